Background: an optimization exercise with open tools, aiming at small area, a short achievable clock period and few clock cycles per item. Do not read the settings as production practice.
RTL that was checked went through simulation tests only; none was proved equivalent to the original.
The runs stand in the order in which they began. Some may have run side by side, so a run need not build on the results above it, and the first need not be the original design.
Some runs may be left out. An edit can pass the tests and still lose a function that they never use.
For runs 5, 6, 9, 12 to 16, 21, 22, 27, 28 and 37, only the layout was checked, not whether the RTL still works.
Power figures rest on the tool's default switching activity, not on a simulated workload.

===== flow/design.v =====
package uvsig_pkg;
    localparam int MAX_DIVISIONS = 256;
    localparam int DIV_W         = 9;
    localparam int CNT_W         = 8;
    localparam int IDX_W         = 16;
    localparam logic CFG_VDIV = 1'b0;
    localparam logic CFG_HDIV = 1'b1;
    localparam logic [1:0] PH_BAND = 2'd0;
    localparam logic [1:0] PH_CAP  = 2'd1;
    localparam logic [1:0] PH_WRAP = 2'd2;
    localparam logic [DIV_W-1:0] DIV_MIN = DIV_W'(3);
    localparam logic [DIV_W-1:0] DIV_MAX = DIV_W'(MAX_DIVISIONS);
    typedef struct packed {
        logic [1:0]       phase;
        logic             half;
        logic [CNT_W-1:0] band;
        logic [CNT_W-1:0] col;
        logic [CNT_W-1:0] col1;
        logic             last;
    } tri_desc_t;
    function automatic logic [DIV_W-1:0] clamp_div(input logic [DIV_W-1:0] v);
        logic [DIV_W-1:0] r;
        begin
            if (v < DIV_MIN)
            begin
                r = DIV_MIN;
            end
            else if (v > DIV_MAX)
            begin
                r = DIV_MAX;
            end
            else
            begin
                r = v;
            end
            clamp_div = r;
        end
    endfunction
endpackage
import uvsig_pkg::*;
module uvsig_seq (
    input  logic                          clk,
    input  logic                          rst_n,
    input  logic                          in_valid,
    output logic                          in_ready,
    input  logic                          restart,
    input  logic [uvsig_pkg::DIV_W-1:0]   vdiv,
    input  logic [uvsig_pkg::DIV_W-1:0]   hdiv,
    output logic                          desc_valid,
    output uvsig_pkg::tri_desc_t          desc,
    input  logic                          desc_ready
);
    logic [CNT_W-1:0] band_reg, band_next;
    logic [CNT_W-1:0] col_reg, col_next;
    logic [1:0]       phase_reg, phase_next;
    logic             half_reg, half_next;
    logic             dvalid_reg;
    uvsig_pkg::tri_desc_t   desc_reg;
    uvsig_pkg::tri_desc_t   desc_next;
    logic [CNT_W-1:0] band_cur, col_cur, col1;
    logic [1:0]       phase_cur;
    logic             half_cur;
    logic             col_wrap, cap_end, band_end, accept;
    assign in_ready   = !dvalid_reg || desc_ready;
    assign accept     = in_valid && in_ready;
    assign desc_valid = dvalid_reg;
    assign desc       = desc_reg;
    always_comb
    begin
        band_cur  = restart ? '0 : band_reg;
        col_cur   = restart ? '0 : col_reg;
        phase_cur = restart ? PH_BAND : phase_reg;
        half_cur  = restart ? 1'b0 : half_reg;
        col_wrap = {1'b0, col_cur} >= (hdiv - DIV_W'(1));
        cap_end  = {1'b0, col_cur} >= (hdiv - DIV_W'(2));
        band_end = {1'b0, band_cur} >= (vdiv - DIV_W'(3));
        col1     = col_wrap ? '0 : col_cur + CNT_W'(1);
        band_next  = band_cur;
        col_next   = col_cur;
        phase_next = phase_cur;
        half_next  = !half_cur;
        desc_next.phase = phase_cur;
        desc_next.half  = half_cur;
        desc_next.band  = band_cur;
        desc_next.col   = col_cur;
        desc_next.col1  = col1;
        desc_next.last  = 1'b0;
        case (phase_cur)
            PH_BAND:
            begin
                if (half_cur)
                begin
                    if (col_wrap)
                    begin
                        col_next = '0;
                        if (band_end)
                        begin
                            band_next  = '0;
                            phase_next = PH_CAP;
                        end
                        else
                        begin
                            band_next = band_cur + CNT_W'(1);
                        end
                    end
                    else
                    begin
                        col_next = col1;
                    end
                end
            end
            PH_CAP:
            begin
                if (half_cur)
                begin
                    if (cap_end)
                    begin
                        col_next   = '0;
                        phase_next = PH_WRAP;
                    end
                    else
                    begin
                        col_next = col_cur + CNT_W'(1);
                    end
                end
            end
            default:
            begin
                if (half_cur)
                begin
                    desc_next.last = 1'b1;
                    band_next      = '0;
                    col_next       = '0;
                    phase_next     = PH_BAND;
                    half_next      = 1'b0;
                end
            end
        endcase
    end
    always_ff @(posedge clk or negedge rst_n)
    begin
        if (!rst_n)
        begin
            band_reg   <= '0;
            col_reg    <= '0;
            phase_reg  <= PH_BAND;
            half_reg   <= 1'b0;
            dvalid_reg <= 1'b0;
        end
        else
        begin
            if (accept)
            begin
                band_reg   <= band_next;
                col_reg    <= col_next;
                phase_reg  <= phase_next;
                half_reg   <= half_next;
                dvalid_reg <= 1'b1;
            end
            else if (desc_ready)
            begin
                dvalid_reg <= 1'b0;
            end
        end
    end
    always_ff @(posedge clk)
    begin
        if (accept)
        begin
            desc_reg <= desc_next;
        end
    end
endmodule
import uvsig_pkg::*;
module uvsig_calc (
    input  logic                          clk,
    input  logic                          rst_n,
    input  logic [uvsig_pkg::DIV_W-1:0]   vdiv,
    input  logic [uvsig_pkg::DIV_W-1:0]   hdiv,
    input  logic                          desc_valid,
    input  uvsig_pkg::tri_desc_t          desc,
    output logic                          desc_ready,
    output logic                          out_valid,
    input  logic                          out_ready,
    output logic [uvsig_pkg::IDX_W-1:0]   first_index,
    output logic [uvsig_pkg::IDX_W-1:0]   second_index,
    output logic [uvsig_pkg::IDX_W-1:0]   third_index,
    output logic                          last_triangle
);
    logic [2*DIV_W-1:0]       north_prod, sring_prod;
    logic [CNT_W+DIV_W-1:0]   ring_prod;
    logic [IDX_W-1:0]         north_reg, sring_reg;
    logic [IDX_W-1:0]         ring_base_reg;
    uvsig_pkg::tri_desc_t           bdesc_reg;
    logic                     bvalid_reg, ovalid_reg;
    logic                     adv_b, adv_c;
    logic [IDX_W-1:0] h16, c16, c1_16, r1, south;
    logic [IDX_W-1:0] a_next, b_next, d_next;
    logic [IDX_W-1:0] a_reg, b_reg, d_reg;
    logic             last_reg;
    assign adv_c      = !ovalid_reg || out_ready;
    assign adv_b      = !bvalid_reg || adv_c;
    assign desc_ready = adv_b;
    assign north_prod = {{DIV_W{1'b0}}, vdiv - DIV_W'(1)} * {{DIV_W{1'b0}}, hdiv};
    assign sring_prod = {{DIV_W{1'b0}}, vdiv - DIV_W'(2)} * {{DIV_W{1'b0}}, hdiv};
    assign ring_prod  = {{DIV_W{1'b0}}, desc.band} * {{CNT_W{1'b0}}, hdiv};
    always_ff @(posedge clk)
    begin
        north_reg <= north_prod[IDX_W-1:0];
        sring_reg <= sring_prod[IDX_W-1:0];
    end
    always_comb
    begin
        h16    = {{(IDX_W-DIV_W){1'b0}}, hdiv};
        c16    = {{(IDX_W-CNT_W){1'b0}}, bdesc_reg.col};
        c1_16  = {{(IDX_W-CNT_W){1'b0}}, bdesc_reg.col1};
        r1     = ring_base_reg + h16;
        south  = north_reg + IDX_W'(1);
        a_next = '0;
        b_next = '0;
        d_next = '0;
        case (bdesc_reg.phase)
            PH_BAND:
            begin
                if (!bdesc_reg.half)
                begin
                    a_next = ring_base_reg + c16;
                    b_next = r1 + c16;
                    d_next = ring_base_reg + c1_16;
                end
                else
                begin
                    a_next = ring_base_reg + c1_16;
                    b_next = r1 + c16;
                    d_next = r1 + c1_16;
                end
            end
            PH_CAP:
            begin
                if (!bdesc_reg.half)
                begin
                    a_next = north_reg;
                    b_next = c16;
                    d_next = c1_16;
                end
                else
                begin
                    a_next = sring_reg + c1_16;
                    b_next = sring_reg + c16;
                    d_next = south;
                end
            end
            default:
            begin
                if (!bdesc_reg.half)
                begin
                    a_next = north_reg;
                    b_next = h16 - IDX_W'(1);
                    d_next = '0;
                end
                else
                begin
                    a_next = sring_reg;
                    b_next = sring_reg + h16 - IDX_W'(1);
                    d_next = south;
                end
            end
        endcase
    end
    always_ff @(posedge clk or negedge rst_n)
    begin
        if (!rst_n)
        begin
            bvalid_reg <= 1'b0;
            ovalid_reg <= 1'b0;
        end
        else
        begin
            if (adv_b)
            begin
                bvalid_reg <= desc_valid;
            end
            if (adv_c)
            begin
                ovalid_reg <= bvalid_reg;
            end
        end
    end
    always_ff @(posedge clk)
    begin
        if (adv_b && desc_valid)
        begin
            bdesc_reg     <= desc;
            ring_base_reg <= ring_prod[IDX_W-1:0];
        end
        if (adv_c && bvalid_reg)
        begin
            a_reg    <= a_next;
            b_reg    <= b_next;
            d_reg    <= d_next;
            last_reg <= bdesc_reg.last;
        end
    end
    assign out_valid     = ovalid_reg;
    assign first_index   = a_reg;
    assign second_index  = b_reg;
    assign third_index   = d_reg;
    assign last_triangle = last_reg;
endmodule
import uvsig_pkg::*;
module uv_sphere_index_generator (
    input  logic                          clk,
    input  logic                          rst_n,
    input  logic                          cfg_write,
    input  logic                          cfg_index,
    input  logic [uvsig_pkg::DIV_W-1:0]   cfg_data,
    input  logic                          in_valid,
    output logic                          in_ready,
    input  logic                          restart,
    output logic                          out_valid,
    input  logic                          out_ready,
    output logic [uvsig_pkg::IDX_W-1:0]   first_index,
    output logic [uvsig_pkg::IDX_W-1:0]   second_index,
    output logic [uvsig_pkg::IDX_W-1:0]   third_index,
    output logic                          last_triangle
);
    logic [DIV_W-1:0] vdiv_reg, hdiv_reg;
    logic [DIV_W-1:0] vdiv_c, hdiv_c;
    logic      desc_valid, desc_ready;
    uvsig_pkg::tri_desc_t desc;
    always_ff @(posedge clk or negedge rst_n)
    begin
        if (!rst_n)
        begin
            vdiv_reg <= DIV_MIN;
            hdiv_reg <= DIV_MIN;
        end
        else if (cfg_write)
        begin
            case (cfg_index)
                CFG_VDIV: vdiv_reg <= cfg_data;
                CFG_HDIV: hdiv_reg <= cfg_data;
                default:  vdiv_reg <= vdiv_reg;
            endcase
        end
    end
    assign vdiv_c = uvsig_pkg::clamp_div(vdiv_reg);
    assign hdiv_c = uvsig_pkg::clamp_div(hdiv_reg);
    uvsig_seq u_seq (
        .clk        (clk),
        .rst_n      (rst_n),
        .in_valid   (in_valid),
        .in_ready   (in_ready),
        .restart    (restart),
        .vdiv       (vdiv_c),
        .hdiv       (hdiv_c),
        .desc_valid (desc_valid),
        .desc       (desc),
        .desc_ready (desc_ready)
    );
    uvsig_calc u_calc (
        .clk           (clk),
        .rst_n         (rst_n),
        .vdiv          (vdiv_c),
        .hdiv          (hdiv_c),
        .desc_valid    (desc_valid),
        .desc          (desc),
        .desc_ready    (desc_ready),
        .out_valid     (out_valid),
        .out_ready     (out_ready),
        .first_index   (first_index),
        .second_index  (second_index),
        .third_index   (third_index),
        .last_triangle (last_triangle)
    );
endmodule

===== flow/run.sh =====
#!/bin/bash
# synth_recipe.tcl (not shown) runs the flow's synth.tcl, then flattens the netlist and writes it again
# the make line also repeats each setting of config.mk as NAME=value (left out here)
make -C /OpenROAD-flow-scripts/flow DESIGN_CONFIG=/design/flow/config.mk WORK_HOME=/design/flow/orfs CLKGATE_MAP_FILE= SYNTH_SCRIPT=/design/flow/synth_recipe.tcl finish

===== flow/config.mk =====
export PLATFORM = sky130hd
export DESIGN_NAME = uv_sphere_index_generator
export DESIGN_NICKNAME = uv_sphere_index_generator
export VERILOG_FILES = /design/flow/design.v
export SDC_FILE = /design/flow/constraint.sdc
export NUM_CORES = 4
export LEC_CHECK = 0
export CAP_MARGIN = 20
export CORE_MARGIN = 2
export CORE_UTILIZATION = 40
export SLEW_MARGIN = 20

===== flow/constraint.sdc =====
create_clock -name core_clock -period 5.5 [get_ports {clk}]
set_input_delay 1.1000 -clock core_clock [delete_from_list [all_inputs] [get_ports {clk}]]
set_output_delay 1.1000 -clock core_clock [all_outputs]
set_load 0.01 [all_outputs]

==> summary.txt, run 1 <==
Critical path
  – Crit-path cells: nor3_4 -> and2_4 -> buf_4 -> nor4_1 -> xnor2_1 -> nand2_1 -> buf_4 -> and2_1 -> fa_1 -> inv_1 -> fa_1 -> fa_1 -> fa_1 -> inv_1 -> ha_1 -> a21o_1 -> o21ai_0 -> mux2i_1 -> nand2_1
  – Worst reg2reg setup slack: around 0.26 ns
  – Setup Crit Path Kind: flip-flop to flip-flop
  – Max incr delay on CP: just under 0.6 ns
  – Crit-path leading delay family: adder cells
  – Crit-path max FO: 6
  – Crit path DAT: between 5 and 6 ns
  – CP required: between 5 and 6 ns
  – Startpoint class of the critical path: flip-flop
  – CP max stage cell: fa_1
  – Buf/Inv on CP: 4
  – CP endpoint kind: flip-flop
  – Most numerous cell on the critical path: fa_1

Placement
  – Gpl congestion: ~0.95
  – Placed cells: between 3000 and 4000
  – PortBufs: 66
  – DP Area: approximately 22000 sq um
  – Dpl hpwl: 50200 microns

Timing
  – Period utilisation layout: a little over nine tenths
  – F_max: 191 MHz
  – Worst hold margin: roughly 0.42 ns
  – Finish-stage setup viols: 0
  – Hold Vio Cnt, Final: 0
  – Worst-case clock skew: between 0.01 and 0.015 ns
  – Fin. max-slew vios: 0
  – Relative slew slack: a little under a third
  – Slew @ Worst Pin: approximately 1.0 ns
  – Minimum clock period: approximately 5.2 ns

Logic synthesis
  – Post-synth EDFFs: between 100 and 150
  – Synth Area per Inst: slightly below 9 sq um
  – Synth unique cells: 85
  – Fraction of the mapped netlist area in compound gates: 14.8%
  – Multiplexer share of the synthesized area: approximately 1.9%
  – Ys flop type: edfxtp_1
  – Post-synthesis sequential area ratio: between 20% and 30%
  – Synth async-reset ratio: between 20% and 30%
  – Ys Warns: 3
  – Largest family of logic cells by synthesized area: adder cells
  – Mapped cell area: between 20000 and 25000 sq um
  – Top cells by area, synth: edfxtp_1, fa_1, ha_1
  – Simple-gate share of the synthesized area: 16.8%
  – Area leader, netlist: edfxtp_1
  – Adder-cell share of the synthesized area: 27.9%
  – Syn Inst Count: 2280
  – Commonest cells in the netlist: inv_1, nand2_1, ha_1, nor2_1, fa_1
  – Synth top area share: between 10% and 20%
  – Count leader, synth: inv_1
  – Yosys reg bits: 185
  – Post-synthesis xor/xnor area fraction: 6.85%

Global routing
  – Largest net degree at the start of global routing: 45
  – Grt ovf: 0
  – First-pass GRT wire length: around 96000 microns
  – Initial antenna violation count: 0
  – Total Routing Usage GR: a little under a quarter
  – Vias in the first global route: ~17000

Layout
  – Register area: a little over 5000 sq um
  – Max reg flops: 28
  – ANT cells: 0
  – Area delta synth->final: 13.7%
  – Share of layout cells above drive strength 1: under 10%
  – Fin area: between 20000 and 25000 sq um
  – Final core utilization: between 40 and 50%
  – # nets final: 2770
  – Final Non-Filler Cells: a little over 3000
  – Fill cells: between 4000 and 5000
  – Multi-input logic area: roughly 14000 sq um

Routing
  – WL final: just over 60000 microns
  – Via count: between 15000 and 20000
  – First-pass DRT Iterations: 5
  – Drt drc: 0
  – WL/cell: between 20 and 25 microns
  – DRT iter0 DRCs: 1151
  – Final ANT Viol Nets: 0
  – Avg Vias per Cell: around 5.5

Clocking
  – Clk latency of the worst-skew pair: 0.50 ns
  – Clock Sinks: roughly 190
  – CTS tree: built
  – Clock H-tree levels: 4
  – Clk slew on worst S/H paths: 0.08 ns
  – Root Driver: clkbuf_16
  – CTS buffer count: 17
  – Clk buf depth: 2

Power
  – P_leak: a little over 0.01 uW
  – Power per cell area: about 520 nW/um^2
  – Max VDD drop: between 0.2 and 0.3 mV

Floorplan
  – IO Count: 67
  – Die X: 229 microns
  – Die height: between 200 and 250 microns
  – Cell row count: 82
  – Core box area: 50000 sq um
  – Initial Utilization: around two fifths
  – Die ar.: 52300 sq um

Flow run
  – Max Cap Viol: 0

Min path
  – HP Class: flip-flop to flip-flop

Outcome
  – Outcome: timing/DRC/antenna clean
-- cells in the final DEF, fill, tap and decap left out, drive strengths merged, types with 28 or more instances in the layout --
| master | n |
|---|---|
| xnor2 | 103 |
| nor3 | 53 |
| dfrtp | 36 |
| buf | 103 |
| nor2b | 43 |
| nand3 | 49 |
| clkdlybuf4s50 | 65 |
| edfxtp | 113 |
| fa | 147 |
| and2 | 61 |
| nand2b | 28 |
| o21ai | 93 |
| nand2 | 227 |
| xor2 | 54 |
| a21o | 32 |
| inv | 286 |
| dfxtp | 32 |
| nor2 | 199 |
| a21oi | 117 |
| ha | 215 |
-- final timing paths --
check / endpoint / startpoint / cells past startpoint
setup / recovery: u_calc.sring_reg[14]$_DFF_P_ / vdiv_reg[4]$_DFFE_PN0P_ / 19
hold / removal: u_calc.last_reg$_DFFE_PP_ / u_calc.bdesc_reg[0]$_DFFE_PP_ / 0
setup reg to reg: u_calc.sring_reg[14]$_DFF_P_ / vdiv_reg[4]$_DFFE_PN0P_ / 19
hold reg to reg: u_calc.last_reg$_DFFE_PP_ / u_calc.bdesc_reg[0]$_DFFE_PP_ / 0
max in group asynchronous: hdiv_reg[6]$_DFFE_PN0P_ / rst_n / 1
min in group asynchronous: u_seq.col_reg[4]$_DFFE_PN0P_ / rst_n / 1
-- area by class of cell --
cell class              instances  area share (%)
repair buffers                168            6.32
multi-input cells            1736            60.7
clock inverters                15           0.856
well taps                     672            3.66
inverters                     284            4.64
clock buffers                  17            1.85
flip-flops and latches        185            22.0
-- layer usage --
layer	vias to the layer above	wire length [microns]	track usage [%]	part of all wire (%)
met5	-	0	0	0
met4	0	2250	9.95	3.7
met3	106	2740	2.73	4.4
met2	497	29600	40.4	48
met1	8222	27000	31.0	44
li1	7993	-	-	-
-- what timing repair did --
action	in CTS	in global routing
pin swaps	0	7
gates resized for setup	2	33
endpoints found under the setup margin	4	14
hold buffers	0	0
setup buffers	0	1
-- logic make-up (layout without fill, tap and decap cells) --
kind of cell	count (synthesis)	in the layout
other cells	2	7
simple gates	725	725
mux	35	35
flops	185	185
compound gates	450	450
xor+xnor	157	157
buf+inv	364	484
fa+ha+maj	362	362
-- power by group --
part / total [uW] / switching (uW) / internal [uW]
Sequential: 2370 / 433 / 1940
Combinational: 8190 / 4680 / 3510
Clock: 1310 / 655 / 657
Total: 11900 / 5770 / 6100
-- per-stage QoR --
stage,TNS (ns),power (uW),setup WS (ns)
after global routing,-0.151,13000,-0.0727
after global placement,0,10300,0.0817
after detailed placement,-0.0116,10400,-0.0116
after floorplan,0,7860,0.00397
after CTS,0,11800,0.0110
final,0,11900,0.255
-- worst register-to-register path: stages (launching register included) --
cell     delay [ns]
dfrtp_1        0.40
nor3_4         0.06
and2_4         0.16
buf_4          0.13
nor4_1         0.32
xnor2_1        0.18
nand2_1        0.21
buf_4          0.24
and2_1         0.17
fa_1           0.50
inv_1          0.05
fa_1           0.50
fa_1           0.52
fa_1           0.59
inv_1          0.06
ha_1           0.37
a21o_1         0.21
o21ai_0        0.20
mux2i_1        0.21
nand2_1        0.06
Testbench counts, summed over its fixed seeds: cycles 115,392, items 115,072.
==> run 2: changes to the inputs <==
==> flow/design.v (replaced) <==
package uvsig_pkg;
    localparam int DIV_W = 9;
    localparam int CNT_W = 8;
    localparam int IDX_W = 16;
endpackage
module uvsig_calc (
    input  logic        cap,
    input  logic        half,
    input  logic        wf,        
    input  logic [7:0]  col,
    input  logic [15:0] r0,
    input  logic [15:0] r1,
    output logic [15:0] first_index,
    output logic [15:0] second_index,
    output logic [15:0] third_index
);
    logic [7:0]  off;
    logic        ci;
    logic [15:0] a_base, b_base, d_base;
    logic [7:0]  a_off, d_off;
    logic        a_ci, d_ci;
    assign off = wf ? 8'd0 : col;
    assign ci  = !wf;
    always_comb
    begin
        if (!cap)
        begin
            a_base = r0;
            a_off  = half ? off : col;
            a_ci   = half & ci;
            b_base = r1;
            d_base = half ? r1 : r0;
            d_off  = off;
            d_ci   = ci;
        end
        else if (!half)
        begin
            a_base = r1;
            a_off  = 8'd0;
            a_ci   = 1'b0;
            b_base = 16'd0;
            d_base = 16'd0;
            d_off  = off;
            d_ci   = ci;
        end
        else
        begin
            a_base = r0;
            a_off  = off;
            a_ci   = ci;
            b_base = r0;
            d_base = r1;
            d_off  = 8'd0;
            d_ci   = 1'b1;
        end
    end
    assign first_index  = a_base + {8'd0, a_off} + {15'd0, a_ci};
    assign second_index = b_base + {8'd0, col};
    assign third_index  = d_base + {8'd0, d_off} + {15'd0, d_ci};
endmodule
module uv_sphere_index_generator (
    input  logic         clk,
    input  logic         rst_n,
    input  logic         cfg_write,
    input  logic         cfg_index,
    input  logic [8:0]   cfg_data,
    input  logic         in_valid,
    output logic         in_ready,
    input  logic         restart,
    output logic         out_valid,
    input  logic         out_ready,
    output logic [15:0]  first_index,
    output logic [15:0]  second_index,
    output logic [15:0]  third_index,
    output logic         last_triangle
);
    logic [7:0] vm2, hm1;
    logic       lo3, hi256;
    logic [7:0] cfg_m1;
    logic       cap, wrp, half, wf;
    logic [7:0] band, col;
    logic [15:0] r0, r1;
    logic       ov, busy, stale;
    logic [3:0] step;
    assign lo3    = (cfg_data[8:2] == 7'd0);
    assign hi256  = cfg_data[8] && (cfg_data[7:0] != 8'd0);
    assign cfg_m1 = cfg_data[7:0] - 8'd1;
    always_ff @(posedge clk or negedge rst_n)
    begin
        if (!rst_n)
        begin
            vm2 <= 8'd1;
            hm1 <= 8'd2;
        end
        else if (cfg_write)
        begin
            if (cfg_index)
                hm1 <= lo3 ? 8'd2 : (hi256 ? 8'd255 : cfg_m1);
            else
                vm2 <= lo3 ? 8'd1 : (hi256 ? 8'd254 : cfg_m1 - 8'd1);
        end
    end
    logic acc, last;
    assign in_ready  = !busy && (!ov || out_ready);
    assign acc       = in_valid && in_ready;
    assign last      = wrp && half;
    assign out_valid = ov;
    logic [8:0] col_inc, band_inc;
    logic       cge, cap_end, band_end, natural;
    assign col_inc  = {1'b0, col} + 9'd1;
    assign band_inc = {1'b0, band} + 9'd1;
    assign cge      = col >= hm1;
    assign cap_end  = col_inc >= {1'b0, hm1};
    assign band_end = band_inc >= {1'b0, vm2};
    assign natural  = band_inc[7:0] == vm2;
    logic       n_cap, n_wrp, n_half;
    logic [7:0] n_band, n_col;
    logic       n_start, n_step, n_fix, upd;
    assign upd = acc || (cfg_write && !stale);
    always_comb
    begin
        n_cap   = cap;
        n_wrp   = wrp;
        n_half  = !half;
        n_band  = band;
        n_col   = col;
        n_start = 1'b0;
        n_step  = 1'b0;
        n_fix   = 1'b0;
        if ((in_valid && restart) || (last && !stale))
        begin
            n_start = 1'b1;
        end
        else if (stale)
        begin
            n_half = half;
            n_fix  = 1'b1;
            if (wrp)
                n_col = hm1;
        end
        else if (half)
        begin
            if (!cap)
            begin
                if (cge)
                begin
                    n_col  = 8'd0;
                    n_step = 1'b1;
                    if (band_end)
                    begin
                        n_band = 8'd0;
                        n_cap  = 1'b1;
                        if (!natural)
                            n_fix = 1'b1;
                    end
                    else
                    begin
                        n_band = band_inc[7:0];
                    end
                end
                else
                begin
                    n_col = col_inc[7:0];
                end
            end
            else
            begin
                if (cap_end)
                begin
                    n_col = hm1;
                    n_wrp = 1'b1;
                end
                else
                begin
                    n_col = col_inc[7:0];
                end
            end
        end
        else if (wrp)
        begin
            n_col = hm1;
        end
        if (n_start)
        begin
            n_cap  = 1'b0;
            n_wrp  = 1'b0;
            n_half = 1'b0;
            n_band = 8'd0;
            n_col  = 8'd0;
        end
    end
    logic [7:0]  mult;
    logic        mbit, horner, add_h;
    logic [15:0] add_a, add_s;
    assign mult   = cap ? vm2 : band;
    assign mbit   = mult[3'd7 - step[2:0]];
    assign horner = busy && !step[3];
    assign add_h  = horner ? mbit : 1'b1;
    assign add_a  = horner ? {r1[14:0], 1'b0} : r1;
    assign add_s  = add_a + {8'd0, hm1 & {8{add_h}}} + {15'd0, add_h};
    always_ff @(posedge clk or negedge rst_n)
    begin
        if (!rst_n)
        begin
            cap   <= 1'b1;
            wrp   <= 1'b1;
            half  <= 1'b1;
            ov    <= 1'b0;
            busy  <= 1'b0;
            stale <= 1'b0;
            step  <= 4'd0;
        end
        else
        begin
            if (upd)
            begin
                cap   <= n_cap;
                wrp   <= n_wrp;
                half  <= n_half;
            end
            if (cfg_write)
                stale <= 1'b1;
            if (acc)
            begin
                ov    <= !n_fix;
                busy  <= n_fix;
                stale <= 1'b0;
                step  <= 4'd0;
            end
            else
            begin
                if (out_ready)
                    ov <= 1'b0;
                if (busy)
                begin
                    step <= step + 4'd1;
                    if (step[3])
                    begin
                        busy <= 1'b0;
                        ov   <= 1'b1;
                    end
                end
            end
        end
    end
    always_ff @(posedge clk)
    begin
        if (upd)
        begin
            band <= n_band;
            col  <= n_col;
            wf   <= n_col >= hm1;
            if (n_start)
            begin
                r0 <= 16'd0;
                r1 <= {7'd0, {1'b0, hm1} + 9'd1};
            end
            else if (n_fix)
            begin
                r1 <= 16'd0;
            end
            else if (n_step)
            begin
                r0 <= r1;
                r1 <= add_s;
            end
        end
        else if (busy)
        begin
            if (step[3])
                r0 <= r1;
            r1 <= add_s;
        end
    end
    assign last_triangle = last;
    uvsig_calc u_calc (
        .cap          (cap),
        .half         (half),
        .wf           (wf),
        .col          (col),
        .r0           (r0),
        .r1           (r1),
        .first_index  (first_index),
        .second_index (second_index),
        .third_index  (third_index)
    );
endmodule
==> run 2 against run 1 <==
Cell area is 61% lower. Sequential cell count is 110 lower. Hold slack better by 0.085 ns. Cell count is 60% lower. Non-clock buffer count is 88 lower. Utilization is 0.59 points higher. Synthesized cell count is 60% lower. Wire length is 67% lower. Maximum frequency is 2.3% higher. Global-route usage is 3.8 points lower. Register-to-register slack better by 0.58 ns. Count of clock-buffer cells in the layout is 8 lower. Largest cell class unchanged. Highest routed layer unchanged.
==> summary.txt, run 2 <==
Layout
  – Fill cells: 1892 (was 4867)
  – Fin area: 9000 sq um (was 23000 sq um)
  – Register area: 2130 sq um (was 5040 sq um)
  – Commonest non-fill, non-tap cell in the layout: nor2_1 (was inv_1)
  – Multi-input logic area: 5320 sq um (was 13900 sq um)
  – Area delta synth->final: 15.3% (was 13.7%)
  – ANT cells: 0 (unchanged)
  – Share of layout cells above drive strength 1: 7.17% (was 8.77%)
  – # nets final: 1050 (was 2770)
  – Commonest non-fill, non-tap cells in the layout: nor2_1, nand2_1, ha_1, clkdlybuf4s50_1, xnor2_1 (was inv_1, nand2_1, ha_1, nor2_1, fa_1)

Critical path
  – R2r startpoint: col[0]$_DFFE_PN_ (was vdiv_reg[4]$_DFFE_PN0P_)
  – Max incr delay on CP: 0.76 ns (was 0.59 ns)
  – Crit path DAT: 4.02 ns (was 5.62 ns)
  – Setup Crit Path Kind: flip-flop to output pin (was flip-flop to flip-flop)
  – Crit-path max FO: 20 (was 6)
  – Levels on crit path: 13 (was 19)
  – CP max stage cell: dfstp_2 (was fa_1)
  – CP endpoint kind: output pin (was flip-flop)
  – Crit Reg-Reg Endpoint: wf$_DFFE_PN_ (was u_calc.sring_reg[14]$_DFF_P_)
  – Crit-path leading delay family: compound AO/OA/AOI/OAI gates (was adder cells)
  – R2r worst-path depth: 16 (was 19)
  – Worst reg2reg setup slack: 0.84 ns (was 0.26 ns)
  – Buf/Inv on CP: 2 (was 4)
  – Crit-path cells: nand2b_1 -> nor2_1 -> a21oi_1 -> fa_1 -> inv_1 -> fa_1 -> a21oi_1 -> o211ai_1 -> o31ai_1 -> or2_2 -> nor2_1 -> xnor2_1 -> clkdlybuf4s50_1 (was nor3_4 -> and2_4 -> buf_4 -> nor4_1 -> xnor2_1 -> nand2_1 -> buf_4 -> and2_1 -> fa_1 -> inv_1 -> fa_1 -> fa_1 -> fa_1 -> inv_1 -> ha_1 -> a21o_1 -> o21ai_0 -> mux2i_1 -> nand2_1)
  – Startpoint class of the critical path: flip-flop (unchanged)
  – CP required: 4.40 ns (was 5.88 ns)
  – Critical Path Start: half$_DFFE_PN1P_ (was vdiv_reg[4]$_DFFE_PN0P_)
  – Setup crit end: first_index[12] (was u_calc.sring_reg[14]$_DFF_P_)

Clocking
  – Clk slew on worst S/H paths: 0.06 ns (was 0.08 ns)
  – Post-cts sizing count: 0 (was 2)
  – Clock Sinks: 75 (was 185)
  – Clk latency of the worst-skew pair: 0.34 ns (was 0.50 ns)
  – Post-CTS setup buffers: 0 (unchanged)
  – Clock H-tree levels: 3 (was 4)
  – Root Driver: clkbuf_16 (unchanged)
  – CTS buffer count: 9 (was 17)
  – # hold bufs at CTS: 0 (unchanged)
  – CTS tree: built (unchanged)
  – Clk buf depth: 2 (unchanged)

Floorplan
  – Die X: 144 microns (was 229 microns)
  – Die height: 144 microns (was 229 microns)
  – Initial Utilization: 40.4% (about the same)
  – IO Count: 67 (unchanged)
  – Core box area: 19300 sq um (was 50000 sq um)
  – Die ar.: 20600 sq um (was 52300 sq um)
  – Cell row count: 51 (was 82)

Placement
  – PortBufs: 66 (unchanged)
  – DP Area: 8720 sq um (was 22200 sq um)
  – Dpl hpwl: 15900 microns (was 50200 microns)
  – Gpl congestion: 0.877 (was 0.948)

Global routing
  – Vias in the first global route: 6480 (was 16938)
  – Grt ovf: 0 (unchanged)
  – Initial antenna violation count: 0 (unchanged)
  – Largest net degree at the start of global routing: 27 (was 45)
  – Total Routing Usage GR: 20.0% (was 23.9%)
  – First-pass GRT wire length: 32900 microns (was 95800 microns)

Logic synthesis
  – Synth async-reset ratio: 34.7% (was 21.6%)
  – Synth top area share: 18.9% (was 16.8%)
  – Ys flop type: edfxtp_1 (unchanged)
  – Post-synthesis sequential area ratio: 27.3% (was 25.0%)
  – Area leader, netlist: edfxtp_1 (unchanged)
  – Yosys reg bits: 75 (was 185)
  – Count leader, synth: nor2_1 (was inv_1)
  – Synth Area per Inst: 8.61 sq um (was 8.85 sq um)
  – Synth unique cells: 82 (was 85)
  – Post-synth EDFFs: 49 (was 113)
  – Commonest cells in the netlist: nor2_1, nand2_1, ha_1, xnor2_1 (was inv_1, nand2_1, ha_1, nor2_1, fa_1)
  – Ys Warns: 2 (was 3)
  – Top cells by area, synth: edfxtp_1, ha_1, dfrtp_1 (was edfxtp_1, fa_1, ha_1)
  – Syn Inst Count: 906 (was 2280)
  – Mapped cell area: 7800 sq um (was 20200 sq um)

Outcome
  – Outcome: timing/DRC/antenna clean (unchanged)

Routing
  – First-pass DRT Iterations: 5 (unchanged)
  – Via count: 6811 (was 16818)
  – DRT iter0 DRCs: 392 (was 1151)
  – WL final: 20300 microns (was 61600 microns)
  – Drt drc: 0 (unchanged)
  – WL/cell: 16.6 microns (was 20.0 microns)
  – Final ANT Viol Nets: 0 (unchanged)
  – Avg Vias per Cell: 5.55 (was 5.47)

Timing
  – Hold Vio Cnt, Final: 0 (unchanged)
  – Setup tns final: 0 ns (unchanged)
  – Worst hold margin: 0.505 ns (was 0.420 ns)
  – F_max: 195 MHz (was 191 MHz)
  – Minimum clock period: 5.12 ns (was 5.24 ns)
  – Slew @ Worst Pin: 0.867 ns (was 1.03 ns)
  – Finish-stage setup viols: 0 (unchanged)
  – Period utilisation layout: 93.2% (was 95.4%)
  – Worst-case clock skew: 0.0119 ns (was 0.0122 ns)
  – Relative slew slack: 42.0% (was 31.1%)
  – RSZ-0062 raised after global routing: no
  – Fin. max-slew vios: 0 (unchanged)

Min path
  – HP Class: flip-flop to flip-flop (unchanged)

Flow run
  – Max Cap Viol: 0 (unchanged)
==> run 2: cell count changes in the layout (fill, tap and decap cells not counted), sizes merged, moves of 47 or more <==
cell | previous run | this run
xnor2 | 103 | 56
edfxtp | 113 | 49
buf | 103 | 14
nand2 | 227 | 74
inv | 286 | 48
ha | 215 | 70
fa | 147 | 7
nor2 | 199 | 89
a21oi | 117 | 47
==> run 2: routing by layer <==
metal  wire [microns]  track usage (%)  up-vias
met4              297             5.31        0
met5                0                0        -
met2             9900             34.9      174
li1                 -                -     3403
met3              737             2.17       18
met1             9390             26.5     3216
==> run 2: final cells by class <==
cell class	instances	area share (%)
multi-input cells	744	59.2
clock buffers	9	2.50
clock inverters	7	0.487
well taps	265	3.69
repair buffers	80	8.51
flip-flops and latches	75	23.7
inverters	47	1.96
==> run 2: worst reg2reg max path: stages, from the launching register on <==
cell	delay, ns
edfxtp_1	0.59
ha_1	0.34
xor2_1	0.17
ha_1	0.31
o21ai_0	0.17
a21oi_1	0.06
o41ai_1	0.52
a21oi_2	0.32
and4_1	0.32
a211oi_1	0.26
ha_1	0.27
nand2b_1	0.14
a21oi_1	0.18
nor2b_1	0.07
o21ai_0	0.25
a21oi_1	0.12
o41a_1	0.32
==> run 2: per-stage QoR <==
stage,setup slack [ns],utilization (%),std cells
CTS,0.276,46.5,1227
global placement,0.653,45.1,1211
floorplan,1.21,-,906
detailed placement,0.641,45.1,1211
finish,0.375,46.5,1227
global route,0.0155,46.5,1227
==> run 2: worst min path at each step <==
| stage | startpoint | endpoint | slack, ns | cells past startpoint |
|---|---|---|---|---|
| floorplan | vm2[1]$_DFFE_PN0P_ | vm2[1]$_DFFE_PN0P_ | 0.46 | 2 |
| global placement | vm2[0]$_DFFE_PN1P_ | vm2[0]$_DFFE_PN1P_ | 0.49 | 2 |
| detailed placement | vm2[6]$_DFFE_PN0P_ | vm2[6]$_DFFE_PN0P_ | 0.50 | 2 |
| CTS | vm2[0]$_DFFE_PN1P_ | vm2[0]$_DFFE_PN1P_ | 0.51 | 2 |
| global route | vm2[0]$_DFFE_PN1P_ | vm2[0]$_DFFE_PN1P_ | 0.53 | 2 |
| finish | vm2[0]$_DFFE_PN1P_ | vm2[0]$_DFFE_PN1P_ | 0.50 | 2 |
==> run 2: logic make-up after synthesis <==
group / count (synthesis) / synth area share, %
xor+xnor: 84 / 9.43
simple gates: 321 / 20.7
compound gates: 233 / 20.4
mux: 29 / 4.62
buf+inv: 87 / 4.60
fa+ha+maj: 77 / 13.0
flops: 75 / 27.3
Testbench counts for the RTL of run 2, summed over its fixed seeds: cycles 115,264, items 115,072.
Power of run 2 is not shown: the default activity estimate is doubtful for this run.
==> run 3: changes to the inputs <==
--- a/flow/config.mk
+++ b/flow/config.mk
@@ -5,7 +5,9 @@
 export SDC_FILE = /design/flow/constraint.sdc
 export NUM_CORES = 4
 export LEC_CHECK = 0
+export ABC_CLOCK_PERIOD_IN_PS = 2500
 export CAP_MARGIN = 20
 export CORE_MARGIN = 2
 export CORE_UTILIZATION = 40
+export SETUP_SLACK_MARGIN = 2.5
 export SLEW_MARGIN = 20
==> run 3 against run 2 <==
Cell area up 26%. Sequential cell count stayed put. First-iteration DRC count rose by 9.7%. Wire length is 21% higher. Still clean on timing, DRC and antenna.
==> summary.txt, run 3 <==
Outcome
  – Outcome: timing/DRC/antenna clean (unchanged)

Global routing
  – Largest net degree at the start of global routing: 27 (unchanged)
  – Vias in the first global route: 7461 (was 6480)
  – Initial antenna violation count: 0 (unchanged)
  – Grt ovf: 0 (unchanged)
  – First-pass GRT wire length: 38900 microns (was 32900 microns)
  – Total Routing Usage GR: 23.8% (was 20.0%)

Logic synthesis
  – Mapped cell area: 7800 sq um (unchanged)
  – Syn Inst Count: 906 (unchanged)
  – Ys Warns: 2 (unchanged)
  – Top cells by area, synth: edfxtp_1, ha_1, dfrtp_1 (unchanged)
  – Synth async-reset ratio: 34.7% (unchanged)
  – Area leader, netlist: edfxtp_1 (unchanged)
  – Synth unique cells: 82 (unchanged)
  – Yosys reg bits: 75 (unchanged)
  – Post-synth EDFFs: 49 (unchanged)
  – Post-synthesis sequential area ratio: 27.3% (unchanged)
  – Synth Area per Inst: 8.61 sq um (unchanged)
  – Commonest cells in the netlist: nor2_1, nand2_1, ha_1, xnor2_1 (unchanged)
  – Synth top area share: 18.9% (unchanged)
  – Ys flop type: edfxtp_1 (unchanged)
  – Count leader, synth: nor2_1 (unchanged)

Placement
  – Placed cells: 1209 (was 1211)
  – DP Area: 9090 sq um (was 8720 sq um)
  – Gpl congestion: 0.904 (was 0.877)
  – Dpl hpwl: 16600 microns (was 15900 microns)
  – PortBufs: 66 (unchanged)

Timing
  – Minimum clock period: 4.34 ns (was 5.12 ns)
  – Relative slew slack: 55.3% (was 42.0%)
  – Worst-case clock skew: 0.00940 ns (was 0.0119 ns)
  – Setup tns final: 0 ns (unchanged)
  – Fin. max-slew vios: 0 (unchanged)
  – Worst hold margin: 0.506 ns (was 0.505 ns)
  – Slew @ Worst Pin: 0.668 ns (was 0.867 ns)
  – Finish-stage setup viols: 0 (unchanged)
  – RSZ-0062 raised after global routing: yes (was no)
  – Period utilisation layout: 78.9% (was 93.2%)
  – Hold Vio Cnt, Final: 0 (unchanged)
  – F_max: 230 MHz (was 195 MHz)

Routing
  – Via count: 7660 (was 6811)
  – Drt drc: 0 (unchanged)
  – WL/cell: 17.9 microns (was 16.6 microns)
  – DRT iter0 DRCs: 430 (was 392)
  – WL final: 24700 microns (was 20300 microns)
  – Final ANT Viol Nets: 0 (unchanged)
  – Avg Vias per Cell: 5.57 (was 5.55)
  – First-pass DRT Iterations: 5 (unchanged)

Clocking
  – # hold bufs at CTS: 0 (unchanged)
  – Clk buf depth: 2 (unchanged)
  – Clk latency of the worst-skew pair: 0.35 ns (was 0.34 ns)
  – Clk slew on worst S/H paths: 0.06 ns (about the same)
  – CTS tree: built (unchanged)
  – Root Driver: clkbuf_16 (unchanged)
  – CTS buffer count: 9 (unchanged)
  – Clock Sinks: 75 (unchanged)
  – Clock H-tree levels: 3 (unchanged)

Critical path
  – Setup Crit Path Kind: flip-flop to output pin (unchanged)
  – Crit path DAT: 3.24 ns (was 4.02 ns)
  – CP endpoint kind: output pin (unchanged)
  – Crit-path max FO: 4 (was 20)
  – CP required: 4.40 ns (about the same)
  – Startpoint class of the critical path: flip-flop (unchanged)

Layout
  – # nets final: 1198 (was 1050)
  – Fin area: 11400 sq um (was 9000 sq um)
  – Area delta synth->final: 45.8% (was 15.3%)
  – Commonest non-fill, non-tap cell in the layout: buf_4 (was nor2_1)
  – Share of layout cells above drive strength 1: 41.4% (was 7.17%)
  – Final Non-Filler Cells: 1375 (was 1227)
  – Commonest non-fill, non-tap cells in the layout: buf_4, nor2_1, nand2_1, edfxtp_1, ha_1 (was nor2_1, nand2_1, ha_1, clkdlybuf4s50_1, xnor2_1)
  – ANT cells: 0 (unchanged)

Min path
  – HP Class: flip-flop to flip-flop (unchanged)

Floorplan
  – Die height: 144 microns (unchanged)
  – IO Count: 67 (unchanged)
  – Die ar.: 20600 sq um (unchanged)
  – Die X: 144 microns (unchanged)
  – Cell row count: 51 (unchanged)
  – Initial Utilization: 40.4% (unchanged)
  – Core box area: 19300 sq um (unchanged)

Flow run
  – Max Cap Viol: 0 (unchanged)
-- run 3: cell count changes in the layout (fill, tap and decap cells not counted), moves of 19 or more --
| cell | delta |
|---|---|
| buf_2 | +45 |
| buf_4 | +104 |
| buf_6 | +35 |
| clkdlybuf4s50_1 | -54 |
| ha_1 | -24 |
| nor2_1 | -19 |
| o21ai_0 | -23 |
-- run 3: path summary, 6_finish.rpt --
| check | to | startpoint | cells past startpoint | slack [ns] |
|---|---|---|---|---|
| max in group asynchronous | wrp$_DFFE_PN1P_ | rst_n | 2 | 4.05 |
| setup / recovery | second_index[14] | half$_DFFE_PN1P_ | 16 | 1.16 |
| setup reg to reg | r1[5]$_DFFE_PP_ | cap$_DFFE_PN1P_ | 16 | 1.49 |
| hold reg to reg | vm2[0]$_DFFE_PN1P_ | vm2[0]$_DFFE_PN1P_ | 2 | 0.51 |
| hold / removal | vm2[0]$_DFFE_PN1P_ | vm2[0]$_DFFE_PN1P_ | 2 | 0.51 |
| min in group asynchronous | step[3]$_DFFE_PN0P_ | rst_n | 2 | 1.13 |
-- run 3: kinds of logic after synthesis --
family	synth area share, %
AND/OR/NAND/NOR	20.7
AO/OA/AOI/OAI	20.4
buffers and inverters	4.60
XOR/XNOR	9.43
adder cells (fa/ha/maj)	13.0
flip-flops	27.3
multiplexers	4.62
-- run 3: routing by layer --
metal | GRT usage (%) | wire, microns
met5 | 0 | 0
met4 | 9.75 | 828
met3 | 2.60 | 941
met2 | 41.3 | 12200
met1 | 30.3 | 10700
-- run 3: area by class of cell --
class | instances | area [sq um]
fill | 1602 | 7960
multi-input combinational | 748 | 6570
sequential | 75 | 2130
timing repair buffer | 224 | 1840
tap | 265 | 332
clock buffer | 9 | 225
inverter | 47 | 185
clock inverter | 7 | 98.8
-- run 3: per-stage QoR --
stage,setup WS [ns],utilization [%]
after floorplan,1.57,-
after global placement,0.885,47.0
final,1.16,58.9
after detailed placement,0.826,47.0
after CTS,1.16,56.0
after global routing,1.04,58.9
-- run 3: repair_timing --
action                     4_1_cts  5_1_grt
setup buffers                  119       27
resized for setup              333       86
pin swaps                       85       61
setup endpoints to repair      121      115
gates cloned                     3        1
-- run 3: worst max-delay path, stage by stage (launching register included) --
cell     delay [ns]
dfstp_2        0.62
buf_6          0.12
and2_4         0.19
buf_4          0.15
nand2_1        0.07
o21ai_2        0.07
ha_2           0.20
fa_2           0.20
a21o_1         0.17
nand2_2        0.09
a21oi_4        0.18
o41ai_4        0.08
buf_6          0.15
buf_4          0.13
nor3_2         0.18
xnor2_1        0.13
buf_2          0.15
Power of run 3 is not shown: the default activity estimate is doubtful for this run.
==> run 4: changes to the inputs <==
--- a/flow/config.mk
+++ b/flow/config.mk
@@ -5,7 +5,6 @@
 export SDC_FILE = /design/flow/constraint.sdc
 export NUM_CORES = 4
 export LEC_CHECK = 0
-export ABC_CLOCK_PERIOD_IN_PS = 2500
 export CAP_MARGIN = 20
 export CORE_MARGIN = 2
 export CORE_UTILIZATION = 40
==> run 4 against run 3 <==
Register-to-register slack hardly changed. Cell count stayed put. Synthesized area did not move. Wire length unchanged. Global-route usage stayed put. Sequential cell count did not move. Hold slack stayed put. Synthesized cell count stayed put. Setup slack is the same. Clock skew unchanged. Critical path depth stayed put. Highest routed layer unchanged.
==> summary.txt, run 4 <==
Timing
  – Relative slew slack: 55.3% (unchanged)
  – Finish-stage setup viols: 0 (unchanged)
  – Period utilisation layout: 78.9% (unchanged)
  – F_max: 230 MHz (unchanged)
  – Minimum clock period: 4.34 ns (unchanged)
  – Worst-case clock skew: 0.00940 ns (unchanged)
  – Setup tns final: 0 ns (unchanged)
  – Slew @ Worst Pin: 0.668 ns (unchanged)
  – Fin. max-slew vios: 0 (unchanged)
  – Hold Vio Cnt, Final: 0 (unchanged)
  – RSZ-0062 raised after global routing: yes (unchanged)

Layout
  – ANT cells: 0 (unchanged)
  – Share of layout cells above drive strength 1: 41.4% (unchanged)
  – Fin area: 11400 sq um (unchanged)
  – Commonest non-fill, non-tap cell in the layout: buf_4 (unchanged)
  – Area delta synth->final: 45.8% (unchanged)
  – Commonest non-fill, non-tap cells in the layout: buf_4, nor2_1, nand2_1, edfxtp_1, ha_1 (unchanged)
  – # nets final: 1198 (unchanged)

Clocking
  – Clk buf depth: 2 (unchanged)
  – Clk slew on worst S/H paths: 0.06 ns (about the same)
  – Root Driver: clkbuf_16 (unchanged)
  – Clock H-tree levels: 3 (unchanged)
  – CTS buffer count: 9 (unchanged)
  – # hold bufs at CTS: 0 (unchanged)
  – CTS tree: built (unchanged)
  – Clock Sinks: 75 (unchanged)
  – Clk latency of the worst-skew pair: 0.35 ns (about the same)

Logic synthesis
  – Yosys reg bits: 75 (unchanged)
  – Simple-gate share of the synthesized area: 20.7% (unchanged)
  – Ys Warns: 2 (unchanged)
  – Post-synth EDFFs: 49 (unchanged)
  – Ys flop type: edfxtp_1 (unchanged)
  – Synth unique cells: 82 (unchanged)
  – Area leader, netlist: edfxtp_1 (unchanged)
  – Post-synthesis xor/xnor area fraction: 9.43% (unchanged)
  – Mapped cell area: 7800 sq um (unchanged)
  – Post-synthesis sequential area ratio: 27.3% (unchanged)
  – Count leader, synth: nor2_1 (unchanged)
  – Largest family of logic cells by synthesized area: simple AND/OR/NAND/NOR gates (unchanged)
  – Fraction of the mapped netlist area in compound gates: 20.4% (unchanged)
  – Synth async-reset ratio: 34.7% (unchanged)
  – Syn Inst Count: 906 (unchanged)
  – Synth top area share: 18.9% (unchanged)
  – Top cells by area, synth: edfxtp_1, ha_1, dfrtp_1 (unchanged)
  – Adder-cell share of the synthesized area: 13.0% (unchanged)
  – Commonest cells in the netlist: nor2_1, nand2_1, ha_1, xnor2_1 (unchanged)
  – Synth Area per Inst: 8.61 sq um (unchanged)
  – Multiplexer share of the synthesized area: 4.62% (unchanged)

Critical path
  – CP endpoint kind: output pin (unchanged)
  – Startpoint class of the critical path: flip-flop (unchanged)
  – Buf/Inv on CP: 5 (unchanged)
  – CP required: 4.40 ns (about the same)
  – Crit-path leading delay family: buffers and inverters (unchanged)
  – CP max stage cell: dfstp_2 (unchanged)
  – Crit-path max FO: 4 (unchanged)
  – Crit-path cells: buf_6 -> and2_4 -> buf_4 -> nand2_1 -> o21ai_2 -> ha_2 -> fa_2 -> a21o_1 -> nand2_2 -> a21oi_4 -> o41ai_4 -> buf_6 -> buf_4 -> nor3_2 -> xnor2_1 -> buf_2 (unchanged)
  – Crit path DAT: 3.24 ns (about the same)
  – Setup Crit Path Kind: flip-flop to output pin (unchanged)
  – Max incr delay on CP: 0.62 ns (about the same)

Routing
  – WL/cell: 17.9 microns (unchanged)
  – Final ANT Viol Nets: 0 (unchanged)
  – WL final: 24700 microns (unchanged)
  – Avg Vias per Cell: 5.57 (unchanged)
  – Drt drc: 0 (unchanged)
  – Via count: 7660 (unchanged)
  – DRT iter0 DRCs: 430 (unchanged)
  – First-pass DRT Iterations: 5 (unchanged)

Outcome
  – Outcome: timing/DRC/antenna clean (unchanged)

Floorplan
  – Die height: 144 microns (unchanged)
  – Core box area: 19300 sq um (unchanged)
  – Die X: 144 microns (unchanged)
  – Cell row count: 51 (unchanged)
  – Die ar.: 20600 sq um (unchanged)
  – Initial Utilization: 40.4% (unchanged)
  – IO Count: 67 (unchanged)

Placement
  – PortBufs: 66 (unchanged)
  – Gpl congestion: 0.904 (unchanged)
  – Dpl hpwl: 16600 microns (unchanged)
  – DP Area: 9090 sq um (unchanged)

Global routing
  – Vias in the first global route: 7461 (unchanged)
  – Grt ovf: 0 (unchanged)
  – Initial antenna violation count: 0 (unchanged)
  – First-pass GRT wire length: 38900 microns (unchanged)
  – Largest net degree at the start of global routing: 27 (unchanged)
  – Total Routing Usage GR: 23.8% (unchanged)

Min path
  – HP Class: flip-flop to flip-flop (unchanged)

Flow run
  – Max Cap Viol: 0 (unchanged)
==> run 4: stage by stage <==
step                hold slack (ns)  worst slack (ns)  cells  utilization (%)
global route                  0.547              1.04   1375             58.9
global placement              0.494             0.885   1209             47.0
finish                        0.506              1.16   1375             58.9
floorplan                     0.465              1.57    906                -
detailed placement            0.501             0.826   1209             47.0
CTS                           0.510              1.16   1347             56.0
==> run 4: cells by family after synthesis <==
family	after synthesis
flip-flops	75
AND/OR/NAND/NOR	321
buffers and inverters	87
multiplexers	29
adder cells (fa/ha/maj)	77
XOR/XNOR	84
AO/OA/AOI/OAI	233
==> run 4: final timing paths <==
kind / start / endpoint / slack, ns / depth (start not counted)
max: half$_DFFE_PN1P_ / second_index[14] / 1.16 / 16
min: vm2[0]$_DFFE_PN1P_ / vm2[0]$_DFFE_PN1P_ / 0.51 / 2
max reg2reg: cap$_DFFE_PN1P_ / r1[5]$_DFFE_PP_ / 1.49 / 16
min reg2reg: vm2[0]$_DFFE_PN1P_ / vm2[0]$_DFFE_PN1P_ / 0.51 / 2
max in group asynchronous: rst_n / wrp$_DFFE_PN1P_ / 4.05 / 2
min in group asynchronous: rst_n / step[3]$_DFFE_PN0P_ / 1.13 / 2
==> run 4: worst register-to-register path: stages, from the launching register on <==
cell and delay [ns]:
dfstp_2 0.59, buf_6 0.12, buf_12 0.11, mux4_2 0.51, mux4_2 0.54, nor2_4 0.15
buf_12 0.14, nor2_4 0.05, ha_1 0.26, nor2b_4 0.13, o31a_1 0.30, buf_4 0.16
buf_6 0.12, or4_4 0.42, nand3_2 0.10, o211ai_1 0.09, nand2_1 0.10
==> run 4: repair_timing <==
item,CTS,global route
pin swaps,85,61
setup buffers,119,27
gates resized for setup,333,86
setup endpoints to repair,121,115
gates cloned,3,1
==> run 4: final cells by class <==
type | instances | area [sq um]
inverter | 47 | 185
sequential | 75 | 2130
tap | 265 | 332
timing repair buffer | 224 | 1840
multi-input combinational | 748 | 6570
fill | 1602 | 7960
clock inverter | 7 | 98.8
clock buffer | 9 | 225
==> run 4: layer usage <==
layer / global-route usage, % / share of wire (%) / up-vias
li1: - / - / 3698
met1: 30.3 / 43 / 3710
met2: 41.3 / 50 / 205
met3: 2.60 / 3.8 / 47
met4: 9.75 / 3.4 / 0
met5: 0 / 0 / -
Power of run 4 is not shown: the default activity estimate is doubtful for this run.
==> run 5: changes to the inputs <==
--- a/flow/design.v
+++ b/flow/design.v
@@ -4,59 +4,65 @@
     localparam int IDX_W = 16;
 endpackage
 module uvsig_calc (
-    input  logic        cap,
-    input  logic        half,
-    input  logic        wf,        
-    input  logic [7:0]  col,
     input  logic [15:0] r0,
     input  logic [15:0] r1,
+    input  logic [7:0]  col,
+    input  logic        a_r1,      
+    input  logic        a_oe,      
+    input  logic        a_ci,      
+    input  logic        b_r0,      
+    input  logic        b_r1,      
+    input  logic        d_r0,      
+    input  logic        d_r1,      
+    input  logic        d_oe,      
+    input  logic        d_ci,      
     output logic [15:0] first_index,
     output logic [15:0] second_index,
     output logic [15:0] third_index
 );
-    logic [7:0]  off;
-    logic        ci;
-    logic [15:0] a_base, b_base, d_base;
-    logic [7:0]  a_off, d_off;
-    logic        a_ci, d_ci;
-    assign off = wf ? 8'd0 : col;
-    assign ci  = !wf;
-    always_comb
-    begin
-        if (!cap)
-        begin
-            a_base = r0;
-            a_off  = half ? off : col;
-            a_ci   = half & ci;
-            b_base = r1;
-            d_base = half ? r1 : r0;
-            d_off  = off;
-            d_ci   = ci;
-        end
-        else if (!half)
-        begin
-            a_base = r1;
-            a_off  = 8'd0;
-            a_ci   = 1'b0;
-            b_base = 16'd0;
-            d_base = 16'd0;
-            d_off  = off;
-            d_ci   = ci;
-        end
-        else
-        begin
-            a_base = r0;
-            a_off  = off;
-            a_ci   = ci;
-            b_base = r0;
-            d_base = r1;
-            d_off  = 8'd0;
-            d_ci   = 1'b1;
+    function automatic logic [15:0] add16_8(input logic [15:0] a, input logic [7:0] b, input logic ci);
+        logic [7:0] p, g, gg, pp, gn, pn;
+        logic [8:0] c;
+        logic [7:0] hi, hinc;
+        logic [7:0] run;
+        begin
+            p = a[7:0] ^ b;
+            g = a[7:0] & b;
+            gg = g;
+            pp = p;
+            gg[0] = g[0] | (p[0] & ci);
+            pp[0] = 1'b0;
+            for (int d = 1; d < 8; d = d * 2)
+            begin
+                gn = gg;
+                pn = pp;
+                for (int i = d; i < 8; i++)
+                begin
+                    gn[i] = gg[i] | (pp[i] & gg[i-d]);
+                    pn[i] = pp[i] & pp[i-d];
+                end
+                gg = gn;
+                pp = pn;
+            end
+            c[0] = ci;
+            for (int i = 1; i < 9; i++)
+                c[i] = gg[i-1];
+            hi = a[15:8];
+            run[0] = 1'b1;
+            for (int i = 1; i < 8; i++)
+                run[i] = run[i-1] & hi[i-1];
+            for (int i = 0; i < 8; i++)
+                hinc[i] = hi[i] ^ run[i];
+            add16_8 = {c[8] ? hinc : hi, p ^ c[7:0]};
         end
-    end
-    assign first_index  = a_base + {8'd0, a_off} + {15'd0, a_ci};
-    assign second_index = b_base + {8'd0, col};
-    assign third_index  = d_base + {8'd0, d_off} + {15'd0, d_ci};
+    endfunction
+    logic [15:0] a_base, b_base, d_base;
+    assign a_base = a_r1 ? r1 : r0;
+    assign b_base = (r0 & {16{b_r0}}) | (r1 & {16{b_r1}});
+    assign d_base = (r0 & {16{d_r0}}) | (r1 & {16{d_r1}});
+    assign first_index  = add16_8(a_base, col & {8{a_oe}}, a_ci);
+    assign second_index = add16_8(b_base, col, 1'b0);
+    assign third_index  = add16_8(d_base, col & {8{d_oe}}, d_ci);
 endmodule
 module uv_sphere_index_generator (
     input  logic         clk,
@@ -81,6 +87,8 @@
     logic [7:0] band, col;
     logic [15:0] r0, r1;
     logic       ov, busy, stale;
+    logic       mb;
+    logic       a_r1, a_oe, a_ci, b_r0, b_r1, d_r0, d_r1, d_oe, d_ci;
     logic [3:0] step;
     assign lo3    = (cfg_data[8:2] == 7'd0);
     assign hi256  = cfg_data[8] && (cfg_data[7:0] != 8'd0);
@@ -193,7 +201,7 @@
     logic        mbit, horner, add_h;
     logic [15:0] add_a, add_s;
     assign mult   = cap ? vm2 : band;
-    assign mbit   = mult[3'd7 - step[2:0]];
+    assign mbit   = mb;
     assign horner = busy && !step[3];
     assign add_h  = horner ? mbit : 1'b1;
     assign add_a  = horner ? {r1[14:0], 1'b0} : r1;
@@ -243,13 +251,31 @@
             end
         end
     end
+    logic n_wf;
+    assign n_wf = n_col >= hm1;
     always_ff @(posedge clk)
     begin
+        if (acc)
+            mb <= n_cap ? vm2[7] : n_band[7];
+        else
+            mb <= mult[3'd6 - step[2:0]];
+        if (upd)
+        begin
+            a_r1 <= n_cap && !n_half;
+            a_oe <= (!n_cap && !n_half) || (!(n_cap && !n_half) && !n_wf);
+            a_ci <= n_half && !n_wf;
+            b_r0 <= n_cap && n_half;
+            b_r1 <= !n_cap;
+            d_r0 <= !n_cap && !n_half;
+            d_r1 <= n_half;
+            d_oe <= !n_wf && !(n_cap && n_half);
+            d_ci <= (n_cap && n_half) || !n_wf;
+        end
         if (upd)
         begin
             band <= n_band;
             col  <= n_col;
-            wf   <= n_col >= hm1;
+            wf   <= n_wf;
             if (n_start)
             begin
                 r0 <= 16'd0;
@@ -274,9 +300,15 @@
     end
     assign last_triangle = last;
     uvsig_calc u_calc (
-        .cap          (cap),
-        .half         (half),
-        .wf           (wf),
+        .a_r1         (a_r1),
+        .a_oe         (a_oe),
+        .a_ci         (a_ci),
+        .b_r0         (b_r0),
+        .b_r1         (b_r1),
+        .d_r0         (d_r0),
+        .d_r1         (d_r1),
+        .d_oe         (d_oe),
+        .d_ci         (d_ci),
         .col          (col),
         .r0           (r0),
         .r1           (r1),
--- a/flow/config.mk
+++ b/flow/config.mk
@@ -8,5 +8,4 @@
 export CAP_MARGIN = 20
 export CORE_MARGIN = 2
 export CORE_UTILIZATION = 40
-export SETUP_SLACK_MARGIN = 2.5
 export SLEW_MARGIN = 20
==> run 5 against run 4 <==
Die area rose by 0.92%. Setup slack worse by 0.72 ns. Count of clock-buffer cells in the layout grew 1. Cell area fell by 20%. Synthesized area rose by 0.95%. Utilization down 12 points. Critical path depth decreased by 5. Maximum frequency down 14%. First-iteration DRC count is 20% lower. Clock skew down 0.0029 ns. Sequential share of layout area grew 7.4 points.
==> summary.txt, run 5 <==
Floorplan
  – Die height: 144 microns (about the same)
  – Die X: 144 microns (about the same)
  – IO Count: 67 (unchanged)
  – Die ar.: 20800 sq um (was 20600 sq um)
  – Cell row count: 51 (unchanged)
  – Core box area: 19400 sq um (was 19300 sq um)
  – Initial Utilization: 40.6% (was 40.4%)

Logic synthesis
  – Post-synthesis sequential area ratio: 30.3% (was 27.3%)
  – Commonest cells in the netlist: ha_1, nand2_1, nor2_1, edfxtp_1, inv_1 (was nor2_1, nand2_1, ha_1, xnor2_1)
  – Synth unique cells: 78 (was 82)
  – Area leader, netlist: edfxtp_1 (unchanged)
  – Syn Inst Count: 831 (was 906)
  – Yosys reg bits: 84 (was 75)
  – Synth top area share: 21.7% (was 18.9%)
  – Mapped cell area: 7880 sq um (was 7800 sq um)
  – Count leader, synth: ha_1 (was nor2_1)
  – Synth Area per Inst: 9.48 sq um (was 8.61 sq um)
  – Synth async-reset ratio: 31.0% (was 34.7%)
  – Ys Warns: 2 (unchanged)
  – Post-synth EDFFs: 57 (was 49)
  – Top cells by area, synth: edfxtp_1, ha_1, dfrtp_1 (unchanged)
  – Ys flop type: edfxtp_1 (unchanged)

Routing
  – Drt drc: 0 (unchanged)
  – Final ANT Viol Nets: 0 (unchanged)
  – First-pass DRT Iterations: 4 (was 5)
  – DRT iter0 DRCs: 342 (was 430)
  – WL final: 19000 microns (was 24700 microns)
  – Avg Vias per Cell: 5.46 (was 5.57)
  – WL/cell: 16.5 microns (was 17.9 microns)
  – Via count: 6282 (was 7660)

Min path
  – HP Class: flip-flop to flip-flop (unchanged)
  – Hold path start: vm2[0]$_DFFE_PN1P_ (unchanged)

Clocking
  – Post-CTS setup buffers: 0 (was 119)
  – Clk slew on worst S/H paths: 0.06 ns (about the same)
  – CTS buffer count: 9 (unchanged)
  – Clock Sinks: 84 (was 75)
  – Root Driver: clkbuf_16 (unchanged)
  – CTS tree: built (unchanged)
  – Clock H-tree levels: 3 (unchanged)
  – Clk buf depth: 2 (unchanged)
  – Clk latency of the worst-skew pair: 0.34 ns (was 0.35 ns)
  – Post-cts sizing count: 0 (was 333)
  – # hold bufs at CTS: 0 (unchanged)

Timing
  – Worst-case clock skew: 0.00654 ns (was 0.00940 ns)
  – Fin. max-slew vios: 0 (unchanged)
  – Finish-stage setup viols: 0 (unchanged)
  – Relative slew slack: 29.6% (was 55.3%)
  – Hold Vio Cnt, Final: 0 (unchanged)
  – Period utilisation layout: 91.9% (was 78.9%)
  – F_max: 198 MHz (was 230 MHz)
  – RSZ-0062 raised after global routing: no (was yes)
  – Minimum clock period: 5.06 ns (was 4.34 ns)
  – Slew @ Worst Pin: 1.05 ns (was 0.668 ns)
  – Setup tns final: 0 ns (unchanged)

Critical path
  – Crit path DAT: 3.96 ns (was 3.24 ns)
  – CP endpoint kind: output pin (unchanged)
  – Setup Crit Path Kind: flip-flop to output pin (unchanged)
  – Crit-path max FO: 16 (was 4)
  – CP required: 4.40 ns (about the same)
  – Startpoint class of the critical path: flip-flop (unchanged)
  – R2r startpoint: col[0]$_DFFE_PN_ (was cap$_DFFE_PN1P_)
  – Critical Path Start: d_r0$_DFFE_PN_ (was half$_DFFE_PN1P_)

Global routing
  – Grt ovf: 0 (unchanged)
  – Vias in the first global route: 6031 (was 7461)
  – First-pass GRT wire length: 30900 microns (was 38900 microns)
  – Total Routing Usage GR: 18.8% (was 23.8%)
  – Largest net degree at the start of global routing: 27 (unchanged)
  – Initial antenna violation count: 0 (unchanged)

Layout
  – Commonest non-fill, non-tap cell in the layout: ha_1 (was buf_4)
  – # nets final: 990 (was 1198)
  – ANT cells: 0 (unchanged)
  – Fill cells: 1860 (was 1602)
  – Final Non-Filler Cells: 1151 (was 1375)
  – Commonest non-fill, non-tap cells in the layout: ha_1, nand2_1, clkdlybuf4s50_1, nor2_1, edfxtp_1 (was buf_4, nor2_1, nand2_1, edfxtp_1, ha_1)
  – Final core utilization: 47.1% (was 58.9%)
  – Area delta synth->final: 16.0% (was 45.8%)
  – Share of layout cells above drive strength 1: 9.93% (was 41.4%)

Placement
  – Dpl hpwl: 14800 microns (was 16600 microns)
  – PortBufs: 66 (unchanged)
  – Placed cells: 1135 (was 1209)
  – Gpl congestion: 0.931 (was 0.904)

Flow run
  – Max Cap Viol: 0 (unchanged)

Outcome
  – Outcome: timing/DRC/antenna clean (unchanged)
run 5: layer usage:
metal  routed length, microns  track usage [%]  vias to the layer above
li1                         -                -                     3147
met1                     8900             25.1                     2944
met2                     8830             31.4                      167
met3                      936             2.85                       24
met4                      315             5.67                        0
met5                        0                0                        -
run 5: worst max-delay path, cell delays in order, from the launching register on:
cell             delay (ns)
edfxtp_1               0.69
a22o_1                 0.27
fa_1                   0.20
inv_1                  0.06
fa_1                   0.40
nor2b_1                0.13
o21ai_0                0.11
a21boi_0               0.25
o21ai_0                0.17
a21oi_2                0.45
mux2_2                 0.41
clkdlybuf4s50_1        0.48
run 5: cell type report:
type                    instances  area, sq um  area share, %
inverters                      50          188           2.05
clock inverters                 6          138           1.51
clock buffers                  10          229           2.51
repair buffers                 73          713           7.81
well taps                     265          332           3.63
multi-input cells             663         5150           56.4
flip-flops and latches         84         2390           26.1
run 5: stage by stage:
step	hold slack, ns	setup slack (ns)	instance area, sq um
after floorplan	0.466	1.19	7880
after global placement	0.503	0.903	8760
after detailed placement	0.508	0.817	8770
after CTS	0.516	0.437	9140
after global routing	0.542	0.0987	9140
final	0.510	0.445	9140
run 5: kinds of logic (layout without fill, tap and decap cells):
group / count (synthesis) / in the layout / share of synthesized area [%]
AO/OA/AOI/OAI: 216 / 216 / 19.5
XOR/XNOR: 62 / 62 / 6.89
AND/OR/NAND/NOR: 243 / 243 / 15.7
adder cells (fa/ha/maj): 93 / 93 / 15.4
multiplexers: 49 / 49 / 7.75
flip-flops: 84 / 84 / 30.3
buffers and inverters: 84 / 139 / 4.40
run 5: path summary, 6_finish.rpt:
check	slack [ns]	endpoint	depth (start not counted)
worst max register to register	0.87	a_oe$_DFFE_PN_	18
worst min register to register	0.51	vm2[0]$_DFFE_PN1P_	2
worst max-delay path	0.44	third_index[12]	11
min in group asynchronous	1.13	busy$_DFF_PN0_	2
max in group asynchronous	4.06	wrp$_DFFE_PN1P_	2
worst min-delay path	0.51	vm2[0]$_DFFE_PN1P_	2
Power of run 5 is not shown: the default activity estimate is doubtful for this run.
==> run 6: changes to the inputs <==
--- a/flow/config.mk
+++ b/flow/config.mk
@@ -8,4 +8,5 @@
 export CAP_MARGIN = 20
 export CORE_MARGIN = 2
 export CORE_UTILIZATION = 40
+export SETUP_SLACK_MARGIN = 2.0
 export SLEW_MARGIN = 20
==> run 6 against run 5 <==
Maximum frequency is 18% higher. Utilization is 4.5 points higher. Clock skew is 0.0051 ns higher. Critical path depth is 2 higher. Critical path type unchanged. Sequential cell count stayed put. Hold slack better by 0.0042 ns. Via count is 5.3% higher. Synthesized cell count stayed put.
==> summary.txt, run 6 <==
Outcome
  – Outcome: timing/DRC/antenna clean (unchanged)

Routing
  – WL/cell: 16.4 microns (was 16.5 microns)
  – DRT iter0 DRCs: 352 (was 342)
  – Via count: 6612 (was 6282)
  – WL final: 20000 microns (was 19000 microns)
  – Drt drc: 0 (unchanged)
  – Final ANT Viol Nets: 0 (unchanged)
  – First-pass DRT Iterations: 5 (was 4)
  – Avg Vias per Cell: 5.43 (was 5.46)

Critical path
  – Max incr delay on CP: 0.49 ns (was 0.69 ns)
  – Startpoint class of the critical path: flip-flop (unchanged)
  – Critical Path Start: r1[0]$_DFFE_PP_ (was d_r0$_DFFE_PN_)
  – CP endpoint kind: output pin (unchanged)
  – Crit path DAT: 3.19 ns (was 3.96 ns)
  – Crit-path max FO: 4 (was 16)
  – R2r startpoint: col[0]$_DFFE_PN_ (unchanged)
  – Buf/Inv on CP: 3 (was 2)
  – Crit-path leading delay family: compound AO/OA/AOI/OAI gates (unchanged)
  – CP max stage cell: edfxtp_1 (unchanged)
  – Setup Crit Path Kind: flip-flop to output pin (unchanged)
  – CP required: 4.40 ns (about the same)
  – Crit-path cells: a22o_1 -> ha_2 -> fa_2 -> a21oi_2 -> nor2_2 -> nor2_2 -> o21bai_2 -> a2111o_1 -> nand2_4 -> buf_6 -> buf_6 -> mux2_4 -> buf_6 (was a22o_1 -> fa_1 -> inv_1 -> fa_1 -> nor2b_1 -> o21ai_0 -> a21boi_0 -> o21ai_0 -> a21oi_2 -> mux2_2 -> clkdlybuf4s50_1)
  – Most numerous cell on the critical path: buf_6

Placement
  – PortBufs: 66 (unchanged)
  – Gpl congestion: 0.849 (was 0.931)
  – Dpl hpwl: 14800 microns (about the same)

Clocking
  – Clk slew on worst S/H paths: 0.06 ns (about the same)
  – CTS buffer count: 9 (unchanged)
  – CTS tree: built (unchanged)
  – Clock Sinks: 84 (unchanged)
  – Clk buf depth: 2 (unchanged)
  – Root Driver: clkbuf_16 (unchanged)
  – Clock H-tree levels: 3 (unchanged)
  – Clk latency of the worst-skew pair: 0.35 ns (was 0.34 ns)

Min path
  – Hold path start: vm2[0]$_DFFE_PN1P_ (unchanged)
  – HP Class: flip-flop to flip-flop (unchanged)

Logic synthesis
  – Largest family of logic cells by synthesized area: compound AO/OA/AOI/OAI gates (unchanged)
  – Post-synthesis sequential area ratio: 30.3% (unchanged)
  – Synth top area share: 21.7% (unchanged)
  – Commonest cells in the netlist: ha_1, nand2_1, nor2_1, edfxtp_1, inv_1 (unchanged)
  – Mapped cell area: 7880 sq um (unchanged)
  – Yosys reg bits: 84 (unchanged)
  – Ys Warns: 2 (unchanged)
  – Synth unique cells: 78 (unchanged)
  – Adder-cell share of the synthesized area: 15.4% (unchanged)
  – Synth Area per Inst: 9.48 sq um (unchanged)
  – Ys flop type: edfxtp_1 (unchanged)
  – Fraction of the mapped netlist area in compound gates: 19.5% (unchanged)
  – Synth async-reset ratio: 31.0% (unchanged)
  – Syn Inst Count: 831 (unchanged)
  – Top cells by area, synth: edfxtp_1, ha_1, dfrtp_1 (unchanged)
  – Area leader, netlist: edfxtp_1 (unchanged)
  – Post-synthesis xor/xnor area fraction: 6.89% (unchanged)
  – Simple-gate share of the synthesized area: 15.7% (unchanged)
  – Post-synth EDFFs: 57 (unchanged)
  – Multiplexer share of the synthesized area: 7.75% (unchanged)
  – Count leader, synth: ha_1 (unchanged)

Timing
  – Slew @ Worst Pin: 0.629 ns (was 1.05 ns)
  – F_max: 233 MHz (was 198 MHz)
  – Worst-case clock skew: 0.0116 ns (was 0.00654 ns)
  – Minimum clock period: 4.29 ns (was 5.06 ns)
  – Fin. max-slew vios: 0 (unchanged)
  – RSZ-0062 raised after global routing: yes (was no)
  – Period utilisation layout: 78.0% (was 91.9%)
  – Setup tns final: 0 ns (unchanged)
  – Hold Vio Cnt, Final: 0 (unchanged)
  – Relative slew slack: 57.9% (was 29.6%)
  – Finish-stage setup viols: 0 (unchanged)

Global routing
  – First-pass GRT wire length: 31900 microns (was 30900 microns)
  – Grt ovf: 0 (unchanged)
  – Initial antenna violation count: 0 (unchanged)
  – Largest net degree at the start of global routing: 27 (unchanged)
  – Vias in the first global route: 6284 (was 6031)
  – Total Routing Usage GR: 19.5% (was 18.8%)

Floorplan
  – IO Count: 67 (unchanged)
  – Die X: 144 microns (unchanged)
  – Core box area: 19400 sq um (unchanged)
  – Initial Utilization: 40.6% (unchanged)
  – Die ar.: 20800 sq um (unchanged)
  – Die height: 144 microns (unchanged)
  – Cell row count: 51 (unchanged)

Layout
  – Share of layout cells above drive strength 1: 27.1% (was 9.93%)
  – Commonest non-fill, non-tap cells in the layout: ha_1, nand2_1, edfxtp_1, nor2_1, buf_4 (was ha_1, nand2_1, clkdlybuf4s50_1, nor2_1, edfxtp_1)
  – # nets final: 1057 (was 990)
  – Commonest non-fill, non-tap cell in the layout: ha_1 (unchanged)
  – Multi-input logic area: 5570 sq um (was 5150 sq um)
  – Register area: 2390 sq um (about the same)
  – Area delta synth->final: 26.9% (was 16.0%)
  – Fill cells: 1806 (was 1860)
  – ANT cells: 0 (unchanged)

Flow run
  – Max Cap Viol: 0 (unchanged)
## run 6: path summary, 6_finish.rpt
| path | end | slack [ns] | cells past startpoint |
|---|---|---|---|
| setup / recovery | second_index[10] | 1.21 | 13 |
| hold / removal | vm2[0]$_DFFE_PN1P_ | 0.51 | 2 |
| setup reg to reg | a_oe$_DFFE_PN_ | 1.59 | 17 |
| hold reg to reg | vm2[0]$_DFFE_PN1P_ | 0.51 | 2 |
| max in group asynchronous | hm1[1]$_DFFE_PN1P_ | 4.05 | 2 |
| min in group asynchronous | ov$_DFF_PN0_ | 1.13 | 2 |
## run 6: worst register-to-register path: cells and delay by family, from the launching register on
family                     cells  cell delay (ns)
and+or+nand+nor                1             0.32
AOI/OAI and AO/OA             11             1.98
DFF                            1             0.45
buffers and inverters          1             0.18
adders and majority gates      3             0.66
xor gates and xnor gates       1             0.18
## run 6: cell type report
class,count,share of cell area (%)
clock buffer,11,2.33
sequential,84,23.9
multi-input combinational,663,55.7
inverter,50,1.88
timing repair buffer,140,12.5
clock inverter,5,0.375
tap,265,3.32
## run 6: logic make-up after synthesis
group                    after synthesis
AND/OR/NAND/NOR                      243
AO/OA/AOI/OAI                        216
adder cells (fa/ha/maj)               93
buffers and inverters                 84
flip-flops                            84
XOR/XNOR                              62
multiplexers                          49
## run 6: what timing repair did
| item | CTS | global route |
|---|---|---|
| hold buffers | 0 | 0 |
| endpoints found under the setup margin | 62 | 55 |
| gates cloned | 0 | 0 |
| gates resized for setup | 192 | 61 |
| pin swaps | 31 | 34 |
| setup buffers | 49 | 15 |
## run 6: through the flow
| stage | hold WS, ns | setup slack (ns) | cell area, sq um | cells | util, % |
|---|---|---|---|---|---|
| 2_1_floorplan | 0.466 | 1.72 | 8120 | 831 | - |
| 6_report | 0.514 | 1.21 | 10000 | 1218 | 51.6 |
| 4_1_cts | 0.515 | 1.08 | 9650 | 1203 | 49.7 |
| 3_5_place_dp | 0.506 | 0.943 | 8950 | 1138 | 46.1 |
| 3_3_place_gp | 0.504 | 1.00 | 8950 | 1138 | 46.1 |
| 5_1_grt | 0.533 | 1.06 | 10000 | 1218 | 51.6 |
## run 6: layer usage
| layer | up-vias | track usage (%) | share of wire [%] |
|---|---|---|---|
| met2 | 160 | 33.2 | 48 |
| met3 | 30 | 2.05 | 3.4 |
| met1 | 3132 | 25.7 | 47 |
| met4 | 0 | 7.00 | 2.3 |
| met5 | - | 0 | 0 |
| li1 | 3290 | - | - |
Power of run 6 is not shown: the default activity estimate is doubtful for this run.
==> run 7: changes to the inputs <==
==> flow/design.v (replaced) <==
package uvsig_pkg;
    localparam int DIV_W = 9;
    localparam int CNT_W = 8;
    localparam int IDX_W = 16;
endpackage
module uvsig_calc (
    input  logic [15:0] r0,
    input  logic [15:0] r1,
    input  logic [7:0]  col,
    input  logic        a_r1,      
    input  logic        a_oe,      
    input  logic        a_ci,      
    input  logic        b_r0,      
    input  logic        b_r1,      
    input  logic        d_r0,      
    input  logic        d_r1,      
    input  logic        d_oe,      
    input  logic        d_ci,      
    output logic [15:0] first_index,
    output logic [15:0] second_index,
    output logic [15:0] third_index
);
    function automatic logic [15:0] add16_8(input logic [15:0] a, input logic [7:0] b, input logic ci);
        logic [7:0] p, g, gg, pp, gn, pn;
        logic [8:0] c;
        logic [7:0] hi, hinc;
        logic [7:0] run;
        begin
            p = a[7:0] ^ b;
            g = a[7:0] & b;
            gg = g;
            pp = p;
            gg[0] = g[0] | (p[0] & ci);
            pp[0] = 1'b0;
            for (int d = 1; d < 8; d = d * 2)
            begin
                gn = gg;
                pn = pp;
                for (int i = d; i < 8; i++)
                begin
                    gn[i] = gg[i] | (pp[i] & gg[i-d]);
                    pn[i] = pp[i] & pp[i-d];
                end
                gg = gn;
                pp = pn;
            end
            c[0] = ci;
            for (int i = 1; i < 9; i++)
                c[i] = gg[i-1];
            hi = a[15:8];
            run[0] = 1'b1;
            for (int i = 1; i < 8; i++)
                run[i] = run[i-1] & hi[i-1];
            for (int i = 0; i < 8; i++)
                hinc[i] = hi[i] ^ run[i];
            add16_8 = {c[8] ? hinc : hi, p ^ c[7:0]};
        end
    endfunction
    logic [15:0] a_base, b_base, d_base;
    assign a_base = a_r1 ? r1 : r0;
    assign b_base = (r0 & {16{b_r0}}) | (r1 & {16{b_r1}});
    assign d_base = (r0 & {16{d_r0}}) | (r1 & {16{d_r1}});
    assign first_index  = add16_8(a_base, col & {8{a_oe}}, a_ci);
    assign second_index = add16_8(b_base, col, 1'b0);
    assign third_index  = add16_8(d_base, col & {8{d_oe}}, d_ci);
endmodule
module uv_sphere_index_generator (
    input  logic         clk,
    input  logic         rst_n,
    input  logic         cfg_write,
    input  logic         cfg_index,
    input  logic [8:0]   cfg_data,
    input  logic         in_valid,
    output logic         in_ready,
    input  logic         restart,
    output logic         out_valid,
    input  logic         out_ready,
    output logic [15:0]  first_index,
    output logic [15:0]  second_index,
    output logic [15:0]  third_index,
    output logic         last_triangle
);
    logic [7:0] vm2, hm1;
    logic       lo3, hi256;
    logic [7:0] cfg_m1;
    logic [8:0] hval;
    assign lo3    = (cfg_data[8:2] == 7'd0);
    assign hi256  = cfg_data[8] && (cfg_data[7:0] != 8'd0);
    assign cfg_m1 = cfg_data[7:0] - 8'd1;
    assign hval   = {1'b0, hm1} + 9'd1;
    always_ff @(posedge clk or negedge rst_n)
    begin
        if (!rst_n)
        begin
            vm2 <= 8'd1;
            hm1 <= 8'd2;
        end
        else if (cfg_write)
        begin
            if (cfg_index)
                hm1 <= lo3 ? 8'd2 : (hi256 ? 8'd255 : cfg_m1);
            else
                vm2 <= lo3 ? 8'd1 : (hi256 ? 8'd254 : cfg_m1 - 8'd1);
        end
    end
    logic       ov, rq_v, rq_rs, sp, stale, busy;
    logic [3:0] step;
    logic       mb;
    logic        cap, wrp, half, wf;
    logic [7:0]  band, col;
    logic [15:0] r0, r1;
    logic        a_r1, a_oe, a_ci, b_r0, b_r1, d_r0, d_r1, d_oe, d_ci;
    logic [15:0] oa, ob, od;
    logic        ol;
    logic src_v, src_rs, rs, out_free, emit;
    assign in_ready = !rq_v;
    assign src_v    = rq_v || in_valid;
    assign src_rs   = rq_v ? rq_rs : restart;
    assign rs       = src_rs || sp;
    assign out_free = !ov || out_ready;
    assign emit     = src_v && out_free && (rs || !(stale || busy));
    logic [8:0] col_inc, band_inc;
    logic       c1ge, cge, band_end, natural, last;
    assign col_inc  = {1'b0, col} + 9'd1;
    assign band_inc = {1'b0, band} + 9'd1;
    assign c1ge     = col_inc >= {1'b0, hm1};
    assign cge      = col >= hm1;
    assign band_end = band_inc >= {1'b0, vm2};
    assign natural  = band_inc[7:0] == vm2;
    assign last     = wrp && half;
    logic       n_cap, n_wrp, n_half, n_wf;
    logic [7:0] n_band, n_col;
    logic       n_base0, n_step, n_bad;
    logic       fin, start_rc;
    assign fin      = busy && step[3];
    assign start_rc = stale && !busy && !sp;
    always_comb
    begin
        n_cap   = cap;
        n_wrp   = wrp;
        n_half  = !half;
        n_wf    = wf;
        n_band  = band;
        n_col   = col;
        n_base0 = 1'b0;
        n_step  = 1'b0;
        n_bad   = 1'b0;
        if (!emit)
        begin
            n_half = half;
            n_wf   = wrp || cge;
            if (wrp)
                n_col = hm1;
        end
        else if (rs || last)
        begin
            n_base0 = 1'b1;
            n_cap   = 1'b0;
            n_wrp   = 1'b0;
            n_half  = rs;
            n_wf    = 1'b0;
            n_band  = 8'd0;
            n_col   = 8'd0;
        end
        else if (half)
        begin
            if (!cap)
            begin
                if (wf)
                begin
                    n_col  = 8'd0;
                    n_wf   = 1'b0;
                    n_step = 1'b1;
                    if (band_end)
                    begin
                        n_band = 8'd0;
                        n_cap  = 1'b1;
                        n_bad  = !natural;
                    end
                    else
                    begin
                        n_band = band_inc[7:0];
                    end
                end
                else
                begin
                    n_col = col_inc[7:0];
                    n_wf  = c1ge;
                end
            end
            else
            begin
                if (c1ge)
                begin
                    n_col = hm1;
                    n_wrp = 1'b1;
                    n_wf  = 1'b1;
                end
                else
                begin
                    n_col = col_inc[7:0];
                    n_wf  = 1'b0;
                end
            end
        end
    end
    logic [7:0]  mult;
    logic        horner, add_h;
    logic [15:0] add_a, add_s;
    assign mult   = cap ? vm2 : band;
    assign horner = busy && !step[3];
    assign add_h  = horner ? mb : 1'b1;
    assign add_a  = horner ? {r1[14:0], 1'b0} : r1;
    assign add_s  = add_a + {8'd0, hm1 & {8{add_h}}} + {15'd0, add_h};
    always_ff @(posedge clk or negedge rst_n)
    begin
        if (!rst_n)
        begin
            ov    <= 1'b0;
            rq_v  <= 1'b0;
            sp    <= 1'b1;
            stale <= 1'b0;
            busy  <= 1'b0;
            step  <= 4'd0;
        end
        else
        begin
            if (emit)
                ov <= 1'b1;
            else if (out_ready)
                ov <= 1'b0;
            if (rq_v)
                rq_v <= !emit;
            else
                rq_v <= in_valid && !emit;
            if (emit)
                sp <= 1'b0;
            if (cfg_write)
            begin
                stale <= 1'b1;
                busy  <= 1'b0;
            end
            else if (emit)
            begin
                if (rs)
                begin
                    stale <= 1'b0;
                    busy  <= 1'b0;
                end
                else if (n_bad)
                begin
                    stale <= 1'b1;
                end
            end
            else if (start_rc)
            begin
                busy <= 1'b1;
                step <= 4'd0;
            end
            else if (busy)
            begin
                step <= step + 4'd1;
                if (step[3])
                begin
                    busy  <= 1'b0;
                    stale <= 1'b0;
                end
            end
        end
    end
    logic [15:0] t_a, t_b, t_d;
    uvsig_calc u_calc (
        .r0           (r0),
        .r1           (r1),
        .col          (col),
        .a_r1         (a_r1),
        .a_oe         (a_oe),
        .a_ci         (a_ci),
        .b_r0         (b_r0),
        .b_r1         (b_r1),
        .d_r0         (d_r0),
        .d_r1         (d_r1),
        .d_oe         (d_oe),
        .d_ci         (d_ci),
        .first_index  (t_a),
        .second_index (t_b),
        .third_index  (t_d)
    );
    always_ff @(posedge clk)
    begin
        if (!rq_v && in_valid && !emit)
            rq_rs <= restart;
        if (emit)
        begin
            oa <= rs ? 16'd0 : t_a;
            ob <= rs ? {7'd0, hval} : t_b;
            od <= rs ? 16'd1 : t_d;
            ol <= !rs && last;
        end
        if (start_rc)
            mb <= mult[7];
        else
            mb <= mult[3'd6 - step[2:0]];
        if (emit || fin)
        begin
            cap  <= n_cap;
            wrp  <= n_wrp;
            half <= n_half;
            band <= n_band;
            col  <= n_col;
            wf   <= n_wf;
            a_r1 <= n_cap && !n_half;
            a_oe <= (!n_cap && !n_half) || (!(n_cap && !n_half) && !n_wf);
            a_ci <= n_half && !n_wf;
            b_r0 <= n_cap && n_half;
            b_r1 <= !n_cap;
            d_r0 <= !n_cap && !n_half;
            d_r1 <= n_half;
            d_oe <= !n_wf && !(n_cap && n_half);
            d_ci <= (n_cap && n_half) || !n_wf;
        end
        if (emit)
        begin
            if (n_base0)
            begin
                r0 <= 16'd0;
                r1 <= {7'd0, hval};
            end
            else if (n_step)
            begin
                r0 <= r1;
                r1 <= add_s;
            end
        end
        else if (start_rc)
        begin
            r1 <= 16'd0;
        end
        else if (busy)
        begin
            if (step[3])
                r0 <= r1;
            r1 <= add_s;
        end
    end
    assign out_valid     = ov;
    assign first_index   = oa;
    assign second_index  = ob;
    assign third_index   = od;
    assign last_triangle = ol;
endmodule
--- a/flow/config.mk
+++ b/flow/config.mk
@@ -8,5 +8,5 @@
 export CAP_MARGIN = 20
 export CORE_MARGIN = 2
 export CORE_UTILIZATION = 40
-export SETUP_SLACK_MARGIN = 2.0
+export SETUP_SLACK_MARGIN = 3.0
 export SLEW_MARGIN = 20
==> run 7 against run 6 <==
Sequential share of layout area rose by 5.6 points. Wire length rose by 35%. Count of clock-buffer cells in the layout rose by 6. Maximum frequency rose by 51%. Die area rose by 19%. Utilization rose by 6.1 points. Global-route usage rose by 2.6 points. Via count rose by 20%. Non-clock buffer count rose by 64. Cell count rose by 19%. Hold slack got worse by 0.024 ns. Critical path type is now flip-flop to flip-flop.
==> summary.txt, run 7 <==
Routing
  – First-pass DRT Iterations: 5 (unchanged)
  – DRT iter0 DRCs: 406 (was 352)
  – Via count: 7941 (was 6612)
  – Drt drc: 0 (unchanged)
  – WL/cell: 18.7 microns (was 16.4 microns)
  – Avg Vias per Cell: 5.49 (was 5.43)
  – M1 WL: 11000 microns (was 9310 microns)
  – Top sig layer: met4 (unchanged)
  – WL final: 27000 microns (was 20000 microns)
  – Met3 wirelength from detailed routing: 1460 microns (was 671 microns)
  – Final ANT Viol Nets: 0 (unchanged)
  – Met2 WL: 13500 microns (was 9540 microns)

Floorplan
  – Core box area: 23300 sq um (was 19400 sq um)
  – Die height: 157 microns (was 144 microns)
  – Die X: 157 microns (was 144 microns)
  – IO Count: 67 (unchanged)
  – Die ar.: 24700 sq um (was 20800 sq um)
  – Cell row count: 56 (was 51)
  – Initial Utilization: 40.4% (was 40.6%)

Global routing
  – First-pass GRT wire length: 41900 microns (was 31900 microns)
  – Largest net degree at the start of global routing: 30 (was 27)
  – Initial antenna violation count: 1 (was 0)
  – Vias in the first global route: 7943 (was 6284)
  – Grt ovf: 0 (unchanged)
  – Total Routing Usage GR: 22.0% (was 19.5%)

Logic synthesis
  – Area leader, netlist: edfxtp_1 (unchanged)
  – Post-synth EDFFs: 110 (was 57)
  – Ys flop type: edfxtp_1 (unchanged)
  – Synth unique cells: 71 (was 78)
  – Syn Inst Count: 919 (was 831)
  – Synth async-reset ratio: 18.4% (was 31.0%)
  – Post-synthesis xor/xnor area fraction: 5.40% (was 6.89%)
  – Yosys reg bits: 136 (was 84)
  – Mapped cell area: 9400 sq um (was 7880 sq um)
  – Ys Warns: 2 (unchanged)
  – Top cells by area, synth: edfxtp_1, ha_1, dfrtp_1 (unchanged)
  – Synth Area per Inst: 10.2 sq um (was 9.48 sq um)
  – Post-synthesis sequential area ratio: 42.1% (was 30.3%)
  – Adder-cell share of the synthesized area: 11.9% (was 15.4%)
  – Largest family of logic cells by synthesized area: simple AND/OR/NAND/NOR gates (was compound AO/OA/AOI/OAI gates)
  – Multiplexer share of the synthesized area: 5.82% (was 7.75%)
  – Commonest cells in the netlist: edfxtp_1, nand2_1, nor2_1, ha_1, o21ai_0 (was ha_1, nand2_1, nor2_1, edfxtp_1, inv_1)
  – Synth top area share: 35.1% (was 21.7%)
  – Count leader, synth: edfxtp_1 (was ha_1)
  – Fraction of the mapped netlist area in compound gates: 15.6% (was 19.5%)
  – Simple-gate share of the synthesized area: 16.4% (was 15.7%)

Timing
  – Slew @ Worst Pin: 0.870 ns (was 0.629 ns)
  – Worst-case clock skew: 0.0133 ns (was 0.0116 ns)
  – Period utilisation layout: 51.6% (was 78.0%)
  – Fin. max-slew vios: 0 (unchanged)
  – Finish-stage setup viols: 0 (unchanged)
  – Setup tns final: 0 ns (unchanged)
  – F_max: 352 MHz (was 233 MHz)
  – RSZ-0062 raised after global routing: yes (unchanged)
  – Hold Vio Cnt, Final: 0 (unchanged)
  – Worst hold margin: 0.490 ns (was 0.514 ns)
  – Minimum clock period: 2.84 ns (was 4.29 ns)
  – Relative slew slack: 42.0% (was 57.9%)

Critical path
  – Startpoint class of the critical path: flip-flop (unchanged)
  – Crit-path max FO: 6 (was 4)
  – Crit path DAT: 3.03 ns (was 3.19 ns)
  – R2r worst-path depth: 12 (was 17)
  – R2r startpoint: step[3]$_DFFE_PN0P_ (was col[0]$_DFFE_PN_)
  – CP required: 5.69 ns (was 4.40 ns)
  – Setup Crit Path Kind: flip-flop to flip-flop (was flip-flop to output pin)
  – CP endpoint kind: flip-flop (was output pin)
  – Crit Reg-Reg Endpoint: r1[15]$_DFFE_PP_ (was a_oe$_DFFE_PN_)
  – Worst reg2reg setup slack: 2.66 ns (was 1.59 ns)

Clocking
  – Clock H-tree levels: 4 (was 3)
  – Clock Sinks: 136 (was 84)
  – CTS tree: built (unchanged)
  – CTS buffer count: 17 (was 9)
  – Clk latency of the worst-skew pair: 0.44 ns (was 0.35 ns)
  – Root Driver: clkbuf_16 (unchanged)
  – Clk slew on worst S/H paths: 0.07 ns (was 0.06 ns)
  – Clk buf depth: 2 (unchanged)

Placement
  – DP Area: 10700 sq um (was 8950 sq um)
  – PortBufs: 66 (unchanged)
  – Gpl congestion: 0.866 (was 0.849)
  – Placed cells: 1274 (was 1138)
  – Dpl hpwl: 16900 microns (was 14800 microns)

Flow run
  – Max Cap Viol: 0 (unchanged)

Min path
  – Hold path start: vm2[5]$_DFFE_PN0P_ (was vm2[0]$_DFFE_PN1P_)
  – Hold endpoint: vm2[5]$_DFFE_PN0P_ (was vm2[0]$_DFFE_PN1P_)
  – HP Class: flip-flop to flip-flop (unchanged)
  – Hold Crit Depth: 2 (unchanged)

Layout
  – Share of layout cells above drive strength 1: 34.6% (was 27.1%)
  – Fin area: 13400 sq um (was 10000 sq um)
  – Final Non-Filler Cells: 1446 (was 1218)
  – Commonest non-fill, non-tap cell in the layout: edfxtp_1 (was ha_1)
  – # nets final: 1214 (was 1057)
  – Area delta synth->final: 42.6% (was 26.9%)
  – Commonest non-fill, non-tap cells in the layout: edfxtp_1, buf_4, nand2_1, nor2_1, ha_1 (was ha_1, nand2_1, edfxtp_1, nor2_1, buf_4)
  – Fill cells: 1996 (was 1806)

Outcome
  – Outcome: timing/DRC/antenna clean (unchanged)
-- run 7: metal layers --
| metal | global-route usage, % | vias to the layer above |
|---|---|---|
| met5 | 0 | - |
| met4 | 9.09 | 0 |
| met3 | 4.49 | 67 |
| met2 | 37.7 | 249 |
| met1 | 27.1 | 3831 |
| li1 | - | 3794 |
-- run 7: timing repair --
item                                   CTS  global route
endpoints found under the hold margin    0             0
setup endpoints to repair              180           114
gates cloned                             8             0
pin swaps                               70            70
hold buffers                             0             0
setup buffers                          101            30
resized for setup                      137            97
-- run 7: cell families after synthesis --
logic type               count (synthesis)
AND/OR/NAND/NOR                        315
AO/OA/AOI/OAI                          209
flip-flops                             136
adder cells (fa/ha/maj)                 85
buffers and inverters                   70
XOR/XNOR                                58
multiplexers                            46
-- run 7: worst max path at each step --
stage                                   start              endpoint  slack (ns)
final                     step[3]$_DFFE_PN0P_      r1[15]$_DFFE_PP_        2.66
after global routing      step[3]$_DFFE_PN0P_      r1[15]$_DFFE_PP_        2.58
after CTS                     r0[0]$_DFFE_PP_  ob[10]$_SDFFCE_PN0P_        2.72
after detailed placement              restart       r1[6]$_DFFE_PP_        1.85
after global placement                restart       r1[3]$_DFFE_PP_        1.89
after floorplan                a_r1$_DFFE_PP_  oa[15]$_SDFFCE_PN0P_        2.55
-- run 7: worst max-delay path, cell delays in order, from the launching register on --
cell and delay [ns]:
dfrtp_2 0.43, nand2b_4 0.19, nor2_4 0.13, buf_12 0.13, buf_4 0.11, nor2_1 0.05
ha_1 0.41, nand2_2 0.12, a211oi_4 0.39, buf_12 0.16, o2111ai_4 0.14, nor3_2 0.26
nor3b_2 0.06
-- run 7: stage by stage --
step	utilization [%]	setup slack, ns
5_1_grt	57.6	2.58
6_report	57.6	2.66
3_5_place_dp	46.1	1.85
4_1_cts	54.7	2.72
2_1_floorplan	-	2.55
3_3_place_gp	46.1	1.89
-- run 7: layout make-up --
type                    instances  area, sq um  area share (%)
multi-input cells             717         6360            47.5
flip-flops and latches        136         3960            29.5
repair buffers                204         1910            14.3
clock buffers                  17          425            3.17
well taps                     319          399            2.98
inverters                      35          170            1.27
clock inverters                15          159            1.19
repair inverters                2         17.5           0.131
diodes                          1         2.50          0.0187
Testbench counts for the RTL of run 7, summed over its fixed seeds: cycles 115,264, items 115,072.
Power of run 7 is not shown: the default activity estimate is doubtful for this run.
==> run 8: changes to the inputs <==
--- a/flow/config.mk
+++ b/flow/config.mk
@@ -8,5 +8,5 @@
 export CAP_MARGIN = 20
 export CORE_MARGIN = 2
 export CORE_UTILIZATION = 40
-export SETUP_SLACK_MARGIN = 3.0
+export SETUP_SLACK_MARGIN = 2.5
 export SLEW_MARGIN = 20
==> run 8 against run 7 <==
Still clean. Cell count down 7.3%. Maximum frequency down 2.8%. Clock skew decreased by 0.0016 ns. Utilization fell by 7.7 points. Hold slack improved by 0.025 ns. Critical path depth shrank 5. Register-to-register slack lost 0.03 ns. Sequential cell count is the same. Setup slack got worse by 0.082 ns. Die area did not move. Global-route usage shrank 2.8 points.
==> summary.txt, run 8 <==
Outcome
  – Outcome: timing/DRC/antenna clean (unchanged)

Logic synthesis
  – Yosys reg bits: 136 (unchanged)
  – Syn Inst Count: 919 (unchanged)
  – Synth top area share: 35.1% (unchanged)
  – Mapped cell area: 9400 sq um (unchanged)
  – Commonest cells in the netlist: edfxtp_1, nand2_1, nor2_1, ha_1, o21ai_0 (unchanged)
  – Top cells by area, synth: edfxtp_1, ha_1, dfrtp_1 (unchanged)
  – Ys flop type: edfxtp_1 (unchanged)
  – Synth Area per Inst: 10.2 sq um (unchanged)
  – Ys Warns: 2 (unchanged)
  – Count leader, synth: edfxtp_1 (unchanged)
  – Post-synth EDFFs: 110 (unchanged)
  – Post-synthesis sequential area ratio: 42.1% (unchanged)
  – Synth unique cells: 71 (unchanged)
  – Area leader, netlist: edfxtp_1 (unchanged)
  – Synth async-reset ratio: 18.4% (unchanged)

Timing
  – Period utilisation layout: 53.1% (was 51.6%)
  – Setup tns final: 0 ns (unchanged)
  – Minimum clock period: 2.92 ns (was 2.84 ns)
  – Min setup slack post-route: 2.58 ns (was 2.66 ns)
  – RSZ-0062 raised after global routing: yes (unchanged)
  – Hold Vio Cnt, Final: 0 (unchanged)
  – Fin. max-slew vios: 0 (unchanged)
  – Finish-stage setup viols: 0 (unchanged)
  – Worst-case clock skew: 0.0118 ns (was 0.0133 ns)
  – F_max: 342 MHz (was 352 MHz)
  – Slew @ Worst Pin: 0.790 ns (was 0.870 ns)
  – Relative slew slack: 47.4% (was 42.0%)

Routing
  – WL final: 23000 microns (was 27000 microns)
  – Met2 WL: 11100 microns (was 13500 microns)
  – DRT iter0 DRCs: 438 (was 406)
  – M1 WL: 10300 microns (was 11000 microns)
  – Final ANT Viol Nets: 0 (unchanged)
  – Top sig layer: met4 (unchanged)
  – Drt drc: 0 (unchanged)
  – Via count: 7256 (was 7941)
  – Avg Vias per Cell: 5.41 (was 5.49)
  – WL/cell: 17.2 microns (was 18.7 microns)
  – Met3 wirelength from detailed routing: 1020 microns (was 1460 microns)
  – First-pass DRT Iterations: 5 (unchanged)

Floorplan
  – Die X: 157 microns (unchanged)
  – Initial Utilization: 40.4% (unchanged)
  – Core box area: 23300 sq um (unchanged)
  – IO Count: 67 (unchanged)
  – Die height: 157 microns (unchanged)
  – Cell row count: 56 (unchanged)
  – Die ar.: 24700 sq um (unchanged)

Critical path
  – Setup Crit Path Kind: input pin to flip-flop (was flip-flop to flip-flop)
  – CP required: 5.78 ns (was 5.69 ns)
  – Startpoint class of the critical path: input pin (was flip-flop)
  – CP endpoint kind: flip-flop (unchanged)
  – Crit path DAT: 3.20 ns (was 3.03 ns)
  – Max incr delay on CP: 0.58 ns (was 0.43 ns)
  – Crit-path max FO: 5 (was 6)
  – CP max stage cell: or4_4 (was dfrtp_2)
  – Crit-path cells: clkdlybuf4s50_1 -> or4_4 -> o21a_1 -> or2_4 -> nor3_2 -> nor4b_2 -> a2111oi_2 (was nand2b_4 -> nor2_4 -> buf_12 -> buf_4 -> nor2_1 -> ha_1 -> nand2_2 -> a211oi_4 -> buf_12 -> o2111ai_4 -> nor3_2 -> nor3b_2)

Placement
  – Dpl ws: 1.57 ns (was 1.85 ns)
  – Dpl hpwl: 16600 microns (was 16900 microns)
  – Gpl congestion: 0.872 (was 0.866)
  – PortBufs: 66 (unchanged)

Clocking
  – # hold bufs at CTS: 0 (unchanged)
  – Clk latency of the worst-skew pair: 0.43 ns (was 0.44 ns)
  – Clk slew on worst S/H paths: 0.06 ns (was 0.07 ns)
  – Clock Sinks: 136 (unchanged)
  – CTS tree: built (unchanged)
  – CTS buffer count: 17 (unchanged)
  – Clock H-tree levels: 4 (unchanged)
  – Clk buf depth: 2 (unchanged)
  – Root Driver: clkbuf_16 (unchanged)

Min path
  – HP Class: flip-flop to flip-flop (unchanged)

Layout
  – ANT cells: 0 (was 1)
  – Commonest non-fill, non-tap cells in the layout: edfxtp_1, nand2_1, nor2_1, ha_1, clkdlybuf4s50_1 (was edfxtp_1, buf_4, nand2_1, nor2_1, ha_1)
  – Commonest non-fill, non-tap cell in the layout: edfxtp_1 (unchanged)
  – Share of layout cells above drive strength 1: 15.1% (was 34.6%)
  – Fill cells: 2173 (was 1996)
  – Area delta synth->final: 23.5% (was 42.6%)
  – # nets final: 1109 (was 1214)

Global routing
  – Largest net degree at the start of global routing: 59 (was 30)
  – Initial antenna violation count: 0 (was 1)
  – Grt ovf: 0 (unchanged)
  – Vias in the first global route: 6955 (was 7943)
  – First-pass GRT wire length: 36900 microns (was 41900 microns)
  – Total Routing Usage GR: 19.3% (was 22.0%)

Flow run
  – Max Cap Viol: 0 (unchanged)
==> run 8: cell counts after synthesis <==
Identical to the previous run, type by type.
==> run 8: stage by stage <==
stage,util [%],cells,cell area [sq um],hold slack (ns)
3_3_place_gp,44.9,1277,10400,0.498
4_1_cts,48.9,1326,11400,0.517
2_1_floorplan,-,919,9480,0.455
5_1_grt,49.9,1340,11600,0.552
3_5_place_dp,44.9,1277,10400,0.508
6_report,49.9,1340,11600,0.516
==> run 8: final timing paths <==
kind / startpoint / slack (ns) / cells after the start / to
setup / recovery: cfg_data[1] / 2.58 / 7 / vm2[7]$_DFFE_PN0P_
hold / removal: vm2[0]$_DFFE_PN1P_ / 0.52 / 2 / vm2[0]$_DFFE_PN1P_
setup reg to reg: b_r0$_DFFE_PP_ / 2.63 / 11 / ob[14]$_SDFFCE_PN0P_
hold reg to reg: vm2[0]$_DFFE_PN1P_ / 0.52 / 2 / vm2[0]$_DFFE_PN1P_
max in group asynchronous: rst_n / 4.15 / 2 / sp$_DFFE_PN1P_
min in group asynchronous: rst_n / 1.04 / 2 / hm1[2]$_DFFE_PN0P_
==> run 8: cells by family (layout without fill, tap and decap cells) <==
group | count (synthesis) | in the layout | synth area share [%]
xor gates and xnor gates | 58 | 58 | 5.40
buffers and inverters | 70 | 172 | 2.86
adders and majority gates | 85 | 85 | 11.9
AOI/OAI and AO/OA | 209 | 209 | 15.6
muxes | 46 | 46 | 5.82
DFF | 136 | 136 | 42.1
and+or+nand+nor | 315 | 315 | 16.4
==> run 8: metal layers <==
layer	up-vias	track usage (%)
met3	37	3.41
met4	0	5.93
met1	3448	25.2
met2	197	32.5
met5	-	0
li1	3574	-
==> run 8: repair_timing <==
item	in CTS	in global routing
setup endpoints to repair	118	56
gates resized for setup	25	32
pin swaps	6	5
setup buffers	17	14
==> run 8: area by class of cell <==
| class | instances | area (sq um) | area share (%) |
|---|---|---|---|
| Tap cell | 319 | 399 | 3.44 |
| Inverter | 35 | 140 | 1.21 |
| Clock buffer | 17 | 425 | 3.66 |
| Timing Repair Buffer | 105 | 1050 | 9.04 |
| Sequential cell | 136 | 3950 | 34.1 |
| Multi-Input combinational cell | 713 | 5430 | 46.7 |
| Clock inverter | 15 | 213 | 1.83 |
==> run 8: critical path, delay by kind of cell <==
kind	cells	cell delay (ns)
AOI/OAI and AO/OA	2	0.27
buffers and inverters	1	0.44
and+or+nand+nor	4	1.40
Power of run 8 is not shown: the default activity estimate is doubtful for this run.
==> run 9: changes to the inputs <==
--- a/flow/design.v
+++ b/flow/design.v
@@ -1,36 +1,12 @@
 package uvsig_pkg;
-    localparam int DIV_W = 9;
-    localparam int CNT_W = 8;
-    localparam int IDX_W = 16;
-endpackage
-module uvsig_calc (
-    input  logic [15:0] r0,
-    input  logic [15:0] r1,
-    input  logic [7:0]  col,
-    input  logic        a_r1,      
-    input  logic        a_oe,      
-    input  logic        a_ci,      
-    input  logic        b_r0,      
-    input  logic        b_r1,      
-    input  logic        d_r0,      
-    input  logic        d_r1,      
-    input  logic        d_oe,      
-    input  logic        d_ci,      
-    output logic [15:0] first_index,
-    output logic [15:0] second_index,
-    output logic [15:0] third_index
-);
-    function automatic logic [15:0] add16_8(input logic [15:0] a, input logic [7:0] b, input logic ci);
-        logic [7:0] p, g, gg, pp, gn, pn;
+    function automatic logic [8:0] add8(input logic [7:0] a, input logic [7:0] b, input logic ci);
+        logic [7:0] p, gg, pp, gn, pn;
         logic [8:0] c;
-        logic [7:0] hi, hinc;
-        logic [7:0] run;
         begin
-            p = a[7:0] ^ b;
-            g = a[7:0] & b;
-            gg = g;
+            p  = a ^ b;
+            gg = a;
             pp = p;
-            gg[0] = g[0] | (p[0] & ci);
+            gg[0] = p[0] ? ci : a[0];
             pp[0] = 1'b0;
             for (int d = 1; d < 8; d = d * 2)
             begin
@@ -38,7 +14,7 @@
                 pn = pp;
                 for (int i = d; i < 8; i++)
                 begin
-                    gn[i] = gg[i] | (pp[i] & gg[i-d]);
+                    gn[i] = pp[i] ? gg[i-d] : gg[i];
                     pn[i] = pp[i] & pp[i-d];
                 end
                 gg = gn;
@@ -47,23 +23,60 @@
             c[0] = ci;
             for (int i = 1; i < 9; i++)
                 c[i] = gg[i-1];
-            hi = a[15:8];
-            run[0] = 1'b1;
+            add8 = {c[8], p ^ c[7:0]};
+        end
+    endfunction
+    function automatic logic [8:0] inc8(input logic [7:0] x);
+        logic [8:0] r;
+        logic [7:0] lowmask;
+        begin
+            r[0] = !x[0];
             for (int i = 1; i < 8; i++)
-                run[i] = run[i-1] & hi[i-1];
-            for (int i = 0; i < 8; i++)
-                hinc[i] = hi[i] ^ run[i];
-            add16_8 = {c[8] ? hinc : hi, p ^ c[7:0]};
+            begin
+                lowmask = 8'((9'd1 << i) - 9'd1);
+                r[i] = x[i] ^ (&(x | ~lowmask));
+            end
+            r[8] = &x;
+            inc8 = r;
+        end
+    endfunction
+    function automatic logic [15:0] add16_8(input logic [15:0] a, input logic [7:0] b, input logic ci);
+        logic [8:0] lo;
+        logic [8:0] hi;
+        begin
+            lo = add8(a[7:0], b, ci);
+            hi = inc8(a[15:8]);
+            add16_8 = {lo[8] ? hi[7:0] : a[15:8], lo[7:0]};
         end
     endfunction
+endpackage
+import uvsig_pkg::*;
+module uvsig_calc (
+    input  logic [15:0] r0,
+    input  logic [15:0] r1,
+    input  logic [7:0]  col,
+    input  logic        a_r1,      
+    input  logic        a_oe,      
+    input  logic        a_ci,      
+    input  logic        b_r0,      
+    input  logic        b_r1,      
+    input  logic        d_r0,      
+    input  logic        d_r1,      
+    input  logic        d_oe,      
+    input  logic        d_ci,      
+    output logic [15:0] first_index,
+    output logic [15:0] second_index,
+    output logic [15:0] third_index
+);
     logic [15:0] a_base, b_base, d_base;
     assign a_base = a_r1 ? r1 : r0;
     assign b_base = (r0 & {16{b_r0}}) | (r1 & {16{b_r1}});
     assign d_base = (r0 & {16{d_r0}}) | (r1 & {16{d_r1}});
-    assign first_index  = add16_8(a_base, col & {8{a_oe}}, a_ci);
-    assign second_index = add16_8(b_base, col, 1'b0);
-    assign third_index  = add16_8(d_base, col & {8{d_oe}}, d_ci);
+    assign first_index  = uvsig_pkg::add16_8(a_base, col & {8{a_oe}}, a_ci);
+    assign second_index = uvsig_pkg::add16_8(b_base, col, 1'b0);
+    assign third_index  = uvsig_pkg::add16_8(d_base, col & {8{d_oe}}, d_ci);
 endmodule
+import uvsig_pkg::*;
 module uv_sphere_index_generator (
     input  logic         clk,
     input  logic         rst_n,
@@ -87,7 +100,7 @@
     assign lo3    = (cfg_data[8:2] == 7'd0);
     assign hi256  = cfg_data[8] && (cfg_data[7:0] != 8'd0);
     assign cfg_m1 = cfg_data[7:0] - 8'd1;
-    assign hval   = {1'b0, hm1} + 9'd1;
+    assign hval   = uvsig_pkg::inc8(hm1);
     always_ff @(posedge clk or negedge rst_n)
     begin
         if (!rst_n)
@@ -105,7 +118,7 @@
     end
     logic       ov, rq_v, rq_rs, sp, stale, busy;
     logic [3:0] step;
-    logic       mb;
+    logic       mb, hz;
     logic        cap, wrp, half, wf;
     logic [7:0]  band, col;
     logic [15:0] r0, r1;
@@ -121,8 +134,8 @@
     assign emit     = src_v && out_free && (rs || !(stale || busy));
     logic [8:0] col_inc, band_inc;
     logic       c1ge, cge, band_end, natural, last;
-    assign col_inc  = {1'b0, col} + 9'd1;
-    assign band_inc = {1'b0, band} + 9'd1;
+    assign col_inc  = uvsig_pkg::inc8(col);
+    assign band_inc = uvsig_pkg::inc8(band);
     assign c1ge     = col_inc >= {1'b0, hm1};
     assign cge      = col >= hm1;
     assign band_end = band_inc >= {1'b0, vm2};
@@ -208,10 +221,10 @@
     logic        horner, add_h;
     logic [15:0] add_a, add_s;
     assign mult   = cap ? vm2 : band;
-    assign horner = busy && !step[3];
+    assign horner = hz;
     assign add_h  = horner ? mb : 1'b1;
     assign add_a  = horner ? {r1[14:0], 1'b0} : r1;
-    assign add_s  = add_a + {8'd0, hm1 & {8{add_h}}} + {15'd0, add_h};
+    assign add_s  = uvsig_pkg::add16_8(add_a, hm1 & {8{add_h}}, add_h);
     always_ff @(posedge clk or negedge rst_n)
     begin
         if (!rst_n)
@@ -221,10 +234,12 @@
             sp    <= 1'b1;
             stale <= 1'b0;
             busy  <= 1'b0;
+            hz    <= 1'b0;
             step  <= 4'd0;
         end
         else
         begin
+            hz <= 1'b0;
             if (emit)
                 ov <= 1'b1;
             else if (out_ready)
@@ -255,10 +270,12 @@
             else if (start_rc)
             begin
                 busy <= 1'b1;
+                hz   <= 1'b1;
                 step <= 4'd0;
             end
             else if (busy)
             begin
+                hz   <= !step[3] && (step[2:0] != 3'd7);
                 step <= step + 4'd1;
                 if (step[3])
                 begin
==> run 9 against run 8 <==
Critical path depth is 4 higher. Cell area up 8.0%. Non-clock buffer count rose by 26. Register-to-register slack got worse by 0.17 ns. Maximum frequency fell by 3.9%. Setup slack worse by 0.12 ns. First-iteration DRC count is 13% higher. Sequential share of layout area decreased by 2.3 points. Wire length grew 15%. Die area grew 6.4%. Clock skew is essentially flat. Critical endpoint is now ob[9]$_SDFFCE_PN0P_.
==> summary.txt, run 9 <==
Critical path
  – CP endpoint kind: flip-flop (unchanged)
  – CP max stage cell: edfxtp_1 (was or4_4)
  – Crit-path max FO: 3 (was 5)
  – R2r startpoint: b_r0$_DFFE_PP_ (unchanged)
  – CP required: 5.67 ns (was 5.78 ns)
  – Most numerous cell on the critical path: maj3_2
  – Crit-path cells: buf_6 -> a22o_4 -> maj3_2 -> maj3_2 -> a221oi_2 -> nor2_2 -> maj3_2 -> o21ai_4 -> buf_6 -> mux2i_2 -> nor2_1 (was clkdlybuf4s50_1 -> or4_4 -> o21a_1 -> or2_4 -> nor3_2 -> nor4b_2 -> a2111oi_2)
  – Worst reg2reg setup slack: 2.46 ns (was 2.63 ns)
  – Setup Crit Path Kind: flip-flop to flip-flop (was input pin to flip-flop)
  – Max incr delay on CP: 0.42 ns (was 0.58 ns)
  – Crit path DAT: 3.21 ns (was 3.20 ns)
  – Startpoint class of the critical path: flip-flop (was input pin)
  – R2r worst-path depth: 11 (unchanged)
  – Crit Reg-Reg Endpoint: ob[9]$_SDFFCE_PN0P_ (was ob[14]$_SDFFCE_PN0P_)

Clocking
  – Clock H-tree levels: 4 (unchanged)
  – Clk latency of the worst-skew pair: 0.43 ns (about the same)
  – Root Driver: clkbuf_16 (unchanged)
  – Clock Sinks: 137 (was 136)
  – Clk slew on worst S/H paths: 0.06 ns (about the same)
  – CTS tree: built (unchanged)
  – CTS buffer count: 17 (unchanged)
  – Clk buf depth: 2 (unchanged)

Timing
  – Worst-case clock skew: 0.0116 ns (was 0.0118 ns)
  – Setup tns final: 0 ns (unchanged)
  – F_max: 329 MHz (was 342 MHz)
  – Fin. max-slew vios: 0 (unchanged)
  – Period utilisation layout: 55.2% (was 53.1%)
  – Slew @ Worst Pin: 0.691 ns (was 0.790 ns)
  – RSZ-0062 raised after global routing: yes (unchanged)
  – Hold Vio Cnt, Final: 0 (unchanged)
  – Minimum clock period: 3.04 ns (was 2.92 ns)
  – Relative slew slack: 53.5% (was 47.4%)
  – Finish-stage setup viols: 0 (unchanged)

Layout
  – ANT cells: 0 (unchanged)
  – Fill cells: 2219 (was 2173)
  – Area delta synth->final: 25.2% (was 23.5%)
  – Commonest non-fill, non-tap cell in the layout: edfxtp_1 (unchanged)
  – Commonest non-fill, non-tap cells in the layout: edfxtp_1, nand2_1, nor2_1, clkdlybuf4s50_1, o21ai_0 (was edfxtp_1, nand2_1, nor2_1, ha_1, clkdlybuf4s50_1)
  – Share of layout cells above drive strength 1: 17.8% (was 15.1%)
  – Final core utilization: 51.2% (was 49.9%)
  – Fin area: 12500 sq um (was 11600 sq um)
  – # nets final: 1228 (was 1109)

Outcome
  – Outcome: timing/DRC/antenna clean (unchanged)

Logic synthesis
  – Top cells by area, synth: edfxtp_1, ha_1, dfrtp_1 (unchanged)
  – Post-synthesis sequential area ratio: 39.7% (was 42.1%)
  – Synth top area share: 33.0% (was 35.1%)
  – Ys flop type: edfxtp_1 (unchanged)
  – Ys Warns: 2 (unchanged)
  – Post-synth EDFFs: 110 (unchanged)
  – Count leader, synth: edfxtp_1 (unchanged)
  – Mapped cell area: 10000 sq um (was 9400 sq um)
  – Synth unique cells: 68 (was 71)
  – Commonest cells in the netlist: edfxtp_1, nand2_1, nor2_1, o21ai_0 (was edfxtp_1, nand2_1, nor2_1, ha_1, o21ai_0)
  – Yosys reg bits: 137 (was 136)
  – Synth Area per Inst: 9.27 sq um (was 10.2 sq um)
  – Synth async-reset ratio: 19.0% (was 18.4%)
  – Syn Inst Count: 1080 (was 919)
  – Area leader, netlist: edfxtp_1 (unchanged)

Floorplan
  – Core box area: 24500 sq um (was 23300 sq um)
  – Initial Utilization: 40.9% (was 40.4%)
  – Die X: 162 microns (was 157 microns)
  – Die height: 162 microns (was 157 microns)
  – IO Count: 67 (unchanged)
  – Cell row count: 57 (was 56)
  – Die ar.: 26300 sq um (was 24700 sq um)

Placement
  – Dpl hpwl: 17400 microns (was 16600 microns)
  – PortBufs: 66 (unchanged)
  – DP Area: 10900 sq um (was 10400 sq um)
  – Gpl congestion: 0.860 (was 0.872)

Routing
  – DRT iter0 DRCs: 497 (was 438)
  – WL final: 26400 microns (was 23000 microns)
  – First-pass DRT Iterations: 5 (unchanged)
  – Via count: 8361 (was 7256)
  – Avg Vias per Cell: 5.58 (was 5.41)
  – WL/cell: 17.6 microns (was 17.2 microns)
  – Drt drc: 0 (unchanged)
  – Final ANT Viol Nets: 0 (unchanged)

Global routing
  – Initial antenna violation count: 0 (unchanged)
  – Total Routing Usage GR: 20.0% (was 19.3%)
  – Largest net degree at the start of global routing: 57 (was 59)
  – First-pass GRT wire length: 41100 microns (was 36900 microns)
  – Vias in the first global route: 7651 (was 6955)
  – Grt ovf: 0 (unchanged)

Min path
  – Hold endpoint: vm2[0]$_DFFE_PN1P_ (unchanged)
  – HP Class: flip-flop to flip-flop (unchanged)
  – Hold path start: vm2[0]$_DFFE_PN1P_ (unchanged)
  – Hold Crit Depth: 2 (unchanged)

Flow run
  – Max Cap Viol: 0 (unchanged)
-- run 9: logic make-up (layout without fill, tap and decap cells) --
family	count (synthesis)	in the layout	synth area share [%]
adders and majority gates	63	63	7.61
and+or+nand+nor	333	333	15.2
DFF	137	137	39.7
buffers and inverters	120	213	4.67
AOI/OAI and AO/OA	280	281	18.6
muxes	49	49	5.61
xor gates and xnor gates	98	98	8.57
-- run 9: critical path, delay by kind of cell, from the launching register on --
kind / cells / cell delay, ns
buf+inv: 2 / 0.30
mux: 1 / 0.23
flops: 1 / 0.42
fa+ha+maj: 3 / 1.00
simple gates: 2 / 0.14
compound gates: 3 / 0.69
-- run 9: what timing repair did --
action,in CTS,in global routing
gates cloned,3,0
hold endpoints to repair,0,0
setup buffers,37,19
pin swaps,20,28
endpoints found under the setup margin,175,124
hold buffers,0,0
gates resized for setup,54,64
-- run 9: layer usage --
| metal | part of all wire, % | global-route usage [%] | vias up |
|---|---|---|---|
| met3 | 5.0 | 3.70 | 24 |
| met1 | 45 | 27.0 | 4033 |
| met2 | 48 | 33.1 | 236 |
| li1 | - | - | 4068 |
| met4 | 1.7 | 5.55 | 0 |
| met5 | 0 | 0 | - |
-- run 9: stage by stage --
stage	hold WS, ns	setup WS, ns	std cells
floorplan	0.466	2.41	1080
global route	0.535	2.34	1498
detailed placement	0.493	1.37	1407
CTS	0.503	2.38	1479
finish	0.497	2.46	1498
global placement	0.491	1.45	1407
-- run 9: final cells by class --
type / instances / area (sq um) / share of cell area [%]
clock inverters: 8 / 53.8 / 0.429
well taps: 324 / 405 / 3.23
multi-input cells: 824 / 6100 / 48.7
inverters: 50 / 200 / 1.60
flip-flops and latches: 137 / 3980 / 31.8
repair buffers: 131 / 1280 / 10.2
clock buffers: 24 / 514 / 4.10
-- run 9: how the worst max path moves through the flow --
stage / slack, ns / start / cells after the start / to
finish: 2.46 / b_r0$_DFFE_PP_ / 11 / ob[9]$_SDFFCE_PN0P_
CTS: 2.38 / r1[0]$_DFFE_PP_ / 11 / ob[9]$_SDFFCE_PN0P_
detailed placement: 1.37 / restart / 10 / band[2]$_SDFFCE_PP0P_
global route: 2.34 / b_r0$_DFFE_PP_ / 11 / ob[9]$_SDFFCE_PN0P_
global placement: 1.45 / restart / 10 / r1[12]$_DFFE_PP_
floorplan: 2.41 / b_r0$_DFFE_PP_ / 13 / ob[11]$_SDFFCE_PN0P_
Power of run 9 is not shown: the default activity estimate is doubtful for this run.
==> run 10: changes to the inputs <==
==> flow/design.v: back to that of run 7 <==
--- a/flow/config.mk
+++ b/flow/config.mk
@@ -7,6 +7,6 @@
 export LEC_CHECK = 0
 export CAP_MARGIN = 20
 export CORE_MARGIN = 2
-export CORE_UTILIZATION = 40
+export CORE_UTILIZATION = 65
 export SETUP_SLACK_MARGIN = 2.5
 export SLEW_MARGIN = 20
==> run 10 against run 9 <==
Setup slack improved by 0.027 ns. Global-route usage increased by 12 points. Via count decreased by 5.2%. Register-to-register slack improved by 0.12 ns. Die area decreased by 41%. Non-clock buffer count decreased by 25. Sequential cell count decreased by 1. Wire length decreased by 3.9%. Critical path type is now input pin to flip-flop. Largest cell class unchanged.
==> summary.txt, run 10 <==
Global routing
  – Initial antenna violation count: 0 (unchanged)
  – Largest net degree at the start of global routing: 59 (was 57)
  – Total Routing Usage GR: 32.4% (was 20.0%)
  – Vias in the first global route: 7583 (was 7651)
  – First-pass GRT wire length: 39800 microns (was 41100 microns)
  – Grt ovf: 0 (unchanged)

Clocking
  – CTS buffer count: 17 (unchanged)
  – Clock H-tree levels: 4 (unchanged)
  – CTS tree: built (unchanged)
  – Clk slew on worst S/H paths: 0.06 ns (about the same)
  – Clk latency of the worst-skew pair: 0.44 ns (was 0.43 ns)
  – Root Driver: clkbuf_16 (unchanged)
  – Clock Sinks: 136 (was 137)
  – Clk buf depth: 2 (unchanged)

Logic synthesis
  – Syn Inst Count: 919 (was 1080)
  – Area leader, netlist: edfxtp_1 (unchanged)
  – Count leader, synth: edfxtp_1 (unchanged)
  – Synth async-reset ratio: 18.4% (was 19.0%)
  – Synth unique cells: 71 (was 68)
  – Mapped cell area: 9400 sq um (was 10000 sq um)
  – Post-synthesis sequential area ratio: 42.1% (was 39.7%)
  – Ys flop type: edfxtp_1 (unchanged)
  – Post-synth EDFFs: 110 (unchanged)
  – Synth top area share: 35.1% (was 33.0%)
  – Commonest cells in the netlist: edfxtp_1, nand2_1, nor2_1, ha_1, o21ai_0 (was edfxtp_1, nand2_1, nor2_1, o21ai_0)
  – Ys Warns: 2 (unchanged)
  – Synth Area per Inst: 10.2 sq um (was 9.27 sq um)
  – Top cells by area, synth: edfxtp_1, ha_1, dfrtp_1 (unchanged)
  – Yosys reg bits: 136 (was 137)

Min path
  – Hold Crit Depth: 2 (unchanged)
  – HP Class: flip-flop to flip-flop (unchanged)

Layout
  – # nets final: 1110 (was 1228)
  – Commonest non-fill, non-tap cells in the layout: edfxtp_1, nand2_1, nor2_1, ha_1, clkdlybuf4s50_1 (was edfxtp_1, nand2_1, nor2_1, clkdlybuf4s50_1, o21ai_0)
  – Area delta synth->final: 21.8% (was 25.2%)
  – Register area: 3960 sq um (was 3980 sq um)
  – Multi-input logic area: 5450 sq um (was 6100 sq um)
  – ANT cells: 0 (unchanged)
  – Fill cells: 812 (was 2219)
  – Commonest non-fill, non-tap cell in the layout: edfxtp_1 (unchanged)
  – Fin area: 11400 sq um (was 12500 sq um)
  – Share of layout cells above drive strength 1: 15.5% (was 17.8%)

Timing
  – Finish-stage setup viols: 0 (unchanged)
  – F_max: 332 MHz (was 329 MHz)
  – Slew @ Worst Pin: 0.859 ns (was 0.691 ns)
  – Period utilisation layout: 54.8% (was 55.2%)
  – Hold Vio Cnt, Final: 0 (unchanged)
  – RSZ-0062 raised after global routing: yes (unchanged)
  – Fin. max-slew vios: 0 (unchanged)
  – Setup tns final: 0 ns (unchanged)
  – Relative slew slack: 42.7% (was 53.5%)
  – Worst-case clock skew: 0.0147 ns (was 0.0116 ns)
  – Minimum clock period: 3.01 ns (was 3.04 ns)

Routing
  – Avg Vias per Cell: 6.60 (was 5.58)
  – Final ANT Viol Nets: 0 (unchanged)
  – WL final: 25400 microns (was 26400 microns)
  – WL/cell: 21.1 microns (was 17.6 microns)
  – Via count: 7928 (was 8361)
  – DRT iter0 DRCs: 963 (was 497)
  – First-pass DRT Iterations: 8 (was 5)
  – Drt drc: 0 (unchanged)

Critical path
  – Levels on crit path: 7 (was 11)
  – Max incr delay on CP: 0.46 ns (was 0.42 ns)
  – CP max stage cell: or3_1 (was edfxtp_1)
  – R2r worst-path depth: 9 (was 11)
  – CP required: 5.66 ns (was 5.67 ns)
  – Crit-path max FO: 17 (was 3)
  – CP endpoint kind: flip-flop (unchanged)
  – Startpoint class of the critical path: input pin (was flip-flop)
  – Crit path DAT: 3.17 ns (was 3.21 ns)
  – Setup Crit Path Kind: input pin to flip-flop (was flip-flop to flip-flop)
  – Crit-path cells: clkdlybuf4s50_1 -> mux2_4 -> or2_2 -> or3_1 -> o21ai_2 -> inv_1 -> mux2i_1 (was buf_6 -> a22o_4 -> maj3_2 -> maj3_2 -> a221oi_2 -> nor2_2 -> maj3_2 -> o21ai_4 -> buf_6 -> mux2i_2 -> nor2_1)
  – Buf/Inv on CP: 2 (unchanged)
  – Worst reg2reg setup slack: 2.58 ns (was 2.46 ns)
  – Crit-path leading delay family: simple AND/OR/NAND/NOR gates (was adder cells)

Placement
  – DP Area: 10300 sq um (was 10900 sq um)
  – PortBufs: 66 (unchanged)
  – Gpl congestion: 1.02 (was 0.860)
  – Dpl hpwl: 17500 microns (was 17400 microns)

Floorplan
  – Initial Utilization: 67.2% (was 40.9%)
  – Cell row count: 43 (was 57)
  – IO Count: 67 (unchanged)
  – Die ar.: 15400 sq um (was 26300 sq um)
  – Die X: 124 microns (was 162 microns)
  – Core box area: 14000 sq um (was 24500 sq um)
  – Die height: 124 microns (was 162 microns)

Outcome
  – Outcome: timing/DRC/antenna clean (unchanged)

Flow run
  – Max Cap Viol: 0 (unchanged)
==> run 10: cell count changes in the layout (fill, tap and decap cells not counted), sizes merged, moves of 18 or more <==
| cell | previous run | this run |
|---|---|---|
| ha | 51 | 78 |
| xnor2 | 59 | 37 |
| a21oi | 59 | 38 |
| buf | 62 | 41 |
| inv | 55 | 35 |
| o21ai | 72 | 52 |
| nand2 | 106 | 87 |
| and2 | 21 | 39 |
| xor2 | 39 | 21 |
==> run 10: repair_timing <==
| item | CTS | global route |
|---|---|---|
| setup endpoints to repair | 111 | 66 |
| hold buffers | 0 | 0 |
| pin swaps | 6 | 6 |
| resized for setup | 25 | 35 |
| hold endpoints to repair | 0 | 0 |
| setup buffers | 15 | 19 |
==> run 10: metrics by stage <==
stage                     util, %  setup WS [ns]  instances  hold slack, ns
after floorplan                 -           2.50        919           0.455
after global placement       73.3           1.69       1136           0.501
after detailed placement     73.3           1.58       1136           0.507
after CTS                    79.9           2.49       1183           0.515
after global routing         81.8           2.41       1202           0.540
final                        81.8           2.49       1202           0.511
==> run 10: cell families after synthesis <==
group / synth area share, %
simple gates: 16.4
flops: 42.1
buf+inv: 2.86
compound gates: 15.6
fa+ha+maj: 11.9
mux: 5.82
xor+xnor: 5.40
==> run 10: cell type report <==
class,count,share of cell area [%]
Clock buffer,18,3.75
Clock inverter,14,1.99
Inverter,35,1.22
Multi-Input combinational cell,713,47.6
Sequential cell,136,34.5
Tap cell,180,1.97
Timing Repair Buffer,106,8.95
==> run 10: routing by layer <==
metal | vias up | GRT usage [%] | routed length [microns]
li1 | 3575 | - | -
met4 | 0 | 15.0 | 1320
met3 | 114 | 5.63 | 1890
met5 | - | 0 | 0
met2 | 474 | 55.6 | 12500
met1 | 3765 | 40.1 | 9710
==> run 10: final timing paths <==
check,from,endpoint
min in group asynchronous,rst_n,hm1[0]$_DFFE_PN0P_
max in group asynchronous,rst_n,step[3]$_DFFE_PN0P_
worst min-delay path,vm2[0]$_DFFE_PN1P_,vm2[0]$_DFFE_PN1P_
worst max register to register,col[0]$_DFFE_PP_,col[6]$_DFFE_PP_
worst max-delay path,restart,a_oe$_DFFE_PP_
worst min register to register,vm2[0]$_DFFE_PN1P_,vm2[0]$_DFFE_PN1P_
==> run 10: worst reg2reg max path, stage by stage, from the launching register on <==
cell and delay [ns]:
edfxtp_1 0.49, ha_1 0.30, xor2_1 0.25, ha_1 0.30, a21o_1 0.16, a311oi_1 0.33, o21ai_2 0.16, o21ai_2 0.22
o21ai_2 0.16, a22o_1 0.28
Testbench counts for the RTL of run 10, summed over its fixed seeds: cycles 115,264, items 115,072.
Power of run 10 is not shown: the default activity estimate is doubtful for this run.
==> run 11: changes to the inputs <==
--- a/flow/config.mk
+++ b/flow/config.mk
@@ -5,8 +5,9 @@
 export SDC_FILE = /design/flow/constraint.sdc
 export NUM_CORES = 4
 export LEC_CHECK = 0
+export ABC_AREA = 1
 export CAP_MARGIN = 20
 export CORE_MARGIN = 2
-export CORE_UTILIZATION = 65
+export CORE_UTILIZATION = 40
 export SETUP_SLACK_MARGIN = 2.5
 export SLEW_MARGIN = 20
==> run 11 against run 10 <==
Sequential share of layout area down 0.53 points. Clock skew down 0.0050 ns. Global-route usage fell by 13 points. First-iteration DRC count fell by 50%. Critical endpoint is now col[6]$_DFFE_PP_. Highest routed layer unchanged.
==> summary.txt, run 11 <==
Outcome
  – Outcome: timing/DRC/antenna clean (unchanged)

Floorplan
  – Cell row count: 56 (was 43)
  – Die height: 159 microns (was 124 microns)
  – Core box area: 23500 sq um (was 14000 sq um)
  – Initial Utilization: 40.9% (was 67.2%)
  – Die ar.: 25300 sq um (was 15400 sq um)
  – Die X: 159 microns (was 124 microns)
  – IO Count: 67 (unchanged)

Logic synthesis
  – Synth top area share: 34.3% (was 35.1%)
  – Count leader, synth: nand2_1 (was edfxtp_1)
  – Yosys reg bits: 136 (unchanged)
  – Synth unique cells: 51 (was 71)
  – Top cells by area, synth: edfxtp_1, ha_1, nand2_1 (was edfxtp_1, ha_1, dfrtp_1)
  – Area leader, netlist: edfxtp_1 (unchanged)
  – Ys flop type: edfxtp_1 (unchanged)
  – Post-synth EDFFs: 110 (unchanged)
  – Ys Warns: 2 (unchanged)
  – Syn Inst Count: 1214 (was 919)
  – Commonest cells in the netlist: nand2_1, inv_1, nor2_1, edfxtp_1, o21ai_0 (was edfxtp_1, nand2_1, nor2_1, ha_1, o21ai_0)
  – Synth Area per Inst: 7.93 sq um (was 10.2 sq um)
  – Synth async-reset ratio: 18.4% (unchanged)
  – Mapped cell area: 9630 sq um (was 9400 sq um)
  – Post-synthesis sequential area ratio: 41.0% (was 42.1%)

Layout
  – # nets final: 1410 (was 1110)
  – ANT cells: 0 (unchanged)
  – Register area: 3950 sq um (was 3960 sq um)
  – Area delta synth->final: 20.7% (was 21.8%)
  – Share of layout cells above drive strength 1: 9.61% (was 15.5%)
  – Final Non-Filler Cells: 1641 (was 1202)
  – Multi-input logic area: 4890 sq um (was 5450 sq um)
  – Commonest non-fill, non-tap cell in the layout: nand2_1 (was edfxtp_1)
  – Final core utilization: 49.4% (was 81.8%)
  – Commonest non-fill, non-tap cells in the layout: nand2_1, inv_1, nor2_1, edfxtp_1, o21ai_0 (was edfxtp_1, nand2_1, nor2_1, ha_1, clkdlybuf4s50_1)
  – Fill cells: 2336 (was 812)

Placement
  – Dpl hpwl: 18400 microns (was 17500 microns)
  – Placed cells: 1579 (was 1136)
  – Gpl congestion: 0.912 (was 1.02)
  – PortBufs: 66 (unchanged)

Timing
  – F_max: 349 MHz (was 332 MHz)
  – Relative slew slack: 49.5% (was 42.7%)
  – RSZ-0062 raised after global routing: yes (unchanged)
  – Slew @ Worst Pin: 0.752 ns (was 0.859 ns)
  – Finish-stage setup viols: 0 (unchanged)
  – Fin. max-slew vios: 0 (unchanged)
  – Minimum clock period: 2.86 ns (was 3.01 ns)
  – Hold Vio Cnt, Final: 0 (unchanged)
  – Worst-case clock skew: 0.00969 ns (was 0.0147 ns)
  – Period utilisation layout: 52.0% (was 54.8%)
  – Setup tns final: 0 ns (unchanged)

Clocking
  – Clk slew on worst S/H paths: 0.06 ns (about the same)
  – CTS buffer count: 17 (unchanged)
  – CTS tree: built (unchanged)
  – Root Driver: clkbuf_16 (unchanged)
  – Clk buf depth: 2 (unchanged)
  – Clock Sinks: 136 (unchanged)
  – Clock H-tree levels: 4 (unchanged)
  – Clk latency of the worst-skew pair: 0.43 ns (was 0.44 ns)
  – # hold bufs at CTS: 0 (unchanged)

Critical path
  – Crit-path max FO: 29 (was 17)
  – Setup Crit Path Kind: input pin to flip-flop (unchanged)
  – Crit path DAT: 2.92 ns (was 3.17 ns)
  – Startpoint class of the critical path: input pin (unchanged)
  – CP required: 5.56 ns (was 5.66 ns)
  – CP endpoint kind: flip-flop (unchanged)

Routing
  – DRT iter0 DRCs: 483 (was 963)
  – Via count: 8221 (was 7928)
  – Drt drc: 0 (unchanged)
  – WL final: 24900 microns (was 25400 microns)
  – First-pass DRT Iterations: 5 (was 8)
  – Final ANT Viol Nets: 0 (unchanged)
  – Avg Vias per Cell: 5.01 (was 6.60)
  – WL/cell: 15.2 microns (was 21.1 microns)

Global routing
  – Vias in the first global route: 7708 (was 7583)
  – First-pass GRT wire length: 39200 microns (was 39800 microns)
  – Total Routing Usage GR: 19.5% (was 32.4%)
  – Initial antenna violation count: 0 (unchanged)
  – Grt ovf: 0 (unchanged)
  – Largest net degree at the start of global routing: 49 (was 59)

Min path
  – HP Class: flip-flop to flip-flop (unchanged)

Flow run
  – Max Cap Viol: 0 (unchanged)
[run 11: cell count changes after synthesis, sizes merged, moves of 34 or more]
cell,previous run,this run
o21ai,52,109
a22o,37,1
and2,39,1
o22ai,10,44
inv,34,215
nor2,83,126
nand2,87,264
[run 11: worst max-delay path, cell delays in order]
cell	delay [ns]
clkdlybuf4s50_1	0.42
inv_1	0.06
nor2_1	0.06
nor3_4	0.15
o21ai_2	0.11
nand2_4	0.25
inv_12	0.12
o31ai_2	0.64
[run 11: area by class of cell]
cell class                 instances  share of cell area, %
clock buffer                      17                   3.66
clock inverter                    15                   1.47
inverter                         217                   7.21
multi-input combinational        836                   42.1
sequential                       136                   34.0
tap                              319                   3.43
timing repair buffer              99                   8.03
timing repair inverter             2                  0.118
[run 11: routing by layer]
metal / vias to the layer above / track usage, % / wire (microns)
met5: - / 0 / 0
met4: 0 / 6.20 / 620
met3: 35 / 3.54 / 1130
met2: 192 / 33.9 / 12100
met1: 3762 / 24.6 / 11000
li1: 4232 / - / -
[run 11: cells by family (layout without fill, tap and decap cells)]
kind of cell / after synthesis / after routing / synth area share [%]
XOR/XNOR: 28 / 28 / 2.55
AO/OA/AOI/OAI: 246 / 246 / 14.3
buffers and inverters: 242 / 350 / 9.69
AND/OR/NAND/NOR: 477 / 477 / 20.8
adder cells (fa/ha/maj): 85 / 85 / 11.6
flip-flops: 136 / 136 / 41.0
[run 11: final timing paths]
path | from | to | slack [ns] | depth (start not counted)
max | restart | col[6]$_DFFE_PP_ | 2.64 | 8
min | vm2[0]$_DFFE_PN1P_ | vm2[0]$_DFFE_PN1P_ | 0.54 | 2
max reg2reg | step[3]$_DFFE_PN0P_ | r1[12]$_DFFE_PP_ | 2.65 | 15
min reg2reg | vm2[0]$_DFFE_PN1P_ | vm2[0]$_DFFE_PN1P_ | 0.54 | 2
max in group asynchronous | rst_n | sp$_DFFE_PN1P_ | 4.16 | 2
min in group asynchronous | rst_n | step[1]$_DFFE_PN0P_ | 1.04 | 2
[run 11: metrics by stage]
stage | area, sq um | hold slack (ns) | setup WS [ns]
3_3_place_gp | 10600 | 0.526 | 1.46
4_1_cts | 11400 | 0.536 | 2.53
2_1_floorplan | 9640 | 0.489 | 2.51
3_5_place_dp | 10600 | 0.523 | 1.40
6_report | 11600 | 0.541 | 2.64
5_1_grt | 11600 | 0.554 | 2.41
[run 11: what timing repair did]
action | 4_1_cts | 5_1_grt
pin swaps | 2 | 4
gates resized for setup | 18 | 21
cloned | 1 | 1
setup endpoints to repair | 91 | 56
setup buffers | 10 | 18
Power of run 11 is not shown: the default activity estimate is doubtful for this run.
==> run 12: changes to the inputs <==
--- a/flow/design.v
+++ b/flow/design.v
@@ -80,7 +80,7 @@
     output logic [15:0]  third_index,
     output logic         last_triangle
 );
-    logic [7:0] vm2, hm1;
+    logic [7:0] vm3, hm1;
     logic       lo3, hi256;
     logic [7:0] cfg_m1;
     logic [8:0] hval;
@@ -92,7 +92,7 @@
     begin
         if (!rst_n)
         begin
-            vm2 <= 8'd1;
+            vm3 <= 8'd0;
             hm1 <= 8'd2;
         end
         else if (cfg_write)
@@ -100,10 +100,10 @@
             if (cfg_index)
                 hm1 <= lo3 ? 8'd2 : (hi256 ? 8'd255 : cfg_m1);
             else
-                vm2 <= lo3 ? 8'd1 : (hi256 ? 8'd254 : cfg_m1 - 8'd1);
+                vm3 <= lo3 ? 8'd0 : (hi256 ? 8'd253 : cfg_data[7:0] - 8'd3);
         end
     end
-    logic       ov, rq_v, rq_rs, sp, stale, busy;
+    logic       ov, rq_v, sp, stale, busy;
     logic [3:0] step;
     logic       mb;
     logic        cap, wrp, half, wf;
@@ -112,27 +112,28 @@
     logic        a_r1, a_oe, a_ci, b_r0, b_r1, d_r0, d_r1, d_oe, d_ci;
     logic [15:0] oa, ob, od;
     logic        ol;
-    logic src_v, src_rs, rs, out_free, emit;
+    logic src_v, rs, out_free, emit, wreset;
     assign in_ready = !rq_v;
     assign src_v    = rq_v || in_valid;
-    assign src_rs   = rq_v ? rq_rs : restart;
-    assign rs       = src_rs || sp;
+    assign rs       = (!rq_v && restart) || sp;
     assign out_free = !ov || out_ready;
-    assign emit     = src_v && out_free && (rs || !(stale || busy));
+    assign wreset   = src_v && rs;
+    assign emit     = src_v && !rs && out_free && !stale && !busy;
     logic [8:0] col_inc, band_inc;
     logic       c1ge, cge, band_end, natural, last;
     assign col_inc  = {1'b0, col} + 9'd1;
     assign band_inc = {1'b0, band} + 9'd1;
     assign c1ge     = col_inc >= {1'b0, hm1};
     assign cge      = col >= hm1;
-    assign band_end = band_inc >= {1'b0, vm2};
-    assign natural  = band_inc[7:0] == vm2;
+    assign band_end = band >= vm3;
+    assign natural  = band == vm3;
     assign last     = wrp && half;
     logic       n_cap, n_wrp, n_half, n_wf;
     logic [7:0] n_band, n_col;
     logic       n_base0, n_step, n_bad;
-    logic       fin, start_rc;
+    logic       fin, done, start_rc;
     assign fin      = busy && step[3];
+    assign done     = fin && (step[0] || !cap);
     assign start_rc = stale && !busy && !sp;
     always_comb
     begin
@@ -145,19 +146,19 @@
         n_base0 = 1'b0;
         n_step  = 1'b0;
         n_bad   = 1'b0;
-        if (!emit)
+        if (!emit && !wreset)
         begin
             n_half = half;
             n_wf   = wrp || cge;
             if (wrp)
                 n_col = hm1;
         end
-        else if (rs || last)
+        else if (wreset || last)
         begin
             n_base0 = 1'b1;
             n_cap   = 1'b0;
             n_wrp   = 1'b0;
-            n_half  = rs;
+            n_half  = 1'b0;
             n_wf    = 1'b0;
             n_band  = 8'd0;
             n_col   = 8'd0;
@@ -207,7 +208,7 @@
     logic [7:0]  mult;
     logic        horner, add_h;
     logic [15:0] add_a, add_s;
-    assign mult   = cap ? vm2 : band;
+    assign mult   = cap ? vm3 : band;
     assign horner = busy && !step[3];
     assign add_h  = horner ? mb : 1'b1;
     assign add_a  = horner ? {r1[14:0], 1'b0} : r1;
@@ -233,24 +234,22 @@
                 rq_v <= !emit;
             else
                 rq_v <= in_valid && !emit;
-            if (emit)
+            if (wreset)
                 sp <= 1'b0;
             if (cfg_write)
             begin
                 stale <= 1'b1;
                 busy  <= 1'b0;
             end
+            else if (wreset)
+            begin
+                stale <= 1'b0;
+                busy  <= 1'b0;
+            end
             else if (emit)
             begin
-                if (rs)
-                begin
-                    stale <= 1'b0;
-                    busy  <= 1'b0;
-                end
-                else if (n_bad)
-                begin
+                if (n_bad)
                     stale <= 1'b1;
-                end
             end
             else if (start_rc)
             begin
@@ -260,7 +259,7 @@
             else if (busy)
             begin
                 step <= step + 4'd1;
-                if (step[3])
+                if (done)
                 begin
                     busy  <= 1'b0;
                     stale <= 1'b0;
@@ -288,20 +287,18 @@
     );
     always_ff @(posedge clk)
     begin
-        if (!rq_v && in_valid && !emit)
-            rq_rs <= restart;
         if (emit)
         begin
-            oa <= rs ? 16'd0 : t_a;
-            ob <= rs ? {7'd0, hval} : t_b;
-            od <= rs ? 16'd1 : t_d;
-            ol <= !rs && last;
+            oa <= t_a;
+            ob <= t_b;
+            od <= t_d;
+            ol <= last;
         end
         if (start_rc)
             mb <= mult[7];
         else
             mb <= mult[3'd6 - step[2:0]];
-        if (emit || fin)
+        if (emit || wreset || done)
         begin
             cap  <= n_cap;
             wrp  <= n_wrp;
@@ -319,7 +316,7 @@
             d_oe <= !n_wf && !(n_cap && n_half);
             d_ci <= (n_cap && n_half) || !n_wf;
         end
-        if (emit)
+        if (emit || wreset)
         begin
             if (n_base0)
             begin
==> run 12 against run 11 <==
Still clean on timing, DRC and antenna. Die area shrank 4.0%. Wire length shrank 11%. Synthesized cell count is 11% lower. Cell count down 10%. Register-to-register slack about the same. Via count decreased by 8.3%. First-iteration DRC count rose by 3.1%. Critical path type unchanged. Largest cell class unchanged.
==> summary.txt, run 12 <==
Outcome
  – Outcome: timing/DRC/antenna clean (unchanged)

Min path
  – HP Class: flip-flop to flip-flop (unchanged)

Layout
  – # nets final: 1276 (was 1410)
  – Commonest non-fill, non-tap cells in the layout: nand2_1, inv_1, edfxtp_1, nor2_1, o21ai_0 (was nand2_1, inv_1, nor2_1, edfxtp_1, o21ai_0)
  – Commonest non-fill, non-tap cell in the layout: nand2_1 (unchanged)
  – Share of layout cells above drive strength 1: 9.01% (was 9.61%)
  – Area delta synth->final: 19.3% (was 20.7%)
  – Fill cells: 2135 (was 2336)
  – ANT cells: 0 (unchanged)

Global routing
  – Vias in the first global route: 7111 (was 7708)
  – Initial antenna violation count: 0 (unchanged)
  – Total Routing Usage GR: 18.5% (was 19.5%)
  – Grt ovf: 0 (unchanged)
  – First-pass GRT wire length: 35700 microns (was 39200 microns)
  – Largest net degree at the start of global routing: 51 (was 49)

Logic synthesis
  – Synth async-reset ratio: 18.5% (was 18.4%)
  – Top cells by area, synth: edfxtp_1, ha_1, nand2_1 (unchanged)
  – Fraction of the mapped netlist area in compound gates: 13.0% (was 14.3%)
  – Ys Warns: 2 (unchanged)
  – Synth top area share: 35.4% (was 34.3%)
  – Post-synth EDFFs: 109 (was 110)
  – Multiplexer share of the synthesized area: 0.732% (was 0%)
  – Post-synthesis xor/xnor area fraction: 4.65% (was 2.55%)
  – Yosys reg bits: 135 (was 136)
  – Simple-gate share of the synthesized area: 18.5% (was 20.8%)
  – Commonest cells in the netlist: nand2_1, inv_1, edfxtp_1, nor2_1, o21ai_0 (was nand2_1, inv_1, nor2_1, edfxtp_1, o21ai_0)
  – Largest family of logic cells by synthesized area: simple AND/OR/NAND/NOR gates (unchanged)
  – Mapped cell area: 9230 sq um (was 9630 sq um)
  – Synth Area per Inst: 8.50 sq um (was 7.93 sq um)
  – Ys flop type: edfxtp_1 (unchanged)
  – Synth unique cells: 50 (was 51)
  – Area leader, netlist: edfxtp_1 (unchanged)
  – Adder-cell share of the synthesized area: 12.1% (was 11.6%)
  – Syn Inst Count: 1086 (was 1214)
  – Post-synthesis sequential area ratio: 42.5% (was 41.0%)
  – Count leader, synth: nand2_1 (unchanged)

Critical path
  – Crit path DAT: 2.96 ns (was 2.92 ns)
  – Setup Crit Path Kind: input pin to flip-flop (unchanged)
  – CP required: 5.55 ns (was 5.56 ns)
  – Crit-path max FO: 13 (was 29)
  – CP endpoint kind: flip-flop (unchanged)
  – Startpoint class of the critical path: input pin (unchanged)

Floorplan
  – Core box area: 22600 sq um (was 23500 sq um)
  – Initial Utilization: 40.8% (was 40.9%)
  – Die ar.: 24300 sq um (was 25300 sq um)
  – Die height: 156 microns (was 159 microns)
  – Cell row count: 55 (was 56)
  – IO Count: 67 (unchanged)
  – Die X: 156 microns (was 159 microns)

Placement
  – Gpl congestion: 0.903 (was 0.912)
  – Dpl hpwl: 16700 microns (was 18400 microns)
  – PortBufs: 66 (unchanged)

Timing
  – F_max: 343 MHz (was 349 MHz)
  – Worst-case clock skew: 0.00984 ns (was 0.00969 ns)
  – Finish-stage setup viols: 0 (unchanged)
  – Minimum clock period: 2.91 ns (was 2.86 ns)
  – Hold Vio Cnt, Final: 0 (unchanged)
  – Setup tns final: 0 ns (unchanged)
  – RSZ-0062 raised after global routing: yes (unchanged)
  – Relative slew slack: 55.5% (was 49.5%)
  – Fin. max-slew vios: 0 (unchanged)
  – Period utilisation layout: 53.0% (was 52.0%)
  – Slew @ Worst Pin: 0.667 ns (was 0.752 ns)

Routing
  – Drt drc: 0 (unchanged)
  – Met3 wirelength from detailed routing: 1130 microns (about the same)
  – WL/cell: 15.0 microns (was 15.2 microns)
  – Via count: 7540 (was 8221)
  – M1 WL: 9930 microns (was 11000 microns)
  – Top sig layer: met4 (unchanged)
  – First-pass DRT Iterations: 6 (was 5)
  – Avg Vias per Cell: 5.12 (was 5.01)
  – WL final: 22100 microns (was 24900 microns)
  – Final ANT Viol Nets: 0 (unchanged)
  – DRT iter0 DRCs: 498 (was 483)
  – Met2 WL: 10700 microns (was 12100 microns)

Clocking
  – Clock Sinks: 135 (was 136)
  – Clock H-tree levels: 4 (unchanged)
  – Root Driver: clkbuf_16 (unchanged)
  – CTS tree: built (unchanged)
  – Clk slew on worst S/H paths: 0.06 ns (about the same)
  – CTS buffer count: 17 (unchanged)
  – # hold bufs at CTS: 0 (unchanged)
  – Clk latency of the worst-skew pair: 0.42 ns (was 0.43 ns)
  – Clk buf depth: 2 (unchanged)

Flow run
  – Max Cap Viol: 0 (unchanged)
[run 12: changes by cell type in the layout (fill, tap and decap cells not counted), moves of 6 or more]
| cell | delta |
|---|---|
| buf_4 | -9 |
| o21ai_1 | -10 |
| mux2_2 | +6 |
| o21ai_0 | -7 |
| a21oi_1 | -17 |
| nor2_1 | -33 |
| clkinv_4 | -6 |
| xor2_1 | +21 |
| nand3_1 | -7 |
| nand2_1 | -22 |
| inv_1 | -40 |
[run 12: routing by layer]
layer | track usage [%] | vias up
li1 | - | 3831
met4 | 5.20 | 0
met5 | 0 | -
met3 | 3.50 | 33
met2 | 31.8 | 211
met1 | 23.9 | 3465
[run 12: logic make-up (layout without fill, tap and decap cells)]
kind of cell,after synthesis,count (layout)
and+or+nand+nor,404,405
muxes,6,6
DFF,135,135
adders and majority gates,85,85
buffers and inverters,200,301
AOI/OAI and AO/OA,207,207
xor gates and xnor gates,49,49
[run 12: cell type report]
type | count | area (sq um) | area share (%)
Inverter | 178 | 681 | 6.18
Clock inverter | 15 | 159 | 1.44
Timing Repair Buffer | 91 | 898 | 8.15
Sequential cell | 135 | 3920 | 35.6
Multi-Input combinational cell | 752 | 4580 | 41.5
Tap cell | 285 | 357 | 3.24
Clock buffer | 17 | 425 | 3.86
[run 12: timing repair]
item | 4_1_cts | 5_1_grt
pin swaps | 5 | 1
gates resized for setup | 4 | 5
cloned | 0 | 1
endpoints found under the setup margin | 66 | 50
setup buffers | 7 | 15
endpoints found under the hold margin | 0 | 0
[run 12: critical path, cell delays in order]
cell             delay, ns
clkdlybuf4s50_1       0.46
nor2_4                0.14
nor2_4                0.05
o21ai_4               0.44
nor2_1                0.15
a211oi_2              0.61
[run 12: through the flow]
step	cells	worst slack (ns)	cell area [sq um]	utilization, %	hold slack, ns
CTS	1457	2.23	10900	48.1	0.504
finish	1473	2.59	11000	48.7	0.497
global route	1473	2.45	11000	48.7	0.533
detailed placement	1418	1.76	10200	45.0	0.494
global placement	1418	1.89	10200	45.0	0.497
floorplan	1086	2.50	9260	-	0.457
[run 12: final timing paths]
| check | slack, ns | depth (start not counted) | endpoint | startpoint |
|---|---|---|---|---|
| setup / recovery | 2.59 | 6 | col[3]$_DFFE_PP_ | out_ready |
| hold / removal | 0.50 | 2 | sp$_DFFE_PN1P_ | sp$_DFFE_PN1P_ |
| setup reg to reg | 2.65 | 11 | od[14]$_DFFE_PP_ | d_r0$_DFFE_PP_ |
| hold reg to reg | 0.50 | 2 | sp$_DFFE_PN1P_ | sp$_DFFE_PN1P_ |
| max in group asynchronous | 4.15 | 2 | hm1[1]$_DFFE_PN1P_ | rst_n |
| min in group asynchronous | 1.04 | 2 | step[0]$_DFFE_PN0P_ | rst_n |
Power of run 12 is not shown: the default activity estimate is doubtful for this run.
==> run 13: changes to the inputs <==
--- a/flow/config.mk
+++ b/flow/config.mk
@@ -9,5 +9,5 @@
 export CAP_MARGIN = 20
 export CORE_MARGIN = 2
 export CORE_UTILIZATION = 40
-export SETUP_SLACK_MARGIN = 2.5
+export SETUP_SLACK_MARGIN = 3.0
 export SLEW_MARGIN = 20
==> run 13 against run 12 <==
Still clean. Count of clock-buffer cells in the layout grew 1. Cell count grew 4.7%. Die area is the same. Clock skew is essentially flat. Critical path depth grew 12. Hold slack gained 0.037 ns. First-iteration DRC count shrank 0.80%. Largest cell class unchanged.
==> summary.txt, run 13 <==
Placement
  – Dpl hpwl: 16600 microns (was 16700 microns)
  – Gpl congestion: 0.943 (was 0.903)
  – Dpl ws: 1.85 ns (was 1.76 ns)
  – DP Area: 10300 sq um (was 10200 sq um)
  – PortBufs: 66 (unchanged)

Timing
  – Minimum clock period: 2.59 ns (was 2.91 ns)
  – Period utilisation layout: 47.1% (was 53.0%)
  – Worst hold margin: 0.534 ns (was 0.497 ns)
  – F_max: 386 MHz (was 343 MHz)
  – RSZ-0062 raised after global routing: yes (unchanged)
  – Fin. max-slew vios: 0 (unchanged)
  – Slew @ Worst Pin: 0.612 ns (was 0.667 ns)
  – Setup tns final: 0 ns (unchanged)
  – Worst-case clock skew: 0.00971 ns (was 0.00984 ns)
  – Relative slew slack: 59.2% (was 55.5%)
  – Min setup slack post-route: 2.91 ns (was 2.59 ns)
  – Finish-stage setup viols: 0 (unchanged)
  – Hold Vio Cnt, Final: 0 (unchanged)

Critical path
  – CP required: 5.68 ns (was 5.55 ns)
  – Startpoint class of the critical path: flip-flop (was input pin)
  – Worst reg2reg setup slack: 2.91 ns (was 2.65 ns)
  – Crit path DAT: 2.77 ns (was 2.96 ns)
  – Crit-path max FO: 4 (was 13)
  – Setup Crit Path Kind: flip-flop to flip-flop (was input pin to flip-flop)
  – CP endpoint kind: flip-flop (unchanged)

Global routing
  – First-pass GRT wire length: 36900 microns (was 35700 microns)
  – Initial antenna violation count: 0 (unchanged)
  – Grt ovf: 0 (unchanged)
  – Total Routing Usage GR: 19.3% (was 18.5%)
  – Vias in the first global route: 7416 (was 7111)
  – Largest net degree at the start of global routing: 50 (was 51)

Logic synthesis
  – Synth unique cells: 50 (unchanged)
  – Ys Warns: 2 (unchanged)
  – Mapped cell area: 9230 sq um (unchanged)
  – Fraction of the mapped netlist area in compound gates: 13.0% (unchanged)
  – Syn Inst Count: 1086 (unchanged)
  – Synth async-reset ratio: 18.5% (unchanged)
  – Post-synthesis sequential area ratio: 42.5% (unchanged)
  – Synth top area share: 35.4% (unchanged)
  – Simple-gate share of the synthesized area: 18.5% (unchanged)
  – Area leader, netlist: edfxtp_1 (unchanged)
  – Post-synth EDFFs: 109 (unchanged)
  – Largest family of logic cells by synthesized area: simple AND/OR/NAND/NOR gates (unchanged)
  – Adder-cell share of the synthesized area: 12.1% (unchanged)
  – Post-synthesis xor/xnor area fraction: 4.65% (unchanged)
  – Count leader, synth: nand2_1 (unchanged)
  – Multiplexer share of the synthesized area: 0.732% (unchanged)
  – Commonest cells in the netlist: nand2_1, inv_1, edfxtp_1, nor2_1, o21ai_0 (unchanged)
  – Yosys reg bits: 135 (unchanged)
  – Ys flop type: edfxtp_1 (unchanged)
  – Synth Area per Inst: 8.50 sq um (unchanged)
  – Top cells by area, synth: edfxtp_1, ha_1, nand2_1 (unchanged)

Routing
  – Via count: 7957 (was 7540)
  – Avg Vias per Cell: 5.16 (was 5.12)
  – WL/cell: 15.8 microns (was 15.0 microns)
  – DRT iter0 DRCs: 494 (was 498)
  – Final ANT Viol Nets: 0 (unchanged)
  – WL final: 24400 microns (was 22100 microns)
  – First-pass DRT Iterations: 7 (was 6)
  – Drt drc: 0 (unchanged)

Clocking
  – Clk latency of the worst-skew pair: 0.42 ns (about the same)
  – Clock Sinks: 135 (unchanged)
  – CTS tree: built (unchanged)
  – Clk slew on worst S/H paths: 0.06 ns (about the same)
  – Clock H-tree levels: 4 (unchanged)
  – Root Driver: clkbuf_16 (unchanged)
  – Clk buf depth: 2 (unchanged)
  – CTS buffer count: 17 (unchanged)

Floorplan
  – Die X: 156 microns (unchanged)
  – Initial Utilization: 40.8% (unchanged)
  – IO Count: 67 (unchanged)
  – Cell row count: 55 (unchanged)
  – Die height: 156 microns (unchanged)
  – Core box area: 22600 sq um (unchanged)
  – Die ar.: 24300 sq um (unchanged)

Layout
  – Fill cells: 1975 (was 2135)
  – Multi-input logic area: 5100 sq um (was 4580 sq um)
  – ANT cells: 0 (unchanged)
  – Fin area: 12200 sq um (was 11000 sq um)
  – Share of layout cells above drive strength 1: 22.7% (was 9.01%)
  – Commonest non-fill, non-tap cell in the layout: nand2_1 (unchanged)
  – Commonest non-fill, non-tap cells in the layout: nand2_1, inv_1, edfxtp_1, nor2_1, buf_4 (was nand2_1, inv_1, edfxtp_1, nor2_1, o21ai_0)
  – Register area: 3920 sq um (about the same)
  – Area delta synth->final: 31.8% (was 19.3%)
  – # nets final: 1345 (was 1276)

Min path
  – HP Class: flip-flop to flip-flop (unchanged)

Flow run
  – Max Cap Viol: 0 (unchanged)

Outcome
  – Outcome: timing/DRC/antenna clean (unchanged)
[run 13: cell counts after synthesis]
No cell type changed its count.
[run 13: repair_timing]
action | in CTS | in global routing
gates cloned | 4 | 3
resized for setup | 57 | 101
setup buffers | 46 | 40
pin swaps | 33 | 33
hold buffers | 0 | 0
endpoints found under the setup margin | 170 | 84
[run 13: path summary, 6_finish.rpt]
path,startpoint,end,cells after the start
worst max-delay path,step[3]$_DFFE_PN0P_,r1[6]$_DFFE_PP_,18
worst min-delay path,step[2]$_DFFE_PN0P_,step[2]$_DFFE_PN0P_,2
worst max register to register,step[3]$_DFFE_PN0P_,r1[6]$_DFFE_PP_,18
worst min register to register,step[2]$_DFFE_PN0P_,step[2]$_DFFE_PN0P_,2
max in group asynchronous,rst_n,hm1[1]$_DFFE_PN1P_,2
min in group asynchronous,rst_n,hm1[0]$_DFFE_PN0P_,2
[run 13: area by class of cell]
type / count / area share, %
multi-input cells: 753 / 41.9
flip-flops and latches: 135 / 32.2
clock buffers: 18 / 3.53
well taps: 285 / 2.93
repair buffers: 157 / 12.2
clock inverters: 14 / 1.44
repair inverters: 2 / 0.0925
inverters: 178 / 5.75
[run 13: per-stage QoR]
step | instances | utilization, %
after global placement | 1417 | 45.3
after global routing | 1542 | 53.8
after floorplan | 1086 | -
after detailed placement | 1417 | 45.3
final | 1542 | 53.8
after CTS | 1499 | 50.8
[run 13: cell families after synthesis]
logic type,after synthesis
AO/OA/AOI/OAI,207
XOR/XNOR,49
adder cells (fa/ha/maj),85
buffers and inverters,200
flip-flops,135
multiplexers,6
AND/OR/NAND/NOR,404
[run 13: worst max-delay path, stage by stage (launching register included)]
cell	delay [ns]
dfrtp_2	0.42
inv_4	0.08
nand2_8	0.05
or2_4	0.26
buf_6	0.14
nand2_2	0.05
inv_2	0.04
fa_2	0.41
inv_2	0.08
fa_2	0.24
o21ai_4	0.07
nand2_1	0.08
nand2_1	0.06
nand2_1	0.05
nand2_1	0.06
nor2_1	0.10
nor2_1	0.05
nand2_1	0.05
o21ai_1	0.05
[run 13: layer usage]
layer | wire length [microns] | track usage (%) | up-vias
met5 | 0 | 0 | -
met3 | 1360 | 3.50 | 61
li1 | - | - | 3990
met2 | 11700 | 32.5 | 265
met4 | 770 | 7.82 | 0
met1 | 10500 | 24.6 | 3641
Power of run 13 is not shown: the default activity estimate is doubtful for this run.
==> run 14: changes to the inputs <==
==> flow/flow/run.sh (new file) <==
#!/bin/bash
# The standard layout, with the port buffers made of plain buffers
# (sky130_fd_sc_hd__buf_2) rather than the cell buffer_ports picks by itself.
set -euo pipefail
bash standard.sh finish "BUFFER_PORTS_ARGS=-buffer_cell sky130_fd_sc_hd__buf_2" > flow_make.log 2>&1
==> flow/standard.sh (new file) <==
#!/bin/bash
# synth_recipe.tcl (not shown) runs the flow's synth.tcl, then flattens the netlist and writes it again
# the make line also repeats each setting of config.mk as NAME=value (left out here)
make -C /OpenROAD-flow-scripts/flow DESIGN_CONFIG=/design/flow/config.mk WORK_HOME=/design/flow/orfs CLKGATE_MAP_FILE= SYNTH_SCRIPT=/design/flow/synth_recipe.tcl "${@:-finish}"
--- a/flow/config.mk
+++ b/flow/config.mk
@@ -9,5 +9,5 @@
 export CAP_MARGIN = 20
 export CORE_MARGIN = 2
 export CORE_UTILIZATION = 40
-export SETUP_SLACK_MARGIN = 3.0
+export SETUP_SLACK_MARGIN = 2.5
 export SLEW_MARGIN = 20
removed: flow/run.sh
==> run 14 against run 13 <==
Still clean. Clock skew is 0.0053 ns higher. Global-route usage is 0.86 points lower. Non-clock buffer count is 80 lower. Largest cell class unchanged.
==> summary.txt, run 14 <==
Outcome
  – Outcome: timing/DRC/antenna clean (unchanged)

Timing
  – Hold Vio Cnt, Final: 0 (unchanged)
  – Worst-case clock skew: 0.0150 ns (was 0.00971 ns)
  – Finish-stage setup viols: 0 (unchanged)
  – Relative slew slack: 37.2% (was 59.2%)
  – Period utilisation layout: 52.2% (was 47.1%)
  – Slew @ Worst Pin: 0.941 ns (was 0.612 ns)
  – RSZ-0062 raised after global routing: no (was yes)
  – Minimum clock period: 2.87 ns (was 2.59 ns)
  – Fin. max-slew vios: 0 (unchanged)
  – Setup tns final: 0 ns (unchanged)
  – F_max: 348 MHz (was 386 MHz)

Layout
  – Commonest non-fill, non-tap cells in the layout: nand2_1, inv_1, edfxtp_1, nor2_1, o21ai_0 (was nand2_1, inv_1, edfxtp_1, nor2_1, buf_4)
  – Final Non-Filler Cells: 1460 (was 1542)
  – Commonest non-fill, non-tap cell in the layout: nand2_1 (unchanged)
  – Area delta synth->final: 14.3% (was 31.8%)
  – # nets final: 1263 (was 1345)
  – Share of layout cells above drive strength 1: 14.0% (was 22.7%)
  – Fin area: 10600 sq um (was 12200 sq um)
  – ANT cells: 0 (unchanged)

Logic synthesis
  – Count leader, synth: nand2_1 (unchanged)
  – Synth top area share: 35.4% (unchanged)
  – Yosys reg bits: 135 (unchanged)
  – Post-synthesis sequential area ratio: 42.5% (unchanged)
  – Mapped cell area: 9230 sq um (unchanged)
  – Ys Warns: 2 (unchanged)
  – Commonest cells in the netlist: nand2_1, inv_1, edfxtp_1, nor2_1, o21ai_0 (unchanged)
  – Post-synth EDFFs: 109 (unchanged)
  – Synth unique cells: 50 (unchanged)
  – Synth Area per Inst: 8.50 sq um (unchanged)
  – Ys flop type: edfxtp_1 (unchanged)
  – Synth async-reset ratio: 18.5% (unchanged)
  – Area leader, netlist: edfxtp_1 (unchanged)
  – Syn Inst Count: 1086 (unchanged)
  – Top cells by area, synth: edfxtp_1, ha_1, nand2_1 (unchanged)

Global routing
  – Met1 global-route usage: 24.6% (about the same)
  – First-pass GRT wire length: 35700 microns (was 36900 microns)
  – Met2 GRT Util: 31.0% (was 32.5%)
  – Vias in the first global route: 7148 (was 7416)
  – Largest net degree at the start of global routing: 51 (was 50)
  – Grt ovf: 0 (unchanged)
  – Met3 usage: 3.00% (was 3.50%)
  – Total Routing Usage GR: 18.4% (was 19.3%)
  – Most Crowded Layer GR: met2 (unchanged)
  – Initial antenna violation count: 0 (unchanged)

Critical path
  – R2r worst-path depth: 9 (was 18)
  – CP endpoint kind: flip-flop (unchanged)
  – CP required: 5.67 ns (was 5.68 ns)
  – Startpoint class of the critical path: flip-flop (unchanged)
  – Crit Reg-Reg Endpoint: od[14]$_DFFE_PP_ (was r1[6]$_DFFE_PP_)
  – Worst reg2reg setup slack: 2.63 ns (was 2.91 ns)
  – Crit-path max FO: 16 (was 4)
  – Crit path DAT: 3.05 ns (was 2.77 ns)
  – R2r startpoint: d_r0$_DFFE_PP_ (was step[3]$_DFFE_PN0P_)
  – Setup Crit Path Kind: flip-flop to flip-flop (unchanged)

Min path
  – Hold path start: sp$_DFFE_PN1P_ (was step[2]$_DFFE_PN0P_)
  – HP Class: flip-flop to flip-flop (unchanged)
  – Hold endpoint: sp$_DFFE_PN1P_ (was step[2]$_DFFE_PN0P_)
  – Hold Crit Depth: 2 (unchanged)

Floorplan
  – IO Count: 67 (unchanged)
  – Cell row count: 55 (unchanged)
  – Core box area: 22600 sq um (unchanged)
  – Initial Utilization: 40.8% (unchanged)
  – Die X: 156 microns (unchanged)
  – Die ar.: 24300 sq um (unchanged)
  – Die height: 156 microns (unchanged)

Routing
  – Drt drc: 0 (unchanged)
  – Avg Vias per Cell: 5.16 (about the same)
  – Final ANT Viol Nets: 0 (unchanged)
  – First-pass DRT Iterations: 7 (unchanged)
  – WL final: 21600 microns (was 24400 microns)
  – WL/cell: 14.8 microns (was 15.8 microns)
  – DRT iter0 DRCs: 448 (was 494)
  – Via count: 7531 (was 7957)

Clocking
  – Clock Sinks: 135 (unchanged)
  – # hold bufs at CTS: 0 (unchanged)
  – Clk slew on worst S/H paths: 0.06 ns (about the same)
  – Clk latency of the worst-skew pair: 0.43 ns (was 0.42 ns)
  – Clk buf depth: 2 (unchanged)
  – Clock H-tree levels: 4 (unchanged)
  – CTS buffer count: 17 (unchanged)
  – Root Driver: clkbuf_16 (unchanged)
  – CTS tree: built (unchanged)

Placement
  – Dpl hpwl: 16500 microns (was 16600 microns)
  – PortBufs: 66 (unchanged)
  – Placed cells: 1416 (was 1417)
  – DP Area: 9840 sq um (was 10300 sq um)
  – Gpl congestion: 0.929 (was 0.943)

Flow run
  – Max Cap Viol: 0 (unchanged)
run 14: cell count changes in the layout (fill, tap and decap cells not counted), sizes merged:
cell	before	now
buf	89	76
inv	178	185
clkinv	9	4
clkdlybuf4s50	62	0
clkdlybuf4s15	1	0
clkbuf	20	18
nor2	90	89
bufinv	3	1
dlygate4sd2	3	0
run 14: stage by stage:
step | hold WS (ns) | setup slack, ns | utilization, %
finish | 0.512 | 2.63 | 46.6
global placement | 0.498 | 2.22 | 43.4
detailed placement | 0.510 | 2.14 | 43.4
CTS | 0.518 | 2.52 | 46.4
global route | 0.535 | 2.50 | 46.6
floorplan | 0.457 | 2.50 | -
run 14: repair_timing:
item	in CTS	in global routing
setup buffers	6	3
gates resized for setup	3	5
endpoints found under the setup margin	24	40
cloned	1	1
pin swaps	1	1
run 14: final cells by class:
cell class / count / area [sq um]
repair inverters: 1 / 5.00
repair buffers: 77 / 425
fillers: 2208 / 12100
inverters: 178 / 677
clock inverters: 15 / 158
clock buffers: 17 / 425
flip-flops and latches: 135 / 3920
multi-input cells: 752 / 4590
well taps: 285 / 357
run 14: routing by layer:
metal  part of all wire [%]  up-vias
met3                    3.7       31
li1                       -     3814
met4                    1.9        0
met1                     48     3501
met5                      0        -
met2                     47      185
run 14: logic make-up (layout without fill, tap and decap cells):
kind of cell	Yosys count	count (layout)	synth area share, %
AOI/OAI and AO/OA	207	207	13.0
xor gates and xnor gates	49	49	4.65
adders and majority gates	85	85	12.1
buffers and inverters	200	288	8.59
DFF	135	135	42.5
muxes	6	6	0.732
and+or+nand+nor	404	405	18.5
run 14: critical path, cell delays in order, from the launching register on:
cell and delay [ns]:
edfxtp_1 0.36, inv_1 0.41, o22ai_1 0.25, ha_1 0.25
ha_1 0.19, ha_1 0.20, ha_1 0.20, ha_1 0.23
ha_1 0.28, mux2_2 0.26
run 14: how the worst max path moves through the flow:
stage / start / to / slack [ns]
final: d_r0$_DFFE_PP_ / od[14]$_DFFE_PP_ / 2.63
after global routing: busy$_DFFE_PN0P_ / r1[14]$_DFFE_PP_ / 2.50
after CTS: b_r0$_DFFE_PP_ / ob[15]$_DFFE_PP_ / 2.52
after detailed placement: restart / col[1]$_DFFE_PP_ / 2.14
after global placement: a_r1$_DFFE_PP_ / oa[15]$_DFFE_PP_ / 2.22
after floorplan: out_ready / stale$_DFFE_PN0P_ / 2.50
Power of run 14 is not shown: the default activity estimate is doubtful for this run.
==> run 15: changes to the inputs <==
--- a/flow/design.v
+++ b/flow/design.v
@@ -103,13 +103,13 @@
                 vm3 <= lo3 ? 8'd0 : (hi256 ? 8'd253 : cfg_data[7:0] - 8'd3);
         end
     end
-    logic       ov, rq_v, sp, stale, busy;
+    logic       ov, rq_v, sp, stale, busy, rdy;
     logic [3:0] step;
     logic       mb;
     logic        cap, wrp, half, wf;
     logic [7:0]  band, col;
     logic [15:0] r0, r1;
-    logic        a_r1, a_oe, a_ci, b_r0, b_r1, d_r0, d_r1, d_oe, d_ci;
+    logic        a_r1, a_oe, a_ci, b_r0, d_r0, d_oe, d_ci;
     logic [15:0] oa, ob, od;
     logic        ol;
     logic src_v, rs, out_free, emit, wreset;
@@ -118,7 +118,7 @@
     assign rs       = (!rq_v && restart) || sp;
     assign out_free = !ov || out_ready;
     assign wreset   = src_v && rs;
-    assign emit     = src_v && !rs && out_free && !stale && !busy;
+    assign emit     = rdy && out_free && (rq_v || (in_valid && !restart));
     logic [8:0] col_inc, band_inc;
     logic       c1ge, cge, band_end, natural, last;
     assign col_inc  = {1'b0, col} + 9'd1;
@@ -146,14 +146,24 @@
         n_base0 = 1'b0;
         n_step  = 1'b0;
         n_bad   = 1'b0;
-        if (!emit && !wreset)
+        if (wreset)
+        begin
+            n_base0 = 1'b1;
+            n_cap   = 1'b0;
+            n_wrp   = 1'b0;
+            n_half  = 1'b0;
+            n_wf    = 1'b0;
+            n_band  = 8'd0;
+            n_col   = 8'd0;
+        end
+        else if (busy)
         begin
             n_half = half;
             n_wf   = wrp || cge;
             if (wrp)
                 n_col = hm1;
         end
-        else if (wreset || last)
+        else if (last)
         begin
             n_base0 = 1'b1;
             n_cap   = 1'b0;
@@ -213,6 +223,37 @@
     assign add_h  = horner ? mb : 1'b1;
     assign add_a  = horner ? {r1[14:0], 1'b0} : r1;
     assign add_s  = add_a + {8'd0, hm1 & {8{add_h}}} + {15'd0, add_h};
+    logic sp_n, stale_n, busy_n;
+    always_comb
+    begin
+        sp_n    = sp && !wreset;
+        stale_n = stale;
+        busy_n  = busy;
+        if (cfg_write)
+        begin
+            stale_n = 1'b1;
+            busy_n  = 1'b0;
+        end
+        else if (wreset)
+        begin
+            stale_n = 1'b0;
+            busy_n  = 1'b0;
+        end
+        else if (emit)
+        begin
+            if (n_bad)
+                stale_n = 1'b1;
+        end
+        else if (start_rc)
+        begin
+            busy_n = 1'b1;
+        end
+        else if (done)
+        begin
+            busy_n  = 1'b0;
+            stale_n = 1'b0;
+        end
+    end
     always_ff @(posedge clk or negedge rst_n)
     begin
         if (!rst_n)
@@ -222,6 +263,7 @@
             sp    <= 1'b1;
             stale <= 1'b0;
             busy  <= 1'b0;
+            rdy   <= 1'b0;
             step  <= 4'd0;
         end
         else
@@ -234,37 +276,14 @@
                 rq_v <= !emit;
             else
                 rq_v <= in_valid && !emit;
-            if (wreset)
-                sp <= 1'b0;
-            if (cfg_write)
-            begin
-                stale <= 1'b1;
-                busy  <= 1'b0;
-            end
-            else if (wreset)
-            begin
-                stale <= 1'b0;
-                busy  <= 1'b0;
-            end
-            else if (emit)
-            begin
-                if (n_bad)
-                    stale <= 1'b1;
-            end
-            else if (start_rc)
-            begin
-                busy <= 1'b1;
+            sp    <= sp_n;
+            stale <= stale_n;
+            busy  <= busy_n;
+            rdy   <= !sp_n && !stale_n && !busy_n;
+            if (start_rc)
                 step <= 4'd0;
-            end
             else if (busy)
-            begin
                 step <= step + 4'd1;
-                if (done)
-                begin
-                    busy  <= 1'b0;
-                    stale <= 1'b0;
-                end
-            end
         end
     end
     logic [15:0] t_a, t_b, t_d;
@@ -276,9 +295,9 @@
         .a_oe         (a_oe),
         .a_ci         (a_ci),
         .b_r0         (b_r0),
-        .b_r1         (b_r1),
+        .b_r1         (!cap),
         .d_r0         (d_r0),
-        .d_r1         (d_r1),
+        .d_r1         (half),
         .d_oe         (d_oe),
         .d_ci         (d_ci),
         .first_index  (t_a),
@@ -310,9 +329,7 @@
             a_oe <= (!n_cap && !n_half) || (!(n_cap && !n_half) && !n_wf);
             a_ci <= n_half && !n_wf;
             b_r0 <= n_cap && n_half;
-            b_r1 <= !n_cap;
             d_r0 <= !n_cap && !n_half;
-            d_r1 <= n_half;
             d_oe <= !n_wf && !(n_cap && n_half);
             d_ci <= (n_cap && n_half) || !n_wf;
         end
==> run 15 against run 14 <==
Sequential cell count is the same. Cell area grew 2.0%. Largest cell class unchanged. Maximum frequency is 0.72% higher. Still clean on timing, DRC and antenna. Die area increased by 1.6%. Global-route usage is 0.33 points higher. Setup slack better by 0.020 ns. Register-to-register slack improved by 0.02 ns. Cell count up 6.0%. Sequential share of layout area fell by 0.76 points.
==> summary.txt, run 15 <==
Layout
  – Commonest non-fill, non-tap cell in the layout: nand2_1 (unchanged)
  – Commonest non-fill, non-tap cells in the layout: nand2_1, inv_1, edfxtp_1, nor2_1, ha_1 (was nand2_1, inv_1, edfxtp_1, nor2_1, o21ai_0)
  – Area delta synth->final: 14.7% (was 14.3%)
  – # nets final: 1318 (was 1263)
  – Fin area: 10800 sq um (was 10600 sq um)
  – Share of layout cells above drive strength 1: 13.5% (was 14.0%)
  – ANT cells: 0 (unchanged)
  – Final Non-Filler Cells: 1548 (was 1460)

Logic synthesis
  – Synth top area share: 34.5% (was 35.4%)
  – Ys flop type: edfxtp_1 (unchanged)
  – Top cells by area, synth: edfxtp_1, nand2_1, ha_1 (was edfxtp_1, ha_1, nand2_1)
  – Post-synthesis sequential area ratio: 41.7% (was 42.5%)
  – Area leader, netlist: edfxtp_1 (unchanged)
  – Synth async-reset ratio: 19.3% (was 18.5%)
  – Synth Area per Inst: 8.26 sq um (was 8.50 sq um)
  – Mapped cell area: 9390 sq um (was 9230 sq um)
  – Ys Warns: 2 (unchanged)
  – Count leader, synth: nand2_1 (unchanged)
  – Syn Inst Count: 1137 (was 1086)
  – Commonest cells in the netlist: nand2_1, inv_1, edfxtp_1, nor2_1, ha_1 (was nand2_1, inv_1, edfxtp_1, nor2_1, o21ai_0)
  – Yosys reg bits: 135 (unchanged)
  – Synth unique cells: 50 (unchanged)
  – Post-synth EDFFs: 108 (was 109)

Critical path
  – Most numerous cell on the critical path: ha_1 (unchanged)
  – CP required: 5.67 ns (about the same)
  – Setup Crit Path Kind: flip-flop to flip-flop (unchanged)
  – CP endpoint kind: flip-flop (unchanged)
  – Max incr delay on CP: 0.42 ns (was 0.41 ns)
  – Critical Path Start: d_r0$_DFFE_PP_ (unchanged)
  – CP max stage cell: inv_1 (unchanged)
  – R2r startpoint: d_r0$_DFFE_PP_ (unchanged)
  – Buf/Inv on CP: 1 (unchanged)
  – Crit path DAT: 3.03 ns (was 3.05 ns)
  – Crit-path max FO: 16 (unchanged)
  – Crit-path leading delay family: adder cells (unchanged)
  – Crit-path cells: inv_1 -> o22ai_1 -> ha_1 -> ha_1 -> ha_1 -> ha_1 -> ha_1 -> ha_1 -> mux2_2 (unchanged)
  – Startpoint class of the critical path: flip-flop (unchanged)

Global routing
  – Vias in the first global route: 7467 (was 7148)
  – Total Routing Usage GR: 18.8% (was 18.4%)
  – Met1 global-route usage: 23.5% (was 24.6%)
  – First-pass GRT wire length: 36400 microns (was 35700 microns)
  – Met2 GRT Util: 32.4% (was 31.0%)
  – Met3 usage: 2.92% (was 3.00%)
  – Grt ovf: 0 (unchanged)
  – Most Crowded Layer GR: met2 (unchanged)
  – Largest net degree at the start of global routing: 51 (unchanged)
  – Initial antenna violation count: 0 (unchanged)

Power
  – Final Power: roughly 3700 uW
  – Max VDD drop: 0.173 mV
  – Power per cell area: about 340 nW/um^2
  – P_leak: just over 0.005 uW

Timing
  – Period utilisation layout: 51.9% (was 52.2%)
  – RSZ-0062 raised after global routing: yes (was no)
  – Slew @ Worst Pin: 1.02 ns (was 0.941 ns)
  – Worst-case clock skew: 0.0128 ns (was 0.0150 ns)
  – Hold Vio Cnt, Final: 0 (unchanged)
  – Finish-stage setup viols: 0 (unchanged)
  – Worst hold margin: 0.505 ns (was 0.512 ns)
  – Relative slew slack: 32.3% (was 37.2%)
  – F_max: 351 MHz (was 348 MHz)
  – Setup tns final: 0 ns (unchanged)
  – Fin. max-slew vios: 0 (unchanged)
  – Minimum clock period: 2.85 ns (was 2.87 ns)

Routing
  – Drt drc: 0 (unchanged)
  – WL final: 22200 microns (was 21600 microns)
  – WL/cell: 14.3 microns (was 14.8 microns)
  – Via count: 7750 (was 7531)
  – Final ANT Viol Nets: 0 (unchanged)
  – DRT iter0 DRCs: 522 (was 448)
  – First-pass DRT Iterations: 5 (was 7)
  – Avg Vias per Cell: 5.01 (was 5.16)

Floorplan
  – Initial Utilization: 40.4% (was 40.8%)
  – Die X: 157 microns (was 156 microns)
  – Core box area: 23300 sq um (was 22600 sq um)
  – IO Count: 67 (unchanged)
  – Die ar.: 24700 sq um (was 24300 sq um)
  – Cell row count: 56 (was 55)
  – Die height: 157 microns (was 156 microns)

Clocking
  – # hold bufs at CTS: 0 (unchanged)
  – Clk buf depth: 2 (unchanged)
  – Clock H-tree levels: 4 (unchanged)
  – Root Driver: clkbuf_16 (unchanged)
  – CTS buffer count: 17 (unchanged)
  – Clock Sinks: 135 (unchanged)
  – CTS tree: built (unchanged)
  – Clk latency of the worst-skew pair: 0.43 ns (about the same)
  – Clk slew on worst S/H paths: 0.06 ns (about the same)

Flow run
  – Max Cap Viol: 0 (unchanged)

Placement
  – Placed cells: 1504 (was 1416)
  – Gpl congestion: 0.881 (was 0.929)
  – PortBufs: 66 (unchanged)
  – DP Area: 10000 sq um (was 9840 sq um)
  – Dpl hpwl: 16800 microns (was 16500 microns)

Min path
  – HP Class: flip-flop to flip-flop (unchanged)
  – Hold path start: step[3]$_DFFE_PN0P_ (was sp$_DFFE_PN1P_)

Outcome
  – Outcome: timing/DRC/antenna clean (unchanged)
==> run 15: what timing repair did <==
item                       in CTS  in global routing
setup endpoints to repair      30                 24
gates cloned                    1                  1
gates resized for setup         3                  4
setup buffers                   5                  5
pin swaps                       1                  1
==> run 15: area by class of cell <==
| type | count | area, sq um |
|---|---|---|
| clock buffer | 17 | 425 |
| clock inverter | 15 | 175 |
| fill | 2366 | 12500 |
| inverter | 191 | 724 |
| multi-input combinational | 791 | 4680 |
| sequential | 135 | 3920 |
| tap | 319 | 399 |
| timing repair buffer | 79 | 440 |
| timing repair inverter | 1 | 5.00 |
==> run 15: worst paths after layout <==
kind                       cells after the start             endpoint  slack [ns]
setup / recovery                               9     od[14]$_DFFE_PP_        2.65
hold / removal                                 1  step[3]$_DFFE_PN0P_        0.51
setup reg to reg                               9     od[14]$_DFFE_PP_        2.65
hold reg to reg                                1  step[3]$_DFFE_PN0P_        0.51
max in group asynchronous                      1       busy$_DFF_PN0_        4.38
min in group asynchronous                      1   vm3[6]$_DFFE_PN0P_        0.68
==> run 15: cells by family after synthesis <==
group           synth area share (%)
simple gates                    20.8
buf+inv                         8.81
compound gates                  12.2
flops                           41.7
fa+ha+maj                       12.0
xor+xnor                        3.64
mux                            0.720
==> run 15: stage by stage <==
step	util, %	setup WS (ns)
after floorplan	-	2.69
after global placement	43.2	2.07
after detailed placement	43.2	1.96
after CTS	46.0	2.54
after global routing	46.3	2.44
final	46.3	2.65
==> run 15: power breakdown <==
group          leakage, uW  switching [uW]  internal [uW]
Combinational      0.00353             761            424
Sequential         0.00133            81.2           1270
Clock             0.000287             452            713
Total              0.00514            1290           2410
==> run 15: worst register-to-register path, delay by kind of cell (launching register included) <==
kind                       cells  cell delay, ns
DFF                            1            0.35
buffers and inverters          1            0.42
muxes                          1            0.26
AOI/OAI and AO/OA              1            0.25
adders and majority gates      6            1.32
==> run 15: per-layer routing <==
layer | vias to the layer above | part of all wire [%] | wire length [microns]
met3 | 43 | 4.3 | 957
li1 | 3951 | - | -
met4 | 0 | 2.7 | 608
met1 | 3542 | 45 | 10000
met5 | - | 0 | 0
met2 | 214 | 48 | 10600
==> run 16: changes to the inputs <==
--- a/flow/config.mk
+++ b/flow/config.mk
@@ -9,5 +9,5 @@
 export CAP_MARGIN = 20
 export CORE_MARGIN = 2
 export CORE_UTILIZATION = 40
-export SETUP_SLACK_MARGIN = 2.5
+export SETUP_SLACK_MARGIN = 3.0
 export SLEW_MARGIN = 20
==> run 16 against run 15 <==
Hold slack better by 0.020 ns. Synthesized cell count stayed put. Count of clock-buffer cells in the layout stayed put. Sequential power hardly changed. Combinational power is 19% higher. Global-route usage is 1.1 points higher. Register-to-register slack better by 0.28 ns. Clock skew is 0.0042 ns higher. Sequential share of layout area is 3.0 points lower. Sequential cell count stayed put. Critical endpoint is now od[10]$_DFFE_PP_.
==> summary.txt, run 16 <==
Outcome
  – Outcome: timing/DRC/antenna clean (unchanged)

Critical path
  – CP endpoint kind: flip-flop (unchanged)
  – Setup Crit Path Kind: flip-flop to flip-flop (unchanged)
  – Crit path DAT: 2.75 ns (was 3.03 ns)
  – Most numerous cell on the critical path: fa_2 (was ha_1)
  – Startpoint class of the critical path: flip-flop (unchanged)
  – CP max stage cell: edfxtp_1 (was inv_1)
  – Crit-path cells: clkinvlp_4 -> buf_6 -> o22ai_4 -> fa_2 -> inv_2 -> fa_2 -> o21ai_2 -> nand2_2 -> o211ai_4 -> mux2_4 (was inv_1 -> o22ai_1 -> ha_1 -> ha_1 -> ha_1 -> ha_1 -> ha_1 -> ha_1 -> mux2_2)
  – Crit-path max FO: 8 (was 16)
  – Buf/Inv on CP: 3 (was 1)
  – Max incr delay on CP: 0.40 ns (was 0.42 ns)
  – Crit-path leading delay family: adder cells (unchanged)
  – CP required: 5.68 ns (was 5.67 ns)

Placement
  – Dpl hpwl: 17200 microns (was 16800 microns)
  – Gpl congestion: 0.868 (was 0.881)
  – DP Area: 10200 sq um (was 10000 sq um)
  – PortBufs: 66 (unchanged)
  – Dpl ws: 2.14 ns (was 1.96 ns)

Layout
  – Share of layout cells above drive strength 1: 23.2% (was 13.5%)
  – Register area: 3920 sq um (unchanged)
  – Area delta synth->final: 24.9% (was 14.7%)
  – Commonest non-fill, non-tap cell in the layout: nand2_1 (unchanged)
  – Fin area: 11700 sq um (was 10800 sq um)
  – Final core utilization: 50.4% (was 46.3%)
  – ANT cells: 0 (unchanged)
  – # nets final: 1357 (was 1318)
  – Multi-input logic area: 5230 sq um (was 4680 sq um)
  – Fill cells: 2223 (was 2366)
  – Commonest non-fill, non-tap cells in the layout: nand2_1, inv_1, edfxtp_1, nor2_1, ha_1 (unchanged)

Routing
  – Via count: 8151 (was 7750)
  – Final ANT Viol Nets: 0 (unchanged)
  – WL final: 24400 microns (was 22200 microns)
  – First-pass DRT Iterations: 5 (unchanged)
  – DRT iter0 DRCs: 649 (was 522)
  – Avg Vias per Cell: 5.14 (was 5.01)
  – Drt drc: 0 (unchanged)
  – WL/cell: 15.4 microns (was 14.3 microns)

Floorplan
  – Die height: 157 microns (unchanged)
  – Initial Utilization: 40.4% (unchanged)
  – Die X: 157 microns (unchanged)
  – Cell row count: 56 (unchanged)
  – Die ar.: 24700 sq um (unchanged)
  – Core box area: 23300 sq um (unchanged)
  – IO Count: 67 (unchanged)

Power
  – Max VDD drop: 0.241 mV (was 0.173 mV)
  – Power per cell area: 335 nW/um^2 (was 344 nW/um^2)
  – P_leak: 0.00544 uW (was 0.00514 uW)

Timing
  – Slew @ Worst Pin: 0.617 ns (was 1.02 ns)
  – Fin. max-slew vios: 0 (unchanged)
  – Relative slew slack: 58.9% (was 32.3%)
  – Min setup slack post-route: 2.93 ns (was 2.65 ns)
  – Finish-stage setup viols: 0 (unchanged)
  – Minimum clock period: 2.57 ns (was 2.85 ns)
  – F_max: 389 MHz (was 351 MHz)
  – Setup tns final: 0 ns (unchanged)
  – Hold Vio Cnt, Final: 0 (unchanged)
  – Worst-case clock skew: 0.0170 ns (was 0.0128 ns)
  – Worst hold margin: 0.525 ns (was 0.505 ns)
  – Period utilisation layout: 46.8% (was 51.9%)
  – RSZ-0062 raised after global routing: yes (unchanged)

Clocking
  – CTS tree: built (unchanged)
  – Root Driver: clkbuf_16 (unchanged)
  – CTS buffer count: 17 (unchanged)
  – Clock Sinks: 135 (unchanged)
  – Clk latency of the worst-skew pair: 0.43 ns (about the same)
  – Clk buf depth: 2 (unchanged)
  – Clock H-tree levels: 4 (unchanged)
  – Clk slew on worst S/H paths: 0.06 ns (about the same)

Global routing
  – Initial antenna violation count: 0 (unchanged)
  – Largest net degree at the start of global routing: 33 (was 51)
  – First-pass GRT wire length: 38400 microns (was 36400 microns)
  – Grt ovf: 0 (unchanged)
  – Total Routing Usage GR: 19.9% (was 18.8%)
  – Vias in the first global route: 7663 (was 7467)

Logic synthesis
  – Yosys reg bits: 135 (unchanged)
  – Area leader, netlist: edfxtp_1 (unchanged)
  – Syn Inst Count: 1137 (unchanged)
  – Ys Warns: 2 (unchanged)
  – Ys flop type: edfxtp_1 (unchanged)
  – Synth Area per Inst: 8.26 sq um (unchanged)
  – Synth unique cells: 50 (unchanged)
  – Commonest cells in the netlist: nand2_1, inv_1, edfxtp_1, nor2_1, ha_1 (unchanged)
  – Count leader, synth: nand2_1 (unchanged)
  – Mapped cell area: 9390 sq um (unchanged)
  – Synth async-reset ratio: 19.3% (unchanged)
  – Post-synthesis sequential area ratio: 41.7% (unchanged)
  – Post-synth EDFFs: 108 (unchanged)
  – Top cells by area, synth: edfxtp_1, nand2_1, ha_1 (unchanged)
  – Synth top area share: 34.5% (unchanged)

Flow run
  – Max Cap Viol: 0 (unchanged)

Min path
  – HP Class: flip-flop to flip-flop (unchanged)
## run 16: cell count changes in the layout (fill, tap and decap cells not counted), moves of 7 or more
cell	before	now
buf_4	12	36
ha_1	79	70
inv_1	178	163
inv_2	10	19
nand2_1	264	244
nand2_2	7	16
nand2_4	4	13
nand3_1	53	38
nand3_2	1	14
o21ai_0	62	55
## run 16: timing repair
item | in CTS | in global routing
setup buffers | 28 | 19
endpoints found under the setup margin | 123 | 88
pin swaps | 11 | 39
cloned | 4 | 1
hold buffers | 0 | 0
gates resized for setup | 28 | 96
## run 16: final cells by class
type                       instances  area share, %
inverter                         191           6.37
tap                              319           3.40
multi-input combinational        792           44.6
clock inverter                    15           1.32
clock buffer                      17           3.63
timing repair inverter             2          0.128
timing repair buffer             116           7.11
sequential                       135           33.4
## run 16: power by group
group / switching [uW] / internal [uW]
logic: 874 / 547
registers: 88.6 / 1270
clock network: 502 / 640
## run 16: routing by layer
metal  vias up  global-route usage (%)  part of all wire (%)
met4         0                    8.57                   2.7
met2       259                    32.8                    48
met5         -                       0                     0
li1       4023                       -                     -
met3        43                    4.16                   5.8
met1      3826                    25.4                    44
## run 16: tightest hold or removal path, stage by stage (launching register included)
cell,delay [ns]
dfstp_2,0.37
inv_2,0.09
nor2_1,0.07
## run 16: path summary, 6_finish.rpt
path / startpoint / end / slack, ns / cells after the start
worst max-delay path: half$_DFFE_PP_ / od[10]$_DFFE_PP_ / 2.93 / 10
worst min-delay path: sp$_DFF_PN1_ / sp$_DFF_PN1_ / 0.53 / 2
worst max register to register: half$_DFFE_PP_ / od[10]$_DFFE_PP_ / 2.93 / 10
worst min register to register: sp$_DFF_PN1_ / sp$_DFF_PN1_ / 0.53 / 2
max in group asynchronous: rst_n / busy$_DFF_PN0_ / 4.38 / 1
min in group asynchronous: rst_n / step[0]$_DFFE_PN0P_ / 0.68 / 1
## run 16: through the flow
step / power [uW] / instances
floorplan: 2290 / 1137
global placement: 2570 / 1503
detailed placement: 2590 / 1503
CTS: 3780 / 1567
global route: 4160 / 1587
finish: 3930 / 1587
## run 16: logic make-up (layout without fill, tap and decap cells)
| group | after synthesis | after routing | synth area share [%] |
|---|---|---|---|
| adder cells (fa/ha/maj) | 86 | 86 | 12.0 |
| multiplexers | 6 | 6 | 0.720 |
| flip-flops | 135 | 135 | 41.7 |
| XOR/XNOR | 39 | 39 | 3.64 |
| AND/OR/NAND/NOR | 458 | 460 | 20.8 |
| AO/OA/AOI/OAI | 201 | 201 | 12.2 |
| buffers and inverters | 212 | 341 | 8.81 |
==> run 17: changes to the inputs <==
--- a/flow/design.v
+++ b/flow/design.v
@@ -1,8 +1,29 @@
 package uvsig_pkg;
-    localparam int DIV_W = 9;
-    localparam int CNT_W = 8;
-    localparam int IDX_W = 16;
+    function automatic logic [8:0] inc8(input logic [7:0] x);
+        logic [8:0] r;
+        logic [7:0] lowmask;
+        begin
+            r[0] = !x[0];
+            for (int i = 1; i < 8; i++)
+            begin
+                lowmask = 8'((9'd1 << i) - 9'd1);
+                r[i] = x[i] ^ (&(x | ~lowmask));
+            end
+            r[8] = &x;
+            inc8 = r;
+        end
+    endfunction
+    function automatic logic [15:0] add16_8(input logic [15:0] a, input logic [7:0] b, input logic ci);
+        logic [8:0] lo;
+        logic [8:0] hi;
+        begin
+            lo = {1'b0, a[7:0]} + {1'b0, b} + {8'd0, ci};
+            hi = inc8(a[15:8]);
+            add16_8 = {lo[8] ? hi[7:0] : a[15:8], lo[7:0]};
+        end
+    endfunction
 endpackage
+import uvsig_pkg::*;
 module uvsig_calc (
     input  logic [15:0] r0,
     input  logic [15:0] r1,
@@ -20,50 +41,15 @@
     output logic [15:0] second_index,
     output logic [15:0] third_index
 );
-    function automatic logic [15:0] add16_8(input logic [15:0] a, input logic [7:0] b, input logic ci);
-        logic [7:0] p, g, gg, pp, gn, pn;
-        logic [8:0] c;
-        logic [7:0] hi, hinc;
-        logic [7:0] run;
-        begin
-            p = a[7:0] ^ b;
-            g = a[7:0] & b;
-            gg = g;
-            pp = p;
-            gg[0] = g[0] | (p[0] & ci);
-            pp[0] = 1'b0;
-            for (int d = 1; d < 8; d = d * 2)
-            begin
-                gn = gg;
-                pn = pp;
-                for (int i = d; i < 8; i++)
-                begin
-                    gn[i] = gg[i] | (pp[i] & gg[i-d]);
-                    pn[i] = pp[i] & pp[i-d];
-                end
-                gg = gn;
-                pp = pn;
-            end
-            c[0] = ci;
-            for (int i = 1; i < 9; i++)
-                c[i] = gg[i-1];
-            hi = a[15:8];
-            run[0] = 1'b1;
-            for (int i = 1; i < 8; i++)
-                run[i] = run[i-1] & hi[i-1];
-            for (int i = 0; i < 8; i++)
-                hinc[i] = hi[i] ^ run[i];
-            add16_8 = {c[8] ? hinc : hi, p ^ c[7:0]};
-        end
-    endfunction
     logic [15:0] a_base, b_base, d_base;
     assign a_base = a_r1 ? r1 : r0;
     assign b_base = (r0 & {16{b_r0}}) | (r1 & {16{b_r1}});
     assign d_base = (r0 & {16{d_r0}}) | (r1 & {16{d_r1}});
-    assign first_index  = add16_8(a_base, col & {8{a_oe}}, a_ci);
-    assign second_index = add16_8(b_base, col, 1'b0);
-    assign third_index  = add16_8(d_base, col & {8{d_oe}}, d_ci);
+    assign first_index  = uvsig_pkg::add16_8(a_base, col & {8{a_oe}}, a_ci);
+    assign second_index = uvsig_pkg::add16_8(b_base, col, 1'b0);
+    assign third_index  = uvsig_pkg::add16_8(d_base, col & {8{d_oe}}, d_ci);
 endmodule
+import uvsig_pkg::*;
 module uv_sphere_index_generator (
     input  logic         clk,
     input  logic         rst_n,
@@ -87,7 +73,7 @@
     assign lo3    = (cfg_data[8:2] == 7'd0);
     assign hi256  = cfg_data[8] && (cfg_data[7:0] != 8'd0);
     assign cfg_m1 = cfg_data[7:0] - 8'd1;
-    assign hval   = {1'b0, hm1} + 9'd1;
+    assign hval   = uvsig_pkg::inc8(hm1);
     always_ff @(posedge clk or negedge rst_n)
     begin
         if (!rst_n)
@@ -105,7 +91,7 @@
     end
     logic       ov, rq_v, sp, stale, busy, rdy;
     logic [3:0] step;
-    logic       mb;
+    logic       mb, hz;
     logic        cap, wrp, half, wf;
     logic [7:0]  band, col;
     logic [15:0] r0, r1;
@@ -121,8 +107,8 @@
     assign emit     = rdy && out_free && (rq_v || (in_valid && !restart));
     logic [8:0] col_inc, band_inc;
     logic       c1ge, cge, band_end, natural, last;
-    assign col_inc  = {1'b0, col} + 9'd1;
-    assign band_inc = {1'b0, band} + 9'd1;
+    assign col_inc  = uvsig_pkg::inc8(col);
+    assign band_inc = uvsig_pkg::inc8(band);
     assign c1ge     = col_inc >= {1'b0, hm1};
     assign cge      = col >= hm1;
     assign band_end = band >= vm3;
@@ -219,10 +205,10 @@
     logic        horner, add_h;
     logic [15:0] add_a, add_s;
     assign mult   = cap ? vm3 : band;
-    assign horner = busy && !step[3];
+    assign horner = hz;
     assign add_h  = horner ? mb : 1'b1;
     assign add_a  = horner ? {r1[14:0], 1'b0} : r1;
-    assign add_s  = add_a + {8'd0, hm1 & {8{add_h}}} + {15'd0, add_h};
+    assign add_s  = uvsig_pkg::add16_8(add_a, hm1 & {8{add_h}}, add_h);
     logic sp_n, stale_n, busy_n;
     always_comb
     begin
@@ -264,6 +250,7 @@
             stale <= 1'b0;
             busy  <= 1'b0;
             rdy   <= 1'b0;
+            hz    <= 1'b0;
             step  <= 4'd0;
         end
         else
@@ -280,6 +267,7 @@
             stale <= stale_n;
             busy  <= busy_n;
             rdy   <= !sp_n && !stale_n && !busy_n;
+            hz <= busy_n && (start_rc || (step[2:0] != 3'd7 && !step[3]));
             if (start_rc)
                 step <= 4'd0;
             else if (busy)
==> flow/flow/run.sh (replaced) <==
#!/bin/bash
# The standard layout, with two changes: the port buffers are plain buffers
# (sky130_fd_sc_hd__buf_2) rather than the cell buffer_ports picks by itself,
# and synthesis leaves adders to ABC instead of mapping them to full/half
# adder cells first (ADDER_MAP_FILE empty). Registers are unchanged.
set -euo pipefail
bash standard.sh finish "BUFFER_PORTS_ARGS=-buffer_cell sky130_fd_sc_hd__buf_2" "ADDER_MAP_FILE=" > flow_make.log 2>&1
--- a/flow/config.mk
+++ b/flow/config.mk
@@ -9,5 +9,5 @@
 export CAP_MARGIN = 20
 export CORE_MARGIN = 2
 export CORE_UTILIZATION = 40
-export SETUP_SLACK_MARGIN = 3.0
+export SETUP_SLACK_MARGIN = 2.5
 export SLEW_MARGIN = 20
==> run 17 against run 16 <==
Sequential cell count is 1 higher. Register-to-register slack worse by 0.24 ns. Sequential power is 8% lower. Setup slack worse by 0.24 ns. Maximum frequency is 8.4% lower. Via count is 1.0% higher. Utilization is 4.7 points lower. First-iteration DRC count is 2.2% lower. Clock skew is 0.0057 ns lower. Non-clock buffer count is 46 lower. Largest power group is now sequential cells.
==> summary.txt, run 17 <==
Critical path
  – R2r worst-path depth: 8 (was 10)
  – Startpoint class of the critical path: flip-flop (unchanged)
  – Most numerous cell on the critical path: nand2_1 (was fa_2)
  – Worst reg2reg setup slack: 2.69 ns (was 2.93 ns)
  – CP endpoint kind: flip-flop (unchanged)
  – Max incr delay on CP: 0.84 ns (was 0.40 ns)
  – Crit-path leading delay family: simple AND/OR/NAND/NOR gates (was adder cells)
  – Crit-path cells: buf_4 -> inv_2 -> nand2_1 -> inv_1 -> nor4_2 -> o21a_1 -> nand2_1 -> nand2_1 (was clkinvlp_4 -> buf_6 -> o22ai_4 -> fa_2 -> inv_2 -> fa_2 -> o21ai_2 -> nand2_2 -> o211ai_4 -> mux2_4)
  – CP max stage cell: edfxtp_1 (unchanged)
  – R2r startpoint: cap$_DFFE_PP_ (was half$_DFFE_PP_)
  – Buf/Inv on CP: 3 (unchanged)
  – Crit-path max FO: 20 (was 8)
  – Setup Crit Path Kind: flip-flop to flip-flop (unchanged)
  – CP required: 5.80 ns (was 5.68 ns)
  – Crit path DAT: 3.11 ns (was 2.75 ns)
  – Critical Path Start: cap$_DFFE_PP_ (was half$_DFFE_PP_)
  – Crit Reg-Reg Endpoint: col[7]$_SDFFCE_PP0P_ (was od[10]$_DFFE_PP_)

Clocking
  – Clock H-tree levels: 4 (unchanged)
  – Root Driver: clkbuf_16 (unchanged)
  – # hold bufs at CTS: 0 (unchanged)
  – Clk latency of the worst-skew pair: 0.43 ns (about the same)
  – Clock Sinks: 136 (was 135)
  – Clk buf depth: 2 (unchanged)
  – CTS tree: built (unchanged)
  – CTS buffer count: 17 (unchanged)
  – Clk slew on worst S/H paths: 0.07 ns (was 0.06 ns)

Global routing
  – Grt ovf: 0 (unchanged)
  – First-pass GRT wire length: 37300 microns (was 38400 microns)
  – Largest net degree at the start of global routing: 54 (was 33)
  – Initial antenna violation count: 0 (unchanged)
  – Vias in the first global route: 7771 (was 7663)
  – Total Routing Usage GR: 19.2% (was 19.9%)

Flow run
  – Max Cap Viol: 0 (unchanged)

Outcome
  – Outcome: timing/DRC/antenna clean (unchanged)

Min path
  – Hold endpoint: sp$_DFF_PN1_ (unchanged)
  – HP Class: flip-flop to flip-flop (unchanged)
  – Hold Crit Depth: 2 (unchanged)
  – Hold path start: sp$_DFF_PN1_ (unchanged)

Logic synthesis
  – Synth top area share: 35.1% (was 34.5%)
  – Mapped cell area: 9230 sq um (was 9390 sq um)
  – Syn Inst Count: 1228 (was 1137)
  – Post-synthesis sequential area ratio: 42.7% (was 41.7%)
  – Top cells by area, synth: edfxtp_1, nand2_1, inv_1 (was edfxtp_1, nand2_1, ha_1)
  – Synth unique cells: 55 (was 50)
  – Commonest cells in the netlist: nand2_1, inv_1, nor2_1, edfxtp_1, nand3_1 (was nand2_1, inv_1, edfxtp_1, nor2_1, ha_1)
  – Yosys reg bits: 136 (was 135)
  – Ys flop type: edfxtp_1 (unchanged)
  – Ys Warns: 2 (unchanged)
  – Area leader, netlist: edfxtp_1 (unchanged)
  – Synth async-reset ratio: 19.9% (was 19.3%)
  – Count leader, synth: nand2_1 (unchanged)
  – Post-synth EDFFs: 108 (unchanged)
  – Synth Area per Inst: 7.52 sq um (was 8.26 sq um)

Placement
  – PortBufs: 66 (unchanged)
  – DP Area: 9760 sq um (was 10200 sq um)
  – Dpl ws: 2.18 ns (was 2.14 ns)
  – Gpl congestion: 0.890 (was 0.868)
  – Dpl hpwl: 17300 microns (was 17200 microns)

Layout
  – Multi-input logic area: 4430 sq um (was 5230 sq um)
  – Commonest non-fill, non-tap cell in the layout: nand2_1 (unchanged)
  – Register area: 3940 sq um (was 3920 sq um)
  – Area delta synth->final: 12.2% (was 24.9%)
  – # nets final: 1300 (was 1357)
  – Fill cells: 2263 (was 2223)
  – Fin area: 10400 sq um (was 11700 sq um)
  – Share of layout cells above drive strength 1: 12.5% (was 23.2%)
  – ANT cells: 0 (unchanged)
  – Commonest non-fill, non-tap cells in the layout: nand2_1, inv_1, nor2_1, edfxtp_1, nand3_1 (was nand2_1, inv_1, edfxtp_1, nor2_1, ha_1)

Timing
  – Minimum clock period: 2.81 ns (was 2.57 ns)
  – RSZ-0062 raised after global routing: no (was yes)
  – Relative slew slack: 38.8% (was 58.9%)
  – Slew @ Worst Pin: 0.910 ns (was 0.617 ns)
  – F_max: 356 MHz (was 389 MHz)
  – Worst-case clock skew: 0.0114 ns (was 0.0170 ns)
  – Setup tns final: 0 ns (unchanged)
  – Period utilisation layout: 51.1% (was 46.8%)
  – Min setup slack post-route: 2.69 ns (was 2.93 ns)
  – Hold Vio Cnt, Final: 0 (unchanged)
  – Worst hold margin: 0.546 ns (was 0.525 ns)
  – Finish-stage setup viols: 0 (unchanged)
  – Fin. max-slew vios: 0 (unchanged)

Floorplan
  – Core box area: 22600 sq um (was 23300 sq um)
  – Die X: 156 microns (was 157 microns)
  – IO Count: 67 (unchanged)
  – Die ar.: 24300 sq um (was 24700 sq um)
  – Cell row count: 55 (was 56)
  – Initial Utilization: 40.8% (was 40.4%)
  – Die height: 156 microns (was 157 microns)

Routing
  – WL final: 22800 microns (was 24400 microns)
  – Drt drc: 0 (unchanged)
  – WL/cell: 14.4 microns (was 15.4 microns)
  – First-pass DRT Iterations: 5 (unchanged)
  – Via count: 8236 (was 8151)
  – Final ANT Viol Nets: 0 (unchanged)
  – DRT iter0 DRCs: 635 (was 649)
  – Avg Vias per Cell: 5.21 (was 5.14)

Power
  – Max VDD drop: 0.192 mV (was 0.241 mV)
  – Power per cell area: 293 nW/um^2 (was 335 nW/um^2)
  – P_leak: 0.00463 uW (was 0.00544 uW)
## run 17: cell count changes after synthesis, moves of 9 or more
cell      change
o21ai_1      +14
o21bai_1     +11
buf_2        +15
o21ai_0      +20
nand3_1      +34
a21oi_1      -12
nor2_1       +26
inv_1         -9
nand2_1      +42
xor2_1        +9
ha_1         -79
## run 17: final cells by class
class | instances | share of cell area [%]
clock buffers | 17 | 4.11
clock inverters | 15 | 1.33
inverters | 184 | 6.71
multi-input cells | 875 | 42.7
flip-flops and latches | 136 | 38.1
well taps | 285 | 3.44
repair buffers | 70 | 3.60
## run 17: worst max-delay path by stage
stage                     slack, ns  cells after the start                   end
after floorplan                2.70                      7  col[0]$_SDFFCE_PP0P_
after global placement         2.22                     12       r1[6]$_DFFE_PP_
after detailed placement       2.18                     12       r1[6]$_DFFE_PP_
after CTS                      2.57                     11      r1[11]$_DFFE_PP_
after global routing           2.52                      9      od[15]$_DFFE_PP_
final                          2.69                      8  col[7]$_SDFFCE_PP0P_
## run 17: routing by layer
| metal | track usage (%) | up-vias | part of all wire, % |
|---|---|---|---|
| li1 | - | 4178 | - |
| met2 | 32.2 | 235 | 47 |
| met4 | 8.69 | 0 | 3.3 |
| met3 | 2.61 | 45 | 4.3 |
| met1 | 24.6 | 3778 | 46 |
| met5 | 0 | - | 0 |
## run 17: cell families (layout without fill, tap and decap cells)
logic type | Yosys count | after routing | share of synthesized area, %
mux | 1 | 1 | 0.122
xor+xnor | 56 | 56 | 5.31
fa+ha+maj | 1 | 1 | 0.108
compound gates | 232 | 232 | 14.8
buf+inv | 218 | 286 | 9.70
simple gates | 584 | 585 | 27.2
flops | 136 | 136 | 42.7
## run 17: worst register-to-register path, stage by stage (launching register included)
cell      delay, ns
edfxtp_1       0.84
buf_4          0.39
inv_2          0.20
nand2_1        0.13
inv_1          0.07
nor4_2         0.75
o21a_1         0.22
nand2_1        0.05
nand2_1        0.04
## run 17: what timing repair did
action / CTS / global route
hold endpoints to repair: 0 / 0
endpoints found under the setup margin: 0 / 31
setup buffers: 0 / 1
resized for setup: 0 / 2
## run 17: stage by stage
step / util, % / total power (uW) / instances
3_5_place_dp: 43.1 / 1940 / 1548
6_report: 45.7 / 3030 / 1582
4_1_cts: 45.6 / 3050 / 1580
2_1_floorplan: - / 1800 / 1228
5_1_grt: 45.7 / 3200 / 1582
3_3_place_gp: 43.1 / 1930 / 1548
## run 17: where the power goes
part	switching [uW]	internal (uW)	leakage (uW)	total (uW)
clock	510	596	0.000272	1110
combinational	449	228	0.00302	677
sequential	52.6	1200	0.00134	1250
total	1010	2020	0.00463	3030
Testbench counts for the RTL of run 17, summed over its fixed seeds: cycles 115,328, items 115,072.
==> run 18: changes to the inputs <==
--- a/flow/config.mk
+++ b/flow/config.mk
@@ -9,5 +9,5 @@
 export CAP_MARGIN = 20
 export CORE_MARGIN = 2
 export CORE_UTILIZATION = 40
-export SETUP_SLACK_MARGIN = 2.5
+export SETUP_SLACK_MARGIN = 3.0
 export SLEW_MARGIN = 20
==> run 18 against run 17 <==
Total power up 0.88%. Utilization up 2.3 points. Critical endpoint is now d_oe$_DFFE_PP_. Largest cell class unchanged. Critical path depth up 2.
==> summary.txt, run 18 <==
Outcome
  – Outcome: timing/DRC/antenna clean (unchanged)

Logic synthesis
  – Top cells by area, synth: edfxtp_1, nand2_1, inv_1 (unchanged)
  – Synth Area per Inst: 7.52 sq um (unchanged)
  – Yosys reg bits: 136 (unchanged)
  – Ys flop type: edfxtp_1 (unchanged)
  – Count leader, synth: nand2_1 (unchanged)
  – Mapped cell area: 9230 sq um (unchanged)
  – Ys Warns: 2 (unchanged)
  – Post-synth EDFFs: 108 (unchanged)
  – Synth unique cells: 55 (unchanged)
  – Commonest cells in the netlist: nand2_1, inv_1, nor2_1, edfxtp_1, nand3_1 (unchanged)
  – Post-synthesis sequential area ratio: 42.7% (unchanged)
  – Synth top area share: 35.1% (unchanged)
  – Syn Inst Count: 1228 (unchanged)
  – Area leader, netlist: edfxtp_1 (unchanged)
  – Synth async-reset ratio: 19.9% (unchanged)

Routing
  – WL final: 25100 microns (was 22800 microns)
  – Final ANT Viol Nets: 0 (unchanged)
  – DRT iter0 DRCs: 619 (was 635)
  – Via count: 8518 (was 8236)
  – WL/cell: 15.4 microns (was 14.4 microns)
  – First-pass DRT Iterations: 6 (was 5)
  – Drt drc: 0 (unchanged)
  – Avg Vias per Cell: 5.23 (was 5.21)

Power
  – Logic pwr share: 23.6% (was 22.3%)
  – Sw Share: 32.6% (was 33.4%)
  – Net Sw Power: 997 uW (was 1010 uW)
  – P_leak: 0.00488 uW (was 0.00463 uW)
  – Power per cell area: 281 nW/um^2 (was 293 nW/um^2)
  – Internal: 2060 uW (was 2020 uW)
  – Clock share of power: 35.6% (was 36.5%)
  – Seq pwr share: 40.8% (was 41.2%)
  – Max VDD drop: 0.220 mV (was 0.192 mV)

Global routing
  – Largest net degree at the start of global routing: 33 (was 54)
  – Total Routing Usage GR: 20.7% (was 19.2%)
  – Vias in the first global route: 7882 (was 7771)
  – Initial antenna violation count: 1 (was 0)
  – First-pass GRT wire length: 39500 microns (was 37300 microns)
  – Grt ovf: 0 (unchanged)

Critical path
  – CP required: 5.69 ns (was 5.80 ns)
  – Setup Crit Path Kind: input pin to flip-flop (was flip-flop to flip-flop)
  – CP endpoint kind: flip-flop (unchanged)
  – Crit-path cells: buf_2 -> nand2_2 -> a21oi_4 -> buf_4 -> nor2_1 -> inv_1 -> a21oi_1 -> nand3_1 -> nand2_1 -> inv_1 (was buf_4 -> inv_2 -> nand2_1 -> inv_1 -> nor4_2 -> o21a_1 -> nand2_1 -> nand2_1)
  – Max incr delay on CP: 0.38 ns (was 0.84 ns)
  – Crit-path max FO: 5 (was 20)
  – Most numerous cell on the critical path: inv_1 (was nand2_1)
  – Crit-path leading delay family: simple AND/OR/NAND/NOR gates (unchanged)
  – Startpoint class of the critical path: input pin (was flip-flop)
  – Buf/Inv on CP: 4 (was 3)
  – R2r worst-path depth: 10 (was 8)
  – Worst reg2reg setup slack: 3.06 ns (was 2.69 ns)
  – Crit path DAT: 2.65 ns (was 3.11 ns)
  – Levels on crit path: 10 (was 8)
  – R2r startpoint: half$_DFFE_PP_ (was cap$_DFFE_PP_)
  – CP max stage cell: a21oi_1 (was edfxtp_1)
  – Crit Reg-Reg Endpoint: od[14]$_DFFE_PP_ (was col[7]$_SDFFCE_PP0P_)

Clocking
  – Clk slew on worst S/H paths: 0.06 ns (was 0.07 ns)
  – Clock Sinks: 136 (unchanged)
  – CTS buffer count: 17 (unchanged)
  – Clock H-tree levels: 4 (unchanged)
  – Clk buf depth: 2 (unchanged)
  – # hold bufs at CTS: 0 (unchanged)
  – Root Driver: clkbuf_16 (unchanged)
  – Clk latency of the worst-skew pair: 0.44 ns (was 0.43 ns)
  – CTS tree: built (unchanged)

Min path
  – Hold Crit Depth: 2 (unchanged)
  – HP Class: flip-flop to flip-flop (unchanged)
  – Hold path start: vm3[1]$_DFFE_PN0P_ (was sp$_DFF_PN1_)
  – Hold endpoint: vm3[1]$_DFFE_PN0P_ (was sp$_DFF_PN1_)

Timing
  – F_max: 407 MHz (was 356 MHz)
  – Period utilisation layout: 44.7% (was 51.1%)
  – Minimum clock period: 2.46 ns (was 2.81 ns)
  – Hold Vio Cnt, Final: 0 (unchanged)
  – Worst-case clock skew: 0.0179 ns (was 0.0114 ns)
  – RSZ-0062 raised after global routing: yes (was no)
  – Fin. max-slew vios: 0 (unchanged)
  – Setup tns final: 0 ns (unchanged)
  – Relative slew slack: 38.3% (was 38.8%)
  – Finish-stage setup viols: 0 (unchanged)
  – Slew @ Worst Pin: 0.918 ns (was 0.910 ns)

Layout
  – Commonest non-fill, non-tap cells in the layout: nand2_1, inv_1, nor2_1, edfxtp_1, nand3_1 (unchanged)
  – # nets final: 1347 (was 1300)
  – Commonest non-fill, non-tap cell in the layout: nand2_1 (unchanged)
  – Area delta synth->final: 17.8% (was 12.2%)
  – ANT cells: 0 (unchanged)
  – Share of layout cells above drive strength 1: 16.7% (was 12.5%)
  – Final Non-Filler Cells: 1629 (was 1582)

Floorplan
  – Die X: 156 microns (unchanged)
  – Die ar.: 24300 sq um (unchanged)
  – Die height: 156 microns (unchanged)
  – Cell row count: 55 (unchanged)
  – Initial Utilization: 40.8% (unchanged)
  – Core box area: 22600 sq um (unchanged)
  – IO Count: 67 (unchanged)

Placement
  – Dpl hpwl: 17500 microns (was 17300 microns)
  – PortBufs: 66 (unchanged)
  – Placed cells: 1547 (was 1548)
  – Gpl congestion: 0.954 (was 0.890)

Flow run
  – Max Cap Viol: 0 (unchanged)
[run 18: cell counts after synthesis]
Identical to the previous run, type by type.
[run 18: worst max path at each step]
stage | from | to | slack (ns)
final | restart | d_oe$_DFFE_PP_ | 3.04
after global routing | half$_DFFE_PP_ | od[15]$_DFFE_PP_ | 2.90
after CTS | hz$_DFF_PN0_ | r1[13]$_DFFE_PP_ | 3.01
after detailed placement | restart | r1[6]$_DFFE_PP_ | 2.08
after global placement | restart | r1[6]$_DFFE_PP_ | 2.13
after floorplan | in_valid | r1[0]$_DFFE_PP_ | 2.88
[run 18: power groups by stage]
stage                     clock, uW  combinational, uW  sequential (uW)
after floorplan                   0                555             1250
after global placement            0                674             1270
after detailed placement          0                682             1270
after CTS                      1100                688             1250
after global routing           1140                822             1250
final                          1090                723             1250
[run 18: worst register-to-register path: cells and delay by family (launching register included)]
family	cells	cell delay, ns
simple gates	5	0.75
buf+inv	3	0.55
compound gates	1	0.41
flops	1	0.35
xor+xnor	1	0.14
[run 18: kinds of logic (layout without fill, tap and decap cells)]
group / after synthesis / after routing / share of synthesized area [%]
mux: 1 / 1 / 0.122
compound gates: 232 / 233 / 14.8
fa+ha+maj: 1 / 1 / 0.108
buf+inv: 218 / 328 / 9.70
simple gates: 584 / 589 / 27.2
flops: 136 / 136 / 42.7
xor+xnor: 56 / 56 / 5.31
[run 18: stage by stage]
stage / utilization [%] / setup WS [ns] / hold slack, ns / cell area [sq um] / total power (uW)
floorplan: - / 2.88 / 0.475 / 9310 / 1800
global placement: 43.2 / 2.13 / 0.523 / 9790 / 1940
detailed placement: 43.2 / 2.08 / 0.532 / 9790 / 1950
CTS: 46.5 / 3.01 / 0.547 / 10500 / 3030
global route: 48.0 / 2.90 / 0.547 / 10900 / 3220
finish: 48.0 / 3.04 / 0.541 / 10900 / 3060
[run 18: metal layers]
layer / track usage, % / share of wire, % / vias up
met4: 8.08 / 3.1 / 0
met1: 26.4 / 44 / 3927
met3: 3.58 / 5.1 / 53
li1: - / - / 4279
met5: 0 / 0 / -
met2: 35.2 / 47 / 259
[run 18: area by class of cell]
cell class,count,area [sq um]
Multi-Input combinational cell,880,4600
Inverter,184,711
Clock buffer,17,425
Sequential cell,136,3940
Clock inverter,15,128
Timing Repair Buffer,110,702
Fill cell,2238,11800
Tap cell,285,357
Timing Repair inverter,2,10.0
[run 18: repair_timing]
action                     in CTS  in global routing
setup endpoints to repair     112                 60
resized for setup               3                 24
setup buffers                  15                 27
pin swaps                       4                  6
cloned                          4                  4
==> run 19: changes to the inputs <==
--- a/flow/config.mk
+++ b/flow/config.mk
@@ -9,5 +9,5 @@
 export CAP_MARGIN = 20
 export CORE_MARGIN = 2
 export CORE_UTILIZATION = 40
-export SETUP_SLACK_MARGIN = 3.0
+export SETUP_SLACK_MARGIN = 3.4
 export SLEW_MARGIN = 20
==> run 19 against run 18 <==
Largest cell class unchanged. Highest routed layer unchanged. Sequential power is essentially flat. Global-route usage grew 2.6 points. Non-clock buffer count grew 116. Synthesized area is the same. Synthesized cell count is the same. Maximum frequency grew 3.5%.
==> summary.txt, run 19 <==
Logic synthesis
  – Post-synth EDFFs: 108 (unchanged)
  – Area leader, netlist: edfxtp_1 (unchanged)
  – Synth Area per Inst: 7.52 sq um (unchanged)
  – Largest family of logic cells by synthesized area: simple AND/OR/NAND/NOR gates (unchanged)
  – Top cells by area, synth: edfxtp_1, nand2_1, inv_1 (unchanged)
  – Mapped cell area: 9230 sq um (unchanged)
  – Ys flop type: edfxtp_1 (unchanged)
  – Synth async-reset ratio: 19.9% (unchanged)
  – Fraction of the mapped netlist area in compound gates: 14.8% (unchanged)
  – Synth unique cells: 55 (unchanged)
  – Commonest cells in the netlist: nand2_1, inv_1, nor2_1, edfxtp_1, nand3_1 (unchanged)
  – Multiplexer share of the synthesized area: 0.122% (unchanged)
  – Post-synthesis xor/xnor area fraction: 5.31% (unchanged)
  – Synth top area share: 35.1% (unchanged)
  – Syn Inst Count: 1228 (unchanged)
  – Simple-gate share of the synthesized area: 27.2% (unchanged)
  – Count leader, synth: nand2_1 (unchanged)
  – Adder-cell share of the synthesized area: 0.108% (unchanged)
  – Ys Warns: 2 (unchanged)
  – Post-synthesis sequential area ratio: 42.7% (unchanged)
  – Yosys reg bits: 136 (unchanged)

Power
  – P_leak: 0.00587 uW (was 0.00488 uW)
  – Power per cell area: 264 nW/um^2 (was 281 nW/um^2)
  – Sw Share: 35.2% (was 32.6%)
  – Max VDD drop: 0.250 mV (was 0.220 mV)
  – Net Sw Power: 1260 uW (was 997 uW)
  – Internal: 2320 uW (was 2060 uW)
  – Logic pwr share: 32.0% (was 23.6%)
  – Seq pwr share: 35.0% (was 40.8%)
  – Final Power: 3590 uW (was 3060 uW)
  – Clock share of power: 33.0% (was 35.6%)

Placement
  – Gpl congestion: 0.915 (was 0.954)
  – PortBufs: 66 (unchanged)
  – Dpl ws: 2.04 ns (was 2.08 ns)
  – Dpl hpwl: 17400 microns (was 17500 microns)

Layout
  – ANT cells: 0 (unchanged)
  – Area delta synth->final: 47.5% (was 17.8%)
  – Commonest non-fill, non-tap cells in the layout: nand2_1, inv_1, edfxtp_1, buf_4, nor2_1 (was nand2_1, inv_1, nor2_1, edfxtp_1, nand3_1)
  – Share of layout cells above drive strength 1: 40.7% (was 16.7%)
  – # nets final: 1468 (was 1347)
  – Commonest non-fill, non-tap cell in the layout: nand2_1 (unchanged)
  – Final core utilization: 60.1% (was 48.0%)

Global routing
  – Total Routing Usage GR: 23.4% (was 20.7%)
  – Initial antenna violation count: 0 (was 1)
  – Largest net degree at the start of global routing: 28 (was 33)
  – Vias in the first global route: 8722 (was 7882)
  – First-pass GRT wire length: 44400 microns (was 39500 microns)
  – Grt ovf: 0 (unchanged)

Timing
  – F_max: 421 MHz (was 407 MHz)
  – Fin. max-slew vios: 0 (unchanged)
  – Worst-case clock skew: 0.0108 ns (was 0.0179 ns)
  – Relative slew slack: 46.6% (was 38.3%)
  – Finish-stage setup viols: 0 (unchanged)
  – Period utilisation layout: 43.2% (was 44.7%)
  – Hold Vio Cnt, Final: 0 (unchanged)
  – Slew @ Worst Pin: 0.799 ns (was 0.918 ns)
  – Minimum clock period: 2.38 ns (was 2.46 ns)
  – RSZ-0062 raised after global routing: yes (unchanged)
  – Worst hold margin: 0.531 ns (was 0.541 ns)
  – Min setup slack post-route: 3.12 ns (was 3.04 ns)
  – Setup tns final: 0 ns (unchanged)

Routing
  – First-pass DRT Iterations: 8 (was 6)
  – Via count: 9628 (was 8518)
  – Final ANT Viol Nets: 0 (unchanged)
  – WL/cell: 18.1 microns (was 15.4 microns)
  – Avg Vias per Cell: 5.50 (was 5.23)
  – DRT iter0 DRCs: 802 (was 619)
  – WL final: 31700 microns (was 25100 microns)
  – Drt drc: 0 (unchanged)

Floorplan
  – Die height: 156 microns (unchanged)
  – Core box area: 22600 sq um (unchanged)
  – Die X: 156 microns (unchanged)
  – Initial Utilization: 40.8% (unchanged)
  – Cell row count: 55 (unchanged)
  – IO Count: 67 (unchanged)
  – Die ar.: 24300 sq um (unchanged)

Flow run
  – Max Cap Viol: 0 (unchanged)

Clocking
  – Root Driver: clkbuf_16 (unchanged)
  – Clk slew on worst S/H paths: 0.07 ns (was 0.06 ns)
  – # hold bufs at CTS: 0 (unchanged)
  – CTS tree: built (unchanged)
  – Clk buf depth: 2 (unchanged)
  – Clk latency of the worst-skew pair: 0.43 ns (was 0.44 ns)
  – Clock H-tree levels: 4 (unchanged)
  – CTS buffer count: 17 (unchanged)
  – Clock Sinks: 136 (unchanged)

Critical path
  – Most numerous cell on the critical path: buf_6 (was inv_1)
  – CP required: 5.68 ns (was 5.69 ns)
  – Crit-path cells: buf_6 -> clkinvlp_4 -> o22ai_2 -> o21bai_2 -> nand2_4 -> buf_6 -> nor4_4 -> buf_6 -> nand2_8 -> nand3_1 -> nand2_1 (was buf_2 -> nand2_2 -> a21oi_4 -> buf_4 -> nor2_1 -> inv_1 -> a21oi_1 -> nand3_1 -> nand2_1 -> inv_1)
  – Startpoint class of the critical path: flip-flop (was input pin)
  – CP max stage cell: edfxtp_1 (was a21oi_1)
  – Crit-path max FO: 5 (unchanged)
  – Setup Crit Path Kind: flip-flop to flip-flop (was input pin to flip-flop)
  – R2r worst-path depth: 11 (was 10)
  – R2r startpoint: half$_DFFE_PP_ (unchanged)
  – Max incr delay on CP: 0.52 ns (was 0.38 ns)
  – Crit path DAT: 2.56 ns (was 2.65 ns)
  – CP endpoint kind: flip-flop (unchanged)
  – Worst reg2reg setup slack: 3.12 ns (was 3.06 ns)
  – Crit Reg-Reg Endpoint: od[11]$_DFFE_PP_ (was od[14]$_DFFE_PP_)

Min path
  – Hold Crit Depth: 2 (unchanged)
  – HP Class: flip-flop to flip-flop (unchanged)
  – Hold endpoint: vm3[1]$_DFFE_PN0P_ (unchanged)
  – Hold path start: vm3[1]$_DFFE_PN0P_ (unchanged)

Outcome
  – Outcome: timing/DRC/antenna clean (unchanged)
## run 19: area by class of cell
class                           count  area (sq um)
Multi-Input combinational cell    884          6010
Tap cell                          285           357
Clock inverter                     15           168
Inverter                          184           739
Sequential cell                   136          3950
Timing Repair Buffer              226          1950
Fill cell                        1801          9020
Timing Repair inverter              3          22.5
Clock buffer                       17           425
## run 19: cell families (layout without fill, tap and decap cells)
logic type,after synthesis,count (layout)
simple gates,584,593
buf+inv,218,445
flops,136,136
fa+ha+maj,1,1
xor+xnor,56,56
compound gates,232,233
mux,1,1
## run 19: worst max-delay path: cells and delay by family (launching register included)
family,cells,cell delay (ns)
buffers and inverters,4,0.70
flip-flops,1,0.52
AND/OR/NAND/NOR,5,0.47
AO/OA/AOI/OAI,2,0.42
## run 19: per-stage QoR
stage / cells / area [sq um]
after floorplan: 1228 / 9370
after global placement: 1546 / 9830
after detailed placement: 1546 / 9830
after CTS: 1684 / 12000
after global routing: 1750 / 13600
final: 1750 / 13600
## run 19: power groups by stage
stage / logic, uW / registers, uW / clock network, uW
2_1_floorplan: 559 / 1250 / 0
3_3_place_gp: 668 / 1270 / 0
3_5_place_dp: 679 / 1270 / 0
4_1_cts: 860 / 1250 / 1180
5_1_grt: 1230 / 1260 / 1230
6_report: 1150 / 1260 / 1180
## run 19: worst max-delay path by stage
stage               slack, ns  depth (start not counted)                to      startpoint
finish                   3.12                         11  od[11]$_DFFE_PP_  half$_DFFE_PP_
CTS                      3.33                         10  od[11]$_DFFE_PP_  half$_DFFE_PP_
global route             3.08                         12  r1[11]$_DFFE_PP_    hz$_DFF_PN0_
global placement         2.09                         10   r1[6]$_DFFE_PP_         restart
detailed placement       2.04                         10   r1[6]$_DFFE_PP_         restart
floorplan                2.88                          7   r1[0]$_DFFE_PP_        in_valid
## run 19: layer usage
layer / wire length, microns / global-route usage [%] / vias up
met5: 0 / 0 / -
met4: 1470 / 10.0 / 0
met3: 2070 / 3.36 / 95
met2: 15800 / 41.3 / 423
met1: 12400 / 28.4 / 4572
li1: - / - / 4538
## run 19: repair_timing
| action | in CTS | in global routing |
|---|---|---|
| setup buffers | 94 | 61 |
| endpoints found under the hold margin | 0 | 0 |
| gates cloned | 12 | 5 |
| gates resized for setup | 162 | 285 |
| pin swaps | 42 | 76 |
| endpoints found under the setup margin | 150 | 163 |
==> run 20: changes to the inputs <==
--- a/flow/design.v
+++ b/flow/design.v
@@ -93,6 +93,7 @@
     logic [3:0] step;
     logic       mb, hz;
     logic        cap, wrp, half, wf;
+    logic        c1r;        
     logic [7:0]  band, col;
     logic [15:0] r0, r1;
     logic        a_r1, a_oe, a_ci, b_r0, d_r0, d_oe, d_ci;
@@ -106,15 +107,16 @@
     assign wreset   = src_v && rs;
     assign emit     = rdy && out_free && (rq_v || (in_valid && !restart));
     logic [8:0] col_inc, band_inc;
-    logic       c1ge, cge, band_end, natural, last;
+    logic       c1ge, c2ge, cge, band_end, natural, last;
     assign col_inc  = uvsig_pkg::inc8(col);
     assign band_inc = uvsig_pkg::inc8(band);
     assign c1ge     = col_inc >= {1'b0, hm1};
     assign cge      = col >= hm1;
+    assign c2ge     = ({1'b0, col} + 9'd2) >= {1'b0, hm1};
     assign band_end = band >= vm3;
     assign natural  = band == vm3;
     assign last     = wrp && half;
-    logic       n_cap, n_wrp, n_half, n_wf;
+    logic       n_cap, n_wrp, n_half, n_wf, n_c1;
     logic [7:0] n_band, n_col;
     logic       n_base0, n_step, n_bad;
     logic       fin, done, start_rc;
@@ -127,6 +129,7 @@
         n_wrp   = wrp;
         n_half  = !half;
         n_wf    = wf;
+        n_c1    = c1r;
         n_band  = band;
         n_col   = col;
         n_base0 = 1'b0;
@@ -139,6 +142,7 @@
             n_wrp   = 1'b0;
             n_half  = 1'b0;
             n_wf    = 1'b0;
+            n_c1    = 1'b0;
             n_band  = 8'd0;
             n_col   = 8'd0;
         end
@@ -146,6 +150,7 @@
         begin
             n_half = half;
             n_wf   = wrp || cge;
+            n_c1   = wrp || c1ge;
             if (wrp)
                 n_col = hm1;
         end
@@ -156,6 +161,7 @@
             n_wrp   = 1'b0;
             n_half  = 1'b0;
             n_wf    = 1'b0;
+            n_c1    = 1'b0;
             n_band  = 8'd0;
             n_col   = 8'd0;
         end
@@ -167,6 +173,7 @@
                 begin
                     n_col  = 8'd0;
                     n_wf   = 1'b0;
+                    n_c1   = 1'b0;
                     n_step = 1'b1;
                     if (band_end)
                     begin
@@ -182,21 +189,24 @@
                 else
                 begin
                     n_col = col_inc[7:0];
-                    n_wf  = c1ge;
+                    n_wf  = c1r;
+                    n_c1  = c2ge;
                 end
             end
             else
             begin
-                if (c1ge)
+                if (c1r)
                 begin
                     n_col = hm1;
                     n_wrp = 1'b1;
                     n_wf  = 1'b1;
+                    n_c1  = 1'b1;
                 end
                 else
                 begin
                     n_col = col_inc[7:0];
                     n_wf  = 1'b0;
+                    n_c1  = c2ge;
                 end
             end
         end
@@ -313,6 +323,7 @@
             band <= n_band;
             col  <= n_col;
             wf   <= n_wf;
+            c1r  <= n_c1;
             a_r1 <= n_cap && !n_half;
             a_oe <= (!n_cap && !n_half) || (!(n_cap && !n_half) && !n_wf);
             a_ci <= n_half && !n_wf;
--- a/flow/config.mk
+++ b/flow/config.mk
@@ -9,5 +9,5 @@
 export CAP_MARGIN = 20
 export CORE_MARGIN = 2
 export CORE_UTILIZATION = 40
-export SETUP_SLACK_MARGIN = 3.4
+export SETUP_SLACK_MARGIN = 3.0
 export SLEW_MARGIN = 20
==> run 20 against run 19 <==
Still clean on timing, DRC and antenna. Utilization down 13 points. Non-clock buffer count down 146. Wire length down 16%.
==> summary.txt, run 20 <==
Min path
  – HP Class: flip-flop to flip-flop (unchanged)
  – Hold endpoint: vm3[1]$_DFFE_PN0P_ (unchanged)
  – Hold path start: vm3[1]$_DFFE_PN0P_ (unchanged)
  – Hold Crit Depth: 2 (unchanged)

Timing
  – Relative slew slack: 56.3% (was 46.6%)
  – Worst-case clock skew: 0.0152 ns (was 0.0108 ns)
  – Setup tns final: 0 ns (unchanged)
  – F_max: 416 MHz (was 421 MHz)
  – Min setup slack post-route: 3.10 ns (was 3.12 ns)
  – RSZ-0062 raised after global routing: yes (unchanged)
  – Fin. max-slew vios: 0 (unchanged)
  – Slew @ Worst Pin: 0.651 ns (was 0.799 ns)
  – Period utilisation layout: 43.7% (was 43.2%)
  – Hold Vio Cnt, Final: 0 (unchanged)
  – Finish-stage setup viols: 0 (unchanged)
  – Minimum clock period: 2.40 ns (was 2.38 ns)

Floorplan
  – Core box area: 23500 sq um (was 22600 sq um)
  – Die X: 159 microns (was 156 microns)
  – Die height: 159 microns (was 156 microns)
  – IO Count: 67 (unchanged)
  – Initial Utilization: 40.9% (was 40.8%)
  – Cell row count: 56 (was 55)
  – Die ar.: 25200 sq um (was 24300 sq um)

Logic synthesis
  – Ys Warns: 2 (unchanged)
  – Count leader, synth: nand2_1 (unchanged)
  – Post-synthesis sequential area ratio: 41.4% (was 42.7%)
  – Post-synth EDFFs: 109 (was 108)
  – Area leader, netlist: edfxtp_1 (unchanged)
  – Syn Inst Count: 1333 (was 1228)
  – Top cells by area, synth: edfxtp_1, nand2_1, inv_1 (unchanged)
  – Synth top area share: 34.1% (was 35.1%)
  – Synth Area per Inst: 7.19 sq um (was 7.52 sq um)
  – Yosys reg bits: 137 (was 136)
  – Mapped cell area: 9590 sq um (was 9230 sq um)
  – Synth unique cells: 52 (was 55)
  – Synth async-reset ratio: 19.7% (was 19.9%)
  – Ys flop type: edfxtp_1 (unchanged)
  – Commonest cells in the netlist: nand2_1, inv_1, nor2_1, edfxtp_1, nand3_1 (unchanged)

Routing
  – M1 WL: 12100 microns (was 12400 microns)
  – Met2 WL: 12300 microns (was 15800 microns)
  – DRT iter0 DRCs: 646 (was 802)
  – Drt drc: 0 (unchanged)
  – Top sig layer: met4 (unchanged)
  – WL/cell: 15.3 microns (was 18.1 microns)
  – Via count: 8816 (was 9628)
  – WL final: 26500 microns (was 31700 microns)
  – Avg Vias per Cell: 5.08 (was 5.50)
  – Final ANT Viol Nets: 0 (unchanged)
  – Met3 wirelength from detailed routing: 1400 microns (was 2070 microns)
  – First-pass DRT Iterations: 5 (was 8)

Global routing
  – Vias in the first global route: 8244 (was 8722)
  – Initial antenna violation count: 0 (unchanged)
  – Grt ovf: 0 (unchanged)
  – Largest net degree at the start of global routing: 34 (was 28)
  – Total Routing Usage GR: 21.2% (was 23.4%)
  – First-pass GRT wire length: 42900 microns (was 44400 microns)

Clocking
  – Clk buf depth: 2 (unchanged)
  – Clock Sinks: 137 (was 136)
  – CTS tree: built (unchanged)
  – Root Driver: clkbuf_16 (unchanged)
  – Clock H-tree levels: 4 (unchanged)
  – Clk slew on worst S/H paths: 0.06 ns (was 0.07 ns)
  – # hold bufs at CTS: 0 (unchanged)
  – CTS buffer count: 17 (unchanged)
  – Clk latency of the worst-skew pair: 0.43 ns (about the same)

Placement
  – PortBufs: 66 (unchanged)
  – Dpl hpwl: 19300 microns (was 17400 microns)
  – Placed cells: 1689 (was 1546)
  – Gpl congestion: 0.913 (was 0.915)
  – Dpl ws: 2.24 ns (was 2.04 ns)

Critical path
  – Startpoint class of the critical path: input pin (was flip-flop)
  – Critical Path Start: restart (was half$_DFFE_PP_)
  – Worst reg2reg setup slack: 3.16 ns (was 3.12 ns)
  – Crit-path max FO: 7 (was 5)
  – Crit path DAT: 2.58 ns (was 2.56 ns)
  – R2r worst-path depth: 6 (was 11)
  – Setup Crit Path Kind: input pin to flip-flop (was flip-flop to flip-flop)
  – Crit Reg-Reg Endpoint: hz$_DFF_PN0_ (was od[11]$_DFFE_PP_)
  – R2r startpoint: busy$_DFF_PN0_ (was half$_DFFE_PP_)
  – CP endpoint kind: flip-flop (unchanged)
  – CP required: 5.68 ns (about the same)

Layout
  – Final core utilization: 47.1% (was 60.1%)
  – Commonest non-fill, non-tap cell in the layout: nand2_1 (unchanged)
  – Commonest non-fill, non-tap cells in the layout: nand2_1, inv_1, nor2_1, edfxtp_1, nand3_1 (was nand2_1, inv_1, edfxtp_1, buf_4, nor2_1)
  – ANT cells: 0 (unchanged)
  – Fill cells: 2334 (was 1801)
  – Final Non-Filler Cells: 1737 (was 1750)
  – # nets final: 1421 (was 1468)
  – Area delta synth->final: 15.3% (was 47.5%)
  – Share of layout cells above drive strength 1: 13.8% (was 40.7%)

Power
  – Power per cell area: 288 nW/um^2 (was 264 nW/um^2)
  – Max VDD drop: 0.192 mV (was 0.250 mV)
  – P_leak: 0.00517 uW (was 0.00587 uW)

Outcome
  – Outcome: timing/DRC/antenna clean (unchanged)

Flow run
  – Max Cap Viol: 0 (unchanged)
## run 20: cell types whose count changed in the layout (fill, tap and decap cells not counted), sizes merged, moves of 5 or more
cell / delta
buf: -143
o21bai: -11
nand3: +12
and2: +6
nor3: -5
nand2: +97
inv: +15
## run 20: cells by family (layout without fill, tap and decap cells)
| kind of cell | after synthesis | count (layout) | share of synthesized area (%) |
|---|---|---|---|
| simple gates | 696 | 696 | 30.7 |
| xor+xnor | 50 | 50 | 4.57 |
| flops | 137 | 137 | 41.4 |
| compound gates | 224 | 224 | 13.8 |
| fa+ha+maj | 1 | 1 | 0.104 |
| buf+inv | 224 | 309 | 9.33 |
| mux | 1 | 1 | 0.117 |
## run 20: stage by stage
| step | hold slack (ns) | total power [uW] | cell area, sq um |
|---|---|---|---|
| after CTS | 0.553 | 3180 | 10900 |
| after global placement | 0.527 | 2010 | 10200 |
| after floorplan | 0.475 | 1840 | 9660 |
| final | 0.546 | 3180 | 11100 |
| after global routing | 0.604 | 3350 | 11100 |
| after detailed placement | 0.537 | 2020 | 10200 |
## run 20: final cells by class
class	count	area (sq um)	area share [%]
clock buffers	17	425	3.85
multi-input cells	972	4860	44.0
repair buffers	80	475	4.30
well taps	319	399	3.61
inverters	194	746	6.74
flip-flops and latches	137	3980	36.0
clock inverters	15	154	1.39
repair inverters	3	20.0	0.181
## run 20: worst max-delay path: stages
cell,delay (ns)
buf_2,0.07
nand2_1,0.13
a21oi_4,0.28
inv_1,0.13
nand2_4,0.13
inv_4,0.09
nand2_1,0.08
nand2_2,0.15
inv_1,0.20
nor2_1,0.07
o21ai_0,0.07
o21ai_1,0.07
## run 20: what timing repair did
item                       4_1_cts  5_1_grt
gates cloned                     2        1
pin swaps                        0        2
gates resized for setup          9       21
setup endpoints to repair      124       76
setup buffers                    8        5
## run 20: worst max path at each step
| stage | to | depth (start not counted) |
|---|---|---|
| 5_1_grt | col[3]$_SDFFCE_PP0P_ | 8 |
| 6_report | r1[4]$_DFFE_PP_ | 12 |
| 3_5_place_dp | hz$_DFF_PN0_ | 8 |
| 4_1_cts | hz$_DFF_PN0_ | 8 |
| 2_1_floorplan | hz$_DFF_PN0_ | 6 |
| 3_3_place_gp | hz$_DFF_PN0_ | 8 |
## run 20: where the power goes
part | internal [uW] | leakage, uW | switching [uW] | total [uW]
sequential | 1210 | 0.00135 | 71.3 | 1280
clock | 640 | 0.000275 | 517 | 1160
combinational | 250 | 0.00354 | 500 | 750
## run 20: layer usage
metal  vias to the layer above  GRT usage [%]
met5                         -              0
met4                         0           6.55
met3                        41           2.82
met2                       252           35.3
met1                      4009           28.6
li1                       4514              -
Testbench counts for the RTL of run 20, summed over its fixed seeds: cycles 115,328, items 115,072.
==> run 21: changes to the inputs <==
--- a/flow/design.v
+++ b/flow/design.v
@@ -89,7 +89,7 @@
                 vm3 <= lo3 ? 8'd0 : (hi256 ? 8'd253 : cfg_data[7:0] - 8'd3);
         end
     end
-    logic       ov, rq_v, sp, stale, busy, rdy;
+    logic       ov, rq_v, rq_rs, sp, stale, busy, rdy;
     logic [3:0] step;
     logic       mb, hz;
     logic        cap, wrp, half, wf;
@@ -99,13 +99,11 @@
     logic        a_r1, a_oe, a_ci, b_r0, d_r0, d_oe, d_ci;
     logic [15:0] oa, ob, od;
     logic        ol;
-    logic src_v, rs, out_free, emit, wreset;
+    logic out_free, emit, wreset;
     assign in_ready = !rq_v;
-    assign src_v    = rq_v || in_valid;
-    assign rs       = (!rq_v && restart) || sp;
     assign out_free = !ov || out_ready;
-    assign wreset   = src_v && rs;
-    assign emit     = rdy && out_free && (rq_v || (in_valid && !restart));
+    assign wreset   = rq_v && rq_rs;
+    assign emit     = rdy && out_free && (rq_v ? !rq_rs : (in_valid && !restart));
     logic [8:0] col_inc, band_inc;
     logic       c1ge, c2ge, cge, band_end, natural, last;
     assign col_inc  = uvsig_pkg::inc8(col);
@@ -304,6 +302,10 @@
     );
     always_ff @(posedge clk)
     begin
+        if (!rq_v)
+            rq_rs <= restart || sp;
+        else if (wreset)
+            rq_rs <= 1'b0;
         if (emit)
         begin
             oa <= t_a;
==> run 21 against run 20 <==
First-iteration DRC count rose by 10%. Critical path depth fell by 3. Critical path type unchanged. Utilization fell by 0.92 points. Setup slack improved by 0.0026 ns. Cell count fell by 1.2%. Highest routed layer unchanged. Die area rose by 2.0%. Global-route usage fell by 1.6 points. Hold slack got worse by 0.0036 ns.
==> summary.txt, run 21 <==
Critical path
  – Setup Crit Path Kind: input pin to flip-flop (unchanged)
  – CP endpoint kind: flip-flop (unchanged)
  – Crit-path leading delay family: compound AO/OA/AOI/OAI gates (was simple AND/OR/NAND/NOR gates)
  – Crit-path max FO: 11 (was 7)
  – CP max stage cell: o21a_2 (was a21oi_4)
  – R2r startpoint: busy$_DFF_PN0_ (unchanged)
  – Crit-path cells: buf_2 -> inv_4 -> nand2_2 -> a21oi_2 -> nand3_2 -> nand2_4 -> nor2_4 -> a31oi_1 -> o21a_2 (was buf_2 -> nand2_1 -> a21oi_4 -> inv_1 -> nand2_4 -> inv_4 -> nand2_1 -> nand2_2 -> inv_1 -> nor2_1 -> o21ai_0 -> o21ai_1)
  – Startpoint class of the critical path: input pin (unchanged)
  – Max incr delay on CP: 0.32 ns (was 0.28 ns)
  – Buf/Inv on CP: 2 (was 4)
  – Crit path DAT: 2.52 ns (was 2.58 ns)
  – CP required: 5.62 ns (was 5.68 ns)
  – Critical Path Start: restart (unchanged)

Global routing
  – First-pass GRT wire length: 40400 microns (was 42900 microns)
  – Initial antenna violation count: 0 (unchanged)
  – Grt ovf: 0 (unchanged)
  – Largest net degree at the start of global routing: 51 (was 34)
  – Total Routing Usage GR: 19.5% (was 21.2%)
  – Vias in the first global route: 7890 (was 8244)

Timing
  – Slew @ Worst Pin: 0.603 ns (was 0.651 ns)
  – Min setup slack post-route: 3.10 ns (about the same)
  – Worst-case clock skew: 0.00773 ns (was 0.0152 ns)
  – Finish-stage setup viols: 0 (unchanged)
  – Period utilisation layout: 43.7% (about the same)
  – Minimum clock period: 2.40 ns (about the same)
  – Fin. max-slew vios: 0 (unchanged)
  – F_max: 416 MHz (about the same)
  – Setup tns final: 0 ns (unchanged)
  – Hold Vio Cnt, Final: 0 (unchanged)
  – Relative slew slack: 59.8% (was 56.3%)
  – RSZ-0062 raised after global routing: yes (unchanged)

Logic synthesis
  – Area leader, netlist: edfxtp_1 (unchanged)
  – Top cells by area, synth: edfxtp_1, nand2_1, inv_1 (unchanged)
  – Adder-cell share of the synthesized area: 0.115% (was 0.104%)
  – Syn Inst Count: 1309 (was 1333)
  – Synth Area per Inst: 7.47 sq um (was 7.19 sq um)
  – Post-synthesis xor/xnor area fraction: 5.44% (was 4.57%)
  – Yosys reg bits: 138 (was 137)
  – Post-synth EDFFs: 110 (was 109)
  – Post-synthesis sequential area ratio: 40.9% (was 41.4%)
  – Count leader, synth: nand2_1 (unchanged)
  – Ys Warns: 2 (unchanged)
  – Fraction of the mapped netlist area in compound gates: 15.0% (was 13.8%)
  – Simple-gate share of the synthesized area: 29.1% (was 30.7%)
  – Synth async-reset ratio: 19.6% (was 19.7%)
  – Ys flop type: edfxtp_1 (unchanged)
  – Multiplexer share of the synthesized area: 0% (was 0.117%)
  – Commonest cells in the netlist: nand2_1, inv_1, nor2_1, edfxtp_1, o21ai_0 (was nand2_1, inv_1, nor2_1, edfxtp_1, nand3_1)
  – Largest family of logic cells by synthesized area: simple AND/OR/NAND/NOR gates (unchanged)
  – Mapped cell area: 9780 sq um (was 9590 sq um)
  – Synth top area share: 33.8% (was 34.1%)
  – Synth unique cells: 56 (was 52)

Floorplan
  – Core box area: 24200 sq um (was 23500 sq um)
  – Die height: 160 microns (was 159 microns)
  – IO Count: 67 (unchanged)
  – Initial Utilization: 40.5% (was 40.9%)
  – Die X: 160 microns (was 159 microns)
  – Cell row count: 57 (was 56)
  – Die ar.: 25700 sq um (was 25200 sq um)

Clocking
  – CTS tree: built (unchanged)
  – Clk latency of the worst-skew pair: 0.43 ns (about the same)
  – Clock Sinks: 138 (was 137)
  – CTS buffer count: 17 (unchanged)
  – Clk slew on worst S/H paths: 0.06 ns (about the same)
  – Clock H-tree levels: 4 (unchanged)
  – Clk buf depth: 2 (unchanged)
  – Root Driver: clkbuf_16 (unchanged)

Routing
  – Final ANT Viol Nets: 0 (unchanged)
  – First-pass DRT Iterations: 5 (unchanged)
  – WL/cell: 14.6 microns (was 15.3 microns)
  – WL final: 25000 microns (was 26500 microns)
  – Via count: 8756 (was 8816)
  – Drt drc: 0 (unchanged)
  – Avg Vias per Cell: 5.10 (was 5.08)
  – DRT iter0 DRCs: 713 (was 646)

Min path
  – HP Class: flip-flop to flip-flop (unchanged)
  – Hold path start: sp$_DFF_PN1_ (was vm3[1]$_DFFE_PN0P_)

Layout
  – Final core utilization: 46.2% (was 47.1%)
  – Commonest non-fill, non-tap cells in the layout: nand2_1, inv_1, nor2_1, edfxtp_1, o21ai_0 (was nand2_1, inv_1, nor2_1, edfxtp_1, nand3_1)
  – Area delta synth->final: 14.1% (was 15.3%)
  – # nets final: 1395 (was 1421)
  – ANT cells: 0 (unchanged)
  – Share of layout cells above drive strength 1: 16.3% (was 13.8%)
  – Final Non-Filler Cells: 1716 (was 1737)
  – Commonest non-fill, non-tap cell in the layout: nand2_1 (unchanged)

Outcome
  – Outcome: timing/DRC/antenna clean (unchanged)

Placement
  – Dpl ws: 2.18 ns (was 2.24 ns)
  – Dpl hpwl: 18700 microns (was 19300 microns)
  – Placed cells: 1666 (was 1689)
  – PortBufs: 66 (unchanged)
  – Gpl congestion: 0.901 (was 0.913)

Flow run
  – Max Cap Viol: 0 (unchanged)
run 21: changes by cell type after synthesis, sizes merged, moves of 6 or more:
| cell | before | now |
|---|---|---|
| a21oi | 39 | 60 |
| nand3 | 102 | 80 |
| buf | 22 | 29 |
| nand4 | 6 | 13 |
| o21bai | 4 | 10 |
| inv | 193 | 178 |
| nor2 | 128 | 152 |
| nand3b | 10 | 4 |
| nand2 | 421 | 368 |
run 21: worst min-delay path: cells and delay by family (launching register included):
| kind | cells | cell delay [ns] |
|---|---|---|
| flip-flops | 1 | 0.36 |
| AND/OR/NAND/NOR | 1 | 0.06 |
| buffers and inverters | 1 | 0.12 |
run 21: logic make-up (layout without fill, tap and decap cells):
| logic type | count (synthesis) | count (layout) |
|---|---|---|
| adders and majority gates | 1 | 1 |
| AOI/OAI and AO/OA | 246 | 246 |
| buffers and inverters | 216 | 299 |
| xor gates and xnor gates | 59 | 59 |
| and+or+nand+nor | 649 | 649 |
| DFF | 138 | 138 |
run 21: final cells by class:
| cell class | count | area (sq um) |
|---|---|---|
| repair inverters | 1 | 7.51 |
| clock inverters | 10 | 96.3 |
| multi-input cells | 955 | 4920 |
| repair buffers | 85 | 505 |
| flip-flops and latches | 138 | 4000 |
| inverters | 181 | 692 |
| clock buffers | 22 | 539 |
| well taps | 324 | 405 |
| fillers | 2403 | 13000 |
run 21: layer usage:
metal | wire length [microns] | vias up | GRT usage, %
li1 | - | 4444 | -
met1 | 11800 | 3991 | 26.8
met2 | 11400 | 281 | 32.3
met3 | 1380 | 40 | 2.69
met4 | 452 | 0 | 5.73
met5 | 0 | - | 0
run 21: stage by stage:
stage	cell area [sq um]	hold slack [ns]
after floorplan	9830	0.473
after global placement	10300	0.539
after detailed placement	10300	0.542
after CTS	11100	0.550
after global routing	11200	0.574
final	11200	0.543
run 21: final timing paths:
kind                                         to  slack (ns)  cells past startpoint
min reg2reg                        sp$_DFF_PN1_        0.54                      2
min                                sp$_DFF_PN1_        0.54                      2
max in group asynchronous          hz$_DFF_PN0_        4.39                      1
min in group asynchronous    vm3[5]$_DFFE_PN0P_        0.67                      1
max                        col[2]$_SDFFCE_PP0P_        3.10                      9
max reg2reg                     r1[0]$_DFFE_PP_        3.14                      7
run 21: repair_timing:
action / CTS / global route
gates resized for setup: 4 / 8
cloned: 1 / 0
setup buffers: 7 / 9
hold buffers: 0 / 0
setup endpoints to repair: 118 / 66
pin swaps: 1 / 0
Power of run 21 is not shown: the default activity estimate is doubtful for this run.
==> run 22: changes to the inputs <==
--- a/flow/design.v
+++ b/flow/design.v
@@ -275,7 +275,7 @@
             stale <= stale_n;
             busy  <= busy_n;
             rdy   <= !sp_n && !stale_n && !busy_n;
-            hz <= busy_n && (start_rc || (step[2:0] != 3'd7 && !step[3]));
+            hz <= start_rc || (busy && step[2:0] != 3'd7 && !step[3]);
             if (start_rc)
                 step <= 4'd0;
             else if (busy)
--- a/flow/config.mk
+++ b/flow/config.mk
@@ -9,5 +9,5 @@
 export CAP_MARGIN = 20
 export CORE_MARGIN = 2
 export CORE_UTILIZATION = 40
-export SETUP_SLACK_MARGIN = 3.0
+export SETUP_SLACK_MARGIN = 3.2
 export SLEW_MARGIN = 20
==> run 22 against run 21 <==
Global-route usage is 0.91 points higher. First-iteration DRC count is 0.42% higher. Critical path depth is 2 higher. Sequential cell count stayed put. Cell area is 3.3% higher. Critical endpoint is now r1[15]$_DFFE_PP_.
==> summary.txt, run 22 <==
Routing
  – First-pass DRT Iterations: 5 (unchanged)
  – WL final: 26800 microns (was 25000 microns)
  – DRT iter0 DRCs: 716 (was 713)
  – Final ANT Viol Nets: 0 (unchanged)
  – Via count: 9065 (was 8756)
  – WL/cell: 15.1 microns (was 14.6 microns)
  – Drt drc: 0 (unchanged)
  – Avg Vias per Cell: 5.08 (was 5.10)

Layout
  – Commonest non-fill, non-tap cells in the layout: nand2_1, inv_1, edfxtp_1, nor2_1, nand3_1 (was nand2_1, inv_1, nor2_1, edfxtp_1, o21ai_0)
  – Final Non-Filler Cells: 1783 (was 1716)
  – Commonest non-fill, non-tap cell in the layout: nand2_1 (unchanged)
  – Share of layout cells above drive strength 1: 17.7% (was 16.3%)
  – Final core utilization: 47.3% (was 46.2%)
  – Area delta synth->final: 16.0% (was 14.1%)
  – Register area: 4000 sq um (about the same)
  – Fill cells: 2439 (was 2403)
  – ANT cells: 0 (unchanged)
  – # nets final: 1462 (was 1395)
  – Multi-input logic area: 5040 sq um (was 4920 sq um)

Floorplan
  – Initial Utilization: 40.8% (was 40.5%)
  – Core box area: 24400 sq um (was 24200 sq um)
  – IO Count: 67 (unchanged)
  – Die X: 162 microns (was 160 microns)
  – Die height: 162 microns (was 160 microns)
  – Die ar.: 26100 sq um (was 25700 sq um)
  – Cell row count: 57 (unchanged)

Timing
  – Period utilisation layout: 40.7% (was 43.7%)
  – Relative slew slack: 57.2% (was 59.8%)
  – Hold Vio Cnt, Final: 0 (unchanged)
  – Minimum clock period: 2.24 ns (was 2.40 ns)
  – Worst-case clock skew: 0.0119 ns (was 0.00773 ns)
  – RSZ-0062 raised after global routing: yes (unchanged)
  – Finish-stage setup viols: 0 (unchanged)
  – Setup tns final: 0 ns (unchanged)
  – Slew @ Worst Pin: 0.636 ns (was 0.603 ns)
  – F_max: 447 MHz (was 416 MHz)
  – Fin. max-slew vios: 0 (unchanged)

Min path
  – HP Class: flip-flop to flip-flop (unchanged)

Critical path
  – Max incr delay on CP: 0.22 ns (was 0.32 ns)
  – CP required: 5.64 ns (was 5.62 ns)
  – Worst reg2reg setup slack: 3.31 ns (was 3.14 ns)
  – CP max stage cell: a21oi_4 (was o21a_2)
  – Crit-path max FO: 8 (was 11)
  – R2r startpoint: col[5]$_SDFFCE_PP0P_ (was busy$_DFF_PN0_)
  – Setup crit end: r1[15]$_DFFE_PP_ (was col[2]$_SDFFCE_PP0P_)
  – Crit-path cells: buf_4 -> inv_12 -> a21oi_2 -> nor2_2 -> nand2_4 -> inv_12 -> nor2_8 -> buf_4 -> buf_4 -> a21oi_4 -> clkbuf_16 (was buf_2 -> inv_4 -> nand2_2 -> a21oi_2 -> nand3_2 -> nand2_4 -> nor2_4 -> a31oi_1 -> o21a_2)
  – Most numerous cell on the critical path: buf_4
  – Setup Crit Path Kind: input pin to flip-flop (unchanged)
  – Crit path DAT: 2.38 ns (was 2.52 ns)
  – CP endpoint kind: flip-flop (unchanged)
  – R2r worst-path depth: 8 (was 7)
  – Crit Reg-Reg Endpoint: ob[10]$_DFFE_PP_ (was r1[0]$_DFFE_PP_)
  – Startpoint class of the critical path: input pin (unchanged)
  – Critical Path Start: restart (unchanged)

Flow run
  – Max Cap Viol: 0 (unchanged)

Global routing
  – Vias in the first global route: 8164 (was 7890)
  – Largest net degree at the start of global routing: 37 (was 51)
  – Grt ovf: 0 (unchanged)
  – Initial antenna violation count: 0 (unchanged)
  – Total Routing Usage GR: 20.4% (was 19.5%)
  – First-pass GRT wire length: 42200 microns (was 40400 microns)

Clocking
  – CTS buffer count: 17 (unchanged)
  – CTS tree: built (unchanged)
  – Clk slew on worst S/H paths: 0.06 ns (about the same)
  – Clock Sinks: 138 (unchanged)
  – Clk latency of the worst-skew pair: 0.43 ns (about the same)
  – Root Driver: clkbuf_16 (unchanged)
  – Clock H-tree levels: 4 (unchanged)
  – # hold bufs at CTS: 0 (unchanged)
  – Clk buf depth: 2 (unchanged)

Logic synthesis
  – Count leader, synth: nand2_1 (unchanged)
  – Synth top area share: 33.2% (was 33.8%)
  – Syn Inst Count: 1357 (was 1309)
  – Area leader, netlist: edfxtp_1 (unchanged)
  – Synth async-reset ratio: 19.6% (unchanged)
  – Synth unique cells: 55 (was 56)
  – Post-synthesis sequential area ratio: 40.2% (was 40.9%)
  – Post-synth EDFFs: 110 (unchanged)
  – Synth Area per Inst: 7.33 sq um (was 7.47 sq um)
  – Ys Warns: 2 (unchanged)
  – Mapped cell area: 9950 sq um (was 9780 sq um)
  – Ys flop type: edfxtp_1 (unchanged)
  – Yosys reg bits: 138 (unchanged)
  – Commonest cells in the netlist: nand2_1, inv_1, nor2_1, edfxtp_1, nand3_1 (was nand2_1, inv_1, nor2_1, edfxtp_1, o21ai_0)
  – Top cells by area, synth: edfxtp_1, nand2_1, inv_1 (unchanged)

Placement
  – PortBufs: 66 (unchanged)
  – Dpl hpwl: 19700 microns (was 18700 microns)
  – Placed cells: 1721 (was 1666)
  – Gpl congestion: 0.895 (was 0.901)

Outcome
  – Outcome: timing/DRC/antenna clean (unchanged)
run 22: final cells by class:
class / count / share of cell area [%]
clock inverter: 14 / 1.49
inverter: 204 / 7.09
tap: 324 / 3.51
multi-input combinational: 987 / 43.7
timing repair buffer: 96 / 5.61
timing repair inverter: 2 / 0.152
sequential: 138 / 34.7
clock buffer: 18 / 3.72
run 22: how the worst min path moves through the flow:
stage | startpoint | slack, ns | to | cells after the start
global placement | step[3]$_DFFE_PN0P_ | 0.50 | hz$_DFF_PN0_ | 1
CTS | step[3]$_DFFE_PN0P_ | 0.51 | hz$_DFF_PN0_ | 1
detailed placement | step[3]$_DFFE_PN0P_ | 0.50 | hz$_DFF_PN0_ | 1
floorplan | step[3]$_DFFE_PN0P_ | 0.46 | hz$_DFF_PN0_ | 1
finish | step[3]$_DFFE_PN0P_ | 0.50 | hz$_DFF_PN0_ | 1
global route | step[3]$_DFFE_PN0P_ | 0.54 | hz$_DFF_PN0_ | 1
run 22: timing repair:
item,4_1_cts,5_1_grt
cloned,2,2
resized for setup,8,23
pin swaps,3,3
setup endpoints to repair,102,93
setup buffers,8,18
run 22: cell families (layout without fill, tap and decap cells):
| logic type | count (synthesis) | count (layout) | synth area share, % |
|---|---|---|---|
| AND/OR/NAND/NOR | 703 | 703 | 31.1 |
| flip-flops | 138 | 138 | 40.2 |
| buffers and inverters | 232 | 334 | 9.91 |
| XOR/XNOR | 48 | 48 | 4.23 |
| AO/OA/AOI/OAI | 236 | 236 | 14.5 |
run 22: critical path, delay by kind of cell:
| kind | cells | cell delay [ns] |
|---|---|---|
| buf+inv | 6 | 0.74 |
| simple gates | 3 | 0.26 |
| compound gates | 2 | 0.26 |
run 22: stage by stage:
step           hold WS [ns]  area (sq um)  setup WS, ns
2_1_floorplan         0.456         10000          2.81
3_3_place_gp          0.498         10600          2.44
3_5_place_dp          0.500         10600          2.39
4_1_cts               0.508         11300          3.21
5_1_grt               0.536         11500          3.16
6_report              0.500         11500          3.26
run 22: routing by layer:
layer	wire length [microns]	track usage, %	up-vias
met5	0	0	-
met4	467	4.71	0
met1	12100	26.7	4181
met3	1350	3.78	29
li1	-	-	4623
met2	13000	35.4	232
Power of run 22 is not shown: the default activity estimate is doubtful for this run.
==> run 23: changes to the inputs <==
--- a/flow/design.v
+++ b/flow/design.v
@@ -89,7 +89,7 @@
                 vm3 <= lo3 ? 8'd0 : (hi256 ? 8'd253 : cfg_data[7:0] - 8'd3);
         end
     end
-    logic       ov, rq_v, rq_rs, sp, stale, busy, rdy;
+    logic       ov, rq_v, sp, stale, busy, rdy;
     logic [3:0] step;
     logic       mb, hz;
     logic        cap, wrp, half, wf;
@@ -99,11 +99,13 @@
     logic        a_r1, a_oe, a_ci, b_r0, d_r0, d_oe, d_ci;
     logic [15:0] oa, ob, od;
     logic        ol;
-    logic out_free, emit, wreset;
+    logic src_v, rs, out_free, emit, wreset;
     assign in_ready = !rq_v;
+    assign src_v    = rq_v || in_valid;
+    assign rs       = (!rq_v && restart) || sp;
     assign out_free = !ov || out_ready;
-    assign wreset   = rq_v && rq_rs;
-    assign emit     = rdy && out_free && (rq_v ? !rq_rs : (in_valid && !restart));
+    assign wreset   = src_v && rs;
+    assign emit     = rdy && out_free && (rq_v || (in_valid && !restart));
     logic [8:0] col_inc, band_inc;
     logic       c1ge, c2ge, cge, band_end, natural, last;
     assign col_inc  = uvsig_pkg::inc8(col);
@@ -275,7 +277,7 @@
             stale <= stale_n;
             busy  <= busy_n;
             rdy   <= !sp_n && !stale_n && !busy_n;
-            hz <= start_rc || (busy && step[2:0] != 3'd7 && !step[3]);
+            hz <= busy_n && (start_rc || (step[2:0] != 3'd7 && !step[3]));
             if (start_rc)
                 step <= 4'd0;
             else if (busy)
@@ -302,10 +304,6 @@
     );
     always_ff @(posedge clk)
     begin
-        if (!rq_v)
-            rq_rs <= restart || sp;
-        else if (wreset)
-            rq_rs <= 1'b0;
         if (emit)
         begin
             oa <= t_a;
==> run 23 against run 22 <==
Clock skew decreased by 0.0021 ns. Global-route usage increased by 0.46 points. Maximum frequency is 0.68% higher. Setup slack improved by 0.015 ns. Die area fell by 3.5%. Synthesized area shrank 3.6%. Sequential cell count down 1. Sequential share of layout area rose by 0.16 points. Critical path depth down 1. First-iteration DRC count rose by 5.6%. Non-clock buffer count is 1 higher. Hold slack better by 0.036 ns.
==> summary.txt, run 23 <==
Timing
  – Relative slew slack: 57.6% (was 57.2%)
  – Minimum clock period: 2.22 ns (was 2.24 ns)
  – Worst hold margin: 0.535 ns (was 0.500 ns)
  – Worst-case clock skew: 0.00981 ns (was 0.0119 ns)
  – Slew @ Worst Pin: 0.634 ns (was 0.636 ns)
  – Setup tns final: 0 ns (unchanged)
  – F_max: 450 MHz (was 447 MHz)
  – Finish-stage setup viols: 0 (unchanged)
  – Period utilisation layout: 40.4% (was 40.7%)
  – Hold Vio Cnt, Final: 0 (unchanged)
  – Fin. max-slew vios: 0 (unchanged)
  – RSZ-0062 raised after global routing: yes (unchanged)

Routing
  – Final ANT Viol Nets: 0 (unchanged)
  – Drt drc: 0 (unchanged)
  – Met2 WL: 12200 microns (was 13000 microns)
  – WL final: 26600 microns (was 26800 microns)
  – Met3 wirelength from detailed routing: 1430 microns (was 1350 microns)
  – DRT iter0 DRCs: 756 (was 716)
  – WL/cell: 15.1 microns (about the same)
  – M1 WL: 12100 microns (about the same)
  – Top sig layer: met4 (unchanged)
  – Avg Vias per Cell: 5.12 (was 5.08)
  – Via count: 8991 (was 9065)
  – First-pass DRT Iterations: 5 (unchanged)

Critical path
  – R2r startpoint: cap$_DFFE_PP_ (was col[5]$_SDFFCE_PP0P_)
  – Worst reg2reg setup slack: 3.28 ns (was 3.31 ns)
  – CP required: 5.69 ns (was 5.64 ns)
  – Crit-path max FO: 26 (was 8)
  – Crit-path cells: buf_12 -> inv_4 -> a22oi_1 -> or2_2 -> nand2_1 -> nor2_1 -> a21oi_2 -> nand2_2 -> nand2_1 -> o21ai_1 (was buf_4 -> inv_12 -> a21oi_2 -> nor2_2 -> nand2_4 -> inv_12 -> nor2_8 -> buf_4 -> buf_4 -> a21oi_4 -> clkbuf_16)
  – Setup Crit Path Kind: flip-flop to flip-flop (was input pin to flip-flop)
  – Crit Reg-Reg Endpoint: ob[14]$_DFFE_PP_ (was ob[10]$_DFFE_PP_)
  – Startpoint class of the critical path: flip-flop (was input pin)
  – R2r worst-path depth: 10 (was 8)
  – CP endpoint kind: flip-flop (unchanged)
  – Max incr delay on CP: 0.41 ns (was 0.22 ns)
  – CP max stage cell: edfxtp_1 (was a21oi_4)
  – Most numerous cell on the critical path: nand2_1 (was buf_4)
  – Crit path DAT: 2.41 ns (was 2.38 ns)

Global routing
  – Largest net degree at the start of global routing: 34 (was 37)
  – Grt ovf: 0 (unchanged)
  – Initial antenna violation count: 0 (unchanged)
  – Vias in the first global route: 8194 (was 8164)
  – Total Routing Usage GR: 20.9% (was 20.4%)
  – First-pass GRT wire length: 42200 microns (about the same)

Logic synthesis
  – Ys flop type: edfxtp_1 (unchanged)
  – Post-synthesis sequential area ratio: 41.4% (was 40.2%)
  – Post-synth EDFFs: 109 (was 110)
  – Synth async-reset ratio: 19.7% (was 19.6%)
  – Syn Inst Count: 1333 (was 1357)
  – Area leader, netlist: edfxtp_1 (unchanged)
  – Ys Warns: 2 (unchanged)
  – Count leader, synth: nand2_1 (unchanged)
  – Synth unique cells: 52 (was 55)
  – Synth Area per Inst: 7.19 sq um (was 7.33 sq um)
  – Mapped cell area: 9590 sq um (was 9950 sq um)
  – Yosys reg bits: 137 (was 138)
  – Synth top area share: 34.1% (was 33.2%)
  – Top cells by area, synth: edfxtp_1, nand2_1, inv_1 (unchanged)
  – Commonest cells in the netlist: nand2_1, inv_1, nor2_1, edfxtp_1, nand3_1 (unchanged)

Layout
  – # nets final: 1440 (was 1462)
  – Share of layout cells above drive strength 1: 17.2% (was 17.7%)
  – Commonest non-fill, non-tap cell in the layout: nand2_1 (unchanged)
  – Area delta synth->final: 18.9% (was 16.0%)
  – Commonest non-fill, non-tap cells in the layout: nand2_1, inv_1, nor2_1, edfxtp_1, nand3_1 (was nand2_1, inv_1, edfxtp_1, nor2_1, nand3_1)
  – Fill cells: 2326 (was 2439)
  – ANT cells: 0 (unchanged)

Clocking
  – Clk latency of the worst-skew pair: 0.44 ns (was 0.43 ns)
  – CTS tree: built (unchanged)
  – Clock Sinks: 137 (was 138)
  – CTS buffer count: 17 (unchanged)
  – # hold bufs at CTS: 0 (unchanged)
  – Clk slew on worst S/H paths: 0.06 ns (about the same)
  – Clk buf depth: 2 (unchanged)
  – Clock H-tree levels: 4 (unchanged)
  – Root Driver: clkbuf_16 (unchanged)

Floorplan
  – Die height: 159 microns (was 162 microns)
  – Die X: 159 microns (was 162 microns)
  – Cell row count: 56 (was 57)
  – Die ar.: 25200 sq um (was 26100 sq um)
  – IO Count: 67 (unchanged)
  – Core box area: 23500 sq um (was 24400 sq um)
  – Initial Utilization: 40.9% (was 40.8%)

Power
  – Sw Share: between 30% and 40%
  – Max VDD drop: about 0.20 mV
  – Net Sw Power: 1070 uW
  – Clock share of power: 35.0%
  – Power per cell area: roughly 280 nW/um^2
  – Seq pwr share: 40.0%
  – P_leak: approximately 0.0053 uW
  – Internal: roughly 2100 uW
  – Logic pwr share: 25.0%

Min path
  – HP Class: flip-flop to flip-flop (unchanged)
  – Hold path start: vm3[1]$_DFFE_PN0P_ (was step[3]$_DFFE_PN0P_)
  – Hold Crit Depth: 2 (was 1)
  – Hold endpoint: vm3[1]$_DFFE_PN0P_ (was hz$_DFF_PN0_)

Outcome
  – Outcome: timing/DRC/antenna clean (unchanged)

Placement
  – Dpl hpwl: 18900 microns (was 19700 microns)
  – PortBufs: 66 (unchanged)
  – Gpl congestion: 0.931 (was 0.895)

Flow run
  – Max Cap Viol: 0 (unchanged)
## run 23: cell types whose count changed after synthesis, moves of 6 or more
cell | previous run | this run
nand2_4 | 9 | 1
nand2_1 | 398 | 405
inv_2 | 19 | 8
nand4_1 | 14 | 6
o21ai_0 | 80 | 89
buf_2 | 10 | 16
clkbuf_1 | 2 | 8
nand3_1 | 84 | 97
a21oi_1 | 49 | 36
o21ai_2 | 11 | 4
## run 23: final cells by class
cell class | count | area, sq um | share of cell area (%)
Timing Repair Buffer | 97 | 646 | 5.66
Clock inverter | 15 | 143 | 1.25
Inverter | 194 | 758 | 6.65
Sequential cell | 137 | 3980 | 34.9
Clock buffer | 17 | 425 | 3.73
Tap cell | 319 | 399 | 3.50
Multi-Input combinational cell | 975 | 5040 | 44.2
Timing Repair inverter | 2 | 12.5 | 0.110
## run 23: routing by layer
layer | GRT usage (%) | vias to the layer above
met4 | 8.59 | 0
met1 | 28.0 | 4078
met3 | 3.19 | 59
met2 | 33.8 | 289
li1 | - | 4565
met5 | 0 | -
## run 23: metrics by stage
| stage | std cells | utilization [%] | setup slack, ns | area (sq um) | total power [uW] |
|---|---|---|---|---|---|
| detailed placement | 1690 | 43.7 | 2.26 | 10300 | 2020 |
| global placement | 1690 | 43.7 | 2.31 | 10300 | 2010 |
| floorplan | 1333 | - | 2.78 | 9680 | 1840 |
| CTS | 1735 | 46.9 | 3.05 | 11000 | 3150 |
| finish | 1756 | 48.6 | 3.28 | 11400 | 3180 |
| global route | 1756 | 48.6 | 3.17 | 11400 | 3350 |
## run 23: worst max-delay path by stage
stage                   start          endpoint  slack [ns]  depth (start not counted)
2_1_floorplan       out_ready      hz$_DFF_PN0_        2.78                          6
3_3_place_gp         in_valid      hz$_DFF_PN0_        2.31                          8
3_5_place_dp         in_valid      hz$_DFF_PN0_        2.26                          8
4_1_cts             out_ready      hz$_DFF_PN0_        3.05                          7
5_1_grt        b_r0$_DFFE_PP_  ob[13]$_DFFE_PP_        3.17                         10
6_report        cap$_DFFE_PP_  ob[14]$_DFFE_PP_        3.28                         10
## run 23: cell families after synthesis
kind of cell / Yosys count / share of synthesized area (%)
compound gates: 224 / 13.8
simple gates: 696 / 30.7
mux: 1 / 0.117
xor+xnor: 50 / 4.57
buf+inv: 224 / 9.33
flops: 137 / 41.4
fa+ha+maj: 1 / 0.104
## run 23: what timing repair did
action / CTS / global route
setup buffers: 12 / 17
setup endpoints to repair: 150 / 75
resized for setup: 20 / 58
gates cloned: 1 / 4
pin swaps: 2 / 7
hold endpoints to repair: 0 / 0
## run 23: power by group through the flow
| stage | clock, uW | sequential (uW) | combinational, uW |
|---|---|---|---|
| floorplan | 0 | 1260 | 587 |
| global placement | 0 | 1290 | 719 |
| detailed placement | 0 | 1290 | 727 |
| CTS | 1140 | 1270 | 742 |
| global route | 1180 | 1280 | 896 |
| finish | 1110 | 1270 | 793 |
## run 23: worst max-delay path, delay by kind of cell, from the launching register on
family | cells | cell delay, ns
buf+inv | 2 | 0.34
flops | 1 | 0.41
simple gates | 5 | 0.75
compound gates | 3 | 0.45
Testbench counts for the RTL of run 23, summed over its fixed seeds: cycles 115,328, items 115,072.
==> run 24: changes to the inputs <==
--- a/flow/config.mk
+++ b/flow/config.mk
@@ -9,5 +9,7 @@
 export CAP_MARGIN = 20
 export CORE_MARGIN = 2
 export CORE_UTILIZATION = 40
+export CTS_BUF_LIST = sky130_fd_sc_hd__clkbuf_8
+export CTS_CLUSTER_SIZE = 30
 export SETUP_SLACK_MARGIN = 3.2
 export SLEW_MARGIN = 20
==> run 24 against run 23 <==
Setup slack worse by 0.032 ns. Critical path depth down 6. First-iteration DRC count down 5.0%. Synthesized cell count unchanged. Maximum frequency down 1.4%. Total power down 9.5%. Clock skew up 0.0036 ns. Via count down 0.17%. Cell area down 1.8%. Largest power group unchanged. Highest routed layer unchanged.
==> summary.txt, run 24 <==
Timing
  – F_max: 444 MHz (was 450 MHz)
  – Hold Vio Cnt, Final: 0 (unchanged)
  – Period utilisation layout: 41.0% (was 40.4%)
  – Finish-stage setup viols: 0 (unchanged)
  – Slew @ Worst Pin: 0.745 ns (was 0.634 ns)
  – Fin. max-slew vios: 0 (unchanged)
  – RSZ-0062 raised after global routing: yes (unchanged)
  – Worst hold margin: 0.542 ns (was 0.535 ns)
  – Relative slew slack: 50.0% (was 57.6%)
  – Setup tns final: 0 ns (unchanged)
  – Minimum clock period: 2.25 ns (was 2.22 ns)
  – Worst-case clock skew: 0.0134 ns (was 0.00981 ns)

Critical path
  – CP max stage cell: clkinvlp_2 (was edfxtp_1)
  – Setup Crit Path Kind: input pin to flip-flop (was flip-flop to flip-flop)
  – Crit-path cells: buf_2 -> o21a_1 -> nand3_4 -> clkinvlp_2 (was buf_12 -> inv_4 -> a22oi_1 -> or2_2 -> nand2_1 -> nor2_1 -> a21oi_2 -> nand2_2 -> nand2_1 -> o21ai_1)
  – R2r worst-path depth: 9 (was 10)
  – Startpoint class of the critical path: input pin (was flip-flop)
  – CP required: 5.48 ns (was 5.69 ns)
  – CP endpoint kind: flip-flop (unchanged)
  – R2r startpoint: col[6]$_SDFFCE_PP0P_ (was cap$_DFFE_PP_)
  – Worst reg2reg setup slack: 3.30 ns (was 3.28 ns)
  – Max incr delay on CP: 0.65 ns (was 0.41 ns)
  – Crit Reg-Reg Endpoint: ob[11]$_DFFE_PP_ (was ob[14]$_DFFE_PP_)
  – Setup crit end: ob[1]$_DFFE_PP_ (was ob[14]$_DFFE_PP_)
  – Crit-path max FO: 13 (was 26)
  – Critical Path Start: out_ready (was cap$_DFFE_PP_)
  – Crit path DAT: 2.24 ns (was 2.41 ns)

Power
  – P_leak: 0.00522 uW (was 0.00531 uW)
  – Power per cell area: 257 nW/um^2 (was 279 nW/um^2)
  – Max VDD drop: 0.144 mV (was 0.202 mV)

Layout
  – Share of layout cells above drive strength 1: 17.3% (was 17.2%)
  – Area delta synth->final: 16.7% (was 18.9%)
  – Final Non-Filler Cells: 1758 (was 1756)
  – # nets final: 1442 (was 1440)
  – ANT cells: 0 (unchanged)
  – Commonest non-fill, non-tap cell in the layout: nand2_1 (unchanged)
  – Commonest non-fill, non-tap cells in the layout: nand2_1, inv_1, nor2_1, edfxtp_1, nand3_1 (unchanged)
  – Final core utilization: 47.7% (was 48.6%)

Floorplan
  – Die ar.: 25200 sq um (unchanged)
  – IO Count: 67 (unchanged)
  – Initial Utilization: 40.9% (unchanged)
  – Die X: 159 microns (unchanged)
  – Cell row count: 56 (unchanged)
  – Die height: 159 microns (unchanged)
  – Core box area: 23500 sq um (unchanged)

Clocking
  – # hold bufs at CTS: 0 (unchanged)
  – CTS tree: built (unchanged)
  – Clk buf depth: 2 (unchanged)
  – Clock Sinks: 137 (unchanged)
  – Root Driver: clkbuf_8 (was clkbuf_16)
  – Clk slew on worst S/H paths: 0.08 ns (was 0.06 ns)
  – Clock H-tree levels: 4 (unchanged)
  – CTS buffer count: 17 (unchanged)
  – Clk latency of the worst-skew pair: 0.47 ns (was 0.44 ns)

Logic synthesis
  – Top cells by area, synth: edfxtp_1, nand2_1, inv_1 (unchanged)
  – Ys Warns: 2 (unchanged)
  – Count leader, synth: nand2_1 (unchanged)
  – Area leader, netlist: edfxtp_1 (unchanged)
  – Syn Inst Count: 1333 (unchanged)
  – Synth top area share: 34.1% (unchanged)
  – Mapped cell area: 9590 sq um (unchanged)
  – Yosys reg bits: 137 (unchanged)
  – Synth Area per Inst: 7.19 sq um (unchanged)
  – Synth async-reset ratio: 19.7% (unchanged)
  – Post-synthesis sequential area ratio: 41.4% (unchanged)
  – Post-synth EDFFs: 109 (unchanged)
  – Synth unique cells: 52 (unchanged)
  – Ys flop type: edfxtp_1 (unchanged)
  – Commonest cells in the netlist: nand2_1, inv_1, nor2_1, edfxtp_1, nand3_1 (unchanged)

Global routing
  – First-pass GRT wire length: 42100 microns (was 42200 microns)
  – Largest net degree at the start of global routing: 34 (unchanged)
  – Initial antenna violation count: 0 (unchanged)
  – Grt ovf: 0 (unchanged)
  – Total Routing Usage GR: 20.8% (was 20.9%)
  – Vias in the first global route: 8181 (was 8194)

Routing
  – Drt drc: 0 (unchanged)
  – WL final: 26300 microns (was 26600 microns)
  – WL/cell: 15.0 microns (was 15.1 microns)
  – Final ANT Viol Nets: 0 (unchanged)
  – Via count: 8976 (was 8991)
  – DRT iter0 DRCs: 718 (was 756)
  – Avg Vias per Cell: 5.11 (was 5.12)
  – First-pass DRT Iterations: 6 (was 5)

Outcome
  – Outcome: timing/DRC/antenna clean (unchanged)

Flow run
  – Max Cap Viol: 0 (unchanged)

Min path
  – HP Class: flip-flop to flip-flop (unchanged)

Placement
  – PortBufs: 66 (unchanged)
  – Placed cells: 1690 (unchanged)
  – Dpl hpwl: 18900 microns (unchanged)
  – Gpl congestion: 0.931 (unchanged)
[run 24: cells by family after synthesis]
| kind of cell | share of synthesized area (%) |
|---|---|
| AOI/OAI and AO/OA | 13.8 |
| xor gates and xnor gates | 4.57 |
| adders and majority gates | 0.104 |
| buffers and inverters | 9.33 |
| DFF | 41.4 |
| muxes | 0.117 |
| and+or+nand+nor | 30.7 |
[run 24: repair_timing]
item / in CTS / in global routing
setup endpoints to repair: 134 / 81
setup buffers: 10 / 22
pin swaps: 2 / 6
gates resized for setup: 17 / 58
cloned: 1 / 3
[run 24: per-stage QoR]
step                      total power, uW  worst slack (ns)  instance area [sq um]
after global routing                 3050              3.17                  11200
after global placement               2010              2.31                  10300
after floorplan                      1840              2.78                   9680
after CTS                            2840              3.08                  10800
after detailed placement             2020              2.26                  10300
final                                2880              3.25                  11200
[run 24: cell type report]
type	count	area, sq um
Tap cell	319	399
Timing Repair inverter	2	12.5
Timing Repair Buffer	100	636
Inverter	194	753
Clock inverter	15	143
Fill cell	2348	12300
Clock buffer	17	234
Sequential cell	137	3980
Multi-Input combinational cell	974	5040
[run 24: power by group]
part	internal (uW)	switching [uW]
clock	365	449
combinational	274	518
sequential	1200	66.6
total	1840	1030
[run 24: critical path, delay by kind of cell]
family / cells / cell delay (ns)
buf+inv: 2 / 0.75
compound gates: 1 / 0.21
simple gates: 1 / 0.17
[run 24: worst min path at each step]
stage / from / end / slack (ns) / cells past startpoint
2_1_floorplan: vm3[1]$_DFFE_PN0P_ / vm3[1]$_DFFE_PN0P_ / 0.47 / 2
3_3_place_gp: vm3[1]$_DFFE_PN0P_ / vm3[1]$_DFFE_PN0P_ / 0.52 / 2
3_5_place_dp: vm3[1]$_DFFE_PN0P_ / vm3[1]$_DFFE_PN0P_ / 0.52 / 2
4_1_cts: vm3[1]$_DFFE_PN0P_ / vm3[1]$_DFFE_PN0P_ / 0.54 / 2
5_1_grt: vm3[1]$_DFFE_PN0P_ / vm3[1]$_DFFE_PN0P_ / 0.59 / 2
6_report: vm3[1]$_DFFE_PN0P_ / vm3[1]$_DFFE_PN0P_ / 0.54 / 2
[run 24: layer usage]
metal	wire length, microns	global-route usage (%)
met5	0	0
met4	740	7.80
met3	1600	3.32
met2	12300	34.2
met1	11700	27.7
==> run 25: changes to the inputs <==
--- a/flow/config.mk
+++ b/flow/config.mk
@@ -9,7 +9,6 @@
 export CAP_MARGIN = 20
 export CORE_MARGIN = 2
 export CORE_UTILIZATION = 40
-export CTS_BUF_LIST = sky130_fd_sc_hd__clkbuf_8
-export CTS_CLUSTER_SIZE = 30
+export CTS_BUF_LIST = sky130_fd_sc_hd__clkbuf_4 sky130_fd_sc_hd__clkbuf_8
 export SETUP_SLACK_MARGIN = 3.2
 export SLEW_MARGIN = 20
==> run 25 against run 24 <==
Maximum frequency unchanged. Total power unchanged. Sequential cell count unchanged. Clock skew unchanged. Global-route usage unchanged. Critical path depth unchanged. Cell count unchanged. Wire length unchanged. Critical path type unchanged. Largest cell class unchanged. Largest power group unchanged. Highest routed layer unchanged.
==> summary.txt, run 25 <==
Outcome
  – Outcome: timing/DRC/antenna clean (unchanged)

Global routing
  – First-pass GRT wire length: 42100 microns (unchanged)
  – Initial antenna violation count: 0 (unchanged)
  – Largest net degree at the start of global routing: 34 (unchanged)
  – Grt ovf: 0 (unchanged)
  – Total Routing Usage GR: 20.8% (unchanged)
  – Vias in the first global route: 8181 (unchanged)

Logic synthesis
  – Mapped cell area: 9590 sq um (unchanged)
  – Area leader, netlist: edfxtp_1 (unchanged)
  – Count leader, synth: nand2_1 (unchanged)
  – Syn Inst Count: 1333 (unchanged)
  – Post-synth EDFFs: 109 (unchanged)
  – Yosys reg bits: 137 (unchanged)
  – Synth Area per Inst: 7.19 sq um (unchanged)
  – Synth async-reset ratio: 19.7% (unchanged)
  – Top cells by area, synth: edfxtp_1, nand2_1, inv_1 (unchanged)
  – Ys flop type: edfxtp_1 (unchanged)
  – Commonest cells in the netlist: nand2_1, inv_1, nor2_1, edfxtp_1, nand3_1 (unchanged)
  – Ys Warns: 2 (unchanged)
  – Synth top area share: 34.1% (unchanged)
  – Synth unique cells: 52 (unchanged)
  – Post-synthesis sequential area ratio: 41.4% (unchanged)

Critical path
  – CP endpoint kind: flip-flop (unchanged)
  – CP required: 5.48 ns (about the same)
  – R2r startpoint: col[6]$_SDFFCE_PP0P_ (unchanged)
  – Crit path DAT: 2.24 ns (about the same)
  – Critical Path Start: out_ready (unchanged)
  – Setup Crit Path Kind: input pin to flip-flop (unchanged)
  – Startpoint class of the critical path: input pin (unchanged)
  – Crit-path max FO: 13 (unchanged)

Routing
  – Drt drc: 0 (unchanged)
  – Via count: 8976 (unchanged)
  – Final ANT Viol Nets: 0 (unchanged)
  – Avg Vias per Cell: 5.11 (unchanged)
  – WL final: 26300 microns (unchanged)
  – First-pass DRT Iterations: 6 (unchanged)
  – WL/cell: 15.0 microns (unchanged)
  – DRT iter0 DRCs: 718 (unchanged)

Timing
  – Period utilisation layout: 41.0% (unchanged)
  – Hold Vio Cnt, Final: 0 (unchanged)
  – F_max: 444 MHz (unchanged)
  – Fin. max-slew vios: 0 (unchanged)
  – Finish-stage setup viols: 0 (unchanged)
  – RSZ-0062 raised after global routing: yes (unchanged)
  – Minimum clock period: 2.25 ns (unchanged)
  – Setup tns final: 0 ns (unchanged)
  – Worst-case clock skew: 0.0134 ns (unchanged)
  – Relative slew slack: 50.0% (unchanged)
  – Slew @ Worst Pin: 0.745 ns (unchanged)
  – Worst hold margin: 0.542 ns (unchanged)

Floorplan
  – Cell row count: 56 (unchanged)
  – IO Count: 67 (unchanged)
  – Initial Utilization: 40.9% (unchanged)
  – Die ar.: 25200 sq um (unchanged)
  – Core box area: 23500 sq um (unchanged)
  – Die X: 159 microns (unchanged)
  – Die height: 159 microns (unchanged)

Min path
  – HP Class: flip-flop to flip-flop (unchanged)
  – Hold path start: vm3[1]$_DFFE_PN0P_ (unchanged)

Clocking
  – Clk buf depth: 2 (unchanged)
  – Clock Sinks: 137 (unchanged)
  – CTS buffer count: 17 (unchanged)
  – Root Driver: clkbuf_8 (unchanged)
  – Clk latency of the worst-skew pair: 0.47 ns (about the same)
  – Clock H-tree levels: 4 (unchanged)
  – Clk slew on worst S/H paths: 0.08 ns (about the same)
  – CTS tree: built (unchanged)

Layout
  – Commonest non-fill, non-tap cell in the layout: nand2_1 (unchanged)
  – # nets final: 1442 (unchanged)
  – Fill cells: 2348 (unchanged)
  – Share of layout cells above drive strength 1: 17.3% (unchanged)
  – ANT cells: 0 (unchanged)
  – Area delta synth->final: 16.7% (unchanged)
  – Commonest non-fill, non-tap cells in the layout: nand2_1, inv_1, nor2_1, edfxtp_1, nand3_1 (unchanged)

Placement
  – Gpl congestion: 0.931 (unchanged)
  – Dpl hpwl: 18900 microns (unchanged)
  – PortBufs: 66 (unchanged)

Flow run
  – Max Cap Viol: 0 (unchanged)

Power
  – Clock share of power: 28.3% (about the same)
  – Sw Share: 35.9% (unchanged)
  – Internal: 1840 uW (unchanged)
  – Seq pwr share: 44.2% (about the same)
  – Power per cell area: 257 nW/um^2 (unchanged)
  – Logic pwr share: 27.5% (about the same)
  – P_leak: 0.00522 uW (unchanged)
  – Max VDD drop: 0.144 mV (unchanged)
  – Net Sw Power: 1030 uW (unchanged)
run 25: cell counts in the layout (fill, tap and decap cells not counted):
No cell type changed its count.
run 25: per-layer routing:
| layer | routed length (microns) | part of all wire [%] | track usage (%) | vias to the layer above |
|---|---|---|---|---|
| met3 | 1600 | 6.1 | 3.32 | 58 |
| li1 | - | - | - | 4559 |
| met2 | 12300 | 47 | 34.2 | 295 |
| met5 | 0 | 0 | 0 | - |
| met1 | 11700 | 44 | 27.7 | 4064 |
| met4 | 740 | 2.8 | 7.80 | 0 |
run 25: path summary, 6_finish.rpt:
kind | slack (ns) | cells after the start | to
worst min-delay path | 0.54 | 2 | vm3[1]$_DFFE_PN0P_
max in group asynchronous | 4.42 | 1 | hm1[2]$_DFFE_PN0P_
worst max register to register | 3.30 | 9 | ob[11]$_DFFE_PP_
min in group asynchronous | 0.63 | 1 | vm3[6]$_DFFE_PN0P_
worst max-delay path | 3.25 | 4 | ob[1]$_DFFE_PP_
worst min register to register | 0.54 | 2 | vm3[1]$_DFFE_PN0P_
run 25: cells by family after synthesis:
logic type	count (synthesis)	synth area share (%)
XOR/XNOR	50	4.57
AND/OR/NAND/NOR	696	30.7
multiplexers	1	0.117
buffers and inverters	224	9.33
flip-flops	137	41.4
adder cells (fa/ha/maj)	1	0.104
AO/OA/AOI/OAI	224	13.8
run 25: what timing repair did:
action                                  CTS  global route
cloned                                    1             3
gates resized for setup                  17            58
endpoints found under the setup margin  134            81
setup buffers                            10            22
pin swaps                                 2             6
hold buffers                              0             0
run 25: cell type report:
| cell class | instances | area, sq um | share of cell area [%] |
|---|---|---|---|
| flip-flops and latches | 137 | 3980 | 35.5 |
| repair inverters | 2 | 12.5 | 0.112 |
| multi-input cells | 974 | 5040 | 45.0 |
| clock inverters | 15 | 143 | 1.27 |
| inverters | 194 | 753 | 6.73 |
| repair buffers | 100 | 636 | 5.68 |
| clock buffers | 17 | 234 | 2.09 |
| well taps | 319 | 399 | 3.57 |
run 25: critical path: stages:
cell and delay, ns:
buf_2 0.10, o21a_1 0.21, nand3_4 0.17, clkinvlp_2 0.65
run 25: power by group through the flow:
stage	Combinational, uW	Sequential (uW)	Clock (uW)
2_1_floorplan	587	1260	0
3_3_place_gp	719	1290	0
3_5_place_dp	727	1290	0
4_1_cts	742	1270	831
5_1_grt	897	1270	874
6_report	792	1270	814
run 25: stage by stage:
step / cell area, sq um / power [uW] / worst slack, ns / std cells / util, %
4_1_cts: 10800 / 2840 / 3.08 / 1733 / 46.0
6_report: 11200 / 2880 / 3.25 / 1758 / 47.7
3_5_place_dp: 10300 / 2020 / 2.26 / 1690 / 43.7
3_3_place_gp: 10300 / 2010 / 2.31 / 1690 / 43.7
2_1_floorplan: 9680 / 1840 / 2.78 / 1333 / -
5_1_grt: 11200 / 3050 / 3.17 / 1758 / 47.7
==> run 26: changes to the inputs <==
--- a/flow/config.mk
+++ b/flow/config.mk
@@ -5,10 +5,11 @@
 export SDC_FILE = /design/flow/constraint.sdc
 export NUM_CORES = 4
 export LEC_CHECK = 0
-export ABC_AREA = 1
+export ABC_AREA = 0
 export CAP_MARGIN = 20
 export CORE_MARGIN = 2
 export CORE_UTILIZATION = 40
-export CTS_BUF_LIST = sky130_fd_sc_hd__clkbuf_4 sky130_fd_sc_hd__clkbuf_8
+export CTS_BUF_LIST = sky130_fd_sc_hd__clkbuf_8
+export CTS_CLUSTER_SIZE = 30
 export SETUP_SLACK_MARGIN = 3.2
 export SLEW_MARGIN = 20
==> run 26 against run 25 <==
Synthesized area rose by 0.31%. Still clean. First-iteration DRC count increased by 20%. Critical path depth is 9 higher. Utilization up 6.1 points. Critical path type is now flip-flop to flip-flop. Sequential power grew 7%. Maximum frequency is 37% lower. Synthesized cell count down 21%. Total power rose by 16%. Clock power rose by 6.8%. Sequential cell count is the same.
==> summary.txt, run 26 <==
Outcome
  – Outcome: timing/DRC/antenna clean (unchanged)

Routing
  – DRT iter0 DRCs: 864 (was 718)
  – Via count: 8687 (was 8976)
  – Avg Vias per Cell: 5.65 (was 5.11)
  – WL final: 27300 microns (was 26300 microns)
  – First-pass DRT Iterations: 8 (was 6)
  – WL/cell: 17.7 microns (was 15.0 microns)
  – Final ANT Viol Nets: 0 (unchanged)
  – Drt drc: 0 (unchanged)

Power
  – P_leak: 0.00475 uW (was 0.00522 uW)
  – Final Power: 3340 uW (was 2880 uW)
  – Max VDD drop: 0.137 mV (was 0.144 mV)
  – Power per cell area: 264 nW/um^2 (was 257 nW/um^2)

Layout
  – ANT cells: 0 (unchanged)
  – Commonest non-fill, non-tap cells in the layout: edfxtp_1, nand2_1, buf_4, nor2_1, buf_2 (was nand2_1, inv_1, nor2_1, edfxtp_1, nand3_1)
  – Area delta synth->final: 31.5% (was 16.7%)
  – Final Non-Filler Cells: 1538 (was 1758)
  – Commonest non-fill, non-tap cell in the layout: edfxtp_1 (was nand2_1)
  – # nets final: 1222 (was 1442)
  – Fill cells: 2134 (was 2348)
  – Share of layout cells above drive strength 1: 35.1% (was 17.3%)

Placement
  – PortBufs: 66 (unchanged)
  – Placed cells: 1372 (was 1690)
  – Dpl hpwl: 17000 microns (was 18900 microns)
  – Gpl congestion: 0.859 (was 0.931)

Clocking
  – CTS buffer count: 17 (unchanged)
  – Clk latency of the worst-skew pair: 0.46 ns (was 0.47 ns)
  – Clk slew on worst S/H paths: 0.08 ns (about the same)
  – Root Driver: clkbuf_8 (unchanged)
  – Clock H-tree levels: 4 (unchanged)
  – # hold bufs at CTS: 0 (unchanged)
  – Clk buf depth: 2 (unchanged)
  – Clock Sinks: 137 (unchanged)
  – CTS tree: built (unchanged)

Timing
  – Setup tns final: 0 ns (unchanged)
  – Finish-stage setup viols: 0 (unchanged)
  – Worst-case clock skew: 0.0119 ns (was 0.0134 ns)
  – Period utilisation layout: 64.7% (was 41.0%)
  – Slew @ Worst Pin: 0.656 ns (was 0.745 ns)
  – Fin. max-slew vios: 0 (unchanged)
  – Worst hold margin: 0.500 ns (was 0.542 ns)
  – RSZ-0062 raised after global routing: yes (unchanged)
  – Hold Vio Cnt, Final: 0 (unchanged)
  – Relative slew slack: 56.3% (was 50.0%)
  – F_max: 281 MHz (was 444 MHz)
  – Minimum clock period: 3.56 ns (was 2.25 ns)

Floorplan
  – Cell row count: 56 (unchanged)
  – Die X: 159 microns (about the same)
  – Initial Utilization: 40.9% (about the same)
  – Core box area: 23500 sq um (about the same)
  – Die ar.: 25300 sq um (was 25200 sq um)
  – IO Count: 67 (unchanged)
  – Die height: 159 microns (about the same)

Critical path
  – R2r startpoint: hm1[1]$_DFFE_PN1P_ (was col[6]$_SDFFCE_PP0P_)
  – Startpoint class of the critical path: flip-flop (was input pin)
  – Crit-path max FO: 7 (was 13)
  – Crit path DAT: 3.76 ns (was 2.24 ns)
  – Critical Path Start: hm1[1]$_DFFE_PN1P_ (was out_ready)
  – Setup Crit Path Kind: flip-flop to flip-flop (was input pin to flip-flop)
  – CP required: 5.70 ns (was 5.48 ns)
  – CP endpoint kind: flip-flop (unchanged)

Logic synthesis
  – Ys flop type: edfxtp_1 (unchanged)
  – Commonest cells in the netlist: nand2_1, edfxtp_1, nor2_1, xnor2_1, a21oi_1 (was nand2_1, inv_1, nor2_1, edfxtp_1, nand3_1)
  – Syn Inst Count: 1057 (was 1333)
  – Synth top area share: 34.0% (was 34.1%)
  – Synth unique cells: 84 (was 52)
  – Area leader, netlist: edfxtp_1 (unchanged)
  – Post-synth EDFFs: 109 (unchanged)
  – Mapped cell area: 9620 sq um (was 9590 sq um)
  – Yosys reg bits: 137 (unchanged)
  – Synth Area per Inst: 9.10 sq um (was 7.19 sq um)
  – Synth async-reset ratio: 19.7% (unchanged)
  – Post-synthesis sequential area ratio: 41.3% (was 41.4%)
  – Top cells by area, synth: edfxtp_1, xnor2_1, dfrtp_1 (was edfxtp_1, nand2_1, inv_1)
  – Count leader, synth: nand2_1 (unchanged)
  – Ys Warns: 2 (unchanged)

Global routing
  – Largest net degree at the start of global routing: 52 (was 34)
  – Vias in the first global route: 8167 (was 8181)
  – Initial antenna violation count: 0 (unchanged)
  – Grt ovf: 0 (unchanged)
  – Total Routing Usage GR: 20.8% (about the same)
  – First-pass GRT wire length: 42800 microns (was 42100 microns)

Min path
  – Hold path start: ov$_DFFE_PN0P_ (was vm3[1]$_DFFE_PN0P_)
  – HP Class: flip-flop to flip-flop (unchanged)

Flow run
  – Max Cap Viol: 0 (unchanged)
## run 26: path summary, 6_finish.rpt
check / endpoint / slack, ns / cells past startpoint
max in group asynchronous: hz$_DFF_PN0_ / 4.37 / 1
min reg2reg: ov$_DFFE_PN0P_ / 0.50 / 2
max reg2reg: r1[15]$_DFFE_PP_ / 1.94 / 13
min in group asynchronous: vm3[4]$_DFFE_PN0P_ / 0.65 / 1
min: ov$_DFFE_PN0P_ / 0.50 / 2
max: r1[15]$_DFFE_PP_ / 1.94 / 13
## run 26: final cells by class
type,instances,area (sq um),share of cell area [%]
clock buffer,18,248,1.96
clock inverter,14,159,1.26
tap,319,399,3.16
inverter,38,155,1.23
multi-input combinational,808,6080,48.0
timing repair buffer,204,1630,12.9
sequential,137,3980,31.5
## run 26: routing by layer
layer  track usage, %  wire, microns
met4             5.45            538
met1             28.5          12300
met5                0              0
met3             3.10           1350
met2             34.4          13100
## run 26: kinds of logic (layout without fill, tap and decap cells)
family                   count (synthesis)  after routing  synth area share, %
AO/OA/AOI/OAI                          286            286                 20.6
flip-flops                             137            137                 41.3
AND/OR/NAND/NOR                        357            358                 17.5
multiplexers                            24             24                 2.58
XOR/XNOR                               114            114                 10.4
adder cells (fa/ha/maj)                 26             26                 2.86
buffers and inverters                  113            274                 4.73
## run 26: report_power, final
group	leakage, uW	switching [uW]	internal, uW
combinational	0.00319	560	553
sequential	0.00136	157	1200
clock	0.000211	413	456
## run 26: worst max-delay path, cell delays in order (launching register included)
cell      delay, ns
dfstp_4        0.51
buf_4          0.15
a21bo_2        0.20
a21oi_4        0.18
and4bb_2       0.30
a211oi_2       0.30
o22ai_2        0.16
maj3_2         0.36
o31a_1         0.30
a31oi_4        0.30
buf_4          0.18
nor3_4         0.05
a311oi_2       0.24
a211oi_2       0.07
## run 26: per-stage QoR
stage	setup slack (ns)	cell area, sq um	util [%]
final	1.94	12600	53.7
after global routing	1.81	12600	53.7
after CTS	2.04	12000	51.0
after detailed placement	1.67	10300	43.8
after global placement	1.72	10300	43.8
after floorplan	2.06	9950	-
## run 26: what timing repair did
action / CTS / global route
hold endpoints to repair: 0 / 0
setup endpoints to repair: 153 / 110
pin swaps: 69 / 50
cloned: 2 / 2
gates resized for setup: 108 / 83
setup buffers: 101 / 29
==> run 27: changes to the inputs <==
--- a/flow/design.v
+++ b/flow/design.v
@@ -97,6 +97,13 @@
     logic [7:0]  band, col;
     logic [15:0] r0, r1;
     logic        a_r1, a_oe, a_ci, b_r0, d_r0, d_oe, d_ci;
+    assign a_r1 = cap && !half;
+    assign a_oe = (!cap && !half) || (!(cap && !half) && !wf);
+    assign a_ci = half && !wf;
+    assign b_r0 = cap && half;
+    assign d_r0 = !cap && !half;
+    assign d_oe = !wf && !(cap && half);
+    assign d_ci = (cap && half) || !wf;
     logic [15:0] oa, ob, od;
     logic        ol;
     logic src_v, rs, out_free, emit, wreset;
@@ -324,13 +331,6 @@
             col  <= n_col;
             wf   <= n_wf;
             c1r  <= n_c1;
-            a_r1 <= n_cap && !n_half;
-            a_oe <= (!n_cap && !n_half) || (!(n_cap && !n_half) && !n_wf);
-            a_ci <= n_half && !n_wf;
-            b_r0 <= n_cap && n_half;
-            d_r0 <= !n_cap && !n_half;
-            d_oe <= !n_wf && !(n_cap && n_half);
-            d_ci <= (n_cap && n_half) || !n_wf;
         end
         if (emit || wreset)
         begin
--- a/flow/config.mk
+++ b/flow/config.mk
@@ -5,7 +5,7 @@
 export SDC_FILE = /design/flow/constraint.sdc
 export NUM_CORES = 4
 export LEC_CHECK = 0
-export ABC_AREA = 0
+export ABC_AREA = 1
 export CAP_MARGIN = 20
 export CORE_MARGIN = 2
 export CORE_UTILIZATION = 40
==> run 27 against run 26 <==
Largest power group unchanged. Cell area is 6.4% lower. Sequential share of layout area is 0.34 points higher. Largest cell class unchanged. Clock power is 14% lower. Die area is 1.4% lower.
==> summary.txt, run 27 <==
Global routing
  – Initial antenna violation count: 0 (unchanged)
  – Largest net degree at the start of global routing: 35 (was 52)
  – Grt ovf: 0 (unchanged)
  – Vias in the first global route: 8335 (was 8167)
  – First-pass GRT wire length: 41100 microns (was 42800 microns)
  – Total Routing Usage GR: 21.2% (was 20.8%)

Routing
  – WL/cell: 15.6 microns (was 17.7 microns)
  – Via count: 9371 (was 8687)
  – First-pass DRT Iterations: 6 (was 8)
  – WL final: 28000 microns (was 27300 microns)
  – Final ANT Viol Nets: 0 (unchanged)
  – DRT iter0 DRCs: 740 (was 864)
  – Avg Vias per Cell: 5.23 (was 5.65)
  – Drt drc: 0 (unchanged)

Floorplan
  – Die height: 158 microns (was 159 microns)
  – IO Count: 67 (unchanged)
  – Core box area: 23400 sq um (was 23500 sq um)
  – Die ar.: 25000 sq um (was 25300 sq um)
  – Cell row count: 56 (unchanged)
  – Initial Utilization: 40.5% (was 40.9%)
  – Die X: 158 microns (was 159 microns)

Layout
  – # nets final: 1476 (was 1222)
  – Area delta synth->final: 24.7% (was 31.5%)
  – Commonest non-fill, non-tap cells in the layout: nand2_1, inv_1, nor2_1, edfxtp_1, nand3_1 (was edfxtp_1, nand2_1, buf_4, nor2_1, buf_2)
  – Register area: 3760 sq um (was 3980 sq um)
  – Commonest non-fill, non-tap cell in the layout: nand2_1 (was edfxtp_1)
  – Fill cells: 2300 (was 2134)
  – Share of layout cells above drive strength 1: 25.7% (was 35.1%)
  – ANT cells: 0 (unchanged)
  – Multi-input logic area: 5650 sq um (was 6080 sq um)

Min path
  – HP Class: flip-flop to flip-flop (unchanged)
  – Hold path start: sp$_DFF_PN1_ (was ov$_DFFE_PN0P_)
  – Hold Crit Depth: 2 (unchanged)
  – Hold endpoint: sp$_DFF_PN1_ (was ov$_DFFE_PN0P_)

Logic synthesis
  – Post-synthesis sequential area ratio: 39.7% (was 41.3%)
  – Post-synth EDFFs: 102 (was 109)
  – Ys flop type: edfxtp_1 (unchanged)
  – Synth async-reset ratio: 20.8% (was 19.7%)
  – Synth top area share: 32.3% (was 34.0%)
  – Ys Warns: 2 (unchanged)
  – Area leader, netlist: edfxtp_1 (unchanged)
  – Synth Area per Inst: 7.12 sq um (was 9.10 sq um)
  – Yosys reg bits: 130 (was 137)
  – Top cells by area, synth: edfxtp_1, nand2_1, inv_1 (was edfxtp_1, xnor2_1, dfrtp_1)
  – Commonest cells in the netlist: nand2_1, inv_1, nor2_1, edfxtp_1, nand3_1 (was nand2_1, edfxtp_1, nor2_1, xnor2_1, a21oi_1)
  – Count leader, synth: nand2_1 (unchanged)
  – Synth unique cells: 56 (was 84)
  – Syn Inst Count: 1332 (was 1057)
  – Mapped cell area: 9490 sq um (was 9620 sq um)

Timing
  – Worst-case clock skew: 0.0182 ns (was 0.0119 ns)
  – Minimum clock period: 2.33 ns (was 3.56 ns)
  – F_max: 429 MHz (was 281 MHz)
  – Hold Vio Cnt, Final: 0 (unchanged)
  – Finish-stage setup viols: 0 (unchanged)
  – Fin. max-slew vios: 0 (unchanged)
  – Setup tns final: 0 ns (unchanged)
  – Period utilisation layout: 42.3% (was 64.7%)
  – Relative slew slack: 56.1% (was 56.3%)
  – RSZ-0062 raised after global routing: yes (unchanged)
  – Slew @ Worst Pin: 0.659 ns (was 0.656 ns)

Critical path
  – Crit-path cells: buf_6 -> buf_8 -> nor2_4 -> buf_6 -> nand2_2 -> o21ai_1 -> nand2_1 -> nand2_2 -> o21ai_2 -> a21oi_2 -> nand2_4 -> nand2_8 -> nand2_8 -> nand2_2 -> nand2_2 (was buf_4 -> a21bo_2 -> a21oi_4 -> and4bb_2 -> a211oi_2 -> o22ai_2 -> maj3_2 -> o31a_1 -> a31oi_4 -> buf_4 -> nor3_4 -> a311oi_2 -> a211oi_2)
  – CP endpoint kind: flip-flop (unchanged)
  – Most numerous cell on the critical path: nand2_2
  – R2r worst-path depth: 15 (was 13)
  – Startpoint class of the critical path: flip-flop (unchanged)
  – Crit Reg-Reg Endpoint: od[10]$_DFFE_PP_ (was r1[15]$_DFFE_PP_)
  – CP required: 5.74 ns (was 5.70 ns)
  – R2r startpoint: half$_SDFFCE_PP0P_ (was hm1[1]$_DFFE_PN1P_)
  – Crit path DAT: 2.57 ns (was 3.76 ns)
  – Crit-path max FO: 8 (was 7)
  – Setup Crit Path Kind: flip-flop to flip-flop (unchanged)
  – Critical Path Start: half$_SDFFCE_PP0P_ (was hm1[1]$_DFFE_PN1P_)
  – Max incr delay on CP: 0.43 ns (was 0.51 ns)
  – Worst reg2reg setup slack: 3.17 ns (was 1.94 ns)
  – CP max stage cell: edfxtp_1 (was dfstp_4)

Power
  – P_leak: 0.00540 uW (was 0.00475 uW)
  – Max VDD drop: 0.176 mV (was 0.137 mV)
  – Clock share of power: 27.6% (was 26.0%)
  – Net Sw Power: 993 uW (was 1130 uW)
  – Final Power: 2700 uW (was 3340 uW)
  – Power per cell area: 228 nW/um^2 (was 264 nW/um^2)
  – Internal: 1710 uW (was 2210 uW)
  – Sw Share: 36.8% (was 33.8%)
  – Seq pwr share: 44.5% (was 40.7%)
  – Logic pwr share: 27.9% (was 33.3%)

Clocking
  – Clk slew on worst S/H paths: 0.09 ns (was 0.08 ns)
  – Clk latency of the worst-skew pair: 0.47 ns (was 0.46 ns)
  – CTS buffer count: 17 (unchanged)
  – Root Driver: clkbuf_8 (unchanged)
  – Clock H-tree levels: 4 (unchanged)
  – Clock Sinks: 130 (was 137)
  – Clk buf depth: 2 (unchanged)
  – CTS tree: built (unchanged)

Flow run
  – Max Cap Viol: 0 (unchanged)

Placement
  – Gpl congestion: 0.902 (was 0.859)
  – Dpl hpwl: 19100 microns (was 17000 microns)
  – PortBufs: 66 (unchanged)

Outcome
  – Outcome: timing/DRC/antenna clean (unchanged)
## run 27: cell types whose count changed after synthesis, sizes merged, moves of 26 or more
| cell | previous run | this run |
|---|---|---|
| xnor2 | 72 | 22 |
| a22oi | 28 | 1 |
| inv | 36 | 186 |
| nor2 | 97 | 158 |
| nor2b | 29 | 0 |
| nand3 | 28 | 90 |
| maj3 | 26 | 0 |
| clkbuf | 53 | 8 |
| o21ai | 50 | 108 |
| nand2 | 110 | 427 |
## run 27: final cells by class
type / instances / share of cell area [%]
tap: 319 / 3.37
clock buffer: 17 / 1.98
sequential: 130 / 31.8
timing repair buffer: 128 / 7.81
inverter: 188 / 6.33
multi-input combinational: 994 / 47.7
timing repair inverter: 1 / 0.0634
clock inverter: 15 / 0.920
## run 27: metrics by stage
step | util, % | setup WS [ns] | instance area, sq um | hold slack, ns | cells
final | 50.6 | 3.17 | 11800 | 0.539 | 1792
after global routing | 50.6 | 3.04 | 11800 | 0.607 | 1792
after global placement | 43.2 | 2.39 | 10100 | 0.533 | 1691
after detailed placement | 43.2 | 2.34 | 10100 | 0.533 | 1691
after floorplan | - | 2.85 | 9570 | 0.464 | 1332
after CTS | 45.9 | 3.15 | 10800 | 0.545 | 1741
## run 27: timing repair
| action | 4_1_cts | 5_1_grt |
|---|---|---|
| setup buffers | 15 | 44 |
| setup endpoints to repair | 141 | 101 |
| hold buffers | 0 | 0 |
| gates resized for setup | 42 | 184 |
| cloned | 3 | 7 |
| endpoints found under the hold margin | 0 | 0 |
| pin swaps | 7 | 51 |
## run 27: worst max path at each step
stage	cells past startpoint	slack (ns)	to
finish	15	3.17	od[10]$_DFFE_PP_
global route	11	3.04	r1[6]$_DFFE_PP_
CTS	11	3.15	r1[6]$_DFFE_PP_
detailed placement	8	2.34	hz$_DFF_PN0_
global placement	8	2.39	hz$_DFF_PN0_
floorplan	7	2.85	hz$_DFF_PN0_
## run 27: power groups by stage
stage	logic [uW]	registers, uW	clock network, uW
global placement	644	1220	0
global route	844	1210	789
CTS	676	1200	752
floorplan	520	1190	0
detailed placement	651	1220	0
finish	754	1200	744
## run 27: cells by family after synthesis
kind of cell | after synthesis | synth area share [%]
simple gates | 721 | 32.7
flops | 130 | 39.7
xor+xnor | 46 | 4.33
compound gates | 219 | 13.6
buf+inv | 216 | 9.70
## run 27: layer usage
layer / track usage [%] / share of wire, %
met4: 9.82 / 3.8
met3: 3.12 / 5.4
met2: 35.8 / 48
met1: 26.8 / 43
met5: 0 / 0
## run 27: worst max-delay path: cells and delay by family (launching register included)
kind            cells  cell delay (ns)
compound gates      3             0.30
flops               1             0.43
buf+inv             3             0.44
simple gates        9             0.91
==> run 28: changes to the inputs <==
--- a/flow/design.v
+++ b/flow/design.v
@@ -41,13 +41,26 @@
     output logic [15:0] second_index,
     output logic [15:0] third_index
 );
-    logic [15:0] a_base, b_base, d_base;
-    assign a_base = a_r1 ? r1 : r0;
-    assign b_base = (r0 & {16{b_r0}}) | (r1 & {16{b_r1}});
-    assign d_base = (r0 & {16{d_r0}}) | (r1 & {16{d_r1}});
-    assign first_index  = uvsig_pkg::add16_8(a_base, col & {8{a_oe}}, a_ci);
-    assign second_index = uvsig_pkg::add16_8(b_base, col, 1'b0);
-    assign third_index  = uvsig_pkg::add16_8(d_base, col & {8{d_oe}}, d_ci);
+    logic [8:0] r0i, r1i;
+    assign r0i = uvsig_pkg::inc8(r0[15:8]);
+    assign r1i = uvsig_pkg::inc8(r1[15:8]);
+    function automatic logic [15:0] idx(input logic s0, input logic s1, input logic [15:0] x0,
+                                        input logic [15:0] x1, input logic [7:0] x0i,
+                                        input logic [7:0] x1i, input logic [7:0] b,
+                                        input logic ci);
+        logic [7:0] blo, bhi, binc;
+        logic [8:0] lo;
+        begin
+            blo  = (x0[7:0] & {8{s0}}) | (x1[7:0] & {8{s1}});
+            bhi  = (x0[15:8] & {8{s0}}) | (x1[15:8] & {8{s1}});
+            binc = (x0i & {8{s0}}) | (x1i & {8{s1}}) | {7'd0, !(s0 || s1)};
+            lo   = {1'b0, blo} + {1'b0, b} + {8'd0, ci};
+            idx  = {lo[8] ? binc : bhi, lo[7:0]};
+        end
+    endfunction
+    assign first_index  = idx(!a_r1, a_r1, r0, r1, r0i[7:0], r1i[7:0], col & {8{a_oe}}, a_ci);
+    assign second_index = idx(b_r0, b_r1, r0, r1, r0i[7:0], r1i[7:0], col, 1'b0);
+    assign third_index  = idx(d_r0, d_r1, r0, r1, r0i[7:0], r1i[7:0], col & {8{d_oe}}, d_ci);
 endmodule
 import uvsig_pkg::*;
 module uv_sphere_index_generator (
@@ -97,13 +110,6 @@
     logic [7:0]  band, col;
     logic [15:0] r0, r1;
     logic        a_r1, a_oe, a_ci, b_r0, d_r0, d_oe, d_ci;
-    assign a_r1 = cap && !half;
-    assign a_oe = (!cap && !half) || (!(cap && !half) && !wf);
-    assign a_ci = half && !wf;
-    assign b_r0 = cap && half;
-    assign d_r0 = !cap && !half;
-    assign d_oe = !wf && !(cap && half);
-    assign d_ci = (cap && half) || !wf;
     logic [15:0] oa, ob, od;
     logic        ol;
     logic src_v, rs, out_free, emit, wreset;
@@ -331,6 +337,13 @@
             col  <= n_col;
             wf   <= n_wf;
             c1r  <= n_c1;
+            a_r1 <= n_cap && !n_half;
+            a_oe <= (!n_cap && !n_half) || (!(n_cap && !n_half) && !n_wf);
+            a_ci <= n_half && !n_wf;
+            b_r0 <= n_cap && n_half;
+            d_r0 <= !n_cap && !n_half;
+            d_oe <= !n_wf && !(n_cap && n_half);
+            d_ci <= (n_cap && n_half) || !n_wf;
         end
         if (emit || wreset)
         begin
==> run 28 against run 27 <==
Count of clock-buffer cells in the layout did not move. Total power rose by 9.4%. Non-clock buffer count fell by 3.
==> summary.txt, run 28 <==
Timing
  – Minimum clock period: 2.37 ns (was 2.33 ns)
  – F_max: 422 MHz (was 429 MHz)
  – Min setup slack post-route: 3.13 ns (was 3.17 ns)
  – Worst-case clock skew: 0.0158 ns (was 0.0182 ns)
  – Setup tns final: 0 ns (unchanged)
  – RSZ-0062 raised after global routing: yes (unchanged)
  – Hold Vio Cnt, Final: 0 (unchanged)
  – Period utilisation layout: 43.1% (was 42.3%)
  – Slew @ Worst Pin: 0.689 ns (was 0.659 ns)
  – Relative slew slack: 53.9% (was 56.1%)
  – Finish-stage setup viols: 0 (unchanged)
  – Fin. max-slew vios: 0 (unchanged)

Logic synthesis
  – Yosys reg bits: 137 (was 130)
  – Largest family of logic cells by synthesized area: simple AND/OR/NAND/NOR gates (unchanged)
  – Synth unique cells: 54 (was 56)
  – Count leader, synth: nand2_1 (unchanged)
  – Commonest cells in the netlist: nand2_1, inv_1, nor2_1, edfxtp_1 (was nand2_1, inv_1, nor2_1, edfxtp_1, nand3_1)
  – Synth Area per Inst: 7.17 sq um (was 7.12 sq um)
  – Synth async-reset ratio: 19.7% (was 20.8%)
  – Post-synthesis sequential area ratio: 40.1% (was 39.7%)
  – Post-synth EDFFs: 109 (was 102)
  – Ys flop type: edfxtp_1 (unchanged)
  – Area leader, netlist: edfxtp_1 (unchanged)
  – Top cells by area, synth: edfxtp_1, nand2_1, dfrtp_1 (was edfxtp_1, nand2_1, inv_1)
  – Adder-cell share of the synthesized area: 0% (unchanged)
  – Fraction of the mapped netlist area in compound gates: 15.3% (was 13.6%)
  – Ys Warns: 2 (unchanged)
  – Syn Inst Count: 1382 (was 1332)
  – Simple-gate share of the synthesized area: 32.9% (was 32.7%)
  – Mapped cell area: 9910 sq um (was 9490 sq um)
  – Multiplexer share of the synthesized area: 0.114% (was 0%)
  – Synth top area share: 33.0% (was 32.3%)
  – Post-synthesis xor/xnor area fraction: 2.39% (was 4.33%)

Clocking
  – Clock Sinks: 137 (was 130)
  – Root Driver: clkbuf_8 (unchanged)
  – Clk buf depth: 2 (unchanged)
  – Clock H-tree levels: 4 (unchanged)
  – Clk slew on worst S/H paths: 0.09 ns (about the same)
  – CTS buffer count: 17 (unchanged)
  – Clk latency of the worst-skew pair: 0.48 ns (was 0.47 ns)
  – CTS tree: built (unchanged)

Layout
  – Commonest non-fill, non-tap cells in the layout: nand2_1, inv_1, nor2_1, edfxtp_1, o21ai_0 (was nand2_1, inv_1, nor2_1, edfxtp_1, nand3_1)
  – # nets final: 1510 (was 1476)
  – ANT cells: 0 (unchanged)
  – Final Non-Filler Cells: 1831 (was 1792)
  – Area delta synth->final: 17.4% (was 24.7%)
  – Commonest non-fill, non-tap cell in the layout: nand2_1 (unchanged)
  – Share of layout cells above drive strength 1: 19.4% (was 25.7%)

Critical path
  – Most numerous cell on the critical path: inv_1 (was nand2_2)
  – Crit-path cells: buf_6 -> nor2_4 -> a21oi_4 -> nor2_1 -> inv_1 -> a21oi_1 -> nand3_1 -> nand2_1 -> inv_1 (was buf_6 -> buf_8 -> nor2_4 -> buf_6 -> nand2_2 -> o21ai_1 -> nand2_1 -> nand2_2 -> o21ai_2 -> a21oi_2 -> nand2_4 -> nand2_8 -> nand2_8 -> nand2_2 -> nand2_2)
  – CP endpoint kind: flip-flop (unchanged)
  – CP max stage cell: a21oi_1 (was edfxtp_1)
  – Max incr delay on CP: 0.51 ns (was 0.43 ns)
  – Crit path DAT: 2.60 ns (was 2.57 ns)
  – Startpoint class of the critical path: input pin (was flip-flop)
  – Crit-path max FO: 7 (was 8)
  – Buf/Inv on CP: 3 (unchanged)
  – CP required: 5.73 ns (was 5.74 ns)
  – Setup Crit Path Kind: input pin to flip-flop (was flip-flop to flip-flop)
  – Crit-path leading delay family: simple AND/OR/NAND/NOR gates (unchanged)

Floorplan
  – Initial Utilization: 40.7% (was 40.5%)
  – Cell row count: 57 (was 56)
  – Die height: 161 microns (was 158 microns)
  – IO Count: 67 (unchanged)
  – Die ar.: 26000 sq um (was 25000 sq um)
  – Core box area: 24300 sq um (was 23400 sq um)
  – Die X: 161 microns (was 158 microns)

Flow run
  – Max Cap Viol: 0 (unchanged)

Power
  – Internal: 1890 uW (was 1710 uW)
  – Max VDD drop: 0.148 mV (was 0.176 mV)
  – Power per cell area: 254 nW/um^2 (was 228 nW/um^2)
  – Clock share of power: 28.9% (was 27.6%)
  – Sw Share: 35.8% (was 36.8%)
  – Net Sw Power: 1060 uW (was 993 uW)
  – Seq pwr share: 43.4% (was 44.5%)
  – P_leak: 0.00545 uW (was 0.00540 uW)
  – Logic pwr share: 27.7% (was 27.9%)
  – Final Power: 2950 uW (was 2700 uW)

Global routing
  – Vias in the first global route: 8567 (was 8335)
  – Grt ovf: 0 (unchanged)
  – First-pass GRT wire length: 44000 microns (was 41100 microns)
  – Largest net degree at the start of global routing: 45 (was 35)
  – Initial antenna violation count: 0 (unchanged)
  – Total Routing Usage GR: 21.3% (was 21.2%)

Routing
  – WL final: 28000 microns (about the same)
  – Via count: 9524 (was 9371)
  – Final ANT Viol Nets: 0 (unchanged)
  – Avg Vias per Cell: 5.20 (was 5.23)
  – DRT iter0 DRCs: 850 (was 740)
  – Drt drc: 0 (unchanged)
  – First-pass DRT Iterations: 5 (was 6)
  – WL/cell: 15.3 microns (was 15.6 microns)

Outcome
  – Outcome: timing/DRC/antenna clean (unchanged)

Placement
  – Dpl hpwl: 20200 microns (was 19100 microns)
  – PortBufs: 66 (unchanged)
  – Placed cells: 1739 (was 1691)
  – Gpl congestion: 0.929 (was 0.902)
  – Dpl ws: 2.26 ns (was 2.34 ns)

Min path
  – HP Class: flip-flop to flip-flop (unchanged)
run 28: layout make-up:
type | instances | area (sq um)
fill | 2471 | 12700
clock buffer | 17 | 234
multi-input combinational | 1029 | 5240
inverter | 181 | 703
clock inverter | 15 | 151
timing repair buffer | 125 | 908
timing repair inverter | 3 | 17.5
tap | 324 | 405
sequential | 137 | 3980
run 28: kinds of logic (layout without fill, tap and decap cells):
kind of cell | count (synthesis) | after routing
AOI/OAI and AO/OA | 250 | 250
xor gates and xnor gates | 27 | 27
buffers and inverters | 217 | 341
DFF | 137 | 137
muxes | 1 | 1
and+or+nand+nor | 750 | 751
run 28: worst reg2reg max path, cell delays in order (launching register included):
cell and delay [ns]:
edfxtp_1 0.50, clkinvlp_4 0.18, buf_4 0.16, nor2_1 0.07, nor2_1 0.12, inv_1 0.05
a21oi_1 0.51, nand3_1 0.35, nand2_1 0.13, inv_1 0.04
run 28: repair_timing:
action                     CTS  global route
cloned                       2             4
pin swaps                    1            16
hold buffers                 0             0
setup endpoints to repair  147            97
gates resized for setup      8            38
setup buffers               13            41
run 28: per-layer routing:
metal / track usage (%) / vias up / wire (microns)
li1: - / 4781 / -
met1: 29.2 / 4333 / 12700
met2: 34.4 / 360 / 12700
met3: 3.78 / 50 / 1930
met4: 6.66 / 0 / 719
met5: 0 / - / 0
run 28: power by group through the flow:
stage | Clock [uW] | Combinational (uW) | Sequential, uW
6_report | 852 | 818 | 1280
3_3_place_gp | 0 | 732 | 1300
2_1_floorplan | 0 | 610 | 1260
4_1_cts | 866 | 756 | 1280
5_1_grt | 906 | 925 | 1290
3_5_place_dp | 0 | 740 | 1300
run 28: path summary, 6_finish.rpt:
kind                                    startpoint                  to  slack, ns  cells past startpoint
min in group asynchronous                    rst_n  vm3[7]$_DFFE_PN0P_       0.62                      1
worst max register to register      half$_DFFE_PP_      d_oe$_DFFE_PP_       3.15                      9
max in group asynchronous                    rst_n        hz$_DFF_PN0_       4.42                      1
worst min register to register  vm3[1]$_DFFE_PN0P_  vm3[1]$_DFFE_PN0P_       0.56                      2
worst min-delay path            vm3[1]$_DFFE_PN0P_  vm3[1]$_DFFE_PN0P_       0.56                      2
worst max-delay path                      in_valid      d_oe$_DFFE_PP_       3.13                      9
run 28: stage by stage:
step	utilization (%)	hold slack, ns	instance area (sq um)
finish	47.8	0.564	11600
global route	47.8	0.606	11600
CTS	45.5	0.560	11100
detailed placement	43.3	0.537	10500
global placement	43.3	0.539	10500
floorplan	-	0.475	10000
==> run 29: changes to the inputs <==
--- a/flow/design.v
+++ b/flow/design.v
@@ -41,26 +41,13 @@
     output logic [15:0] second_index,
     output logic [15:0] third_index
 );
-    logic [8:0] r0i, r1i;
-    assign r0i = uvsig_pkg::inc8(r0[15:8]);
-    assign r1i = uvsig_pkg::inc8(r1[15:8]);
-    function automatic logic [15:0] idx(input logic s0, input logic s1, input logic [15:0] x0,
-                                        input logic [15:0] x1, input logic [7:0] x0i,
-                                        input logic [7:0] x1i, input logic [7:0] b,
-                                        input logic ci);
-        logic [7:0] blo, bhi, binc;
-        logic [8:0] lo;
-        begin
-            blo  = (x0[7:0] & {8{s0}}) | (x1[7:0] & {8{s1}});
-            bhi  = (x0[15:8] & {8{s0}}) | (x1[15:8] & {8{s1}});
-            binc = (x0i & {8{s0}}) | (x1i & {8{s1}}) | {7'd0, !(s0 || s1)};
-            lo   = {1'b0, blo} + {1'b0, b} + {8'd0, ci};
-            idx  = {lo[8] ? binc : bhi, lo[7:0]};
-        end
-    endfunction
-    assign first_index  = idx(!a_r1, a_r1, r0, r1, r0i[7:0], r1i[7:0], col & {8{a_oe}}, a_ci);
-    assign second_index = idx(b_r0, b_r1, r0, r1, r0i[7:0], r1i[7:0], col, 1'b0);
-    assign third_index  = idx(d_r0, d_r1, r0, r1, r0i[7:0], r1i[7:0], col & {8{d_oe}}, d_ci);
+    logic [15:0] a_base, b_base, d_base;
+    assign a_base = a_r1 ? r1 : r0;
+    assign b_base = (r0 & {16{b_r0}}) | (r1 & {16{b_r1}});
+    assign d_base = (r0 & {16{d_r0}}) | (r1 & {16{d_r1}});
+    assign first_index  = uvsig_pkg::add16_8(a_base, col & {8{a_oe}}, a_ci);
+    assign second_index = uvsig_pkg::add16_8(b_base, col, 1'b0);
+    assign third_index  = uvsig_pkg::add16_8(d_base, col & {8{d_oe}}, d_ci);
 endmodule
 import uvsig_pkg::*;
 module uv_sphere_index_generator (
==> flow/flow/run.sh (replaced) <==
#!/bin/bash
# The standard layout, with two changes: the port buffers are plain buffers
# (sky130_fd_sc_hd__buf_1) rather than the cell buffer_ports picks by itself,
# and synthesis leaves adders to ABC instead of mapping them to full/half
# adder cells first (ADDER_MAP_FILE empty). Registers are unchanged.
set -euo pipefail
bash standard.sh finish "BUFFER_PORTS_ARGS=-buffer_cell sky130_fd_sc_hd__buf_1" "ADDER_MAP_FILE=" > flow_make.log 2>&1
==> run 29 against run 28 <==
Still clean. Sequential cell count unchanged. Wire length down 3.7%. Critical endpoint is now in_ready. Via count down 4.9%. Setup slack better by 0.13 ns. Synthesized cell count down 3.5%. Cell count down 3.1%.
==> summary.txt, run 29 <==
Layout
  – Area delta synth->final: 17.5% (was 17.4%)
  – Commonest non-fill, non-tap cells in the layout: nand2_1, inv_1, nor2_1, edfxtp_1, nand3_1 (was nand2_1, inv_1, nor2_1, edfxtp_1, o21ai_0)
  – ANT cells: 0 (unchanged)
  – Fill cells: 2367 (was 2471)
  – Fin area: 11300 sq um (was 11600 sq um)
  – Final core utilization: 48.0% (was 47.8%)
  – Share of layout cells above drive strength 1: 13.4% (was 19.4%)
  – Commonest non-fill, non-tap cell in the layout: nand2_1 (unchanged)
  – # nets final: 1458 (was 1510)

Global routing
  – Total Routing Usage GR: 21.1% (was 21.3%)
  – Vias in the first global route: 8409 (was 8567)
  – Initial antenna violation count: 0 (unchanged)
  – Grt ovf: 0 (unchanged)
  – First-pass GRT wire length: 42700 microns (was 44000 microns)
  – Largest net degree at the start of global routing: 28 (was 45)

Routing
  – Avg Vias per Cell: 5.10 (was 5.20)
  – Drt drc: 0 (unchanged)
  – Final ANT Viol Nets: 0 (unchanged)
  – First-pass DRT Iterations: 7 (was 5)
  – WL final: 27000 microns (was 28000 microns)
  – Via count: 9054 (was 9524)
  – WL/cell: 15.2 microns (was 15.3 microns)
  – DRT iter0 DRCs: 683 (was 850)

Clocking
  – Clock Sinks: 137 (unchanged)
  – CTS tree: built (unchanged)
  – CTS buffer count: 17 (unchanged)
  – Clk latency of the worst-skew pair: 0.46 ns (was 0.48 ns)
  – Clock H-tree levels: 4 (unchanged)
  – Root Driver: clkbuf_8 (unchanged)
  – Clk slew on worst S/H paths: 0.09 ns (about the same)
  – Clk buf depth: 2 (unchanged)
  – # hold bufs at CTS: 0 (unchanged)

Min path
  – Hold Crit Depth: 2 (unchanged)
  – Hold endpoint: vm3[1]$_DFFE_PN0P_ (unchanged)
  – HP Class: flip-flop to flip-flop (unchanged)
  – Hold path start: vm3[1]$_DFFE_PN0P_ (unchanged)

Logic synthesis
  – Commonest cells in the netlist: nand2_1, inv_1, nor2_1, edfxtp_1, nand3_1 (was nand2_1, inv_1, nor2_1, edfxtp_1)
  – Ys flop type: edfxtp_1 (unchanged)
  – Area leader, netlist: edfxtp_1 (unchanged)
  – Post-synth EDFFs: 109 (unchanged)
  – Count leader, synth: nand2_1 (unchanged)
  – Mapped cell area: 9590 sq um (was 9910 sq um)
  – Synth async-reset ratio: 19.7% (unchanged)
  – Synth top area share: 34.1% (was 33.0%)
  – Synth Area per Inst: 7.19 sq um (was 7.17 sq um)
  – Top cells by area, synth: edfxtp_1, nand2_1, inv_1 (was edfxtp_1, nand2_1, dfrtp_1)
  – Post-synthesis sequential area ratio: 41.4% (was 40.1%)
  – Yosys reg bits: 137 (unchanged)
  – Synth unique cells: 52 (was 54)
  – Syn Inst Count: 1333 (was 1382)
  – Ys Warns: 2 (unchanged)

Critical path
  – R2r worst-path depth: 11 (was 9)
  – Worst reg2reg setup slack: 3.26 ns (was 3.15 ns)
  – Crit Reg-Reg Endpoint: ob[11]$_DFFE_PP_ (was d_oe$_DFFE_PP_)
  – R2r startpoint: cap$_DFFE_PP_ (was half$_DFFE_PP_)
  – Crit path DAT: 1.14 ns (was 2.60 ns)
  – CP required: 4.40 ns (was 5.73 ns)
  – Startpoint class of the critical path: flip-flop (was input pin)
  – Crit-path max FO: 2 (was 7)
  – Critical Path Start: rq_v$_DFF_PN0_ (was in_valid)
  – Setup Crit Path Kind: flip-flop to output pin (was input pin to flip-flop)
  – CP endpoint kind: output pin (was flip-flop)

Placement
  – Dpl hpwl: 18900 microns (was 20200 microns)
  – PortBufs: 66 (unchanged)
  – Gpl congestion: 0.913 (was 0.929)
  – DP Area: 10200 sq um (was 10500 sq um)

Floorplan
  – Core box area: 23500 sq um (was 24300 sq um)
  – Initial Utilization: 40.9% (was 40.7%)
  – Die X: 159 microns (was 161 microns)
  – IO Count: 67 (unchanged)
  – Die height: 159 microns (was 161 microns)
  – Cell row count: 56 (was 57)
  – Die ar.: 25200 sq um (was 26000 sq um)

Timing
  – Fin. max-slew vios: 0 (unchanged)
  – Setup tns final: 0 ns (unchanged)
  – F_max: 446 MHz (was 422 MHz)
  – Relative slew slack: 55.3% (was 53.9%)
  – Finish-stage setup viols: 0 (unchanged)
  – Slew @ Worst Pin: 0.669 ns (was 0.689 ns)
  – Hold Vio Cnt, Final: 0 (unchanged)
  – Worst-case clock skew: 0.0144 ns (was 0.0158 ns)
  – RSZ-0062 raised after global routing: yes (unchanged)
  – Period utilisation layout: 40.7% (was 43.1%)
  – Minimum clock period: 2.24 ns (was 2.37 ns)

Flow run
  – Max Cap Viol: 0 (unchanged)

Power
  – Max VDD drop: 0.144 mV (was 0.148 mV)
  – P_leak: 0.00515 uW (was 0.00545 uW)
  – Power per cell area: 262 nW/um^2 (was 254 nW/um^2)

Outcome
  – Outcome: timing/DRC/antenna clean (unchanged)
==> run 29: final cells by class <==
cell class	instances	area (sq um)	share of cell area, %
repair inverters	2	12.5	0.111
clock inverters	15	174	1.54
inverters	194	753	6.69
flip-flops and latches	137	3980	35.3
multi-input cells	974	5030	44.6
well taps	319	399	3.54
repair buffers	116	688	6.11
clock buffers	17	234	2.08
==> run 29: how the worst max path moves through the flow <==
stage                                end  slack (ns)  cells past startpoint
finish                          in_ready        3.26                      2
global route        col[2]$_SDFFCE_PP0P_        3.17                     11
CTS                     ob[11]$_DFFE_PP_        3.20                     11
detailed placement          hz$_DFF_PN0_        2.23                      8
global placement            hz$_DFF_PN0_        2.32                      8
floorplan                   hz$_DFF_PN0_        2.78                      6
==> run 29: what timing repair did <==
| action | in CTS | in global routing |
|---|---|---|
| hold endpoints to repair | 0 | 0 |
| pin swaps | 2 | 5 |
| cloned | 2 | 2 |
| resized for setup | 21 | 48 |
| endpoints found under the setup margin | 138 | 101 |
| setup buffers | 14 | 34 |
==> run 29: kinds of logic (layout without fill, tap and decap cells) <==
group / count (synthesis) / count (layout) / share of synthesized area [%]
fa+ha+maj: 1 / 1 / 0.104
mux: 1 / 1 / 0.117
flops: 137 / 137 / 41.4
xor+xnor: 50 / 50 / 4.57
buf+inv: 224 / 344 / 9.33
compound gates: 224 / 224 / 13.8
simple gates: 696 / 698 / 30.7
==> run 29: routing by layer <==
metal  up-vias  track usage (%)  share of wire (%)
met2       317             35.6                 47
met1      4097             27.4                 44
met4         0             8.05                2.9
li1       4589                -                  -
met3        51             3.21                6.1
met5         -                0                  0
==> run 29: critical path, cell delays in order, from the launching register on <==
cell	delay, ns
dfrtp_1	0.42
inv_1	0.10
buf_1	0.16
==> run 29: metrics by stage <==
stage | hold WS, ns | setup WS, ns | cells | power [uW]
after global routing | 0.561 | 3.17 | 1774 | 3120
after floorplan | 0.475 | 2.78 | 1333 | 1840
after detailed placement | 0.505 | 2.23 | 1690 | 2010
after global placement | 0.499 | 2.32 | 1690 | 2000
after CTS | 0.526 | 3.20 | 1738 | 2910
final | 0.532 | 3.26 | 1774 | 2960
==> run 29: report_power, final <==
part	internal (uW)	switching [uW]
sequential	1200	66.9
clock	448	445
combinational	275	517
total	1930	1030
Testbench counts for the RTL of run 29, summed over its fixed seeds: cycles 115,328, items 115,072.
==> run 30: changes to the inputs <==
==> flow/flow/run.sh (replaced) <==
#!/bin/bash
# The standard layout, with two changes: the port buffers are plain buffers
# (sky130_fd_sc_hd__buf_2) rather than the cell buffer_ports picks by itself,
# and synthesis leaves adders to ABC instead of mapping them to full/half
# adder cells first (ADDER_MAP_FILE empty). Registers are unchanged.
set -euo pipefail
bash standard.sh finish "BUFFER_PORTS_ARGS=-buffer_cell sky130_fd_sc_hd__buf_2" "ADDER_MAP_FILE=" > flow_make.log 2>&1
--- a/flow/config.mk
+++ b/flow/config.mk
@@ -10,6 +10,6 @@
 export CORE_MARGIN = 2
 export CORE_UTILIZATION = 40
 export CTS_BUF_LIST = sky130_fd_sc_hd__clkbuf_8
-export CTS_CLUSTER_SIZE = 30
+export PLACE_DENSITY = 0.95
 export SETUP_SLACK_MARGIN = 3.2
 export SLEW_MARGIN = 20
==> run 30 against run 29 <==
Largest power group unchanged. Critical endpoint is now ob[11]$_DFFE_PP_. Synthesized area is the same. Still clean. Combinational power grew 1%. Critical path depth grew 8.
==> summary.txt, run 30 <==
Outcome
  – Outcome: timing/DRC/antenna clean (unchanged)

Logic synthesis
  – Area leader, netlist: edfxtp_1 (unchanged)
  – Ys Warns: 2 (unchanged)
  – Synth unique cells: 52 (unchanged)
  – Post-synth EDFFs: 109 (unchanged)
  – Post-synthesis sequential area ratio: 41.4% (unchanged)
  – Count leader, synth: nand2_1 (unchanged)
  – Synth Area per Inst: 7.19 sq um (unchanged)
  – Ys flop type: edfxtp_1 (unchanged)
  – Commonest cells in the netlist: nand2_1, inv_1, nor2_1, edfxtp_1, nand3_1 (unchanged)
  – Synth top area share: 34.1% (unchanged)
  – Top cells by area, synth: edfxtp_1, nand2_1, inv_1 (unchanged)
  – Yosys reg bits: 137 (unchanged)
  – Syn Inst Count: 1333 (unchanged)
  – Synth async-reset ratio: 19.7% (unchanged)
  – Mapped cell area: 9590 sq um (unchanged)

Clocking
  – CTS tree: built (unchanged)
  – Clk slew on worst S/H paths: 0.08 ns (was 0.09 ns)
  – CTS buffer count: 17 (unchanged)
  – Clock H-tree levels: 4 (unchanged)
  – Clock Sinks: 137 (unchanged)
  – Clk latency of the worst-skew pair: 0.47 ns (was 0.46 ns)
  – Clk buf depth: 2 (unchanged)
  – Root Driver: clkbuf_8 (unchanged)

Floorplan
  – Die height: 159 microns (unchanged)
  – Die ar.: 25200 sq um (unchanged)
  – Cell row count: 56 (unchanged)
  – Die X: 159 microns (unchanged)
  – Initial Utilization: 40.9% (unchanged)
  – IO Count: 67 (unchanged)
  – Core box area: 23500 sq um (unchanged)

Placement
  – PortBufs: 66 (unchanged)
  – Gpl congestion: 0.949 (was 0.913)
  – DP Area: 10200 sq um (about the same)
  – Dpl hpwl: 18200 microns (was 18900 microns)

Global routing
  – Initial antenna violation count: 0 (unchanged)
  – Total Routing Usage GR: 19.8% (was 21.1%)
  – Vias in the first global route: 8614 (was 8409)
  – Largest net degree at the start of global routing: 28 (unchanged)
  – Grt ovf: 0 (unchanged)
  – First-pass GRT wire length: 41000 microns (was 42700 microns)

Critical path
  – CP max stage cell: edfxtp_1 (was dfrtp_1)
  – Setup Crit Path Kind: flip-flop to flip-flop (was flip-flop to output pin)
  – Max incr delay on CP: 0.57 ns (was 0.42 ns)
  – CP endpoint kind: flip-flop (was output pin)
  – R2r worst-path depth: 10 (was 11)
  – Crit-path leading delay family: simple AND/OR/NAND/NOR gates (was flip-flops)
  – R2r startpoint: b_r0$_DFFE_PP_ (was cap$_DFFE_PP_)
  – Worst reg2reg setup slack: 3.20 ns (was 3.26 ns)
  – Startpoint class of the critical path: flip-flop (unchanged)
  – Most numerous cell on the critical path: nand2_1
  – Crit-path cells: buf_4 -> nand2_1 -> o21a_1 -> or2_1 -> nand2_1 -> o21ai_0 -> a21oi_2 -> nand2_4 -> nand2_1 -> o21ai_1 (was inv_1 -> buf_1)
  – Crit Reg-Reg Endpoint: ob[11]$_DFFE_PP_ (unchanged)
  – CP required: 5.71 ns (was 4.40 ns)
  – Crit-path max FO: 12 (was 2)
  – Crit path DAT: 2.51 ns (was 1.14 ns)
  – Buf/Inv on CP: 1 (was 2)

Flow run
  – Max Cap Viol: 0 (unchanged)

Routing
  – First-pass DRT Iterations: 8 (was 7)
  – Final ANT Viol Nets: 0 (unchanged)
  – Avg Vias per Cell: 5.35 (was 5.10)
  – Via count: 9398 (was 9054)
  – WL/cell: 14.8 microns (was 15.2 microns)
  – DRT iter0 DRCs: 1057 (was 683)
  – Drt drc: 0 (unchanged)
  – WL final: 25900 microns (was 27000 microns)

Power
  – Seq pwr share: 44.7% (was 43.0%)
  – Net Sw Power: 1040 uW (was 1030 uW)
  – Max VDD drop: 0.123 mV (was 0.144 mV)
  – Clock share of power: 27.2% (was 30.2%)
  – P_leak: 0.00522 uW (was 0.00515 uW)
  – Sw Share: 36.5% (was 34.8%)
  – Internal: 1810 uW (was 1930 uW)
  – Logic pwr share: 28.1% (was 26.8%)
  – Power per cell area: 256 nW/um^2 (was 262 nW/um^2)

Min path
  – Hold path start: vm3[1]$_DFFE_PN0P_ (unchanged)
  – Hold Crit Depth: 2 (unchanged)
  – HP Class: flip-flop to flip-flop (unchanged)
  – Hold endpoint: vm3[1]$_DFFE_PN0P_ (unchanged)

Timing
  – Finish-stage setup viols: 0 (unchanged)
  – Worst-case clock skew: 0.0198 ns (was 0.0144 ns)
  – Fin. max-slew vios: 0 (unchanged)
  – Minimum clock period: 2.30 ns (was 2.24 ns)
  – Relative slew slack: 56.7% (was 55.3%)
  – F_max: 435 MHz (was 446 MHz)
  – Hold Vio Cnt, Final: 0 (unchanged)
  – Slew @ Worst Pin: 0.643 ns (was 0.669 ns)
  – Period utilisation layout: 41.8% (was 40.7%)
  – RSZ-0062 raised after global routing: yes (unchanged)
  – Setup tns final: 0 ns (unchanged)

Layout
  – ANT cells: 0 (unchanged)
  – Share of layout cells above drive strength 1: 16.6% (was 13.4%)
  – Fill cells: 2160 (was 2367)
  – Commonest non-fill, non-tap cells in the layout: nand2_1, inv_1, nor2_1, edfxtp_1, nand3_1 (unchanged)
  – # nets final: 1441 (was 1458)
  – Commonest non-fill, non-tap cell in the layout: nand2_1 (unchanged)
  – Fin area: 11100 sq um (was 11300 sq um)
  – Area delta synth->final: 15.8% (was 17.5%)
-- run 30: power groups by stage --
stage / Combinational [uW] / Sequential (uW) / Clock (uW)
2_1_floorplan: 587 / 1260 / 0
3_3_place_gp: 691 / 1290 / 0
3_5_place_dp: 717 / 1290 / 0
4_1_cts: 734 / 1270 / 777
5_1_grt: 892 / 1280 / 822
6_report: 800 / 1270 / 776
-- run 30: worst max path at each step --
stage | start | end | slack (ns) | depth (start not counted)
6_report | b_r0$_DFFE_PP_ | ob[11]$_DFFE_PP_ | 3.20 | 10
5_1_grt | hz$_DFF_PN0_ | r1[11]$_DFFE_PP_ | 3.13 | 13
4_1_cts | out_ready | hz$_DFF_PN0_ | 3.09 | 7
3_5_place_dp | in_valid | hz$_DFF_PN0_ | 2.29 | 8
3_3_place_gp | in_valid | hz$_DFF_PN0_ | 2.38 | 8
2_1_floorplan | out_ready | hz$_DFF_PN0_ | 2.78 | 6
-- run 30: tightest hold or removal path, stage by stage (launching register included) --
cell	delay, ns
dfrtp_1	0.41
nand2_1	0.06
o21ai_0	0.06
-- run 30: timing repair --
item,CTS,global route
gates cloned,1,2
endpoints found under the setup margin,140,53
pin swaps,3,9
setup buffers,9,24
hold buffers,0,0
resized for setup,18,44
-- run 30: cell type report --
cell class	count	area, sq um	area share [%]
timing repair buffer	100	639	5.76
clock inverter	14	109	0.980
multi-input combinational	973	4970	44.8
sequential	137	3980	35.8
tap	319	399	3.59
clock buffer	18	248	2.23
inverter	194	752	6.77
timing repair inverter	2	12.5	0.113
-- run 30: metrics by stage --
stage | utilization (%) | power (uW) | worst slack (ns) | cells | hold WS (ns)
after floorplan | - | 1840 | 2.78 | 1333 | 0.475
after global placement | 43.7 | 1980 | 2.38 | 1689 | 0.534
after detailed placement | 43.7 | 2010 | 2.29 | 1689 | 0.538
after CTS | 45.9 | 2780 | 3.09 | 1731 | 0.558
after global routing | 47.3 | 2990 | 3.13 | 1757 | 0.594
final | 47.3 | 2850 | 3.20 | 1757 | 0.568
-- run 30: kinds of logic (layout without fill, tap and decap cells) --
group,Yosys count,count (layout),share of synthesized area (%)
AO/OA/AOI/OAI,224,224,13.8
buffers and inverters,224,328,9.33
adder cells (fa/ha/maj),1,1,0.104
multiplexers,1,1,0.117
flip-flops,137,137,41.4
XOR/XNOR,50,50,4.57
AND/OR/NAND/NOR,696,697,30.7
-- run 30: per-layer routing --
metal	up-vias	wire length, microns	global-route usage, %
li1	4548	-	-
met1	4226	10300	25.0
met2	539	12200	33.3
met3	85	2620	3.76
met4	0	827	7.88
met5	-	0	0
==> run 31: changes to the inputs <==
--- a/flow/config.mk
+++ b/flow/config.mk
@@ -8,8 +8,8 @@
 export ABC_AREA = 1
 export CAP_MARGIN = 20
 export CORE_MARGIN = 2
-export CORE_UTILIZATION = 40
+export CORE_UTILIZATION = 55
 export CTS_BUF_LIST = sky130_fd_sc_hd__clkbuf_8
-export PLACE_DENSITY = 0.95
+export PLACE_DENSITY = 0.85
 export SETUP_SLACK_MARGIN = 3.2
 export SLEW_MARGIN = 20
==> run 31 against run 30 <==
Count of clock-buffer cells in the layout fell by 1. Die area fell by 27%. Critical path depth rose by 4. Sequential cell count did not move. Global-route usage rose by 7.8 points. Setup slack improved by 0.033 ns. Wire length rose by 0.63%. Clock skew fell by 0.0048 ns. Via count fell by 0.16%. Still clean on timing, DRC and antenna. Sequential power barely moved.
==> summary.txt, run 31 <==
Clocking
  – CTS buffer count: 17 (unchanged)
  – Clk slew on worst S/H paths: 0.09 ns (was 0.08 ns)
  – Clk latency of the worst-skew pair: 0.47 ns (about the same)
  – Clock Sinks: 137 (unchanged)
  – CTS tree: built (unchanged)
  – # hold bufs at CTS: 0 (unchanged)
  – Clock H-tree levels: 4 (unchanged)
  – Root Driver: clkbuf_8 (unchanged)
  – Clk buf depth: 2 (unchanged)

Logic synthesis
  – Synth Area per Inst: 7.19 sq um (unchanged)
  – Ys flop type: edfxtp_1 (unchanged)
  – Commonest cells in the netlist: nand2_1, inv_1, nor2_1, edfxtp_1, nand3_1 (unchanged)
  – Yosys reg bits: 137 (unchanged)
  – Ys Warns: 2 (unchanged)
  – Top cells by area, synth: edfxtp_1, nand2_1, inv_1 (unchanged)
  – Count leader, synth: nand2_1 (unchanged)
  – Post-synthesis sequential area ratio: 41.4% (unchanged)
  – Synth unique cells: 52 (unchanged)
  – Synth top area share: 34.1% (unchanged)
  – Post-synth EDFFs: 109 (unchanged)
  – Syn Inst Count: 1333 (unchanged)
  – Synth async-reset ratio: 19.7% (unchanged)
  – Area leader, netlist: edfxtp_1 (unchanged)
  – Mapped cell area: 9590 sq um (unchanged)

Routing
  – Final ANT Viol Nets: 0 (unchanged)
  – Drt drc: 0 (unchanged)
  – Via count: 9383 (was 9398)
  – Avg Vias per Cell: 5.62 (was 5.35)
  – WL/cell: 15.6 microns (was 14.8 microns)
  – DRT iter0 DRCs: 971 (was 1057)
  – First-pass DRT Iterations: 6 (was 8)
  – WL final: 26100 microns (was 25900 microns)

Critical path
  – Crit-path cells: buf_4 -> buf_4 -> o21ai_0 -> nand3_1 -> nand2_1 -> inv_1 -> nand2_1 -> nor2_1 -> nand2_1 -> nand2_1 -> nand2_4 -> nand2_4 -> nand2_1 -> nand2_1 (was buf_4 -> nand2_1 -> o21a_1 -> or2_1 -> nand2_1 -> o21ai_0 -> a21oi_2 -> nand2_4 -> nand2_1 -> o21ai_1)
  – Most numerous cell on the critical path: nand2_1 (unchanged)
  – Crit path DAT: 2.48 ns (was 2.51 ns)
  – CP max stage cell: edfxtp_1 (unchanged)
  – Max incr delay on CP: 0.39 ns (was 0.57 ns)
  – Startpoint class of the critical path: flip-flop (unchanged)
  – CP endpoint kind: flip-flop (unchanged)
  – Buf/Inv on CP: 3 (was 1)
  – Crit-path max FO: 9 (was 12)
  – Crit-path leading delay family: simple AND/OR/NAND/NOR gates (unchanged)
  – Setup Crit Path Kind: flip-flop to flip-flop (unchanged)
  – CP required: 5.72 ns (was 5.71 ns)

Floorplan
  – Die height: 136 microns (was 159 microns)
  – Cell row count: 48 (was 56)
  – Core box area: 17200 sq um (was 23500 sq um)
  – Die X: 136 microns (was 159 microns)
  – IO Count: 67 (unchanged)
  – Die ar.: 18500 sq um (was 25200 sq um)
  – Initial Utilization: 55.8% (was 40.9%)

Layout
  – # nets final: 1448 (was 1441)
  – Commonest non-fill, non-tap cells in the layout: nand2_1, inv_1, nor2_1, edfxtp_1, nand3_1 (unchanged)
  – Final Non-Filler Cells: 1670 (was 1757)
  – ANT cells: 0 (unchanged)
  – Fin area: 11100 sq um (about the same)
  – Share of layout cells above drive strength 1: 16.8% (was 16.6%)
  – Area delta synth->final: 16.0% (was 15.8%)
  – Commonest non-fill, non-tap cell in the layout: nand2_1 (unchanged)

Outcome
  – Outcome: timing/DRC/antenna clean (unchanged)

Placement
  – Placed cells: 1595 (was 1689)
  – PortBufs: 66 (unchanged)
  – DP Area: 10100 sq um (was 10200 sq um)
  – Dpl hpwl: 17800 microns (was 18200 microns)
  – Gpl congestion: 0.944 (was 0.949)

Flow run
  – Max Cap Viol: 0 (unchanged)

Timing
  – Minimum clock period: 2.27 ns (was 2.30 ns)
  – Worst-case clock skew: 0.0150 ns (was 0.0198 ns)
  – Hold Vio Cnt, Final: 0 (unchanged)
  – Finish-stage setup viols: 0 (unchanged)
  – Setup tns final: 0 ns (unchanged)
  – Period utilisation layout: 41.2% (was 41.8%)
  – Fin. max-slew vios: 0 (unchanged)
  – Relative slew slack: 54.7% (was 56.7%)
  – RSZ-0062 raised after global routing: no (was yes)
  – Worst hold margin: 0.532 ns (was 0.568 ns)
  – F_max: 441 MHz (was 435 MHz)
  – Slew @ Worst Pin: 0.672 ns (was 0.643 ns)

Global routing
  – Grt ovf: 0 (unchanged)
  – Vias in the first global route: 8238 (was 8614)
  – First-pass GRT wire length: 39800 microns (was 41000 microns)
  – Initial antenna violation count: 0 (unchanged)
  – Total Routing Usage GR: 27.5% (was 19.8%)
  – Largest net degree at the start of global routing: 28 (unchanged)

Power
  – Max VDD drop: 0.178 mV (was 0.123 mV)
  – P_leak: 0.00527 uW (was 0.00522 uW)
  – Power per cell area: 268 nW/um^2 (was 256 nW/um^2)
  – Final Power: 2980 uW (was 2850 uW)

Min path
  – HP Class: flip-flop to flip-flop (unchanged)
run 31: final timing paths:
path / slack (ns) / end / depth (start not counted) / startpoint
worst max register to register: 3.23 / oa[8]$_DFFE_PP_ / 14 / a_r1$_DFFE_PP_
max in group asynchronous: 4.38 / hz$_DFF_PN0_ / 1 / rst_n
worst max-delay path: 3.23 / oa[8]$_DFFE_PP_ / 14 / a_r1$_DFFE_PP_
min in group asynchronous: 0.64 / vm3[3]$_DFFE_PN0P_ / 1 / rst_n
worst min register to register: 0.53 / vm3[1]$_DFFE_PN0P_ / 2 / vm3[1]$_DFFE_PN0P_
worst min-delay path: 0.53 / vm3[1]$_DFFE_PN0P_ / 2 / vm3[1]$_DFFE_PN0P_
run 31: repair_timing:
action	CTS	global route
setup buffers	12	29
cloned	1	1
resized for setup	17	48
endpoints found under the setup margin	138	54
pin swaps	1	4
run 31: cells by family after synthesis:
group,synth area share (%)
AOI/OAI and AO/OA,13.8
xor gates and xnor gates,4.57
adders and majority gates,0.104
buffers and inverters,9.33
DFF,41.4
muxes,0.117
and+or+nand+nor,30.7
run 31: worst min-delay path, cell delays in order (launching register included):
cell     delay, ns
dfrtp_1       0.38
nand2_1       0.06
o21ai_0       0.06
run 31: per-layer routing:
layer	wire, microns	track usage, %	vias to the layer above
li1	-	-	4577
met1	10200	34.1	4191
met2	12100	44.2	502
met3	2500	6.30	113
met4	1320	15.8	0
met5	0	0	-
run 31: report_power, final:
part / internal (uW) / switching (uW) / leakage (uW)
clock network: 456 / 449 / 0.000204
logic: 275 / 529 / 0.00372
registers: 1200 / 64.0 / 0.00135
run 31: cell type report:
type | count | area (sq um)
sequential | 137 | 3980
clock buffer | 17 | 234
tap | 225 | 282
inverter | 194 | 754
multi-input combinational | 972 | 5000
timing repair inverter | 2 | 12.5
fill | 1460 | 6050
timing repair buffer | 108 | 676
clock inverter | 15 | 188
run 31: metrics by stage:
step / utilization (%) / setup WS, ns
3_5_place_dp: 59.0 / 2.29
6_report: 64.8 / 3.23
4_1_cts: 62.4 / 3.15
5_1_grt: 64.8 / 3.13
3_3_place_gp: 59.0 / 2.39
2_1_floorplan: - / 2.78
==> run 32: changes to the inputs <==
--- a/flow/config.mk
+++ b/flow/config.mk
@@ -8,8 +8,8 @@
 export ABC_AREA = 1
 export CAP_MARGIN = 20
 export CORE_MARGIN = 2
-export CORE_UTILIZATION = 55
+export CORE_UTILIZATION = 40
 export CTS_BUF_LIST = sky130_fd_sc_hd__clkbuf_8
 export PLACE_DENSITY = 0.85
-export SETUP_SLACK_MARGIN = 3.2
+export SETUP_SLACK_MARGIN = 3.3
 export SLEW_MARGIN = 20
==> run 32 against run 31 <==
Hold slack improved by 0.055 ns. Count of clock-buffer cells in the layout unchanged. Sequential power about the same. Wire length up 6.4%. Critical path depth fell by 4. Critical path type is now input pin to flip-flop.
==> summary.txt, run 32 <==
Floorplan
  – Core box area: 23500 sq um (was 17200 sq um)
  – Die height: 159 microns (was 136 microns)
  – IO Count: 67 (unchanged)
  – Die ar.: 25200 sq um (was 18500 sq um)
  – Die X: 159 microns (was 136 microns)
  – Initial Utilization: 40.9% (was 55.8%)
  – Cell row count: 56 (was 48)

Critical path
  – Startpoint class of the critical path: input pin (was flip-flop)
  – CP required: 5.67 ns (was 5.72 ns)
  – Setup Crit Path Kind: input pin to flip-flop (was flip-flop to flip-flop)
  – CP max stage cell: a21oi_4 (was edfxtp_1)
  – Crit-path cells: buf_8 -> nand2_8 -> a21oi_4 -> nor2_4 -> inv_2 -> nand2_4 -> o21ai_4 -> nor2_4 -> a31oi_4 -> clkbuf_16 (was buf_4 -> buf_4 -> o21ai_0 -> nand3_1 -> nand2_1 -> inv_1 -> nand2_1 -> nor2_1 -> nand2_1 -> nand2_1 -> nand2_4 -> nand2_4 -> nand2_1 -> nand2_1)
  – CP endpoint kind: flip-flop (unchanged)
  – Crit-path max FO: 8 (was 9)
  – Most numerous cell on the critical path: nor2_4 (was nand2_1)
  – Crit path DAT: 2.43 ns (was 2.48 ns)
  – Max incr delay on CP: 0.27 ns (was 0.39 ns)
  – R2r worst-path depth: 14 (unchanged)

Logic synthesis
  – Top cells by area, synth: edfxtp_1, nand2_1, inv_1 (unchanged)
  – Ys Warns: 2 (unchanged)
  – Synth Area per Inst: 7.19 sq um (unchanged)
  – Count leader, synth: nand2_1 (unchanged)
  – Yosys reg bits: 137 (unchanged)
  – Mapped cell area: 9590 sq um (unchanged)
  – Synth unique cells: 52 (unchanged)
  – Synth async-reset ratio: 19.7% (unchanged)
  – Area leader, netlist: edfxtp_1 (unchanged)
  – Post-synth EDFFs: 109 (unchanged)
  – Ys flop type: edfxtp_1 (unchanged)
  – Post-synthesis sequential area ratio: 41.4% (unchanged)
  – Syn Inst Count: 1333 (unchanged)
  – Commonest cells in the netlist: nand2_1, inv_1, nor2_1, edfxtp_1, nand3_1 (unchanged)
  – Synth top area share: 34.1% (unchanged)

Clocking
  – CTS buffer count: 17 (unchanged)
  – # hold bufs at CTS: 0 (unchanged)
  – Root Driver: clkbuf_8 (unchanged)
  – Clk latency of the worst-skew pair: 0.46 ns (was 0.47 ns)
  – CTS tree: built (unchanged)
  – Clock Sinks: 137 (unchanged)
  – Clk buf depth: 2 (unchanged)
  – Clk slew on worst S/H paths: 0.08 ns (was 0.09 ns)
  – Clock H-tree levels: 4 (unchanged)

Timing
  – Slew @ Worst Pin: 0.605 ns (was 0.672 ns)
  – Worst hold margin: 0.588 ns (was 0.532 ns)
  – Minimum clock period: 2.26 ns (was 2.27 ns)
  – Finish-stage setup viols: 0 (unchanged)
  – Worst-case clock skew: 0.0228 ns (was 0.0150 ns)
  – F_max: 443 MHz (was 441 MHz)
  – Period utilisation layout: 41.1% (was 41.2%)
  – Setup tns final: 0 ns (unchanged)
  – RSZ-0062 raised after global routing: yes (was no)
  – Fin. max-slew vios: 0 (unchanged)
  – Min setup slack post-route: 3.24 ns (was 3.23 ns)
  – Hold Vio Cnt, Final: 0 (unchanged)
  – Relative slew slack: 59.7% (was 54.7%)

Global routing
  – Total Routing Usage GR: 20.4% (was 27.5%)
  – First-pass GRT wire length: 42000 microns (was 39800 microns)
  – Grt ovf: 0 (unchanged)
  – Largest net degree at the start of global routing: 28 (unchanged)
  – Initial antenna violation count: 0 (unchanged)
  – Vias in the first global route: 8776 (was 8238)

Flow run
  – Max Cap Viol: 0 (unchanged)

Min path
  – Hold Crit Depth: 2 (unchanged)
  – HP Class: flip-flop to flip-flop (unchanged)

Placement
  – Gpl congestion: 0.916 (was 0.944)
  – PortBufs: 66 (unchanged)
  – Dpl ws: 2.30 ns (was 2.29 ns)
  – Placed cells: 1689 (was 1595)
  – Dpl hpwl: 18100 microns (was 17800 microns)

Layout
  – Final Non-Filler Cells: 1795 (was 1670)
  – Commonest non-fill, non-tap cell in the layout: nand2_1 (unchanged)
  – Multi-input logic area: 5200 sq um (was 5000 sq um)
  – Share of layout cells above drive strength 1: 21.4% (was 16.8%)
  – Area delta synth->final: 22.3% (was 16.0%)
  – Final core utilization: 50.0% (was 64.8%)
  – # nets final: 1479 (was 1448)
  – Fill cells: 2121 (was 1460)
  – ANT cells: 0 (unchanged)
  – Commonest non-fill, non-tap cells in the layout: nand2_1, inv_1, edfxtp_1, nor2_1, nand3_1 (was nand2_1, inv_1, nor2_1, edfxtp_1, nand3_1)
  – Register area: 3980 sq um (about the same)

Power
  – P_leak: 0.00548 uW (was 0.00527 uW)
  – Power per cell area: 260 nW/um^2 (was 268 nW/um^2)
  – Max VDD drop: 0.190 mV (was 0.178 mV)

Routing
  – DRT iter0 DRCs: 1327 (was 971)
  – Via count: 9786 (was 9383)
  – WL final: 27800 microns (was 26100 microns)
  – First-pass DRT Iterations: 8 (was 6)
  – WL/cell: 15.5 microns (was 15.6 microns)
  – Final ANT Viol Nets: 0 (unchanged)
  – Avg Vias per Cell: 5.45 (was 5.62)
  – Drt drc: 0 (unchanged)

Outcome
  – Outcome: timing/DRC/antenna clean (unchanged)
## run 32: timing repair
item	in CTS	in global routing
endpoints found under the setup margin	158	115
pin swaps	4	29
resized for setup	29	102
setup buffers	25	43
cloned	2	4
## run 32: path summary, 6_finish.rpt
check	from	end	slack [ns]
setup / recovery	restart	r1[5]$_DFFE_PP_	3.24
hold / removal	ov$_DFFE_PN0P_	ov$_DFFE_PN0P_	0.59
setup reg to reg	a_r1$_DFFE_PP_	oa[11]$_DFFE_PP_	3.27
hold reg to reg	ov$_DFFE_PN0P_	ov$_DFFE_PN0P_	0.59
max in group asynchronous	rst_n	hz$_DFF_PN0_	4.41
min in group asynchronous	rst_n	hz$_DFF_PN0_	0.65
## run 32: logic make-up after synthesis
group                    after synthesis  share of synthesized area [%]
AND/OR/NAND/NOR                      696                           30.7
AO/OA/AOI/OAI                        224                           13.8
buffers and inverters                224                           9.33
flip-flops                           137                           41.4
XOR/XNOR                              50                           4.57
multiplexers                           1                          0.117
adder cells (fa/ha/maj)                1                          0.104
## run 32: metal layers
metal,track usage [%],wire [microns]
met1,26.1,10900
met3,4.05,2690
met4,9.05,1170
met5,0,0
met2,33.4,13000
## run 32: layout make-up
| cell class | count | share of cell area [%] |
|---|---|---|
| tap | 319 | 3.40 |
| inverter | 194 | 6.54 |
| sequential | 137 | 33.9 |
| timing repair inverter | 2 | 0.128 |
| multi-input combinational | 975 | 44.3 |
| timing repair buffer | 136 | 8.29 |
| clock inverter | 15 | 1.47 |
| clock buffer | 17 | 1.99 |
## run 32: worst max-delay path, delay by kind of cell
kind            cells  cell delay, ns
compound gates      3            0.60
buf+inv             3            0.40
simple gates        4            0.30
## run 32: per-stage QoR
stage,instance area (sq um),total power (uW)
after floorplan,9710,1840
after global placement,10300,1990
after detailed placement,10300,2010
after CTS,11000,2900
after global routing,11700,3200
final,11700,3050
## run 32: power breakdown
group / internal (uW) / switching [uW] / total (uW)
clock: 451 / 420 / 871
sequential: 1200 / 69.3 / 1270
combinational: 320 / 581 / 901
==> run 33: changes to the inputs <==
--- a/flow/config.mk
+++ b/flow/config.mk
@@ -11,5 +11,5 @@
 export CORE_UTILIZATION = 40
 export CTS_BUF_LIST = sky130_fd_sc_hd__clkbuf_8
 export PLACE_DENSITY = 0.85
-export SETUP_SLACK_MARGIN = 3.3
+export SETUP_SLACK_MARGIN = 3.2
 export SLEW_MARGIN = 20
==> run 33 against run 32 <==
Still clean. Maximum frequency rose by 2.3%. Non-clock buffer count decreased by 34. Cell count shrank 2.0%. Critical path type is now flip-flop to output pin. Largest power group unchanged. Highest routed layer unchanged.
==> summary.txt, run 33 <==
Outcome
  – Outcome: timing/DRC/antenna clean (unchanged)

Critical path
  – Worst reg2reg setup slack: 3.33 ns (was 3.27 ns)
  – Crit Reg-Reg Endpoint: oa[14]$_DFFE_PP_ (was oa[11]$_DFFE_PP_)
  – Buf/Inv on CP: 2 (was 3)
  – Crit-path cells: inv_1 -> buf_2 (was buf_8 -> nand2_8 -> a21oi_4 -> nor2_4 -> inv_2 -> nand2_4 -> o21ai_4 -> nor2_4 -> a31oi_4 -> clkbuf_16)
  – Startpoint class of the critical path: flip-flop (was input pin)
  – Crit-path max FO: 2 (was 8)
  – Crit path DAT: 1.11 ns (was 2.43 ns)
  – Max incr delay on CP: 0.42 ns (was 0.27 ns)
  – CP required: 4.40 ns (was 5.67 ns)
  – CP endpoint kind: output pin (was flip-flop)
  – R2r worst-path depth: 15 (was 14)
  – CP max stage cell: dfrtp_1 (was a21oi_4)
  – Setup Crit Path Kind: flip-flop to output pin (was input pin to flip-flop)
  – R2r startpoint: a_r1$_DFFE_PP_ (unchanged)
  – Crit-path leading delay family: flip-flops (was compound AO/OA/AOI/OAI gates)

Clocking
  – Clk slew on worst S/H paths: 0.09 ns (was 0.08 ns)
  – CTS buffer count: 17 (unchanged)
  – Clk buf depth: 2 (unchanged)
  – Clock Sinks: 137 (unchanged)
  – CTS tree: built (unchanged)
  – Clk latency of the worst-skew pair: 0.48 ns (was 0.46 ns)
  – Root Driver: clkbuf_8 (unchanged)
  – Clock H-tree levels: 4 (unchanged)

Global routing
  – Grt ovf: 0 (unchanged)
  – Initial antenna violation count: 0 (unchanged)
  – First-pass GRT wire length: 39500 microns (was 42000 microns)
  – Vias in the first global route: 8154 (was 8776)
  – Largest net degree at the start of global routing: 34 (was 28)
  – Total Routing Usage GR: 19.2% (was 20.4%)

Timing
  – Finish-stage setup viols: 0 (unchanged)
  – Min setup slack post-route: 3.29 ns (was 3.24 ns)
  – F_max: 453 MHz (was 443 MHz)
  – Setup tns final: 0 ns (unchanged)
  – Hold Vio Cnt, Final: 0 (unchanged)
  – Worst-case clock skew: 0.0213 ns (was 0.0228 ns)
  – RSZ-0062 raised after global routing: no (was yes)
  – Slew @ Worst Pin: 0.617 ns (was 0.605 ns)
  – Period utilisation layout: 40.1% (was 41.1%)
  – Minimum clock period: 2.21 ns (was 2.26 ns)
  – Fin. max-slew vios: 0 (unchanged)
  – Relative slew slack: 58.8% (was 59.7%)

Logic synthesis
  – Ys flop type: edfxtp_1 (unchanged)
  – Synth Area per Inst: 7.19 sq um (unchanged)
  – Top cells by area, synth: edfxtp_1, nand2_1, inv_1 (unchanged)
  – Ys Warns: 2 (unchanged)
  – Yosys reg bits: 137 (unchanged)
  – Post-synth EDFFs: 109 (unchanged)
  – Commonest cells in the netlist: nand2_1, inv_1, nor2_1, edfxtp_1, nand3_1 (unchanged)
  – Mapped cell area: 9590 sq um (unchanged)
  – Area leader, netlist: edfxtp_1 (unchanged)
  – Syn Inst Count: 1333 (unchanged)
  – Post-synthesis sequential area ratio: 41.4% (unchanged)
  – Synth unique cells: 52 (unchanged)
  – Synth top area share: 34.1% (unchanged)
  – Synth async-reset ratio: 19.7% (unchanged)
  – Count leader, synth: nand2_1 (unchanged)

Floorplan
  – Core box area: 23500 sq um (unchanged)
  – Initial Utilization: 40.9% (unchanged)
  – IO Count: 67 (unchanged)
  – Cell row count: 56 (unchanged)
  – Die height: 159 microns (unchanged)
  – Die ar.: 25200 sq um (unchanged)
  – Die X: 159 microns (unchanged)

Min path
  – HP Class: flip-flop to flip-flop (unchanged)
  – Hold Crit Depth: 2 (unchanged)
  – Hold endpoint: vm3[1]$_DFFE_PN0P_ (was ov$_DFFE_PN0P_)
  – Hold path start: vm3[1]$_DFFE_PN0P_ (was ov$_DFFE_PN0P_)

Power
  – Net Sw Power: 1060 uW (was 1070 uW)
  – Clock share of power: 28.9% (was 28.6%)
  – Max VDD drop: 0.145 mV (was 0.190 mV)
  – Internal: 1820 uW (was 1980 uW)
  – Sw Share: 36.9% (was 35.1%)
  – Logic pwr share: 27.1% (was 29.6%)
  – P_leak: 0.00525 uW (was 0.00548 uW)
  – Seq pwr share: 44.0% (was 41.8%)
  – Power per cell area: 258 nW/um^2 (was 260 nW/um^2)

Placement
  – PortBufs: 66 (unchanged)
  – Dpl ws: 2.28 ns (was 2.30 ns)
  – Dpl hpwl: 17900 microns (was 18100 microns)
  – DP Area: 10300 sq um (about the same)
  – Gpl congestion: 0.908 (was 0.916)

Routing
  – Drt drc: 0 (unchanged)
  – Final ANT Viol Nets: 0 (unchanged)
  – DRT iter0 DRCs: 1029 (was 1327)
  – Avg Vias per Cell: 5.24 (was 5.45)
  – WL/cell: 14.1 microns (was 15.5 microns)
  – Via count: 9218 (was 9786)
  – First-pass DRT Iterations: 6 (was 8)
  – WL final: 24900 microns (was 27800 microns)

Layout
  – ANT cells: 0 (unchanged)
  – Commonest non-fill, non-tap cell in the layout: nand2_1 (unchanged)
  – Area delta synth->final: 16.3% (was 22.3%)
  – Commonest non-fill, non-tap cells in the layout: nand2_1, inv_1, nor2_1, edfxtp_1, nand3_1 (was nand2_1, inv_1, edfxtp_1, nor2_1, nand3_1)
  – Share of layout cells above drive strength 1: 16.6% (was 21.4%)
  – Fin area: 11200 sq um (was 11700 sq um)
  – # nets final: 1443 (was 1479)

Flow run
  – Max Cap Viol: 0 (unchanged)
-- run 33: cell counts after synthesis --
No cell type changed its count.
-- run 33: cell type report --
class	count	area, sq um
fill	2204	12300
multi-input combinational	973	4950
sequential	137	3970
inverter	194	749
timing repair buffer	102	663
tap	319	399
clock buffer	17	234
clock inverter	15	169
timing repair inverter	2	12.5
-- run 33: per-stage QoR --
step	hold WS, ns	instances	util, %	power (uW)
after floorplan	0.475	1333	-	1840
after global placement	0.545	1690	43.7	1990
after detailed placement	0.553	1690	43.7	2010
after CTS	0.574	1733	46.1	2840
after global routing	0.601	1759	47.5	3040
final	0.577	1759	47.5	2880
-- run 33: repair_timing --
action / in CTS / in global routing
gates resized for setup: 15 / 42
cloned: 1 / 2
hold buffers: 0 / 0
setup buffers: 10 / 24
setup endpoints to repair: 134 / 52
pin swaps: 1 / 8
-- run 33: routing by layer --
layer	wire length (microns)	track usage [%]	part of all wire, %
met4	746	6.80	3.0
met3	2070	4.02	8.3
met5	0	0	0
met2	11700	31.3	47
met1	10400	25.3	42
-- run 33: worst max-delay path by stage --
stage | from | to | slack, ns | cells past startpoint
2_1_floorplan | out_ready | hz$_DFF_PN0_ | 2.78 | 6
5_1_grt | a_r1$_DFFE_PP_ | oa[12]$_DFFE_PP_ | 3.18 | 15
6_report | rq_v$_DFF_PN0_ | in_ready | 3.29 | 2
3_5_place_dp | in_valid | hz$_DFF_PN0_ | 2.28 | 8
3_3_place_gp | in_valid | hz$_DFF_PN0_ | 2.36 | 8
4_1_cts | in_valid | hz$_DFF_PN0_ | 3.11 | 8
-- run 33: worst min-delay path: cells and delay by family, from the launching register on --
kind | cells | cell delay, ns
flip-flops | 1 | 0.42
AND/OR/NAND/NOR | 1 | 0.07
AO/OA/AOI/OAI | 1 | 0.06
-- run 33: cell families after synthesis --
family	Yosys count	synth area share [%]
and+or+nand+nor	696	30.7
buffers and inverters	224	9.33
xor gates and xnor gates	50	4.57
DFF	137	41.4
muxes	1	0.117
AOI/OAI and AO/OA	224	13.8
adders and majority gates	1	0.104
-- run 33: power by group through the flow --
stage | clock, uW | combinational, uW | sequential, uW
after floorplan | 0 | 587 | 1260
after global placement | 0 | 703 | 1290
after detailed placement | 0 | 720 | 1290
after CTS | 844 | 733 | 1260
after global routing | 886 | 880 | 1270
final | 834 | 781 | 1270
==> run 34: changes to the inputs <==
--- a/flow/config.mk
+++ b/flow/config.mk
@@ -10,6 +10,8 @@
 export CORE_MARGIN = 2
 export CORE_UTILIZATION = 40
 export CTS_BUF_LIST = sky130_fd_sc_hd__clkbuf_8
+export CTS_CLUSTER_DIAMETER = 100
+export CTS_CLUSTER_SIZE = 50
 export PLACE_DENSITY = 0.85
 export SETUP_SLACK_MARGIN = 3.2
 export SLEW_MARGIN = 20
==> run 34 against run 33 <==
Highest routed layer unchanged. Hold slack did not move. Sequential cell count did not move. Via count did not move. Sequential power barely moved. Still clean on timing, DRC and antenna. Cell area did not move. Critical path depth did not move. Die area did not move. Largest power group unchanged.
==> summary.txt, run 34 <==
Layout
  – Fin area: 11200 sq um (unchanged)
  – Fill cells: 2204 (unchanged)
  – Commonest non-fill, non-tap cell in the layout: nand2_1 (unchanged)
  – Commonest non-fill, non-tap cells in the layout: nand2_1, inv_1, nor2_1, edfxtp_1, nand3_1 (unchanged)
  – ANT cells: 0 (unchanged)
  – # nets final: 1443 (unchanged)
  – Area delta synth->final: 16.3% (unchanged)
  – Share of layout cells above drive strength 1: 16.6% (unchanged)
  – Register area: 3970 sq um (unchanged)
  – Multi-input logic area: 4950 sq um (unchanged)

Floorplan
  – Core box area: 23500 sq um (unchanged)
  – Initial Utilization: 40.9% (unchanged)
  – Die height: 159 microns (unchanged)
  – Die ar.: 25200 sq um (unchanged)
  – Die X: 159 microns (unchanged)
  – Cell row count: 56 (unchanged)
  – IO Count: 67 (unchanged)

Logic synthesis
  – Ys Warns: 2 (unchanged)
  – Synth Area per Inst: 7.19 sq um (unchanged)
  – Post-synth EDFFs: 109 (unchanged)
  – Synth async-reset ratio: 19.7% (unchanged)
  – Synth unique cells: 52 (unchanged)
  – Syn Inst Count: 1333 (unchanged)
  – Area leader, netlist: edfxtp_1 (unchanged)
  – Top cells by area, synth: edfxtp_1, nand2_1, inv_1 (unchanged)
  – Mapped cell area: 9590 sq um (unchanged)
  – Synth top area share: 34.1% (unchanged)
  – Commonest cells in the netlist: nand2_1, inv_1, nor2_1, edfxtp_1, nand3_1 (unchanged)
  – Post-synthesis sequential area ratio: 41.4% (unchanged)
  – Ys flop type: edfxtp_1 (unchanged)
  – Yosys reg bits: 137 (unchanged)
  – Count leader, synth: nand2_1 (unchanged)

Clocking
  – CTS tree: built (unchanged)
  – Root Driver: clkbuf_8 (unchanged)
  – CTS buffer count: 17 (unchanged)
  – Clock H-tree levels: 4 (unchanged)
  – Clk buf depth: 2 (unchanged)
  – # hold bufs at CTS: 0 (unchanged)
  – Clk slew on worst S/H paths: 0.09 ns (about the same)
  – Clock Sinks: 137 (unchanged)
  – Clk latency of the worst-skew pair: 0.48 ns (about the same)

Min path
  – Hold endpoint: vm3[1]$_DFFE_PN0P_ (unchanged)
  – Hold path start: vm3[1]$_DFFE_PN0P_ (unchanged)
  – Hold Crit Depth: 2 (unchanged)
  – HP Class: flip-flop to flip-flop (unchanged)

Critical path
  – Max incr delay on CP: 0.42 ns (about the same)
  – R2r worst-path depth: 15 (unchanged)
  – Setup Crit Path Kind: flip-flop to output pin (unchanged)
  – Crit Reg-Reg Endpoint: oa[14]$_DFFE_PP_ (unchanged)
  – Crit-path leading delay family: flip-flops (unchanged)
  – R2r startpoint: a_r1$_DFFE_PP_ (unchanged)
  – CP required: 4.40 ns (about the same)
  – Startpoint class of the critical path: flip-flop (unchanged)
  – CP endpoint kind: output pin (unchanged)
  – Crit-path max FO: 2 (unchanged)
  – CP max stage cell: dfrtp_1 (unchanged)
  – Crit path DAT: 1.11 ns (about the same)
  – Worst reg2reg setup slack: 3.33 ns (about the same)
  – Buf/Inv on CP: 2 (unchanged)
  – Crit-path cells: inv_1 -> buf_2 (unchanged)

Placement
  – DP Area: 10300 sq um (unchanged)
  – PortBufs: 66 (unchanged)
  – Dpl hpwl: 17900 microns (unchanged)
  – Gpl congestion: 0.908 (unchanged)

Routing
  – First-pass DRT Iterations: 6 (unchanged)
  – WL final: 24900 microns (unchanged)
  – Drt drc: 0 (unchanged)
  – DRT iter0 DRCs: 1029 (unchanged)
  – Final ANT Viol Nets: 0 (unchanged)
  – Via count: 9218 (unchanged)
  – Avg Vias per Cell: 5.24 (unchanged)
  – WL/cell: 14.1 microns (unchanged)

Global routing
  – Largest net degree at the start of global routing: 34 (unchanged)
  – Grt ovf: 0 (unchanged)
  – Initial antenna violation count: 0 (unchanged)
  – Vias in the first global route: 8154 (unchanged)
  – First-pass GRT wire length: 39500 microns (unchanged)
  – Total Routing Usage GR: 19.2% (unchanged)

Power
  – Power per cell area: 258 nW/um^2 (unchanged)
  – Final Power: 2880 uW (unchanged)
  – P_leak: 0.00525 uW (unchanged)
  – Max VDD drop: 0.145 mV (unchanged)

Outcome
  – Outcome: timing/DRC/antenna clean (unchanged)

Timing
  – F_max: 453 MHz (unchanged)
  – RSZ-0062 raised after global routing: no (unchanged)
  – Hold Vio Cnt, Final: 0 (unchanged)
  – Relative slew slack: 58.8% (unchanged)
  – Worst-case clock skew: 0.0213 ns (unchanged)
  – Period utilisation layout: 40.1% (unchanged)
  – Fin. max-slew vios: 0 (unchanged)
  – Finish-stage setup viols: 0 (unchanged)
  – Slew @ Worst Pin: 0.617 ns (unchanged)
  – Minimum clock period: 2.21 ns (unchanged)
  – Setup tns final: 0 ns (unchanged)

Flow run
  – Max Cap Viol: 0 (unchanged)
==> run 34: cell counts after synthesis <==
No cell type changed its count.
==> run 34: tightest hold or removal path, delay by kind of cell, from the launching register on <==
family	cells	cell delay, ns
simple gates	1	0.07
compound gates	1	0.06
flops	1	0.42
==> run 34: how the worst max path moves through the flow <==
| stage | start | to | cells past startpoint |
|---|---|---|---|
| after floorplan | out_ready | hz$_DFF_PN0_ | 6 |
| after CTS | in_valid | hz$_DFF_PN0_ | 8 |
| final | rq_v$_DFF_PN0_ | in_ready | 2 |
| after global routing | a_r1$_DFFE_PP_ | oa[12]$_DFFE_PP_ | 15 |
| after global placement | in_valid | hz$_DFF_PN0_ | 8 |
| after detailed placement | in_valid | hz$_DFF_PN0_ | 8 |
==> run 34: logic make-up (layout without fill, tap and decap cells) <==
logic type	count (synthesis)	after routing	synth area share (%)
buf+inv	224	330	9.33
fa+ha+maj	1	1	0.104
xor+xnor	50	50	4.57
flops	137	137	41.4
simple gates	696	697	30.7
mux	1	1	0.117
compound gates	224	224	13.8
==> run 34: where the power goes <==
group	leakage (uW)	switching (uW)	internal [uW]	total, uW
registers	0.00135	62.8	1200	1270
clock network	0.000208	485	349	834
logic	0.00370	514	267	781
==> run 34: routing by layer <==
metal	up-vias	track usage [%]	routed length [microns]
met2	433	31.3	11700
met4	0	6.80	746
met3	63	4.02	2070
met1	4163	25.3	10400
met5	-	0	0
li1	4559	-	-
==> run 34: repair_timing <==
item,CTS,global route
setup endpoints to repair,134,52
cloned,1,2
setup buffers,10,24
pin swaps,1,8
endpoints found under the hold margin,0,0
resized for setup,15,42
==> run 34: layout make-up <==
type / count / share of cell area, %
Timing Repair inverter: 2 / 0.112
Sequential cell: 137 / 35.6
Inverter: 194 / 6.72
Tap cell: 319 / 3.58
Multi-Input combinational cell: 973 / 44.4
Timing Repair Buffer: 102 / 5.95
Clock buffer: 17 / 2.10
Clock inverter: 15 / 1.51
==> run 34: stage by stage <==
stage / hold WS [ns] / std cells / setup WS (ns) / util (%)
6_report: 0.577 / 1759 / 3.29 / 47.5
2_1_floorplan: 0.475 / 1333 / 2.78 / -
3_3_place_gp: 0.545 / 1690 / 2.36 / 43.7
4_1_cts: 0.574 / 1733 / 3.11 / 46.1
3_5_place_dp: 0.553 / 1690 / 2.28 / 43.7
5_1_grt: 0.601 / 1759 / 3.18 / 47.5
==> run 35: changes to the inputs <==
--- a/flow/config.mk
+++ b/flow/config.mk
@@ -10,8 +10,7 @@
 export CORE_MARGIN = 2
 export CORE_UTILIZATION = 40
 export CTS_BUF_LIST = sky130_fd_sc_hd__clkbuf_8
-export CTS_CLUSTER_DIAMETER = 100
-export CTS_CLUSTER_SIZE = 50
+export GPL_ROUTABILITY_DRIVEN = 0
 export PLACE_DENSITY = 0.85
 export SETUP_SLACK_MARGIN = 3.2
 export SLEW_MARGIN = 20
==> run 35 against run 34 <==
Still clean on timing, DRC and antenna. Die area unchanged. Utilization rose by 0.52 points. Clock power rose by 3.6%. Maximum frequency fell by 1.5%. Sequential cell count stayed put. Synthesized cell count did not move. Register-to-register slack got worse by 0.07 ns. Critical endpoint is now oa[15]$_DFFE_PP_. Largest cell class unchanged. Largest power group unchanged.
==> summary.txt, run 35 <==
Clocking
  – Clk latency of the worst-skew pair: 0.47 ns (was 0.48 ns)
  – Clock Sinks: 137 (unchanged)
  – CTS buffer count: 17 (unchanged)
  – Root Driver: clkbuf_8 (unchanged)
  – CTS tree: built (unchanged)
  – Clk slew on worst S/H paths: 0.09 ns (about the same)
  – Clock H-tree levels: 4 (unchanged)
  – Clk buf depth: 2 (unchanged)

Logic synthesis
  – Top cells by area, synth: edfxtp_1, nand2_1, inv_1 (unchanged)
  – Largest family of logic cells by synthesized area: simple AND/OR/NAND/NOR gates (unchanged)
  – Count leader, synth: nand2_1 (unchanged)
  – Post-synthesis sequential area ratio: 41.4% (unchanged)
  – Post-synthesis xor/xnor area fraction: 4.57% (unchanged)
  – Yosys reg bits: 137 (unchanged)
  – Simple-gate share of the synthesized area: 30.7% (unchanged)
  – Fraction of the mapped netlist area in compound gates: 13.8% (unchanged)
  – Synth unique cells: 52 (unchanged)
  – Synth async-reset ratio: 19.7% (unchanged)
  – Ys Warns: 2 (unchanged)
  – Synth Area per Inst: 7.19 sq um (unchanged)
  – Mapped cell area: 9590 sq um (unchanged)
  – Adder-cell share of the synthesized area: 0.104% (unchanged)
  – Synth top area share: 34.1% (unchanged)
  – Area leader, netlist: edfxtp_1 (unchanged)
  – Ys flop type: edfxtp_1 (unchanged)
  – Syn Inst Count: 1333 (unchanged)
  – Post-synth EDFFs: 109 (unchanged)
  – Commonest cells in the netlist: nand2_1, inv_1, nor2_1, edfxtp_1, nand3_1 (unchanged)
  – Multiplexer share of the synthesized area: 0.117% (unchanged)

Layout
  – ANT cells: 0 (unchanged)
  – Area delta synth->final: 17.6% (was 16.3%)
  – # nets final: 1452 (was 1443)
  – Final core utilization: 48.0% (was 47.5%)
  – Commonest non-fill, non-tap cell in the layout: nand2_1 (unchanged)
  – Share of layout cells above drive strength 1: 17.7% (was 16.6%)
  – Commonest non-fill, non-tap cells in the layout: nand2_1, inv_1, nor2_1, edfxtp_1, nand3_1 (unchanged)

Min path
  – HP Class: flip-flop to flip-flop (unchanged)

Timing
  – Period utilisation layout: 40.7% (was 40.1%)
  – Relative slew slack: 56.1% (was 58.8%)
  – Slew @ Worst Pin: 0.652 ns (was 0.617 ns)
  – Worst-case clock skew: 0.0226 ns (was 0.0213 ns)
  – RSZ-0062 raised after global routing: no (unchanged)
  – Setup tns final: 0 ns (unchanged)
  – Fin. max-slew vios: 0 (unchanged)
  – Minimum clock period: 2.24 ns (was 2.21 ns)
  – Hold Vio Cnt, Final: 0 (unchanged)
  – F_max: 446 MHz (was 453 MHz)
  – Finish-stage setup viols: 0 (unchanged)

Global routing
  – Initial antenna violation count: 0 (unchanged)
  – Largest net degree at the start of global routing: 28 (was 34)
  – Vias in the first global route: 8618 (was 8154)
  – Total Routing Usage GR: 19.6% (was 19.2%)
  – Grt ovf: 0 (unchanged)
  – First-pass GRT wire length: 40600 microns (was 39500 microns)

Floorplan
  – Cell row count: 56 (unchanged)
  – Die ar.: 25200 sq um (unchanged)
  – Core box area: 23500 sq um (unchanged)
  – Die X: 159 microns (unchanged)
  – Die height: 159 microns (unchanged)
  – IO Count: 67 (unchanged)
  – Initial Utilization: 40.9% (unchanged)

Routing
  – Avg Vias per Cell: 5.36 (was 5.24)
  – WL final: 26100 microns (was 24900 microns)
  – First-pass DRT Iterations: 7 (was 6)
  – DRT iter0 DRCs: 1007 (was 1029)
  – Drt drc: 0 (unchanged)
  – Final ANT Viol Nets: 0 (unchanged)
  – WL/cell: 14.8 microns (was 14.1 microns)
  – Via count: 9485 (was 9218)

Flow run
  – Max Cap Viol: 0 (unchanged)

Critical path
  – CP max stage cell: edfxtp_1 (was dfrtp_1)
  – Startpoint class of the critical path: flip-flop (unchanged)
  – Crit path DAT: 2.46 ns (was 1.11 ns)
  – CP endpoint kind: flip-flop (was output pin)
  – Crit-path max FO: 5 (was 2)
  – Setup Crit Path Kind: flip-flop to flip-flop (was flip-flop to output pin)
  – Buf/Inv on CP: 2 (unchanged)
  – Crit-path leading delay family: simple AND/OR/NAND/NOR gates (was flip-flops)
  – Max incr delay on CP: 0.54 ns (was 0.42 ns)
  – CP required: 5.72 ns (was 4.40 ns)
  – Crit-path cells: buf_6 -> nand2_1 -> o21ai_1 -> nand3_1 -> nand3_2 -> nand2_2 -> nand2_1 -> nand2_2 -> nand2_1 -> nand2_2 -> nand2_4 -> buf_12 -> nand3_1 -> nand2_1 (was inv_1 -> buf_2)
  – Most numerous cell on the critical path: nand2_1

Power
  – P_leak: 0.00529 uW (was 0.00525 uW)
  – Power per cell area: 259 nW/um^2 (was 258 nW/um^2)
  – Max VDD drop: 0.121 mV (was 0.145 mV)

Placement
  – Dpl hpwl: 17800 microns (was 17900 microns)
  – PortBufs: 66 (unchanged)

Outcome
  – Outcome: timing/DRC/antenna clean (unchanged)
## run 35: cell counts after synthesis
No cell type changed its count.
## run 35: layout make-up
| type | count | area, sq um |
|---|---|---|
| tap | 319 | 399 |
| inverter | 194 | 744 |
| multi-input combinational | 973 | 5000 |
| timing repair inverter | 2 | 12.5 |
| timing repair buffer | 111 | 733 |
| clock buffer | 18 | 248 |
| sequential | 137 | 3980 |
| fill | 2137 | 12200 |
| clock inverter | 14 | 156 |
## run 35: stage by stage
step                      hold WS (ns)  area (sq um)  total power (uW)  cells  setup slack [ns]
after floorplan                  0.475          9680              1840   1333              2.78
after global placement           0.547         10200              1980   1689              2.38
after detailed placement         0.561         10200              2000   1689              2.27
after CTS                        0.578         10800              2870   1733              3.11
after global routing             0.603         11300              3070   1768              3.14
final                            0.575         11300              2920   1768              3.26
## run 35: report_power, final
part           leakage (uW)  switching (uW)  internal (uW)
Combinational       0.00374             524            264
Sequential          0.00135            68.0           1200
Clock              0.000209             438            426
Total               0.00529            1030           1890
## run 35: worst register-to-register path: cells and delay by family, from the launching register on
family	cells	cell delay, ns
AO/OA/AOI/OAI	1	0.09
AND/OR/NAND/NOR	11	1.03
flip-flops	1	0.54
buffers and inverters	2	0.34
## run 35: kinds of logic after synthesis
| group | Yosys count |
|---|---|
| DFF | 137 |
| adders and majority gates | 1 |
| buffers and inverters | 224 |
| xor gates and xnor gates | 50 |
| muxes | 1 |
| AOI/OAI and AO/OA | 224 |
| and+or+nand+nor | 696 |
## run 35: final timing paths
path                                startpoint             endpoint  slack (ns)  depth (start not counted)
hold / removal             step[2]$_DFFE_PN0P_  step[2]$_DFFE_PN0P_        0.57                          2
min in group asynchronous                rst_n       ov$_DFFE_PN0P_        0.65                          1
setup / recovery                a_r1$_DFFE_PP_     oa[15]$_DFFE_PP_        3.26                         14
setup reg to reg                a_r1$_DFFE_PP_     oa[15]$_DFFE_PP_        3.26                         14
max in group asynchronous                rst_n         hz$_DFF_PN0_        4.37                          1
hold reg to reg            step[2]$_DFFE_PN0P_  step[2]$_DFFE_PN0P_        0.57                          2
## run 35: routing by layer
metal	up-vias	GRT usage, %	wire [microns]
met5	-	0	0
met4	0	8.30	1010
met3	95	3.68	2680
met2	530	32.6	12100
met1	4278	25.1	10300
li1	4582	-	-
## run 35: timing repair
action,in CTS,in global routing
pin swaps,2,12
hold buffers,0,0
gates resized for setup,14,58
cloned,1,2
setup buffers,11,33
setup endpoints to repair,138,56
==> run 36: changes to the inputs <==
--- a/flow/config.mk
+++ b/flow/config.mk
@@ -10,7 +10,7 @@
 export CORE_MARGIN = 2
 export CORE_UTILIZATION = 40
 export CTS_BUF_LIST = sky130_fd_sc_hd__clkbuf_8
-export GPL_ROUTABILITY_DRIVEN = 0
 export PLACE_DENSITY = 0.85
 export SETUP_SLACK_MARGIN = 3.2
 export SLEW_MARGIN = 20
+export TNS_END_PERCENT = 20
==> run 36 against run 35 <==
Cell count fell by 0.85%. Hold slack got worse by 0.0079 ns. Clock power grew 5.9%. Total power grew 1.0%. Global-route usage up 0.41 points.
==> summary.txt, run 36 <==
Outcome
  – Outcome: timing/DRC/antenna clean (unchanged)

Clocking
  – Clock H-tree levels: 4 (unchanged)
  – Clk slew on worst S/H paths: 0.08 ns (was 0.09 ns)
  – Clk latency of the worst-skew pair: 0.47 ns (about the same)
  – # hold bufs at CTS: 0 (unchanged)
  – Clk buf depth: 2 (unchanged)
  – CTS tree: built (unchanged)
  – Clock Sinks: 137 (unchanged)
  – Root Driver: clkbuf_8 (unchanged)
  – CTS buffer count: 17 (unchanged)

Routing
  – Drt drc: 0 (unchanged)
  – Met3 wirelength from detailed routing: 2360 microns (was 2680 microns)
  – First-pass DRT Iterations: 5 (was 7)
  – Via count: 9191 (was 9485)
  – M1 WL: 11000 microns (was 10300 microns)
  – Top sig layer: met4 (unchanged)
  – WL/cell: 14.7 microns (was 14.8 microns)
  – Final ANT Viol Nets: 0 (unchanged)
  – WL final: 25800 microns (was 26100 microns)
  – Met2 WL: 11500 microns (was 12100 microns)
  – Avg Vias per Cell: 5.24 (was 5.36)
  – DRT iter0 DRCs: 727 (was 1007)

Critical path
  – CP required: 5.70 ns (was 5.72 ns)
  – Setup Crit Path Kind: input pin to flip-flop (was flip-flop to flip-flop)
  – Worst reg2reg setup slack: 3.19 ns (was 3.26 ns)
  – R2r startpoint: half$_DFFE_PP_ (was a_r1$_DFFE_PP_)
  – Critical Path Start: restart (was a_r1$_DFFE_PP_)
  – R2r worst-path depth: 11 (was 14)
  – CP endpoint kind: flip-flop (unchanged)
  – Crit path DAT: 2.55 ns (was 2.46 ns)
  – Startpoint class of the critical path: input pin (was flip-flop)
  – Setup crit end: r1[0]$_DFFE_PP_ (was oa[15]$_DFFE_PP_)
  – Crit Reg-Reg Endpoint: r1[0]$_DFFE_PP_ (was oa[15]$_DFFE_PP_)
  – Crit-path max FO: 8 (was 5)

Timing
  – Finish-stage setup viols: 0 (unchanged)
  – F_max: 424 MHz (was 446 MHz)
  – Minimum clock period: 2.36 ns (was 2.24 ns)
  – Relative slew slack: 54.0% (was 56.1%)
  – Fin. max-slew vios: 0 (unchanged)
  – Slew @ Worst Pin: 0.689 ns (was 0.652 ns)
  – Period utilisation layout: 42.8% (was 40.7%)
  – Min setup slack post-route: 3.14 ns (was 3.26 ns)
  – RSZ-0062 raised after global routing: yes (was no)
  – Setup tns final: 0 ns (unchanged)
  – Worst-case clock skew: 0.0208 ns (was 0.0226 ns)
  – Hold Vio Cnt, Final: 0 (unchanged)

Placement
  – Dpl ws: 2.15 ns (was 2.27 ns)
  – Gpl congestion: approximately 0.94
  – Dpl hpwl: 18500 microns (was 17800 microns)
  – PortBufs: 66 (unchanged)

Logic synthesis
  – Post-synth EDFFs: 109 (unchanged)
  – Yosys reg bits: 137 (unchanged)
  – Area leader, netlist: edfxtp_1 (unchanged)
  – Synth top area share: 34.1% (unchanged)
  – Syn Inst Count: 1333 (unchanged)
  – Post-synthesis sequential area ratio: 41.4% (unchanged)
  – Synth Area per Inst: 7.19 sq um (unchanged)
  – Synth unique cells: 52 (unchanged)
  – Commonest cells in the netlist: nand2_1, inv_1, nor2_1, edfxtp_1, nand3_1 (unchanged)
  – Mapped cell area: 9590 sq um (unchanged)
  – Top cells by area, synth: edfxtp_1, nand2_1, inv_1 (unchanged)
  – Synth async-reset ratio: 19.7% (unchanged)
  – Ys Warns: 2 (unchanged)
  – Count leader, synth: nand2_1 (unchanged)
  – Ys flop type: edfxtp_1 (unchanged)

Floorplan
  – Die X: 159 microns (unchanged)
  – Die height: 159 microns (unchanged)
  – Core box area: 23500 sq um (unchanged)
  – IO Count: 67 (unchanged)
  – Initial Utilization: 40.9% (unchanged)
  – Die ar.: 25200 sq um (unchanged)
  – Cell row count: 56 (unchanged)

Power
  – P_leak: 0.00521 uW (was 0.00529 uW)
  – Net Sw Power: 1000 uW (was 1030 uW)
  – Logic pwr share: 25.7% (was 26.9%)
  – Sw Share: 33.8% (was 35.2%)
  – Internal: 1960 uW (was 1890 uW)
  – Max VDD drop: 0.189 mV (was 0.121 mV)
  – Clock share of power: 31.0% (was 29.5%)
  – Seq pwr share: 43.3% (was 43.5%)
  – Power per cell area: 267 nW/um^2 (was 259 nW/um^2)

Layout
  – Share of layout cells above drive strength 1: 15.5% (was 17.7%)
  – ANT cells: 0 (unchanged)
  – Area delta synth->final: 15.5% (was 17.6%)
  – Commonest non-fill, non-tap cells in the layout: nand2_1, inv_1, nor2_1, edfxtp_1, nand3_1 (unchanged)
  – # nets final: 1438 (was 1452)
  – Commonest non-fill, non-tap cell in the layout: nand2_1 (unchanged)
  – Fill cells: 2238 (was 2137)

Flow run
  – Max Cap Viol: 0 (unchanged)

Global routing
  – Grt ovf: 0 (unchanged)
  – Initial antenna violation count: 0 (unchanged)
  – Vias in the first global route: 8431 (was 8618)
  – First-pass GRT wire length: 41000 microns (was 40600 microns)
  – Largest net degree at the start of global routing: 28 (unchanged)
  – Total Routing Usage GR: 20.1% (was 19.6%)

Min path
  – HP Class: flip-flop to flip-flop (unchanged)
run 36: cell counts after synthesis:
No cell type changed its count.
run 36: critical path, cell delays in order:
cell and delay [ns]:
buf_2 0.10, nand2_2 0.11, a21oi_4 0.11, nor2_4 0.15, inv_2 0.08, nand2_2 0.13
inv_1 0.09, nand2_4 0.15, clkinvlp_4 0.22, o21ai_0 0.23, a21oi_1 0.06
run 36: through the flow:
stage | std cells | instance area, sq um | total power (uW) | util [%] | hold slack [ns]
after detailed placement | 1688 | 10200 | 2010 | 43.5 | 0.545
after global routing | 1753 | 11100 | 3100 | 47.2 | 0.597
final | 1753 | 11100 | 2960 | 47.2 | 0.567
after global placement | 1688 | 10200 | 1990 | 43.5 | 0.519
after floorplan | 1333 | 9650 | 1840 | - | 0.475
after CTS | 1734 | 10800 | 2920 | 46.0 | 0.564
run 36: logic make-up (layout without fill, tap and decap cells):
kind of cell	count (synthesis)	count (layout)	synth area share [%]
buffers and inverters	224	324	9.33
flip-flops	137	137	41.4
AO/OA/AOI/OAI	224	224	13.8
AND/OR/NAND/NOR	696	697	30.7
multiplexers	1	1	0.117
XOR/XNOR	50	50	4.57
adder cells (fa/ha/maj)	1	1	0.104
run 36: worst min path at each step:
| stage | endpoint | from | depth (start not counted) |
|---|---|---|---|
| global route | vm3[1]$_DFFE_PN0P_ | vm3[1]$_DFFE_PN0P_ | 2 |
| global placement | vm3[1]$_DFFE_PN0P_ | vm3[1]$_DFFE_PN0P_ | 2 |
| floorplan | vm3[1]$_DFFE_PN0P_ | vm3[1]$_DFFE_PN0P_ | 2 |
| detailed placement | vm3[1]$_DFFE_PN0P_ | vm3[1]$_DFFE_PN0P_ | 2 |
| finish | vm3[1]$_DFFE_PN0P_ | vm3[1]$_DFFE_PN0P_ | 2 |
| CTS | vm3[1]$_DFFE_PN0P_ | vm3[1]$_DFFE_PN0P_ | 2 |
run 36: per-layer routing:
layer  vias up  track usage, %
li1       4550               -
met1      4108            26.4
met2       453            31.2
met3        80            3.89
met4         0            10.7
met5         -               0
run 36: area by class of cell:
cell class                 count  area, sq um  area share [%]
clock buffer                  17          234            2.11
timing repair buffer          96          581            5.24
clock inverter                14          196            1.77
inverter                     194          746            6.73
tap                          319          399            3.60
timing repair inverter         3         20.0           0.181
sequential                   137         3980            35.9
multi-input combinational    973         4920            44.4
run 36: power groups by stage:
stage	clock network [uW]	logic, uW	registers (uW)
after detailed placement	0	711	1300
after CTS	925	724	1280
final	915	759	1280
after floorplan	0	586	1260
after global placement	0	691	1300
after global routing	970	851	1280
run 36: repair_timing:
item | in CTS | in global routing
gates cloned | 3 | 1
setup buffers | 12 | 18
setup endpoints to repair | 162 | 141
endpoints found under the hold margin | 0 | 0
gates resized for setup | 13 | 36
pin swaps | 2 | 4
==> run 37: changes to the inputs <==
--- a/flow/design.v
+++ b/flow/design.v
@@ -89,7 +89,8 @@
                 vm3 <= lo3 ? 8'd0 : (hi256 ? 8'd253 : cfg_data[7:0] - 8'd3);
         end
     end
-    logic       ov, rq_v, sp, stale, busy, rdy;
+    logic       ov, rq_e, sp, stale, busy, rdy;
+    logic       rq_v;        
     logic [3:0] step;
     logic       mb, hz;
     logic        cap, wrp, half, wf;
@@ -100,7 +101,8 @@
     logic [15:0] oa, ob, od;
     logic        ol;
     logic src_v, rs, out_free, emit, wreset;
-    assign in_ready = !rq_v;
+    assign rq_v     = !rq_e;
+    assign in_ready = rq_e;
     assign src_v    = rq_v || in_valid;
     assign rs       = (!rq_v && restart) || sp;
     assign out_free = !ov || out_ready;
@@ -255,7 +257,7 @@
         if (!rst_n)
         begin
             ov    <= 1'b0;
-            rq_v  <= 1'b0;
+            rq_e  <= 1'b1;
             sp    <= 1'b1;
             stale <= 1'b0;
             busy  <= 1'b0;
@@ -270,9 +272,9 @@
             else if (out_ready)
                 ov <= 1'b0;
             if (rq_v)
-                rq_v <= !emit;
+                rq_e <= emit;
             else
-                rq_v <= in_valid && !emit;
+                rq_e <= !in_valid || emit;
             sp    <= sp_n;
             stale <= stale_n;
             busy  <= busy_n;
--- a/flow/config.mk
+++ b/flow/config.mk
@@ -13,4 +13,3 @@
 export PLACE_DENSITY = 0.85
 export SETUP_SLACK_MARGIN = 3.2
 export SLEW_MARGIN = 20
-export TNS_END_PERCENT = 20
==> run 37 against run 36 <==
Still clean. Via count is 0.24% lower. Clock skew increased by 0.0026 ns. Wire length barely moved. Utilization shrank 0.70 points.
==> summary.txt, run 37 <==
Clocking
  – Clock Sinks: 137 (unchanged)
  – CTS tree: built (unchanged)
  – Clock H-tree levels: 4 (unchanged)
  – Clk latency of the worst-skew pair: 0.47 ns (about the same)
  – Root Driver: clkbuf_8 (unchanged)
  – CTS buffer count: 17 (unchanged)
  – # hold bufs at CTS: 0 (unchanged)
  – Clk slew on worst S/H paths: 0.09 ns (was 0.08 ns)
  – Clk buf depth: 2 (unchanged)

Placement
  – Gpl congestion: 0.953 (was 0.938)
  – Dpl hpwl: 19000 microns (was 18500 microns)
  – Dpl ws: 2.32 ns (was 2.15 ns)
  – PortBufs: 66 (unchanged)

Critical path
  – Buf/Inv on CP: 3 (was 4)
  – Worst reg2reg setup slack: 3.31 ns (was 3.19 ns)
  – Setup Crit Path Kind: input pin to flip-flop (unchanged)
  – Crit path DAT: 2.24 ns (was 2.55 ns)
  – Crit Reg-Reg Endpoint: ob[11]$_DFFE_PP_ (was r1[0]$_DFFE_PP_)
  – CP endpoint kind: flip-flop (unchanged)
  – Startpoint class of the critical path: input pin (unchanged)
  – Crit-path leading delay family: buffers and inverters (was simple AND/OR/NAND/NOR gates)
  – R2r worst-path depth: 10 (was 11)
  – CP max stage cell: clkinvlp_2 (was o21ai_0)
  – Crit-path cells: buf_2 -> o21a_1 -> nand3_4 -> buf_12 -> clkinvlp_2 (was buf_2 -> nand2_2 -> a21oi_4 -> nor2_4 -> inv_2 -> nand2_2 -> inv_1 -> nand2_4 -> clkinvlp_4 -> o21ai_0 -> a21oi_1)
  – R2r startpoint: cap$_DFFE_PP_ (was half$_DFFE_PP_)
  – CP required: 5.49 ns (was 5.70 ns)
  – Max incr delay on CP: 0.55 ns (was 0.23 ns)
  – Crit-path max FO: 12 (was 8)

Timing
  – Finish-stage setup viols: 0 (unchanged)
  – Hold Vio Cnt, Final: 0 (unchanged)
  – F_max: 443 MHz (was 424 MHz)
  – Period utilisation layout: 41.0% (was 42.8%)
  – Setup tns final: 0 ns (unchanged)
  – Minimum clock period: 2.26 ns (was 2.36 ns)
  – Fin. max-slew vios: 0 (unchanged)
  – Slew @ Worst Pin: 0.686 ns (was 0.689 ns)
  – Worst-case clock skew: 0.0234 ns (was 0.0208 ns)
  – RSZ-0062 raised after global routing: no (was yes)
  – Min setup slack post-route: 3.24 ns (was 3.14 ns)
  – Relative slew slack: 54.0% (about the same)

Power
  – Max VDD drop: 0.145 mV (was 0.189 mV)
  – Power per cell area: 257 nW/um^2 (was 267 nW/um^2)
  – P_leak: 0.00540 uW (was 0.00521 uW)

Logic synthesis
  – Post-synth EDFFs: 109 (unchanged)
  – Synth Area per Inst: 7.23 sq um (was 7.19 sq um)
  – Ys flop type: edfxtp_1 (unchanged)
  – Count leader, synth: nand2_1 (unchanged)
  – Mapped cell area: 9900 sq um (was 9590 sq um)
  – Synth top area share: 33.1% (was 34.1%)
  – Synth async-reset ratio: 19.7% (unchanged)
  – Top cells by area, synth: edfxtp_1, nand2_1, inv_1 (unchanged)
  – Commonest cells in the netlist: nand2_1, inv_1, nor2_1, edfxtp_1, nand3_1 (unchanged)
  – Syn Inst Count: 1369 (was 1333)
  – Yosys reg bits: 137 (unchanged)
  – Area leader, netlist: edfxtp_1 (unchanged)
  – Post-synthesis sequential area ratio: 40.1% (was 41.4%)
  – Ys Warns: 2 (unchanged)
  – Synth unique cells: 57 (was 52)

Global routing
  – Largest net degree at the start of global routing: 45 (was 28)
  – Grt ovf: 0 (unchanged)
  – Total Routing Usage GR: 19.5% (was 20.1%)
  – Vias in the first global route: 8219 (was 8431)
  – Initial antenna violation count: 0 (unchanged)
  – First-pass GRT wire length: 40700 microns (was 41000 microns)

Routing
  – First-pass DRT Iterations: 5 (unchanged)
  – Via count: 9169 (was 9191)
  – Avg Vias per Cell: 5.09 (was 5.24)
  – Drt drc: 0 (unchanged)
  – DRT iter0 DRCs: 673 (was 727)
  – Final ANT Viol Nets: 0 (unchanged)
  – WL final: 25800 microns (about the same)
  – WL/cell: 14.3 microns (was 14.7 microns)

Layout
  – Share of layout cells above drive strength 1: 19.4% (was 15.5%)
  – Commonest non-fill, non-tap cell in the layout: nand2_1 (unchanged)
  – ANT cells: 0 (unchanged)
  – Final core utilization: 46.5% (was 47.2%)
  – Commonest non-fill, non-tap cells in the layout: nand2_1, inv_1, nor2_1, edfxtp_1, nand3_1 (unchanged)
  – Fill cells: 2399 (was 2238)
  – # nets final: 1479 (was 1438)
  – Area delta synth->final: 14.3% (was 15.5%)

Floorplan
  – Initial Utilization: 40.7% (was 40.9%)
  – Cell row count: 57 (was 56)
  – Die height: 161 microns (was 159 microns)
  – IO Count: 67 (unchanged)
  – Die ar.: 26000 sq um (was 25200 sq um)
  – Core box area: 24300 sq um (was 23500 sq um)
  – Die X: 161 microns (was 159 microns)

Min path
  – Hold Crit Depth: 2 (unchanged)
  – HP Class: flip-flop to flip-flop (unchanged)
  – Hold path start: sp$_DFF_PN1_ (was vm3[1]$_DFFE_PN0P_)
  – Hold endpoint: sp$_DFF_PN1_ (was vm3[1]$_DFFE_PN0P_)

Outcome
  – Outcome: timing/DRC/antenna clean (unchanged)

Flow run
  – Max Cap Viol: 0 (unchanged)
run 37: changes by cell type after synthesis, sizes merged, moves of 6 or more:
cell / delta
nand2: +59
xor2: -10
o21ai: -8
a21oi: +14
clkbuf: -7
nor2: +6
run 37: worst max path at each step:
stage | cells past startpoint | end | from | slack, ns
global placement | 9 | rdy$_DFF_PN0_ | in_valid | 2.38
global route | 14 | oa[8]$_DFFE_PP_ | a_r1$_DFFE_PP_ | 3.18
finish | 5 | od[7]$_DFFE_PP_ | out_ready | 3.24
detailed placement | 8 | rdy$_DFF_PN0_ | out_ready | 2.32
floorplan | 7 | rdy$_DFF_PN0_ | out_ready | 2.76
CTS | 10 | r1[4]$_DFFE_PP_ | in_valid | 3.14
run 37: cell families after synthesis:
group / share of synthesized area, %
AND/OR/NAND/NOR: 32.7
XOR/XNOR: 3.72
buffers and inverters: 9.43
AO/OA/AOI/OAI: 13.9
flip-flops: 40.1
adder cells (fa/ha/maj): 0.114
run 37: per-layer routing:
metal,global-route usage (%),share of wire [%]
met2,32.7,47
met4,6.66,2.9
met3,2.77,6.6
met5,0,0
met1,26.0,44
run 37: through the flow:
| stage | power [uW] | std cells | hold slack (ns) | instance area [sq um] |
|---|---|---|---|---|
| final | 2900 | 1800 | 0.516 | 11300 |
| after CTS | 2880 | 1772 | 0.511 | 11000 |
| after floorplan | 1870 | 1369 | 0.469 | 9990 |
| after global placement | 2020 | 1735 | 0.501 | 10500 |
| after detailed placement | 2040 | 1735 | 0.499 | 10500 |
| after global routing | 3060 | 1800 | 0.543 | 11300 |
run 37: layout make-up:
type	instances	area, sq um	area share, %
Tap cell	324	405	3.58
Timing Repair inverter	2	12.5	0.111
Clock buffer	17	234	2.07
Timing Repair Buffer	98	621	5.49
Inverter	193	741	6.55
Clock inverter	15	159	1.40
Sequential cell	137	3970	35.1
Multi-Input combinational cell	1014	5170	45.7
run 37: where the power goes:
group / internal, uW / total (uW) / switching (uW)
Sequential: 1200 / 1270 / 73.1
Combinational: 263 / 782 / 519
Clock: 376 / 851 / 475
run 37: timing repair:
item	CTS	global route
gates resized for setup	1	29
endpoints found under the setup margin	83	65
setup buffers	3	27
pin swaps	0	6
gates cloned	2	1
run 37: worst min-delay path, stage by stage, from the launching register on:
cell and delay (ns):
dfstp_2 0.37, inv_1 0.08, nor2_1 0.07

==> static timing again, ports no longer ideal <==
No port has a modelled driver above. Below, the same layouts with a new extraction and two added sets of constraints. Step 1 assumes that a clkbuf_16 drives the clock port and a buf_2 every other input. Step 2 moves the port delays by t, midway between the first and last clock arrival at a register: inputs arrive t later, outputs are due t later. That takes back most of the time a late clock gives input paths. Three values: no drivers, after step 1, after step 2; two values: the first two.
run	t (ns)	slack for setup (ns)	hold WS [ns]
run 1	0.546	0.255 / 0.255 / 0.255	0.420 / 0.420 / 0.420
run 2	0.378	0.375 / 0.333 / 0.711	0.505 / 0.505 / 0.505
run 3	0.388	1.160 / 1.119 / 1.395	0.506 / 0.506 / 0.506
run 4	0.388	1.160 / 1.119 / 1.395	0.506 / 0.506 / 0.506
run 5	0.379	0.445 / 0.405 / 0.784	0.510 / 0.510 / 0.510
run 6	0.385	1.208 / 1.169 / 1.282	0.514 / 0.514 / 0.514
run 7	0.478	2.662 / 2.662 / 2.485	0.490 / 0.490 / 0.490
run 8	0.469	2.580 / 2.602 / 2.133	0.515 / 0.516 / 0.516
run 9	0.475	2.462 / 2.462 / 2.082	0.497 / 0.497 / 0.497
run 10	0.470	2.489 / 2.508 / 2.039	0.511 / 0.511 / 0.511
run 11	0.473	2.638 / 2.645 / 2.190	0.541 / 0.541 / 0.541
run 12	0.461	2.587 / 2.608 / 2.147	0.497 / 0.497 / 0.497
run 13	0.468	2.909 / 2.909 / 2.658	0.534 / 0.534 / 0.534
run 14	0.464	2.627 / 2.627 / 2.256	0.512 / 0.512 / 0.512
run 15	0.466	2.647 / 2.647 / 2.393	0.505 / 0.505 / 0.505
run 16	0.474	2.929 / 2.929 / 2.556	0.525 / 0.525 / 0.525
run 17	0.467	2.692 / 2.692 / 2.366	0.546 / 0.546 / 0.546
run 18	0.474	3.041 / 3.063 / 2.592	0.541 / 0.541 / 0.541
run 19	0.474	3.125 / 3.125 / 2.761	0.531 / 0.531 / 0.531
run 20	0.476	3.095 / 3.124 / 2.648	0.546 / 0.546 / 0.546
run 21	0.468	3.098 / 3.124 / 2.656	0.543 / 0.543 / 0.543
run 22	0.468	3.264 / 3.287 / 2.819	0.500 / 0.500 / 0.500
run 23	0.479	3.279 / 3.279 / 2.829	0.535 / 0.535 / 0.535
run 24	0.503	3.246 / 3.253 / 2.767	0.542 / 0.542 / 0.542
run 25	0.503	3.246 / 3.253 / 2.767	0.542 / 0.542 / 0.542
run 26	0.490	1.941 / 1.941 / 1.941	0.500 / 0.500 / 0.500
run 27	0.504	3.172 / 3.172 / 2.693	0.539 / 0.539 / 0.539
run 28	0.512	3.129 / 3.141 / 2.629	0.564 / 0.564 / 0.564
run 29	0.496	3.259 / 3.219 / 2.786	0.532 / 0.532 / 0.532
run 30	0.495	3.199 / 3.199 / 2.787	0.568 / 0.568 / 0.568
run 31	0.500	3.232 / 3.232 / 2.781	0.532 / 0.532 / 0.532
run 32	0.490	3.242 / 3.226 / 2.735	0.588 / 0.588 / 0.588
run 33	0.510	3.292 / 3.251 / 2.834	0.577 / 0.577 / 0.577
run 34	0.510	3.292 / 3.251 / 2.834	0.577 / 0.577 / 0.577
run 35	0.499	3.259 / 3.259 / 2.800	0.575 / 0.575 / 0.575
run 36	0.497	3.144 / 3.164 / 2.667	0.567 / 0.567 / 0.567
run 37	0.494	3.244 / 3.210 / 2.761	0.516 / 0.516 / 0.516
After both steps every run listed still meets setup and hold. The setup slack of run 32, which loses most, moves by -0.016 ns with the drivers and by -0.507 ns with both steps.
